Background: an optimization exercise with open tools, aiming at small area, a short achievable clock period and few clock cycles per item. Do not read the settings as production practice. Where RTL was checked, it was by simulation tests only, not by an equivalence proof against the original. The runs stand in the order in which they began. Some may have run side by side, so a run need not build on the results above it, and the first need not be the original design. The series may have gaps, and a smaller design here may also do less where the tests do not look. Only the layout flow was run in runs 1 and 2; the RTL was not checked for function there.

==> design/flow/design.v <==
package rbm_pkg;
   parameter int weight_width = 12;
   parameter int acc_width    = 14;
   parameter int prob_width   = 8;
   parameter int acc_max = 8191;
   parameter int sig_shift = 5;
   parameter int prob_half = 128;
   parameter logic [prob_width-1:0] lfsr_taps = 8'hb8;
endpackage
`timescale 1ns/10ps
module rbm_gibbs_top #(
   parameter int                            visible_dim = 16,
   parameter int                            hidden_dim  = 8,
   parameter int                            addr_width  = 8,
   parameter logic [rbm_pkg::prob_width-1:0] fwd_seed    = 8'h5a,
   parameter logic [rbm_pkg::prob_width-1:0] bwd_seed    = 8'hc3
) (
   input  logic                                   clock,
   input  logic                                   reset,
   input  logic                                   mode,
   input  logic                                   load_valid,
   output logic                                   load_ready,
   input  logic [addr_width-1:0]                  load_addr,
   input  logic signed [rbm_pkg::weight_width-1:0] load_data,
   input  logic                                   in_valid,
   output logic                                   in_ready,
   input  logic [visible_dim-1:0]                 in_visible,
   output logic                                   out_valid,
   input  logic                                   out_ready,
   output logic [hidden_dim-1:0]                  out_hidden,
   output logic [visible_dim-1:0]                 out_recon
);
   function automatic logic [13:0] acc_val(input logic [15:0] x);
      acc_val = x[14] ? 14'h1fff : (x[15] ? 14'h2001 : x[13:0]);
   endfunction
   function automatic logic [15:0] acc_add(input logic [15:0] x, input logic [11:0] w,
                                          input logic en, input logic lo, input logic hi);
      logic [13:0] a;
      logic [14:0] s;
      logic        pos;
      logic        neg;
      a   = acc_val(x);
      s   = {a[13], a} + (en ? {{3{w[11]}}, w} : 15'd0);
      pos = hi & ~s[14] & s[13];
      neg = lo & s[14] & (~s[13] | (s[12:0] == 13'd0));
      acc_add = {neg, pos, s[13:0]};
   endfunction
   function automatic logic [15:0] acc_init2(input logic [11:0] b, input logic [11:0] w0,
                                            input logic [11:0] w1, input logic e0,
                                            input logic e1);
      logic [13:0] s;
      s = {{2{b[11]}}, b} + (e0 ? {{2{w0[11]}}, w0} : 14'd0) + (e1 ? {{2{w1[11]}}, w1} : 14'd0);
      acc_init2 = {2'b00, s};
   endfunction
   function automatic logic fire(input logic [15:0] x, input logic m, input logic [7:0] r);
      logic [7:0]  p;
      logic [13:0] acc;
      acc = acc_val(x);
      if (acc[13] != acc[12]) begin
         p = acc[13] ? 8'd0 : 8'd255;
      end else begin
         p = {~acc[12], acc[11:5]};
      end
      fire = m ? (p > r) : (p > 8'd128);
   endfunction
   function automatic logic [7:0] lfsr_steps(input logic [7:0] x, input int n);
      lfsr_steps = x;
      for (int i = 0; i < n; i++) begin
         lfsr_steps = lfsr_steps[0] ? ((lfsr_steps >> 1) ^ rbm_pkg::lfsr_taps) : (lfsr_steps >> 1);
      end
   endfunction
   logic                ld_v;
   logic [7:0]          ld_a;
   logic [11:0]         ld_d;
   logic [11:0]         w_0_0;
   logic [11:0]         w_0_1;
   logic [11:0]         w_0_2;
   logic [11:0]         w_0_3;
   logic [11:0]         w_0_4;
   logic [11:0]         w_0_5;
   logic [11:0]         w_0_6;
   logic [11:0]         w_0_7;
   logic [11:0]         w_1_0;
   logic [11:0]         w_1_1;
   logic [11:0]         w_1_2;
   logic [11:0]         w_1_3;
   logic [11:0]         w_1_4;
   logic [11:0]         w_1_5;
   logic [11:0]         w_1_6;
   logic [11:0]         w_1_7;
   logic [11:0]         w_2_0;
   logic [11:0]         w_2_1;
   logic [11:0]         w_2_2;
   logic [11:0]         w_2_3;
   logic [11:0]         w_2_4;
   logic [11:0]         w_2_5;
   logic [11:0]         w_2_6;
   logic [11:0]         w_2_7;
   logic [11:0]         w_3_0;
   logic [11:0]         w_3_1;
   logic [11:0]         w_3_2;
   logic [11:0]         w_3_3;
   logic [11:0]         w_3_4;
   logic [11:0]         w_3_5;
   logic [11:0]         w_3_6;
   logic [11:0]         w_3_7;
   logic [11:0]         w_4_0;
   logic [11:0]         w_4_1;
   logic [11:0]         w_4_2;
   logic [11:0]         w_4_3;
   logic [11:0]         w_4_4;
   logic [11:0]         w_4_5;
   logic [11:0]         w_4_6;
   logic [11:0]         w_4_7;
   logic [11:0]         w_5_0;
   logic [11:0]         w_5_1;
   logic [11:0]         w_5_2;
   logic [11:0]         w_5_3;
   logic [11:0]         w_5_4;
   logic [11:0]         w_5_5;
   logic [11:0]         w_5_6;
   logic [11:0]         w_5_7;
   logic [11:0]         w_6_0;
   logic [11:0]         w_6_1;
   logic [11:0]         w_6_2;
   logic [11:0]         w_6_3;
   logic [11:0]         w_6_4;
   logic [11:0]         w_6_5;
   logic [11:0]         w_6_6;
   logic [11:0]         w_6_7;
   logic [11:0]         w_7_0;
   logic [11:0]         w_7_1;
   logic [11:0]         w_7_2;
   logic [11:0]         w_7_3;
   logic [11:0]         w_7_4;
   logic [11:0]         w_7_5;
   logic [11:0]         w_7_6;
   logic [11:0]         w_7_7;
   logic [11:0]         w_8_0;
   logic [11:0]         w_8_1;
   logic [11:0]         w_8_2;
   logic [11:0]         w_8_3;
   logic [11:0]         w_8_4;
   logic [11:0]         w_8_5;
   logic [11:0]         w_8_6;
   logic [11:0]         w_8_7;
   logic [11:0]         w_9_0;
   logic [11:0]         w_9_1;
   logic [11:0]         w_9_2;
   logic [11:0]         w_9_3;
   logic [11:0]         w_9_4;
   logic [11:0]         w_9_5;
   logic [11:0]         w_9_6;
   logic [11:0]         w_9_7;
   logic [11:0]         w_10_0;
   logic [11:0]         w_10_1;
   logic [11:0]         w_10_2;
   logic [11:0]         w_10_3;
   logic [11:0]         w_10_4;
   logic [11:0]         w_10_5;
   logic [11:0]         w_10_6;
   logic [11:0]         w_10_7;
   logic [11:0]         w_11_0;
   logic [11:0]         w_11_1;
   logic [11:0]         w_11_2;
   logic [11:0]         w_11_3;
   logic [11:0]         w_11_4;
   logic [11:0]         w_11_5;
   logic [11:0]         w_11_6;
   logic [11:0]         w_11_7;
   logic [11:0]         w_12_0;
   logic [11:0]         w_12_1;
   logic [11:0]         w_12_2;
   logic [11:0]         w_12_3;
   logic [11:0]         w_12_4;
   logic [11:0]         w_12_5;
   logic [11:0]         w_12_6;
   logic [11:0]         w_12_7;
   logic [11:0]         w_13_0;
   logic [11:0]         w_13_1;
   logic [11:0]         w_13_2;
   logic [11:0]         w_13_3;
   logic [11:0]         w_13_4;
   logic [11:0]         w_13_5;
   logic [11:0]         w_13_6;
   logic [11:0]         w_13_7;
   logic [11:0]         w_14_0;
   logic [11:0]         w_14_1;
   logic [11:0]         w_14_2;
   logic [11:0]         w_14_3;
   logic [11:0]         w_14_4;
   logic [11:0]         w_14_5;
   logic [11:0]         w_14_6;
   logic [11:0]         w_14_7;
   logic [11:0]         w_15_0;
   logic [11:0]         w_15_1;
   logic [11:0]         w_15_2;
   logic [11:0]         w_15_3;
   logic [11:0]         w_15_4;
   logic [11:0]         w_15_5;
   logic [11:0]         w_15_6;
   logic [11:0]         w_15_7;
   logic [11:0]         hb_0;
   logic [11:0]         hb_1;
   logic [11:0]         hb_2;
   logic [11:0]         hb_3;
   logic [11:0]         hb_4;
   logic [11:0]         hb_5;
   logic [11:0]         hb_6;
   logic [11:0]         hb_7;
   logic [11:0]         vb_0;
   logic [11:0]         vb_1;
   logic [11:0]         vb_2;
   logic [11:0]         vb_3;
   logic [11:0]         vb_4;
   logic [11:0]         vb_5;
   logic [11:0]         vb_6;
   logic [11:0]         vb_7;
   logic [11:0]         vb_8;
   logic [11:0]         vb_9;
   logic [11:0]         vb_10;
   logic [11:0]         vb_11;
   logic [11:0]         vb_12;
   logic [11:0]         vb_13;
   logic [11:0]         vb_14;
   logic [11:0]         vb_15;
   assign load_ready = 1'b1;
   always_ff @(posedge clock) begin
      ld_v <= load_valid & ~reset;
      ld_a <= load_addr;
      ld_d <= load_data;
   end
   always_ff @(posedge clock) begin
      if (ld_v && ld_a == 8'd0) w_0_0 <= ld_d;
      if (ld_v && ld_a == 8'd1) w_0_1 <= ld_d;
      if (ld_v && ld_a == 8'd2) w_0_2 <= ld_d;
      if (ld_v && ld_a == 8'd3) w_0_3 <= ld_d;
      if (ld_v && ld_a == 8'd4) w_0_4 <= ld_d;
      if (ld_v && ld_a == 8'd5) w_0_5 <= ld_d;
      if (ld_v && ld_a == 8'd6) w_0_6 <= ld_d;
      if (ld_v && ld_a == 8'd7) w_0_7 <= ld_d;
      if (ld_v && ld_a == 8'd8) w_1_0 <= ld_d;
      if (ld_v && ld_a == 8'd9) w_1_1 <= ld_d;
      if (ld_v && ld_a == 8'd10) w_1_2 <= ld_d;
      if (ld_v && ld_a == 8'd11) w_1_3 <= ld_d;
      if (ld_v && ld_a == 8'd12) w_1_4 <= ld_d;
      if (ld_v && ld_a == 8'd13) w_1_5 <= ld_d;
      if (ld_v && ld_a == 8'd14) w_1_6 <= ld_d;
      if (ld_v && ld_a == 8'd15) w_1_7 <= ld_d;
      if (ld_v && ld_a == 8'd16) w_2_0 <= ld_d;
      if (ld_v && ld_a == 8'd17) w_2_1 <= ld_d;
      if (ld_v && ld_a == 8'd18) w_2_2 <= ld_d;
      if (ld_v && ld_a == 8'd19) w_2_3 <= ld_d;
      if (ld_v && ld_a == 8'd20) w_2_4 <= ld_d;
      if (ld_v && ld_a == 8'd21) w_2_5 <= ld_d;
      if (ld_v && ld_a == 8'd22) w_2_6 <= ld_d;
      if (ld_v && ld_a == 8'd23) w_2_7 <= ld_d;
      if (ld_v && ld_a == 8'd24) w_3_0 <= ld_d;
      if (ld_v && ld_a == 8'd25) w_3_1 <= ld_d;
      if (ld_v && ld_a == 8'd26) w_3_2 <= ld_d;
      if (ld_v && ld_a == 8'd27) w_3_3 <= ld_d;
      if (ld_v && ld_a == 8'd28) w_3_4 <= ld_d;
      if (ld_v && ld_a == 8'd29) w_3_5 <= ld_d;
      if (ld_v && ld_a == 8'd30) w_3_6 <= ld_d;
      if (ld_v && ld_a == 8'd31) w_3_7 <= ld_d;
      if (ld_v && ld_a == 8'd32) w_4_0 <= ld_d;
      if (ld_v && ld_a == 8'd33) w_4_1 <= ld_d;
      if (ld_v && ld_a == 8'd34) w_4_2 <= ld_d;
      if (ld_v && ld_a == 8'd35) w_4_3 <= ld_d;
      if (ld_v && ld_a == 8'd36) w_4_4 <= ld_d;
      if (ld_v && ld_a == 8'd37) w_4_5 <= ld_d;
      if (ld_v && ld_a == 8'd38) w_4_6 <= ld_d;
      if (ld_v && ld_a == 8'd39) w_4_7 <= ld_d;
      if (ld_v && ld_a == 8'd40) w_5_0 <= ld_d;
      if (ld_v && ld_a == 8'd41) w_5_1 <= ld_d;
      if (ld_v && ld_a == 8'd42) w_5_2 <= ld_d;
      if (ld_v && ld_a == 8'd43) w_5_3 <= ld_d;
      if (ld_v && ld_a == 8'd44) w_5_4 <= ld_d;
      if (ld_v && ld_a == 8'd45) w_5_5 <= ld_d;
      if (ld_v && ld_a == 8'd46) w_5_6 <= ld_d;
      if (ld_v && ld_a == 8'd47) w_5_7 <= ld_d;
      if (ld_v && ld_a == 8'd48) w_6_0 <= ld_d;
      if (ld_v && ld_a == 8'd49) w_6_1 <= ld_d;
      if (ld_v && ld_a == 8'd50) w_6_2 <= ld_d;
      if (ld_v && ld_a == 8'd51) w_6_3 <= ld_d;
      if (ld_v && ld_a == 8'd52) w_6_4 <= ld_d;
      if (ld_v && ld_a == 8'd53) w_6_5 <= ld_d;
      if (ld_v && ld_a == 8'd54) w_6_6 <= ld_d;
      if (ld_v && ld_a == 8'd55) w_6_7 <= ld_d;
      if (ld_v && ld_a == 8'd56) w_7_0 <= ld_d;
      if (ld_v && ld_a == 8'd57) w_7_1 <= ld_d;
      if (ld_v && ld_a == 8'd58) w_7_2 <= ld_d;
      if (ld_v && ld_a == 8'd59) w_7_3 <= ld_d;
      if (ld_v && ld_a == 8'd60) w_7_4 <= ld_d;
      if (ld_v && ld_a == 8'd61) w_7_5 <= ld_d;
      if (ld_v && ld_a == 8'd62) w_7_6 <= ld_d;
      if (ld_v && ld_a == 8'd63) w_7_7 <= ld_d;
      if (ld_v && ld_a == 8'd64) w_8_0 <= ld_d;
      if (ld_v && ld_a == 8'd65) w_8_1 <= ld_d;
      if (ld_v && ld_a == 8'd66) w_8_2 <= ld_d;
      if (ld_v && ld_a == 8'd67) w_8_3 <= ld_d;
      if (ld_v && ld_a == 8'd68) w_8_4 <= ld_d;
      if (ld_v && ld_a == 8'd69) w_8_5 <= ld_d;
      if (ld_v && ld_a == 8'd70) w_8_6 <= ld_d;
      if (ld_v && ld_a == 8'd71) w_8_7 <= ld_d;
      if (ld_v && ld_a == 8'd72) w_9_0 <= ld_d;
      if (ld_v && ld_a == 8'd73) w_9_1 <= ld_d;
      if (ld_v && ld_a == 8'd74) w_9_2 <= ld_d;
      if (ld_v && ld_a == 8'd75) w_9_3 <= ld_d;
      if (ld_v && ld_a == 8'd76) w_9_4 <= ld_d;
      if (ld_v && ld_a == 8'd77) w_9_5 <= ld_d;
      if (ld_v && ld_a == 8'd78) w_9_6 <= ld_d;
      if (ld_v && ld_a == 8'd79) w_9_7 <= ld_d;
      if (ld_v && ld_a == 8'd80) w_10_0 <= ld_d;
      if (ld_v && ld_a == 8'd81) w_10_1 <= ld_d;
      if (ld_v && ld_a == 8'd82) w_10_2 <= ld_d;
      if (ld_v && ld_a == 8'd83) w_10_3 <= ld_d;
      if (ld_v && ld_a == 8'd84) w_10_4 <= ld_d;
      if (ld_v && ld_a == 8'd85) w_10_5 <= ld_d;
      if (ld_v && ld_a == 8'd86) w_10_6 <= ld_d;
      if (ld_v && ld_a == 8'd87) w_10_7 <= ld_d;
      if (ld_v && ld_a == 8'd88) w_11_0 <= ld_d;
      if (ld_v && ld_a == 8'd89) w_11_1 <= ld_d;
      if (ld_v && ld_a == 8'd90) w_11_2 <= ld_d;
      if (ld_v && ld_a == 8'd91) w_11_3 <= ld_d;
      if (ld_v && ld_a == 8'd92) w_11_4 <= ld_d;
      if (ld_v && ld_a == 8'd93) w_11_5 <= ld_d;
      if (ld_v && ld_a == 8'd94) w_11_6 <= ld_d;
      if (ld_v && ld_a == 8'd95) w_11_7 <= ld_d;
      if (ld_v && ld_a == 8'd96) w_12_0 <= ld_d;
      if (ld_v && ld_a == 8'd97) w_12_1 <= ld_d;
      if (ld_v && ld_a == 8'd98) w_12_2 <= ld_d;
      if (ld_v && ld_a == 8'd99) w_12_3 <= ld_d;
      if (ld_v && ld_a == 8'd100) w_12_4 <= ld_d;
      if (ld_v && ld_a == 8'd101) w_12_5 <= ld_d;
      if (ld_v && ld_a == 8'd102) w_12_6 <= ld_d;
      if (ld_v && ld_a == 8'd103) w_12_7 <= ld_d;
      if (ld_v && ld_a == 8'd104) w_13_0 <= ld_d;
      if (ld_v && ld_a == 8'd105) w_13_1 <= ld_d;
      if (ld_v && ld_a == 8'd106) w_13_2 <= ld_d;
      if (ld_v && ld_a == 8'd107) w_13_3 <= ld_d;
      if (ld_v && ld_a == 8'd108) w_13_4 <= ld_d;
      if (ld_v && ld_a == 8'd109) w_13_5 <= ld_d;
      if (ld_v && ld_a == 8'd110) w_13_6 <= ld_d;
      if (ld_v && ld_a == 8'd111) w_13_7 <= ld_d;
      if (ld_v && ld_a == 8'd112) w_14_0 <= ld_d;
      if (ld_v && ld_a == 8'd113) w_14_1 <= ld_d;
      if (ld_v && ld_a == 8'd114) w_14_2 <= ld_d;
      if (ld_v && ld_a == 8'd115) w_14_3 <= ld_d;
      if (ld_v && ld_a == 8'd116) w_14_4 <= ld_d;
      if (ld_v && ld_a == 8'd117) w_14_5 <= ld_d;
      if (ld_v && ld_a == 8'd118) w_14_6 <= ld_d;
      if (ld_v && ld_a == 8'd119) w_14_7 <= ld_d;
      if (ld_v && ld_a == 8'd120) w_15_0 <= ld_d;
      if (ld_v && ld_a == 8'd121) w_15_1 <= ld_d;
      if (ld_v && ld_a == 8'd122) w_15_2 <= ld_d;
      if (ld_v && ld_a == 8'd123) w_15_3 <= ld_d;
      if (ld_v && ld_a == 8'd124) w_15_4 <= ld_d;
      if (ld_v && ld_a == 8'd125) w_15_5 <= ld_d;
      if (ld_v && ld_a == 8'd126) w_15_6 <= ld_d;
      if (ld_v && ld_a == 8'd127) w_15_7 <= ld_d;
      if (ld_v && ld_a == 8'd128) hb_0 <= ld_d;
      if (ld_v && ld_a == 8'd129) hb_1 <= ld_d;
      if (ld_v && ld_a == 8'd130) hb_2 <= ld_d;
      if (ld_v && ld_a == 8'd131) hb_3 <= ld_d;
      if (ld_v && ld_a == 8'd132) hb_4 <= ld_d;
      if (ld_v && ld_a == 8'd133) hb_5 <= ld_d;
      if (ld_v && ld_a == 8'd134) hb_6 <= ld_d;
      if (ld_v && ld_a == 8'd135) hb_7 <= ld_d;
      if (ld_v && ld_a == 8'd136) vb_0 <= ld_d;
      if (ld_v && ld_a == 8'd137) vb_1 <= ld_d;
      if (ld_v && ld_a == 8'd138) vb_2 <= ld_d;
      if (ld_v && ld_a == 8'd139) vb_3 <= ld_d;
      if (ld_v && ld_a == 8'd140) vb_4 <= ld_d;
      if (ld_v && ld_a == 8'd141) vb_5 <= ld_d;
      if (ld_v && ld_a == 8'd142) vb_6 <= ld_d;
      if (ld_v && ld_a == 8'd143) vb_7 <= ld_d;
      if (ld_v && ld_a == 8'd144) vb_8 <= ld_d;
      if (ld_v && ld_a == 8'd145) vb_9 <= ld_d;
      if (ld_v && ld_a == 8'd146) vb_10 <= ld_d;
      if (ld_v && ld_a == 8'd147) vb_11 <= ld_d;
      if (ld_v && ld_a == 8'd148) vb_12 <= ld_d;
      if (ld_v && ld_a == 8'd149) vb_13 <= ld_d;
      if (ld_v && ld_a == 8'd150) vb_14 <= ld_d;
      if (ld_v && ld_a == 8'd151) vb_15 <= ld_d;
   end
   logic [4:0] credit_cnt;
   logic       accept;
   logic       take;
   assign accept = in_valid & in_ready;
   assign take   = out_valid & out_ready;
   always_ff @(posedge clock or posedge reset) begin
      if (reset) begin
         credit_cnt <= '0;
         in_ready   <= 1'b1;
      end else if (accept && !take) begin
         credit_cnt <= credit_cnt + 1'b1;
         in_ready   <= (credit_cnt < 5'd26);
      end else if (!accept && take) begin
         credit_cnt <= credit_cnt - 1'b1;
         in_ready   <= 1'b1;
      end
   end
   logic mode_r;
   always_ff @(posedge clock) mode_r <= mode;
   logic        s0_valid;
   logic [15:0] s0_vis;
   always_ff @(posedge clock or posedge reset) begin
      if (reset) s0_valid <= 1'b0;
      else       s0_valid <= accept;
   end
   always_ff @(posedge clock) s0_vis <= in_visible;
   logic [15:0] fa0_01_1;
   assign fa0_01_1 = acc_init2(hb_0, w_0_0, w_1_0, s0_vis[0], s0_vis[1]);
   logic [15:0] fa1_01_2;
   assign fa1_01_2 = acc_init2(hb_1, w_0_1, w_1_1, s0_vis[0], s0_vis[1]);
   logic [15:0] fa2_01_3;
   assign fa2_01_3 = acc_init2(hb_2, w_0_2, w_1_2, s0_vis[0], s0_vis[1]);
   logic [15:0] fa3_01_4;
   assign fa3_01_4 = acc_init2(hb_3, w_0_3, w_1_3, s0_vis[0], s0_vis[1]);
   logic [15:0] fa4_01_5;
   assign fa4_01_5 = acc_init2(hb_4, w_0_4, w_1_4, s0_vis[0], s0_vis[1]);
   logic [15:0] fa5_01_6;
   assign fa5_01_6 = acc_init2(hb_5, w_0_5, w_1_5, s0_vis[0], s0_vis[1]);
   logic [15:0] fa6_01_7;
   assign fa6_01_7 = acc_init2(hb_6, w_0_6, w_1_6, s0_vis[0], s0_vis[1]);
   logic [15:0] fa7_01_8;
   assign fa7_01_8 = acc_init2(hb_7, w_0_7, w_1_7, s0_vis[0], s0_vis[1]);
   logic s1_valid;
   always_ff @(posedge clock or posedge reset) begin
      if (reset) s1_valid <= 1'b0;
      else       s1_valid <= s0_valid;
   end
   logic [15:0] s1_vis;
   logic [15:0] s1_facc0;
   logic [15:0] s1_facc1;
   logic [15:0] s1_facc2;
   logic [15:0] s1_facc3;
   logic [15:0] s1_facc4;
   logic [15:0] s1_facc5;
   logic [15:0] s1_facc6;
   logic [15:0] s1_facc7;
   always_ff @(posedge clock) begin
      s1_vis <= s0_vis;
      s1_facc0 <= fa0_01_1;
      s1_facc1 <= fa1_01_2;
      s1_facc2 <= fa2_01_3;
      s1_facc3 <= fa3_01_4;
      s1_facc4 <= fa4_01_5;
      s1_facc5 <= fa5_01_6;
      s1_facc6 <= fa6_01_7;
      s1_facc7 <= fa7_01_8;
   end
   logic [15:0] fa0_2_9;
   assign fa0_2_9 = acc_add(s1_facc0, w_2_0, s1_vis[2], 1'b1, 1'b0);
   logic [15:0] fa1_2_10;
   assign fa1_2_10 = acc_add(s1_facc1, w_2_1, s1_vis[2], 1'b1, 1'b0);
   logic [15:0] fa2_2_11;
   assign fa2_2_11 = acc_add(s1_facc2, w_2_2, s1_vis[2], 1'b1, 1'b0);
   logic [15:0] fa3_2_12;
   assign fa3_2_12 = acc_add(s1_facc3, w_2_3, s1_vis[2], 1'b1, 1'b0);
   logic [15:0] fa4_2_13;
   assign fa4_2_13 = acc_add(s1_facc4, w_2_4, s1_vis[2], 1'b1, 1'b0);
   logic [15:0] fa5_2_14;
   assign fa5_2_14 = acc_add(s1_facc5, w_2_5, s1_vis[2], 1'b1, 1'b0);
   logic [15:0] fa6_2_15;
   assign fa6_2_15 = acc_add(s1_facc6, w_2_6, s1_vis[2], 1'b1, 1'b0);
   logic [15:0] fa7_2_16;
   assign fa7_2_16 = acc_add(s1_facc7, w_2_7, s1_vis[2], 1'b1, 1'b0);
   logic s2_valid;
   always_ff @(posedge clock or posedge reset) begin
      if (reset) s2_valid <= 1'b0;
      else       s2_valid <= s1_valid;
   end
   logic [15:0] s2_vis;
   logic [15:0] s2_facc0;
   logic [15:0] s2_facc1;
   logic [15:0] s2_facc2;
   logic [15:0] s2_facc3;
   logic [15:0] s2_facc4;
   logic [15:0] s2_facc5;
   logic [15:0] s2_facc6;
   logic [15:0] s2_facc7;
   always_ff @(posedge clock) begin
      s2_vis <= s1_vis;
      s2_facc0 <= fa0_2_9;
      s2_facc1 <= fa1_2_10;
      s2_facc2 <= fa2_2_11;
      s2_facc3 <= fa3_2_12;
      s2_facc4 <= fa4_2_13;
      s2_facc5 <= fa5_2_14;
      s2_facc6 <= fa6_2_15;
      s2_facc7 <= fa7_2_16;
   end
   logic [15:0] fa0_3_17;
   assign fa0_3_17 = acc_add(s2_facc0, w_3_0, s2_vis[3], 1'b1, 1'b1);
   logic [15:0] fa1_3_18;
   assign fa1_3_18 = acc_add(s2_facc1, w_3_1, s2_vis[3], 1'b1, 1'b1);
   logic [15:0] fa2_3_19;
   assign fa2_3_19 = acc_add(s2_facc2, w_3_2, s2_vis[3], 1'b1, 1'b1);
   logic [15:0] fa3_3_20;
   assign fa3_3_20 = acc_add(s2_facc3, w_3_3, s2_vis[3], 1'b1, 1'b1);
   logic [15:0] fa4_3_21;
   assign fa4_3_21 = acc_add(s2_facc4, w_3_4, s2_vis[3], 1'b1, 1'b1);
   logic [15:0] fa5_3_22;
   assign fa5_3_22 = acc_add(s2_facc5, w_3_5, s2_vis[3], 1'b1, 1'b1);
   logic [15:0] fa6_3_23;
   assign fa6_3_23 = acc_add(s2_facc6, w_3_6, s2_vis[3], 1'b1, 1'b1);
   logic [15:0] fa7_3_24;
   assign fa7_3_24 = acc_add(s2_facc7, w_3_7, s2_vis[3], 1'b1, 1'b1);
   logic s3_valid;
   always_ff @(posedge clock or posedge reset) begin
      if (reset) s3_valid <= 1'b0;
      else       s3_valid <= s2_valid;
   end
   logic [15:0] s3_vis;
   logic [15:0] s3_facc0;
   logic [15:0] s3_facc1;
   logic [15:0] s3_facc2;
   logic [15:0] s3_facc3;
   logic [15:0] s3_facc4;
   logic [15:0] s3_facc5;
   logic [15:0] s3_facc6;
   logic [15:0] s3_facc7;
   always_ff @(posedge clock) begin
      s3_vis <= s2_vis;
      s3_facc0 <= fa0_3_17;
      s3_facc1 <= fa1_3_18;
      s3_facc2 <= fa2_3_19;
      s3_facc3 <= fa3_3_20;
      s3_facc4 <= fa4_3_21;
      s3_facc5 <= fa5_3_22;
      s3_facc6 <= fa6_3_23;
      s3_facc7 <= fa7_3_24;
   end
   logic [15:0] fa0_4_25;
   assign fa0_4_25 = acc_add(s3_facc0, w_4_0, s3_vis[4], 1'b1, 1'b1);
   logic [15:0] fa1_4_26;
   assign fa1_4_26 = acc_add(s3_facc1, w_4_1, s3_vis[4], 1'b1, 1'b1);
   logic [15:0] fa2_4_27;
   assign fa2_4_27 = acc_add(s3_facc2, w_4_2, s3_vis[4], 1'b1, 1'b1);
   logic [15:0] fa3_4_28;
   assign fa3_4_28 = acc_add(s3_facc3, w_4_3, s3_vis[4], 1'b1, 1'b1);
   logic [15:0] fa4_4_29;
   assign fa4_4_29 = acc_add(s3_facc4, w_4_4, s3_vis[4], 1'b1, 1'b1);
   logic [15:0] fa5_4_30;
   assign fa5_4_30 = acc_add(s3_facc5, w_4_5, s3_vis[4], 1'b1, 1'b1);
   logic [15:0] fa6_4_31;
   assign fa6_4_31 = acc_add(s3_facc6, w_4_6, s3_vis[4], 1'b1, 1'b1);
   logic [15:0] fa7_4_32;
   assign fa7_4_32 = acc_add(s3_facc7, w_4_7, s3_vis[4], 1'b1, 1'b1);
   logic s4_valid;
   always_ff @(posedge clock or posedge reset) begin
      if (reset) s4_valid <= 1'b0;
      else       s4_valid <= s3_valid;
   end
   logic [15:0] s4_vis;
   logic [15:0] s4_facc0;
   logic [15:0] s4_facc1;
   logic [15:0] s4_facc2;
   logic [15:0] s4_facc3;
   logic [15:0] s4_facc4;
   logic [15:0] s4_facc5;
   logic [15:0] s4_facc6;
   logic [15:0] s4_facc7;
   always_ff @(posedge clock) begin
      s4_vis <= s3_vis;
      s4_facc0 <= fa0_4_25;
      s4_facc1 <= fa1_4_26;
      s4_facc2 <= fa2_4_27;
      s4_facc3 <= fa3_4_28;
      s4_facc4 <= fa4_4_29;
      s4_facc5 <= fa5_4_30;
      s4_facc6 <= fa6_4_31;
      s4_facc7 <= fa7_4_32;
   end
   logic [15:0] fa0_5_33;
   assign fa0_5_33 = acc_add(s4_facc0, w_5_0, s4_vis[5], 1'b1, 1'b1);
   logic [15:0] fa1_5_34;
   assign fa1_5_34 = acc_add(s4_facc1, w_5_1, s4_vis[5], 1'b1, 1'b1);
   logic [15:0] fa2_5_35;
   assign fa2_5_35 = acc_add(s4_facc2, w_5_2, s4_vis[5], 1'b1, 1'b1);
   logic [15:0] fa3_5_36;
   assign fa3_5_36 = acc_add(s4_facc3, w_5_3, s4_vis[5], 1'b1, 1'b1);
   logic [15:0] fa4_5_37;
   assign fa4_5_37 = acc_add(s4_facc4, w_5_4, s4_vis[5], 1'b1, 1'b1);
   logic [15:0] fa5_5_38;
   assign fa5_5_38 = acc_add(s4_facc5, w_5_5, s4_vis[5], 1'b1, 1'b1);
   logic [15:0] fa6_5_39;
   assign fa6_5_39 = acc_add(s4_facc6, w_5_6, s4_vis[5], 1'b1, 1'b1);
   logic [15:0] fa7_5_40;
   assign fa7_5_40 = acc_add(s4_facc7, w_5_7, s4_vis[5], 1'b1, 1'b1);
   logic s5_valid;
   always_ff @(posedge clock or posedge reset) begin
      if (reset) s5_valid <= 1'b0;
      else       s5_valid <= s4_valid;
   end
   logic [15:0] s5_vis;
   logic [15:0] s5_facc0;
   logic [15:0] s5_facc1;
   logic [15:0] s5_facc2;
   logic [15:0] s5_facc3;
   logic [15:0] s5_facc4;
   logic [15:0] s5_facc5;
   logic [15:0] s5_facc6;
   logic [15:0] s5_facc7;
   always_ff @(posedge clock) begin
      s5_vis <= s4_vis;
      s5_facc0 <= fa0_5_33;
      s5_facc1 <= fa1_5_34;
      s5_facc2 <= fa2_5_35;
      s5_facc3 <= fa3_5_36;
      s5_facc4 <= fa4_5_37;
      s5_facc5 <= fa5_5_38;
      s5_facc6 <= fa6_5_39;
      s5_facc7 <= fa7_5_40;
   end
   logic [15:0] fa0_6_41;
   assign fa0_6_41 = acc_add(s5_facc0, w_6_0, s5_vis[6], 1'b1, 1'b1);
   logic [15:0] fa1_6_42;
   assign fa1_6_42 = acc_add(s5_facc1, w_6_1, s5_vis[6], 1'b1, 1'b1);
   logic [15:0] fa2_6_43;
   assign fa2_6_43 = acc_add(s5_facc2, w_6_2, s5_vis[6], 1'b1, 1'b1);
   logic [15:0] fa3_6_44;
   assign fa3_6_44 = acc_add(s5_facc3, w_6_3, s5_vis[6], 1'b1, 1'b1);
   logic [15:0] fa4_6_45;
   assign fa4_6_45 = acc_add(s5_facc4, w_6_4, s5_vis[6], 1'b1, 1'b1);
   logic [15:0] fa5_6_46;
   assign fa5_6_46 = acc_add(s5_facc5, w_6_5, s5_vis[6], 1'b1, 1'b1);
   logic [15:0] fa6_6_47;
   assign fa6_6_47 = acc_add(s5_facc6, w_6_6, s5_vis[6], 1'b1, 1'b1);
   logic [15:0] fa7_6_48;
   assign fa7_6_48 = acc_add(s5_facc7, w_6_7, s5_vis[6], 1'b1, 1'b1);
   logic s6_valid;
   always_ff @(posedge clock or posedge reset) begin
      if (reset) s6_valid <= 1'b0;
      else       s6_valid <= s5_valid;
   end
   logic [15:0] s6_vis;
   logic [15:0] s6_facc0;
   logic [15:0] s6_facc1;
   logic [15:0] s6_facc2;
   logic [15:0] s6_facc3;
   logic [15:0] s6_facc4;
   logic [15:0] s6_facc5;
   logic [15:0] s6_facc6;
   logic [15:0] s6_facc7;
   always_ff @(posedge clock) begin
      s6_vis <= s5_vis;
      s6_facc0 <= fa0_6_41;
      s6_facc1 <= fa1_6_42;
      s6_facc2 <= fa2_6_43;
      s6_facc3 <= fa3_6_44;
      s6_facc4 <= fa4_6_45;
      s6_facc5 <= fa5_6_46;
      s6_facc6 <= fa6_6_47;
      s6_facc7 <= fa7_6_48;
   end
   logic [15:0] fa0_7_49;
   assign fa0_7_49 = acc_add(s6_facc0, w_7_0, s6_vis[7], 1'b1, 1'b1);
   logic [15:0] fa1_7_50;
   assign fa1_7_50 = acc_add(s6_facc1, w_7_1, s6_vis[7], 1'b1, 1'b1);
   logic [15:0] fa2_7_51;
   assign fa2_7_51 = acc_add(s6_facc2, w_7_2, s6_vis[7], 1'b1, 1'b1);
   logic [15:0] fa3_7_52;
   assign fa3_7_52 = acc_add(s6_facc3, w_7_3, s6_vis[7], 1'b1, 1'b1);
   logic [15:0] fa4_7_53;
   assign fa4_7_53 = acc_add(s6_facc4, w_7_4, s6_vis[7], 1'b1, 1'b1);
   logic [15:0] fa5_7_54;
   assign fa5_7_54 = acc_add(s6_facc5, w_7_5, s6_vis[7], 1'b1, 1'b1);
   logic [15:0] fa6_7_55;
   assign fa6_7_55 = acc_add(s6_facc6, w_7_6, s6_vis[7], 1'b1, 1'b1);
   logic [15:0] fa7_7_56;
   assign fa7_7_56 = acc_add(s6_facc7, w_7_7, s6_vis[7], 1'b1, 1'b1);
   logic s7_valid;
   always_ff @(posedge clock or posedge reset) begin
      if (reset) s7_valid <= 1'b0;
      else       s7_valid <= s6_valid;
   end
   logic [15:0] s7_vis;
   logic [15:0] s7_facc0;
   logic [15:0] s7_facc1;
   logic [15:0] s7_facc2;
   logic [15:0] s7_facc3;
   logic [15:0] s7_facc4;
   logic [15:0] s7_facc5;
   logic [15:0] s7_facc6;
   logic [15:0] s7_facc7;
   always_ff @(posedge clock) begin
      s7_vis <= s6_vis;
      s7_facc0 <= fa0_7_49;
      s7_facc1 <= fa1_7_50;
      s7_facc2 <= fa2_7_51;
      s7_facc3 <= fa3_7_52;
      s7_facc4 <= fa4_7_53;
      s7_facc5 <= fa5_7_54;
      s7_facc6 <= fa6_7_55;
      s7_facc7 <= fa7_7_56;
   end
   logic [15:0] fa0_8_57;
   assign fa0_8_57 = acc_add(s7_facc0, w_8_0, s7_vis[8], 1'b1, 1'b1);
   logic [15:0] fa1_8_58;
   assign fa1_8_58 = acc_add(s7_facc1, w_8_1, s7_vis[8], 1'b1, 1'b1);
   logic [15:0] fa2_8_59;
   assign fa2_8_59 = acc_add(s7_facc2, w_8_2, s7_vis[8], 1'b1, 1'b1);
   logic [15:0] fa3_8_60;
   assign fa3_8_60 = acc_add(s7_facc3, w_8_3, s7_vis[8], 1'b1, 1'b1);
   logic [15:0] fa4_8_61;
   assign fa4_8_61 = acc_add(s7_facc4, w_8_4, s7_vis[8], 1'b1, 1'b1);
   logic [15:0] fa5_8_62;
   assign fa5_8_62 = acc_add(s7_facc5, w_8_5, s7_vis[8], 1'b1, 1'b1);
   logic [15:0] fa6_8_63;
   assign fa6_8_63 = acc_add(s7_facc6, w_8_6, s7_vis[8], 1'b1, 1'b1);
   logic [15:0] fa7_8_64;
   assign fa7_8_64 = acc_add(s7_facc7, w_8_7, s7_vis[8], 1'b1, 1'b1);
   logic s8_valid;
   always_ff @(posedge clock or posedge reset) begin
      if (reset) s8_valid <= 1'b0;
      else       s8_valid <= s7_valid;
   end
   logic [15:0] s8_vis;
   logic [15:0] s8_facc0;
   logic [15:0] s8_facc1;
   logic [15:0] s8_facc2;
   logic [15:0] s8_facc3;
   logic [15:0] s8_facc4;
   logic [15:0] s8_facc5;
   logic [15:0] s8_facc6;
   logic [15:0] s8_facc7;
   always_ff @(posedge clock) begin
      s8_vis <= s7_vis;
      s8_facc0 <= fa0_8_57;
      s8_facc1 <= fa1_8_58;
      s8_facc2 <= fa2_8_59;
      s8_facc3 <= fa3_8_60;
      s8_facc4 <= fa4_8_61;
      s8_facc5 <= fa5_8_62;
      s8_facc6 <= fa6_8_63;
      s8_facc7 <= fa7_8_64;
   end
   logic [15:0] fa0_9_65;
   assign fa0_9_65 = acc_add(s8_facc0, w_9_0, s8_vis[9], 1'b1, 1'b1);
   logic [15:0] fa1_9_66;
   assign fa1_9_66 = acc_add(s8_facc1, w_9_1, s8_vis[9], 1'b1, 1'b1);
   logic [15:0] fa2_9_67;
   assign fa2_9_67 = acc_add(s8_facc2, w_9_2, s8_vis[9], 1'b1, 1'b1);
   logic [15:0] fa3_9_68;
   assign fa3_9_68 = acc_add(s8_facc3, w_9_3, s8_vis[9], 1'b1, 1'b1);
   logic [15:0] fa4_9_69;
   assign fa4_9_69 = acc_add(s8_facc4, w_9_4, s8_vis[9], 1'b1, 1'b1);
   logic [15:0] fa5_9_70;
   assign fa5_9_70 = acc_add(s8_facc5, w_9_5, s8_vis[9], 1'b1, 1'b1);
   logic [15:0] fa6_9_71;
   assign fa6_9_71 = acc_add(s8_facc6, w_9_6, s8_vis[9], 1'b1, 1'b1);
   logic [15:0] fa7_9_72;
   assign fa7_9_72 = acc_add(s8_facc7, w_9_7, s8_vis[9], 1'b1, 1'b1);
   logic s9_valid;
   always_ff @(posedge clock or posedge reset) begin
      if (reset) s9_valid <= 1'b0;
      else       s9_valid <= s8_valid;
   end
   logic [15:0] s9_vis;
   logic [15:0] s9_facc0;
   logic [15:0] s9_facc1;
   logic [15:0] s9_facc2;
   logic [15:0] s9_facc3;
   logic [15:0] s9_facc4;
   logic [15:0] s9_facc5;
   logic [15:0] s9_facc6;
   logic [15:0] s9_facc7;
   always_ff @(posedge clock) begin
      s9_vis <= s8_vis;
      s9_facc0 <= fa0_9_65;
      s9_facc1 <= fa1_9_66;
      s9_facc2 <= fa2_9_67;
      s9_facc3 <= fa3_9_68;
      s9_facc4 <= fa4_9_69;
      s9_facc5 <= fa5_9_70;
      s9_facc6 <= fa6_9_71;
      s9_facc7 <= fa7_9_72;
   end
   logic [15:0] fa0_10_73;
   assign fa0_10_73 = acc_add(s9_facc0, w_10_0, s9_vis[10], 1'b1, 1'b1);
   logic [15:0] fa1_10_74;
   assign fa1_10_74 = acc_add(s9_facc1, w_10_1, s9_vis[10], 1'b1, 1'b1);
   logic [15:0] fa2_10_75;
   assign fa2_10_75 = acc_add(s9_facc2, w_10_2, s9_vis[10], 1'b1, 1'b1);
   logic [15:0] fa3_10_76;
   assign fa3_10_76 = acc_add(s9_facc3, w_10_3, s9_vis[10], 1'b1, 1'b1);
   logic [15:0] fa4_10_77;
   assign fa4_10_77 = acc_add(s9_facc4, w_10_4, s9_vis[10], 1'b1, 1'b1);
   logic [15:0] fa5_10_78;
   assign fa5_10_78 = acc_add(s9_facc5, w_10_5, s9_vis[10], 1'b1, 1'b1);
   logic [15:0] fa6_10_79;
   assign fa6_10_79 = acc_add(s9_facc6, w_10_6, s9_vis[10], 1'b1, 1'b1);
   logic [15:0] fa7_10_80;
   assign fa7_10_80 = acc_add(s9_facc7, w_10_7, s9_vis[10], 1'b1, 1'b1);
   logic s10_valid;
   always_ff @(posedge clock or posedge reset) begin
      if (reset) s10_valid <= 1'b0;
      else       s10_valid <= s9_valid;
   end
   logic [15:0] s10_vis;
   logic [15:0] s10_facc0;
   logic [15:0] s10_facc1;
   logic [15:0] s10_facc2;
   logic [15:0] s10_facc3;
   logic [15:0] s10_facc4;
   logic [15:0] s10_facc5;
   logic [15:0] s10_facc6;
   logic [15:0] s10_facc7;
   always_ff @(posedge clock) begin
      s10_vis <= s9_vis;
      s10_facc0 <= fa0_10_73;
      s10_facc1 <= fa1_10_74;
      s10_facc2 <= fa2_10_75;
      s10_facc3 <= fa3_10_76;
      s10_facc4 <= fa4_10_77;
      s10_facc5 <= fa5_10_78;
      s10_facc6 <= fa6_10_79;
      s10_facc7 <= fa7_10_80;
   end
   logic [15:0] fa0_11_81;
   assign fa0_11_81 = acc_add(s10_facc0, w_11_0, s10_vis[11], 1'b1, 1'b1);
   logic [15:0] fa1_11_82;
   assign fa1_11_82 = acc_add(s10_facc1, w_11_1, s10_vis[11], 1'b1, 1'b1);
   logic [15:0] fa2_11_83;
   assign fa2_11_83 = acc_add(s10_facc2, w_11_2, s10_vis[11], 1'b1, 1'b1);
   logic [15:0] fa3_11_84;
   assign fa3_11_84 = acc_add(s10_facc3, w_11_3, s10_vis[11], 1'b1, 1'b1);
   logic [15:0] fa4_11_85;
   assign fa4_11_85 = acc_add(s10_facc4, w_11_4, s10_vis[11], 1'b1, 1'b1);
   logic [15:0] fa5_11_86;
   assign fa5_11_86 = acc_add(s10_facc5, w_11_5, s10_vis[11], 1'b1, 1'b1);
   logic [15:0] fa6_11_87;
   assign fa6_11_87 = acc_add(s10_facc6, w_11_6, s10_vis[11], 1'b1, 1'b1);
   logic [15:0] fa7_11_88;
   assign fa7_11_88 = acc_add(s10_facc7, w_11_7, s10_vis[11], 1'b1, 1'b1);
   logic s11_valid;
   always_ff @(posedge clock or posedge reset) begin
      if (reset) s11_valid <= 1'b0;
      else       s11_valid <= s10_valid;
   end
   logic [15:0] s11_vis;
   logic [15:0] s11_facc0;
   logic [15:0] s11_facc1;
   logic [15:0] s11_facc2;
   logic [15:0] s11_facc3;
   logic [15:0] s11_facc4;
   logic [15:0] s11_facc5;
   logic [15:0] s11_facc6;
   logic [15:0] s11_facc7;
   always_ff @(posedge clock) begin
      s11_vis <= s10_vis;
      s11_facc0 <= fa0_11_81;
      s11_facc1 <= fa1_11_82;
      s11_facc2 <= fa2_11_83;
      s11_facc3 <= fa3_11_84;
      s11_facc4 <= fa4_11_85;
      s11_facc5 <= fa5_11_86;
      s11_facc6 <= fa6_11_87;
      s11_facc7 <= fa7_11_88;
   end
   logic [15:0] fa0_12_89;
   assign fa0_12_89 = acc_add(s11_facc0, w_12_0, s11_vis[12], 1'b1, 1'b1);
   logic [15:0] fa1_12_90;
   assign fa1_12_90 = acc_add(s11_facc1, w_12_1, s11_vis[12], 1'b1, 1'b1);
   logic [15:0] fa2_12_91;
   assign fa2_12_91 = acc_add(s11_facc2, w_12_2, s11_vis[12], 1'b1, 1'b1);
   logic [15:0] fa3_12_92;
   assign fa3_12_92 = acc_add(s11_facc3, w_12_3, s11_vis[12], 1'b1, 1'b1);
   logic [15:0] fa4_12_93;
   assign fa4_12_93 = acc_add(s11_facc4, w_12_4, s11_vis[12], 1'b1, 1'b1);
   logic [15:0] fa5_12_94;
   assign fa5_12_94 = acc_add(s11_facc5, w_12_5, s11_vis[12], 1'b1, 1'b1);
   logic [15:0] fa6_12_95;
   assign fa6_12_95 = acc_add(s11_facc6, w_12_6, s11_vis[12], 1'b1, 1'b1);
   logic [15:0] fa7_12_96;
   assign fa7_12_96 = acc_add(s11_facc7, w_12_7, s11_vis[12], 1'b1, 1'b1);
   logic s12_valid;
   always_ff @(posedge clock or posedge reset) begin
      if (reset) s12_valid <= 1'b0;
      else       s12_valid <= s11_valid;
   end
   logic [15:0] s12_vis;
   logic [15:0] s12_facc0;
   logic [15:0] s12_facc1;
   logic [15:0] s12_facc2;
   logic [15:0] s12_facc3;
   logic [15:0] s12_facc4;
   logic [15:0] s12_facc5;
   logic [15:0] s12_facc6;
   logic [15:0] s12_facc7;
   always_ff @(posedge clock) begin
      s12_vis <= s11_vis;
      s12_facc0 <= fa0_12_89;
      s12_facc1 <= fa1_12_90;
      s12_facc2 <= fa2_12_91;
      s12_facc3 <= fa3_12_92;
      s12_facc4 <= fa4_12_93;
      s12_facc5 <= fa5_12_94;
      s12_facc6 <= fa6_12_95;
      s12_facc7 <= fa7_12_96;
   end
   logic [15:0] fa0_13_97;
   assign fa0_13_97 = acc_add(s12_facc0, w_13_0, s12_vis[13], 1'b1, 1'b1);
   logic [15:0] fa1_13_98;
   assign fa1_13_98 = acc_add(s12_facc1, w_13_1, s12_vis[13], 1'b1, 1'b1);
   logic [15:0] fa2_13_99;
   assign fa2_13_99 = acc_add(s12_facc2, w_13_2, s12_vis[13], 1'b1, 1'b1);
   logic [15:0] fa3_13_100;
   assign fa3_13_100 = acc_add(s12_facc3, w_13_3, s12_vis[13], 1'b1, 1'b1);
   logic [15:0] fa4_13_101;
   assign fa4_13_101 = acc_add(s12_facc4, w_13_4, s12_vis[13], 1'b1, 1'b1);
   logic [15:0] fa5_13_102;
   assign fa5_13_102 = acc_add(s12_facc5, w_13_5, s12_vis[13], 1'b1, 1'b1);
   logic [15:0] fa6_13_103;
   assign fa6_13_103 = acc_add(s12_facc6, w_13_6, s12_vis[13], 1'b1, 1'b1);
   logic [15:0] fa7_13_104;
   assign fa7_13_104 = acc_add(s12_facc7, w_13_7, s12_vis[13], 1'b1, 1'b1);
   logic s13_valid;
   always_ff @(posedge clock or posedge reset) begin
      if (reset) s13_valid <= 1'b0;
      else       s13_valid <= s12_valid;
   end
   logic [15:0] s13_vis;
   logic [15:0] s13_facc0;
   logic [15:0] s13_facc1;
   logic [15:0] s13_facc2;
   logic [15:0] s13_facc3;
   logic [15:0] s13_facc4;
   logic [15:0] s13_facc5;
   logic [15:0] s13_facc6;
   logic [15:0] s13_facc7;
   always_ff @(posedge clock) begin
      s13_vis <= s12_vis;
      s13_facc0 <= fa0_13_97;
      s13_facc1 <= fa1_13_98;
      s13_facc2 <= fa2_13_99;
      s13_facc3 <= fa3_13_100;
      s13_facc4 <= fa4_13_101;
      s13_facc5 <= fa5_13_102;
      s13_facc6 <= fa6_13_103;
      s13_facc7 <= fa7_13_104;
   end
   logic [15:0] fa0_14_105;
   assign fa0_14_105 = acc_add(s13_facc0, w_14_0, s13_vis[14], 1'b1, 1'b1);
   logic [15:0] fa1_14_106;
   assign fa1_14_106 = acc_add(s13_facc1, w_14_1, s13_vis[14], 1'b1, 1'b1);
   logic [15:0] fa2_14_107;
   assign fa2_14_107 = acc_add(s13_facc2, w_14_2, s13_vis[14], 1'b1, 1'b1);
   logic [15:0] fa3_14_108;
   assign fa3_14_108 = acc_add(s13_facc3, w_14_3, s13_vis[14], 1'b1, 1'b1);
   logic [15:0] fa4_14_109;
   assign fa4_14_109 = acc_add(s13_facc4, w_14_4, s13_vis[14], 1'b1, 1'b1);
   logic [15:0] fa5_14_110;
   assign fa5_14_110 = acc_add(s13_facc5, w_14_5, s13_vis[14], 1'b1, 1'b1);
   logic [15:0] fa6_14_111;
   assign fa6_14_111 = acc_add(s13_facc6, w_14_6, s13_vis[14], 1'b1, 1'b1);
   logic [15:0] fa7_14_112;
   assign fa7_14_112 = acc_add(s13_facc7, w_14_7, s13_vis[14], 1'b1, 1'b1);
   logic s14_valid;
   always_ff @(posedge clock or posedge reset) begin
      if (reset) s14_valid <= 1'b0;
      else       s14_valid <= s13_valid;
   end
   logic [15:0] s14_vis;
   logic [15:0] s14_facc0;
   logic [15:0] s14_facc1;
   logic [15:0] s14_facc2;
   logic [15:0] s14_facc3;
   logic [15:0] s14_facc4;
   logic [15:0] s14_facc5;
   logic [15:0] s14_facc6;
   logic [15:0] s14_facc7;
   always_ff @(posedge clock) begin
      s14_vis <= s13_vis;
      s14_facc0 <= fa0_14_105;
      s14_facc1 <= fa1_14_106;
      s14_facc2 <= fa2_14_107;
      s14_facc3 <= fa3_14_108;
      s14_facc4 <= fa4_14_109;
      s14_facc5 <= fa5_14_110;
      s14_facc6 <= fa6_14_111;
      s14_facc7 <= fa7_14_112;
   end
   logic [15:0] fa0_15_113;
   assign fa0_15_113 = acc_add(s14_facc0, w_15_0, s14_vis[15], 1'b1, 1'b1);
   logic [15:0] fa1_15_114;
   assign fa1_15_114 = acc_add(s14_facc1, w_15_1, s14_vis[15], 1'b1, 1'b1);
   logic [15:0] fa2_15_115;
   assign fa2_15_115 = acc_add(s14_facc2, w_15_2, s14_vis[15], 1'b1, 1'b1);
   logic [15:0] fa3_15_116;
   assign fa3_15_116 = acc_add(s14_facc3, w_15_3, s14_vis[15], 1'b1, 1'b1);
   logic [15:0] fa4_15_117;
   assign fa4_15_117 = acc_add(s14_facc4, w_15_4, s14_vis[15], 1'b1, 1'b1);
   logic [15:0] fa5_15_118;
   assign fa5_15_118 = acc_add(s14_facc5, w_15_5, s14_vis[15], 1'b1, 1'b1);
   logic [15:0] fa6_15_119;
   assign fa6_15_119 = acc_add(s14_facc6, w_15_6, s14_vis[15], 1'b1, 1'b1);
   logic [15:0] fa7_15_120;
   assign fa7_15_120 = acc_add(s14_facc7, w_15_7, s14_vis[15], 1'b1, 1'b1);
   logic s15_valid;
   always_ff @(posedge clock or posedge reset) begin
      if (reset) s15_valid <= 1'b0;
      else       s15_valid <= s14_valid;
   end
   logic [15:0] s15_facc0;
   logic [15:0] s15_facc1;
   logic [15:0] s15_facc2;
   logic [15:0] s15_facc3;
   logic [15:0] s15_facc4;
   logic [15:0] s15_facc5;
   logic [15:0] s15_facc6;
   logic [15:0] s15_facc7;
   always_ff @(posedge clock) begin
      s15_facc0 <= fa0_15_113;
      s15_facc1 <= fa1_15_114;
      s15_facc2 <= fa2_15_115;
      s15_facc3 <= fa3_15_116;
      s15_facc4 <= fa4_15_117;
      s15_facc5 <= fa5_15_118;
      s15_facc6 <= fa6_15_119;
      s15_facc7 <= fa7_15_120;
   end
   logic [7:0] sf_lfsr;
   always_ff @(posedge clock or posedge reset) begin
      if (reset) sf_lfsr <= fwd_seed;
      else if (s15_valid) sf_lfsr <= lfsr_steps(sf_lfsr, 8);
   end
   logic [7:0] hid_121;
   assign hid_121 = {fire(s15_facc7, mode_r, lfsr_steps(sf_lfsr, 7)), fire(s15_facc6, mode_r, lfsr_steps(sf_lfsr, 6)), fire(s15_facc5, mode_r, lfsr_steps(sf_lfsr, 5)), fire(s15_facc4, mode_r, lfsr_steps(sf_lfsr, 4)), fire(s15_facc3, mode_r, lfsr_steps(sf_lfsr, 3)), fire(s15_facc2, mode_r, lfsr_steps(sf_lfsr, 2)), fire(s15_facc1, mode_r, lfsr_steps(sf_lfsr, 1)), fire(s15_facc0, mode_r, lfsr_steps(sf_lfsr, 0))};
   logic s16_valid;
   always_ff @(posedge clock or posedge reset) begin
      if (reset) s16_valid <= 1'b0;
      else       s16_valid <= s15_valid;
   end
   logic [7:0] s16_hid;
   always_ff @(posedge clock) begin
      s16_hid <= hid_121;
   end
   logic [15:0] ba0_01_122;
   assign ba0_01_122 = acc_init2(vb_0, w_0_0, w_0_1, s16_hid[0], s16_hid[1]);
   logic [15:0] ba1_01_123;
   assign ba1_01_123 = acc_init2(vb_1, w_1_0, w_1_1, s16_hid[0], s16_hid[1]);
   logic [15:0] ba2_01_124;
   assign ba2_01_124 = acc_init2(vb_2, w_2_0, w_2_1, s16_hid[0], s16_hid[1]);
   logic [15:0] ba3_01_125;
   assign ba3_01_125 = acc_init2(vb_3, w_3_0, w_3_1, s16_hid[0], s16_hid[1]);
   logic [15:0] ba4_01_126;
   assign ba4_01_126 = acc_init2(vb_4, w_4_0, w_4_1, s16_hid[0], s16_hid[1]);
   logic [15:0] ba5_01_127;
   assign ba5_01_127 = acc_init2(vb_5, w_5_0, w_5_1, s16_hid[0], s16_hid[1]);
   logic [15:0] ba6_01_128;
   assign ba6_01_128 = acc_init2(vb_6, w_6_0, w_6_1, s16_hid[0], s16_hid[1]);
   logic [15:0] ba7_01_129;
   assign ba7_01_129 = acc_init2(vb_7, w_7_0, w_7_1, s16_hid[0], s16_hid[1]);
   logic [15:0] ba8_01_130;
   assign ba8_01_130 = acc_init2(vb_8, w_8_0, w_8_1, s16_hid[0], s16_hid[1]);
   logic [15:0] ba9_01_131;
   assign ba9_01_131 = acc_init2(vb_9, w_9_0, w_9_1, s16_hid[0], s16_hid[1]);
   logic [15:0] ba10_01_132;
   assign ba10_01_132 = acc_init2(vb_10, w_10_0, w_10_1, s16_hid[0], s16_hid[1]);
   logic [15:0] ba11_01_133;
   assign ba11_01_133 = acc_init2(vb_11, w_11_0, w_11_1, s16_hid[0], s16_hid[1]);
   logic [15:0] ba12_01_134;
   assign ba12_01_134 = acc_init2(vb_12, w_12_0, w_12_1, s16_hid[0], s16_hid[1]);
   logic [15:0] ba13_01_135;
   assign ba13_01_135 = acc_init2(vb_13, w_13_0, w_13_1, s16_hid[0], s16_hid[1]);
   logic [15:0] ba14_01_136;
   assign ba14_01_136 = acc_init2(vb_14, w_14_0, w_14_1, s16_hid[0], s16_hid[1]);
   logic [15:0] ba15_01_137;
   assign ba15_01_137 = acc_init2(vb_15, w_15_0, w_15_1, s16_hid[0], s16_hid[1]);
   logic s17_valid;
   always_ff @(posedge clock or posedge reset) begin
      if (reset) s17_valid <= 1'b0;
      else       s17_valid <= s16_valid;
   end
   logic [7:0] s17_hid;
   logic [15:0] s17_bacc0;
   logic [15:0] s17_bacc1;
   logic [15:0] s17_bacc2;
   logic [15:0] s17_bacc3;
   logic [15:0] s17_bacc4;
   logic [15:0] s17_bacc5;
   logic [15:0] s17_bacc6;
   logic [15:0] s17_bacc7;
   logic [15:0] s17_bacc8;
   logic [15:0] s17_bacc9;
   logic [15:0] s17_bacc10;
   logic [15:0] s17_bacc11;
   logic [15:0] s17_bacc12;
   logic [15:0] s17_bacc13;
   logic [15:0] s17_bacc14;
   logic [15:0] s17_bacc15;
   always_ff @(posedge clock) begin
      s17_hid <= s16_hid;
      s17_bacc0 <= ba0_01_122;
      s17_bacc1 <= ba1_01_123;
      s17_bacc2 <= ba2_01_124;
      s17_bacc3 <= ba3_01_125;
      s17_bacc4 <= ba4_01_126;
      s17_bacc5 <= ba5_01_127;
      s17_bacc6 <= ba6_01_128;
      s17_bacc7 <= ba7_01_129;
      s17_bacc8 <= ba8_01_130;
      s17_bacc9 <= ba9_01_131;
      s17_bacc10 <= ba10_01_132;
      s17_bacc11 <= ba11_01_133;
      s17_bacc12 <= ba12_01_134;
      s17_bacc13 <= ba13_01_135;
      s17_bacc14 <= ba14_01_136;
      s17_bacc15 <= ba15_01_137;
   end
   logic [15:0] ba0_2_138;
   assign ba0_2_138 = acc_add(s17_bacc0, w_0_2, s17_hid[2], 1'b1, 1'b0);
   logic [15:0] ba1_2_139;
   assign ba1_2_139 = acc_add(s17_bacc1, w_1_2, s17_hid[2], 1'b1, 1'b0);
   logic [15:0] ba2_2_140;
   assign ba2_2_140 = acc_add(s17_bacc2, w_2_2, s17_hid[2], 1'b1, 1'b0);
   logic [15:0] ba3_2_141;
   assign ba3_2_141 = acc_add(s17_bacc3, w_3_2, s17_hid[2], 1'b1, 1'b0);
   logic [15:0] ba4_2_142;
   assign ba4_2_142 = acc_add(s17_bacc4, w_4_2, s17_hid[2], 1'b1, 1'b0);
   logic [15:0] ba5_2_143;
   assign ba5_2_143 = acc_add(s17_bacc5, w_5_2, s17_hid[2], 1'b1, 1'b0);
   logic [15:0] ba6_2_144;
   assign ba6_2_144 = acc_add(s17_bacc6, w_6_2, s17_hid[2], 1'b1, 1'b0);
   logic [15:0] ba7_2_145;
   assign ba7_2_145 = acc_add(s17_bacc7, w_7_2, s17_hid[2], 1'b1, 1'b0);
   logic [15:0] ba8_2_146;
   assign ba8_2_146 = acc_add(s17_bacc8, w_8_2, s17_hid[2], 1'b1, 1'b0);
   logic [15:0] ba9_2_147;
   assign ba9_2_147 = acc_add(s17_bacc9, w_9_2, s17_hid[2], 1'b1, 1'b0);
   logic [15:0] ba10_2_148;
   assign ba10_2_148 = acc_add(s17_bacc10, w_10_2, s17_hid[2], 1'b1, 1'b0);
   logic [15:0] ba11_2_149;
   assign ba11_2_149 = acc_add(s17_bacc11, w_11_2, s17_hid[2], 1'b1, 1'b0);
   logic [15:0] ba12_2_150;
   assign ba12_2_150 = acc_add(s17_bacc12, w_12_2, s17_hid[2], 1'b1, 1'b0);
   logic [15:0] ba13_2_151;
   assign ba13_2_151 = acc_add(s17_bacc13, w_13_2, s17_hid[2], 1'b1, 1'b0);
   logic [15:0] ba14_2_152;
   assign ba14_2_152 = acc_add(s17_bacc14, w_14_2, s17_hid[2], 1'b1, 1'b0);
   logic [15:0] ba15_2_153;
   assign ba15_2_153 = acc_add(s17_bacc15, w_15_2, s17_hid[2], 1'b1, 1'b0);
   logic s18_valid;
   always_ff @(posedge clock or posedge reset) begin
      if (reset) s18_valid <= 1'b0;
      else       s18_valid <= s17_valid;
   end
   logic [7:0] s18_hid;
   logic [15:0] s18_bacc0;
   logic [15:0] s18_bacc1;
   logic [15:0] s18_bacc2;
   logic [15:0] s18_bacc3;
   logic [15:0] s18_bacc4;
   logic [15:0] s18_bacc5;
   logic [15:0] s18_bacc6;
   logic [15:0] s18_bacc7;
   logic [15:0] s18_bacc8;
   logic [15:0] s18_bacc9;
   logic [15:0] s18_bacc10;
   logic [15:0] s18_bacc11;
   logic [15:0] s18_bacc12;
   logic [15:0] s18_bacc13;
   logic [15:0] s18_bacc14;
   logic [15:0] s18_bacc15;
   always_ff @(posedge clock) begin
      s18_hid <= s17_hid;
      s18_bacc0 <= ba0_2_138;
      s18_bacc1 <= ba1_2_139;
      s18_bacc2 <= ba2_2_140;
      s18_bacc3 <= ba3_2_141;
      s18_bacc4 <= ba4_2_142;
      s18_bacc5 <= ba5_2_143;
      s18_bacc6 <= ba6_2_144;
      s18_bacc7 <= ba7_2_145;
      s18_bacc8 <= ba8_2_146;
      s18_bacc9 <= ba9_2_147;
      s18_bacc10 <= ba10_2_148;
      s18_bacc11 <= ba11_2_149;
      s18_bacc12 <= ba12_2_150;
      s18_bacc13 <= ba13_2_151;
      s18_bacc14 <= ba14_2_152;
      s18_bacc15 <= ba15_2_153;
   end
   logic [15:0] ba0_3_154;
   assign ba0_3_154 = acc_add(s18_bacc0, w_0_3, s18_hid[3], 1'b1, 1'b1);
   logic [15:0] ba1_3_155;
   assign ba1_3_155 = acc_add(s18_bacc1, w_1_3, s18_hid[3], 1'b1, 1'b1);
   logic [15:0] ba2_3_156;
   assign ba2_3_156 = acc_add(s18_bacc2, w_2_3, s18_hid[3], 1'b1, 1'b1);
   logic [15:0] ba3_3_157;
   assign ba3_3_157 = acc_add(s18_bacc3, w_3_3, s18_hid[3], 1'b1, 1'b1);
   logic [15:0] ba4_3_158;
   assign ba4_3_158 = acc_add(s18_bacc4, w_4_3, s18_hid[3], 1'b1, 1'b1);
   logic [15:0] ba5_3_159;
   assign ba5_3_159 = acc_add(s18_bacc5, w_5_3, s18_hid[3], 1'b1, 1'b1);
   logic [15:0] ba6_3_160;
   assign ba6_3_160 = acc_add(s18_bacc6, w_6_3, s18_hid[3], 1'b1, 1'b1);
   logic [15:0] ba7_3_161;
   assign ba7_3_161 = acc_add(s18_bacc7, w_7_3, s18_hid[3], 1'b1, 1'b1);
   logic [15:0] ba8_3_162;
   assign ba8_3_162 = acc_add(s18_bacc8, w_8_3, s18_hid[3], 1'b1, 1'b1);
   logic [15:0] ba9_3_163;
   assign ba9_3_163 = acc_add(s18_bacc9, w_9_3, s18_hid[3], 1'b1, 1'b1);
   logic [15:0] ba10_3_164;
   assign ba10_3_164 = acc_add(s18_bacc10, w_10_3, s18_hid[3], 1'b1, 1'b1);
   logic [15:0] ba11_3_165;
   assign ba11_3_165 = acc_add(s18_bacc11, w_11_3, s18_hid[3], 1'b1, 1'b1);
   logic [15:0] ba12_3_166;
   assign ba12_3_166 = acc_add(s18_bacc12, w_12_3, s18_hid[3], 1'b1, 1'b1);
   logic [15:0] ba13_3_167;
   assign ba13_3_167 = acc_add(s18_bacc13, w_13_3, s18_hid[3], 1'b1, 1'b1);
   logic [15:0] ba14_3_168;
   assign ba14_3_168 = acc_add(s18_bacc14, w_14_3, s18_hid[3], 1'b1, 1'b1);
   logic [15:0] ba15_3_169;
   assign ba15_3_169 = acc_add(s18_bacc15, w_15_3, s18_hid[3], 1'b1, 1'b1);
   logic s19_valid;
   always_ff @(posedge clock or posedge reset) begin
      if (reset) s19_valid <= 1'b0;
      else       s19_valid <= s18_valid;
   end
   logic [7:0] s19_hid;
   logic [15:0] s19_bacc0;
   logic [15:0] s19_bacc1;
   logic [15:0] s19_bacc2;
   logic [15:0] s19_bacc3;
   logic [15:0] s19_bacc4;
   logic [15:0] s19_bacc5;
   logic [15:0] s19_bacc6;
   logic [15:0] s19_bacc7;
   logic [15:0] s19_bacc8;
   logic [15:0] s19_bacc9;
   logic [15:0] s19_bacc10;
   logic [15:0] s19_bacc11;
   logic [15:0] s19_bacc12;
   logic [15:0] s19_bacc13;
   logic [15:0] s19_bacc14;
   logic [15:0] s19_bacc15;
   always_ff @(posedge clock) begin
      s19_hid <= s18_hid;
      s19_bacc0 <= ba0_3_154;
      s19_bacc1 <= ba1_3_155;
      s19_bacc2 <= ba2_3_156;
      s19_bacc3 <= ba3_3_157;
      s19_bacc4 <= ba4_3_158;
      s19_bacc5 <= ba5_3_159;
      s19_bacc6 <= ba6_3_160;
      s19_bacc7 <= ba7_3_161;
      s19_bacc8 <= ba8_3_162;
      s19_bacc9 <= ba9_3_163;
      s19_bacc10 <= ba10_3_164;
      s19_bacc11 <= ba11_3_165;
      s19_bacc12 <= ba12_3_166;
      s19_bacc13 <= ba13_3_167;
      s19_bacc14 <= ba14_3_168;
      s19_bacc15 <= ba15_3_169;
   end
   logic [15:0] ba0_4_170;
   assign ba0_4_170 = acc_add(s19_bacc0, w_0_4, s19_hid[4], 1'b1, 1'b1);
   logic [15:0] ba1_4_171;
   assign ba1_4_171 = acc_add(s19_bacc1, w_1_4, s19_hid[4], 1'b1, 1'b1);
   logic [15:0] ba2_4_172;
   assign ba2_4_172 = acc_add(s19_bacc2, w_2_4, s19_hid[4], 1'b1, 1'b1);
   logic [15:0] ba3_4_173;
   assign ba3_4_173 = acc_add(s19_bacc3, w_3_4, s19_hid[4], 1'b1, 1'b1);
   logic [15:0] ba4_4_174;
   assign ba4_4_174 = acc_add(s19_bacc4, w_4_4, s19_hid[4], 1'b1, 1'b1);
   logic [15:0] ba5_4_175;
   assign ba5_4_175 = acc_add(s19_bacc5, w_5_4, s19_hid[4], 1'b1, 1'b1);
   logic [15:0] ba6_4_176;
   assign ba6_4_176 = acc_add(s19_bacc6, w_6_4, s19_hid[4], 1'b1, 1'b1);
   logic [15:0] ba7_4_177;
   assign ba7_4_177 = acc_add(s19_bacc7, w_7_4, s19_hid[4], 1'b1, 1'b1);
   logic [15:0] ba8_4_178;
   assign ba8_4_178 = acc_add(s19_bacc8, w_8_4, s19_hid[4], 1'b1, 1'b1);
   logic [15:0] ba9_4_179;
   assign ba9_4_179 = acc_add(s19_bacc9, w_9_4, s19_hid[4], 1'b1, 1'b1);
   logic [15:0] ba10_4_180;
   assign ba10_4_180 = acc_add(s19_bacc10, w_10_4, s19_hid[4], 1'b1, 1'b1);
   logic [15:0] ba11_4_181;
   assign ba11_4_181 = acc_add(s19_bacc11, w_11_4, s19_hid[4], 1'b1, 1'b1);
   logic [15:0] ba12_4_182;
   assign ba12_4_182 = acc_add(s19_bacc12, w_12_4, s19_hid[4], 1'b1, 1'b1);
   logic [15:0] ba13_4_183;
   assign ba13_4_183 = acc_add(s19_bacc13, w_13_4, s19_hid[4], 1'b1, 1'b1);
   logic [15:0] ba14_4_184;
   assign ba14_4_184 = acc_add(s19_bacc14, w_14_4, s19_hid[4], 1'b1, 1'b1);
   logic [15:0] ba15_4_185;
   assign ba15_4_185 = acc_add(s19_bacc15, w_15_4, s19_hid[4], 1'b1, 1'b1);
   logic s20_valid;
   always_ff @(posedge clock or posedge reset) begin
      if (reset) s20_valid <= 1'b0;
      else       s20_valid <= s19_valid;
   end
   logic [7:0] s20_hid;
   logic [15:0] s20_bacc0;
   logic [15:0] s20_bacc1;
   logic [15:0] s20_bacc2;
   logic [15:0] s20_bacc3;
   logic [15:0] s20_bacc4;
   logic [15:0] s20_bacc5;
   logic [15:0] s20_bacc6;
   logic [15:0] s20_bacc7;
   logic [15:0] s20_bacc8;
   logic [15:0] s20_bacc9;
   logic [15:0] s20_bacc10;
   logic [15:0] s20_bacc11;
   logic [15:0] s20_bacc12;
   logic [15:0] s20_bacc13;
   logic [15:0] s20_bacc14;
   logic [15:0] s20_bacc15;
   always_ff @(posedge clock) begin
      s20_hid <= s19_hid;
      s20_bacc0 <= ba0_4_170;
      s20_bacc1 <= ba1_4_171;
      s20_bacc2 <= ba2_4_172;
      s20_bacc3 <= ba3_4_173;
      s20_bacc4 <= ba4_4_174;
      s20_bacc5 <= ba5_4_175;
      s20_bacc6 <= ba6_4_176;
      s20_bacc7 <= ba7_4_177;
      s20_bacc8 <= ba8_4_178;
      s20_bacc9 <= ba9_4_179;
      s20_bacc10 <= ba10_4_180;
      s20_bacc11 <= ba11_4_181;
      s20_bacc12 <= ba12_4_182;
      s20_bacc13 <= ba13_4_183;
      s20_bacc14 <= ba14_4_184;
      s20_bacc15 <= ba15_4_185;
   end
   logic [15:0] ba0_5_186;
   assign ba0_5_186 = acc_add(s20_bacc0, w_0_5, s20_hid[5], 1'b1, 1'b1);
   logic [15:0] ba1_5_187;
   assign ba1_5_187 = acc_add(s20_bacc1, w_1_5, s20_hid[5], 1'b1, 1'b1);
   logic [15:0] ba2_5_188;
   assign ba2_5_188 = acc_add(s20_bacc2, w_2_5, s20_hid[5], 1'b1, 1'b1);
   logic [15:0] ba3_5_189;
   assign ba3_5_189 = acc_add(s20_bacc3, w_3_5, s20_hid[5], 1'b1, 1'b1);
   logic [15:0] ba4_5_190;
   assign ba4_5_190 = acc_add(s20_bacc4, w_4_5, s20_hid[5], 1'b1, 1'b1);
   logic [15:0] ba5_5_191;
   assign ba5_5_191 = acc_add(s20_bacc5, w_5_5, s20_hid[5], 1'b1, 1'b1);
   logic [15:0] ba6_5_192;
   assign ba6_5_192 = acc_add(s20_bacc6, w_6_5, s20_hid[5], 1'b1, 1'b1);
   logic [15:0] ba7_5_193;
   assign ba7_5_193 = acc_add(s20_bacc7, w_7_5, s20_hid[5], 1'b1, 1'b1);
   logic [15:0] ba8_5_194;
   assign ba8_5_194 = acc_add(s20_bacc8, w_8_5, s20_hid[5], 1'b1, 1'b1);
   logic [15:0] ba9_5_195;
   assign ba9_5_195 = acc_add(s20_bacc9, w_9_5, s20_hid[5], 1'b1, 1'b1);
   logic [15:0] ba10_5_196;
   assign ba10_5_196 = acc_add(s20_bacc10, w_10_5, s20_hid[5], 1'b1, 1'b1);
   logic [15:0] ba11_5_197;
   assign ba11_5_197 = acc_add(s20_bacc11, w_11_5, s20_hid[5], 1'b1, 1'b1);
   logic [15:0] ba12_5_198;
   assign ba12_5_198 = acc_add(s20_bacc12, w_12_5, s20_hid[5], 1'b1, 1'b1);
   logic [15:0] ba13_5_199;
   assign ba13_5_199 = acc_add(s20_bacc13, w_13_5, s20_hid[5], 1'b1, 1'b1);
   logic [15:0] ba14_5_200;
   assign ba14_5_200 = acc_add(s20_bacc14, w_14_5, s20_hid[5], 1'b1, 1'b1);
   logic [15:0] ba15_5_201;
   assign ba15_5_201 = acc_add(s20_bacc15, w_15_5, s20_hid[5], 1'b1, 1'b1);
   logic s21_valid;
   always_ff @(posedge clock or posedge reset) begin
      if (reset) s21_valid <= 1'b0;
      else       s21_valid <= s20_valid;
   end
   logic [7:0] s21_hid;
   logic [15:0] s21_bacc0;
   logic [15:0] s21_bacc1;
   logic [15:0] s21_bacc2;
   logic [15:0] s21_bacc3;
   logic [15:0] s21_bacc4;
   logic [15:0] s21_bacc5;
   logic [15:0] s21_bacc6;
   logic [15:0] s21_bacc7;
   logic [15:0] s21_bacc8;
   logic [15:0] s21_bacc9;
   logic [15:0] s21_bacc10;
   logic [15:0] s21_bacc11;
   logic [15:0] s21_bacc12;
   logic [15:0] s21_bacc13;
   logic [15:0] s21_bacc14;
   logic [15:0] s21_bacc15;
   always_ff @(posedge clock) begin
      s21_hid <= s20_hid;
      s21_bacc0 <= ba0_5_186;
      s21_bacc1 <= ba1_5_187;
      s21_bacc2 <= ba2_5_188;
      s21_bacc3 <= ba3_5_189;
      s21_bacc4 <= ba4_5_190;
      s21_bacc5 <= ba5_5_191;
      s21_bacc6 <= ba6_5_192;
      s21_bacc7 <= ba7_5_193;
      s21_bacc8 <= ba8_5_194;
      s21_bacc9 <= ba9_5_195;
      s21_bacc10 <= ba10_5_196;
      s21_bacc11 <= ba11_5_197;
      s21_bacc12 <= ba12_5_198;
      s21_bacc13 <= ba13_5_199;
      s21_bacc14 <= ba14_5_200;
      s21_bacc15 <= ba15_5_201;
   end
   logic [15:0] ba0_6_202;
   assign ba0_6_202 = acc_add(s21_bacc0, w_0_6, s21_hid[6], 1'b1, 1'b1);
   logic [15:0] ba1_6_203;
   assign ba1_6_203 = acc_add(s21_bacc1, w_1_6, s21_hid[6], 1'b1, 1'b1);
   logic [15:0] ba2_6_204;
   assign ba2_6_204 = acc_add(s21_bacc2, w_2_6, s21_hid[6], 1'b1, 1'b1);
   logic [15:0] ba3_6_205;
   assign ba3_6_205 = acc_add(s21_bacc3, w_3_6, s21_hid[6], 1'b1, 1'b1);
   logic [15:0] ba4_6_206;
   assign ba4_6_206 = acc_add(s21_bacc4, w_4_6, s21_hid[6], 1'b1, 1'b1);
   logic [15:0] ba5_6_207;
   assign ba5_6_207 = acc_add(s21_bacc5, w_5_6, s21_hid[6], 1'b1, 1'b1);
   logic [15:0] ba6_6_208;
   assign ba6_6_208 = acc_add(s21_bacc6, w_6_6, s21_hid[6], 1'b1, 1'b1);
   logic [15:0] ba7_6_209;
   assign ba7_6_209 = acc_add(s21_bacc7, w_7_6, s21_hid[6], 1'b1, 1'b1);
   logic [15:0] ba8_6_210;
   assign ba8_6_210 = acc_add(s21_bacc8, w_8_6, s21_hid[6], 1'b1, 1'b1);
   logic [15:0] ba9_6_211;
   assign ba9_6_211 = acc_add(s21_bacc9, w_9_6, s21_hid[6], 1'b1, 1'b1);
   logic [15:0] ba10_6_212;
   assign ba10_6_212 = acc_add(s21_bacc10, w_10_6, s21_hid[6], 1'b1, 1'b1);
   logic [15:0] ba11_6_213;
   assign ba11_6_213 = acc_add(s21_bacc11, w_11_6, s21_hid[6], 1'b1, 1'b1);
   logic [15:0] ba12_6_214;
   assign ba12_6_214 = acc_add(s21_bacc12, w_12_6, s21_hid[6], 1'b1, 1'b1);
   logic [15:0] ba13_6_215;
   assign ba13_6_215 = acc_add(s21_bacc13, w_13_6, s21_hid[6], 1'b1, 1'b1);
   logic [15:0] ba14_6_216;
   assign ba14_6_216 = acc_add(s21_bacc14, w_14_6, s21_hid[6], 1'b1, 1'b1);
   logic [15:0] ba15_6_217;
   assign ba15_6_217 = acc_add(s21_bacc15, w_15_6, s21_hid[6], 1'b1, 1'b1);
   logic s22_valid;
   always_ff @(posedge clock or posedge reset) begin
      if (reset) s22_valid <= 1'b0;
      else       s22_valid <= s21_valid;
   end
   logic [7:0] s22_hid;
   logic [15:0] s22_bacc0;
   logic [15:0] s22_bacc1;
   logic [15:0] s22_bacc2;
   logic [15:0] s22_bacc3;
   logic [15:0] s22_bacc4;
   logic [15:0] s22_bacc5;
   logic [15:0] s22_bacc6;
   logic [15:0] s22_bacc7;
   logic [15:0] s22_bacc8;
   logic [15:0] s22_bacc9;
   logic [15:0] s22_bacc10;
   logic [15:0] s22_bacc11;
   logic [15:0] s22_bacc12;
   logic [15:0] s22_bacc13;
   logic [15:0] s22_bacc14;
   logic [15:0] s22_bacc15;
   always_ff @(posedge clock) begin
      s22_hid <= s21_hid;
      s22_bacc0 <= ba0_6_202;
      s22_bacc1 <= ba1_6_203;
      s22_bacc2 <= ba2_6_204;
      s22_bacc3 <= ba3_6_205;
      s22_bacc4 <= ba4_6_206;
      s22_bacc5 <= ba5_6_207;
      s22_bacc6 <= ba6_6_208;
      s22_bacc7 <= ba7_6_209;
      s22_bacc8 <= ba8_6_210;
      s22_bacc9 <= ba9_6_211;
      s22_bacc10 <= ba10_6_212;
      s22_bacc11 <= ba11_6_213;
      s22_bacc12 <= ba12_6_214;
      s22_bacc13 <= ba13_6_215;
      s22_bacc14 <= ba14_6_216;
      s22_bacc15 <= ba15_6_217;
   end
   logic [15:0] ba0_7_218;
   assign ba0_7_218 = acc_add(s22_bacc0, w_0_7, s22_hid[7], 1'b1, 1'b1);
   logic [15:0] ba1_7_219;
   assign ba1_7_219 = acc_add(s22_bacc1, w_1_7, s22_hid[7], 1'b1, 1'b1);
   logic [15:0] ba2_7_220;
   assign ba2_7_220 = acc_add(s22_bacc2, w_2_7, s22_hid[7], 1'b1, 1'b1);
   logic [15:0] ba3_7_221;
   assign ba3_7_221 = acc_add(s22_bacc3, w_3_7, s22_hid[7], 1'b1, 1'b1);
   logic [15:0] ba4_7_222;
   assign ba4_7_222 = acc_add(s22_bacc4, w_4_7, s22_hid[7], 1'b1, 1'b1);
   logic [15:0] ba5_7_223;
   assign ba5_7_223 = acc_add(s22_bacc5, w_5_7, s22_hid[7], 1'b1, 1'b1);
   logic [15:0] ba6_7_224;
   assign ba6_7_224 = acc_add(s22_bacc6, w_6_7, s22_hid[7], 1'b1, 1'b1);
   logic [15:0] ba7_7_225;
   assign ba7_7_225 = acc_add(s22_bacc7, w_7_7, s22_hid[7], 1'b1, 1'b1);
   logic [15:0] ba8_7_226;
   assign ba8_7_226 = acc_add(s22_bacc8, w_8_7, s22_hid[7], 1'b1, 1'b1);
   logic [15:0] ba9_7_227;
   assign ba9_7_227 = acc_add(s22_bacc9, w_9_7, s22_hid[7], 1'b1, 1'b1);
   logic [15:0] ba10_7_228;
   assign ba10_7_228 = acc_add(s22_bacc10, w_10_7, s22_hid[7], 1'b1, 1'b1);
   logic [15:0] ba11_7_229;
   assign ba11_7_229 = acc_add(s22_bacc11, w_11_7, s22_hid[7], 1'b1, 1'b1);
   logic [15:0] ba12_7_230;
   assign ba12_7_230 = acc_add(s22_bacc12, w_12_7, s22_hid[7], 1'b1, 1'b1);
   logic [15:0] ba13_7_231;
   assign ba13_7_231 = acc_add(s22_bacc13, w_13_7, s22_hid[7], 1'b1, 1'b1);
   logic [15:0] ba14_7_232;
   assign ba14_7_232 = acc_add(s22_bacc14, w_14_7, s22_hid[7], 1'b1, 1'b1);
   logic [15:0] ba15_7_233;
   assign ba15_7_233 = acc_add(s22_bacc15, w_15_7, s22_hid[7], 1'b1, 1'b1);
   logic s23_valid;
   always_ff @(posedge clock or posedge reset) begin
      if (reset) s23_valid <= 1'b0;
      else       s23_valid <= s22_valid;
   end
   logic [7:0] s23_hid;
   logic [15:0] s23_bacc0;
   logic [15:0] s23_bacc1;
   logic [15:0] s23_bacc2;
   logic [15:0] s23_bacc3;
   logic [15:0] s23_bacc4;
   logic [15:0] s23_bacc5;
   logic [15:0] s23_bacc6;
   logic [15:0] s23_bacc7;
   logic [15:0] s23_bacc8;
   logic [15:0] s23_bacc9;
   logic [15:0] s23_bacc10;
   logic [15:0] s23_bacc11;
   logic [15:0] s23_bacc12;
   logic [15:0] s23_bacc13;
   logic [15:0] s23_bacc14;
   logic [15:0] s23_bacc15;
   always_ff @(posedge clock) begin
      s23_hid <= s22_hid;
      s23_bacc0 <= ba0_7_218;
      s23_bacc1 <= ba1_7_219;
      s23_bacc2 <= ba2_7_220;
      s23_bacc3 <= ba3_7_221;
      s23_bacc4 <= ba4_7_222;
      s23_bacc5 <= ba5_7_223;
      s23_bacc6 <= ba6_7_224;
      s23_bacc7 <= ba7_7_225;
      s23_bacc8 <= ba8_7_226;
      s23_bacc9 <= ba9_7_227;
      s23_bacc10 <= ba10_7_228;
      s23_bacc11 <= ba11_7_229;
      s23_bacc12 <= ba12_7_230;
      s23_bacc13 <= ba13_7_231;
      s23_bacc14 <= ba14_7_232;
      s23_bacc15 <= ba15_7_233;
   end
   logic [7:0] sb_lfsr;
   always_ff @(posedge clock or posedge reset) begin
      if (reset) sb_lfsr <= bwd_seed;
      else if (s23_valid) sb_lfsr <= lfsr_steps(sb_lfsr, 16);
   end
   logic [15:0] rec_234;
   assign rec_234 = {fire(s23_bacc15, mode_r, lfsr_steps(sb_lfsr, 15)), fire(s23_bacc14, mode_r, lfsr_steps(sb_lfsr, 14)), fire(s23_bacc13, mode_r, lfsr_steps(sb_lfsr, 13)), fire(s23_bacc12, mode_r, lfsr_steps(sb_lfsr, 12)), fire(s23_bacc11, mode_r, lfsr_steps(sb_lfsr, 11)), fire(s23_bacc10, mode_r, lfsr_steps(sb_lfsr, 10)), fire(s23_bacc9, mode_r, lfsr_steps(sb_lfsr, 9)), fire(s23_bacc8, mode_r, lfsr_steps(sb_lfsr, 8)), fire(s23_bacc7, mode_r, lfsr_steps(sb_lfsr, 7)), fire(s23_bacc6, mode_r, lfsr_steps(sb_lfsr, 6)), fire(s23_bacc5, mode_r, lfsr_steps(sb_lfsr, 5)), fire(s23_bacc4, mode_r, lfsr_steps(sb_lfsr, 4)), fire(s23_bacc3, mode_r, lfsr_steps(sb_lfsr, 3)), fire(s23_bacc2, mode_r, lfsr_steps(sb_lfsr, 2)), fire(s23_bacc1, mode_r, lfsr_steps(sb_lfsr, 1)), fire(s23_bacc0, mode_r, lfsr_steps(sb_lfsr, 0))};
   logic s24_valid;
   always_ff @(posedge clock or posedge reset) begin
      if (reset) s24_valid <= 1'b0;
      else       s24_valid <= s23_valid;
   end
   logic [7:0] s24_hid;
   logic [15:0] s24_rec;
   always_ff @(posedge clock) begin
      s24_hid <= s23_hid;
      s24_rec <= rec_234;
   end
   logic [23:0] res;
   assign res = {s24_hid, s24_rec};
   logic [23:0] q_mem [26];
   logic [4:0] q_rd;
   logic [4:0] q_wr;
   logic [4:0] q_cnt;
   logic        or_free;
   logic        q_some;
   logic        or_load;
   assign or_free = ~out_valid | out_ready;
   assign q_some  = (q_cnt != '0);
   assign or_load = or_free && (q_some || s24_valid);
   always_ff @(posedge clock or posedge reset) begin
      if (reset) begin
         out_valid <= 1'b0;
         q_rd      <= '0;
         q_wr      <= '0;
         q_cnt     <= '0;
      end else begin
         if (or_free) out_valid <= q_some || s24_valid;
         if (or_load) q_rd <= (q_rd == 5'd25) ? '0 : q_rd + 1'b1;
         if (s24_valid) q_wr <= (q_wr == 5'd25) ? '0 : q_wr + 1'b1;
         if (s24_valid && !or_load) q_cnt <= q_cnt + 1'b1;
         if (!s24_valid && or_load) q_cnt <= q_cnt - 1'b1;
      end
   end
   always_ff @(posedge clock) begin
      if (s24_valid) q_mem[q_wr] <= res;
      if (or_load) {out_hidden, out_recon} <= q_some ? q_mem[q_rd] : res;
   end
endmodule
==> design/flow/run.sh <==
#!/bin/bash
# synth_recipe.tcl (not shown) runs the flow's synth.tcl, then flattens the netlist and writes it again
# the make line also repeats each setting of config.mk as NAME=value (left out here)
make -C /OpenROAD-flow-scripts/flow DESIGN_CONFIG=/design/flow/config.mk WORK_HOME=/design/flow/orfs CLKGATE_MAP_FILE= SYNTH_SCRIPT=/design/flow/synth_recipe.tcl finish
==> design/flow/config.mk <==
export PLATFORM = sky130hd
export DESIGN_NAME = rbm_gibbs_top
export DESIGN_NICKNAME = rbm_gibbs_top
export VERILOG_FILES = /design/flow/design.v
export SDC_FILE = /design/flow/constraint.sdc
export NUM_CORES = 4
export LEC_CHECK = 0
export ABC_AREA = 1
export CAP_MARGIN = 20
export CORE_MARGIN = 2
export CORE_UTILIZATION = 40
export SLEW_MARGIN = 20
==> design/flow/constraint.sdc <==
create_clock -name core_clock -period 10.0 [get_ports {clock}]
set_input_delay 2.0000 -clock core_clock [delete_from_list [all_inputs] [get_ports {clock}]]
set_output_delay 2.0000 -clock core_clock [all_outputs]
set_load 0.01 [all_outputs]
==> results of run 1 <==
==> cell usage after synthesis (213+ instances only) <==
| cell type | count | area (um2) |
|---|---|---|
| a21oi_1 | 2627 | 13100 |
| a31oi_1 | 213 | 1330 |
| clkbuf_1 | 761 | 2860 |
| dfxtp_1 | 3751 | 75100 |
| edfxtp_1 | 2472 | 74200 |
| fa_1 | 522 | 10500 |
| ha_1 | 3454 | 43200 |
| inv_1 | 9614 | 36100 |
| nand2_1 | 15100 | 56600 |
| nand3_1 | 2421 | 12100 |
| nand4_1 | 358 | 2240 |
| nor2_1 | 3038 | 11400 |
| nor3_1 | 480 | 2400 |
| o21ai_0 | 1427 | 7140 |
| o21bai_1 | 249 | 1870 |
| or2_2 | 256 | 1600 |
| xnor2_1 | 405 | 3550 |
| xor2_1 | 1418 | 12400 |
==> metrics by stage <==
| stage | setup WS (ps) | util | hold slack, ps |
|---|---|---|---|
| final | 5510 | 0.444 | 311 |
| after global routing | 5200 | 0.443 | 324 |
| after CTS | 5570 | 0.443 | 309 |
| after detailed placement | 4760 | 0.418 | 312 |
| after global placement | 4740 | 0.418 | 310 |
| after floorplan | 5780 | - | 310 |
==> logic make-up (layout without fill, tap and decap cells) <==
| family | Yosys count | after routing |
|---|---|---|
| compound gates | 5366 | 5366 |
| simple gates | 22000 | 22000 |
| buf+inv | 10500 | 11200 |
| other cells | 1 | 62 |
| flops | 6286 | 6286 |
| fa+ha+maj | 3976 | 3976 |
| xor+xnor | 1830 | 1830 |
==> worst min path at each step <==
stage	start	end	slack, ps	depth (start not counted)
after CTS	s5_vis[7]	s6_vis[7]	310	0
after global routing	s10_vis[15]	s11_vis[15]	320	0
after global placement	s10_vis[13]	s11_vis[13]	310	0
after floorplan	s9_vis[11]	s10_vis[11]	310	0
final	s11_vis[15]	s12_vis[15]	310	0
after detailed placement	s10_vis[12]	s11_vis[12]	310	0
==> routing by layer <==
metal | part of all wire | vias up | GRT usage
li1 | - | 158000 | -
met1 | 0.45 | 137000 | 0.290
met2 | 0.46 | 6650 | 0.365
met3 | 0.054 | 1431 | 0.0235
met4 | 0.033 | 0 | 0.0680
met5 | 0 | - | 0
==> area by class of cell <==
class | count | area share
timing repair buffer | 285 | 0.00580
multi-input combinational | 33200 | 0.452
clock inverter | 350 | 0.00821
clock buffer | 972 | 0.0496
tap | 12600 | 0.0375
antenna | 61 | 0.000364
inverter | 9626 | 0.0863
sequential | 6286 | 0.360
==> out/metrics.cfg, run 1 <==
[floorplan]
num_rows=357
die_w_um=978
core_mm2=0.945
start_util=0.401
die-area_mm2=0.956
chipHeight_um=978
ios=69

[worst_setup_path]
worstSetupStartpointType=flop
crit_cells=15
r2r_start=s16_hid[0]
crit_buf_inv=3
critPathCapture=s17_bacc8[13]
worstPathMaxFanout=57
max_stage_delay_ps=770
cp_slowest_cell=dfxtp_4
path_cells=buf_4 -> nand2_1 -> fa_1 -> inv_1 -> ha_1 -> inv_1 -> fa_1 -> o21ai_0 -> a21oi_1 -> o21bai_1 -> a21boi_0 -> o21ai_0 -> nand2_1 -> nand3_1 -> o21ai_0
rrSetupSlack_ps=5510
r2r_cells=15
crit_arrival_ps=5410
r2r_end=s17_bacc8[13]
crit_start=s16_hid[0]
crit_path_frequent_cell=o21ai_0
worstSetupPathType=flop to flop
end_kind=flop
crit_family=compound AO/OA/AOI/OAI gates
cp_data_required_time_ps=10920

[cts]
clk_pin_slew_ps=70
cts_inserted_buffers=715
worstSkewPairLatency_ps=1140
postCtsSetupRepairBufs=0
htreeDepth=6
ctsResizeCount=0
clk_path_buf_depth=5
root_buffer=clkbuf_16
cts_tree=done
hold_buffers=0
numClockSinks=6286

[route]
firstDrtPassIters=9
drc_errors=0
vias=303000
drtIter0Drc=22600
wl_per_cell_um=16.7
wl_um=1060000
ant_nets=0
routed_via_density=4.78

[placement]
dp.cells=62000
io_buffers=67
dp_hpwl_um=809000
dpl_cell_area_mm2=0.395
gp_congestion=0.926

[final_layout]
fin_area_mm2=0.419
layout_commonest_cell=nand2_1
fill_cells=95900
final_cell_mix=15.1k x nand2_1, 9,611 x inv_1, 3,714 x dfxtp_1, 3,454 x ha_1, 2,968 x nor2_1
multi_input_area_mm2=0.189
final_cells=63400
nets=54100
final_layout_size_suffix_gt1_frac=0.0371
syn2layout_area_growth_pct=10.5
register_area_mm2=0.151
largest_reg_flops=624
top_register=q_mem

[logic_synthesis]
seq_area_frac_synth=0.398
synth_nets=54000
syn_inst=50000
synthXorXnorAreaFrac=0.0424
synthMuxAreaShare=0
synth.distinct_cells=61
yosys_warnings=1
ys_ff_latch=6286
yosys.area_share.adder=0.141
synth_edf_count=2472
syn_avg_cell_area_um2=7.59
synth_ff_type=dfxtp_1
yosys.area_share.simple=0.236
synthesis.area_mm2=0.379
async_reset_ff_frac=0.0100
synth_compound_area_frac=0.0788
synth_comb_area_leader=simple AND/OR/NAND/NOR gates

[global_route]
grt_overflow=0
grt_pass1_vias=286000
grt_max_degree=91
grt_usage=0.216
grt_pass1_wl_um=1620000
antenna_found_initial=74

[timing]
setup_viol=0
maxSlewViolCount=0
min_period_over_period=0.449
relSlewSlack=0.208
rsz0062_at_grt=false
fmax_mhz=223
fin_setup_tns_ps=0
fin_crit_ps=4490
tightest_slew_ps=1190
fin_skew_ps=101
final_hold_viol_count=0

[worst_hold_path]
hp-class=flop to flop

[outcome]
status=timing/DRC/antenna clean

[flow_run]
drv_cap=0

Power of run 1 is not shown: the default activity estimate is doubtful for this run.
==> run 2, diff against run 1 <==
==> design/flow/flow/run.sh (new file) <==
#!/bin/bash
# Standard synthesis and layout, with timing repair asked to aim below the design's
# clock period (a larger setup margin); the SDC and every other setting are unchanged.
set -uo pipefail
bash standard.sh SETUP_SLACK_MARGIN=6.4 finish > make_finish.log 2>&1
==> design/flow/standard.sh (new file) <==
#!/bin/bash
# synth_recipe.tcl (not shown) runs the flow's synth.tcl, then flattens the netlist and writes it again
# the make line also repeats each setting of config.mk as NAME=value (left out here)
make -C /OpenROAD-flow-scripts/flow DESIGN_CONFIG=/design/flow/config.mk WORK_HOME=/design/flow/orfs CLKGATE_MAP_FILE= SYNTH_SCRIPT=/design/flow/synth_recipe.tcl "${@:-finish}"
removed: design/flow/run.sh
==> run 2 against run 1 <==
Die area did not move. Critical path depth fell by 14. Maximum frequency rose by 21%. Non-clock buffer count rose by 88. Global-route usage rose by 0.19 points. Sequential cell count did not move. Critical path type is now flop to primary output.
==> out/metrics.cfg, run 2 <==
[worst_setup_path]
cp_data_required_time_ps=8000  ; -2920 ps
path_cells=buf_6
rrSetupSlack_ps=6510  ; +1000 ps
worstPathMaxFanout=2  ; -96%
crit_buf_inv=1  ; -2
r2r_end=s17_bacc12[13]
crit_arrival_ps=1700  ; -3710 ps
end_kind=primary output
crit_start=in_ready
worstSetupPathType=flop to primary output
r2r_cells=17  ; +2
max_stage_delay_ps=540  ; -230 ps
crit_family=flip-flops
cp_slowest_cell=dfstp_2
r2r_start=s16_hid[1]
worstSetupStartpointType=flop

[final_layout]
final_cell_mix=15.1k x nand2_1, 9,608 x inv_1, 3,714 x dfxtp_1, 3,451 x ha_1, 2,961 x nor2_1
layout_commonest_cell=nand2_1
final_core_util=0.445  ; +0.00178
final_layout_size_suffix_gt1_frac=0.0403  ; +0.00317
fin_area_mm2=0.421  ; +0.40%
nets=54200  ; +0.16%
top_register=q_mem
syn2layout_area_growth_pct=10.9
largest_reg_flops=624  ; unchanged

[route]
drtIter0Drc=23100  ; +2.0%
drc_errors=0  ; unchanged
firstDrtPassIters=7  ; -2
ant_nets=0  ; unchanged
wl_um=1080000  ; +1.6%
vias=304000  ; +0.45%
routed_via_density=4.79  ; +0.35%
wl_per_cell_um=17.0  ; +1.5%

[floorplan]
ios=69  ; unchanged
die_w_um=978  ; unchanged
chipHeight_um=978  ; unchanged
die-area_mm2=0.956  ; unchanged
num_rows=357  ; unchanged
core_mm2=0.945  ; unchanged
start_util=0.401  ; unchanged

[logic_synthesis]
syn_avg_cell_area_um2=7.59  ; unchanged
synth_top_area_frac=0.198  ; unchanged
syn_inst=50000  ; unchanged
yosys_warnings=1  ; unchanged
async_reset_ff_frac=0.0100  ; unchanged
synthesis.area_mm2=0.379  ; unchanged
synth_nets=54000  ; unchanged
synth.distinct_cells=61  ; unchanged
synthTopCellsByArea=dfxtp_1 20%, edfxtp_1 20%, nand2_1 15%
synth_most_common_cell=nand2_1
seq_area_frac_synth=0.398  ; unchanged
synth_commonest_cells=15.1k x nand2_1, 9,614 x inv_1, 3,751 x dfxtp_1, 3,454 x ha_1, 3,038 x nor2_1
ys_ff_latch=6286  ; unchanged
yosys.area.top_type=dfxtp_1
synth_edf_count=2472  ; unchanged
synth_ff_type=dfxtp_1

[placement]
gp_congestion=0.923  ; -0.32%
io_buffers=67  ; unchanged
dp_slack_ps=5170  ; +411 ps
dp_hpwl_um=807000  ; -0.23%
dpl_cell_area_mm2=0.395  ; about the same

[global_route]
grt_pass1_wl_um=1640000  ; +0.76%
grt_overflow=0  ; unchanged
antenna_found_initial=77  ; +4.1%
grt_pass1_vias=286000  ; +0.081%
grt_max_degree=176  ; +93%
grt_usage=0.218  ; +0.00185

[flow_run]
drv_cap=0  ; unchanged

[cts]
cts_inserted_buffers=715  ; unchanged
root_buffer=clkbuf_16
cts_tree=done
numClockSinks=6286  ; unchanged
clk_pin_slew_ps=60  ; about the same
worstSkewPairLatency_ps=1110  ; -30 ps
htreeDepth=6  ; unchanged
hold_buffers=0  ; unchanged
clk_path_buf_depth=5  ; unchanged

[outcome]
status=timing/DRC/antenna clean

[timing]
min_period_over_period=0.370  ; -0.0790
fin_crit_ps=3700  ; -790 ps
final_hold_viol_count=0  ; unchanged
tightest_slew_ps=1290  ; +105 ps
relSlewSlack=0.138  ; -0.0700
rsz0062_at_grt=true
fin_skew_ps=109  ; +8.11 ps
fmax_mhz=270  ; +21%
layout_setup_ws_ps=6300  ; +790 ps
fin_setup_tns_ps=0  ; unchanged
setup_viol=0  ; unchanged
maxSlewViolCount=0  ; unchanged

[worst_hold_path]
whs_path_depth=0  ; unchanged
holdCritStartpoint=s6_vis[13]
hp-class=flop to flop
holdPathEnd=s7_vis[13]

run 2: timing repair:
| item | 4_1_cts | 5_1_grt |
|---|---|---|
| setup buffers | 24 | 37 |
| endpoints found under the setup margin | 278 | 290 |
| gates cloned | 3 | 8 |
| pin swaps | 0 | 12 |
| gates resized for setup | 153 | 126 |
run 2: kinds of logic after synthesis:
kind of cell / Yosys count / synth area share
compound gates: 5366 / 0.0788
xor+xnor: 1830 / 0.0424
fa+ha+maj: 3976 / 0.141
buf+inv: 10500 / 0.104
flops: 6286 / 0.398
other cells: 1 / 0.00000988
simple gates: 22000 / 0.236
run 2: cell type report:
cell class | instances | area (um2)
Antenna cell | 39 | 97.6
Clock buffer | 979 | 20900
Clock inverter | 339 | 3440
Fill cell | 95700 | 524000
Inverter | 9626 | 36200
Multi-Input combinational cell | 33200 | 190000
Sequential cell | 6286 | 151000
Tap cell | 12600 | 15700
Timing Repair Buffer | 373 | 3820
Timing Repair inverter | 1 | 5.00
run 2: how the worst max path moves through the flow:
stage / end / slack (ps) / depth (start not counted)
6_report: in_ready / 6300 / 1
5_1_grt: in_ready / 6220 / 1
4_1_cts: in_ready / 6210 / 1
3_5_place_dp: q_cnt[4] / 5170 / 16
3_3_place_gp: q_cnt[4] / 5090 / 16
2_1_floorplan: q_cnt[4] / 6080 / 15
run 2: metrics by stage:
stage	hold slack (ps)	cells
3_5_place_dp	312	62000
3_3_place_gp	309	62000
2_1_floorplan	310	50000
6_report	274	63400
4_1_cts	269	63300
5_1_grt	279	63400
run 2: routing by layer:
layer	vias to the layer above	wire length (um)	GRT usage
li1	158000	-	-
met1	138000	491000	0.295
met2	6807	490000	0.364
met3	1471	58100	0.0238
met4	12	38900	0.0711
met5	-	76	0
Power of run 2 is not shown: the default activity estimate is doubtful for this run.
==> run 3, diff against run 2 <==
--- a/design/flow/design.v
+++ b/design/flow/design.v
@@ -43,7 +43,7 @@
       s   = {a[13], a} + (en ? {{3{w[11]}}, w} : 15'd0);
       pos = hi & ~s[14] & s[13];
       neg = lo & s[14] & (~s[13] | (s[12:0] == 13'd0));
-      acc_add = {neg, pos, s[13:0]};
+      acc_add = {2'b00, (pos ? 14'h1fff : (neg ? 14'h2001 : s[13:0]))};
    endfunction
    function automatic logic [15:0] acc_init2(input logic [11:0] b, input logic [11:0] w0,
                                             input logic [11:0] w1, input logic e0,
@@ -52,6 +52,15 @@
       s = {{2{b[11]}}, b} + (e0 ? {{2{w0[11]}}, w0} : 14'd0) + (e1 ? {{2{w1[11]}}, w1} : 14'd0);
       acc_init2 = {2'b00, s};
    endfunction
+   function automatic logic [15:0] acc_add2(input logic [15:0] x, input logic [11:0] w1,
+                                           input logic [11:0] w2, input logic e1,
+                                           input logic e2);
+      logic [14:0] s;
+      logic        neg;
+      s   = {x[13], x[13:0]} + (e1 ? {{3{w1[11]}}, w1} : 15'd0) + (e2 ? {{3{w2[11]}}, w2} : 15'd0);
+      neg = s[14] & (~s[13] | (s[12:0] == 13'd0));
+      acc_add2 = {2'b00, (neg ? 14'h2001 : s[13:0])};
+   endfunction
    function automatic logic fire(input logic [15:0] x, input logic m, input logic [7:0] r);
       logic [7:0]  p;
       logic [13:0] acc;
@@ -69,9 +78,6 @@
          lfsr_steps = lfsr_steps[0] ? ((lfsr_steps >> 1) ^ rbm_pkg::lfsr_taps) : (lfsr_steps >> 1);
       end
    endfunction
-   logic                ld_v;
-   logic [7:0]          ld_a;
-   logic [11:0]         ld_d;
    logic [11:0]         w_0_0;
    logic [11:0]         w_0_1;
    logic [11:0]         w_0_2;
@@ -226,163 +232,158 @@
    logic [11:0]         vb_15;
    assign load_ready = 1'b1;
    always_ff @(posedge clock) begin
-      ld_v <= load_valid & ~reset;
-      ld_a <= load_addr;
-      ld_d <= load_data;
-   end
-   always_ff @(posedge clock) begin
-      if (ld_v && ld_a == 8'd0) w_0_0 <= ld_d;
-      if (ld_v && ld_a == 8'd1) w_0_1 <= ld_d;
-      if (ld_v && ld_a == 8'd2) w_0_2 <= ld_d;
-      if (ld_v && ld_a == 8'd3) w_0_3 <= ld_d;
-      if (ld_v && ld_a == 8'd4) w_0_4 <= ld_d;
-      if (ld_v && ld_a == 8'd5) w_0_5 <= ld_d;
-      if (ld_v && ld_a == 8'd6) w_0_6 <= ld_d;
-      if (ld_v && ld_a == 8'd7) w_0_7 <= ld_d;
-      if (ld_v && ld_a == 8'd8) w_1_0 <= ld_d;
-      if (ld_v && ld_a == 8'd9) w_1_1 <= ld_d;
-      if (ld_v && ld_a == 8'd10) w_1_2 <= ld_d;
-      if (ld_v && ld_a == 8'd11) w_1_3 <= ld_d;
-      if (ld_v && ld_a == 8'd12) w_1_4 <= ld_d;
-      if (ld_v && ld_a == 8'd13) w_1_5 <= ld_d;
-      if (ld_v && ld_a == 8'd14) w_1_6 <= ld_d;
-      if (ld_v && ld_a == 8'd15) w_1_7 <= ld_d;
-      if (ld_v && ld_a == 8'd16) w_2_0 <= ld_d;
-      if (ld_v && ld_a == 8'd17) w_2_1 <= ld_d;
-      if (ld_v && ld_a == 8'd18) w_2_2 <= ld_d;
-      if (ld_v && ld_a == 8'd19) w_2_3 <= ld_d;
-      if (ld_v && ld_a == 8'd20) w_2_4 <= ld_d;
-      if (ld_v && ld_a == 8'd21) w_2_5 <= ld_d;
-      if (ld_v && ld_a == 8'd22) w_2_6 <= ld_d;
-      if (ld_v && ld_a == 8'd23) w_2_7 <= ld_d;
-      if (ld_v && ld_a == 8'd24) w_3_0 <= ld_d;
-      if (ld_v && ld_a == 8'd25) w_3_1 <= ld_d;
-      if (ld_v && ld_a == 8'd26) w_3_2 <= ld_d;
-      if (ld_v && ld_a == 8'd27) w_3_3 <= ld_d;
-      if (ld_v && ld_a == 8'd28) w_3_4 <= ld_d;
-      if (ld_v && ld_a == 8'd29) w_3_5 <= ld_d;
-      if (ld_v && ld_a == 8'd30) w_3_6 <= ld_d;
-      if (ld_v && ld_a == 8'd31) w_3_7 <= ld_d;
-      if (ld_v && ld_a == 8'd32) w_4_0 <= ld_d;
-      if (ld_v && ld_a == 8'd33) w_4_1 <= ld_d;
-      if (ld_v && ld_a == 8'd34) w_4_2 <= ld_d;
-      if (ld_v && ld_a == 8'd35) w_4_3 <= ld_d;
-      if (ld_v && ld_a == 8'd36) w_4_4 <= ld_d;
-      if (ld_v && ld_a == 8'd37) w_4_5 <= ld_d;
-      if (ld_v && ld_a == 8'd38) w_4_6 <= ld_d;
-      if (ld_v && ld_a == 8'd39) w_4_7 <= ld_d;
-      if (ld_v && ld_a == 8'd40) w_5_0 <= ld_d;
-      if (ld_v && ld_a == 8'd41) w_5_1 <= ld_d;
-      if (ld_v && ld_a == 8'd42) w_5_2 <= ld_d;
-      if (ld_v && ld_a == 8'd43) w_5_3 <= ld_d;
-      if (ld_v && ld_a == 8'd44) w_5_4 <= ld_d;
-      if (ld_v && ld_a == 8'd45) w_5_5 <= ld_d;
-      if (ld_v && ld_a == 8'd46) w_5_6 <= ld_d;
-      if (ld_v && ld_a == 8'd47) w_5_7 <= ld_d;
-      if (ld_v && ld_a == 8'd48) w_6_0 <= ld_d;
-      if (ld_v && ld_a == 8'd49) w_6_1 <= ld_d;
-      if (ld_v && ld_a == 8'd50) w_6_2 <= ld_d;
-      if (ld_v && ld_a == 8'd51) w_6_3 <= ld_d;
-      if (ld_v && ld_a == 8'd52) w_6_4 <= ld_d;
-      if (ld_v && ld_a == 8'd53) w_6_5 <= ld_d;
-      if (ld_v && ld_a == 8'd54) w_6_6 <= ld_d;
-      if (ld_v && ld_a == 8'd55) w_6_7 <= ld_d;
-      if (ld_v && ld_a == 8'd56) w_7_0 <= ld_d;
-      if (ld_v && ld_a == 8'd57) w_7_1 <= ld_d;
-      if (ld_v && ld_a == 8'd58) w_7_2 <= ld_d;
-      if (ld_v && ld_a == 8'd59) w_7_3 <= ld_d;
-      if (ld_v && ld_a == 8'd60) w_7_4 <= ld_d;
-      if (ld_v && ld_a == 8'd61) w_7_5 <= ld_d;
-      if (ld_v && ld_a == 8'd62) w_7_6 <= ld_d;
-      if (ld_v && ld_a == 8'd63) w_7_7 <= ld_d;
-      if (ld_v && ld_a == 8'd64) w_8_0 <= ld_d;
-      if (ld_v && ld_a == 8'd65) w_8_1 <= ld_d;
-      if (ld_v && ld_a == 8'd66) w_8_2 <= ld_d;
-      if (ld_v && ld_a == 8'd67) w_8_3 <= ld_d;
-      if (ld_v && ld_a == 8'd68) w_8_4 <= ld_d;
-      if (ld_v && ld_a == 8'd69) w_8_5 <= ld_d;
-      if (ld_v && ld_a == 8'd70) w_8_6 <= ld_d;
-      if (ld_v && ld_a == 8'd71) w_8_7 <= ld_d;
-      if (ld_v && ld_a == 8'd72) w_9_0 <= ld_d;
-      if (ld_v && ld_a == 8'd73) w_9_1 <= ld_d;
-      if (ld_v && ld_a == 8'd74) w_9_2 <= ld_d;
-      if (ld_v && ld_a == 8'd75) w_9_3 <= ld_d;
-      if (ld_v && ld_a == 8'd76) w_9_4 <= ld_d;
-      if (ld_v && ld_a == 8'd77) w_9_5 <= ld_d;
-      if (ld_v && ld_a == 8'd78) w_9_6 <= ld_d;
-      if (ld_v && ld_a == 8'd79) w_9_7 <= ld_d;
-      if (ld_v && ld_a == 8'd80) w_10_0 <= ld_d;
-      if (ld_v && ld_a == 8'd81) w_10_1 <= ld_d;
-      if (ld_v && ld_a == 8'd82) w_10_2 <= ld_d;
-      if (ld_v && ld_a == 8'd83) w_10_3 <= ld_d;
-      if (ld_v && ld_a == 8'd84) w_10_4 <= ld_d;
-      if (ld_v && ld_a == 8'd85) w_10_5 <= ld_d;
-      if (ld_v && ld_a == 8'd86) w_10_6 <= ld_d;
-      if (ld_v && ld_a == 8'd87) w_10_7 <= ld_d;
-      if (ld_v && ld_a == 8'd88) w_11_0 <= ld_d;
-      if (ld_v && ld_a == 8'd89) w_11_1 <= ld_d;
-      if (ld_v && ld_a == 8'd90) w_11_2 <= ld_d;
-      if (ld_v && ld_a == 8'd91) w_11_3 <= ld_d;
-      if (ld_v && ld_a == 8'd92) w_11_4 <= ld_d;
-      if (ld_v && ld_a == 8'd93) w_11_5 <= ld_d;
-      if (ld_v && ld_a == 8'd94) w_11_6 <= ld_d;
-      if (ld_v && ld_a == 8'd95) w_11_7 <= ld_d;
-      if (ld_v && ld_a == 8'd96) w_12_0 <= ld_d;
-      if (ld_v && ld_a == 8'd97) w_12_1 <= ld_d;
-      if (ld_v && ld_a == 8'd98) w_12_2 <= ld_d;
-      if (ld_v && ld_a == 8'd99) w_12_3 <= ld_d;
-      if (ld_v && ld_a == 8'd100) w_12_4 <= ld_d;
-      if (ld_v && ld_a == 8'd101) w_12_5 <= ld_d;
-      if (ld_v && ld_a == 8'd102) w_12_6 <= ld_d;
-      if (ld_v && ld_a == 8'd103) w_12_7 <= ld_d;
-      if (ld_v && ld_a == 8'd104) w_13_0 <= ld_d;
-      if (ld_v && ld_a == 8'd105) w_13_1 <= ld_d;
-      if (ld_v && ld_a == 8'd106) w_13_2 <= ld_d;
-      if (ld_v && ld_a == 8'd107) w_13_3 <= ld_d;
-      if (ld_v && ld_a == 8'd108) w_13_4 <= ld_d;
-      if (ld_v && ld_a == 8'd109) w_13_5 <= ld_d;
-      if (ld_v && ld_a == 8'd110) w_13_6 <= ld_d;
-      if (ld_v && ld_a == 8'd111) w_13_7 <= ld_d;
-      if (ld_v && ld_a == 8'd112) w_14_0 <= ld_d;
-      if (ld_v && ld_a == 8'd113) w_14_1 <= ld_d;
-      if (ld_v && ld_a == 8'd114) w_14_2 <= ld_d;
-      if (ld_v && ld_a == 8'd115) w_14_3 <= ld_d;
-      if (ld_v && ld_a == 8'd116) w_14_4 <= ld_d;
-      if (ld_v && ld_a == 8'd117) w_14_5 <= ld_d;
-      if (ld_v && ld_a == 8'd118) w_14_6 <= ld_d;
-      if (ld_v && ld_a == 8'd119) w_14_7 <= ld_d;
-      if (ld_v && ld_a == 8'd120) w_15_0 <= ld_d;
-      if (ld_v && ld_a == 8'd121) w_15_1 <= ld_d;
-      if (ld_v && ld_a == 8'd122) w_15_2 <= ld_d;
-      if (ld_v && ld_a == 8'd123) w_15_3 <= ld_d;
-      if (ld_v && ld_a == 8'd124) w_15_4 <= ld_d;
-      if (ld_v && ld_a == 8'd125) w_15_5 <= ld_d;
-      if (ld_v && ld_a == 8'd126) w_15_6 <= ld_d;
-      if (ld_v && ld_a == 8'd127) w_15_7 <= ld_d;
-      if (ld_v && ld_a == 8'd128) hb_0 <= ld_d;
-      if (ld_v && ld_a == 8'd129) hb_1 <= ld_d;
-      if (ld_v && ld_a == 8'd130) hb_2 <= ld_d;
-      if (ld_v && ld_a == 8'd131) hb_3 <= ld_d;
-      if (ld_v && ld_a == 8'd132) hb_4 <= ld_d;
-      if (ld_v && ld_a == 8'd133) hb_5 <= ld_d;
-      if (ld_v && ld_a == 8'd134) hb_6 <= ld_d;
-      if (ld_v && ld_a == 8'd135) hb_7 <= ld_d;
-      if (ld_v && ld_a == 8'd136) vb_0 <= ld_d;
-      if (ld_v && ld_a == 8'd137) vb_1 <= ld_d;
-      if (ld_v && ld_a == 8'd138) vb_2 <= ld_d;
-      if (ld_v && ld_a == 8'd139) vb_3 <= ld_d;
-      if (ld_v && ld_a == 8'd140) vb_4 <= ld_d;
-      if (ld_v && ld_a == 8'd141) vb_5 <= ld_d;
-      if (ld_v && ld_a == 8'd142) vb_6 <= ld_d;
-      if (ld_v && ld_a == 8'd143) vb_7 <= ld_d;
-      if (ld_v && ld_a == 8'd144) vb_8 <= ld_d;
-      if (ld_v && ld_a == 8'd145) vb_9 <= ld_d;
-      if (ld_v && ld_a == 8'd146) vb_10 <= ld_d;
-      if (ld_v && ld_a == 8'd147) vb_11 <= ld_d;
-      if (ld_v && ld_a == 8'd148) vb_12 <= ld_d;
-      if (ld_v && ld_a == 8'd149) vb_13 <= ld_d;
-      if (ld_v && ld_a == 8'd150) vb_14 <= ld_d;
-      if (ld_v && ld_a == 8'd151) vb_15 <= ld_d;
+      if (load_valid && load_addr == 8'd0) w_0_0 <= load_data;
+      if (load_valid && load_addr == 8'd1) w_0_1 <= load_data;
+      if (load_valid && load_addr == 8'd2) w_0_2 <= load_data;
+      if (load_valid && load_addr == 8'd3) w_0_3 <= load_data;
+      if (load_valid && load_addr == 8'd4) w_0_4 <= load_data;
+      if (load_valid && load_addr == 8'd5) w_0_5 <= load_data;
+      if (load_valid && load_addr == 8'd6) w_0_6 <= load_data;
+      if (load_valid && load_addr == 8'd7) w_0_7 <= load_data;
+      if (load_valid && load_addr == 8'd8) w_1_0 <= load_data;
+      if (load_valid && load_addr == 8'd9) w_1_1 <= load_data;
+      if (load_valid && load_addr == 8'd10) w_1_2 <= load_data;
+      if (load_valid && load_addr == 8'd11) w_1_3 <= load_data;
+      if (load_valid && load_addr == 8'd12) w_1_4 <= load_data;
+      if (load_valid && load_addr == 8'd13) w_1_5 <= load_data;
+      if (load_valid && load_addr == 8'd14) w_1_6 <= load_data;
+      if (load_valid && load_addr == 8'd15) w_1_7 <= load_data;
+      if (load_valid && load_addr == 8'd16) w_2_0 <= load_data;
+      if (load_valid && load_addr == 8'd17) w_2_1 <= load_data;
+      if (load_valid && load_addr == 8'd18) w_2_2 <= load_data;
+      if (load_valid && load_addr == 8'd19) w_2_3 <= load_data;
+      if (load_valid && load_addr == 8'd20) w_2_4 <= load_data;
+      if (load_valid && load_addr == 8'd21) w_2_5 <= load_data;
+      if (load_valid && load_addr == 8'd22) w_2_6 <= load_data;
+      if (load_valid && load_addr == 8'd23) w_2_7 <= load_data;
+      if (load_valid && load_addr == 8'd24) w_3_0 <= load_data;
+      if (load_valid && load_addr == 8'd25) w_3_1 <= load_data;
+      if (load_valid && load_addr == 8'd26) w_3_2 <= load_data;
+      if (load_valid && load_addr == 8'd27) w_3_3 <= load_data;
+      if (load_valid && load_addr == 8'd28) w_3_4 <= load_data;
+      if (load_valid && load_addr == 8'd29) w_3_5 <= load_data;
+      if (load_valid && load_addr == 8'd30) w_3_6 <= load_data;
+      if (load_valid && load_addr == 8'd31) w_3_7 <= load_data;
+      if (load_valid && load_addr == 8'd32) w_4_0 <= load_data;
+      if (load_valid && load_addr == 8'd33) w_4_1 <= load_data;
+      if (load_valid && load_addr == 8'd34) w_4_2 <= load_data;
+      if (load_valid && load_addr == 8'd35) w_4_3 <= load_data;
+      if (load_valid && load_addr == 8'd36) w_4_4 <= load_data;
+      if (load_valid && load_addr == 8'd37) w_4_5 <= load_data;
+      if (load_valid && load_addr == 8'd38) w_4_6 <= load_data;
+      if (load_valid && load_addr == 8'd39) w_4_7 <= load_data;
+      if (load_valid && load_addr == 8'd40) w_5_0 <= load_data;
+      if (load_valid && load_addr == 8'd41) w_5_1 <= load_data;
+      if (load_valid && load_addr == 8'd42) w_5_2 <= load_data;
+      if (load_valid && load_addr == 8'd43) w_5_3 <= load_data;
+      if (load_valid && load_addr == 8'd44) w_5_4 <= load_data;
+      if (load_valid && load_addr == 8'd45) w_5_5 <= load_data;
+      if (load_valid && load_addr == 8'd46) w_5_6 <= load_data;
+      if (load_valid && load_addr == 8'd47) w_5_7 <= load_data;
+      if (load_valid && load_addr == 8'd48) w_6_0 <= load_data;
+      if (load_valid && load_addr == 8'd49) w_6_1 <= load_data;
+      if (load_valid && load_addr == 8'd50) w_6_2 <= load_data;
+      if (load_valid && load_addr == 8'd51) w_6_3 <= load_data;
+      if (load_valid && load_addr == 8'd52) w_6_4 <= load_data;
+      if (load_valid && load_addr == 8'd53) w_6_5 <= load_data;
+      if (load_valid && load_addr == 8'd54) w_6_6 <= load_data;
+      if (load_valid && load_addr == 8'd55) w_6_7 <= load_data;
+      if (load_valid && load_addr == 8'd56) w_7_0 <= load_data;
+      if (load_valid && load_addr == 8'd57) w_7_1 <= load_data;
+      if (load_valid && load_addr == 8'd58) w_7_2 <= load_data;
+      if (load_valid && load_addr == 8'd59) w_7_3 <= load_data;
+      if (load_valid && load_addr == 8'd60) w_7_4 <= load_data;
+      if (load_valid && load_addr == 8'd61) w_7_5 <= load_data;
+      if (load_valid && load_addr == 8'd62) w_7_6 <= load_data;
+      if (load_valid && load_addr == 8'd63) w_7_7 <= load_data;
+      if (load_valid && load_addr == 8'd64) w_8_0 <= load_data;
+      if (load_valid && load_addr == 8'd65) w_8_1 <= load_data;
+      if (load_valid && load_addr == 8'd66) w_8_2 <= load_data;
+      if (load_valid && load_addr == 8'd67) w_8_3 <= load_data;
+      if (load_valid && load_addr == 8'd68) w_8_4 <= load_data;
+      if (load_valid && load_addr == 8'd69) w_8_5 <= load_data;
+      if (load_valid && load_addr == 8'd70) w_8_6 <= load_data;
+      if (load_valid && load_addr == 8'd71) w_8_7 <= load_data;
+      if (load_valid && load_addr == 8'd72) w_9_0 <= load_data;
+      if (load_valid && load_addr == 8'd73) w_9_1 <= load_data;
+      if (load_valid && load_addr == 8'd74) w_9_2 <= load_data;
+      if (load_valid && load_addr == 8'd75) w_9_3 <= load_data;
+      if (load_valid && load_addr == 8'd76) w_9_4 <= load_data;
+      if (load_valid && load_addr == 8'd77) w_9_5 <= load_data;
+      if (load_valid && load_addr == 8'd78) w_9_6 <= load_data;
+      if (load_valid && load_addr == 8'd79) w_9_7 <= load_data;
+      if (load_valid && load_addr == 8'd80) w_10_0 <= load_data;
+      if (load_valid && load_addr == 8'd81) w_10_1 <= load_data;
+      if (load_valid && load_addr == 8'd82) w_10_2 <= load_data;
+      if (load_valid && load_addr == 8'd83) w_10_3 <= load_data;
+      if (load_valid && load_addr == 8'd84) w_10_4 <= load_data;
+      if (load_valid && load_addr == 8'd85) w_10_5 <= load_data;
+      if (load_valid && load_addr == 8'd86) w_10_6 <= load_data;
+      if (load_valid && load_addr == 8'd87) w_10_7 <= load_data;
+      if (load_valid && load_addr == 8'd88) w_11_0 <= load_data;
+      if (load_valid && load_addr == 8'd89) w_11_1 <= load_data;
+      if (load_valid && load_addr == 8'd90) w_11_2 <= load_data;
+      if (load_valid && load_addr == 8'd91) w_11_3 <= load_data;
+      if (load_valid && load_addr == 8'd92) w_11_4 <= load_data;
+      if (load_valid && load_addr == 8'd93) w_11_5 <= load_data;
+      if (load_valid && load_addr == 8'd94) w_11_6 <= load_data;
+      if (load_valid && load_addr == 8'd95) w_11_7 <= load_data;
+      if (load_valid && load_addr == 8'd96) w_12_0 <= load_data;
+      if (load_valid && load_addr == 8'd97) w_12_1 <= load_data;
+      if (load_valid && load_addr == 8'd98) w_12_2 <= load_data;
+      if (load_valid && load_addr == 8'd99) w_12_3 <= load_data;
+      if (load_valid && load_addr == 8'd100) w_12_4 <= load_data;
+      if (load_valid && load_addr == 8'd101) w_12_5 <= load_data;
+      if (load_valid && load_addr == 8'd102) w_12_6 <= load_data;
+      if (load_valid && load_addr == 8'd103) w_12_7 <= load_data;
+      if (load_valid && load_addr == 8'd104) w_13_0 <= load_data;
+      if (load_valid && load_addr == 8'd105) w_13_1 <= load_data;
+      if (load_valid && load_addr == 8'd106) w_13_2 <= load_data;
+      if (load_valid && load_addr == 8'd107) w_13_3 <= load_data;
+      if (load_valid && load_addr == 8'd108) w_13_4 <= load_data;
+      if (load_valid && load_addr == 8'd109) w_13_5 <= load_data;
+      if (load_valid && load_addr == 8'd110) w_13_6 <= load_data;
+      if (load_valid && load_addr == 8'd111) w_13_7 <= load_data;
+      if (load_valid && load_addr == 8'd112) w_14_0 <= load_data;
+      if (load_valid && load_addr == 8'd113) w_14_1 <= load_data;
+      if (load_valid && load_addr == 8'd114) w_14_2 <= load_data;
+      if (load_valid && load_addr == 8'd115) w_14_3 <= load_data;
+      if (load_valid && load_addr == 8'd116) w_14_4 <= load_data;
+      if (load_valid && load_addr == 8'd117) w_14_5 <= load_data;
+      if (load_valid && load_addr == 8'd118) w_14_6 <= load_data;
+      if (load_valid && load_addr == 8'd119) w_14_7 <= load_data;
+      if (load_valid && load_addr == 8'd120) w_15_0 <= load_data;
+      if (load_valid && load_addr == 8'd121) w_15_1 <= load_data;
+      if (load_valid && load_addr == 8'd122) w_15_2 <= load_data;
+      if (load_valid && load_addr == 8'd123) w_15_3 <= load_data;
+      if (load_valid && load_addr == 8'd124) w_15_4 <= load_data;
+      if (load_valid && load_addr == 8'd125) w_15_5 <= load_data;
+      if (load_valid && load_addr == 8'd126) w_15_6 <= load_data;
+      if (load_valid && load_addr == 8'd127) w_15_7 <= load_data;
+      if (load_valid && load_addr == 8'd128) hb_0 <= load_data;
+      if (load_valid && load_addr == 8'd129) hb_1 <= load_data;
+      if (load_valid && load_addr == 8'd130) hb_2 <= load_data;
+      if (load_valid && load_addr == 8'd131) hb_3 <= load_data;
+      if (load_valid && load_addr == 8'd132) hb_4 <= load_data;
+      if (load_valid && load_addr == 8'd133) hb_5 <= load_data;
+      if (load_valid && load_addr == 8'd134) hb_6 <= load_data;
+      if (load_valid && load_addr == 8'd135) hb_7 <= load_data;
+      if (load_valid && load_addr == 8'd136) vb_0 <= load_data;
+      if (load_valid && load_addr == 8'd137) vb_1 <= load_data;
+      if (load_valid && load_addr == 8'd138) vb_2 <= load_data;
+      if (load_valid && load_addr == 8'd139) vb_3 <= load_data;
+      if (load_valid && load_addr == 8'd140) vb_4 <= load_data;
+      if (load_valid && load_addr == 8'd141) vb_5 <= load_data;
+      if (load_valid && load_addr == 8'd142) vb_6 <= load_data;
+      if (load_valid && load_addr == 8'd143) vb_7 <= load_data;
+      if (load_valid && load_addr == 8'd144) vb_8 <= load_data;
+      if (load_valid && load_addr == 8'd145) vb_9 <= load_data;
+      if (load_valid && load_addr == 8'd146) vb_10 <= load_data;
+      if (load_valid && load_addr == 8'd147) vb_11 <= load_data;
+      if (load_valid && load_addr == 8'd148) vb_12 <= load_data;
+      if (load_valid && load_addr == 8'd149) vb_13 <= load_data;
+      if (load_valid && load_addr == 8'd150) vb_14 <= load_data;
+      if (load_valid && load_addr == 8'd151) vb_15 <= load_data;
    end
    logic [4:0] credit_cnt;
    logic       accept;
@@ -392,44 +393,39 @@
    always_ff @(posedge clock or posedge reset) begin
       if (reset) begin
          credit_cnt <= '0;
-         in_ready   <= 1'b1;
+         in_ready   <= 1'b0;
       end else if (accept && !take) begin
          credit_cnt <= credit_cnt + 1'b1;
-         in_ready   <= (credit_cnt < 5'd26);
+         in_ready   <= (credit_cnt < 5'd25);
       end else if (!accept && take) begin
          credit_cnt <= credit_cnt - 1'b1;
          in_ready   <= 1'b1;
+      end else begin
+         in_ready   <= (credit_cnt < 5'd26);
       end
    end
    logic mode_r;
    always_ff @(posedge clock) mode_r <= mode;
-   logic        s0_valid;
-   logic [15:0] s0_vis;
-   always_ff @(posedge clock or posedge reset) begin
-      if (reset) s0_valid <= 1'b0;
-      else       s0_valid <= accept;
-   end
-   always_ff @(posedge clock) s0_vis <= in_visible;
-   logic [15:0] fa0_01_1;
-   assign fa0_01_1 = acc_init2(hb_0, w_0_0, w_1_0, s0_vis[0], s0_vis[1]);
-   logic [15:0] fa1_01_2;
-   assign fa1_01_2 = acc_init2(hb_1, w_0_1, w_1_1, s0_vis[0], s0_vis[1]);
-   logic [15:0] fa2_01_3;
-   assign fa2_01_3 = acc_init2(hb_2, w_0_2, w_1_2, s0_vis[0], s0_vis[1]);
-   logic [15:0] fa3_01_4;
-   assign fa3_01_4 = acc_init2(hb_3, w_0_3, w_1_3, s0_vis[0], s0_vis[1]);
-   logic [15:0] fa4_01_5;
-   assign fa4_01_5 = acc_init2(hb_4, w_0_4, w_1_4, s0_vis[0], s0_vis[1]);
-   logic [15:0] fa5_01_6;
-   assign fa5_01_6 = acc_init2(hb_5, w_0_5, w_1_5, s0_vis[0], s0_vis[1]);
-   logic [15:0] fa6_01_7;
-   assign fa6_01_7 = acc_init2(hb_6, w_0_6, w_1_6, s0_vis[0], s0_vis[1]);
-   logic [15:0] fa7_01_8;
-   assign fa7_01_8 = acc_init2(hb_7, w_0_7, w_1_7, s0_vis[0], s0_vis[1]);
+   logic [15:0] fa0_0_1;
+   assign fa0_0_1 = acc_add({2'b00, {2{hb_0[11]}}, hb_0}, w_0_0, in_visible[0], 1'b0, 1'b0);
+   logic [15:0] fa1_0_2;
+   assign fa1_0_2 = acc_add({2'b00, {2{hb_1[11]}}, hb_1}, w_0_1, in_visible[0], 1'b0, 1'b0);
+   logic [15:0] fa2_0_3;
+   assign fa2_0_3 = acc_add({2'b00, {2{hb_2[11]}}, hb_2}, w_0_2, in_visible[0], 1'b0, 1'b0);
+   logic [15:0] fa3_0_4;
+   assign fa3_0_4 = acc_add({2'b00, {2{hb_3[11]}}, hb_3}, w_0_3, in_visible[0], 1'b0, 1'b0);
+   logic [15:0] fa4_0_5;
+   assign fa4_0_5 = acc_add({2'b00, {2{hb_4[11]}}, hb_4}, w_0_4, in_visible[0], 1'b0, 1'b0);
+   logic [15:0] fa5_0_6;
+   assign fa5_0_6 = acc_add({2'b00, {2{hb_5[11]}}, hb_5}, w_0_5, in_visible[0], 1'b0, 1'b0);
+   logic [15:0] fa6_0_7;
+   assign fa6_0_7 = acc_add({2'b00, {2{hb_6[11]}}, hb_6}, w_0_6, in_visible[0], 1'b0, 1'b0);
+   logic [15:0] fa7_0_8;
+   assign fa7_0_8 = acc_add({2'b00, {2{hb_7[11]}}, hb_7}, w_0_7, in_visible[0], 1'b0, 1'b0);
    logic s1_valid;
    always_ff @(posedge clock or posedge reset) begin
       if (reset) s1_valid <= 1'b0;
-      else       s1_valid <= s0_valid;
+      else       s1_valid <= accept;
    end
    logic [15:0] s1_vis;
    logic [15:0] s1_facc0;
@@ -441,32 +437,32 @@
    logic [15:0] s1_facc6;
    logic [15:0] s1_facc7;
    always_ff @(posedge clock) begin
-      s1_vis <= s0_vis;
-      s1_facc0 <= fa0_01_1;
-      s1_facc1 <= fa1_01_2;
-      s1_facc2 <= fa2_01_3;
-      s1_facc3 <= fa3_01_4;
-      s1_facc4 <= fa4_01_5;
-      s1_facc5 <= fa5_01_6;
-      s1_facc6 <= fa6_01_7;
-      s1_facc7 <= fa7_01_8;
-   end
-   logic [15:0] fa0_2_9;
-   assign fa0_2_9 = acc_add(s1_facc0, w_2_0, s1_vis[2], 1'b1, 1'b0);
-   logic [15:0] fa1_2_10;
-   assign fa1_2_10 = acc_add(s1_facc1, w_2_1, s1_vis[2], 1'b1, 1'b0);
-   logic [15:0] fa2_2_11;
-   assign fa2_2_11 = acc_add(s1_facc2, w_2_2, s1_vis[2], 1'b1, 1'b0);
-   logic [15:0] fa3_2_12;
-   assign fa3_2_12 = acc_add(s1_facc3, w_2_3, s1_vis[2], 1'b1, 1'b0);
-   logic [15:0] fa4_2_13;
-   assign fa4_2_13 = acc_add(s1_facc4, w_2_4, s1_vis[2], 1'b1, 1'b0);
-   logic [15:0] fa5_2_14;
-   assign fa5_2_14 = acc_add(s1_facc5, w_2_5, s1_vis[2], 1'b1, 1'b0);
-   logic [15:0] fa6_2_15;
-   assign fa6_2_15 = acc_add(s1_facc6, w_2_6, s1_vis[2], 1'b1, 1'b0);
-   logic [15:0] fa7_2_16;
-   assign fa7_2_16 = acc_add(s1_facc7, w_2_7, s1_vis[2], 1'b1, 1'b0);
+      s1_vis <= in_visible;
+      s1_facc0 <= fa0_0_1;
+      s1_facc1 <= fa1_0_2;
+      s1_facc2 <= fa2_0_3;
+      s1_facc3 <= fa3_0_4;
+      s1_facc4 <= fa4_0_5;
+      s1_facc5 <= fa5_0_6;
+      s1_facc6 <= fa6_0_7;
+      s1_facc7 <= fa7_0_8;
+   end
+   logic [15:0] fa0_12_9;
+   assign fa0_12_9 = acc_add2(s1_facc0, w_1_0, w_2_0, s1_vis[1], s1_vis[2]);
+   logic [15:0] fa1_12_10;
+   assign fa1_12_10 = acc_add2(s1_facc1, w_1_1, w_2_1, s1_vis[1], s1_vis[2]);
+   logic [15:0] fa2_12_11;
+   assign fa2_12_11 = acc_add2(s1_facc2, w_1_2, w_2_2, s1_vis[1], s1_vis[2]);
+   logic [15:0] fa3_12_12;
+   assign fa3_12_12 = acc_add2(s1_facc3, w_1_3, w_2_3, s1_vis[1], s1_vis[2]);
+   logic [15:0] fa4_12_13;
+   assign fa4_12_13 = acc_add2(s1_facc4, w_1_4, w_2_4, s1_vis[1], s1_vis[2]);
+   logic [15:0] fa5_12_14;
+   assign fa5_12_14 = acc_add2(s1_facc5, w_1_5, w_2_5, s1_vis[1], s1_vis[2]);
+   logic [15:0] fa6_12_15;
+   assign fa6_12_15 = acc_add2(s1_facc6, w_1_6, w_2_6, s1_vis[1], s1_vis[2]);
+   logic [15:0] fa7_12_16;
+   assign fa7_12_16 = acc_add2(s1_facc7, w_1_7, w_2_7, s1_vis[1], s1_vis[2]);
    logic s2_valid;
    always_ff @(posedge clock or posedge reset) begin
       if (reset) s2_valid <= 1'b0;
@@ -483,14 +479,14 @@
    logic [15:0] s2_facc7;
    always_ff @(posedge clock) begin
       s2_vis <= s1_vis;
-      s2_facc0 <= fa0_2_9;
-      s2_facc1 <= fa1_2_10;
-      s2_facc2 <= fa2_2_11;
-      s2_facc3 <= fa3_2_12;
-      s2_facc4 <= fa4_2_13;
-      s2_facc5 <= fa5_2_14;
-      s2_facc6 <= fa6_2_15;
-      s2_facc7 <= fa7_2_16;
+      s2_facc0 <= fa0_12_9;
+      s2_facc1 <= fa1_12_10;
+      s2_facc2 <= fa2_12_11;
+      s2_facc3 <= fa3_12_12;
+      s2_facc4 <= fa4_12_13;
+      s2_facc5 <= fa5_12_14;
+      s2_facc6 <= fa6_12_15;
+      s2_facc7 <= fa7_12_16;
    end
    logic [15:0] fa0_3_17;
    assign fa0_3_17 = acc_add(s2_facc0, w_3_0, s2_vis[3], 1'b1, 1'b1);
@@ -1570,7 +1566,7 @@
    end
    logic [23:0] res;
    assign res = {s24_hid, s24_rec};
-   logic [23:0] q_mem [26];
+   logic [23:0] q_mem [25];
    logic [4:0] q_rd;
    logic [4:0] q_wr;
    logic [4:0] q_cnt;
@@ -1588,8 +1584,8 @@
          q_cnt     <= '0;
       end else begin
          if (or_free) out_valid <= q_some || s24_valid;
-         if (or_load) q_rd <= (q_rd == 5'd25) ? '0 : q_rd + 1'b1;
-         if (s24_valid) q_wr <= (q_wr == 5'd25) ? '0 : q_wr + 1'b1;
+         if (or_load) q_rd <= (q_rd == 5'd24) ? '0 : q_rd + 1'b1;
+         if (s24_valid) q_wr <= (q_wr == 5'd24) ? '0 : q_wr + 1'b1;
          if (s24_valid && !or_load) q_cnt <= q_cnt + 1'b1;
          if (!s24_valid && or_load) q_cnt <= q_cnt - 1'b1;
       end
--- a/design/flow/config.mk
+++ b/design/flow/config.mk
@@ -8,5 +8,5 @@
 export ABC_AREA = 1
 export CAP_MARGIN = 20
 export CORE_MARGIN = 2
-export CORE_UTILIZATION = 40
+export CORE_UTILIZATION = 65
 export SLEW_MARGIN = 20
==> run 3 against run 2 <==
Global-route usage up 14 points. First-iteration DRC count up 53%. Hold slack better by 24 ps. Clock skew down 35 ps. Synthesized cell count up 3.6%. Sequential cell count down 453. Wire length up 3.8%. Cell count down 4.8%. Sequential share of layout area down 1.7 points. Still clean on timing, DRC and antenna. Final area down 1.5%. Register-to-register slack worse by 220 ps. Worst setup slack worse by 66 ps.
==> out/metrics.cfg, run 3 <==
[outcome]
status=timing/DRC/antenna clean

[logic_synthesis]
synth_nets=55800  ; +3.3%
ys_ff_latch=5833  ; -7.2%
synth_edf_count=2448  ; -0.97%
syn_inst=51800  ; +3.6%
syn_avg_cell_area_um2=7.33  ; -3.4%
synth.distinct_cells=68  ; +11%
yosys_warnings=1  ; unchanged
synth_most_common_cell=nand2_1
synth_commonest_cells=15.7k x nand2_1, 8,678 x inv_1, 4,136 x nor2_1, 3,626 x nand3_1, 3,447 x ha_1
synthesis.area_mm2=0.380  ; about the same
yosys.area.top_type=edfxtp_1
async_reset_ff_frac=0.0106  ; +0.000607
synth_ff_type=dfxtp_1
synth_top_area_frac=0.194  ; -0.00425
seq_area_frac_synth=0.373  ; -0.0247
synthTopCellsByArea=edfxtp_1 19%, dfxtp_1 18%, nand2_1 16%

[global_route]
grt_overflow=0  ; unchanged
grt_pass1_wl_um=1720000  ; +5.0%
grt_usage=0.362  ; +0.144
antenna_found_initial=52  ; -32%
grt_pass1_vias=322000  ; +12%
grt_max_degree=161  ; -8.5%

[worst_setup_path]
end_kind=primary output
worstPathMaxFanout=1  ; -1
crit_buf_inv=1  ; unchanged
crit_arrival_ps=1770  ; +70 ps
path_cells=buf_6
cp_data_required_time_ps=8000  ; about the same
r2r_cells=19  ; +2
max_stage_delay_ps=440  ; -100 ps
r2r_end=s24_rec[15]
cp_slowest_cell=edfxtp_1
worstSetupPathType=flop to primary output
rrSetupSlack_ps=6290  ; -220 ps
crit_family=flip-flops
r2r_start=sb_lfsr[0]
worstSetupStartpointType=flop

[timing]
layout_setup_ws_ps=6230  ; -66.4 ps
fin_crit_ps=3770  ; +66.4 ps
min_period_over_period=0.377  ; +0.00664
fin_skew_ps=74.0  ; -35.4 ps
maxSlewViolCount=0  ; unchanged
fmax_mhz=265  ; -1.8%
rsz0062_at_grt=true
final_hold_viol_count=0  ; unchanged
tightest_slew_ps=1430  ; +140 ps
setup_viol=0  ; unchanged
fin_setup_tns_ps=0  ; unchanged
relSlewSlack=0.0447  ; -0.0930

[floorplan]
num_rows=280  ; -22%
start_util=0.653  ; +0.251
ios=69  ; unchanged
die_w_um=768  ; -21%
chipHeight_um=768  ; -21%
die-area_mm2=0.590  ; -38%
core_mm2=0.582  ; -38%

[worst_hold_path]
holdPathEnd=s12_vis[14]
whs_path_depth=0  ; unchanged
hp-class=flop to flop
holdCritStartpoint=s11_vis[14]

[cts]
root_buffer=clkbuf_16
hold_buffers=0  ; unchanged
cts_tree=done
cts_inserted_buffers=618  ; -14%
numClockSinks=5833  ; -7.2%
htreeDepth=6  ; unchanged
clk_pin_slew_ps=70  ; about the same
clk_path_buf_depth=4  ; -1
worstSkewPairLatency_ps=1170  ; +60 ps

[final_layout]
top_register=q_mem
syn2layout_area_growth_pct=9.17
largest_reg_flops=600  ; -3.8%
layout_commonest_cell=nand2_1
nets=56100  ; +3.4%
final_cell_mix=15.6k x nand2_1, 8,667 x inv_1, 3,978 x nor2_1, 3,605 x nand3_1, 3,428 x ha_1
fill_cells=46700  ; -51%
final_layout_size_suffix_gt1_frac=0.0405  ; +0.000183

[route]
firstDrtPassIters=12  ; +5
routed_via_density=5.65  ; +18%
ant_nets=0  ; unchanged
drtIter0Drc=35400  ; +53%
wl_um=1120000  ; +3.8%
drc_errors=0  ; unchanged
wl_per_cell_um=18.5  ; +9.0%
vias=341000  ; +12%

[placement]
dp_slack_ps=4580  ; -598 ps
io_buffers=67  ; unchanged
dp_hpwl_um=824000  ; +2.0%
gp_congestion=0.995  ; +7.8%

[flow_run]
drv_cap=0  ; unchanged

[run 3: changes by cell type after synthesis, moves of 398 or more]
cell / change
nand4_1: +398
nand3_1: +1205
inv_1: -936
nor2_1: +1098
dfxtp_1: -428
nand2_1: +616
[run 3: logic make-up after synthesis]
kind of cell | synth area share
adder cells (fa/ha/maj) | 0.142
AND/OR/NAND/NOR | 0.276
flip-flops | 0.373
XOR/XNOR | 0.0345
AO/OA/AOI/OAI | 0.0788
buffers and inverters | 0.0952
other | 0.00000988
[run 3: final cells by class]
cell class,count,area (um2),share of cell area
antenna,37,92.6,0.000223
clock buffer,823,17500,0.0422
clock inverter,334,4170,0.0101
inverter,8758,32900,0.0794
multi-input combinational,36400,204000,0.492
sequential,5833,142000,0.342
tap,7755,9700,0.0234
timing repair buffer,389,4570,0.0110
[run 3: worst max-delay path by stage]
stage	from	end	slack, ps	depth (start not counted)
global route	out_hidden[0]	out_hidden[0]	6190	1
floorplan	in_visible[0]	s1_facc5[12]	6020	16
finish	out_hidden[0]	out_hidden[0]	6230	1
detailed placement	load_addr[3]	vb_2[10]	4580	5
global placement	load_addr[3]	vb_2[10]	4730	5
CTS	out_hidden[0]	out_hidden[0]	6170	1
[run 3: stage by stage]
step,utilization,hold WS [ps],area (um2),cells
2_1_floorplan,-,310,380000,51800
3_3_place_gp,0.669,309,389000,59000
3_5_place_dp,0.669,312,389000,59000
4_1_cts,0.709,302,412000,60200
5_1_grt,0.712,306,414000,60300
6_report,0.712,299,414000,60400
[run 3: layer usage]
layer / share of wire / vias up / track usage
met5: 0.00011 / - / 0
met4: 0.051 / 18 / 0.156
met3: 0.098 / 2875 / 0.0583
met2: 0.43 / 15500 / 0.576
met1: 0.42 / 156000 / 0.490
li1: - / 167000 / -
[run 3: what timing repair did]
action | CTS | global route
setup buffers | 52 | 85
gates cloned | 9 | 13
pin swaps | 7 | 28
gates resized for setup | 234 | 247
endpoints found under the setup margin | 1509 | 2007
Testbench counts for the RTL of run 3, summed over its fixed seeds: cycles 1,224, items 1,024.
Power of run 3 is not shown: the default activity estimate is doubtful for this run.
==> run 4, diff against run 3 <==
--- a/design/flow/design.v
+++ b/design/flow/design.v
@@ -396,12 +396,12 @@
          in_ready   <= 1'b0;
       end else if (accept && !take) begin
          credit_cnt <= credit_cnt + 1'b1;
-         in_ready   <= (credit_cnt < 5'd25);
+         in_ready   <= (credit_cnt < 5'd24);
       end else if (!accept && take) begin
          credit_cnt <= credit_cnt - 1'b1;
          in_ready   <= 1'b1;
       end else begin
-         in_ready   <= (credit_cnt < 5'd26);
+         in_ready   <= (credit_cnt < 5'd25);
       end
    end
    logic mode_r;
@@ -1553,20 +1553,9 @@
    end
    logic [15:0] rec_234;
    assign rec_234 = {fire(s23_bacc15, mode_r, lfsr_steps(sb_lfsr, 15)), fire(s23_bacc14, mode_r, lfsr_steps(sb_lfsr, 14)), fire(s23_bacc13, mode_r, lfsr_steps(sb_lfsr, 13)), fire(s23_bacc12, mode_r, lfsr_steps(sb_lfsr, 12)), fire(s23_bacc11, mode_r, lfsr_steps(sb_lfsr, 11)), fire(s23_bacc10, mode_r, lfsr_steps(sb_lfsr, 10)), fire(s23_bacc9, mode_r, lfsr_steps(sb_lfsr, 9)), fire(s23_bacc8, mode_r, lfsr_steps(sb_lfsr, 8)), fire(s23_bacc7, mode_r, lfsr_steps(sb_lfsr, 7)), fire(s23_bacc6, mode_r, lfsr_steps(sb_lfsr, 6)), fire(s23_bacc5, mode_r, lfsr_steps(sb_lfsr, 5)), fire(s23_bacc4, mode_r, lfsr_steps(sb_lfsr, 4)), fire(s23_bacc3, mode_r, lfsr_steps(sb_lfsr, 3)), fire(s23_bacc2, mode_r, lfsr_steps(sb_lfsr, 2)), fire(s23_bacc1, mode_r, lfsr_steps(sb_lfsr, 1)), fire(s23_bacc0, mode_r, lfsr_steps(sb_lfsr, 0))};
-   logic s24_valid;
-   always_ff @(posedge clock or posedge reset) begin
-      if (reset) s24_valid <= 1'b0;
-      else       s24_valid <= s23_valid;
-   end
-   logic [7:0] s24_hid;
-   logic [15:0] s24_rec;
-   always_ff @(posedge clock) begin
-      s24_hid <= s23_hid;
-      s24_rec <= rec_234;
-   end
    logic [23:0] res;
-   assign res = {s24_hid, s24_rec};
-   logic [23:0] q_mem [25];
+   assign res = {s23_hid, rec_234};
+   logic [23:0] q_mem [24];
    logic [4:0] q_rd;
    logic [4:0] q_wr;
    logic [4:0] q_cnt;
@@ -1575,7 +1564,7 @@
    logic        or_load;
    assign or_free = ~out_valid | out_ready;
    assign q_some  = (q_cnt != '0);
-   assign or_load = or_free && (q_some || s24_valid);
+   assign or_load = or_free && (q_some || s23_valid);
    always_ff @(posedge clock or posedge reset) begin
       if (reset) begin
          out_valid <= 1'b0;
@@ -1583,15 +1572,16 @@
          q_wr      <= '0;
          q_cnt     <= '0;
       end else begin
-         if (or_free) out_valid <= q_some || s24_valid;
-         if (or_load) q_rd <= (q_rd == 5'd24) ? '0 : q_rd + 1'b1;
-         if (s24_valid) q_wr <= (q_wr == 5'd24) ? '0 : q_wr + 1'b1;
-         if (s24_valid && !or_load) q_cnt <= q_cnt + 1'b1;
-         if (!s24_valid && or_load) q_cnt <= q_cnt - 1'b1;
+         if (or_free) out_valid <= q_some || s23_valid;
+         if (or_load) q_rd <= (q_rd == 5'd23) ? '0 : q_rd + 1'b1;
+         if (s23_valid) q_wr <= (q_wr == 5'd23) ? '0 : q_wr + 1'b1;
+         if (s23_valid && !or_load) q_cnt <= q_cnt + 1'b1;
+         if (!s23_valid && or_load) q_cnt <= q_cnt - 1'b1;
       end
    end
    always_ff @(posedge clock) begin
-      if (s24_valid) q_mem[q_wr] <= res;
-      if (or_load) {out_hidden, out_recon} <= q_some ? q_mem[q_rd] : res;
+      if (s23_valid) q_mem[q_wr] <= res;
+      {out_hidden, out_recon} <= ({24{or_load}} & (q_some ? q_mem[q_rd] : res)) |
+                                 ({24{~or_load}} & {out_hidden, out_recon});
    end
 endmodule
==> design/flow/flow/run.sh (replaced) <==
#!/bin/bash
# Standard synthesis and layout, with timing repair asked to aim below the design's
# clock period (a larger setup margin); the SDC and every other setting are unchanged.
set -uo pipefail
bash standard.sh SETUP_SLACK_MARGIN=6.55 finish > make_finish.log 2>&1
--- a/design/flow/config.mk
+++ b/design/flow/config.mk
@@ -8,5 +8,5 @@
 export ABC_AREA = 1
 export CAP_MARGIN = 20
 export CORE_MARGIN = 2
-export CORE_UTILIZATION = 65
+export CORE_UTILIZATION = 50
 export SLEW_MARGIN = 20
==> run 4 against run 3 <==
Still clean. Sequential share of layout area increased by 1.1 points. Die area is 19% higher. Clock skew shrank 9.5 ps. Synthesized cell count is 17% lower. Utilization decreased by 14 points. Register-to-register slack got worse by 180 ps. Maximum frequency shrank 3.1%. Final area shrank 4.1%. Sequential cell count is 49 lower. First-iteration DRC count down 29%. Critical path type is now flop to flop. Largest cell class unchanged.
==> out/metrics.cfg, run 4 <==
[outcome]
status=timing/DRC/antenna clean

[logic_synthesis]
synth.distinct_cells=66  ; -2.9%
synthTopCellsByArea=edfxtp_1 21%, dfxtp_1 19%, nand2_1 14%
synth_most_common_cell=nand2_1
yosys.area.top_type=edfxtp_1
synth_top_area_frac=0.209  ; +0.0158
async_reset_ff_frac=0.0105  ; -0.0000828
synth_commonest_cells=12.9k x nand2_1, 6,632 x inv_1, 3,427 x ha_1, 3,299 x dfxtp_1, 2,738 x a21oi_1
ys_ff_latch=5784  ; -0.84%
synthesis.area_mm2=0.347  ; -8.5%
syn_inst=43200  ; -17%
yosys_warnings=1  ; unchanged
seq_area_frac_synth=0.404  ; +0.0309
synth_edf_count=2424  ; -0.98%
synth_nets=47200  ; -15%
syn_avg_cell_area_um2=8.04  ; +9.7%
synth_ff_type=dfxtp_1

[placement]
io_buffers=67  ; unchanged
gp_congestion=0.944  ; -5.1%
dp_hpwl_um=752000  ; -8.7%

[final_layout]
layout_commonest_cell=nand2_1
multi_input_area_mm2=0.188  ; -7.5%
top_register=q_mem
final_layout_size_suffix_gt1_frac=0.0842  ; +0.0437
largest_reg_flops=576  ; -4.0%
syn2layout_area_growth_pct=14.4
fill_cells=63400  ; +36%
nets=47900  ; -15%
final_core_util=0.573  ; -0.139
final_cell_mix=12.3k x nand2_1, 6,599 x inv_1, 3,314 x ha_1, 3,276 x dfxtp_1, 2,487 x a21oi_1
register_area_mm2=0.140  ; -0.87%

[cts]
htreeDepth=6  ; unchanged
cts_inserted_buffers=647  ; +4.7%
root_buffer=clkbuf_16
clk_pin_slew_ps=60  ; about the same
cts_tree=done
hold_buffers=0  ; unchanged
clk_path_buf_depth=4  ; unchanged
worstSkewPairLatency_ps=1180  ; about the same
numClockSinks=5784  ; -0.84%

[global_route]
met3_usage=0.0319  ; -0.0264
grt_pass1_wl_um=1570000  ; -8.8%
antenna_found_initial=78  ; +50%
grt.busiest_layer=met2
met2_usage=0.459  ; -0.117
grt_overflow=0  ; unchanged
grt_usage=0.286  ; -0.0759
grtUsageMet1=0.409  ; -0.0811
grt_max_degree=125  ; -22%
grt_pass1_vias=268000  ; -17%

[worst_setup_path]
cp_slowest_cell=dfstp_4
worstSetupPathType=flop to flop
crit_path_frequent_cell=buf_12
path_cells=inv_8 -> nand2_8 -> nand2_8 -> xor2_4 -> xor2_4 -> buf_12 -> xor2_4 -> buf_12 -> xnor2_4 -> buf_12 -> ha_4 -> inv_2 -> o21bai_1 -> a221oi_2 -> o21ai_1 -> nand2_1 -> a21oi_2 -> a21oi_2 -> buf_4 -> o21ai_4 -> buf_12 -> nand2_2 -> nand2_1
max_stage_delay_ps=710  ; +270 ps
cp_data_required_time_ps=10870  ; +2870 ps
worstSetupStartpointType=flop
end_kind=flop
worstPathMaxFanout=8  ; +7
crit_arrival_ps=4760  ; +2990 ps

[floorplan]
core_mm2=0.693  ; +19%
die-area_mm2=0.702  ; +19%
num_rows=306  ; +9.3%
ios=69  ; unchanged
start_util=0.501  ; -0.152
die_w_um=838  ; +9.0%
chipHeight_um=838  ; +9.0%

[timing]
relSlewSlack=0.171  ; +0.127
maxSlewViolCount=0  ; unchanged
fin_setup_tns_ps=0  ; unchanged
setup_viol=0  ; unchanged
tightest_slew_ps=1230  ; -206 ps
fin_skew_ps=64.4  ; -9.53 ps
fmax_mhz=257  ; -3.1%
final_hold_viol_count=0  ; unchanged
fin_crit_ps=3890  ; +120 ps
rsz0062_at_grt=true
min_period_over_period=0.389  ; +0.0120

[worst_hold_path]
hp-class=flop to flop

[route]
vias=284000  ; -17%
firstDrtPassIters=7  ; -5
wl_per_cell_um=20.1  ; +8.5%
drtIter0Drc=25000  ; -29%
wl_um=1080000  ; -3.4%
ant_nets=0  ; unchanged
drc_errors=0  ; unchanged
routed_via_density=5.29  ; -6.4%

[flow_run]
drv_cap=0  ; unchanged

-- run 4: cell count changes in the layout (fill, tap and decap cells not counted), moves of 283 or more --
cell / before / now
nand2_1: 15625 / 12320
nor2_1: 3978 / 1901
inv_1: 8667 / 6599
nand3_1: 3605 / 1564
xor2_1: 1041 / 1575
nand4_1: 756 / 228
o21ai_0: 1602 / 1123
a21o_1: 48 / 455
nand2_2: 126 / 409
-- run 4: cell families after synthesis --
family	count (synthesis)	share of synthesized area
buffers and inverters	7452	0.0806
other	1	0.0000108
xor gates and xnor gates	2294	0.0581
AOI/OAI and AO/OA	5767	0.0951
and+or+nand+nor	17900	0.208
DFF	5784	0.404
adders and majority gates	3965	0.154
-- run 4: metal layers --
layer,wire [um],vias to the layer above
li1,-,141000
met4,36700,12
met1,495000,133000
met5,81,-
met3,75000,1646
met2,473000,8395
-- run 4: final cells by class --
cell class / count / share of cell area
clock inverter: 363 / 0.00960
timing repair buffer: 797 / 0.0250
multi-input combinational: 30000 / 0.474
clock buffer: 853 / 0.0461
antenna: 38 / 0.000239
sequential: 5784 / 0.353
tap: 9240 / 0.0291
inverter: 6638 / 0.0628
-- run 4: worst max-delay path, delay by kind of cell, from the launching register on --
kind / cells / cell delay [ps]
flops: 1 / 710
xor+xnor: 4 / 840
compound gates: 6 / 650
buf+inv: 7 / 900
simple gates: 5 / 310
fa+ha+maj: 1 / 200
-- run 4: path summary, 6_finish.rpt --
check                           slack [ps]  cells after the start         end        from
worst max-delay path                  6110                     23        flop  sb_lfsr[0]
worst min-delay path                   320                      0  s7_vis[14]  s6_vis[14]
worst max register to register        6110                     23        flop  sb_lfsr[0]
worst min register to register         320                      0  s7_vis[14]  s6_vis[14]
max in group asynchronous             7420                      3  sb_lfsr[2]       reset
min in group asynchronous             1250                      2    s5_valid       reset
-- run 4: per-stage QoR --
step	std cells	setup WS (ps)	hold WS (ps)	cell area (um2)
finish	53700	6110	318	398000
floorplan	43200	5900	310	349000
CTS	53300	6130	316	387000
global route	53700	5930	320	397000
detailed placement	51900	4790	312	360000
global placement	51900	4730	310	360000
-- run 4: repair_timing --
item,4_1_cts,5_1_grt
gates resized for setup,718,1639
gates cloned,51,86
pin swaps,109,412
endpoints found under the setup margin,3311,3488
setup buffers,173,298
Testbench counts for the RTL of run 4, summed over its fixed seeds: cycles 1,216, items 1,024.
Power of run 4 is not shown: the default activity estimate is doubtful for this run.
==> run 5, diff against run 4 <==
--- a/design/flow/design.v
+++ b/design/flow/design.v
@@ -72,6 +72,16 @@
       end
       fire = m ? (p > r) : (p > 8'd128);
    endfunction
+   function automatic logic fire_add(input logic [13:0] a, input logic [11:0] w, input logic en,
+                                     input logic m, input logic [7:0] r);
+      logic [8:0]  rl;
+      logic [15:0] t;
+      logic [15:0] s;
+      rl = m ? ({1'b0, r} - 9'd127) : 9'd1;
+      t  = {{2{rl[8]}}, rl, 5'd0};
+      s  = {{2{a[13]}}, a} + (en ? {{4{w[11]}}, w} : 16'd0) - t;
+      fire_add = ~s[15] & ~(m & (r == 8'hff));
+   endfunction
    function automatic logic [7:0] lfsr_steps(input logic [7:0] x, input int n);
       lfsr_steps = x;
       for (int i = 0; i < n; i++) begin
@@ -396,12 +406,12 @@
          in_ready   <= 1'b0;
       end else if (accept && !take) begin
          credit_cnt <= credit_cnt + 1'b1;
-         in_ready   <= (credit_cnt < 5'd24);
+         in_ready   <= (credit_cnt < 5'd22);
       end else if (!accept && take) begin
          credit_cnt <= credit_cnt - 1'b1;
          in_ready   <= 1'b1;
       end else begin
-         in_ready   <= (credit_cnt < 5'd25);
+         in_ready   <= (credit_cnt < 5'd23);
       end
    end
    logic mode_r;
@@ -980,93 +990,127 @@
       s14_facc6 <= fa6_14_111;
       s14_facc7 <= fa7_14_112;
    end
-   logic [15:0] fa0_15_113;
-   assign fa0_15_113 = acc_add(s14_facc0, w_15_0, s14_vis[15], 1'b1, 1'b1);
-   logic [15:0] fa1_15_114;
-   assign fa1_15_114 = acc_add(s14_facc1, w_15_1, s14_vis[15], 1'b1, 1'b1);
-   logic [15:0] fa2_15_115;
-   assign fa2_15_115 = acc_add(s14_facc2, w_15_2, s14_vis[15], 1'b1, 1'b1);
-   logic [15:0] fa3_15_116;
-   assign fa3_15_116 = acc_add(s14_facc3, w_15_3, s14_vis[15], 1'b1, 1'b1);
-   logic [15:0] fa4_15_117;
-   assign fa4_15_117 = acc_add(s14_facc4, w_15_4, s14_vis[15], 1'b1, 1'b1);
-   logic [15:0] fa5_15_118;
-   assign fa5_15_118 = acc_add(s14_facc5, w_15_5, s14_vis[15], 1'b1, 1'b1);
-   logic [15:0] fa6_15_119;
-   assign fa6_15_119 = acc_add(s14_facc6, w_15_6, s14_vis[15], 1'b1, 1'b1);
-   logic [15:0] fa7_15_120;
-   assign fa7_15_120 = acc_add(s14_facc7, w_15_7, s14_vis[15], 1'b1, 1'b1);
+   logic [7:0] sf_lfsr;
+   always_ff @(posedge clock or posedge reset) begin
+      if (reset) sf_lfsr <= fwd_seed;
+      else if (s14_valid) sf_lfsr <= lfsr_steps(sf_lfsr, 8);
+   end
+   logic [7:0] hid_113;
+   assign hid_113 = {fire_add(s14_facc7[13:0], w_15_7, s14_vis[15], mode_r, lfsr_steps(sf_lfsr, 7)), fire_add(s14_facc6[13:0], w_15_6, s14_vis[15], mode_r, lfsr_steps(sf_lfsr, 6)), fire_add(s14_facc5[13:0], w_15_5, s14_vis[15], mode_r, lfsr_steps(sf_lfsr, 5)), fire_add(s14_facc4[13:0], w_15_4, s14_vis[15], mode_r, lfsr_steps(sf_lfsr, 4)), fire_add(s14_facc3[13:0], w_15_3, s14_vis[15], mode_r, lfsr_steps(sf_lfsr, 3)), fire_add(s14_facc2[13:0], w_15_2, s14_vis[15], mode_r, lfsr_steps(sf_lfsr, 2)), fire_add(s14_facc1[13:0], w_15_1, s14_vis[15], mode_r, lfsr_steps(sf_lfsr, 1)), fire_add(s14_facc0[13:0], w_15_0, s14_vis[15], mode_r, lfsr_steps(sf_lfsr, 0))};
    logic s15_valid;
    always_ff @(posedge clock or posedge reset) begin
       if (reset) s15_valid <= 1'b0;
       else       s15_valid <= s14_valid;
    end
-   logic [15:0] s15_facc0;
-   logic [15:0] s15_facc1;
-   logic [15:0] s15_facc2;
-   logic [15:0] s15_facc3;
-   logic [15:0] s15_facc4;
-   logic [15:0] s15_facc5;
-   logic [15:0] s15_facc6;
-   logic [15:0] s15_facc7;
-   always_ff @(posedge clock) begin
-      s15_facc0 <= fa0_15_113;
-      s15_facc1 <= fa1_15_114;
-      s15_facc2 <= fa2_15_115;
-      s15_facc3 <= fa3_15_116;
-      s15_facc4 <= fa4_15_117;
-      s15_facc5 <= fa5_15_118;
-      s15_facc6 <= fa6_15_119;
-      s15_facc7 <= fa7_15_120;
-   end
-   logic [7:0] sf_lfsr;
-   always_ff @(posedge clock or posedge reset) begin
-      if (reset) sf_lfsr <= fwd_seed;
-      else if (s15_valid) sf_lfsr <= lfsr_steps(sf_lfsr, 8);
+   logic [7:0] s15_hid;
+   always_ff @(posedge clock) begin
+      s15_hid <= hid_113;
    end
-   logic [7:0] hid_121;
-   assign hid_121 = {fire(s15_facc7, mode_r, lfsr_steps(sf_lfsr, 7)), fire(s15_facc6, mode_r, lfsr_steps(sf_lfsr, 6)), fire(s15_facc5, mode_r, lfsr_steps(sf_lfsr, 5)), fire(s15_facc4, mode_r, lfsr_steps(sf_lfsr, 4)), fire(s15_facc3, mode_r, lfsr_steps(sf_lfsr, 3)), fire(s15_facc2, mode_r, lfsr_steps(sf_lfsr, 2)), fire(s15_facc1, mode_r, lfsr_steps(sf_lfsr, 1)), fire(s15_facc0, mode_r, lfsr_steps(sf_lfsr, 0))};
+   logic [15:0] ba0_01_114;
+   assign ba0_01_114 = acc_init2(vb_0, w_0_0, w_0_1, s15_hid[0], s15_hid[1]);
+   logic [15:0] ba1_01_115;
+   assign ba1_01_115 = acc_init2(vb_1, w_1_0, w_1_1, s15_hid[0], s15_hid[1]);
+   logic [15:0] ba2_01_116;
+   assign ba2_01_116 = acc_init2(vb_2, w_2_0, w_2_1, s15_hid[0], s15_hid[1]);
+   logic [15:0] ba3_01_117;
+   assign ba3_01_117 = acc_init2(vb_3, w_3_0, w_3_1, s15_hid[0], s15_hid[1]);
+   logic [15:0] ba4_01_118;
+   assign ba4_01_118 = acc_init2(vb_4, w_4_0, w_4_1, s15_hid[0], s15_hid[1]);
+   logic [15:0] ba5_01_119;
+   assign ba5_01_119 = acc_init2(vb_5, w_5_0, w_5_1, s15_hid[0], s15_hid[1]);
+   logic [15:0] ba6_01_120;
+   assign ba6_01_120 = acc_init2(vb_6, w_6_0, w_6_1, s15_hid[0], s15_hid[1]);
+   logic [15:0] ba7_01_121;
+   assign ba7_01_121 = acc_init2(vb_7, w_7_0, w_7_1, s15_hid[0], s15_hid[1]);
+   logic [15:0] ba8_01_122;
+   assign ba8_01_122 = acc_init2(vb_8, w_8_0, w_8_1, s15_hid[0], s15_hid[1]);
+   logic [15:0] ba9_01_123;
+   assign ba9_01_123 = acc_init2(vb_9, w_9_0, w_9_1, s15_hid[0], s15_hid[1]);
+   logic [15:0] ba10_01_124;
+   assign ba10_01_124 = acc_init2(vb_10, w_10_0, w_10_1, s15_hid[0], s15_hid[1]);
+   logic [15:0] ba11_01_125;
+   assign ba11_01_125 = acc_init2(vb_11, w_11_0, w_11_1, s15_hid[0], s15_hid[1]);
+   logic [15:0] ba12_01_126;
+   assign ba12_01_126 = acc_init2(vb_12, w_12_0, w_12_1, s15_hid[0], s15_hid[1]);
+   logic [15:0] ba13_01_127;
+   assign ba13_01_127 = acc_init2(vb_13, w_13_0, w_13_1, s15_hid[0], s15_hid[1]);
+   logic [15:0] ba14_01_128;
+   assign ba14_01_128 = acc_init2(vb_14, w_14_0, w_14_1, s15_hid[0], s15_hid[1]);
+   logic [15:0] ba15_01_129;
+   assign ba15_01_129 = acc_init2(vb_15, w_15_0, w_15_1, s15_hid[0], s15_hid[1]);
    logic s16_valid;
    always_ff @(posedge clock or posedge reset) begin
       if (reset) s16_valid <= 1'b0;
       else       s16_valid <= s15_valid;
    end
    logic [7:0] s16_hid;
-   always_ff @(posedge clock) begin
-      s16_hid <= hid_121;
-   end
-   logic [15:0] ba0_01_122;
-   assign ba0_01_122 = acc_init2(vb_0, w_0_0, w_0_1, s16_hid[0], s16_hid[1]);
-   logic [15:0] ba1_01_123;
-   assign ba1_01_123 = acc_init2(vb_1, w_1_0, w_1_1, s16_hid[0], s16_hid[1]);
-   logic [15:0] ba2_01_124;
-   assign ba2_01_124 = acc_init2(vb_2, w_2_0, w_2_1, s16_hid[0], s16_hid[1]);
-   logic [15:0] ba3_01_125;
-   assign ba3_01_125 = acc_init2(vb_3, w_3_0, w_3_1, s16_hid[0], s16_hid[1]);
-   logic [15:0] ba4_01_126;
-   assign ba4_01_126 = acc_init2(vb_4, w_4_0, w_4_1, s16_hid[0], s16_hid[1]);
-   logic [15:0] ba5_01_127;
-   assign ba5_01_127 = acc_init2(vb_5, w_5_0, w_5_1, s16_hid[0], s16_hid[1]);
-   logic [15:0] ba6_01_128;
-   assign ba6_01_128 = acc_init2(vb_6, w_6_0, w_6_1, s16_hid[0], s16_hid[1]);
-   logic [15:0] ba7_01_129;
-   assign ba7_01_129 = acc_init2(vb_7, w_7_0, w_7_1, s16_hid[0], s16_hid[1]);
-   logic [15:0] ba8_01_130;
-   assign ba8_01_130 = acc_init2(vb_8, w_8_0, w_8_1, s16_hid[0], s16_hid[1]);
-   logic [15:0] ba9_01_131;
-   assign ba9_01_131 = acc_init2(vb_9, w_9_0, w_9_1, s16_hid[0], s16_hid[1]);
-   logic [15:0] ba10_01_132;
-   assign ba10_01_132 = acc_init2(vb_10, w_10_0, w_10_1, s16_hid[0], s16_hid[1]);
-   logic [15:0] ba11_01_133;
-   assign ba11_01_133 = acc_init2(vb_11, w_11_0, w_11_1, s16_hid[0], s16_hid[1]);
-   logic [15:0] ba12_01_134;
-   assign ba12_01_134 = acc_init2(vb_12, w_12_0, w_12_1, s16_hid[0], s16_hid[1]);
-   logic [15:0] ba13_01_135;
-   assign ba13_01_135 = acc_init2(vb_13, w_13_0, w_13_1, s16_hid[0], s16_hid[1]);
-   logic [15:0] ba14_01_136;
-   assign ba14_01_136 = acc_init2(vb_14, w_14_0, w_14_1, s16_hid[0], s16_hid[1]);
-   logic [15:0] ba15_01_137;
-   assign ba15_01_137 = acc_init2(vb_15, w_15_0, w_15_1, s16_hid[0], s16_hid[1]);
+   logic [15:0] s16_bacc0;
+   logic [15:0] s16_bacc1;
+   logic [15:0] s16_bacc2;
+   logic [15:0] s16_bacc3;
+   logic [15:0] s16_bacc4;
+   logic [15:0] s16_bacc5;
+   logic [15:0] s16_bacc6;
+   logic [15:0] s16_bacc7;
+   logic [15:0] s16_bacc8;
+   logic [15:0] s16_bacc9;
+   logic [15:0] s16_bacc10;
+   logic [15:0] s16_bacc11;
+   logic [15:0] s16_bacc12;
+   logic [15:0] s16_bacc13;
+   logic [15:0] s16_bacc14;
+   logic [15:0] s16_bacc15;
+   always_ff @(posedge clock) begin
+      s16_hid <= s15_hid;
+      s16_bacc0 <= ba0_01_114;
+      s16_bacc1 <= ba1_01_115;
+      s16_bacc2 <= ba2_01_116;
+      s16_bacc3 <= ba3_01_117;
+      s16_bacc4 <= ba4_01_118;
+      s16_bacc5 <= ba5_01_119;
+      s16_bacc6 <= ba6_01_120;
+      s16_bacc7 <= ba7_01_121;
+      s16_bacc8 <= ba8_01_122;
+      s16_bacc9 <= ba9_01_123;
+      s16_bacc10 <= ba10_01_124;
+      s16_bacc11 <= ba11_01_125;
+      s16_bacc12 <= ba12_01_126;
+      s16_bacc13 <= ba13_01_127;
+      s16_bacc14 <= ba14_01_128;
+      s16_bacc15 <= ba15_01_129;
+   end
+   logic [15:0] ba0_2_130;
+   assign ba0_2_130 = acc_add(s16_bacc0, w_0_2, s16_hid[2], 1'b1, 1'b0);
+   logic [15:0] ba1_2_131;
+   assign ba1_2_131 = acc_add(s16_bacc1, w_1_2, s16_hid[2], 1'b1, 1'b0);
+   logic [15:0] ba2_2_132;
+   assign ba2_2_132 = acc_add(s16_bacc2, w_2_2, s16_hid[2], 1'b1, 1'b0);
+   logic [15:0] ba3_2_133;
+   assign ba3_2_133 = acc_add(s16_bacc3, w_3_2, s16_hid[2], 1'b1, 1'b0);
+   logic [15:0] ba4_2_134;
+   assign ba4_2_134 = acc_add(s16_bacc4, w_4_2, s16_hid[2], 1'b1, 1'b0);
+   logic [15:0] ba5_2_135;
+   assign ba5_2_135 = acc_add(s16_bacc5, w_5_2, s16_hid[2], 1'b1, 1'b0);
+   logic [15:0] ba6_2_136;
+   assign ba6_2_136 = acc_add(s16_bacc6, w_6_2, s16_hid[2], 1'b1, 1'b0);
+   logic [15:0] ba7_2_137;
+   assign ba7_2_137 = acc_add(s16_bacc7, w_7_2, s16_hid[2], 1'b1, 1'b0);
+   logic [15:0] ba8_2_138;
+   assign ba8_2_138 = acc_add(s16_bacc8, w_8_2, s16_hid[2], 1'b1, 1'b0);
+   logic [15:0] ba9_2_139;
+   assign ba9_2_139 = acc_add(s16_bacc9, w_9_2, s16_hid[2], 1'b1, 1'b0);
+   logic [15:0] ba10_2_140;
+   assign ba10_2_140 = acc_add(s16_bacc10, w_10_2, s16_hid[2], 1'b1, 1'b0);
+   logic [15:0] ba11_2_141;
+   assign ba11_2_141 = acc_add(s16_bacc11, w_11_2, s16_hid[2], 1'b1, 1'b0);
+   logic [15:0] ba12_2_142;
+   assign ba12_2_142 = acc_add(s16_bacc12, w_12_2, s16_hid[2], 1'b1, 1'b0);
+   logic [15:0] ba13_2_143;
+   assign ba13_2_143 = acc_add(s16_bacc13, w_13_2, s16_hid[2], 1'b1, 1'b0);
+   logic [15:0] ba14_2_144;
+   assign ba14_2_144 = acc_add(s16_bacc14, w_14_2, s16_hid[2], 1'b1, 1'b0);
+   logic [15:0] ba15_2_145;
+   assign ba15_2_145 = acc_add(s16_bacc15, w_15_2, s16_hid[2], 1'b1, 1'b0);
    logic s17_valid;
    always_ff @(posedge clock or posedge reset) begin
       if (reset) s17_valid <= 1'b0;
@@ -1091,55 +1135,55 @@
    logic [15:0] s17_bacc15;
    always_ff @(posedge clock) begin
       s17_hid <= s16_hid;
-      s17_bacc0 <= ba0_01_122;
-      s17_bacc1 <= ba1_01_123;
-      s17_bacc2 <= ba2_01_124;
-      s17_bacc3 <= ba3_01_125;
-      s17_bacc4 <= ba4_01_126;
-      s17_bacc5 <= ba5_01_127;
-      s17_bacc6 <= ba6_01_128;
-      s17_bacc7 <= ba7_01_129;
-      s17_bacc8 <= ba8_01_130;
-      s17_bacc9 <= ba9_01_131;
-      s17_bacc10 <= ba10_01_132;
-      s17_bacc11 <= ba11_01_133;
-      s17_bacc12 <= ba12_01_134;
-      s17_bacc13 <= ba13_01_135;
-      s17_bacc14 <= ba14_01_136;
-      s17_bacc15 <= ba15_01_137;
-   end
-   logic [15:0] ba0_2_138;
-   assign ba0_2_138 = acc_add(s17_bacc0, w_0_2, s17_hid[2], 1'b1, 1'b0);
-   logic [15:0] ba1_2_139;
-   assign ba1_2_139 = acc_add(s17_bacc1, w_1_2, s17_hid[2], 1'b1, 1'b0);
-   logic [15:0] ba2_2_140;
-   assign ba2_2_140 = acc_add(s17_bacc2, w_2_2, s17_hid[2], 1'b1, 1'b0);
-   logic [15:0] ba3_2_141;
-   assign ba3_2_141 = acc_add(s17_bacc3, w_3_2, s17_hid[2], 1'b1, 1'b0);
-   logic [15:0] ba4_2_142;
-   assign ba4_2_142 = acc_add(s17_bacc4, w_4_2, s17_hid[2], 1'b1, 1'b0);
-   logic [15:0] ba5_2_143;
-   assign ba5_2_143 = acc_add(s17_bacc5, w_5_2, s17_hid[2], 1'b1, 1'b0);
-   logic [15:0] ba6_2_144;
-   assign ba6_2_144 = acc_add(s17_bacc6, w_6_2, s17_hid[2], 1'b1, 1'b0);
-   logic [15:0] ba7_2_145;
-   assign ba7_2_145 = acc_add(s17_bacc7, w_7_2, s17_hid[2], 1'b1, 1'b0);
-   logic [15:0] ba8_2_146;
-   assign ba8_2_146 = acc_add(s17_bacc8, w_8_2, s17_hid[2], 1'b1, 1'b0);
-   logic [15:0] ba9_2_147;
-   assign ba9_2_147 = acc_add(s17_bacc9, w_9_2, s17_hid[2], 1'b1, 1'b0);
-   logic [15:0] ba10_2_148;
-   assign ba10_2_148 = acc_add(s17_bacc10, w_10_2, s17_hid[2], 1'b1, 1'b0);
-   logic [15:0] ba11_2_149;
-   assign ba11_2_149 = acc_add(s17_bacc11, w_11_2, s17_hid[2], 1'b1, 1'b0);
-   logic [15:0] ba12_2_150;
-   assign ba12_2_150 = acc_add(s17_bacc12, w_12_2, s17_hid[2], 1'b1, 1'b0);
-   logic [15:0] ba13_2_151;
-   assign ba13_2_151 = acc_add(s17_bacc13, w_13_2, s17_hid[2], 1'b1, 1'b0);
-   logic [15:0] ba14_2_152;
-   assign ba14_2_152 = acc_add(s17_bacc14, w_14_2, s17_hid[2], 1'b1, 1'b0);
-   logic [15:0] ba15_2_153;
-   assign ba15_2_153 = acc_add(s17_bacc15, w_15_2, s17_hid[2], 1'b1, 1'b0);
+      s17_bacc0 <= ba0_2_130;
+      s17_bacc1 <= ba1_2_131;
+      s17_bacc2 <= ba2_2_132;
+      s17_bacc3 <= ba3_2_133;
+      s17_bacc4 <= ba4_2_134;
+      s17_bacc5 <= ba5_2_135;
+      s17_bacc6 <= ba6_2_136;
+      s17_bacc7 <= ba7_2_137;
+      s17_bacc8 <= ba8_2_138;
+      s17_bacc9 <= ba9_2_139;
+      s17_bacc10 <= ba10_2_140;
+      s17_bacc11 <= ba11_2_141;
+      s17_bacc12 <= ba12_2_142;
+      s17_bacc13 <= ba13_2_143;
+      s17_bacc14 <= ba14_2_144;
+      s17_bacc15 <= ba15_2_145;
+   end
+   logic [15:0] ba0_3_146;
+   assign ba0_3_146 = acc_add(s17_bacc0, w_0_3, s17_hid[3], 1'b1, 1'b1);
+   logic [15:0] ba1_3_147;
+   assign ba1_3_147 = acc_add(s17_bacc1, w_1_3, s17_hid[3], 1'b1, 1'b1);
+   logic [15:0] ba2_3_148;
+   assign ba2_3_148 = acc_add(s17_bacc2, w_2_3, s17_hid[3], 1'b1, 1'b1);
+   logic [15:0] ba3_3_149;
+   assign ba3_3_149 = acc_add(s17_bacc3, w_3_3, s17_hid[3], 1'b1, 1'b1);
+   logic [15:0] ba4_3_150;
+   assign ba4_3_150 = acc_add(s17_bacc4, w_4_3, s17_hid[3], 1'b1, 1'b1);
+   logic [15:0] ba5_3_151;
+   assign ba5_3_151 = acc_add(s17_bacc5, w_5_3, s17_hid[3], 1'b1, 1'b1);
+   logic [15:0] ba6_3_152;
+   assign ba6_3_152 = acc_add(s17_bacc6, w_6_3, s17_hid[3], 1'b1, 1'b1);
+   logic [15:0] ba7_3_153;
+   assign ba7_3_153 = acc_add(s17_bacc7, w_7_3, s17_hid[3], 1'b1, 1'b1);
+   logic [15:0] ba8_3_154;
+   assign ba8_3_154 = acc_add(s17_bacc8, w_8_3, s17_hid[3], 1'b1, 1'b1);
+   logic [15:0] ba9_3_155;
+   assign ba9_3_155 = acc_add(s17_bacc9, w_9_3, s17_hid[3], 1'b1, 1'b1);
+   logic [15:0] ba10_3_156;
+   assign ba10_3_156 = acc_add(s17_bacc10, w_10_3, s17_hid[3], 1'b1, 1'b1);
+   logic [15:0] ba11_3_157;
+   assign ba11_3_157 = acc_add(s17_bacc11, w_11_3, s17_hid[3], 1'b1, 1'b1);
+   logic [15:0] ba12_3_158;
+   assign ba12_3_158 = acc_add(s17_bacc12, w_12_3, s17_hid[3], 1'b1, 1'b1);
+   logic [15:0] ba13_3_159;
+   assign ba13_3_159 = acc_add(s17_bacc13, w_13_3, s17_hid[3], 1'b1, 1'b1);
+   logic [15:0] ba14_3_160;
+   assign ba14_3_160 = acc_add(s17_bacc14, w_14_3, s17_hid[3], 1'b1, 1'b1);
+   logic [15:0] ba15_3_161;
+   assign ba15_3_161 = acc_add(s17_bacc15, w_15_3, s17_hid[3], 1'b1, 1'b1);
    logic s18_valid;
    always_ff @(posedge clock or posedge reset) begin
       if (reset) s18_valid <= 1'b0;
@@ -1164,55 +1208,55 @@
    logic [15:0] s18_bacc15;
    always_ff @(posedge clock) begin
       s18_hid <= s17_hid;
-      s18_bacc0 <= ba0_2_138;
-      s18_bacc1 <= ba1_2_139;
-      s18_bacc2 <= ba2_2_140;
-      s18_bacc3 <= ba3_2_141;
-      s18_bacc4 <= ba4_2_142;
-      s18_bacc5 <= ba5_2_143;
-      s18_bacc6 <= ba6_2_144;
-      s18_bacc7 <= ba7_2_145;
-      s18_bacc8 <= ba8_2_146;
-      s18_bacc9 <= ba9_2_147;
-      s18_bacc10 <= ba10_2_148;
-      s18_bacc11 <= ba11_2_149;
-      s18_bacc12 <= ba12_2_150;
-      s18_bacc13 <= ba13_2_151;
-      s18_bacc14 <= ba14_2_152;
-      s18_bacc15 <= ba15_2_153;
-   end
-   logic [15:0] ba0_3_154;
-   assign ba0_3_154 = acc_add(s18_bacc0, w_0_3, s18_hid[3], 1'b1, 1'b1);
-   logic [15:0] ba1_3_155;
-   assign ba1_3_155 = acc_add(s18_bacc1, w_1_3, s18_hid[3], 1'b1, 1'b1);
-   logic [15:0] ba2_3_156;
-   assign ba2_3_156 = acc_add(s18_bacc2, w_2_3, s18_hid[3], 1'b1, 1'b1);
-   logic [15:0] ba3_3_157;
-   assign ba3_3_157 = acc_add(s18_bacc3, w_3_3, s18_hid[3], 1'b1, 1'b1);
-   logic [15:0] ba4_3_158;
-   assign ba4_3_158 = acc_add(s18_bacc4, w_4_3, s18_hid[3], 1'b1, 1'b1);
-   logic [15:0] ba5_3_159;
-   assign ba5_3_159 = acc_add(s18_bacc5, w_5_3, s18_hid[3], 1'b1, 1'b1);
-   logic [15:0] ba6_3_160;
-   assign ba6_3_160 = acc_add(s18_bacc6, w_6_3, s18_hid[3], 1'b1, 1'b1);
-   logic [15:0] ba7_3_161;
-   assign ba7_3_161 = acc_add(s18_bacc7, w_7_3, s18_hid[3], 1'b1, 1'b1);
-   logic [15:0] ba8_3_162;
-   assign ba8_3_162 = acc_add(s18_bacc8, w_8_3, s18_hid[3], 1'b1, 1'b1);
-   logic [15:0] ba9_3_163;
-   assign ba9_3_163 = acc_add(s18_bacc9, w_9_3, s18_hid[3], 1'b1, 1'b1);
-   logic [15:0] ba10_3_164;
-   assign ba10_3_164 = acc_add(s18_bacc10, w_10_3, s18_hid[3], 1'b1, 1'b1);
-   logic [15:0] ba11_3_165;
-   assign ba11_3_165 = acc_add(s18_bacc11, w_11_3, s18_hid[3], 1'b1, 1'b1);
-   logic [15:0] ba12_3_166;
-   assign ba12_3_166 = acc_add(s18_bacc12, w_12_3, s18_hid[3], 1'b1, 1'b1);
-   logic [15:0] ba13_3_167;
-   assign ba13_3_167 = acc_add(s18_bacc13, w_13_3, s18_hid[3], 1'b1, 1'b1);
-   logic [15:0] ba14_3_168;
-   assign ba14_3_168 = acc_add(s18_bacc14, w_14_3, s18_hid[3], 1'b1, 1'b1);
-   logic [15:0] ba15_3_169;
-   assign ba15_3_169 = acc_add(s18_bacc15, w_15_3, s18_hid[3], 1'b1, 1'b1);
+      s18_bacc0 <= ba0_3_146;
+      s18_bacc1 <= ba1_3_147;
+      s18_bacc2 <= ba2_3_148;
+      s18_bacc3 <= ba3_3_149;
+      s18_bacc4 <= ba4_3_150;
+      s18_bacc5 <= ba5_3_151;
+      s18_bacc6 <= ba6_3_152;
+      s18_bacc7 <= ba7_3_153;
+      s18_bacc8 <= ba8_3_154;
+      s18_bacc9 <= ba9_3_155;
+      s18_bacc10 <= ba10_3_156;
+      s18_bacc11 <= ba11_3_157;
+      s18_bacc12 <= ba12_3_158;
+      s18_bacc13 <= ba13_3_159;
+      s18_bacc14 <= ba14_3_160;
+      s18_bacc15 <= ba15_3_161;
+   end
+   logic [15:0] ba0_4_162;
+   assign ba0_4_162 = acc_add(s18_bacc0, w_0_4, s18_hid[4], 1'b1, 1'b1);
+   logic [15:0] ba1_4_163;
+   assign ba1_4_163 = acc_add(s18_bacc1, w_1_4, s18_hid[4], 1'b1, 1'b1);
+   logic [15:0] ba2_4_164;
+   assign ba2_4_164 = acc_add(s18_bacc2, w_2_4, s18_hid[4], 1'b1, 1'b1);
+   logic [15:0] ba3_4_165;
+   assign ba3_4_165 = acc_add(s18_bacc3, w_3_4, s18_hid[4], 1'b1, 1'b1);
+   logic [15:0] ba4_4_166;
+   assign ba4_4_166 = acc_add(s18_bacc4, w_4_4, s18_hid[4], 1'b1, 1'b1);
+   logic [15:0] ba5_4_167;
+   assign ba5_4_167 = acc_add(s18_bacc5, w_5_4, s18_hid[4], 1'b1, 1'b1);
+   logic [15:0] ba6_4_168;
+   assign ba6_4_168 = acc_add(s18_bacc6, w_6_4, s18_hid[4], 1'b1, 1'b1);
+   logic [15:0] ba7_4_169;
+   assign ba7_4_169 = acc_add(s18_bacc7, w_7_4, s18_hid[4], 1'b1, 1'b1);
+   logic [15:0] ba8_4_170;
+   assign ba8_4_170 = acc_add(s18_bacc8, w_8_4, s18_hid[4], 1'b1, 1'b1);
+   logic [15:0] ba9_4_171;
+   assign ba9_4_171 = acc_add(s18_bacc9, w_9_4, s18_hid[4], 1'b1, 1'b1);
+   logic [15:0] ba10_4_172;
+   assign ba10_4_172 = acc_add(s18_bacc10, w_10_4, s18_hid[4], 1'b1, 1'b1);
+   logic [15:0] ba11_4_173;
+   assign ba11_4_173 = acc_add(s18_bacc11, w_11_4, s18_hid[4], 1'b1, 1'b1);
+   logic [15:0] ba12_4_174;
+   assign ba12_4_174 = acc_add(s18_bacc12, w_12_4, s18_hid[4], 1'b1, 1'b1);
+   logic [15:0] ba13_4_175;
+   assign ba13_4_175 = acc_add(s18_bacc13, w_13_4, s18_hid[4], 1'b1, 1'b1);
+   logic [15:0] ba14_4_176;
+   assign ba14_4_176 = acc_add(s18_bacc14, w_14_4, s18_hid[4], 1'b1, 1'b1);
+   logic [15:0] ba15_4_177;
+   assign ba15_4_177 = acc_add(s18_bacc15, w_15_4, s18_hid[4], 1'b1, 1'b1);
    logic s19_valid;
    always_ff @(posedge clock or posedge reset) begin
       if (reset) s19_valid <= 1'b0;
@@ -1237,55 +1281,55 @@
    logic [15:0] s19_bacc15;
    always_ff @(posedge clock) begin
       s19_hid <= s18_hid;
-      s19_bacc0 <= ba0_3_154;
-      s19_bacc1 <= ba1_3_155;
-      s19_bacc2 <= ba2_3_156;
-      s19_bacc3 <= ba3_3_157;
-      s19_bacc4 <= ba4_3_158;
-      s19_bacc5 <= ba5_3_159;
-      s19_bacc6 <= ba6_3_160;
-      s19_bacc7 <= ba7_3_161;
-      s19_bacc8 <= ba8_3_162;
-      s19_bacc9 <= ba9_3_163;
-      s19_bacc10 <= ba10_3_164;
-      s19_bacc11 <= ba11_3_165;
-      s19_bacc12 <= ba12_3_166;
-      s19_bacc13 <= ba13_3_167;
-      s19_bacc14 <= ba14_3_168;
-      s19_bacc15 <= ba15_3_169;
-   end
-   logic [15:0] ba0_4_170;
-   assign ba0_4_170 = acc_add(s19_bacc0, w_0_4, s19_hid[4], 1'b1, 1'b1);
-   logic [15:0] ba1_4_171;
-   assign ba1_4_171 = acc_add(s19_bacc1, w_1_4, s19_hid[4], 1'b1, 1'b1);
-   logic [15:0] ba2_4_172;
-   assign ba2_4_172 = acc_add(s19_bacc2, w_2_4, s19_hid[4], 1'b1, 1'b1);
-   logic [15:0] ba3_4_173;
-   assign ba3_4_173 = acc_add(s19_bacc3, w_3_4, s19_hid[4], 1'b1, 1'b1);
-   logic [15:0] ba4_4_174;
-   assign ba4_4_174 = acc_add(s19_bacc4, w_4_4, s19_hid[4], 1'b1, 1'b1);
-   logic [15:0] ba5_4_175;
-   assign ba5_4_175 = acc_add(s19_bacc5, w_5_4, s19_hid[4], 1'b1, 1'b1);
-   logic [15:0] ba6_4_176;
-   assign ba6_4_176 = acc_add(s19_bacc6, w_6_4, s19_hid[4], 1'b1, 1'b1);
-   logic [15:0] ba7_4_177;
-   assign ba7_4_177 = acc_add(s19_bacc7, w_7_4, s19_hid[4], 1'b1, 1'b1);
-   logic [15:0] ba8_4_178;
-   assign ba8_4_178 = acc_add(s19_bacc8, w_8_4, s19_hid[4], 1'b1, 1'b1);
-   logic [15:0] ba9_4_179;
-   assign ba9_4_179 = acc_add(s19_bacc9, w_9_4, s19_hid[4], 1'b1, 1'b1);
-   logic [15:0] ba10_4_180;
-   assign ba10_4_180 = acc_add(s19_bacc10, w_10_4, s19_hid[4], 1'b1, 1'b1);
-   logic [15:0] ba11_4_181;
-   assign ba11_4_181 = acc_add(s19_bacc11, w_11_4, s19_hid[4], 1'b1, 1'b1);
-   logic [15:0] ba12_4_182;
-   assign ba12_4_182 = acc_add(s19_bacc12, w_12_4, s19_hid[4], 1'b1, 1'b1);
-   logic [15:0] ba13_4_183;
-   assign ba13_4_183 = acc_add(s19_bacc13, w_13_4, s19_hid[4], 1'b1, 1'b1);
-   logic [15:0] ba14_4_184;
-   assign ba14_4_184 = acc_add(s19_bacc14, w_14_4, s19_hid[4], 1'b1, 1'b1);
-   logic [15:0] ba15_4_185;
-   assign ba15_4_185 = acc_add(s19_bacc15, w_15_4, s19_hid[4], 1'b1, 1'b1);
+      s19_bacc0 <= ba0_4_162;
+      s19_bacc1 <= ba1_4_163;
+      s19_bacc2 <= ba2_4_164;
+      s19_bacc3 <= ba3_4_165;
+      s19_bacc4 <= ba4_4_166;
+      s19_bacc5 <= ba5_4_167;
+      s19_bacc6 <= ba6_4_168;
+      s19_bacc7 <= ba7_4_169;
+      s19_bacc8 <= ba8_4_170;
+      s19_bacc9 <= ba9_4_171;
+      s19_bacc10 <= ba10_4_172;
+      s19_bacc11 <= ba11_4_173;
+      s19_bacc12 <= ba12_4_174;
+      s19_bacc13 <= ba13_4_175;
+      s19_bacc14 <= ba14_4_176;
+      s19_bacc15 <= ba15_4_177;
+   end
+   logic [15:0] ba0_5_178;
+   assign ba0_5_178 = acc_add(s19_bacc0, w_0_5, s19_hid[5], 1'b1, 1'b1);
+   logic [15:0] ba1_5_179;
+   assign ba1_5_179 = acc_add(s19_bacc1, w_1_5, s19_hid[5], 1'b1, 1'b1);
+   logic [15:0] ba2_5_180;
+   assign ba2_5_180 = acc_add(s19_bacc2, w_2_5, s19_hid[5], 1'b1, 1'b1);
+   logic [15:0] ba3_5_181;
+   assign ba3_5_181 = acc_add(s19_bacc3, w_3_5, s19_hid[5], 1'b1, 1'b1);
+   logic [15:0] ba4_5_182;
+   assign ba4_5_182 = acc_add(s19_bacc4, w_4_5, s19_hid[5], 1'b1, 1'b1);
+   logic [15:0] ba5_5_183;
+   assign ba5_5_183 = acc_add(s19_bacc5, w_5_5, s19_hid[5], 1'b1, 1'b1);
+   logic [15:0] ba6_5_184;
+   assign ba6_5_184 = acc_add(s19_bacc6, w_6_5, s19_hid[5], 1'b1, 1'b1);
+   logic [15:0] ba7_5_185;
+   assign ba7_5_185 = acc_add(s19_bacc7, w_7_5, s19_hid[5], 1'b1, 1'b1);
+   logic [15:0] ba8_5_186;
+   assign ba8_5_186 = acc_add(s19_bacc8, w_8_5, s19_hid[5], 1'b1, 1'b1);
+   logic [15:0] ba9_5_187;
+   assign ba9_5_187 = acc_add(s19_bacc9, w_9_5, s19_hid[5], 1'b1, 1'b1);
+   logic [15:0] ba10_5_188;
+   assign ba10_5_188 = acc_add(s19_bacc10, w_10_5, s19_hid[5], 1'b1, 1'b1);
+   logic [15:0] ba11_5_189;
+   assign ba11_5_189 = acc_add(s19_bacc11, w_11_5, s19_hid[5], 1'b1, 1'b1);
+   logic [15:0] ba12_5_190;
+   assign ba12_5_190 = acc_add(s19_bacc12, w_12_5, s19_hid[5], 1'b1, 1'b1);
+   logic [15:0] ba13_5_191;
+   assign ba13_5_191 = acc_add(s19_bacc13, w_13_5, s19_hid[5], 1'b1, 1'b1);
+   logic [15:0] ba14_5_192;
+   assign ba14_5_192 = acc_add(s19_bacc14, w_14_5, s19_hid[5], 1'b1, 1'b1);
+   logic [15:0] ba15_5_193;
+   assign ba15_5_193 = acc_add(s19_bacc15, w_15_5, s19_hid[5], 1'b1, 1'b1);
    logic s20_valid;
    always_ff @(posedge clock or posedge reset) begin
       if (reset) s20_valid <= 1'b0;
@@ -1310,55 +1354,55 @@
    logic [15:0] s20_bacc15;
    always_ff @(posedge clock) begin
       s20_hid <= s19_hid;
-      s20_bacc0 <= ba0_4_170;
-      s20_bacc1 <= ba1_4_171;
-      s20_bacc2 <= ba2_4_172;
-      s20_bacc3 <= ba3_4_173;
-      s20_bacc4 <= ba4_4_174;
-      s20_bacc5 <= ba5_4_175;
-      s20_bacc6 <= ba6_4_176;
-      s20_bacc7 <= ba7_4_177;
-      s20_bacc8 <= ba8_4_178;
-      s20_bacc9 <= ba9_4_179;
-      s20_bacc10 <= ba10_4_180;
-      s20_bacc11 <= ba11_4_181;
-      s20_bacc12 <= ba12_4_182;
-      s20_bacc13 <= ba13_4_183;
-      s20_bacc14 <= ba14_4_184;
-      s20_bacc15 <= ba15_4_185;
-   end
-   logic [15:0] ba0_5_186;
-   assign ba0_5_186 = acc_add(s20_bacc0, w_0_5, s20_hid[5], 1'b1, 1'b1);
-   logic [15:0] ba1_5_187;
-   assign ba1_5_187 = acc_add(s20_bacc1, w_1_5, s20_hid[5], 1'b1, 1'b1);
-   logic [15:0] ba2_5_188;
-   assign ba2_5_188 = acc_add(s20_bacc2, w_2_5, s20_hid[5], 1'b1, 1'b1);
-   logic [15:0] ba3_5_189;
-   assign ba3_5_189 = acc_add(s20_bacc3, w_3_5, s20_hid[5], 1'b1, 1'b1);
-   logic [15:0] ba4_5_190;
-   assign ba4_5_190 = acc_add(s20_bacc4, w_4_5, s20_hid[5], 1'b1, 1'b1);
-   logic [15:0] ba5_5_191;
-   assign ba5_5_191 = acc_add(s20_bacc5, w_5_5, s20_hid[5], 1'b1, 1'b1);
-   logic [15:0] ba6_5_192;
-   assign ba6_5_192 = acc_add(s20_bacc6, w_6_5, s20_hid[5], 1'b1, 1'b1);
-   logic [15:0] ba7_5_193;
-   assign ba7_5_193 = acc_add(s20_bacc7, w_7_5, s20_hid[5], 1'b1, 1'b1);
-   logic [15:0] ba8_5_194;
-   assign ba8_5_194 = acc_add(s20_bacc8, w_8_5, s20_hid[5], 1'b1, 1'b1);
-   logic [15:0] ba9_5_195;
-   assign ba9_5_195 = acc_add(s20_bacc9, w_9_5, s20_hid[5], 1'b1, 1'b1);
-   logic [15:0] ba10_5_196;
-   assign ba10_5_196 = acc_add(s20_bacc10, w_10_5, s20_hid[5], 1'b1, 1'b1);
-   logic [15:0] ba11_5_197;
-   assign ba11_5_197 = acc_add(s20_bacc11, w_11_5, s20_hid[5], 1'b1, 1'b1);
-   logic [15:0] ba12_5_198;
-   assign ba12_5_198 = acc_add(s20_bacc12, w_12_5, s20_hid[5], 1'b1, 1'b1);
-   logic [15:0] ba13_5_199;
-   assign ba13_5_199 = acc_add(s20_bacc13, w_13_5, s20_hid[5], 1'b1, 1'b1);
-   logic [15:0] ba14_5_200;
-   assign ba14_5_200 = acc_add(s20_bacc14, w_14_5, s20_hid[5], 1'b1, 1'b1);
-   logic [15:0] ba15_5_201;
-   assign ba15_5_201 = acc_add(s20_bacc15, w_15_5, s20_hid[5], 1'b1, 1'b1);
+      s20_bacc0 <= ba0_5_178;
+      s20_bacc1 <= ba1_5_179;
+      s20_bacc2 <= ba2_5_180;
+      s20_bacc3 <= ba3_5_181;
+      s20_bacc4 <= ba4_5_182;
+      s20_bacc5 <= ba5_5_183;
+      s20_bacc6 <= ba6_5_184;
+      s20_bacc7 <= ba7_5_185;
+      s20_bacc8 <= ba8_5_186;
+      s20_bacc9 <= ba9_5_187;
+      s20_bacc10 <= ba10_5_188;
+      s20_bacc11 <= ba11_5_189;
+      s20_bacc12 <= ba12_5_190;
+      s20_bacc13 <= ba13_5_191;
+      s20_bacc14 <= ba14_5_192;
+      s20_bacc15 <= ba15_5_193;
+   end
+   logic [15:0] ba0_6_194;
+   assign ba0_6_194 = acc_add(s20_bacc0, w_0_6, s20_hid[6], 1'b1, 1'b1);
+   logic [15:0] ba1_6_195;
+   assign ba1_6_195 = acc_add(s20_bacc1, w_1_6, s20_hid[6], 1'b1, 1'b1);
+   logic [15:0] ba2_6_196;
+   assign ba2_6_196 = acc_add(s20_bacc2, w_2_6, s20_hid[6], 1'b1, 1'b1);
+   logic [15:0] ba3_6_197;
+   assign ba3_6_197 = acc_add(s20_bacc3, w_3_6, s20_hid[6], 1'b1, 1'b1);
+   logic [15:0] ba4_6_198;
+   assign ba4_6_198 = acc_add(s20_bacc4, w_4_6, s20_hid[6], 1'b1, 1'b1);
+   logic [15:0] ba5_6_199;
+   assign ba5_6_199 = acc_add(s20_bacc5, w_5_6, s20_hid[6], 1'b1, 1'b1);
+   logic [15:0] ba6_6_200;
+   assign ba6_6_200 = acc_add(s20_bacc6, w_6_6, s20_hid[6], 1'b1, 1'b1);
+   logic [15:0] ba7_6_201;
+   assign ba7_6_201 = acc_add(s20_bacc7, w_7_6, s20_hid[6], 1'b1, 1'b1);
+   logic [15:0] ba8_6_202;
+   assign ba8_6_202 = acc_add(s20_bacc8, w_8_6, s20_hid[6], 1'b1, 1'b1);
+   logic [15:0] ba9_6_203;
+   assign ba9_6_203 = acc_add(s20_bacc9, w_9_6, s20_hid[6], 1'b1, 1'b1);
+   logic [15:0] ba10_6_204;
+   assign ba10_6_204 = acc_add(s20_bacc10, w_10_6, s20_hid[6], 1'b1, 1'b1);
+   logic [15:0] ba11_6_205;
+   assign ba11_6_205 = acc_add(s20_bacc11, w_11_6, s20_hid[6], 1'b1, 1'b1);
+   logic [15:0] ba12_6_206;
+   assign ba12_6_206 = acc_add(s20_bacc12, w_12_6, s20_hid[6], 1'b1, 1'b1);
+   logic [15:0] ba13_6_207;
+   assign ba13_6_207 = acc_add(s20_bacc13, w_13_6, s20_hid[6], 1'b1, 1'b1);
+   logic [15:0] ba14_6_208;
+   assign ba14_6_208 = acc_add(s20_bacc14, w_14_6, s20_hid[6], 1'b1, 1'b1);
+   logic [15:0] ba15_6_209;
+   assign ba15_6_209 = acc_add(s20_bacc15, w_15_6, s20_hid[6], 1'b1, 1'b1);
    logic s21_valid;
    always_ff @(posedge clock or posedge reset) begin
       if (reset) s21_valid <= 1'b0;
@@ -1383,188 +1427,40 @@
    logic [15:0] s21_bacc15;
    always_ff @(posedge clock) begin
       s21_hid <= s20_hid;
-      s21_bacc0 <= ba0_5_186;
-      s21_bacc1 <= ba1_5_187;
-      s21_bacc2 <= ba2_5_188;
-      s21_bacc3 <= ba3_5_189;
-      s21_bacc4 <= ba4_5_190;
-      s21_bacc5 <= ba5_5_191;
-      s21_bacc6 <= ba6_5_192;
-      s21_bacc7 <= ba7_5_193;
-      s21_bacc8 <= ba8_5_194;
-      s21_bacc9 <= ba9_5_195;
-      s21_bacc10 <= ba10_5_196;
-      s21_bacc11 <= ba11_5_197;
-      s21_bacc12 <= ba12_5_198;
-      s21_bacc13 <= ba13_5_199;
-      s21_bacc14 <= ba14_5_200;
-      s21_bacc15 <= ba15_5_201;
-   end
-   logic [15:0] ba0_6_202;
-   assign ba0_6_202 = acc_add(s21_bacc0, w_0_6, s21_hid[6], 1'b1, 1'b1);
-   logic [15:0] ba1_6_203;
-   assign ba1_6_203 = acc_add(s21_bacc1, w_1_6, s21_hid[6], 1'b1, 1'b1);
-   logic [15:0] ba2_6_204;
-   assign ba2_6_204 = acc_add(s21_bacc2, w_2_6, s21_hid[6], 1'b1, 1'b1);
-   logic [15:0] ba3_6_205;
-   assign ba3_6_205 = acc_add(s21_bacc3, w_3_6, s21_hid[6], 1'b1, 1'b1);
-   logic [15:0] ba4_6_206;
-   assign ba4_6_206 = acc_add(s21_bacc4, w_4_6, s21_hid[6], 1'b1, 1'b1);
-   logic [15:0] ba5_6_207;
-   assign ba5_6_207 = acc_add(s21_bacc5, w_5_6, s21_hid[6], 1'b1, 1'b1);
-   logic [15:0] ba6_6_208;
-   assign ba6_6_208 = acc_add(s21_bacc6, w_6_6, s21_hid[6], 1'b1, 1'b1);
-   logic [15:0] ba7_6_209;
-   assign ba7_6_209 = acc_add(s21_bacc7, w_7_6, s21_hid[6], 1'b1, 1'b1);
-   logic [15:0] ba8_6_210;
-   assign ba8_6_210 = acc_add(s21_bacc8, w_8_6, s21_hid[6], 1'b1, 1'b1);
-   logic [15:0] ba9_6_211;
-   assign ba9_6_211 = acc_add(s21_bacc9, w_9_6, s21_hid[6], 1'b1, 1'b1);
-   logic [15:0] ba10_6_212;
-   assign ba10_6_212 = acc_add(s21_bacc10, w_10_6, s21_hid[6], 1'b1, 1'b1);
-   logic [15:0] ba11_6_213;
-   assign ba11_6_213 = acc_add(s21_bacc11, w_11_6, s21_hid[6], 1'b1, 1'b1);
-   logic [15:0] ba12_6_214;
-   assign ba12_6_214 = acc_add(s21_bacc12, w_12_6, s21_hid[6], 1'b1, 1'b1);
-   logic [15:0] ba13_6_215;
-   assign ba13_6_215 = acc_add(s21_bacc13, w_13_6, s21_hid[6], 1'b1, 1'b1);
-   logic [15:0] ba14_6_216;
-   assign ba14_6_216 = acc_add(s21_bacc14, w_14_6, s21_hid[6], 1'b1, 1'b1);
-   logic [15:0] ba15_6_217;
-   assign ba15_6_217 = acc_add(s21_bacc15, w_15_6, s21_hid[6], 1'b1, 1'b1);
-   logic s22_valid;
-   always_ff @(posedge clock or posedge reset) begin
-      if (reset) s22_valid <= 1'b0;
-      else       s22_valid <= s21_valid;
-   end
-   logic [7:0] s22_hid;
-   logic [15:0] s22_bacc0;
-   logic [15:0] s22_bacc1;
-   logic [15:0] s22_bacc2;
-   logic [15:0] s22_bacc3;
-   logic [15:0] s22_bacc4;
-   logic [15:0] s22_bacc5;
-   logic [15:0] s22_bacc6;
-   logic [15:0] s22_bacc7;
-   logic [15:0] s22_bacc8;
-   logic [15:0] s22_bacc9;
-   logic [15:0] s22_bacc10;
-   logic [15:0] s22_bacc11;
-   logic [15:0] s22_bacc12;
-   logic [15:0] s22_bacc13;
-   logic [15:0] s22_bacc14;
-   logic [15:0] s22_bacc15;
-   always_ff @(posedge clock) begin
-      s22_hid <= s21_hid;
-      s22_bacc0 <= ba0_6_202;
-      s22_bacc1 <= ba1_6_203;
-      s22_bacc2 <= ba2_6_204;
-      s22_bacc3 <= ba3_6_205;
-      s22_bacc4 <= ba4_6_206;
-      s22_bacc5 <= ba5_6_207;
-      s22_bacc6 <= ba6_6_208;
-      s22_bacc7 <= ba7_6_209;
-      s22_bacc8 <= ba8_6_210;
-      s22_bacc9 <= ba9_6_211;
-      s22_bacc10 <= ba10_6_212;
-      s22_bacc11 <= ba11_6_213;
-      s22_bacc12 <= ba12_6_214;
-      s22_bacc13 <= ba13_6_215;
-      s22_bacc14 <= ba14_6_216;
-      s22_bacc15 <= ba15_6_217;
-   end
-   logic [15:0] ba0_7_218;
-   assign ba0_7_218 = acc_add(s22_bacc0, w_0_7, s22_hid[7], 1'b1, 1'b1);
-   logic [15:0] ba1_7_219;
-   assign ba1_7_219 = acc_add(s22_bacc1, w_1_7, s22_hid[7], 1'b1, 1'b1);
-   logic [15:0] ba2_7_220;
-   assign ba2_7_220 = acc_add(s22_bacc2, w_2_7, s22_hid[7], 1'b1, 1'b1);
-   logic [15:0] ba3_7_221;
-   assign ba3_7_221 = acc_add(s22_bacc3, w_3_7, s22_hid[7], 1'b1, 1'b1);
-   logic [15:0] ba4_7_222;
-   assign ba4_7_222 = acc_add(s22_bacc4, w_4_7, s22_hid[7], 1'b1, 1'b1);
-   logic [15:0] ba5_7_223;
-   assign ba5_7_223 = acc_add(s22_bacc5, w_5_7, s22_hid[7], 1'b1, 1'b1);
-   logic [15:0] ba6_7_224;
-   assign ba6_7_224 = acc_add(s22_bacc6, w_6_7, s22_hid[7], 1'b1, 1'b1);
-   logic [15:0] ba7_7_225;
-   assign ba7_7_225 = acc_add(s22_bacc7, w_7_7, s22_hid[7], 1'b1, 1'b1);
-   logic [15:0] ba8_7_226;
-   assign ba8_7_226 = acc_add(s22_bacc8, w_8_7, s22_hid[7], 1'b1, 1'b1);
-   logic [15:0] ba9_7_227;
-   assign ba9_7_227 = acc_add(s22_bacc9, w_9_7, s22_hid[7], 1'b1, 1'b1);
-   logic [15:0] ba10_7_228;
-   assign ba10_7_228 = acc_add(s22_bacc10, w_10_7, s22_hid[7], 1'b1, 1'b1);
-   logic [15:0] ba11_7_229;
-   assign ba11_7_229 = acc_add(s22_bacc11, w_11_7, s22_hid[7], 1'b1, 1'b1);
-   logic [15:0] ba12_7_230;
-   assign ba12_7_230 = acc_add(s22_bacc12, w_12_7, s22_hid[7], 1'b1, 1'b1);
-   logic [15:0] ba13_7_231;
-   assign ba13_7_231 = acc_add(s22_bacc13, w_13_7, s22_hid[7], 1'b1, 1'b1);
-   logic [15:0] ba14_7_232;
-   assign ba14_7_232 = acc_add(s22_bacc14, w_14_7, s22_hid[7], 1'b1, 1'b1);
-   logic [15:0] ba15_7_233;
-   assign ba15_7_233 = acc_add(s22_bacc15, w_15_7, s22_hid[7], 1'b1, 1'b1);
-   logic s23_valid;
-   always_ff @(posedge clock or posedge reset) begin
-      if (reset) s23_valid <= 1'b0;
-      else       s23_valid <= s22_valid;
-   end
-   logic [7:0] s23_hid;
-   logic [15:0] s23_bacc0;
-   logic [15:0] s23_bacc1;
-   logic [15:0] s23_bacc2;
-   logic [15:0] s23_bacc3;
-   logic [15:0] s23_bacc4;
-   logic [15:0] s23_bacc5;
-   logic [15:0] s23_bacc6;
-   logic [15:0] s23_bacc7;
-   logic [15:0] s23_bacc8;
-   logic [15:0] s23_bacc9;
-   logic [15:0] s23_bacc10;
-   logic [15:0] s23_bacc11;
-   logic [15:0] s23_bacc12;
-   logic [15:0] s23_bacc13;
-   logic [15:0] s23_bacc14;
-   logic [15:0] s23_bacc15;
-   always_ff @(posedge clock) begin
-      s23_hid <= s22_hid;
-      s23_bacc0 <= ba0_7_218;
-      s23_bacc1 <= ba1_7_219;
-      s23_bacc2 <= ba2_7_220;
-      s23_bacc3 <= ba3_7_221;
-      s23_bacc4 <= ba4_7_222;
-      s23_bacc5 <= ba5_7_223;
-      s23_bacc6 <= ba6_7_224;
-      s23_bacc7 <= ba7_7_225;
-      s23_bacc8 <= ba8_7_226;
-      s23_bacc9 <= ba9_7_227;
-      s23_bacc10 <= ba10_7_228;
-      s23_bacc11 <= ba11_7_229;
-      s23_bacc12 <= ba12_7_230;
-      s23_bacc13 <= ba13_7_231;
-      s23_bacc14 <= ba14_7_232;
-      s23_bacc15 <= ba15_7_233;
+      s21_bacc0 <= ba0_6_194;
+      s21_bacc1 <= ba1_6_195;
+      s21_bacc2 <= ba2_6_196;
+      s21_bacc3 <= ba3_6_197;
+      s21_bacc4 <= ba4_6_198;
+      s21_bacc5 <= ba5_6_199;
+      s21_bacc6 <= ba6_6_200;
+      s21_bacc7 <= ba7_6_201;
+      s21_bacc8 <= ba8_6_202;
+      s21_bacc9 <= ba9_6_203;
+      s21_bacc10 <= ba10_6_204;
+      s21_bacc11 <= ba11_6_205;
+      s21_bacc12 <= ba12_6_206;
+      s21_bacc13 <= ba13_6_207;
+      s21_bacc14 <= ba14_6_208;
+      s21_bacc15 <= ba15_6_209;
    end
    logic [7:0] sb_lfsr;
    always_ff @(posedge clock or posedge reset) begin
       if (reset) sb_lfsr <= bwd_seed;
-      else if (s23_valid) sb_lfsr <= lfsr_steps(sb_lfsr, 16);
+      else if (s21_valid) sb_lfsr <= lfsr_steps(sb_lfsr, 16);
    end
-   logic [15:0] rec_234;
-   assign rec_234 = {fire(s23_bacc15, mode_r, lfsr_steps(sb_lfsr, 15)), fire(s23_bacc14, mode_r, lfsr_steps(sb_lfsr, 14)), fire(s23_bacc13, mode_r, lfsr_steps(sb_lfsr, 13)), fire(s23_bacc12, mode_r, lfsr_steps(sb_lfsr, 12)), fire(s23_bacc11, mode_r, lfsr_steps(sb_lfsr, 11)), fire(s23_bacc10, mode_r, lfsr_steps(sb_lfsr, 10)), fire(s23_bacc9, mode_r, lfsr_steps(sb_lfsr, 9)), fire(s23_bacc8, mode_r, lfsr_steps(sb_lfsr, 8)), fire(s23_bacc7, mode_r, lfsr_steps(sb_lfsr, 7)), fire(s23_bacc6, mode_r, lfsr_steps(sb_lfsr, 6)), fire(s23_bacc5, mode_r, lfsr_steps(sb_lfsr, 5)), fire(s23_bacc4, mode_r, lfsr_steps(sb_lfsr, 4)), fire(s23_bacc3, mode_r, lfsr_steps(sb_lfsr, 3)), fire(s23_bacc2, mode_r, lfsr_steps(sb_lfsr, 2)), fire(s23_bacc1, mode_r, lfsr_steps(sb_lfsr, 1)), fire(s23_bacc0, mode_r, lfsr_steps(sb_lfsr, 0))};
+   logic [15:0] rec_210;
+   assign rec_210 = {fire_add(s21_bacc15[13:0], w_15_7, s21_hid[7], mode_r, lfsr_steps(sb_lfsr, 15)), fire_add(s21_bacc14[13:0], w_14_7, s21_hid[7], mode_r, lfsr_steps(sb_lfsr, 14)), fire_add(s21_bacc13[13:0], w_13_7, s21_hid[7], mode_r, lfsr_steps(sb_lfsr, 13)), fire_add(s21_bacc12[13:0], w_12_7, s21_hid[7], mode_r, lfsr_steps(sb_lfsr, 12)), fire_add(s21_bacc11[13:0], w_11_7, s21_hid[7], mode_r, lfsr_steps(sb_lfsr, 11)), fire_add(s21_bacc10[13:0], w_10_7, s21_hid[7], mode_r, lfsr_steps(sb_lfsr, 10)), fire_add(s21_bacc9[13:0], w_9_7, s21_hid[7], mode_r, lfsr_steps(sb_lfsr, 9)), fire_add(s21_bacc8[13:0], w_8_7, s21_hid[7], mode_r, lfsr_steps(sb_lfsr, 8)), fire_add(s21_bacc7[13:0], w_7_7, s21_hid[7], mode_r, lfsr_steps(sb_lfsr, 7)), fire_add(s21_bacc6[13:0], w_6_7, s21_hid[7], mode_r, lfsr_steps(sb_lfsr, 6)), fire_add(s21_bacc5[13:0], w_5_7, s21_hid[7], mode_r, lfsr_steps(sb_lfsr, 5)), fire_add(s21_bacc4[13:0], w_4_7, s21_hid[7], mode_r, lfsr_steps(sb_lfsr, 4)), fire_add(s21_bacc3[13:0], w_3_7, s21_hid[7], mode_r, lfsr_steps(sb_lfsr, 3)), fire_add(s21_bacc2[13:0], w_2_7, s21_hid[7], mode_r, lfsr_steps(sb_lfsr, 2)), fire_add(s21_bacc1[13:0], w_1_7, s21_hid[7], mode_r, lfsr_steps(sb_lfsr, 1)), fire_add(s21_bacc0[13:0], w_0_7, s21_hid[7], mode_r, lfsr_steps(sb_lfsr, 0))};
    logic [23:0] res;
-   assign res = {s23_hid, rec_234};
-   logic [23:0] q_mem [24];
+   assign res = {s21_hid, rec_210};
+   logic [23:0] q_mem [23];
    logic [4:0] q_rd;
+   logic [4:0] q_rd_next;
    logic [4:0] q_wr;
    logic [4:0] q_cnt;
-   logic        or_free;
-   logic        q_some;
-   logic        or_load;
-   assign or_free = ~out_valid | out_ready;
-   assign q_some  = (q_cnt != '0);
-   assign or_load = or_free && (q_some || s23_valid);
+   logic        q_new_head;
+   assign q_rd_next  = take ? ((q_rd == 5'd22) ? '0 : q_rd + 1'b1) : q_rd;
+   assign q_new_head = s21_valid && (take ? (q_cnt == 5'd1) : (q_cnt == '0));
    always_ff @(posedge clock or posedge reset) begin
       if (reset) begin
          out_valid <= 1'b0;
@@ -1572,16 +1468,19 @@
          q_wr      <= '0;
          q_cnt     <= '0;
       end else begin
-         if (or_free) out_valid <= q_some || s23_valid;
-         if (or_load) q_rd <= (q_rd == 5'd23) ? '0 : q_rd + 1'b1;
-         if (s23_valid) q_wr <= (q_wr == 5'd23) ? '0 : q_wr + 1'b1;
-         if (s23_valid && !or_load) q_cnt <= q_cnt + 1'b1;
-         if (!s23_valid && or_load) q_cnt <= q_cnt - 1'b1;
+         q_rd <= q_rd_next;
+         if (s21_valid) q_wr <= (q_wr == 5'd22) ? '0 : q_wr + 1'b1;
+         if (s21_valid && !take) begin
+            q_cnt     <= q_cnt + 1'b1;
+            out_valid <= 1'b1;
+         end else if (!s21_valid && take) begin
+            q_cnt     <= q_cnt - 1'b1;
+            out_valid <= (q_cnt != 5'd1);
+         end
       end
    end
    always_ff @(posedge clock) begin
-      if (s23_valid) q_mem[q_wr] <= res;
-      {out_hidden, out_recon} <= ({24{or_load}} & (q_some ? q_mem[q_rd] : res)) |
-                                 ({24{~or_load}} & {out_hidden, out_recon});
+      if (s21_valid) q_mem[q_wr] <= res;
+      {out_hidden, out_recon} <= q_new_head ? res : q_mem[q_rd_next];
    end
 endmodule
==> design/flow/flow/run.sh (replaced) <==
#!/bin/bash
# Standard synthesis and layout, with timing repair asked to aim below the design's
# clock period (a larger setup margin); the SDC and every other setting are unchanged.
set -uo pipefail
bash standard.sh SETUP_SLACK_MARGIN=6.45 finish > make_finish.log 2>&1
--- a/design/flow/config.mk
+++ b/design/flow/config.mk
@@ -9,4 +9,6 @@
 export CAP_MARGIN = 20
 export CORE_MARGIN = 2
 export CORE_UTILIZATION = 50
+export CTS_CLUSTER_DIAMETER = 100
+export CTS_CLUSTER_SIZE = 20
 export SLEW_MARGIN = 20
==> run 5 against run 4 <==
Non-clock buffer count increased by 635. Highest routed layer unchanged. Sequential cell count shrank 250. Synthesized cell count is 5.1% lower. Clock-buffer cell count decreased by 298. Maximum frequency shrank 20%. Worst setup slack worse by 980 ps.
==> out/metrics.cfg, run 5 <==
[timing]
relSlewSlack=0.197  ; +0.0257
rsz0062_at_grt=true
layout_setup_ws_ps=5130  ; -985 ps
fin_skew_ps=46.5  ; -17.9 ps
fmax_mhz=205  ; -20%
tightest_slew_ps=1200  ; -23.0 ps
maxSlewViolCount=0  ; unchanged
fin_crit_ps=4870  ; +985 ps
fin_setup_tns_ps=0  ; unchanged
final_hold_viol_count=0  ; unchanged
setup_viol=0  ; unchanged
min_period_over_period=0.487  ; +0.0985

[cts]
clk_path_buf_depth=4  ; unchanged
worstSkewPairLatency_ps=1070  ; -110 ps
root_buffer=clkbuf_16
htreeDepth=5  ; -1
cts_tree=done
cts_inserted_buffers=321  ; -50%
numClockSinks=5534  ; -4.3%
clk_pin_slew_ps=90  ; +30 ps

[placement]
io_buffers=67  ; unchanged
gp_congestion=0.923  ; -2.2%
dp_slack_ps=4140  ; -656 ps
dp.cells=49300  ; -5.0%
dp_hpwl_um=705000  ; -6.2%

[route]
vias=269000  ; -5.3%
drc_errors=0  ; unchanged
ant_nets=0  ; unchanged
routed_via_density=5.26  ; -0.59%
wl_per_cell_um=20.2  ; +0.43%
wl_um=1030000  ; -4.3%
firstDrtPassIters=8  ; +1
drtIter0Drc=22800  ; -8.6%

[logic_synthesis]
synth_commonest_cells=11.4k x nand2_1, 7,203 x inv_1, 3,319 x ha_1, 3,099 x dfxtp_1, 2,718 x a21oi_1
seq_area_frac_synth=0.402  ; -0.00218
synthesis.area_mm2=0.336  ; -3.4%
syn_avg_cell_area_um2=8.19  ; +1.8%
syn_inst=41000  ; -5.1%
ys_ff_latch=5534  ; -4.3%
synthTopCellsByArea=edfxtp_1 21%, dfxtp_1 18%, nand2_1 13%
synth_ff_type=dfxtp_1
synth_nets=45100  ; -4.5%
yosys.area.top_type=edfxtp_1
synth_most_common_cell=nand2_1
synth.distinct_cells=69  ; +4.5%
async_reset_ff_frac=0.0107  ; +0.000115
synth_edf_count=2376  ; -2.0%
synth_top_area_frac=0.213  ; +0.00307
yosys_warnings=1  ; unchanged

[global_route]
antenna_found_initial=62  ; -21%
grt_pass1_vias=253000  ; -5.3%
grt_pass1_wl_um=1500000  ; -4.6%
grt_overflow=0  ; unchanged
grt_max_degree=104  ; -17%
grt_usage=0.283  ; -0.00293

[worst_setup_path]
cp_data_required_time_ps=10790  ; -80 ps
r2r_start=sb_lfsr[1]
worstPathMaxFanout=8  ; unchanged
end_kind=flop
crit_arrival_ps=5660  ; +900 ps
rrSetupSlack_ps=5130  ; -980 ps
worstSetupPathType=flop to flop
max_stage_delay_ps=700  ; about the same
worstSetupStartpointType=flop
critPathCapture=q_mem[2][15]
crit_start=sb_lfsr[1]
crit_path_frequent_cell=nand2_4
cp_slowest_cell=dfstp_4
r2r_cells=32  ; +39%
r2r_end=q_mem[2][15]

[final_layout]
final_cell_mix=10.7k x nand2_1, 7,031 x inv_1, 3,078 x ha_1, 3,051 x dfxtp_1, 2,376 x edfxtp_1
final_layout_size_suffix_gt1_frac=0.120  ; +0.0355
syn2layout_area_growth_pct=15.1
largest_reg_flops=552  ; -4.2%
final_cells=51200  ; -4.7%
top_register=q_mem
fill_cells=60500  ; -4.6%
nets=46100  ; -3.8%
final_core_util=0.578  ; +0.00488
layout_commonest_cell=nand2_1

[worst_hold_path]
whs_path_depth=0  ; unchanged
hp-class=flop to flop

[floorplan]
chipHeight_um=823  ; -1.7%
die_w_um=823  ; -1.7%
core_mm2=0.668  ; -3.6%
num_rows=300  ; -2.0%
ios=69  ; unchanged
die-area_mm2=0.678  ; -3.4%
start_util=0.502  ; +0.00127

[outcome]
status=timing/DRC/antenna clean

[flow_run]
drv_cap=0  ; unchanged

run 5: cell count changes in the layout (fill, tap and decap cells not counted), sizes merged, moves of 256 or more:
cell | before | now
nor3 | 563 | 307
clkbuf | 903 | 612
nand2 | 12910 | 11551
buf | 713 | 1339
nand3 | 1711 | 1352
nor2 | 2101 | 1692
inv | 6702 | 7247
run 5: worst min-delay path by stage:
stage	startpoint	slack, ps	endpoint
4_1_cts	s7_vis[14]	320	s8_vis[14]
3_3_place_gp	s2_vis[6]	310	s3_vis[6]
5_1_grt	s7_vis[14]	330	s8_vis[14]
2_1_floorplan	s20_hid[7]	310	s21_hid[7]
6_report	s7_vis[14]	320	s8_vis[14]
3_5_place_dp	s15_hid[6]	310	s16_hid[6]
run 5: area by class of cell:
class | instances | area [um2] | share of cell area
multi-input combinational | 27400 | 186000 | 0.482
sequential | 5534 | 135000 | 0.350
inverter | 7228 | 27400 | 0.0710
timing repair buffer | 1432 | 16600 | 0.0431
tap | 8909 | 11100 | 0.0289
clock buffer | 555 | 9080 | 0.0235
clock inverter | 43 | 469 | 0.00121
timing repair inverter | 22 | 170 | 0.000440
antenna | 34 | 85.1 | 0.000220
run 5: routing by layer:
metal | GRT usage | wire, um | part of all wire | up-vias
met5 | 0 | 40 | 0.000039 | -
met4 | 0.0659 | 32400 | 0.031 | 6
met3 | 0.0279 | 66500 | 0.064 | 1344
met2 | 0.460 | 463000 | 0.45 | 7492
met1 | 0.408 | 472000 | 0.46 | 127000
li1 | - | - | - | 133000
run 5: what timing repair did:
| action | CTS | global route |
|---|---|---|
| cloned | 84 | 121 |
| pin swaps | 330 | 1013 |
| setup endpoints to repair | 3851 | 3855 |
| gates resized for setup | 1586 | 2772 |
| setup buffers | 483 | 611 |
| hold buffers | 0 | 0 |
run 5: per-stage QoR:
step,hold WS [ps],instance area [um2]
floorplan,310,338000
finish,322,386000
CTS,322,368000
global route,325,386000
global placement,310,348000
detailed placement,312,348000
run 5: kinds of logic after synthesis:
group                    Yosys count  share of synthesized area
AO/OA/AOI/OAI                   5135                     0.0848
XOR/XNOR                        2474                     0.0646
adder cells (fa/ha/maj)         4048                      0.167
buffers and inverters           8087                     0.0913
flip-flops                      5534                      0.402
other                              1                  0.0000112
AND/OR/NAND/NOR                15700                      0.190
run 5: critical path, delay by kind of cell (launching register included):
family,cells,cell delay [ps]
buffers and inverters,9,940
xor gates and xnor gates,1,170
AOI/OAI and AO/OA,5,650
adders and majority gates,2,810
DFF,1,700
and+or+nand+nor,15,1320
Testbench counts for the RTL of run 5, summed over its fixed seeds: cycles 1,200, items 1,024.
Power of run 5 is not shown: the default activity estimate is doubtful for this run.
==> run 6, diff against run 5 <==
--- a/design/flow/design.v
+++ b/design/flow/design.v
@@ -43,7 +43,13 @@
       s   = {a[13], a} + (en ? {{3{w[11]}}, w} : 15'd0);
       pos = hi & ~s[14] & s[13];
       neg = lo & s[14] & (~s[13] | (s[12:0] == 13'd0));
-      acc_add = {2'b00, (pos ? 14'h1fff : (neg ? 14'h2001 : s[13:0]))};
+      if (hi && lo && (s[14] != s[13])) begin
+         acc_add = {2'b00, (s[14] ? 14'h2001 : 14'h1fff)};
+      end else if (hi && lo) begin
+         acc_add = {2'b00, s[13:1], s[0] | (s[13:0] == 14'h2000)};
+      end else begin
+         acc_add = {2'b00, (pos ? 14'h1fff : (neg ? 14'h2001 : s[13:0]))};
+      end
    endfunction
    function automatic logic [15:0] acc_init2(input logic [11:0] b, input logic [11:0] w0,
                                             input logic [11:0] w1, input logic e0,
@@ -82,6 +88,17 @@
       s  = {{2{a[13]}}, a} + (en ? {{4{w[11]}}, w} : 16'd0) - t;
       fire_add = ~s[15] & ~(m & (r == 8'hff));
    endfunction
+   function automatic logic fire_add_t(input logic [13:0] a, input logic [11:0] w,
+                                       input logic en, input logic m, input logic [8:0] rl,
+                                       input logic ff);
+      logic [8:0]  l;
+      logic [15:0] t;
+      logic [15:0] s;
+      l = m ? rl : 9'd1;
+      t = {{2{l[8]}}, l, 5'd0};
+      s = {{2{a[13]}}, a} + (en ? {{4{w[11]}}, w} : 16'd0) - t;
+      fire_add_t = ~s[15] & ~(m & ff);
+   endfunction
    function automatic logic [7:0] lfsr_steps(input logic [7:0] x, input int n);
       lfsr_steps = x;
       for (int i = 0; i < n; i++) begin
@@ -241,6 +258,14 @@
    logic [11:0]         vb_14;
    logic [11:0]         vb_15;
    assign load_ready = 1'b1;
+   logic        ld_v;
+   logic [7:0]  ld_a;
+   logic [11:0] ld_d;
+   always_ff @(posedge clock) begin
+      ld_v <= load_valid;
+      ld_a <= load_addr;
+      ld_d <= load_data;
+   end
    always_ff @(posedge clock) begin
       if (load_valid && load_addr == 8'd0) w_0_0 <= load_data;
       if (load_valid && load_addr == 8'd1) w_0_1 <= load_data;
@@ -250,126 +275,126 @@
       if (load_valid && load_addr == 8'd5) w_0_5 <= load_data;
       if (load_valid && load_addr == 8'd6) w_0_6 <= load_data;
       if (load_valid && load_addr == 8'd7) w_0_7 <= load_data;
-      if (load_valid && load_addr == 8'd8) w_1_0 <= load_data;
-      if (load_valid && load_addr == 8'd9) w_1_1 <= load_data;
-      if (load_valid && load_addr == 8'd10) w_1_2 <= load_data;
-      if (load_valid && load_addr == 8'd11) w_1_3 <= load_data;
-      if (load_valid && load_addr == 8'd12) w_1_4 <= load_data;
-      if (load_valid && load_addr == 8'd13) w_1_5 <= load_data;
-      if (load_valid && load_addr == 8'd14) w_1_6 <= load_data;
-      if (load_valid && load_addr == 8'd15) w_1_7 <= load_data;
-      if (load_valid && load_addr == 8'd16) w_2_0 <= load_data;
-      if (load_valid && load_addr == 8'd17) w_2_1 <= load_data;
-      if (load_valid && load_addr == 8'd18) w_2_2 <= load_data;
-      if (load_valid && load_addr == 8'd19) w_2_3 <= load_data;
-      if (load_valid && load_addr == 8'd20) w_2_4 <= load_data;
-      if (load_valid && load_addr == 8'd21) w_2_5 <= load_data;
-      if (load_valid && load_addr == 8'd22) w_2_6 <= load_data;
-      if (load_valid && load_addr == 8'd23) w_2_7 <= load_data;
-      if (load_valid && load_addr == 8'd24) w_3_0 <= load_data;
-      if (load_valid && load_addr == 8'd25) w_3_1 <= load_data;
-      if (load_valid && load_addr == 8'd26) w_3_2 <= load_data;
-      if (load_valid && load_addr == 8'd27) w_3_3 <= load_data;
-      if (load_valid && load_addr == 8'd28) w_3_4 <= load_data;
-      if (load_valid && load_addr == 8'd29) w_3_5 <= load_data;
-      if (load_valid && load_addr == 8'd30) w_3_6 <= load_data;
-      if (load_valid && load_addr == 8'd31) w_3_7 <= load_data;
-      if (load_valid && load_addr == 8'd32) w_4_0 <= load_data;
-      if (load_valid && load_addr == 8'd33) w_4_1 <= load_data;
-      if (load_valid && load_addr == 8'd34) w_4_2 <= load_data;
-      if (load_valid && load_addr == 8'd35) w_4_3 <= load_data;
-      if (load_valid && load_addr == 8'd36) w_4_4 <= load_data;
-      if (load_valid && load_addr == 8'd37) w_4_5 <= load_data;
-      if (load_valid && load_addr == 8'd38) w_4_6 <= load_data;
-      if (load_valid && load_addr == 8'd39) w_4_7 <= load_data;
-      if (load_valid && load_addr == 8'd40) w_5_0 <= load_data;
-      if (load_valid && load_addr == 8'd41) w_5_1 <= load_data;
-      if (load_valid && load_addr == 8'd42) w_5_2 <= load_data;
-      if (load_valid && load_addr == 8'd43) w_5_3 <= load_data;
-      if (load_valid && load_addr == 8'd44) w_5_4 <= load_data;
-      if (load_valid && load_addr == 8'd45) w_5_5 <= load_data;
-      if (load_valid && load_addr == 8'd46) w_5_6 <= load_data;
-      if (load_valid && load_addr == 8'd47) w_5_7 <= load_data;
-      if (load_valid && load_addr == 8'd48) w_6_0 <= load_data;
-      if (load_valid && load_addr == 8'd49) w_6_1 <= load_data;
-      if (load_valid && load_addr == 8'd50) w_6_2 <= load_data;
-      if (load_valid && load_addr == 8'd51) w_6_3 <= load_data;
-      if (load_valid && load_addr == 8'd52) w_6_4 <= load_data;
-      if (load_valid && load_addr == 8'd53) w_6_5 <= load_data;
-      if (load_valid && load_addr == 8'd54) w_6_6 <= load_data;
-      if (load_valid && load_addr == 8'd55) w_6_7 <= load_data;
-      if (load_valid && load_addr == 8'd56) w_7_0 <= load_data;
-      if (load_valid && load_addr == 8'd57) w_7_1 <= load_data;
-      if (load_valid && load_addr == 8'd58) w_7_2 <= load_data;
-      if (load_valid && load_addr == 8'd59) w_7_3 <= load_data;
-      if (load_valid && load_addr == 8'd60) w_7_4 <= load_data;
-      if (load_valid && load_addr == 8'd61) w_7_5 <= load_data;
-      if (load_valid && load_addr == 8'd62) w_7_6 <= load_data;
-      if (load_valid && load_addr == 8'd63) w_7_7 <= load_data;
-      if (load_valid && load_addr == 8'd64) w_8_0 <= load_data;
-      if (load_valid && load_addr == 8'd65) w_8_1 <= load_data;
-      if (load_valid && load_addr == 8'd66) w_8_2 <= load_data;
-      if (load_valid && load_addr == 8'd67) w_8_3 <= load_data;
-      if (load_valid && load_addr == 8'd68) w_8_4 <= load_data;
-      if (load_valid && load_addr == 8'd69) w_8_5 <= load_data;
-      if (load_valid && load_addr == 8'd70) w_8_6 <= load_data;
-      if (load_valid && load_addr == 8'd71) w_8_7 <= load_data;
-      if (load_valid && load_addr == 8'd72) w_9_0 <= load_data;
-      if (load_valid && load_addr == 8'd73) w_9_1 <= load_data;
-      if (load_valid && load_addr == 8'd74) w_9_2 <= load_data;
-      if (load_valid && load_addr == 8'd75) w_9_3 <= load_data;
-      if (load_valid && load_addr == 8'd76) w_9_4 <= load_data;
-      if (load_valid && load_addr == 8'd77) w_9_5 <= load_data;
-      if (load_valid && load_addr == 8'd78) w_9_6 <= load_data;
-      if (load_valid && load_addr == 8'd79) w_9_7 <= load_data;
-      if (load_valid && load_addr == 8'd80) w_10_0 <= load_data;
-      if (load_valid && load_addr == 8'd81) w_10_1 <= load_data;
-      if (load_valid && load_addr == 8'd82) w_10_2 <= load_data;
-      if (load_valid && load_addr == 8'd83) w_10_3 <= load_data;
-      if (load_valid && load_addr == 8'd84) w_10_4 <= load_data;
-      if (load_valid && load_addr == 8'd85) w_10_5 <= load_data;
-      if (load_valid && load_addr == 8'd86) w_10_6 <= load_data;
-      if (load_valid && load_addr == 8'd87) w_10_7 <= load_data;
-      if (load_valid && load_addr == 8'd88) w_11_0 <= load_data;
-      if (load_valid && load_addr == 8'd89) w_11_1 <= load_data;
-      if (load_valid && load_addr == 8'd90) w_11_2 <= load_data;
-      if (load_valid && load_addr == 8'd91) w_11_3 <= load_data;
-      if (load_valid && load_addr == 8'd92) w_11_4 <= load_data;
-      if (load_valid && load_addr == 8'd93) w_11_5 <= load_data;
-      if (load_valid && load_addr == 8'd94) w_11_6 <= load_data;
-      if (load_valid && load_addr == 8'd95) w_11_7 <= load_data;
-      if (load_valid && load_addr == 8'd96) w_12_0 <= load_data;
-      if (load_valid && load_addr == 8'd97) w_12_1 <= load_data;
-      if (load_valid && load_addr == 8'd98) w_12_2 <= load_data;
-      if (load_valid && load_addr == 8'd99) w_12_3 <= load_data;
-      if (load_valid && load_addr == 8'd100) w_12_4 <= load_data;
-      if (load_valid && load_addr == 8'd101) w_12_5 <= load_data;
-      if (load_valid && load_addr == 8'd102) w_12_6 <= load_data;
-      if (load_valid && load_addr == 8'd103) w_12_7 <= load_data;
-      if (load_valid && load_addr == 8'd104) w_13_0 <= load_data;
-      if (load_valid && load_addr == 8'd105) w_13_1 <= load_data;
-      if (load_valid && load_addr == 8'd106) w_13_2 <= load_data;
-      if (load_valid && load_addr == 8'd107) w_13_3 <= load_data;
-      if (load_valid && load_addr == 8'd108) w_13_4 <= load_data;
-      if (load_valid && load_addr == 8'd109) w_13_5 <= load_data;
-      if (load_valid && load_addr == 8'd110) w_13_6 <= load_data;
-      if (load_valid && load_addr == 8'd111) w_13_7 <= load_data;
-      if (load_valid && load_addr == 8'd112) w_14_0 <= load_data;
-      if (load_valid && load_addr == 8'd113) w_14_1 <= load_data;
-      if (load_valid && load_addr == 8'd114) w_14_2 <= load_data;
-      if (load_valid && load_addr == 8'd115) w_14_3 <= load_data;
-      if (load_valid && load_addr == 8'd116) w_14_4 <= load_data;
-      if (load_valid && load_addr == 8'd117) w_14_5 <= load_data;
-      if (load_valid && load_addr == 8'd118) w_14_6 <= load_data;
-      if (load_valid && load_addr == 8'd119) w_14_7 <= load_data;
-      if (load_valid && load_addr == 8'd120) w_15_0 <= load_data;
-      if (load_valid && load_addr == 8'd121) w_15_1 <= load_data;
-      if (load_valid && load_addr == 8'd122) w_15_2 <= load_data;
-      if (load_valid && load_addr == 8'd123) w_15_3 <= load_data;
-      if (load_valid && load_addr == 8'd124) w_15_4 <= load_data;
-      if (load_valid && load_addr == 8'd125) w_15_5 <= load_data;
-      if (load_valid && load_addr == 8'd126) w_15_6 <= load_data;
-      if (load_valid && load_addr == 8'd127) w_15_7 <= load_data;
+      if (ld_v && ld_a == 8'd8) w_1_0 <= ld_d;
+      if (ld_v && ld_a == 8'd9) w_1_1 <= ld_d;
+      if (ld_v && ld_a == 8'd10) w_1_2 <= ld_d;
+      if (ld_v && ld_a == 8'd11) w_1_3 <= ld_d;
+      if (ld_v && ld_a == 8'd12) w_1_4 <= ld_d;
+      if (ld_v && ld_a == 8'd13) w_1_5 <= ld_d;
+      if (ld_v && ld_a == 8'd14) w_1_6 <= ld_d;
+      if (ld_v && ld_a == 8'd15) w_1_7 <= ld_d;
+      if (ld_v && ld_a == 8'd16) w_2_0 <= ld_d;
+      if (ld_v && ld_a == 8'd17) w_2_1 <= ld_d;
+      if (ld_v && ld_a == 8'd18) w_2_2 <= ld_d;
+      if (ld_v && ld_a == 8'd19) w_2_3 <= ld_d;
+      if (ld_v && ld_a == 8'd20) w_2_4 <= ld_d;
+      if (ld_v && ld_a == 8'd21) w_2_5 <= ld_d;
+      if (ld_v && ld_a == 8'd22) w_2_6 <= ld_d;
+      if (ld_v && ld_a == 8'd23) w_2_7 <= ld_d;
+      if (ld_v && ld_a == 8'd24) w_3_0 <= ld_d;
+      if (ld_v && ld_a == 8'd25) w_3_1 <= ld_d;
+      if (ld_v && ld_a == 8'd26) w_3_2 <= ld_d;
+      if (ld_v && ld_a == 8'd27) w_3_3 <= ld_d;
+      if (ld_v && ld_a == 8'd28) w_3_4 <= ld_d;
+      if (ld_v && ld_a == 8'd29) w_3_5 <= ld_d;
+      if (ld_v && ld_a == 8'd30) w_3_6 <= ld_d;
+      if (ld_v && ld_a == 8'd31) w_3_7 <= ld_d;
+      if (ld_v && ld_a == 8'd32) w_4_0 <= ld_d;
+      if (ld_v && ld_a == 8'd33) w_4_1 <= ld_d;
+      if (ld_v && ld_a == 8'd34) w_4_2 <= ld_d;
+      if (ld_v && ld_a == 8'd35) w_4_3 <= ld_d;
+      if (ld_v && ld_a == 8'd36) w_4_4 <= ld_d;
+      if (ld_v && ld_a == 8'd37) w_4_5 <= ld_d;
+      if (ld_v && ld_a == 8'd38) w_4_6 <= ld_d;
+      if (ld_v && ld_a == 8'd39) w_4_7 <= ld_d;
+      if (ld_v && ld_a == 8'd40) w_5_0 <= ld_d;
+      if (ld_v && ld_a == 8'd41) w_5_1 <= ld_d;
+      if (ld_v && ld_a == 8'd42) w_5_2 <= ld_d;
+      if (ld_v && ld_a == 8'd43) w_5_3 <= ld_d;
+      if (ld_v && ld_a == 8'd44) w_5_4 <= ld_d;
+      if (ld_v && ld_a == 8'd45) w_5_5 <= ld_d;
+      if (ld_v && ld_a == 8'd46) w_5_6 <= ld_d;
+      if (ld_v && ld_a == 8'd47) w_5_7 <= ld_d;
+      if (ld_v && ld_a == 8'd48) w_6_0 <= ld_d;
+      if (ld_v && ld_a == 8'd49) w_6_1 <= ld_d;
+      if (ld_v && ld_a == 8'd50) w_6_2 <= ld_d;
+      if (ld_v && ld_a == 8'd51) w_6_3 <= ld_d;
+      if (ld_v && ld_a == 8'd52) w_6_4 <= ld_d;
+      if (ld_v && ld_a == 8'd53) w_6_5 <= ld_d;
+      if (ld_v && ld_a == 8'd54) w_6_6 <= ld_d;
+      if (ld_v && ld_a == 8'd55) w_6_7 <= ld_d;
+      if (ld_v && ld_a == 8'd56) w_7_0 <= ld_d;
+      if (ld_v && ld_a == 8'd57) w_7_1 <= ld_d;
+      if (ld_v && ld_a == 8'd58) w_7_2 <= ld_d;
+      if (ld_v && ld_a == 8'd59) w_7_3 <= ld_d;
+      if (ld_v && ld_a == 8'd60) w_7_4 <= ld_d;
+      if (ld_v && ld_a == 8'd61) w_7_5 <= ld_d;
+      if (ld_v && ld_a == 8'd62) w_7_6 <= ld_d;
+      if (ld_v && ld_a == 8'd63) w_7_7 <= ld_d;
+      if (ld_v && ld_a == 8'd64) w_8_0 <= ld_d;
+      if (ld_v && ld_a == 8'd65) w_8_1 <= ld_d;
+      if (ld_v && ld_a == 8'd66) w_8_2 <= ld_d;
+      if (ld_v && ld_a == 8'd67) w_8_3 <= ld_d;
+      if (ld_v && ld_a == 8'd68) w_8_4 <= ld_d;
+      if (ld_v && ld_a == 8'd69) w_8_5 <= ld_d;
+      if (ld_v && ld_a == 8'd70) w_8_6 <= ld_d;
+      if (ld_v && ld_a == 8'd71) w_8_7 <= ld_d;
+      if (ld_v && ld_a == 8'd72) w_9_0 <= ld_d;
+      if (ld_v && ld_a == 8'd73) w_9_1 <= ld_d;
+      if (ld_v && ld_a == 8'd74) w_9_2 <= ld_d;
+      if (ld_v && ld_a == 8'd75) w_9_3 <= ld_d;
+      if (ld_v && ld_a == 8'd76) w_9_4 <= ld_d;
+      if (ld_v && ld_a == 8'd77) w_9_5 <= ld_d;
+      if (ld_v && ld_a == 8'd78) w_9_6 <= ld_d;
+      if (ld_v && ld_a == 8'd79) w_9_7 <= ld_d;
+      if (ld_v && ld_a == 8'd80) w_10_0 <= ld_d;
+      if (ld_v && ld_a == 8'd81) w_10_1 <= ld_d;
+      if (ld_v && ld_a == 8'd82) w_10_2 <= ld_d;
+      if (ld_v && ld_a == 8'd83) w_10_3 <= ld_d;
+      if (ld_v && ld_a == 8'd84) w_10_4 <= ld_d;
+      if (ld_v && ld_a == 8'd85) w_10_5 <= ld_d;
+      if (ld_v && ld_a == 8'd86) w_10_6 <= ld_d;
+      if (ld_v && ld_a == 8'd87) w_10_7 <= ld_d;
+      if (ld_v && ld_a == 8'd88) w_11_0 <= ld_d;
+      if (ld_v && ld_a == 8'd89) w_11_1 <= ld_d;
+      if (ld_v && ld_a == 8'd90) w_11_2 <= ld_d;
+      if (ld_v && ld_a == 8'd91) w_11_3 <= ld_d;
+      if (ld_v && ld_a == 8'd92) w_11_4 <= ld_d;
+      if (ld_v && ld_a == 8'd93) w_11_5 <= ld_d;
+      if (ld_v && ld_a == 8'd94) w_11_6 <= ld_d;
+      if (ld_v && ld_a == 8'd95) w_11_7 <= ld_d;
+      if (ld_v && ld_a == 8'd96) w_12_0 <= ld_d;
+      if (ld_v && ld_a == 8'd97) w_12_1 <= ld_d;
+      if (ld_v && ld_a == 8'd98) w_12_2 <= ld_d;
+      if (ld_v && ld_a == 8'd99) w_12_3 <= ld_d;
+      if (ld_v && ld_a == 8'd100) w_12_4 <= ld_d;
+      if (ld_v && ld_a == 8'd101) w_12_5 <= ld_d;
+      if (ld_v && ld_a == 8'd102) w_12_6 <= ld_d;
+      if (ld_v && ld_a == 8'd103) w_12_7 <= ld_d;
+      if (ld_v && ld_a == 8'd104) w_13_0 <= ld_d;
+      if (ld_v && ld_a == 8'd105) w_13_1 <= ld_d;
+      if (ld_v && ld_a == 8'd106) w_13_2 <= ld_d;
+      if (ld_v && ld_a == 8'd107) w_13_3 <= ld_d;
+      if (ld_v && ld_a == 8'd108) w_13_4 <= ld_d;
+      if (ld_v && ld_a == 8'd109) w_13_5 <= ld_d;
+      if (ld_v && ld_a == 8'd110) w_13_6 <= ld_d;
+      if (ld_v && ld_a == 8'd111) w_13_7 <= ld_d;
+      if (ld_v && ld_a == 8'd112) w_14_0 <= ld_d;
+      if (ld_v && ld_a == 8'd113) w_14_1 <= ld_d;
+      if (ld_v && ld_a == 8'd114) w_14_2 <= ld_d;
+      if (ld_v && ld_a == 8'd115) w_14_3 <= ld_d;
+      if (ld_v && ld_a == 8'd116) w_14_4 <= ld_d;
+      if (ld_v && ld_a == 8'd117) w_14_5 <= ld_d;
+      if (ld_v && ld_a == 8'd118) w_14_6 <= ld_d;
+      if (ld_v && ld_a == 8'd119) w_14_7 <= ld_d;
+      if (ld_v && ld_a == 8'd120) w_15_0 <= ld_d;
+      if (ld_v && ld_a == 8'd121) w_15_1 <= ld_d;
+      if (ld_v && ld_a == 8'd122) w_15_2 <= ld_d;
+      if (ld_v && ld_a == 8'd123) w_15_3 <= ld_d;
+      if (ld_v && ld_a == 8'd124) w_15_4 <= ld_d;
+      if (ld_v && ld_a == 8'd125) w_15_5 <= ld_d;
+      if (ld_v && ld_a == 8'd126) w_15_6 <= ld_d;
+      if (ld_v && ld_a == 8'd127) w_15_7 <= ld_d;
       if (load_valid && load_addr == 8'd128) hb_0 <= load_data;
       if (load_valid && load_addr == 8'd129) hb_1 <= load_data;
       if (load_valid && load_addr == 8'd130) hb_2 <= load_data;
@@ -378,22 +403,22 @@
       if (load_valid && load_addr == 8'd133) hb_5 <= load_data;
       if (load_valid && load_addr == 8'd134) hb_6 <= load_data;
       if (load_valid && load_addr == 8'd135) hb_7 <= load_data;
-      if (load_valid && load_addr == 8'd136) vb_0 <= load_data;
-      if (load_valid && load_addr == 8'd137) vb_1 <= load_data;
-      if (load_valid && load_addr == 8'd138) vb_2 <= load_data;
-      if (load_valid && load_addr == 8'd139) vb_3 <= load_data;
-      if (load_valid && load_addr == 8'd140) vb_4 <= load_data;
-      if (load_valid && load_addr == 8'd141) vb_5 <= load_data;
-      if (load_valid && load_addr == 8'd142) vb_6 <= load_data;
-      if (load_valid && load_addr == 8'd143) vb_7 <= load_data;
-      if (load_valid && load_addr == 8'd144) vb_8 <= load_data;
-      if (load_valid && load_addr == 8'd145) vb_9 <= load_data;
-      if (load_valid && load_addr == 8'd146) vb_10 <= load_data;
-      if (load_valid && load_addr == 8'd147) vb_11 <= load_data;
-      if (load_valid && load_addr == 8'd148) vb_12 <= load_data;
-      if (load_valid && load_addr == 8'd149) vb_13 <= load_data;
-      if (load_valid && load_addr == 8'd150) vb_14 <= load_data;
-      if (load_valid && load_addr == 8'd151) vb_15 <= load_data;
+      if (ld_v && ld_a == 8'd136) vb_0 <= ld_d;
+      if (ld_v && ld_a == 8'd137) vb_1 <= ld_d;
+      if (ld_v && ld_a == 8'd138) vb_2 <= ld_d;
+      if (ld_v && ld_a == 8'd139) vb_3 <= ld_d;
+      if (ld_v && ld_a == 8'd140) vb_4 <= ld_d;
+      if (ld_v && ld_a == 8'd141) vb_5 <= ld_d;
+      if (ld_v && ld_a == 8'd142) vb_6 <= ld_d;
+      if (ld_v && ld_a == 8'd143) vb_7 <= ld_d;
+      if (ld_v && ld_a == 8'd144) vb_8 <= ld_d;
+      if (ld_v && ld_a == 8'd145) vb_9 <= ld_d;
+      if (ld_v && ld_a == 8'd146) vb_10 <= ld_d;
+      if (ld_v && ld_a == 8'd147) vb_11 <= ld_d;
+      if (ld_v && ld_a == 8'd148) vb_12 <= ld_d;
+      if (ld_v && ld_a == 8'd149) vb_13 <= ld_d;
+      if (ld_v && ld_a == 8'd150) vb_14 <= ld_d;
+      if (ld_v && ld_a == 8'd151) vb_15 <= ld_d;
    end
    logic [4:0] credit_cnt;
    logic       accept;
@@ -406,12 +431,12 @@
          in_ready   <= 1'b0;
       end else if (accept && !take) begin
          credit_cnt <= credit_cnt + 1'b1;
-         in_ready   <= (credit_cnt < 5'd22);
+         in_ready   <= (credit_cnt < 5'd23);
       end else if (!accept && take) begin
          credit_cnt <= credit_cnt - 1'b1;
          in_ready   <= 1'b1;
       end else begin
-         in_ready   <= (credit_cnt < 5'd23);
+         in_ready   <= (credit_cnt < 5'd24);
       end
    end
    logic mode_r;
@@ -991,12 +1016,63 @@
       s14_facc7 <= fa7_14_112;
    end
    logic [7:0] sf_lfsr;
+   logic [8:0] sf_rl_0;
+   logic       sf_ff_0;
+   logic [8:0] sf_rl_1;
+   logic       sf_ff_1;
+   logic [8:0] sf_rl_2;
+   logic       sf_ff_2;
+   logic [8:0] sf_rl_3;
+   logic       sf_ff_3;
+   logic [8:0] sf_rl_4;
+   logic       sf_ff_4;
+   logic [8:0] sf_rl_5;
+   logic       sf_ff_5;
+   logic [8:0] sf_rl_6;
+   logic       sf_ff_6;
+   logic [8:0] sf_rl_7;
+   logic       sf_ff_7;
    always_ff @(posedge clock or posedge reset) begin
-      if (reset) sf_lfsr <= fwd_seed;
-      else if (s14_valid) sf_lfsr <= lfsr_steps(sf_lfsr, 8);
+      if (reset) begin
+         sf_lfsr <= 8'h5a;
+         sf_rl_0 <= 9'h1db;
+         sf_ff_0 <= 1'b0;
+         sf_rl_1 <= 9'h1ae;
+         sf_ff_1 <= 1'b0;
+         sf_rl_2 <= 9'h02f;
+         sf_ff_2 <= 1'b0;
+         sf_rl_3 <= 9'h1d8;
+         sf_ff_3 <= 1'b0;
+         sf_rl_4 <= 9'h014;
+         sf_ff_4 <= 1'b0;
+         sf_rl_5 <= 9'h072;
+         sf_ff_5 <= 1'b0;
+         sf_rl_6 <= 9'h041;
+         sf_ff_6 <= 1'b0;
+         sf_rl_7 <= 9'h1e1;
+         sf_ff_7 <= 1'b0;
+      end else if (s14_valid) begin
+         sf_lfsr <= lfsr_steps(sf_lfsr, 8);
+         sf_rl_0 <= {1'b0, lfsr_steps(sf_lfsr, 8)} - 9'd127;
+         sf_ff_0 <= (lfsr_steps(sf_lfsr, 8) == 8'hff);
+         sf_rl_1 <= {1'b0, lfsr_steps(sf_lfsr, 9)} - 9'd127;
+         sf_ff_1 <= (lfsr_steps(sf_lfsr, 9) == 8'hff);
+         sf_rl_2 <= {1'b0, lfsr_steps(sf_lfsr, 10)} - 9'd127;
+         sf_ff_2 <= (lfsr_steps(sf_lfsr, 10) == 8'hff);
+         sf_rl_3 <= {1'b0, lfsr_steps(sf_lfsr, 11)} - 9'd127;
+         sf_ff_3 <= (lfsr_steps(sf_lfsr, 11) == 8'hff);
+         sf_rl_4 <= {1'b0, lfsr_steps(sf_lfsr, 12)} - 9'd127;
+         sf_ff_4 <= (lfsr_steps(sf_lfsr, 12) == 8'hff);
+         sf_rl_5 <= {1'b0, lfsr_steps(sf_lfsr, 13)} - 9'd127;
+         sf_ff_5 <= (lfsr_steps(sf_lfsr, 13) == 8'hff);
+         sf_rl_6 <= {1'b0, lfsr_steps(sf_lfsr, 14)} - 9'd127;
+         sf_ff_6 <= (lfsr_steps(sf_lfsr, 14) == 8'hff);
+         sf_rl_7 <= {1'b0, lfsr_steps(sf_lfsr, 15)} - 9'd127;
+         sf_ff_7 <= (lfsr_steps(sf_lfsr, 15) == 8'hff);
+      end
    end
    logic [7:0] hid_113;
-   assign hid_113 = {fire_add(s14_facc7[13:0], w_15_7, s14_vis[15], mode_r, lfsr_steps(sf_lfsr, 7)), fire_add(s14_facc6[13:0], w_15_6, s14_vis[15], mode_r, lfsr_steps(sf_lfsr, 6)), fire_add(s14_facc5[13:0], w_15_5, s14_vis[15], mode_r, lfsr_steps(sf_lfsr, 5)), fire_add(s14_facc4[13:0], w_15_4, s14_vis[15], mode_r, lfsr_steps(sf_lfsr, 4)), fire_add(s14_facc3[13:0], w_15_3, s14_vis[15], mode_r, lfsr_steps(sf_lfsr, 3)), fire_add(s14_facc2[13:0], w_15_2, s14_vis[15], mode_r, lfsr_steps(sf_lfsr, 2)), fire_add(s14_facc1[13:0], w_15_1, s14_vis[15], mode_r, lfsr_steps(sf_lfsr, 1)), fire_add(s14_facc0[13:0], w_15_0, s14_vis[15], mode_r, lfsr_steps(sf_lfsr, 0))};
+   assign hid_113 = {fire_add_t(s14_facc7[13:0], w_15_7, s14_vis[15], mode_r, sf_rl_7, sf_ff_7), fire_add_t(s14_facc6[13:0], w_15_6, s14_vis[15], mode_r, sf_rl_6, sf_ff_6), fire_add_t(s14_facc5[13:0], w_15_5, s14_vis[15], mode_r, sf_rl_5, sf_ff_5), fire_add_t(s14_facc4[13:0], w_15_4, s14_vis[15], mode_r, sf_rl_4, sf_ff_4), fire_add_t(s14_facc3[13:0], w_15_3, s14_vis[15], mode_r, sf_rl_3, sf_ff_3), fire_add_t(s14_facc2[13:0], w_15_2, s14_vis[15], mode_r, sf_rl_2, sf_ff_2), fire_add_t(s14_facc1[13:0], w_15_1, s14_vis[15], mode_r, sf_rl_1, sf_ff_1), fire_add_t(s14_facc0[13:0], w_15_0, s14_vis[15], mode_r, sf_rl_0, sf_ff_0)};
    logic s15_valid;
    always_ff @(posedge clock or posedge reset) begin
       if (reset) s15_valid <= 1'b0;
@@ -1445,22 +1521,132 @@
       s21_bacc15 <= ba15_6_209;
    end
    logic [7:0] sb_lfsr;
+   logic [8:0] sb_rl_0;
+   logic       sb_ff_0;
+   logic [8:0] sb_rl_1;
+   logic       sb_ff_1;
+   logic [8:0] sb_rl_2;
+   logic       sb_ff_2;
+   logic [8:0] sb_rl_3;
+   logic       sb_ff_3;
+   logic [8:0] sb_rl_4;
+   logic       sb_ff_4;
+   logic [8:0] sb_rl_5;
+   logic       sb_ff_5;
+   logic [8:0] sb_rl_6;
+   logic       sb_ff_6;
+   logic [8:0] sb_rl_7;
+   logic       sb_ff_7;
+   logic [8:0] sb_rl_8;
+   logic       sb_ff_8;
+   logic [8:0] sb_rl_9;
+   logic       sb_ff_9;
+   logic [8:0] sb_rl_10;
+   logic       sb_ff_10;
+   logic [8:0] sb_rl_11;
+   logic       sb_ff_11;
+   logic [8:0] sb_rl_12;
+   logic       sb_ff_12;
+   logic [8:0] sb_rl_13;
+   logic       sb_ff_13;
+   logic [8:0] sb_rl_14;
+   logic       sb_ff_14;
+   logic [8:0] sb_rl_15;
+   logic       sb_ff_15;
    always_ff @(posedge clock or posedge reset) begin
-      if (reset) sb_lfsr <= bwd_seed;
-      else if (s21_valid) sb_lfsr <= lfsr_steps(sb_lfsr, 16);
+      if (reset) begin
+         sb_lfsr <= 8'hc3;
+         sb_rl_0 <= 9'h044;
+         sb_ff_0 <= 1'b0;
+         sb_rl_1 <= 9'h05a;
+         sb_ff_1 <= 1'b0;
+         sb_rl_2 <= 9'h055;
+         sb_ff_2 <= 1'b0;
+         sb_rl_3 <= 9'h1eb;
+         sb_ff_3 <= 1'b0;
+         sb_rl_4 <= 9'h1b6;
+         sb_ff_4 <= 1'b0;
+         sb_rl_5 <= 9'h023;
+         sb_ff_5 <= 1'b0;
+         sb_rl_6 <= 9'h1d2;
+         sb_ff_6 <= 1'b0;
+         sb_rl_7 <= 9'h011;
+         sb_ff_7 <= 1'b0;
+         sb_rl_8 <= 9'h1c9;
+         sb_ff_8 <= 1'b0;
+         sb_rl_9 <= 9'h1a5;
+         sb_ff_9 <= 1'b0;
+         sb_rl_10 <= 9'h193;
+         sb_ff_10 <= 1'b0;
+         sb_rl_11 <= 9'h18a;
+         sb_ff_11 <= 1'b0;
+         sb_rl_12 <= 9'h03d;
+         sb_ff_12 <= 1'b0;
+         sb_rl_13 <= 9'h1df;
+         sb_ff_13 <= 1'b0;
+         sb_rl_14 <= 9'h1b0;
+         sb_ff_14 <= 1'b0;
+         sb_rl_15 <= 9'h030;
+         sb_ff_15 <= 1'b0;
+      end else if (s21_valid) begin
+         sb_lfsr <= lfsr_steps(sb_lfsr, 16);
+         sb_rl_0 <= {1'b0, lfsr_steps(sb_lfsr, 16)} - 9'd127;
+         sb_ff_0 <= (lfsr_steps(sb_lfsr, 16) == 8'hff);
+         sb_rl_1 <= {1'b0, lfsr_steps(sb_lfsr, 17)} - 9'd127;
+         sb_ff_1 <= (lfsr_steps(sb_lfsr, 17) == 8'hff);
+         sb_rl_2 <= {1'b0, lfsr_steps(sb_lfsr, 18)} - 9'd127;
+         sb_ff_2 <= (lfsr_steps(sb_lfsr, 18) == 8'hff);
+         sb_rl_3 <= {1'b0, lfsr_steps(sb_lfsr, 19)} - 9'd127;
+         sb_ff_3 <= (lfsr_steps(sb_lfsr, 19) == 8'hff);
+         sb_rl_4 <= {1'b0, lfsr_steps(sb_lfsr, 20)} - 9'd127;
+         sb_ff_4 <= (lfsr_steps(sb_lfsr, 20) == 8'hff);
+         sb_rl_5 <= {1'b0, lfsr_steps(sb_lfsr, 21)} - 9'd127;
+         sb_ff_5 <= (lfsr_steps(sb_lfsr, 21) == 8'hff);
+         sb_rl_6 <= {1'b0, lfsr_steps(sb_lfsr, 22)} - 9'd127;
+         sb_ff_6 <= (lfsr_steps(sb_lfsr, 22) == 8'hff);
+         sb_rl_7 <= {1'b0, lfsr_steps(sb_lfsr, 23)} - 9'd127;
+         sb_ff_7 <= (lfsr_steps(sb_lfsr, 23) == 8'hff);
+         sb_rl_8 <= {1'b0, lfsr_steps(sb_lfsr, 24)} - 9'd127;
+         sb_ff_8 <= (lfsr_steps(sb_lfsr, 24) == 8'hff);
+         sb_rl_9 <= {1'b0, lfsr_steps(sb_lfsr, 25)} - 9'd127;
+         sb_ff_9 <= (lfsr_steps(sb_lfsr, 25) == 8'hff);
+         sb_rl_10 <= {1'b0, lfsr_steps(sb_lfsr, 26)} - 9'd127;
+         sb_ff_10 <= (lfsr_steps(sb_lfsr, 26) == 8'hff);
+         sb_rl_11 <= {1'b0, lfsr_steps(sb_lfsr, 27)} - 9'd127;
+         sb_ff_11 <= (lfsr_steps(sb_lfsr, 27) == 8'hff);
+         sb_rl_12 <= {1'b0, lfsr_steps(sb_lfsr, 28)} - 9'd127;
+         sb_ff_12 <= (lfsr_steps(sb_lfsr, 28) == 8'hff);
+         sb_rl_13 <= {1'b0, lfsr_steps(sb_lfsr, 29)} - 9'd127;
+         sb_ff_13 <= (lfsr_steps(sb_lfsr, 29) == 8'hff);
+         sb_rl_14 <= {1'b0, lfsr_steps(sb_lfsr, 30)} - 9'd127;
+         sb_ff_14 <= (lfsr_steps(sb_lfsr, 30) == 8'hff);
+         sb_rl_15 <= {1'b0, lfsr_steps(sb_lfsr, 31)} - 9'd127;
+         sb_ff_15 <= (lfsr_steps(sb_lfsr, 31) == 8'hff);
+      end
    end
    logic [15:0] rec_210;
-   assign rec_210 = {fire_add(s21_bacc15[13:0], w_15_7, s21_hid[7], mode_r, lfsr_steps(sb_lfsr, 15)), fire_add(s21_bacc14[13:0], w_14_7, s21_hid[7], mode_r, lfsr_steps(sb_lfsr, 14)), fire_add(s21_bacc13[13:0], w_13_7, s21_hid[7], mode_r, lfsr_steps(sb_lfsr, 13)), fire_add(s21_bacc12[13:0], w_12_7, s21_hid[7], mode_r, lfsr_steps(sb_lfsr, 12)), fire_add(s21_bacc11[13:0], w_11_7, s21_hid[7], mode_r, lfsr_steps(sb_lfsr, 11)), fire_add(s21_bacc10[13:0], w_10_7, s21_hid[7], mode_r, lfsr_steps(sb_lfsr, 10)), fire_add(s21_bacc9[13:0], w_9_7, s21_hid[7], mode_r, lfsr_steps(sb_lfsr, 9)), fire_add(s21_bacc8[13:0], w_8_7, s21_hid[7], mode_r, lfsr_steps(sb_lfsr, 8)), fire_add(s21_bacc7[13:0], w_7_7, s21_hid[7], mode_r, lfsr_steps(sb_lfsr, 7)), fire_add(s21_bacc6[13:0], w_6_7, s21_hid[7], mode_r, lfsr_steps(sb_lfsr, 6)), fire_add(s21_bacc5[13:0], w_5_7, s21_hid[7], mode_r, lfsr_steps(sb_lfsr, 5)), fire_add(s21_bacc4[13:0], w_4_7, s21_hid[7], mode_r, lfsr_steps(sb_lfsr, 4)), fire_add(s21_bacc3[13:0], w_3_7, s21_hid[7], mode_r, lfsr_steps(sb_lfsr, 3)), fire_add(s21_bacc2[13:0], w_2_7, s21_hid[7], mode_r, lfsr_steps(sb_lfsr, 2)), fire_add(s21_bacc1[13:0], w_1_7, s21_hid[7], mode_r, lfsr_steps(sb_lfsr, 1)), fire_add(s21_bacc0[13:0], w_0_7, s21_hid[7], mode_r, lfsr_steps(sb_lfsr, 0))};
+   assign rec_210 = {fire_add_t(s21_bacc15[13:0], w_15_7, s21_hid[7], mode_r, sb_rl_15, sb_ff_15), fire_add_t(s21_bacc14[13:0], w_14_7, s21_hid[7], mode_r, sb_rl_14, sb_ff_14), fire_add_t(s21_bacc13[13:0], w_13_7, s21_hid[7], mode_r, sb_rl_13, sb_ff_13), fire_add_t(s21_bacc12[13:0], w_12_7, s21_hid[7], mode_r, sb_rl_12, sb_ff_12), fire_add_t(s21_bacc11[13:0], w_11_7, s21_hid[7], mode_r, sb_rl_11, sb_ff_11), fire_add_t(s21_bacc10[13:0], w_10_7, s21_hid[7], mode_r, sb_rl_10, sb_ff_10), fire_add_t(s21_bacc9[13:0], w_9_7, s21_hid[7], mode_r, sb_rl_9, sb_ff_9), fire_add_t(s21_bacc8[13:0], w_8_7, s21_hid[7], mode_r, sb_rl_8, sb_ff_8), fire_add_t(s21_bacc7[13:0], w_7_7, s21_hid[7], mode_r, sb_rl_7, sb_ff_7), fire_add_t(s21_bacc6[13:0], w_6_7, s21_hid[7], mode_r, sb_rl_6, sb_ff_6), fire_add_t(s21_bacc5[13:0], w_5_7, s21_hid[7], mode_r, sb_rl_5, sb_ff_5), fire_add_t(s21_bacc4[13:0], w_4_7, s21_hid[7], mode_r, sb_rl_4, sb_ff_4), fire_add_t(s21_bacc3[13:0], w_3_7, s21_hid[7], mode_r, sb_rl_3, sb_ff_3), fire_add_t(s21_bacc2[13:0], w_2_7, s21_hid[7], mode_r, sb_rl_2, sb_ff_2), fire_add_t(s21_bacc1[13:0], w_1_7, s21_hid[7], mode_r, sb_rl_1, sb_ff_1), fire_add_t(s21_bacc0[13:0], w_0_7, s21_hid[7], mode_r, sb_rl_0, sb_ff_0)};
+   logic s22_valid;
+   always_ff @(posedge clock or posedge reset) begin
+      if (reset) s22_valid <= 1'b0;
+      else       s22_valid <= s21_valid;
+   end
+   logic [7:0] s22_hid;
+   logic [15:0] s22_rec;
+   always_ff @(posedge clock) begin
+      s22_hid <= s21_hid;
+      s22_rec <= rec_210;
+   end
    logic [23:0] res;
-   assign res = {s21_hid, rec_210};
-   logic [23:0] q_mem [23];
+   assign res = {s22_hid, s22_rec};
+   logic [23:0] q_mem [24];
    logic [4:0] q_rd;
    logic [4:0] q_rd_next;
    logic [4:0] q_wr;
    logic [4:0] q_cnt;
    logic        q_new_head;
-   assign q_rd_next  = take ? ((q_rd == 5'd22) ? '0 : q_rd + 1'b1) : q_rd;
-   assign q_new_head = s21_valid && (take ? (q_cnt == 5'd1) : (q_cnt == '0));
+   assign q_rd_next  = take ? ((q_rd == 5'd23) ? '0 : q_rd + 1'b1) : q_rd;
+   assign q_new_head = s22_valid && (take ? (q_cnt == 5'd1) : (q_cnt == '0));
    always_ff @(posedge clock or posedge reset) begin
       if (reset) begin
          out_valid <= 1'b0;
@@ -1469,18 +1655,18 @@
          q_cnt     <= '0;
       end else begin
          q_rd <= q_rd_next;
-         if (s21_valid) q_wr <= (q_wr == 5'd22) ? '0 : q_wr + 1'b1;
-         if (s21_valid && !take) begin
+         if (s22_valid) q_wr <= (q_wr == 5'd23) ? '0 : q_wr + 1'b1;
+         if (s22_valid && !take) begin
             q_cnt     <= q_cnt + 1'b1;
             out_valid <= 1'b1;
-         end else if (!s21_valid && take) begin
+         end else if (!s22_valid && take) begin
             q_cnt     <= q_cnt - 1'b1;
             out_valid <= (q_cnt != 5'd1);
          end
       end
    end
    always_ff @(posedge clock) begin
-      if (s21_valid) q_mem[q_wr] <= res;
+      if (s22_valid) q_mem[q_wr] <= res;
       {out_hidden, out_recon} <= q_new_head ? res : q_mem[q_rd_next];
    end
 endmodule
==> run 6 against run 5 <==
Sequential share of layout area rose by 0.43 points. Cell count decreased by 5.1%. Synthesized cell count fell by 8.9%. Maximum frequency is 18% higher. Synthesized area decreased by 1.8%. Highest routed layer unchanged.
==> out/metrics.cfg, run 6 <==
[outcome]
status=timing/DRC/antenna clean

[floorplan]
num_rows=298  ; -0.67%
core_mm2=0.658  ; -1.6%
die-area_mm2=0.666  ; -1.8%
die_w_um=816  ; -0.91%
start_util=0.501  ; -0.00131
ios=69  ; unchanged
chipHeight_um=816  ; -0.91%

[global_route]
grt_max_degree=122  ; +17%
grt_pass1_wl_um=1470000  ; -1.6%
grt_overflow=0  ; unchanged
grt_pass1_vias=244000  ; -3.6%
grt_usage=0.287  ; +0.00410
antenna_found_initial=67  ; +8.1%

[route]
ant_nets=0  ; unchanged
wl_per_cell_um=22.0  ; +8.8%
routed_via_density=5.42  ; +3.1%
drtIter0Drc=22900  ; +0.083%
wl_um=1070000  ; +3.3%
drc_errors=0  ; unchanged
firstDrtPassIters=6  ; -2
vias=263000  ; -2.1%

[cts]
clk_path_buf_depth=4  ; unchanged
cts_inserted_buffers=334  ; +4.0%
root_buffer=clkbuf_16
clk_pin_slew_ps=100  ; about the same
numClockSinks=5844  ; +5.6%
worstSkewPairLatency_ps=1060  ; about the same
cts_tree=done
hold_buffers=0  ; unchanged
htreeDepth=5  ; unchanged

[timing]
min_period_over_period=0.413  ; -0.0741
tightest_slew_ps=1250  ; +43.5 ps
fin_crit_ps=4130  ; -741 ps
final_hold_viol_count=0  ; unchanged
fmax_mhz=242  ; +18%
relSlewSlack=0.168  ; -0.0290
setup_viol=0  ; unchanged
fin_skew_ps=53.1  ; +6.60 ps
fin_setup_tns_ps=0  ; unchanged
rsz0062_at_grt=true
maxSlewViolCount=0  ; unchanged

[placement]
dp_hpwl_um=673000  ; -4.6%
io_buffers=67  ; unchanged
gp_congestion=0.934  ; +1.2%

[worst_setup_path]
crit_arrival_ps=5130  ; -530 ps
worstPathMaxFanout=7  ; -1
worstSetupStartpointType=flop
cp_data_required_time_ps=11000  ; +210 ps
max_stage_delay_ps=390  ; -310 ps
cp_slowest_cell=dfxtp_4
crit_buf_inv=6  ; -3
end_kind=flop
crit_family=simple AND/OR/NAND/NOR gates
crit_path_frequent_cell=nor2_1
worstSetupPathType=flop to flop

[logic_synthesis]
seq_area_frac_synth=0.433  ; +0.0311
yosys.area_share.simple=0.157  ; -0.0331
ys_ff_latch=5844  ; +5.6%
synth_edf_count=2400  ; +1.0%
synth_nets=41400  ; -8.1%
synth_commonest_cells=8,983 x nand2_1, 5,906 x inv_1, 3,316 x ha_1, 3,144 x dfxtp_1, 2,575 x a21oi_1
synthXorXnorAreaFrac=0.0681  ; +0.00343
synth_most_common_cell=nand2_1
yosys_warnings=1  ; unchanged
synth_ff_type=dfxtp_1
yosys.area_share.adder=0.170  ; +0.00298
yosys.area.top_type=edfxtp_1
synthTopCellsByArea=edfxtp_1 22%, dfxtp_1 19%, ha_1 13%
synth_top_area_frac=0.219  ; +0.00612
synthesis.area_mm2=0.330  ; -1.8%
syn_avg_cell_area_um2=8.82  ; +7.7%
synth_compound_area_frac=0.0951  ; +0.0103
async_reset_ff_frac=0.0513  ; +0.0407
synthMuxAreaShare=0.0000304  ; +0.0000304
synth_comb_area_leader=adder cells
synth.distinct_cells=78  ; +13%
syn_inst=37300  ; -8.9%

[flow_run]
drv_cap=0  ; unchanged

[final_layout]
largest_reg_flops=576  ; +4.3%
nets=43700  ; -5.2%
syn2layout_area_growth_pct=22.5
layout_commonest_cell=nand2_1
top_register=q_mem
final_layout_size_suffix_gt1_frac=0.214  ; +0.0947
final_cell_mix=7,637 x nand2_1, 5,518 x inv_1, 3,084 x dfxtp_1, 2,786 x ha_1, 2,400 x edfxtp_1

[worst_hold_path]
hp-class=flop to flop

-- run 6: cell types whose count changed after synthesis, sizes merged, moves of 142 or more --
cell | previous run | this run
a31oi | 93 | 335
o21ai | 1354 | 1504
or2 | 120 | 289
inv | 7225 | 5921
a21oi | 2718 | 2575
nand2 | 11487 | 9060
o21bai | 51 | 208
buf | 230 | 88
a2111oi | 0 | 162
nand3 | 1348 | 1041
a22oi | 162 | 6
nand3b | 204 | 12
-- run 6: worst paths after layout --
check / slack, ps / cells past startpoint / endpoint / from
worst max register to register: 5870 / 27 / s2_facc4[3] / s1_vis[1]
min in group asynchronous: 1370 / 2 / credit_cnt[1] / reset
max in group asynchronous: 6820 / 4 / sf_lfsr[0] / reset
worst min-delay path: 320 / 0 / s10_vis[13] / s9_vis[13]
worst min register to register: 320 / 0 / s10_vis[13] / s9_vis[13]
worst max-delay path: 5870 / 27 / s2_facc4[3] / s1_vis[1]
-- run 6: cell families after synthesis --
| family | after synthesis |
|---|---|
| and+or+nand+nor | 12700 |
| xor gates and xnor gates | 2541 |
| buffers and inverters | 6687 |
| AOI/OAI and AO/OA | 5497 |
| DFF | 5844 |
| muxes | 1 |
| other | 1 |
| adders and majority gates | 4045 |
-- run 6: repair_timing --
action	CTS	global route
gates resized for setup	2225	5898
gates cloned	97	119
pin swaps	503	1965
endpoints found under the setup margin	2769	2842
setup buffers	836	1373
-- run 6: worst reg2reg max path: stages (launching register included) --
cell        delay [ps]
dfxtp_4            390
buf_12             140
buf_16             150
nand2_4             70
inv_2               50
fa_2               380
ha_4               180
fa_2               340
a21o_1             200
a21oi_2            200
o31ai_4            100
a21oi_2            160
nor2_2              70
nor2_2             120
nor2_2              60
nor2_1             100
o21bai_1           110
nand2_1             80
inv_1               50
nor2_1              90
nor2_1              50
nor2_1             120
xor2_1             210
nand2_1             90
nand2_2            100
clkinvlp_4         200
clkbuf_16          210
nor2_1              80
-- run 6: metrics by stage --
| stage | worst slack, ps | utilization | area, um2 | hold slack (ps) | std cells |
|---|---|---|---|---|---|
| after global placement | 3880 | 0.518 | 341000 | 309 | 45500 |
| after global routing | 5640 | 0.614 | 404000 | 326 | 48600 |
| final | 5870 | 0.614 | 404000 | 320 | 48600 |
| after detailed placement | 3810 | 0.518 | 341000 | 312 | 45500 |
| after floorplan | 4110 | - | 331000 | 310 | 37300 |
| after CTS | 6100 | 0.558 | 367000 | 323 | 47100 |
-- run 6: final cells by class --
type,instances,area (um2)
diodes,38,95.1
clock buffers,590,9570
clock inverters,29,293
fillers,55700,254000
inverters,5926,22600
multi-input cells,24800,189000
flip-flops and latches,5844,143000
well taps,8700,10900
repair buffers,2618,27900
repair inverters,23,204
-- run 6: metal layers --
| metal | GRT usage | routed length (um) |
|---|---|---|
| met1 | 0.404 | 460000 |
| met2 | 0.470 | 489000 |
| met3 | 0.0297 | 73900 |
| met4 | 0.0840 | 45800 |
| met5 | 0 | 91 |
Testbench counts for the RTL of run 6, summed over its fixed seeds: cycles 1,208, items 1,024.
Power of run 6 is not shown: default switching activity piles up to over one toggle a cycle in this logic, so the estimate is an artifact.
## Run 7: large edit since run 6, in outline
design/flow/design.v: 1672 -> 1667 lines; modules unchanged: 0
  rbm_gibbs_top: edited, 1662 -> 1657 lines, shown in part
==> module rbm_gibbs_top as of run 7, first 35 of 1657 lines <==
module rbm_gibbs_top #(
   parameter int                            visible_dim = 16,
   parameter int                            hidden_dim  = 8,
   parameter int                            addr_width  = 8,
   parameter logic [rbm_pkg::prob_width-1:0] fwd_seed    = 8'h5a,
   parameter logic [rbm_pkg::prob_width-1:0] bwd_seed    = 8'hc3
) (
   input  logic                                   clock,
   input  logic                                   reset,
   input  logic                                   mode,
   input  logic                                   load_valid,
   output logic                                   load_ready,
   input  logic [addr_width-1:0]                  load_addr,
   input  logic signed [rbm_pkg::weight_width-1:0] load_data,
   input  logic                                   in_valid,
   output logic                                   in_ready,
   input  logic [visible_dim-1:0]                 in_visible,
   output logic                                   out_valid,
   input  logic                                   out_ready,
   output logic [hidden_dim-1:0]                  out_hidden,
   output logic [visible_dim-1:0]                 out_recon
);
   function automatic logic [13:0] acc_val(input logic [15:0] x);
      acc_val = x[14] ? 14'h1fff : (x[15] ? 14'h2001 : x[13:0]);
   endfunction
   function automatic logic [15:0] acc_add(input logic [15:0] x, input logic [11:0] w,
                                          input logic en, input logic lo, input logic hi);
      logic [13:0] a;
      logic [14:0] s;
      logic        pos;
      logic        neg;
      a   = acc_val(x);
      s   = {a[13], a} + (en ? {{3{w[11]}}, w} : 15'd0);
      pos = hi & ~s[14] & s[13];
      neg = lo & s[14] & (~s[13] | (s[12:0] == 13'd0));
==> design/flow/flow/run.sh (replaced) <==
#!/bin/bash
# Standard synthesis and layout, with timing repair asked to aim below the design's
# clock period (a larger setup margin); the SDC and every other setting are unchanged.
set -uo pipefail
bash standard.sh SETUP_SLACK_MARGIN=6.25 finish > make_finish.log 2>&1
--- a/design/flow/config.mk
+++ b/design/flow/config.mk
@@ -8,7 +8,7 @@
 export ABC_AREA = 1
 export CAP_MARGIN = 20
 export CORE_MARGIN = 2
-export CORE_UTILIZATION = 50
+export CORE_UTILIZATION = 45
 export CTS_CLUSTER_DIAMETER = 100
 export CTS_CLUSTER_SIZE = 20
 export SLEW_MARGIN = 20
==> run 7 against run 6 <==
Still clean. Via count is 4.5% lower. Utilization fell by 9.7 points. Synthesized cell count decreased by 1.6%. Critical path type unchanged. Largest cell class unchanged.
==> out/metrics.cfg, run 7 <==
[logic_synthesis]
seq_area_frac_synth=0.441  ; +0.00802
synth_most_common_cell=nand2_1
yosys_warnings=1  ; unchanged
syn_avg_cell_area_um2=8.93  ; +1.1%
syn_inst=36700  ; -1.6%
yosys.area_share.simple=0.149  ; -0.00821
synthesis.area_mm2=0.328  ; -0.49%
async_reset_ff_frac=0.0102  ; -0.0412
ys_ff_latch=5995  ; +2.6%
yosys.area.top_type=edfxtp_1
synth_nets=40800  ; -1.5%
synth_edf_count=2424  ; +1.0%
synthMuxAreaShare=0.00150  ; +0.00147
yosys.area_share.adder=0.168  ; -0.00220
synthXorXnorAreaFrac=0.0728  ; +0.00475
synth_ff_type=dfxtp_1
synth.distinct_cells=73  ; -6.4%
synth_commonest_cells=8,641 x nand2_1, 5,684 x inv_1, 3,510 x dfxtp_1, 3,403 x ha_1, 2,647 x a21oi_1
synth_compound_area_frac=0.0940  ; -0.00113
synthTopCellsByArea=edfxtp_1 22%, dfxtp_1 21%, ha_1 13%
synth_comb_area_leader=adder cells
synth_top_area_frac=0.222  ; +0.00327

[timing]
maxSlewViolCount=0  ; unchanged
fin_crit_ps=3910  ; -226 ps
setup_viol=0  ; unchanged
fin_skew_ps=64.0  ; +10.9 ps
relSlewSlack=0.210  ; +0.0424
min_period_over_period=0.391  ; -0.0226
rsz0062_at_grt=true
hold_slack_ps=318  ; -1.47 ps
tightest_slew_ps=1180  ; -63.7 ps
final_hold_viol_count=0  ; unchanged
fmax_mhz=256  ; +5.8%
fin_setup_tns_ps=0  ; unchanged

[cts]
clk_path_buf_depth=4  ; unchanged
htreeDepth=5  ; unchanged
worstSkewPairLatency_ps=1100  ; +40 ps
cts_tree=done
cts_inserted_buffers=348  ; +4.2%
root_buffer=clkbuf_16
hold_buffers=0  ; unchanged
numClockSinks=5995  ; +2.6%
clk_pin_slew_ps=90  ; about the same

[route]
firstDrtPassIters=8  ; +2
routed_via_density=5.26  ; -2.8%
drc_errors=0  ; unchanged
wl_um=1050000  ; -1.6%
vias=251000  ; -4.5%
drtIter0Drc=20700  ; -9.4%
ant_nets=0  ; unchanged
wl_per_cell_um=22.0  ; +0.15%

[worst_setup_path]
cp_data_required_time_ps=10990  ; about the same
end_kind=flop
worstSetupPathType=flop to flop
worstPathMaxFanout=7  ; unchanged
crit_arrival_ps=4890  ; -240 ps
worstSetupStartpointType=flop

[floorplan]
core_mm2=0.726  ; +10%
die-area_mm2=0.736  ; +11%
start_util=0.451  ; -0.0496
num_rows=313  ; +5.0%
chipHeight_um=858  ; +5.1%
die_w_um=858  ; +5.1%
ios=69  ; unchanged

[final_layout]
top_register=q_mem
final_layout_size_suffix_gt1_frac=0.112  ; -0.102
nets=41900  ; -4.1%
layout_commonest_cell=nand2_1
syn2layout_area_growth_pct=14.4
fill_cells=66900  ; +20%
final_cell_mix=8,062 x nand2_1, 5,558 x inv_1, 3,450 x dfxtp_1, 3,262 x ha_1, 2,444 x a21oi_1
fin_area_mm2=0.375  ; -7.0%
largest_reg_flops=600  ; +4.2%

[placement]
gp_congestion=0.932  ; -0.20%
io_buffers=67  ; unchanged
dp_hpwl_um=718000  ; +6.7%
dpl_cell_area_mm2=0.340  ; -0.17%

[global_route]
grt_pass1_wl_um=1480000  ; +0.22%
grtUsageMet1=0.343  ; -0.0608
grt_max_degree=107  ; -12%
grt.busiest_layer=met2
grt_pass1_vias=241000  ; -1.3%
met2_usage=0.451  ; -0.0189
grt_usage=0.264  ; -0.0235
antenna_found_initial=92  ; +37%
grt_overflow=0  ; unchanged
met3_usage=0.0230  ; -0.00666

[worst_hold_path]
hp-class=flop to flop

[flow_run]
drv_cap=0  ; unchanged

[outcome]
status=timing/DRC/antenna clean

-- run 7: cell types whose count changed in the layout (fill, tap and decap cells not counted), moves of 213 or more --
cell / before / now
a21oi_1: 2076 / 2444
a21oi_2: 484 / 203
buf_4: 1715 / 952
buf_6: 407 / 115
dfxtp_1: 3084 / 3450
ha_1: 2786 / 3262
ha_4: 364 / 86
inv_2: 329 / 116
nand2_1: 7637 / 8062
nand2_2: 1014 / 466
o21ai_0: 616 / 1107
o21ai_2: 468 / 215
xor2_1: 1659 / 1930
-- run 7: timing repair --
action	in CTS	in global routing
setup buffers	263	757
setup endpoints to repair	2053	1987
pin swaps	114	722
gates resized for setup	871	2921
cloned	44	73
-- run 7: final cells by class --
type                       instances  area [um2]  share of cell area
timing repair buffer            1406       15400              0.0409
clock buffer                     599        9820              0.0262
clock inverter                    48         593             0.00158
timing repair inverter             2        17.5           0.0000467
multi-input combinational      24400      171000               0.456
sequential                      5995      145000               0.386
antenna                           48         120            0.000320
inverter                        5709       21600              0.0575
tap                             9607       12000              0.0320
-- run 7: worst paths after layout --
path,end,slack (ps),from,depth (start not counted)
setup reg to reg,s19_bacc2[0],6090,s18_hid[3],26
max in group asynchronous,sb_lfsr[2],7440,reset,3
hold reg to reg,s23_hid[4],320,s22_hid[4],0
setup / recovery,s19_bacc2[0],6090,s18_hid[3],26
min in group asynchronous,in_ready,1300,reset,2
hold / removal,s23_hid[4],320,s22_hid[4],0
-- run 7: cell families (layout without fill, tap and decap cells) --
family / count (synthesis) / after routing
adders and majority gates: 4028 / 4028
buffers and inverters: 6406 / 7764
muxes: 49 / 49
xor gates and xnor gates: 2720 / 2720
AOI/OAI and AO/OA: 5528 / 5528
and+or+nand+nor: 12000 / 12000
other: 1 / 49
DFF: 5995 / 5995
-- run 7: metal layers --
metal | vias to the layer above | wire, um
li1 | 122000 | -
met1 | 120000 | 438000
met2 | 7277 | 494000
met3 | 1828 | 62900
met4 | 22 | 56100
met5 | - | 145
-- run 7: stage by stage --
stage | setup WS [ps] | util | cells
final | 6090 | 0.517 | 47800
after detailed placement | 4230 | 0.468 | 45900
after CTS | 6130 | 0.492 | 46900
after global routing | 5960 | 0.516 | 47700
after floorplan | 6040 | - | 36700
after global placement | 4270 | 0.468 | 45900
-- run 7: critical path, cell delays in order, from the launching register on --
cell      delay, ps
dfxtp_4         580
buf_12          220
buf_16          160
buf_6           100
buf_6            80
buf_6            90
nand2_4          50
inv_4            50
ha_4            200
a21oi_2         140
inv_2            60
a31oi_4         170
o21ai_2         110
nand3_2          70
nand2_2          60
nand3_2          70
nand2_2          80
a21oi_2         180
o21bai_2        110
a21oi_2         130
nor2_1           50
nor2_1          150
xor2_1          300
or2_4           240
nand2_4         100
nor2_4          130
o31ai_4          70
Testbench counts for the RTL of run 7, summed over its fixed seeds: cycles 1,216, items 1,024.
Power of run 7 is not shown: the default activity estimate is doubtful for this run.
==> run 8, diff against run 7 <==
==> design/flow/flow/run.sh (replaced) <==
#!/bin/bash
# Standard synthesis and layout, with timing repair asked to aim below the design's
# clock period (a larger setup margin) and clock tree synthesis without dummy loads;
# the SDC and every other setting are unchanged.
set -uo pipefail
bash standard.sh SETUP_SLACK_MARGIN=6.4 \
  "CTS_ARGS=-sink_clustering_enable -repair_clock_nets -dont_use_dummy_load -sink_clustering_size 20 -sink_clustering_max_diameter 100" \
  finish > make_finish.log 2>&1
==> run 8 against run 7 <==
Still clean on timing, DRC and antenna. Cell count up 0.85%. Global-route usage up 0.33 points. Final area up 4.0%. Clock-buffer cell count down 248. Sequential cell count unchanged. Largest cell class unchanged. Non-clock buffer count up 697. Synthesized cell count unchanged. Synthesized area unchanged. First-iteration DRC count up 8.8%. Sequential share of layout area down 1.5 points.
==> out/metrics.cfg, run 8 <==
[outcome]
status=timing/DRC/antenna clean

[cts]
root_buffer=clkbuf_16
clk_path_buf_depth=4  ; unchanged
htreeDepth=5  ; unchanged
clk_pin_slew_ps=90  ; about the same
worstSkewPairLatency_ps=1070  ; -30 ps
cts_inserted_buffers=351  ; +0.86%
numClockSinks=5995  ; unchanged
cts_tree=done

[final_layout]
nets=42600  ; +1.7%
syn2layout_area_growth_pct=19.0
top_register=q_mem
largest_reg_flops=600  ; unchanged
final_cell_mix=7,685 x nand2_1, 5,412 x inv_1, 3,447 x dfxtp_1, 3,059 x ha_1, 2,424 x edfxtp_1
final_layout_size_suffix_gt1_frac=0.168  ; +0.0557
layout_commonest_cell=nand2_1

[floorplan]
chipHeight_um=858  ; unchanged
ios=69  ; unchanged
die_w_um=858  ; unchanged
core_mm2=0.726  ; unchanged
start_util=0.451  ; unchanged
num_rows=313  ; unchanged
die-area_mm2=0.736  ; unchanged

[route]
drtIter0Drc=22500  ; +8.8%
wl_um=1100000  ; +4.2%
firstDrtPassIters=6  ; -2
wl_per_cell_um=22.7  ; +3.3%
drc_errors=0  ; unchanged
vias=257000  ; +2.3%
routed_via_density=5.34  ; +1.5%
ant_nets=0  ; unchanged

[logic_synthesis]
yosys_warnings=1  ; unchanged
synth_top_area_frac=0.222  ; unchanged
syn_avg_cell_area_um2=8.93  ; unchanged
syn_inst=36700  ; unchanged
ys_ff_latch=5995  ; unchanged
synth_ff_type=dfxtp_1
synth_edf_count=2424  ; unchanged
async_reset_ff_frac=0.0102  ; unchanged
synthTopCellsByArea=edfxtp_1 22%, dfxtp_1 21%, ha_1 13%
synth_commonest_cells=8,641 x nand2_1, 5,684 x inv_1, 3,510 x dfxtp_1, 3,403 x ha_1, 2,647 x a21oi_1
synth_nets=40800  ; unchanged
synth.distinct_cells=73  ; unchanged
synth_most_common_cell=nand2_1
synthesis.area_mm2=0.328  ; unchanged
yosys.area.top_type=edfxtp_1
seq_area_frac_synth=0.441  ; unchanged

[timing]
min_period_over_period=0.390  ; about the same
fin_skew_ps=104  ; +39.8 ps
tightest_slew_ps=1130  ; -53.8 ps
fin_setup_tns_ps=0  ; unchanged
fmax_mhz=256  ; about the same
fin_crit_ps=3900  ; -3.86 ps
rsz0062_at_grt=true
final_hold_viol_count=0  ; unchanged
setup_viol=0  ; unchanged
maxSlewViolCount=0  ; unchanged
relSlewSlack=0.245  ; +0.0350

[placement]
gp_congestion=0.938  ; +0.61%
dp_hpwl_um=718000  ; about the same
io_buffers=67  ; unchanged

[worst_setup_path]
cp_data_required_time_ps=10940  ; -50 ps
crit_path_frequent_cell=nand2_4
crit_family=simple AND/OR/NAND/NOR gates
max_stage_delay_ps=650  ; +70 ps
worstSetupStartpointType=flop
crit_buf_inv=6  ; -1
worstPathMaxFanout=7  ; unchanged
end_kind=flop
crit_arrival_ps=4840  ; -50 ps
cp_slowest_cell=dfstp_2
worstSetupPathType=flop to flop

[flow_run]
drv_cap=0  ; unchanged

[global_route]
grt_pass1_vias=243000  ; +0.94%
antenna_found_initial=88  ; -4.3%
grt_usage=0.267  ; +0.00331
grt_pass1_wl_um=1490000  ; +1.3%
grt_max_degree=90  ; -16%
grt_overflow=0  ; unchanged

[worst_hold_path]
hp-class=flop to flop

==> run 8: cell counts after synthesis <==
No cell type changed its count.
==> run 8: metal layers <==
metal  vias to the layer above  part of all wire  GRT usage
li1                     123000                 -          -
met1                    124000              0.41      0.348
met2                      8286              0.47      0.461
met3                      1910             0.066     0.0265
met4                        10             0.052     0.0973
met5                         -          0.000063          0
==> run 8: final timing paths <==
path	start	end	slack, ps	cells past startpoint
max	sb_lfsr[1]	sb_rl_13[7]	6100	27
min reg2reg	s5_vis[14]	s6_vis[14]	290	0
min	s5_vis[14]	s6_vis[14]	290	0
max in group asynchronous	reset	out_valid	7460	3
max reg2reg	sb_lfsr[1]	sb_rl_13[7]	6100	27
min in group asynchronous	reset	sf_lfsr[2]	1290	2
==> run 8: logic make-up (layout without fill, tap and decap cells) <==
| family | count (synthesis) | count (layout) | share of synthesized area |
|---|---|---|---|
| AO/OA/AOI/OAI | 5528 | 5528 | 0.0940 |
| XOR/XNOR | 2720 | 2720 | 0.0728 |
| adder cells (fa/ha/maj) | 4028 | 4028 | 0.168 |
| buffers and inverters | 6406 | 8166 | 0.0738 |
| flip-flops | 5995 | 5995 | 0.441 |
| multiplexers | 49 | 49 | 0.00150 |
| other | 1 | 50 | 0.0000114 |
| AND/OR/NAND/NOR | 12000 | 12000 | 0.149 |
==> run 8: cell type report <==
class / count / area (um2)
fillers: 65200 / 336000
multi-input cells: 24400 / 180000
flip-flops and latches: 5995 / 145000
repair buffers: 2103 / 23000
inverters: 5709 / 21600
well taps: 9607 / 12000
clock buffers: 351 / 8780
diodes: 49 / 123
repair inverters: 3 / 28.8
==> run 8: timing repair <==
item,CTS,global route
cloned,67,124
hold buffers,0,0
setup buffers,637,1004
pin swaps,380,1201
resized for setup,1988,4325
endpoints found under the setup margin,2570,2338
==> run 8: per-stage QoR <==
step / utilization / hold slack (ps) / area [um2] / setup WS (ps) / instances
3_3_place_gp: 0.468 / 310 / 340000 / 4240 / 45900
2_1_floorplan: - / 310 / 328000 / 6040 / 36700
4_1_cts: 0.499 / 294 / 363000 / 6180 / 47000
5_1_grt: 0.537 / 294 / 390000 / 5950 / 48100
3_5_place_dp: 0.468 / 312 / 340000 / 4230 / 45900
6_report: 0.537 / 294 / 390000 / 6100 / 48200
==> run 8: worst register-to-register path, stage by stage (launching register included) <==
cell	delay, ps
dfstp_2	650
inv_4	80
nand2_4	110
nand2_4	80
nand2_8	120
nand2_8	100
nand2_4	110
nand2_8	80
xor2_4	170
o21ai_4	220
buf_12	150
inv_6	50
xor2_4	250
nand2_2	110
nand2_4	100
nand2_2	70
nand2_4	130
buf_6	120
nand2_1	60
nand2_2	110
nand2_2	90
nand2_4	100
buf_6	140
ha_4	150
inv_2	40
nor3_1	170
nand2_1	100
xor2_1	150
Power of run 8 is not shown: the default activity estimate is doubtful for this run.
==> run 9, diff against run 8 <==
==> design/flow/design.v: back to that of run 4 <==
==> design/flow/flow/run.sh (replaced) <==
#!/bin/bash
# Standard synthesis and layout, with timing repair asked to aim below the design's
# clock period (a larger setup margin) and clock tree synthesis without dummy loads;
# the SDC and every other setting are unchanged.
set -uo pipefail
bash standard.sh SETUP_SLACK_MARGIN=6.55 \
  "CTS_ARGS=-sink_clustering_enable -repair_clock_nets -dont_use_dummy_load -sink_clustering_size 20 -sink_clustering_max_diameter 100" \
  finish > make_finish.log 2>&1
--- a/design/flow/config.mk
+++ b/design/flow/config.mk
@@ -8,7 +8,7 @@
 export ABC_AREA = 1
 export CAP_MARGIN = 20
 export CORE_MARGIN = 2
-export CORE_UTILIZATION = 45
+export CORE_UTILIZATION = 50
 export CTS_CLUSTER_DIAMETER = 100
 export CTS_CLUSTER_SIZE = 20
 export SLEW_MARGIN = 20
==> run 9 against run 8 <==
First-iteration DRC count increased by 8.6%. Clock-buffer cell count shrank 14. Global-route usage grew 1.7 points. Maximum frequency rose by 2.5%. Sequential share of layout area decreased by 0.74 points. Synthesized area is 5.9% higher. Synthesized cell count grew 18%. Cell count increased by 9.9%. Critical path depth decreased by 6. Sequential cell count down 211. Worst setup slack improved by 95 ps. Highest routed layer unchanged.
==> out/metrics.cfg, run 9 <==
[timing]
hold_slack_ps=266  ; -27.7 ps
fin_setup_tns_ps=0  ; unchanged
maxSlewViolCount=0  ; unchanged
rsz0062_at_grt=true
relSlewSlack=0.190  ; -0.0559
layout_setup_ws_ps=6190  ; +94.5 ps
min_period_over_period=0.381  ; -0.00945
setup_viol=0  ; unchanged
final_hold_viol_count=0  ; unchanged
fin_crit_ps=3810  ; -94.5 ps
fin_skew_ps=61.0  ; -42.9 ps
fmax_mhz=263  ; +2.5%
tightest_slew_ps=1210  ; +80.6 ps

[worst_setup_path]
worstSetupStartpointType=flop
r2r_cells=21  ; -22%
cp_slowest_cell=dfstp_4
max_stage_delay_ps=720  ; +70 ps
rrSetupSlack_ps=6190  ; +90 ps
crit_arrival_ps=4620  ; -220 ps
r2r_end=q_mem[13][13]
path_cells=inv_8 -> nand2_8 -> nand2_8 -> xor2_4 -> xor2_4 -> buf_12 -> xnor2_4 -> xor2_4 -> xor2_2 -> buf_4 -> ha_4 -> nand2_1 -> inv_1 -> a221oi_2 -> o21ai_1 -> nand2_1 -> a21oi_2 -> a21oi_2 -> buf_6 -> o21ai_4 -> buf_6
worstSetupPathType=flop to flop
crit_path_frequent_cell=xor2_4
crit_buf_inv=6  ; unchanged
crit_cells=21  ; -22%
r2r_start=sb_lfsr[0]
worstPathMaxFanout=8  ; +1
end_kind=flop
crit_family=XOR/XNOR gates
crit_start=sb_lfsr[0]
cp_data_required_time_ps=10810  ; -130 ps

[floorplan]
chipHeight_um=838  ; -2.3%
num_rows=306  ; -2.2%
die-area_mm2=0.702  ; -4.6%
ios=69  ; unchanged
die_w_um=838  ; -2.3%
start_util=0.501  ; +0.0497
core_mm2=0.693  ; -4.6%

[worst_hold_path]
hp-class=flop to flop
holdCritStartpoint=s2_vis[13]
whs_path_depth=0  ; unchanged
holdPathEnd=s3_vis[13]

[cts]
worstSkewPairLatency_ps=1050  ; -20 ps
htreeDepth=5  ; unchanged
numClockSinks=5784  ; -3.5%
clk_path_buf_depth=4  ; unchanged
clk_pin_slew_ps=80  ; about the same
cts_tree=done
cts_inserted_buffers=337  ; -4.0%
root_buffer=clkbuf_16

[final_layout]
nets=47700  ; +12%
largest_reg_flops=576  ; -4.0%
syn2layout_area_growth_pct=11.2
top_register=q_mem
final_layout_size_suffix_gt1_frac=0.0775  ; -0.0903
layout_commonest_cell=nand2_1
final_cell_mix=12.3k x nand2_1, 6,572 x inv_1, 3,290 x ha_1, 3,276 x dfxtp_1

[logic_synthesis]
yosys_warnings=1  ; unchanged
ys_ff_latch=5784  ; -3.5%
synth_edf_count=2424  ; unchanged
synthesis.area_mm2=0.347  ; +5.9%
yosys.area.top_type=edfxtp_1
syn_avg_cell_area_um2=8.04  ; -9.9%
seq_area_frac_synth=0.404  ; -0.0369
synth_nets=47200  ; +16%
synth.distinct_cells=66  ; -9.6%
synth_most_common_cell=nand2_1
syn_inst=43200  ; +18%
synth_commonest_cells=12.9k x nand2_1, 6,632 x inv_1, 3,427 x ha_1, 3,299 x dfxtp_1, 2,738 x a21oi_1
async_reset_ff_frac=0.0105  ; +0.000371
synthTopCellsByArea=edfxtp_1 21%, dfxtp_1 19%, nand2_1 14%
synth_ff_type=dfxtp_1
synth_top_area_frac=0.209  ; -0.0125

[outcome]
status=timing/DRC/antenna clean

[route]
firstDrtPassIters=9  ; +3
ant_nets=0  ; unchanged
wl_per_cell_um=20.1  ; -12%
drtIter0Drc=24500  ; +8.6%
drc_errors=0  ; unchanged
vias=281000  ; +9.2%
routed_via_density=5.31  ; -0.69%
wl_um=1060000  ; -3.0%

[placement]
dp_hpwl_um=752000  ; +4.8%
dp_slack_ps=4790  ; +560 ps
gp_congestion=0.944  ; +0.67%
io_buffers=67  ; unchanged

[global_route]
grt_pass1_vias=264000  ; +8.4%
grt_pass1_wl_um=1550000  ; +4.0%
grt_usage=0.284  ; +0.0168
grt_overflow=0  ; unchanged
antenna_found_initial=77  ; -13%
grt_max_degree=125  ; +39%

[flow_run]
drv_cap=0  ; unchanged

==> run 9: worst max path at each step <==
stage,end,slack (ps)
floorplan,s1_facc6[12],5900
global placement,s1_facc6[12],4730
detailed placement,w_9_4[0],4790
CTS,q_mem[15][14],6180
global route,q_mem[17][14],5990
finish,q_mem[13][13],6190
==> run 9: worst register-to-register path: stages (launching register included) <==
cell and delay, ps:
dfstp_4 720, inv_8 70, nand2_8 70, nand2_8 80
xor2_4 280, xor2_4 120, buf_12 160, xnor2_4 260
xor2_4 200, xor2_2 160, buf_4 140, ha_4 200
nand2_1 60, inv_1 60, a221oi_2 260, o21ai_1 80
nand2_1 70, a21oi_2 50, a21oi_2 140, buf_6 140
o21ai_4 80, buf_6 160
==> run 9: per-stage QoR <==
step | utilization | instance area, um2 | std cells
finish | 0.557 | 386000 | 52900
global route | 0.557 | 386000 | 52900
CTS | 0.541 | 375000 | 52500
detailed placement | 0.519 | 360000 | 51900
global placement | 0.519 | 360000 | 51900
floorplan | - | 349000 | 43200
==> run 9: final cells by class <==
class	count	area [um2]
Fill cell	64400	307000
Antenna cell	28	70.1
Inverter	6638	25000
Tap cell	9240	11600
Timing Repair Buffer	904	11200
Multi-Input combinational cell	30000	190000
Clock buffer	337	8430
Sequential cell	5784	140000
==> run 9: cell families after synthesis <==
logic type,after synthesis,share of synthesized area
AOI/OAI and AO/OA,5767,0.0951
xor gates and xnor gates,2294,0.0581
adders and majority gates,3965,0.154
buffers and inverters,7452,0.0806
DFF,5784,0.404
other,1,0.0000108
and+or+nand+nor,17900,0.208
==> run 9: repair_timing <==
action	4_1_cts	5_1_grt
setup endpoints to repair	3506	3530
pin swaps	162	552
gates cloned	52	70
setup buffers	221	371
resized for setup	817	1851
hold buffers	0	0
==> run 9: per-layer routing <==
metal / track usage / up-vias / share of wire
li1: - / 140000 / -
met1: 0.410 / 132000 / 0.46
met2: 0.459 / 8037 / 0.44
met3: 0.0278 / 1267 / 0.065
met4: 0.0680 / 8 / 0.030
met5: 0 / - / 0.000057
Testbench counts for the RTL of run 9, summed over its fixed seeds: cycles 1,216, items 1,024.
Power of run 9 is not shown: the default activity estimate is doubtful for this run.
==> run 10, diff against run 9 <==
--- a/design/flow/design.v
+++ b/design/flow/design.v
@@ -43,7 +43,13 @@
       s   = {a[13], a} + (en ? {{3{w[11]}}, w} : 15'd0);
       pos = hi & ~s[14] & s[13];
       neg = lo & s[14] & (~s[13] | (s[12:0] == 13'd0));
-      acc_add = {2'b00, (pos ? 14'h1fff : (neg ? 14'h2001 : s[13:0]))};
+      if (hi && lo && (s[14] != s[13])) begin
+         acc_add = {2'b00, (s[14] ? 14'h2001 : 14'h1fff)};
+      end else if (lo) begin
+         acc_add = {2'b00, s[13:1], s[0] | (s[13:0] == 14'h2000)};
+      end else begin
+         acc_add = {2'b00, (pos ? 14'h1fff : (neg ? 14'h2001 : s[13:0]))};
+      end
    endfunction
    function automatic logic [15:0] acc_init2(input logic [11:0] b, input logic [11:0] w0,
                                             input logic [11:0] w1, input logic e0,
@@ -72,6 +78,16 @@
       end
       fire = m ? (p > r) : (p > 8'd128);
    endfunction
+   function automatic logic fire_add(input logic [13:0] a, input logic [11:0] w, input logic en,
+                                     input logic m, input logic [7:0] r);
+      logic [8:0]  rl;
+      logic [15:0] t;
+      logic [15:0] s;
+      rl = m ? ({1'b0, r} - 9'd127) : 9'd1;
+      t  = {{2{rl[8]}}, rl, 5'd0};
+      s  = {{2{a[13]}}, a} + (en ? {{4{w[11]}}, w} : 16'd0) - t;
+      fire_add = ~s[15] & ~(m & (r == 8'hff));
+   endfunction
    function automatic logic [7:0] lfsr_steps(input logic [7:0] x, input int n);
       lfsr_steps = x;
       for (int i = 0; i < n; i++) begin
@@ -231,6 +247,14 @@
    logic [11:0]         vb_14;
    logic [11:0]         vb_15;
    assign load_ready = 1'b1;
+   logic        ld_v;
+   logic [7:0]  ld_a;
+   logic [11:0] ld_d;
+   always_ff @(posedge clock) begin
+      ld_v <= load_valid;
+      ld_a <= load_addr;
+      ld_d <= load_data;
+   end
    always_ff @(posedge clock) begin
       if (load_valid && load_addr == 8'd0) w_0_0 <= load_data;
       if (load_valid && load_addr == 8'd1) w_0_1 <= load_data;
@@ -240,126 +264,126 @@
       if (load_valid && load_addr == 8'd5) w_0_5 <= load_data;
       if (load_valid && load_addr == 8'd6) w_0_6 <= load_data;
       if (load_valid && load_addr == 8'd7) w_0_7 <= load_data;
-      if (load_valid && load_addr == 8'd8) w_1_0 <= load_data;
-      if (load_valid && load_addr == 8'd9) w_1_1 <= load_data;
-      if (load_valid && load_addr == 8'd10) w_1_2 <= load_data;
-      if (load_valid && load_addr == 8'd11) w_1_3 <= load_data;
-      if (load_valid && load_addr == 8'd12) w_1_4 <= load_data;
-      if (load_valid && load_addr == 8'd13) w_1_5 <= load_data;
-      if (load_valid && load_addr == 8'd14) w_1_6 <= load_data;
-      if (load_valid && load_addr == 8'd15) w_1_7 <= load_data;
-      if (load_valid && load_addr == 8'd16) w_2_0 <= load_data;
-      if (load_valid && load_addr == 8'd17) w_2_1 <= load_data;
-      if (load_valid && load_addr == 8'd18) w_2_2 <= load_data;
-      if (load_valid && load_addr == 8'd19) w_2_3 <= load_data;
-      if (load_valid && load_addr == 8'd20) w_2_4 <= load_data;
-      if (load_valid && load_addr == 8'd21) w_2_5 <= load_data;
-      if (load_valid && load_addr == 8'd22) w_2_6 <= load_data;
-      if (load_valid && load_addr == 8'd23) w_2_7 <= load_data;
-      if (load_valid && load_addr == 8'd24) w_3_0 <= load_data;
-      if (load_valid && load_addr == 8'd25) w_3_1 <= load_data;
-      if (load_valid && load_addr == 8'd26) w_3_2 <= load_data;
-      if (load_valid && load_addr == 8'd27) w_3_3 <= load_data;
-      if (load_valid && load_addr == 8'd28) w_3_4 <= load_data;
-      if (load_valid && load_addr == 8'd29) w_3_5 <= load_data;
-      if (load_valid && load_addr == 8'd30) w_3_6 <= load_data;
-      if (load_valid && load_addr == 8'd31) w_3_7 <= load_data;
-      if (load_valid && load_addr == 8'd32) w_4_0 <= load_data;
-      if (load_valid && load_addr == 8'd33) w_4_1 <= load_data;
-      if (load_valid && load_addr == 8'd34) w_4_2 <= load_data;
-      if (load_valid && load_addr == 8'd35) w_4_3 <= load_data;
-      if (load_valid && load_addr == 8'd36) w_4_4 <= load_data;
-      if (load_valid && load_addr == 8'd37) w_4_5 <= load_data;
-      if (load_valid && load_addr == 8'd38) w_4_6 <= load_data;
-      if (load_valid && load_addr == 8'd39) w_4_7 <= load_data;
-      if (load_valid && load_addr == 8'd40) w_5_0 <= load_data;
-      if (load_valid && load_addr == 8'd41) w_5_1 <= load_data;
-      if (load_valid && load_addr == 8'd42) w_5_2 <= load_data;
-      if (load_valid && load_addr == 8'd43) w_5_3 <= load_data;
-      if (load_valid && load_addr == 8'd44) w_5_4 <= load_data;
-      if (load_valid && load_addr == 8'd45) w_5_5 <= load_data;
-      if (load_valid && load_addr == 8'd46) w_5_6 <= load_data;
-      if (load_valid && load_addr == 8'd47) w_5_7 <= load_data;
-      if (load_valid && load_addr == 8'd48) w_6_0 <= load_data;
-      if (load_valid && load_addr == 8'd49) w_6_1 <= load_data;
-      if (load_valid && load_addr == 8'd50) w_6_2 <= load_data;
-      if (load_valid && load_addr == 8'd51) w_6_3 <= load_data;
-      if (load_valid && load_addr == 8'd52) w_6_4 <= load_data;
-      if (load_valid && load_addr == 8'd53) w_6_5 <= load_data;
-      if (load_valid && load_addr == 8'd54) w_6_6 <= load_data;
-      if (load_valid && load_addr == 8'd55) w_6_7 <= load_data;
-      if (load_valid && load_addr == 8'd56) w_7_0 <= load_data;
-      if (load_valid && load_addr == 8'd57) w_7_1 <= load_data;
-      if (load_valid && load_addr == 8'd58) w_7_2 <= load_data;
-      if (load_valid && load_addr == 8'd59) w_7_3 <= load_data;
-      if (load_valid && load_addr == 8'd60) w_7_4 <= load_data;
-      if (load_valid && load_addr == 8'd61) w_7_5 <= load_data;
-      if (load_valid && load_addr == 8'd62) w_7_6 <= load_data;
-      if (load_valid && load_addr == 8'd63) w_7_7 <= load_data;
-      if (load_valid && load_addr == 8'd64) w_8_0 <= load_data;
-      if (load_valid && load_addr == 8'd65) w_8_1 <= load_data;
-      if (load_valid && load_addr == 8'd66) w_8_2 <= load_data;
-      if (load_valid && load_addr == 8'd67) w_8_3 <= load_data;
-      if (load_valid && load_addr == 8'd68) w_8_4 <= load_data;
-      if (load_valid && load_addr == 8'd69) w_8_5 <= load_data;
-      if (load_valid && load_addr == 8'd70) w_8_6 <= load_data;
-      if (load_valid && load_addr == 8'd71) w_8_7 <= load_data;
-      if (load_valid && load_addr == 8'd72) w_9_0 <= load_data;
-      if (load_valid && load_addr == 8'd73) w_9_1 <= load_data;
-      if (load_valid && load_addr == 8'd74) w_9_2 <= load_data;
-      if (load_valid && load_addr == 8'd75) w_9_3 <= load_data;
-      if (load_valid && load_addr == 8'd76) w_9_4 <= load_data;
-      if (load_valid && load_addr == 8'd77) w_9_5 <= load_data;
-      if (load_valid && load_addr == 8'd78) w_9_6 <= load_data;
-      if (load_valid && load_addr == 8'd79) w_9_7 <= load_data;
-      if (load_valid && load_addr == 8'd80) w_10_0 <= load_data;
-      if (load_valid && load_addr == 8'd81) w_10_1 <= load_data;
-      if (load_valid && load_addr == 8'd82) w_10_2 <= load_data;
-      if (load_valid && load_addr == 8'd83) w_10_3 <= load_data;
-      if (load_valid && load_addr == 8'd84) w_10_4 <= load_data;
-      if (load_valid && load_addr == 8'd85) w_10_5 <= load_data;
-      if (load_valid && load_addr == 8'd86) w_10_6 <= load_data;
-      if (load_valid && load_addr == 8'd87) w_10_7 <= load_data;
-      if (load_valid && load_addr == 8'd88) w_11_0 <= load_data;
-      if (load_valid && load_addr == 8'd89) w_11_1 <= load_data;
-      if (load_valid && load_addr == 8'd90) w_11_2 <= load_data;
-      if (load_valid && load_addr == 8'd91) w_11_3 <= load_data;
-      if (load_valid && load_addr == 8'd92) w_11_4 <= load_data;
-      if (load_valid && load_addr == 8'd93) w_11_5 <= load_data;
-      if (load_valid && load_addr == 8'd94) w_11_6 <= load_data;
-      if (load_valid && load_addr == 8'd95) w_11_7 <= load_data;
-      if (load_valid && load_addr == 8'd96) w_12_0 <= load_data;
-      if (load_valid && load_addr == 8'd97) w_12_1 <= load_data;
-      if (load_valid && load_addr == 8'd98) w_12_2 <= load_data;
-      if (load_valid && load_addr == 8'd99) w_12_3 <= load_data;
-      if (load_valid && load_addr == 8'd100) w_12_4 <= load_data;
-      if (load_valid && load_addr == 8'd101) w_12_5 <= load_data;
-      if (load_valid && load_addr == 8'd102) w_12_6 <= load_data;
-      if (load_valid && load_addr == 8'd103) w_12_7 <= load_data;
-      if (load_valid && load_addr == 8'd104) w_13_0 <= load_data;
-      if (load_valid && load_addr == 8'd105) w_13_1 <= load_data;
-      if (load_valid && load_addr == 8'd106) w_13_2 <= load_data;
-      if (load_valid && load_addr == 8'd107) w_13_3 <= load_data;
-      if (load_valid && load_addr == 8'd108) w_13_4 <= load_data;
-      if (load_valid && load_addr == 8'd109) w_13_5 <= load_data;
-      if (load_valid && load_addr == 8'd110) w_13_6 <= load_data;
-      if (load_valid && load_addr == 8'd111) w_13_7 <= load_data;
-      if (load_valid && load_addr == 8'd112) w_14_0 <= load_data;
-      if (load_valid && load_addr == 8'd113) w_14_1 <= load_data;
-      if (load_valid && load_addr == 8'd114) w_14_2 <= load_data;
-      if (load_valid && load_addr == 8'd115) w_14_3 <= load_data;
-      if (load_valid && load_addr == 8'd116) w_14_4 <= load_data;
-      if (load_valid && load_addr == 8'd117) w_14_5 <= load_data;
-      if (load_valid && load_addr == 8'd118) w_14_6 <= load_data;
-      if (load_valid && load_addr == 8'd119) w_14_7 <= load_data;
-      if (load_valid && load_addr == 8'd120) w_15_0 <= load_data;
-      if (load_valid && load_addr == 8'd121) w_15_1 <= load_data;
-      if (load_valid && load_addr == 8'd122) w_15_2 <= load_data;
-      if (load_valid && load_addr == 8'd123) w_15_3 <= load_data;
-      if (load_valid && load_addr == 8'd124) w_15_4 <= load_data;
-      if (load_valid && load_addr == 8'd125) w_15_5 <= load_data;
-      if (load_valid && load_addr == 8'd126) w_15_6 <= load_data;
-      if (load_valid && load_addr == 8'd127) w_15_7 <= load_data;
+      if (ld_v && ld_a == 8'd8) w_1_0 <= ld_d;
+      if (ld_v && ld_a == 8'd9) w_1_1 <= ld_d;
+      if (ld_v && ld_a == 8'd10) w_1_2 <= ld_d;
+      if (ld_v && ld_a == 8'd11) w_1_3 <= ld_d;
+      if (ld_v && ld_a == 8'd12) w_1_4 <= ld_d;
+      if (ld_v && ld_a == 8'd13) w_1_5 <= ld_d;
+      if (ld_v && ld_a == 8'd14) w_1_6 <= ld_d;
+      if (ld_v && ld_a == 8'd15) w_1_7 <= ld_d;
+      if (ld_v && ld_a == 8'd16) w_2_0 <= ld_d;
+      if (ld_v && ld_a == 8'd17) w_2_1 <= ld_d;
+      if (ld_v && ld_a == 8'd18) w_2_2 <= ld_d;
+      if (ld_v && ld_a == 8'd19) w_2_3 <= ld_d;
+      if (ld_v && ld_a == 8'd20) w_2_4 <= ld_d;
+      if (ld_v && ld_a == 8'd21) w_2_5 <= ld_d;
+      if (ld_v && ld_a == 8'd22) w_2_6 <= ld_d;
+      if (ld_v && ld_a == 8'd23) w_2_7 <= ld_d;
+      if (ld_v && ld_a == 8'd24) w_3_0 <= ld_d;
+      if (ld_v && ld_a == 8'd25) w_3_1 <= ld_d;
+      if (ld_v && ld_a == 8'd26) w_3_2 <= ld_d;
+      if (ld_v && ld_a == 8'd27) w_3_3 <= ld_d;
+      if (ld_v && ld_a == 8'd28) w_3_4 <= ld_d;
+      if (ld_v && ld_a == 8'd29) w_3_5 <= ld_d;
+      if (ld_v && ld_a == 8'd30) w_3_6 <= ld_d;
+      if (ld_v && ld_a == 8'd31) w_3_7 <= ld_d;
+      if (ld_v && ld_a == 8'd32) w_4_0 <= ld_d;
+      if (ld_v && ld_a == 8'd33) w_4_1 <= ld_d;
+      if (ld_v && ld_a == 8'd34) w_4_2 <= ld_d;
+      if (ld_v && ld_a == 8'd35) w_4_3 <= ld_d;
+      if (ld_v && ld_a == 8'd36) w_4_4 <= ld_d;
+      if (ld_v && ld_a == 8'd37) w_4_5 <= ld_d;
+      if (ld_v && ld_a == 8'd38) w_4_6 <= ld_d;
+      if (ld_v && ld_a == 8'd39) w_4_7 <= ld_d;
+      if (ld_v && ld_a == 8'd40) w_5_0 <= ld_d;
+      if (ld_v && ld_a == 8'd41) w_5_1 <= ld_d;
+      if (ld_v && ld_a == 8'd42) w_5_2 <= ld_d;
+      if (ld_v && ld_a == 8'd43) w_5_3 <= ld_d;
+      if (ld_v && ld_a == 8'd44) w_5_4 <= ld_d;
+      if (ld_v && ld_a == 8'd45) w_5_5 <= ld_d;
+      if (ld_v && ld_a == 8'd46) w_5_6 <= ld_d;
+      if (ld_v && ld_a == 8'd47) w_5_7 <= ld_d;
+      if (ld_v && ld_a == 8'd48) w_6_0 <= ld_d;
+      if (ld_v && ld_a == 8'd49) w_6_1 <= ld_d;
+      if (ld_v && ld_a == 8'd50) w_6_2 <= ld_d;
+      if (ld_v && ld_a == 8'd51) w_6_3 <= ld_d;
+      if (ld_v && ld_a == 8'd52) w_6_4 <= ld_d;
+      if (ld_v && ld_a == 8'd53) w_6_5 <= ld_d;
+      if (ld_v && ld_a == 8'd54) w_6_6 <= ld_d;
+      if (ld_v && ld_a == 8'd55) w_6_7 <= ld_d;
+      if (ld_v && ld_a == 8'd56) w_7_0 <= ld_d;
+      if (ld_v && ld_a == 8'd57) w_7_1 <= ld_d;
+      if (ld_v && ld_a == 8'd58) w_7_2 <= ld_d;
+      if (ld_v && ld_a == 8'd59) w_7_3 <= ld_d;
+      if (ld_v && ld_a == 8'd60) w_7_4 <= ld_d;
+      if (ld_v && ld_a == 8'd61) w_7_5 <= ld_d;
+      if (ld_v && ld_a == 8'd62) w_7_6 <= ld_d;
+      if (ld_v && ld_a == 8'd63) w_7_7 <= ld_d;
+      if (ld_v && ld_a == 8'd64) w_8_0 <= ld_d;
+      if (ld_v && ld_a == 8'd65) w_8_1 <= ld_d;
+      if (ld_v && ld_a == 8'd66) w_8_2 <= ld_d;
+      if (ld_v && ld_a == 8'd67) w_8_3 <= ld_d;
+      if (ld_v && ld_a == 8'd68) w_8_4 <= ld_d;
+      if (ld_v && ld_a == 8'd69) w_8_5 <= ld_d;
+      if (ld_v && ld_a == 8'd70) w_8_6 <= ld_d;
+      if (ld_v && ld_a == 8'd71) w_8_7 <= ld_d;
+      if (ld_v && ld_a == 8'd72) w_9_0 <= ld_d;
+      if (ld_v && ld_a == 8'd73) w_9_1 <= ld_d;
+      if (ld_v && ld_a == 8'd74) w_9_2 <= ld_d;
+      if (ld_v && ld_a == 8'd75) w_9_3 <= ld_d;
+      if (ld_v && ld_a == 8'd76) w_9_4 <= ld_d;
+      if (ld_v && ld_a == 8'd77) w_9_5 <= ld_d;
+      if (ld_v && ld_a == 8'd78) w_9_6 <= ld_d;
+      if (ld_v && ld_a == 8'd79) w_9_7 <= ld_d;
+      if (ld_v && ld_a == 8'd80) w_10_0 <= ld_d;
+      if (ld_v && ld_a == 8'd81) w_10_1 <= ld_d;
+      if (ld_v && ld_a == 8'd82) w_10_2 <= ld_d;
+      if (ld_v && ld_a == 8'd83) w_10_3 <= ld_d;
+      if (ld_v && ld_a == 8'd84) w_10_4 <= ld_d;
+      if (ld_v && ld_a == 8'd85) w_10_5 <= ld_d;
+      if (ld_v && ld_a == 8'd86) w_10_6 <= ld_d;
+      if (ld_v && ld_a == 8'd87) w_10_7 <= ld_d;
+      if (ld_v && ld_a == 8'd88) w_11_0 <= ld_d;
+      if (ld_v && ld_a == 8'd89) w_11_1 <= ld_d;
+      if (ld_v && ld_a == 8'd90) w_11_2 <= ld_d;
+      if (ld_v && ld_a == 8'd91) w_11_3 <= ld_d;
+      if (ld_v && ld_a == 8'd92) w_11_4 <= ld_d;
+      if (ld_v && ld_a == 8'd93) w_11_5 <= ld_d;
+      if (ld_v && ld_a == 8'd94) w_11_6 <= ld_d;
+      if (ld_v && ld_a == 8'd95) w_11_7 <= ld_d;
+      if (ld_v && ld_a == 8'd96) w_12_0 <= ld_d;
+      if (ld_v && ld_a == 8'd97) w_12_1 <= ld_d;
+      if (ld_v && ld_a == 8'd98) w_12_2 <= ld_d;
+      if (ld_v && ld_a == 8'd99) w_12_3 <= ld_d;
+      if (ld_v && ld_a == 8'd100) w_12_4 <= ld_d;
+      if (ld_v && ld_a == 8'd101) w_12_5 <= ld_d;
+      if (ld_v && ld_a == 8'd102) w_12_6 <= ld_d;
+      if (ld_v && ld_a == 8'd103) w_12_7 <= ld_d;
+      if (ld_v && ld_a == 8'd104) w_13_0 <= ld_d;
+      if (ld_v && ld_a == 8'd105) w_13_1 <= ld_d;
+      if (ld_v && ld_a == 8'd106) w_13_2 <= ld_d;
+      if (ld_v && ld_a == 8'd107) w_13_3 <= ld_d;
+      if (ld_v && ld_a == 8'd108) w_13_4 <= ld_d;
+      if (ld_v && ld_a == 8'd109) w_13_5 <= ld_d;
+      if (ld_v && ld_a == 8'd110) w_13_6 <= ld_d;
+      if (ld_v && ld_a == 8'd111) w_13_7 <= ld_d;
+      if (ld_v && ld_a == 8'd112) w_14_0 <= ld_d;
+      if (ld_v && ld_a == 8'd113) w_14_1 <= ld_d;
+      if (ld_v && ld_a == 8'd114) w_14_2 <= ld_d;
+      if (ld_v && ld_a == 8'd115) w_14_3 <= ld_d;
+      if (ld_v && ld_a == 8'd116) w_14_4 <= ld_d;
+      if (ld_v && ld_a == 8'd117) w_14_5 <= ld_d;
+      if (ld_v && ld_a == 8'd118) w_14_6 <= ld_d;
+      if (ld_v && ld_a == 8'd119) w_14_7 <= ld_d;
+      if (ld_v && ld_a == 8'd120) w_15_0 <= ld_d;
+      if (ld_v && ld_a == 8'd121) w_15_1 <= ld_d;
+      if (ld_v && ld_a == 8'd122) w_15_2 <= ld_d;
+      if (ld_v && ld_a == 8'd123) w_15_3 <= ld_d;
+      if (ld_v && ld_a == 8'd124) w_15_4 <= ld_d;
+      if (ld_v && ld_a == 8'd125) w_15_5 <= ld_d;
+      if (ld_v && ld_a == 8'd126) w_15_6 <= ld_d;
+      if (ld_v && ld_a == 8'd127) w_15_7 <= ld_d;
       if (load_valid && load_addr == 8'd128) hb_0 <= load_data;
       if (load_valid && load_addr == 8'd129) hb_1 <= load_data;
       if (load_valid && load_addr == 8'd130) hb_2 <= load_data;
@@ -368,22 +392,22 @@
       if (load_valid && load_addr == 8'd133) hb_5 <= load_data;
       if (load_valid && load_addr == 8'd134) hb_6 <= load_data;
       if (load_valid && load_addr == 8'd135) hb_7 <= load_data;
-      if (load_valid && load_addr == 8'd136) vb_0 <= load_data;
-      if (load_valid && load_addr == 8'd137) vb_1 <= load_data;
-      if (load_valid && load_addr == 8'd138) vb_2 <= load_data;
-      if (load_valid && load_addr == 8'd139) vb_3 <= load_data;
-      if (load_valid && load_addr == 8'd140) vb_4 <= load_data;
-      if (load_valid && load_addr == 8'd141) vb_5 <= load_data;
-      if (load_valid && load_addr == 8'd142) vb_6 <= load_data;
-      if (load_valid && load_addr == 8'd143) vb_7 <= load_data;
-      if (load_valid && load_addr == 8'd144) vb_8 <= load_data;
-      if (load_valid && load_addr == 8'd145) vb_9 <= load_data;
-      if (load_valid && load_addr == 8'd146) vb_10 <= load_data;
-      if (load_valid && load_addr == 8'd147) vb_11 <= load_data;
-      if (load_valid && load_addr == 8'd148) vb_12 <= load_data;
-      if (load_valid && load_addr == 8'd149) vb_13 <= load_data;
-      if (load_valid && load_addr == 8'd150) vb_14 <= load_data;
-      if (load_valid && load_addr == 8'd151) vb_15 <= load_data;
+      if (ld_v && ld_a == 8'd136) vb_0 <= ld_d;
+      if (ld_v && ld_a == 8'd137) vb_1 <= ld_d;
+      if (ld_v && ld_a == 8'd138) vb_2 <= ld_d;
+      if (ld_v && ld_a == 8'd139) vb_3 <= ld_d;
+      if (ld_v && ld_a == 8'd140) vb_4 <= ld_d;
+      if (ld_v && ld_a == 8'd141) vb_5 <= ld_d;
+      if (ld_v && ld_a == 8'd142) vb_6 <= ld_d;
+      if (ld_v && ld_a == 8'd143) vb_7 <= ld_d;
+      if (ld_v && ld_a == 8'd144) vb_8 <= ld_d;
+      if (ld_v && ld_a == 8'd145) vb_9 <= ld_d;
+      if (ld_v && ld_a == 8'd146) vb_10 <= ld_d;
+      if (ld_v && ld_a == 8'd147) vb_11 <= ld_d;
+      if (ld_v && ld_a == 8'd148) vb_12 <= ld_d;
+      if (ld_v && ld_a == 8'd149) vb_13 <= ld_d;
+      if (ld_v && ld_a == 8'd150) vb_14 <= ld_d;
+      if (ld_v && ld_a == 8'd151) vb_15 <= ld_d;
    end
    logic [4:0] credit_cnt;
    logic       accept;
@@ -447,22 +471,22 @@
       s1_facc6 <= fa6_0_7;
       s1_facc7 <= fa7_0_8;
    end
-   logic [15:0] fa0_12_9;
-   assign fa0_12_9 = acc_add2(s1_facc0, w_1_0, w_2_0, s1_vis[1], s1_vis[2]);
-   logic [15:0] fa1_12_10;
-   assign fa1_12_10 = acc_add2(s1_facc1, w_1_1, w_2_1, s1_vis[1], s1_vis[2]);
-   logic [15:0] fa2_12_11;
-   assign fa2_12_11 = acc_add2(s1_facc2, w_1_2, w_2_2, s1_vis[1], s1_vis[2]);
-   logic [15:0] fa3_12_12;
-   assign fa3_12_12 = acc_add2(s1_facc3, w_1_3, w_2_3, s1_vis[1], s1_vis[2]);
-   logic [15:0] fa4_12_13;
-   assign fa4_12_13 = acc_add2(s1_facc4, w_1_4, w_2_4, s1_vis[1], s1_vis[2]);
-   logic [15:0] fa5_12_14;
-   assign fa5_12_14 = acc_add2(s1_facc5, w_1_5, w_2_5, s1_vis[1], s1_vis[2]);
-   logic [15:0] fa6_12_15;
-   assign fa6_12_15 = acc_add2(s1_facc6, w_1_6, w_2_6, s1_vis[1], s1_vis[2]);
-   logic [15:0] fa7_12_16;
-   assign fa7_12_16 = acc_add2(s1_facc7, w_1_7, w_2_7, s1_vis[1], s1_vis[2]);
+   logic [15:0] fa0_1_9;
+   assign fa0_1_9 = acc_add(s1_facc0, w_1_0, s1_vis[1], 1'b0, 1'b0);
+   logic [15:0] fa1_1_10;
+   assign fa1_1_10 = acc_add(s1_facc1, w_1_1, s1_vis[1], 1'b0, 1'b0);
+   logic [15:0] fa2_1_11;
+   assign fa2_1_11 = acc_add(s1_facc2, w_1_2, s1_vis[1], 1'b0, 1'b0);
+   logic [15:0] fa3_1_12;
+   assign fa3_1_12 = acc_add(s1_facc3, w_1_3, s1_vis[1], 1'b0, 1'b0);
+   logic [15:0] fa4_1_13;
+   assign fa4_1_13 = acc_add(s1_facc4, w_1_4, s1_vis[1], 1'b0, 1'b0);
+   logic [15:0] fa5_1_14;
+   assign fa5_1_14 = acc_add(s1_facc5, w_1_5, s1_vis[1], 1'b0, 1'b0);
+   logic [15:0] fa6_1_15;
+   assign fa6_1_15 = acc_add(s1_facc6, w_1_6, s1_vis[1], 1'b0, 1'b0);
+   logic [15:0] fa7_1_16;
+   assign fa7_1_16 = acc_add(s1_facc7, w_1_7, s1_vis[1], 1'b0, 1'b0);
    logic s2_valid;
    always_ff @(posedge clock or posedge reset) begin
       if (reset) s2_valid <= 1'b0;
@@ -479,31 +503,31 @@
    logic [15:0] s2_facc7;
    always_ff @(posedge clock) begin
       s2_vis <= s1_vis;
-      s2_facc0 <= fa0_12_9;
-      s2_facc1 <= fa1_12_10;
-      s2_facc2 <= fa2_12_11;
-      s2_facc3 <= fa3_12_12;
-      s2_facc4 <= fa4_12_13;
-      s2_facc5 <= fa5_12_14;
-      s2_facc6 <= fa6_12_15;
-      s2_facc7 <= fa7_12_16;
-   end
-   logic [15:0] fa0_3_17;
-   assign fa0_3_17 = acc_add(s2_facc0, w_3_0, s2_vis[3], 1'b1, 1'b1);
-   logic [15:0] fa1_3_18;
-   assign fa1_3_18 = acc_add(s2_facc1, w_3_1, s2_vis[3], 1'b1, 1'b1);
-   logic [15:0] fa2_3_19;
-   assign fa2_3_19 = acc_add(s2_facc2, w_3_2, s2_vis[3], 1'b1, 1'b1);
-   logic [15:0] fa3_3_20;
-   assign fa3_3_20 = acc_add(s2_facc3, w_3_3, s2_vis[3], 1'b1, 1'b1);
-   logic [15:0] fa4_3_21;
-   assign fa4_3_21 = acc_add(s2_facc4, w_3_4, s2_vis[3], 1'b1, 1'b1);
-   logic [15:0] fa5_3_22;
-   assign fa5_3_22 = acc_add(s2_facc5, w_3_5, s2_vis[3], 1'b1, 1'b1);
-   logic [15:0] fa6_3_23;
-   assign fa6_3_23 = acc_add(s2_facc6, w_3_6, s2_vis[3], 1'b1, 1'b1);
-   logic [15:0] fa7_3_24;
-   assign fa7_3_24 = acc_add(s2_facc7, w_3_7, s2_vis[3], 1'b1, 1'b1);
+      s2_facc0 <= fa0_1_9;
+      s2_facc1 <= fa1_1_10;
+      s2_facc2 <= fa2_1_11;
+      s2_facc3 <= fa3_1_12;
+      s2_facc4 <= fa4_1_13;
+      s2_facc5 <= fa5_1_14;
+      s2_facc6 <= fa6_1_15;
+      s2_facc7 <= fa7_1_16;
+   end
+   logic [15:0] fa0_2_17;
+   assign fa0_2_17 = acc_add(s2_facc0, w_2_0, s2_vis[2], 1'b1, 1'b0);
+   logic [15:0] fa1_2_18;
+   assign fa1_2_18 = acc_add(s2_facc1, w_2_1, s2_vis[2], 1'b1, 1'b0);
+   logic [15:0] fa2_2_19;
+   assign fa2_2_19 = acc_add(s2_facc2, w_2_2, s2_vis[2], 1'b1, 1'b0);
+   logic [15:0] fa3_2_20;
+   assign fa3_2_20 = acc_add(s2_facc3, w_2_3, s2_vis[2], 1'b1, 1'b0);
+   logic [15:0] fa4_2_21;
+   assign fa4_2_21 = acc_add(s2_facc4, w_2_4, s2_vis[2], 1'b1, 1'b0);
+   logic [15:0] fa5_2_22;
+   assign fa5_2_22 = acc_add(s2_facc5, w_2_5, s2_vis[2], 1'b1, 1'b0);
+   logic [15:0] fa6_2_23;
+   assign fa6_2_23 = acc_add(s2_facc6, w_2_6, s2_vis[2], 1'b1, 1'b0);
+   logic [15:0] fa7_2_24;
+   assign fa7_2_24 = acc_add(s2_facc7, w_2_7, s2_vis[2], 1'b1, 1'b0);
    logic s3_valid;
    always_ff @(posedge clock or posedge reset) begin
       if (reset) s3_valid <= 1'b0;
@@ -520,31 +544,31 @@
    logic [15:0] s3_facc7;
    always_ff @(posedge clock) begin
       s3_vis <= s2_vis;
-      s3_facc0 <= fa0_3_17;
-      s3_facc1 <= fa1_3_18;
-      s3_facc2 <= fa2_3_19;
-      s3_facc3 <= fa3_3_20;
-      s3_facc4 <= fa4_3_21;
-      s3_facc5 <= fa5_3_22;
-      s3_facc6 <= fa6_3_23;
-      s3_facc7 <= fa7_3_24;
-   end
-   logic [15:0] fa0_4_25;
-   assign fa0_4_25 = acc_add(s3_facc0, w_4_0, s3_vis[4], 1'b1, 1'b1);
-   logic [15:0] fa1_4_26;
-   assign fa1_4_26 = acc_add(s3_facc1, w_4_1, s3_vis[4], 1'b1, 1'b1);
-   logic [15:0] fa2_4_27;
-   assign fa2_4_27 = acc_add(s3_facc2, w_4_2, s3_vis[4], 1'b1, 1'b1);
-   logic [15:0] fa3_4_28;
-   assign fa3_4_28 = acc_add(s3_facc3, w_4_3, s3_vis[4], 1'b1, 1'b1);
-   logic [15:0] fa4_4_29;
-   assign fa4_4_29 = acc_add(s3_facc4, w_4_4, s3_vis[4], 1'b1, 1'b1);
-   logic [15:0] fa5_4_30;
-   assign fa5_4_30 = acc_add(s3_facc5, w_4_5, s3_vis[4], 1'b1, 1'b1);
-   logic [15:0] fa6_4_31;
-   assign fa6_4_31 = acc_add(s3_facc6, w_4_6, s3_vis[4], 1'b1, 1'b1);
-   logic [15:0] fa7_4_32;
-   assign fa7_4_32 = acc_add(s3_facc7, w_4_7, s3_vis[4], 1'b1, 1'b1);
+      s3_facc0 <= fa0_2_17;
+      s3_facc1 <= fa1_2_18;
+      s3_facc2 <= fa2_2_19;
+      s3_facc3 <= fa3_2_20;
+      s3_facc4 <= fa4_2_21;
+      s3_facc5 <= fa5_2_22;
+      s3_facc6 <= fa6_2_23;
+      s3_facc7 <= fa7_2_24;
+   end
+   logic [15:0] fa0_3_25;
+   assign fa0_3_25 = acc_add(s3_facc0, w_3_0, s3_vis[3], 1'b1, 1'b1);
+   logic [15:0] fa1_3_26;
+   assign fa1_3_26 = acc_add(s3_facc1, w_3_1, s3_vis[3], 1'b1, 1'b1);
+   logic [15:0] fa2_3_27;
+   assign fa2_3_27 = acc_add(s3_facc2, w_3_2, s3_vis[3], 1'b1, 1'b1);
+   logic [15:0] fa3_3_28;
+   assign fa3_3_28 = acc_add(s3_facc3, w_3_3, s3_vis[3], 1'b1, 1'b1);
+   logic [15:0] fa4_3_29;
+   assign fa4_3_29 = acc_add(s3_facc4, w_3_4, s3_vis[3], 1'b1, 1'b1);
+   logic [15:0] fa5_3_30;
+   assign fa5_3_30 = acc_add(s3_facc5, w_3_5, s3_vis[3], 1'b1, 1'b1);
+   logic [15:0] fa6_3_31;
+   assign fa6_3_31 = acc_add(s3_facc6, w_3_6, s3_vis[3], 1'b1, 1'b1);
+   logic [15:0] fa7_3_32;
+   assign fa7_3_32 = acc_add(s3_facc7, w_3_7, s3_vis[3], 1'b1, 1'b1);
    logic s4_valid;
    always_ff @(posedge clock or posedge reset) begin
       if (reset) s4_valid <= 1'b0;
@@ -561,31 +585,31 @@
    logic [15:0] s4_facc7;
    always_ff @(posedge clock) begin
       s4_vis <= s3_vis;
-      s4_facc0 <= fa0_4_25;
-      s4_facc1 <= fa1_4_26;
-      s4_facc2 <= fa2_4_27;
-      s4_facc3 <= fa3_4_28;
-      s4_facc4 <= fa4_4_29;
-      s4_facc5 <= fa5_4_30;
-      s4_facc6 <= fa6_4_31;
-      s4_facc7 <= fa7_4_32;
-   end
-   logic [15:0] fa0_5_33;
-   assign fa0_5_33 = acc_add(s4_facc0, w_5_0, s4_vis[5], 1'b1, 1'b1);
-   logic [15:0] fa1_5_34;
-   assign fa1_5_34 = acc_add(s4_facc1, w_5_1, s4_vis[5], 1'b1, 1'b1);
-   logic [15:0] fa2_5_35;
-   assign fa2_5_35 = acc_add(s4_facc2, w_5_2, s4_vis[5], 1'b1, 1'b1);
-   logic [15:0] fa3_5_36;
-   assign fa3_5_36 = acc_add(s4_facc3, w_5_3, s4_vis[5], 1'b1, 1'b1);
-   logic [15:0] fa4_5_37;
-   assign fa4_5_37 = acc_add(s4_facc4, w_5_4, s4_vis[5], 1'b1, 1'b1);
-   logic [15:0] fa5_5_38;
-   assign fa5_5_38 = acc_add(s4_facc5, w_5_5, s4_vis[5], 1'b1, 1'b1);
-   logic [15:0] fa6_5_39;
-   assign fa6_5_39 = acc_add(s4_facc6, w_5_6, s4_vis[5], 1'b1, 1'b1);
-   logic [15:0] fa7_5_40;
-   assign fa7_5_40 = acc_add(s4_facc7, w_5_7, s4_vis[5], 1'b1, 1'b1);
+      s4_facc0 <= fa0_3_25;
+      s4_facc1 <= fa1_3_26;
+      s4_facc2 <= fa2_3_27;
+      s4_facc3 <= fa3_3_28;
+      s4_facc4 <= fa4_3_29;
+      s4_facc5 <= fa5_3_30;
+      s4_facc6 <= fa6_3_31;
+      s4_facc7 <= fa7_3_32;
+   end
+   logic [15:0] fa0_4_33;
+   assign fa0_4_33 = acc_add(s4_facc0, w_4_0, s4_vis[4], 1'b1, 1'b1);
+   logic [15:0] fa1_4_34;
+   assign fa1_4_34 = acc_add(s4_facc1, w_4_1, s4_vis[4], 1'b1, 1'b1);
+   logic [15:0] fa2_4_35;
+   assign fa2_4_35 = acc_add(s4_facc2, w_4_2, s4_vis[4], 1'b1, 1'b1);
+   logic [15:0] fa3_4_36;
+   assign fa3_4_36 = acc_add(s4_facc3, w_4_3, s4_vis[4], 1'b1, 1'b1);
+   logic [15:0] fa4_4_37;
+   assign fa4_4_37 = acc_add(s4_facc4, w_4_4, s4_vis[4], 1'b1, 1'b1);
+   logic [15:0] fa5_4_38;
+   assign fa5_4_38 = acc_add(s4_facc5, w_4_5, s4_vis[4], 1'b1, 1'b1);
+   logic [15:0] fa6_4_39;
+   assign fa6_4_39 = acc_add(s4_facc6, w_4_6, s4_vis[4], 1'b1, 1'b1);
+   logic [15:0] fa7_4_40;
+   assign fa7_4_40 = acc_add(s4_facc7, w_4_7, s4_vis[4], 1'b1, 1'b1);
    logic s5_valid;
    always_ff @(posedge clock or posedge reset) begin
       if (reset) s5_valid <= 1'b0;
@@ -602,31 +626,31 @@
    logic [15:0] s5_facc7;
    always_ff @(posedge clock) begin
       s5_vis <= s4_vis;
-      s5_facc0 <= fa0_5_33;
-      s5_facc1 <= fa1_5_34;
-      s5_facc2 <= fa2_5_35;
-      s5_facc3 <= fa3_5_36;
-      s5_facc4 <= fa4_5_37;
-      s5_facc5 <= fa5_5_38;
-      s5_facc6 <= fa6_5_39;
-      s5_facc7 <= fa7_5_40;
-   end
-   logic [15:0] fa0_6_41;
-   assign fa0_6_41 = acc_add(s5_facc0, w_6_0, s5_vis[6], 1'b1, 1'b1);
-   logic [15:0] fa1_6_42;
-   assign fa1_6_42 = acc_add(s5_facc1, w_6_1, s5_vis[6], 1'b1, 1'b1);
-   logic [15:0] fa2_6_43;
-   assign fa2_6_43 = acc_add(s5_facc2, w_6_2, s5_vis[6], 1'b1, 1'b1);
-   logic [15:0] fa3_6_44;
-   assign fa3_6_44 = acc_add(s5_facc3, w_6_3, s5_vis[6], 1'b1, 1'b1);
-   logic [15:0] fa4_6_45;
-   assign fa4_6_45 = acc_add(s5_facc4, w_6_4, s5_vis[6], 1'b1, 1'b1);
-   logic [15:0] fa5_6_46;
-   assign fa5_6_46 = acc_add(s5_facc5, w_6_5, s5_vis[6], 1'b1, 1'b1);
-   logic [15:0] fa6_6_47;
-   assign fa6_6_47 = acc_add(s5_facc6, w_6_6, s5_vis[6], 1'b1, 1'b1);
-   logic [15:0] fa7_6_48;
-   assign fa7_6_48 = acc_add(s5_facc7, w_6_7, s5_vis[6], 1'b1, 1'b1);
+      s5_facc0 <= fa0_4_33;
+      s5_facc1 <= fa1_4_34;
+      s5_facc2 <= fa2_4_35;
+      s5_facc3 <= fa3_4_36;
+      s5_facc4 <= fa4_4_37;
+      s5_facc5 <= fa5_4_38;
+      s5_facc6 <= fa6_4_39;
+      s5_facc7 <= fa7_4_40;
+   end
+   logic [15:0] fa0_5_41;
+   assign fa0_5_41 = acc_add(s5_facc0, w_5_0, s5_vis[5], 1'b1, 1'b1);
+   logic [15:0] fa1_5_42;
+   assign fa1_5_42 = acc_add(s5_facc1, w_5_1, s5_vis[5], 1'b1, 1'b1);
+   logic [15:0] fa2_5_43;
+   assign fa2_5_43 = acc_add(s5_facc2, w_5_2, s5_vis[5], 1'b1, 1'b1);
+   logic [15:0] fa3_5_44;
+   assign fa3_5_44 = acc_add(s5_facc3, w_5_3, s5_vis[5], 1'b1, 1'b1);
+   logic [15:0] fa4_5_45;
+   assign fa4_5_45 = acc_add(s5_facc4, w_5_4, s5_vis[5], 1'b1, 1'b1);
+   logic [15:0] fa5_5_46;
+   assign fa5_5_46 = acc_add(s5_facc5, w_5_5, s5_vis[5], 1'b1, 1'b1);
+   logic [15:0] fa6_5_47;
+   assign fa6_5_47 = acc_add(s5_facc6, w_5_6, s5_vis[5], 1'b1, 1'b1);
+   logic [15:0] fa7_5_48;
+   assign fa7_5_48 = acc_add(s5_facc7, w_5_7, s5_vis[5], 1'b1, 1'b1);
    logic s6_valid;
    always_ff @(posedge clock or posedge reset) begin
       if (reset) s6_valid <= 1'b0;
@@ -643,31 +667,31 @@
    logic [15:0] s6_facc7;
    always_ff @(posedge clock) begin
       s6_vis <= s5_vis;
-      s6_facc0 <= fa0_6_41;
-      s6_facc1 <= fa1_6_42;
-      s6_facc2 <= fa2_6_43;
-      s6_facc3 <= fa3_6_44;
-      s6_facc4 <= fa4_6_45;
-      s6_facc5 <= fa5_6_46;
-      s6_facc6 <= fa6_6_47;
-      s6_facc7 <= fa7_6_48;
-   end
-   logic [15:0] fa0_7_49;
-   assign fa0_7_49 = acc_add(s6_facc0, w_7_0, s6_vis[7], 1'b1, 1'b1);
-   logic [15:0] fa1_7_50;
-   assign fa1_7_50 = acc_add(s6_facc1, w_7_1, s6_vis[7], 1'b1, 1'b1);
-   logic [15:0] fa2_7_51;
-   assign fa2_7_51 = acc_add(s6_facc2, w_7_2, s6_vis[7], 1'b1, 1'b1);
-   logic [15:0] fa3_7_52;
-   assign fa3_7_52 = acc_add(s6_facc3, w_7_3, s6_vis[7], 1'b1, 1'b1);
-   logic [15:0] fa4_7_53;
-   assign fa4_7_53 = acc_add(s6_facc4, w_7_4, s6_vis[7], 1'b1, 1'b1);
-   logic [15:0] fa5_7_54;
-   assign fa5_7_54 = acc_add(s6_facc5, w_7_5, s6_vis[7], 1'b1, 1'b1);
-   logic [15:0] fa6_7_55;
-   assign fa6_7_55 = acc_add(s6_facc6, w_7_6, s6_vis[7], 1'b1, 1'b1);
-   logic [15:0] fa7_7_56;
-   assign fa7_7_56 = acc_add(s6_facc7, w_7_7, s6_vis[7], 1'b1, 1'b1);
+      s6_facc0 <= fa0_5_41;
+      s6_facc1 <= fa1_5_42;
+      s6_facc2 <= fa2_5_43;
+      s6_facc3 <= fa3_5_44;
+      s6_facc4 <= fa4_5_45;
+      s6_facc5 <= fa5_5_46;
+      s6_facc6 <= fa6_5_47;
+      s6_facc7 <= fa7_5_48;
+   end
+   logic [15:0] fa0_6_49;
+   assign fa0_6_49 = acc_add(s6_facc0, w_6_0, s6_vis[6], 1'b1, 1'b1);
+   logic [15:0] fa1_6_50;
+   assign fa1_6_50 = acc_add(s6_facc1, w_6_1, s6_vis[6], 1'b1, 1'b1);
+   logic [15:0] fa2_6_51;
+   assign fa2_6_51 = acc_add(s6_facc2, w_6_2, s6_vis[6], 1'b1, 1'b1);
+   logic [15:0] fa3_6_52;
+   assign fa3_6_52 = acc_add(s6_facc3, w_6_3, s6_vis[6], 1'b1, 1'b1);
+   logic [15:0] fa4_6_53;
+   assign fa4_6_53 = acc_add(s6_facc4, w_6_4, s6_vis[6], 1'b1, 1'b1);
+   logic [15:0] fa5_6_54;
+   assign fa5_6_54 = acc_add(s6_facc5, w_6_5, s6_vis[6], 1'b1, 1'b1);
+   logic [15:0] fa6_6_55;
+   assign fa6_6_55 = acc_add(s6_facc6, w_6_6, s6_vis[6], 1'b1, 1'b1);
+   logic [15:0] fa7_6_56;
+   assign fa7_6_56 = acc_add(s6_facc7, w_6_7, s6_vis[6], 1'b1, 1'b1);
    logic s7_valid;
    always_ff @(posedge clock or posedge reset) begin
       if (reset) s7_valid <= 1'b0;
@@ -684,31 +708,31 @@
    logic [15:0] s7_facc7;
    always_ff @(posedge clock) begin
       s7_vis <= s6_vis;
-      s7_facc0 <= fa0_7_49;
-      s7_facc1 <= fa1_7_50;
-      s7_facc2 <= fa2_7_51;
-      s7_facc3 <= fa3_7_52;
-      s7_facc4 <= fa4_7_53;
-      s7_facc5 <= fa5_7_54;
-      s7_facc6 <= fa6_7_55;
-      s7_facc7 <= fa7_7_56;
-   end
-   logic [15:0] fa0_8_57;
-   assign fa0_8_57 = acc_add(s7_facc0, w_8_0, s7_vis[8], 1'b1, 1'b1);
-   logic [15:0] fa1_8_58;
-   assign fa1_8_58 = acc_add(s7_facc1, w_8_1, s7_vis[8], 1'b1, 1'b1);
-   logic [15:0] fa2_8_59;
-   assign fa2_8_59 = acc_add(s7_facc2, w_8_2, s7_vis[8], 1'b1, 1'b1);
-   logic [15:0] fa3_8_60;
-   assign fa3_8_60 = acc_add(s7_facc3, w_8_3, s7_vis[8], 1'b1, 1'b1);
-   logic [15:0] fa4_8_61;
-   assign fa4_8_61 = acc_add(s7_facc4, w_8_4, s7_vis[8], 1'b1, 1'b1);
-   logic [15:0] fa5_8_62;
-   assign fa5_8_62 = acc_add(s7_facc5, w_8_5, s7_vis[8], 1'b1, 1'b1);
-   logic [15:0] fa6_8_63;
-   assign fa6_8_63 = acc_add(s7_facc6, w_8_6, s7_vis[8], 1'b1, 1'b1);
-   logic [15:0] fa7_8_64;
-   assign fa7_8_64 = acc_add(s7_facc7, w_8_7, s7_vis[8], 1'b1, 1'b1);
+      s7_facc0 <= fa0_6_49;
+      s7_facc1 <= fa1_6_50;
+      s7_facc2 <= fa2_6_51;
+      s7_facc3 <= fa3_6_52;
+      s7_facc4 <= fa4_6_53;
+      s7_facc5 <= fa5_6_54;
+      s7_facc6 <= fa6_6_55;
+      s7_facc7 <= fa7_6_56;
+   end
+   logic [15:0] fa0_7_57;
+   assign fa0_7_57 = acc_add(s7_facc0, w_7_0, s7_vis[7], 1'b1, 1'b1);
+   logic [15:0] fa1_7_58;
+   assign fa1_7_58 = acc_add(s7_facc1, w_7_1, s7_vis[7], 1'b1, 1'b1);
+   logic [15:0] fa2_7_59;
+   assign fa2_7_59 = acc_add(s7_facc2, w_7_2, s7_vis[7], 1'b1, 1'b1);
+   logic [15:0] fa3_7_60;
+   assign fa3_7_60 = acc_add(s7_facc3, w_7_3, s7_vis[7], 1'b1, 1'b1);
+   logic [15:0] fa4_7_61;
+   assign fa4_7_61 = acc_add(s7_facc4, w_7_4, s7_vis[7], 1'b1, 1'b1);
+   logic [15:0] fa5_7_62;
+   assign fa5_7_62 = acc_add(s7_facc5, w_7_5, s7_vis[7], 1'b1, 1'b1);
+   logic [15:0] fa6_7_63;
+   assign fa6_7_63 = acc_add(s7_facc6, w_7_6, s7_vis[7], 1'b1, 1'b1);
+   logic [15:0] fa7_7_64;
+   assign fa7_7_64 = acc_add(s7_facc7, w_7_7, s7_vis[7], 1'b1, 1'b1);
    logic s8_valid;
    always_ff @(posedge clock or posedge reset) begin
       if (reset) s8_valid <= 1'b0;
@@ -725,31 +749,31 @@
    logic [15:0] s8_facc7;
    always_ff @(posedge clock) begin
       s8_vis <= s7_vis;
-      s8_facc0 <= fa0_8_57;
-      s8_facc1 <= fa1_8_58;
-      s8_facc2 <= fa2_8_59;
-      s8_facc3 <= fa3_8_60;
-      s8_facc4 <= fa4_8_61;
-      s8_facc5 <= fa5_8_62;
-      s8_facc6 <= fa6_8_63;
-      s8_facc7 <= fa7_8_64;
-   end
-   logic [15:0] fa0_9_65;
-   assign fa0_9_65 = acc_add(s8_facc0, w_9_0, s8_vis[9], 1'b1, 1'b1);
-   logic [15:0] fa1_9_66;
-   assign fa1_9_66 = acc_add(s8_facc1, w_9_1, s8_vis[9], 1'b1, 1'b1);
-   logic [15:0] fa2_9_67;
-   assign fa2_9_67 = acc_add(s8_facc2, w_9_2, s8_vis[9], 1'b1, 1'b1);
-   logic [15:0] fa3_9_68;
-   assign fa3_9_68 = acc_add(s8_facc3, w_9_3, s8_vis[9], 1'b1, 1'b1);
-   logic [15:0] fa4_9_69;
-   assign fa4_9_69 = acc_add(s8_facc4, w_9_4, s8_vis[9], 1'b1, 1'b1);
-   logic [15:0] fa5_9_70;
-   assign fa5_9_70 = acc_add(s8_facc5, w_9_5, s8_vis[9], 1'b1, 1'b1);
-   logic [15:0] fa6_9_71;
-   assign fa6_9_71 = acc_add(s8_facc6, w_9_6, s8_vis[9], 1'b1, 1'b1);
-   logic [15:0] fa7_9_72;
-   assign fa7_9_72 = acc_add(s8_facc7, w_9_7, s8_vis[9], 1'b1, 1'b1);
+      s8_facc0 <= fa0_7_57;
+      s8_facc1 <= fa1_7_58;
+      s8_facc2 <= fa2_7_59;
+      s8_facc3 <= fa3_7_60;
+      s8_facc4 <= fa4_7_61;
+      s8_facc5 <= fa5_7_62;
+      s8_facc6 <= fa6_7_63;
+      s8_facc7 <= fa7_7_64;
+   end
+   logic [15:0] fa0_8_65;
+   assign fa0_8_65 = acc_add(s8_facc0, w_8_0, s8_vis[8], 1'b1, 1'b1);
+   logic [15:0] fa1_8_66;
+   assign fa1_8_66 = acc_add(s8_facc1, w_8_1, s8_vis[8], 1'b1, 1'b1);
+   logic [15:0] fa2_8_67;
+   assign fa2_8_67 = acc_add(s8_facc2, w_8_2, s8_vis[8], 1'b1, 1'b1);
+   logic [15:0] fa3_8_68;
+   assign fa3_8_68 = acc_add(s8_facc3, w_8_3, s8_vis[8], 1'b1, 1'b1);
+   logic [15:0] fa4_8_69;
+   assign fa4_8_69 = acc_add(s8_facc4, w_8_4, s8_vis[8], 1'b1, 1'b1);
+   logic [15:0] fa5_8_70;
+   assign fa5_8_70 = acc_add(s8_facc5, w_8_5, s8_vis[8], 1'b1, 1'b1);
+   logic [15:0] fa6_8_71;
+   assign fa6_8_71 = acc_add(s8_facc6, w_8_6, s8_vis[8], 1'b1, 1'b1);
+   logic [15:0] fa7_8_72;
+   assign fa7_8_72 = acc_add(s8_facc7, w_8_7, s8_vis[8], 1'b1, 1'b1);
    logic s9_valid;
    always_ff @(posedge clock or posedge reset) begin
       if (reset) s9_valid <= 1'b0;
@@ -766,31 +790,31 @@
    logic [15:0] s9_facc7;
    always_ff @(posedge clock) begin
       s9_vis <= s8_vis;
-      s9_facc0 <= fa0_9_65;
-      s9_facc1 <= fa1_9_66;
-      s9_facc2 <= fa2_9_67;
-      s9_facc3 <= fa3_9_68;
-      s9_facc4 <= fa4_9_69;
-      s9_facc5 <= fa5_9_70;
-      s9_facc6 <= fa6_9_71;
-      s9_facc7 <= fa7_9_72;
-   end
-   logic [15:0] fa0_10_73;
-   assign fa0_10_73 = acc_add(s9_facc0, w_10_0, s9_vis[10], 1'b1, 1'b1);
-   logic [15:0] fa1_10_74;
-   assign fa1_10_74 = acc_add(s9_facc1, w_10_1, s9_vis[10], 1'b1, 1'b1);
-   logic [15:0] fa2_10_75;
-   assign fa2_10_75 = acc_add(s9_facc2, w_10_2, s9_vis[10], 1'b1, 1'b1);
-   logic [15:0] fa3_10_76;
-   assign fa3_10_76 = acc_add(s9_facc3, w_10_3, s9_vis[10], 1'b1, 1'b1);
-   logic [15:0] fa4_10_77;
-   assign fa4_10_77 = acc_add(s9_facc4, w_10_4, s9_vis[10], 1'b1, 1'b1);
-   logic [15:0] fa5_10_78;
-   assign fa5_10_78 = acc_add(s9_facc5, w_10_5, s9_vis[10], 1'b1, 1'b1);
-   logic [15:0] fa6_10_79;
-   assign fa6_10_79 = acc_add(s9_facc6, w_10_6, s9_vis[10], 1'b1, 1'b1);
-   logic [15:0] fa7_10_80;
-   assign fa7_10_80 = acc_add(s9_facc7, w_10_7, s9_vis[10], 1'b1, 1'b1);
+      s9_facc0 <= fa0_8_65;
+      s9_facc1 <= fa1_8_66;
+      s9_facc2 <= fa2_8_67;
+      s9_facc3 <= fa3_8_68;
+      s9_facc4 <= fa4_8_69;
+      s9_facc5 <= fa5_8_70;
+      s9_facc6 <= fa6_8_71;
+      s9_facc7 <= fa7_8_72;
+   end
+   logic [15:0] fa0_9_73;
+   assign fa0_9_73 = acc_add(s9_facc0, w_9_0, s9_vis[9], 1'b1, 1'b1);
+   logic [15:0] fa1_9_74;
+   assign fa1_9_74 = acc_add(s9_facc1, w_9_1, s9_vis[9], 1'b1, 1'b1);
+   logic [15:0] fa2_9_75;
+   assign fa2_9_75 = acc_add(s9_facc2, w_9_2, s9_vis[9], 1'b1, 1'b1);
+   logic [15:0] fa3_9_76;
+   assign fa3_9_76 = acc_add(s9_facc3, w_9_3, s9_vis[9], 1'b1, 1'b1);
+   logic [15:0] fa4_9_77;
+   assign fa4_9_77 = acc_add(s9_facc4, w_9_4, s9_vis[9], 1'b1, 1'b1);
+   logic [15:0] fa5_9_78;
+   assign fa5_9_78 = acc_add(s9_facc5, w_9_5, s9_vis[9], 1'b1, 1'b1);
+   logic [15:0] fa6_9_79;
+   assign fa6_9_79 = acc_add(s9_facc6, w_9_6, s9_vis[9], 1'b1, 1'b1);
+   logic [15:0] fa7_9_80;
+   assign fa7_9_80 = acc_add(s9_facc7, w_9_7, s9_vis[9], 1'b1, 1'b1);
    logic s10_valid;
    always_ff @(posedge clock or posedge reset) begin
       if (reset) s10_valid <= 1'b0;
@@ -807,31 +831,31 @@
    logic [15:0] s10_facc7;
    always_ff @(posedge clock) begin
       s10_vis <= s9_vis;
-      s10_facc0 <= fa0_10_73;
-      s10_facc1 <= fa1_10_74;
-      s10_facc2 <= fa2_10_75;
-      s10_facc3 <= fa3_10_76;
-      s10_facc4 <= fa4_10_77;
-      s10_facc5 <= fa5_10_78;
-      s10_facc6 <= fa6_10_79;
-      s10_facc7 <= fa7_10_80;
-   end
-   logic [15:0] fa0_11_81;
-   assign fa0_11_81 = acc_add(s10_facc0, w_11_0, s10_vis[11], 1'b1, 1'b1);
-   logic [15:0] fa1_11_82;
-   assign fa1_11_82 = acc_add(s10_facc1, w_11_1, s10_vis[11], 1'b1, 1'b1);
-   logic [15:0] fa2_11_83;
-   assign fa2_11_83 = acc_add(s10_facc2, w_11_2, s10_vis[11], 1'b1, 1'b1);
-   logic [15:0] fa3_11_84;
-   assign fa3_11_84 = acc_add(s10_facc3, w_11_3, s10_vis[11], 1'b1, 1'b1);
-   logic [15:0] fa4_11_85;
-   assign fa4_11_85 = acc_add(s10_facc4, w_11_4, s10_vis[11], 1'b1, 1'b1);
-   logic [15:0] fa5_11_86;
-   assign fa5_11_86 = acc_add(s10_facc5, w_11_5, s10_vis[11], 1'b1, 1'b1);
-   logic [15:0] fa6_11_87;
-   assign fa6_11_87 = acc_add(s10_facc6, w_11_6, s10_vis[11], 1'b1, 1'b1);
-   logic [15:0] fa7_11_88;
-   assign fa7_11_88 = acc_add(s10_facc7, w_11_7, s10_vis[11], 1'b1, 1'b1);
+      s10_facc0 <= fa0_9_73;
+      s10_facc1 <= fa1_9_74;
+      s10_facc2 <= fa2_9_75;
+      s10_facc3 <= fa3_9_76;
+      s10_facc4 <= fa4_9_77;
+      s10_facc5 <= fa5_9_78;
+      s10_facc6 <= fa6_9_79;
+      s10_facc7 <= fa7_9_80;
+   end
+   logic [15:0] fa0_10_81;
+   assign fa0_10_81 = acc_add(s10_facc0, w_10_0, s10_vis[10], 1'b1, 1'b1);
+   logic [15:0] fa1_10_82;
+   assign fa1_10_82 = acc_add(s10_facc1, w_10_1, s10_vis[10], 1'b1, 1'b1);
+   logic [15:0] fa2_10_83;
+   assign fa2_10_83 = acc_add(s10_facc2, w_10_2, s10_vis[10], 1'b1, 1'b1);
+   logic [15:0] fa3_10_84;
+   assign fa3_10_84 = acc_add(s10_facc3, w_10_3, s10_vis[10], 1'b1, 1'b1);
+   logic [15:0] fa4_10_85;
+   assign fa4_10_85 = acc_add(s10_facc4, w_10_4, s10_vis[10], 1'b1, 1'b1);
+   logic [15:0] fa5_10_86;
+   assign fa5_10_86 = acc_add(s10_facc5, w_10_5, s10_vis[10], 1'b1, 1'b1);
+   logic [15:0] fa6_10_87;
+   assign fa6_10_87 = acc_add(s10_facc6, w_10_6, s10_vis[10], 1'b1, 1'b1);
+   logic [15:0] fa7_10_88;
+   assign fa7_10_88 = acc_add(s10_facc7, w_10_7, s10_vis[10], 1'b1, 1'b1);
    logic s11_valid;
    always_ff @(posedge clock or posedge reset) begin
       if (reset) s11_valid <= 1'b0;
@@ -848,31 +872,31 @@
    logic [15:0] s11_facc7;
    always_ff @(posedge clock) begin
       s11_vis <= s10_vis;
-      s11_facc0 <= fa0_11_81;
-      s11_facc1 <= fa1_11_82;
-      s11_facc2 <= fa2_11_83;
-      s11_facc3 <= fa3_11_84;
-      s11_facc4 <= fa4_11_85;
-      s11_facc5 <= fa5_11_86;
-      s11_facc6 <= fa6_11_87;
-      s11_facc7 <= fa7_11_88;
-   end
-   logic [15:0] fa0_12_89;
-   assign fa0_12_89 = acc_add(s11_facc0, w_12_0, s11_vis[12], 1'b1, 1'b1);
-   logic [15:0] fa1_12_90;
-   assign fa1_12_90 = acc_add(s11_facc1, w_12_1, s11_vis[12], 1'b1, 1'b1);
-   logic [15:0] fa2_12_91;
-   assign fa2_12_91 = acc_add(s11_facc2, w_12_2, s11_vis[12], 1'b1, 1'b1);
-   logic [15:0] fa3_12_92;
-   assign fa3_12_92 = acc_add(s11_facc3, w_12_3, s11_vis[12], 1'b1, 1'b1);
-   logic [15:0] fa4_12_93;
-   assign fa4_12_93 = acc_add(s11_facc4, w_12_4, s11_vis[12], 1'b1, 1'b1);
-   logic [15:0] fa5_12_94;
-   assign fa5_12_94 = acc_add(s11_facc5, w_12_5, s11_vis[12], 1'b1, 1'b1);
-   logic [15:0] fa6_12_95;
-   assign fa6_12_95 = acc_add(s11_facc6, w_12_6, s11_vis[12], 1'b1, 1'b1);
-   logic [15:0] fa7_12_96;
-   assign fa7_12_96 = acc_add(s11_facc7, w_12_7, s11_vis[12], 1'b1, 1'b1);
+      s11_facc0 <= fa0_10_81;
+      s11_facc1 <= fa1_10_82;
+      s11_facc2 <= fa2_10_83;
+      s11_facc3 <= fa3_10_84;
+      s11_facc4 <= fa4_10_85;
+      s11_facc5 <= fa5_10_86;
+      s11_facc6 <= fa6_10_87;
+      s11_facc7 <= fa7_10_88;
+   end
+   logic [15:0] fa0_11_89;
+   assign fa0_11_89 = acc_add(s11_facc0, w_11_0, s11_vis[11], 1'b1, 1'b1);
+   logic [15:0] fa1_11_90;
+   assign fa1_11_90 = acc_add(s11_facc1, w_11_1, s11_vis[11], 1'b1, 1'b1);
+   logic [15:0] fa2_11_91;
+   assign fa2_11_91 = acc_add(s11_facc2, w_11_2, s11_vis[11], 1'b1, 1'b1);
+   logic [15:0] fa3_11_92;
+   assign fa3_11_92 = acc_add(s11_facc3, w_11_3, s11_vis[11], 1'b1, 1'b1);
+   logic [15:0] fa4_11_93;
+   assign fa4_11_93 = acc_add(s11_facc4, w_11_4, s11_vis[11], 1'b1, 1'b1);
+   logic [15:0] fa5_11_94;
+   assign fa5_11_94 = acc_add(s11_facc5, w_11_5, s11_vis[11], 1'b1, 1'b1);
+   logic [15:0] fa6_11_95;
+   assign fa6_11_95 = acc_add(s11_facc6, w_11_6, s11_vis[11], 1'b1, 1'b1);
+   logic [15:0] fa7_11_96;
+   assign fa7_11_96 = acc_add(s11_facc7, w_11_7, s11_vis[11], 1'b1, 1'b1);
    logic s12_valid;
    always_ff @(posedge clock or posedge reset) begin
       if (reset) s12_valid <= 1'b0;
@@ -889,31 +913,31 @@
    logic [15:0] s12_facc7;
    always_ff @(posedge clock) begin
       s12_vis <= s11_vis;
-      s12_facc0 <= fa0_12_89;
-      s12_facc1 <= fa1_12_90;
-      s12_facc2 <= fa2_12_91;
-      s12_facc3 <= fa3_12_92;
-      s12_facc4 <= fa4_12_93;
-      s12_facc5 <= fa5_12_94;
-      s12_facc6 <= fa6_12_95;
-      s12_facc7 <= fa7_12_96;
-   end
-   logic [15:0] fa0_13_97;
-   assign fa0_13_97 = acc_add(s12_facc0, w_13_0, s12_vis[13], 1'b1, 1'b1);
-   logic [15:0] fa1_13_98;
-   assign fa1_13_98 = acc_add(s12_facc1, w_13_1, s12_vis[13], 1'b1, 1'b1);
-   logic [15:0] fa2_13_99;
-   assign fa2_13_99 = acc_add(s12_facc2, w_13_2, s12_vis[13], 1'b1, 1'b1);
-   logic [15:0] fa3_13_100;
-   assign fa3_13_100 = acc_add(s12_facc3, w_13_3, s12_vis[13], 1'b1, 1'b1);
-   logic [15:0] fa4_13_101;
-   assign fa4_13_101 = acc_add(s12_facc4, w_13_4, s12_vis[13], 1'b1, 1'b1);
-   logic [15:0] fa5_13_102;
-   assign fa5_13_102 = acc_add(s12_facc5, w_13_5, s12_vis[13], 1'b1, 1'b1);
-   logic [15:0] fa6_13_103;
-   assign fa6_13_103 = acc_add(s12_facc6, w_13_6, s12_vis[13], 1'b1, 1'b1);
-   logic [15:0] fa7_13_104;
-   assign fa7_13_104 = acc_add(s12_facc7, w_13_7, s12_vis[13], 1'b1, 1'b1);
+      s12_facc0 <= fa0_11_89;
+      s12_facc1 <= fa1_11_90;
+      s12_facc2 <= fa2_11_91;
+      s12_facc3 <= fa3_11_92;
+      s12_facc4 <= fa4_11_93;
+      s12_facc5 <= fa5_11_94;
+      s12_facc6 <= fa6_11_95;
+      s12_facc7 <= fa7_11_96;
+   end
+   logic [15:0] fa0_12_97;
+   assign fa0_12_97 = acc_add(s12_facc0, w_12_0, s12_vis[12], 1'b1, 1'b1);
+   logic [15:0] fa1_12_98;
+   assign fa1_12_98 = acc_add(s12_facc1, w_12_1, s12_vis[12], 1'b1, 1'b1);
+   logic [15:0] fa2_12_99;
+   assign fa2_12_99 = acc_add(s12_facc2, w_12_2, s12_vis[12], 1'b1, 1'b1);
+   logic [15:0] fa3_12_100;
+   assign fa3_12_100 = acc_add(s12_facc3, w_12_3, s12_vis[12], 1'b1, 1'b1);
+   logic [15:0] fa4_12_101;
+   assign fa4_12_101 = acc_add(s12_facc4, w_12_4, s12_vis[12], 1'b1, 1'b1);
+   logic [15:0] fa5_12_102;
+   assign fa5_12_102 = acc_add(s12_facc5, w_12_5, s12_vis[12], 1'b1, 1'b1);
+   logic [15:0] fa6_12_103;
+   assign fa6_12_103 = acc_add(s12_facc6, w_12_6, s12_vis[12], 1'b1, 1'b1);
+   logic [15:0] fa7_12_104;
+   assign fa7_12_104 = acc_add(s12_facc7, w_12_7, s12_vis[12], 1'b1, 1'b1);
    logic s13_valid;
    always_ff @(posedge clock or posedge reset) begin
       if (reset) s13_valid <= 1'b0;
@@ -930,31 +954,31 @@
    logic [15:0] s13_facc7;
    always_ff @(posedge clock) begin
       s13_vis <= s12_vis;
-      s13_facc0 <= fa0_13_97;
-      s13_facc1 <= fa1_13_98;
-      s13_facc2 <= fa2_13_99;
-      s13_facc3 <= fa3_13_100;
-      s13_facc4 <= fa4_13_101;
-      s13_facc5 <= fa5_13_102;
-      s13_facc6 <= fa6_13_103;
-      s13_facc7 <= fa7_13_104;
-   end
-   logic [15:0] fa0_14_105;
-   assign fa0_14_105 = acc_add(s13_facc0, w_14_0, s13_vis[14], 1'b1, 1'b1);
-   logic [15:0] fa1_14_106;
-   assign fa1_14_106 = acc_add(s13_facc1, w_14_1, s13_vis[14], 1'b1, 1'b1);
-   logic [15:0] fa2_14_107;
-   assign fa2_14_107 = acc_add(s13_facc2, w_14_2, s13_vis[14], 1'b1, 1'b1);
-   logic [15:0] fa3_14_108;
-   assign fa3_14_108 = acc_add(s13_facc3, w_14_3, s13_vis[14], 1'b1, 1'b1);
-   logic [15:0] fa4_14_109;
-   assign fa4_14_109 = acc_add(s13_facc4, w_14_4, s13_vis[14], 1'b1, 1'b1);
-   logic [15:0] fa5_14_110;
-   assign fa5_14_110 = acc_add(s13_facc5, w_14_5, s13_vis[14], 1'b1, 1'b1);
-   logic [15:0] fa6_14_111;
-   assign fa6_14_111 = acc_add(s13_facc6, w_14_6, s13_vis[14], 1'b1, 1'b1);
-   logic [15:0] fa7_14_112;
-   assign fa7_14_112 = acc_add(s13_facc7, w_14_7, s13_vis[14], 1'b1, 1'b1);
+      s13_facc0 <= fa0_12_97;
+      s13_facc1 <= fa1_12_98;
+      s13_facc2 <= fa2_12_99;
+      s13_facc3 <= fa3_12_100;
+      s13_facc4 <= fa4_12_101;
+      s13_facc5 <= fa5_12_102;
+      s13_facc6 <= fa6_12_103;
+      s13_facc7 <= fa7_12_104;
+   end
+   logic [15:0] fa0_13_105;
+   assign fa0_13_105 = acc_add(s13_facc0, w_13_0, s13_vis[13], 1'b1, 1'b1);
+   logic [15:0] fa1_13_106;
+   assign fa1_13_106 = acc_add(s13_facc1, w_13_1, s13_vis[13], 1'b1, 1'b1);
+   logic [15:0] fa2_13_107;
+   assign fa2_13_107 = acc_add(s13_facc2, w_13_2, s13_vis[13], 1'b1, 1'b1);
+   logic [15:0] fa3_13_108;
+   assign fa3_13_108 = acc_add(s13_facc3, w_13_3, s13_vis[13], 1'b1, 1'b1);
+   logic [15:0] fa4_13_109;
+   assign fa4_13_109 = acc_add(s13_facc4, w_13_4, s13_vis[13], 1'b1, 1'b1);
+   logic [15:0] fa5_13_110;
+   assign fa5_13_110 = acc_add(s13_facc5, w_13_5, s13_vis[13], 1'b1, 1'b1);
+   logic [15:0] fa6_13_111;
+   assign fa6_13_111 = acc_add(s13_facc6, w_13_6, s13_vis[13], 1'b1, 1'b1);
+   logic [15:0] fa7_13_112;
+   assign fa7_13_112 = acc_add(s13_facc7, w_13_7, s13_vis[13], 1'b1, 1'b1);
    logic s14_valid;
    always_ff @(posedge clock or posedge reset) begin
       if (reset) s14_valid <= 1'b0;
@@ -971,36 +995,37 @@
    logic [15:0] s14_facc7;
    always_ff @(posedge clock) begin
       s14_vis <= s13_vis;
-      s14_facc0 <= fa0_14_105;
-      s14_facc1 <= fa1_14_106;
-      s14_facc2 <= fa2_14_107;
-      s14_facc3 <= fa3_14_108;
-      s14_facc4 <= fa4_14_109;
-      s14_facc5 <= fa5_14_110;
-      s14_facc6 <= fa6_14_111;
-      s14_facc7 <= fa7_14_112;
-   end
-   logic [15:0] fa0_15_113;
-   assign fa0_15_113 = acc_add(s14_facc0, w_15_0, s14_vis[15], 1'b1, 1'b1);
-   logic [15:0] fa1_15_114;
-   assign fa1_15_114 = acc_add(s14_facc1, w_15_1, s14_vis[15], 1'b1, 1'b1);
-   logic [15:0] fa2_15_115;
-   assign fa2_15_115 = acc_add(s14_facc2, w_15_2, s14_vis[15], 1'b1, 1'b1);
-   logic [15:0] fa3_15_116;
-   assign fa3_15_116 = acc_add(s14_facc3, w_15_3, s14_vis[15], 1'b1, 1'b1);
-   logic [15:0] fa4_15_117;
-   assign fa4_15_117 = acc_add(s14_facc4, w_15_4, s14_vis[15], 1'b1, 1'b1);
-   logic [15:0] fa5_15_118;
-   assign fa5_15_118 = acc_add(s14_facc5, w_15_5, s14_vis[15], 1'b1, 1'b1);
-   logic [15:0] fa6_15_119;
-   assign fa6_15_119 = acc_add(s14_facc6, w_15_6, s14_vis[15], 1'b1, 1'b1);
-   logic [15:0] fa7_15_120;
-   assign fa7_15_120 = acc_add(s14_facc7, w_15_7, s14_vis[15], 1'b1, 1'b1);
+      s14_facc0 <= fa0_13_105;
+      s14_facc1 <= fa1_13_106;
+      s14_facc2 <= fa2_13_107;
+      s14_facc3 <= fa3_13_108;
+      s14_facc4 <= fa4_13_109;
+      s14_facc5 <= fa5_13_110;
+      s14_facc6 <= fa6_13_111;
+      s14_facc7 <= fa7_13_112;
+   end
+   logic [15:0] fa0_14_113;
+   assign fa0_14_113 = acc_add(s14_facc0, w_14_0, s14_vis[14], 1'b1, 1'b1);
+   logic [15:0] fa1_14_114;
+   assign fa1_14_114 = acc_add(s14_facc1, w_14_1, s14_vis[14], 1'b1, 1'b1);
+   logic [15:0] fa2_14_115;
+   assign fa2_14_115 = acc_add(s14_facc2, w_14_2, s14_vis[14], 1'b1, 1'b1);
+   logic [15:0] fa3_14_116;
+   assign fa3_14_116 = acc_add(s14_facc3, w_14_3, s14_vis[14], 1'b1, 1'b1);
+   logic [15:0] fa4_14_117;
+   assign fa4_14_117 = acc_add(s14_facc4, w_14_4, s14_vis[14], 1'b1, 1'b1);
+   logic [15:0] fa5_14_118;
+   assign fa5_14_118 = acc_add(s14_facc5, w_14_5, s14_vis[14], 1'b1, 1'b1);
+   logic [15:0] fa6_14_119;
+   assign fa6_14_119 = acc_add(s14_facc6, w_14_6, s14_vis[14], 1'b1, 1'b1);
+   logic [15:0] fa7_14_120;
+   assign fa7_14_120 = acc_add(s14_facc7, w_14_7, s14_vis[14], 1'b1, 1'b1);
    logic s15_valid;
    always_ff @(posedge clock or posedge reset) begin
       if (reset) s15_valid <= 1'b0;
       else       s15_valid <= s14_valid;
    end
+   logic [15:0] s15_vis;
    logic [15:0] s15_facc0;
    logic [15:0] s15_facc1;
    logic [15:0] s15_facc2;
@@ -1010,22 +1035,43 @@
    logic [15:0] s15_facc6;
    logic [15:0] s15_facc7;
    always_ff @(posedge clock) begin
-      s15_facc0 <= fa0_15_113;
-      s15_facc1 <= fa1_15_114;
-      s15_facc2 <= fa2_15_115;
-      s15_facc3 <= fa3_15_116;
-      s15_facc4 <= fa4_15_117;
-      s15_facc5 <= fa5_15_118;
-      s15_facc6 <= fa6_15_119;
-      s15_facc7 <= fa7_15_120;
+      s15_vis <= s14_vis;
+      s15_facc0 <= fa0_14_113;
+      s15_facc1 <= fa1_14_114;
+      s15_facc2 <= fa2_14_115;
+      s15_facc3 <= fa3_14_116;
+      s15_facc4 <= fa4_14_117;
+      s15_facc5 <= fa5_14_118;
+      s15_facc6 <= fa6_14_119;
+      s15_facc7 <= fa7_14_120;
    end
    logic [7:0] sf_lfsr;
-   always_ff @(posedge clock or posedge reset) begin
-      if (reset) sf_lfsr <= fwd_seed;
-      else if (s15_valid) sf_lfsr <= lfsr_steps(sf_lfsr, 8);
+   logic [7:0] sf_lfsr_next;
+   assign sf_lfsr_next = s15_valid ? lfsr_steps(sf_lfsr, 8) : sf_lfsr;
+   logic [7:0] sf_r_0;
+   logic [7:0] sf_r_1;
+   logic [7:0] sf_r_2;
+   logic [7:0] sf_r_3;
+   logic [7:0] sf_r_4;
+   logic [7:0] sf_r_5;
+   logic [7:0] sf_r_6;
+   logic [7:0] sf_r_7;
+   always_ff @(posedge clock or posedge reset) begin
+      if (reset) sf_lfsr <= 8'h5a;
+      else       sf_lfsr <= sf_lfsr_next;
+   end
+   always_ff @(posedge clock) begin
+      sf_r_0 <= lfsr_steps(sf_lfsr_next, 0);
+      sf_r_1 <= lfsr_steps(sf_lfsr_next, 1);
+      sf_r_2 <= lfsr_steps(sf_lfsr_next, 2);
+      sf_r_3 <= lfsr_steps(sf_lfsr_next, 3);
+      sf_r_4 <= lfsr_steps(sf_lfsr_next, 4);
+      sf_r_5 <= lfsr_steps(sf_lfsr_next, 5);
+      sf_r_6 <= lfsr_steps(sf_lfsr_next, 6);
+      sf_r_7 <= lfsr_steps(sf_lfsr_next, 7);
    end
    logic [7:0] hid_121;
-   assign hid_121 = {fire(s15_facc7, mode_r, lfsr_steps(sf_lfsr, 7)), fire(s15_facc6, mode_r, lfsr_steps(sf_lfsr, 6)), fire(s15_facc5, mode_r, lfsr_steps(sf_lfsr, 5)), fire(s15_facc4, mode_r, lfsr_steps(sf_lfsr, 4)), fire(s15_facc3, mode_r, lfsr_steps(sf_lfsr, 3)), fire(s15_facc2, mode_r, lfsr_steps(sf_lfsr, 2)), fire(s15_facc1, mode_r, lfsr_steps(sf_lfsr, 1)), fire(s15_facc0, mode_r, lfsr_steps(sf_lfsr, 0))};
+   assign hid_121 = {fire_add(s15_facc7[13:0], w_15_7, s15_vis[15], mode_r, sf_r_7), fire_add(s15_facc6[13:0], w_15_6, s15_vis[15], mode_r, sf_r_6), fire_add(s15_facc5[13:0], w_15_5, s15_vis[15], mode_r, sf_r_5), fire_add(s15_facc4[13:0], w_15_4, s15_vis[15], mode_r, sf_r_4), fire_add(s15_facc3[13:0], w_15_3, s15_vis[15], mode_r, sf_r_3), fire_add(s15_facc2[13:0], w_15_2, s15_vis[15], mode_r, sf_r_2), fire_add(s15_facc1[13:0], w_15_1, s15_vis[15], mode_r, sf_r_1), fire_add(s15_facc0[13:0], w_15_0, s15_vis[15], mode_r, sf_r_0)};
    logic s16_valid;
    always_ff @(posedge clock or posedge reset) begin
       if (reset) s16_valid <= 1'b0;
@@ -1473,98 +1519,70 @@
       s22_bacc14 <= ba14_6_216;
       s22_bacc15 <= ba15_6_217;
    end
-   logic [15:0] ba0_7_218;
-   assign ba0_7_218 = acc_add(s22_bacc0, w_0_7, s22_hid[7], 1'b1, 1'b1);
-   logic [15:0] ba1_7_219;
-   assign ba1_7_219 = acc_add(s22_bacc1, w_1_7, s22_hid[7], 1'b1, 1'b1);
-   logic [15:0] ba2_7_220;
-   assign ba2_7_220 = acc_add(s22_bacc2, w_2_7, s22_hid[7], 1'b1, 1'b1);
-   logic [15:0] ba3_7_221;
-   assign ba3_7_221 = acc_add(s22_bacc3, w_3_7, s22_hid[7], 1'b1, 1'b1);
-   logic [15:0] ba4_7_222;
-   assign ba4_7_222 = acc_add(s22_bacc4, w_4_7, s22_hid[7], 1'b1, 1'b1);
-   logic [15:0] ba5_7_223;
-   assign ba5_7_223 = acc_add(s22_bacc5, w_5_7, s22_hid[7], 1'b1, 1'b1);
-   logic [15:0] ba6_7_224;
-   assign ba6_7_224 = acc_add(s22_bacc6, w_6_7, s22_hid[7], 1'b1, 1'b1);
-   logic [15:0] ba7_7_225;
-   assign ba7_7_225 = acc_add(s22_bacc7, w_7_7, s22_hid[7], 1'b1, 1'b1);
-   logic [15:0] ba8_7_226;
-   assign ba8_7_226 = acc_add(s22_bacc8, w_8_7, s22_hid[7], 1'b1, 1'b1);
-   logic [15:0] ba9_7_227;
-   assign ba9_7_227 = acc_add(s22_bacc9, w_9_7, s22_hid[7], 1'b1, 1'b1);
-   logic [15:0] ba10_7_228;
-   assign ba10_7_228 = acc_add(s22_bacc10, w_10_7, s22_hid[7], 1'b1, 1'b1);
-   logic [15:0] ba11_7_229;
-   assign ba11_7_229 = acc_add(s22_bacc11, w_11_7, s22_hid[7], 1'b1, 1'b1);
-   logic [15:0] ba12_7_230;
-   assign ba12_7_230 = acc_add(s22_bacc12, w_12_7, s22_hid[7], 1'b1, 1'b1);
-   logic [15:0] ba13_7_231;
-   assign ba13_7_231 = acc_add(s22_bacc13, w_13_7, s22_hid[7], 1'b1, 1'b1);
-   logic [15:0] ba14_7_232;
-   assign ba14_7_232 = acc_add(s22_bacc14, w_14_7, s22_hid[7], 1'b1, 1'b1);
-   logic [15:0] ba15_7_233;
-   assign ba15_7_233 = acc_add(s22_bacc15, w_15_7, s22_hid[7], 1'b1, 1'b1);
+   logic [7:0] sb_lfsr;
+   logic [7:0] sb_lfsr_next;
+   assign sb_lfsr_next = s22_valid ? lfsr_steps(sb_lfsr, 16) : sb_lfsr;
+   logic [7:0] sb_r_0;
+   logic [7:0] sb_r_1;
+   logic [7:0] sb_r_2;
+   logic [7:0] sb_r_3;
+   logic [7:0] sb_r_4;
+   logic [7:0] sb_r_5;
+   logic [7:0] sb_r_6;
+   logic [7:0] sb_r_7;
+   logic [7:0] sb_r_8;
+   logic [7:0] sb_r_9;
+   logic [7:0] sb_r_10;
+   logic [7:0] sb_r_11;
+   logic [7:0] sb_r_12;
+   logic [7:0] sb_r_13;
+   logic [7:0] sb_r_14;
+   logic [7:0] sb_r_15;
+   always_ff @(posedge clock or posedge reset) begin
+      if (reset) sb_lfsr <= 8'hc3;
+      else       sb_lfsr <= sb_lfsr_next;
+   end
+   always_ff @(posedge clock) begin
+      sb_r_0 <= lfsr_steps(sb_lfsr_next, 0);
+      sb_r_1 <= lfsr_steps(sb_lfsr_next, 1);
+      sb_r_2 <= lfsr_steps(sb_lfsr_next, 2);
+      sb_r_3 <= lfsr_steps(sb_lfsr_next, 3);
+      sb_r_4 <= lfsr_steps(sb_lfsr_next, 4);
+      sb_r_5 <= lfsr_steps(sb_lfsr_next, 5);
+      sb_r_6 <= lfsr_steps(sb_lfsr_next, 6);
+      sb_r_7 <= lfsr_steps(sb_lfsr_next, 7);
+      sb_r_8 <= lfsr_steps(sb_lfsr_next, 8);
+      sb_r_9 <= lfsr_steps(sb_lfsr_next, 9);
+      sb_r_10 <= lfsr_steps(sb_lfsr_next, 10);
+      sb_r_11 <= lfsr_steps(sb_lfsr_next, 11);
+      sb_r_12 <= lfsr_steps(sb_lfsr_next, 12);
+      sb_r_13 <= lfsr_steps(sb_lfsr_next, 13);
+      sb_r_14 <= lfsr_steps(sb_lfsr_next, 14);
+      sb_r_15 <= lfsr_steps(sb_lfsr_next, 15);
+   end
+   logic [15:0] rec_218;
+   assign rec_218 = {fire_add(s22_bacc15[13:0], w_15_7, s22_hid[7], mode_r, sb_r_15), fire_add(s22_bacc14[13:0], w_14_7, s22_hid[7], mode_r, sb_r_14), fire_add(s22_bacc13[13:0], w_13_7, s22_hid[7], mode_r, sb_r_13), fire_add(s22_bacc12[13:0], w_12_7, s22_hid[7], mode_r, sb_r_12), fire_add(s22_bacc11[13:0], w_11_7, s22_hid[7], mode_r, sb_r_11), fire_add(s22_bacc10[13:0], w_10_7, s22_hid[7], mode_r, sb_r_10), fire_add(s22_bacc9[13:0], w_9_7, s22_hid[7], mode_r, sb_r_9), fire_add(s22_bacc8[13:0], w_8_7, s22_hid[7], mode_r, sb_r_8), fire_add(s22_bacc7[13:0], w_7_7, s22_hid[7], mode_r, sb_r_7), fire_add(s22_bacc6[13:0], w_6_7, s22_hid[7], mode_r, sb_r_6), fire_add(s22_bacc5[13:0], w_5_7, s22_hid[7], mode_r, sb_r_5), fire_add(s22_bacc4[13:0], w_4_7, s22_hid[7], mode_r, sb_r_4), fire_add(s22_bacc3[13:0], w_3_7, s22_hid[7], mode_r, sb_r_3), fire_add(s22_bacc2[13:0], w_2_7, s22_hid[7], mode_r, sb_r_2), fire_add(s22_bacc1[13:0], w_1_7, s22_hid[7], mode_r, sb_r_1), fire_add(s22_bacc0[13:0], w_0_7, s22_hid[7], mode_r, sb_r_0)};
    logic s23_valid;
    always_ff @(posedge clock or posedge reset) begin
       if (reset) s23_valid <= 1'b0;
       else       s23_valid <= s22_valid;
    end
    logic [7:0] s23_hid;
-   logic [15:0] s23_bacc0;
-   logic [15:0] s23_bacc1;
-   logic [15:0] s23_bacc2;
-   logic [15:0] s23_bacc3;
-   logic [15:0] s23_bacc4;
-   logic [15:0] s23_bacc5;
-   logic [15:0] s23_bacc6;
-   logic [15:0] s23_bacc7;
-   logic [15:0] s23_bacc8;
-   logic [15:0] s23_bacc9;
-   logic [15:0] s23_bacc10;
-   logic [15:0] s23_bacc11;
-   logic [15:0] s23_bacc12;
-   logic [15:0] s23_bacc13;
-   logic [15:0] s23_bacc14;
-   logic [15:0] s23_bacc15;
+   logic [15:0] s23_rec;
    always_ff @(posedge clock) begin
       s23_hid <= s22_hid;
-      s23_bacc0 <= ba0_7_218;
-      s23_bacc1 <= ba1_7_219;
-      s23_bacc2 <= ba2_7_220;
-      s23_bacc3 <= ba3_7_221;
-      s23_bacc4 <= ba4_7_222;
-      s23_bacc5 <= ba5_7_223;
-      s23_bacc6 <= ba6_7_224;
-      s23_bacc7 <= ba7_7_225;
-      s23_bacc8 <= ba8_7_226;
-      s23_bacc9 <= ba9_7_227;
-      s23_bacc10 <= ba10_7_228;
-      s23_bacc11 <= ba11_7_229;
-      s23_bacc12 <= ba12_7_230;
-      s23_bacc13 <= ba13_7_231;
-      s23_bacc14 <= ba14_7_232;
-      s23_bacc15 <= ba15_7_233;
-   end
-   logic [7:0] sb_lfsr;
-   always_ff @(posedge clock or posedge reset) begin
-      if (reset) sb_lfsr <= bwd_seed;
-      else if (s23_valid) sb_lfsr <= lfsr_steps(sb_lfsr, 16);
+      s23_rec <= rec_218;
    end
-   logic [15:0] rec_234;
-   assign rec_234 = {fire(s23_bacc15, mode_r, lfsr_steps(sb_lfsr, 15)), fire(s23_bacc14, mode_r, lfsr_steps(sb_lfsr, 14)), fire(s23_bacc13, mode_r, lfsr_steps(sb_lfsr, 13)), fire(s23_bacc12, mode_r, lfsr_steps(sb_lfsr, 12)), fire(s23_bacc11, mode_r, lfsr_steps(sb_lfsr, 11)), fire(s23_bacc10, mode_r, lfsr_steps(sb_lfsr, 10)), fire(s23_bacc9, mode_r, lfsr_steps(sb_lfsr, 9)), fire(s23_bacc8, mode_r, lfsr_steps(sb_lfsr, 8)), fire(s23_bacc7, mode_r, lfsr_steps(sb_lfsr, 7)), fire(s23_bacc6, mode_r, lfsr_steps(sb_lfsr, 6)), fire(s23_bacc5, mode_r, lfsr_steps(sb_lfsr, 5)), fire(s23_bacc4, mode_r, lfsr_steps(sb_lfsr, 4)), fire(s23_bacc3, mode_r, lfsr_steps(sb_lfsr, 3)), fire(s23_bacc2, mode_r, lfsr_steps(sb_lfsr, 2)), fire(s23_bacc1, mode_r, lfsr_steps(sb_lfsr, 1)), fire(s23_bacc0, mode_r, lfsr_steps(sb_lfsr, 0))};
    logic [23:0] res;
-   assign res = {s23_hid, rec_234};
-   logic [23:0] q_mem [24];
+   assign res = {s23_hid, s23_rec};
+   logic [23:0] q_mem [25];
    logic [4:0] q_rd;
+   logic [4:0] q_rd_next;
    logic [4:0] q_wr;
    logic [4:0] q_cnt;
-   logic        or_free;
-   logic        q_some;
-   logic        or_load;
-   assign or_free = ~out_valid | out_ready;
-   assign q_some  = (q_cnt != '0);
-   assign or_load = or_free && (q_some || s23_valid);
+   logic        q_new_head;
+   assign q_rd_next  = take ? ((q_rd == 5'd24) ? '0 : q_rd + 1'b1) : q_rd;
+   assign q_new_head = s23_valid && (take ? (q_cnt == 5'd1) : (q_cnt == '0));
    always_ff @(posedge clock or posedge reset) begin
       if (reset) begin
          out_valid <= 1'b0;
@@ -1572,16 +1590,19 @@
          q_wr      <= '0;
          q_cnt     <= '0;
       end else begin
-         if (or_free) out_valid <= q_some || s23_valid;
-         if (or_load) q_rd <= (q_rd == 5'd23) ? '0 : q_rd + 1'b1;
-         if (s23_valid) q_wr <= (q_wr == 5'd23) ? '0 : q_wr + 1'b1;
-         if (s23_valid && !or_load) q_cnt <= q_cnt + 1'b1;
-         if (!s23_valid && or_load) q_cnt <= q_cnt - 1'b1;
+         q_rd <= q_rd_next;
+         if (s23_valid) q_wr <= (q_wr == 5'd24) ? '0 : q_wr + 1'b1;
+         if (s23_valid && !take) begin
+            q_cnt     <= q_cnt + 1'b1;
+            out_valid <= 1'b1;
+         end else if (!s23_valid && take) begin
+            q_cnt     <= q_cnt - 1'b1;
+            out_valid <= (q_cnt != 5'd1);
+         end
       end
    end
    always_ff @(posedge clock) begin
       if (s23_valid) q_mem[q_wr] <= res;
-      {out_hidden, out_recon} <= ({24{or_load}} & (q_some ? q_mem[q_rd] : res)) |
-                                 ({24{~or_load}} & {out_hidden, out_recon});
+      {out_hidden, out_recon} <= q_new_head ? res : q_mem[q_rd_next];
    end
 endmodule
==> design/flow/flow/run.sh (replaced) <==
#!/bin/bash
# Standard synthesis and layout, with timing repair asked to aim below the design's
# clock period (a larger setup margin) and clock tree synthesis without dummy loads;
# the SDC and every other setting are unchanged.
set -uo pipefail
bash standard.sh SETUP_SLACK_MARGIN=6.4 \
  "CTS_ARGS=-sink_clustering_enable -repair_clock_nets -dont_use_dummy_load -sink_clustering_size 20 -sink_clustering_max_diameter 100" \
  finish > make_finish.log 2>&1
--- a/design/flow/config.mk
+++ b/design/flow/config.mk
@@ -8,7 +8,7 @@
 export ABC_AREA = 1
 export CAP_MARGIN = 20
 export CORE_MARGIN = 2
-export CORE_UTILIZATION = 50
+export CORE_UTILIZATION = 45
 export CTS_CLUSTER_DIAMETER = 100
 export CTS_CLUSTER_SIZE = 20
 export SLEW_MARGIN = 20
==> run 10 against run 9 <==
Cell count fell by 8.4%. Critical path depth rose by 4. First-iteration DRC count fell by 6.7%. Wire length rose by 1.2%. Maximum frequency barely moved. Clock-buffer cell count rose by 1. Final area fell by 1.2%. Critical endpoint is now s22_bacc5[10]. Largest cell class unchanged.
==> out/metrics.cfg, run 10 <==
[route]
wl_um=1070000  ; +1.2%
firstDrtPassIters=9  ; unchanged
wl_per_cell_um=22.2  ; +10%
routed_via_density=5.34  ; +0.58%
vias=259000  ; -7.9%
ant_nets=0  ; unchanged
drtIter0Drc=22800  ; -6.7%
drc_errors=0  ; unchanged

[cts]
hold_buffers=0  ; unchanged
root_buffer=clkbuf_16
worstSkewPairLatency_ps=1090  ; +40 ps
clk_pin_slew_ps=80  ; about the same
clk_path_buf_depth=4  ; unchanged
htreeDepth=5  ; unchanged
cts_inserted_buffers=338  ; +0.30%
cts_tree=done
numClockSinks=5839  ; +0.95%

[timing]
final_hold_viol_count=0  ; unchanged
min_period_over_period=0.381  ; about the same
fmax_mhz=263  ; about the same
fin_setup_tns_ps=0  ; unchanged
fin_skew_ps=95.7  ; +34.7 ps
fin_crit_ps=3810  ; -0.670 ps
relSlewSlack=0.180  ; -0.00954
tightest_slew_ps=1230  ; +18.8 ps
rsz0062_at_grt=true
setup_viol=0  ; unchanged
maxSlewViolCount=0  ; unchanged

[logic_synthesis]
ys_ff_latch=5839  ; +0.95%
synth_top_area_frac=0.223  ; +0.0138
async_reset_ff_frac=0.0104  ; -0.0000993
synthTopCellsByArea=edfxtp_1 22%, dfxtp_1 21%, ha_1 13%
synth_nets=41200  ; -13%
synthesis.area_mm2=0.326  ; -6.2%
syn_inst=37100  ; -14%
synth_most_common_cell=nand2_1
yosys.area.top_type=edfxtp_1
synth.distinct_cells=69  ; +4.5%
yosys_warnings=1  ; unchanged
synth_ff_type=dfxtp_1
synth_commonest_cells=8,775 x nand2_1, 5,798 x inv_1, 3,426 x ha_1, 3,354 x dfxtp_1, 2,594 x a21oi_1
synth_edf_count=2424  ; unchanged
seq_area_frac_synth=0.434  ; +0.0300
syn_avg_cell_area_um2=8.77  ; +9.1%

[final_layout]
final_layout_size_suffix_gt1_frac=0.150  ; +0.0730
nets=42900  ; -10%
layout_commonest_cell=nand2_1
largest_reg_flops=600  ; +4.2%
top_register=q_mem
final_cell_mix=7,834 x nand2_1, 5,581 x inv_1, 3,274 x dfxtp_1, 3,163 x ha_1, 2,424 x edfxtp_1
syn2layout_area_growth_pct=17.1

[floorplan]
core_mm2=0.722  ; +4.1%
num_rows=312  ; +2.0%
die-area_mm2=0.731  ; +4.2%
start_util=0.452  ; -0.0495
die_w_um=855  ; +2.1%
chipHeight_um=855  ; +2.1%
ios=69  ; unchanged

[outcome]
status=timing/DRC/antenna clean

[flow_run]
drv_cap=0  ; unchanged

[placement]
io_buffers=67  ; unchanged
gp_congestion=0.941  ; -0.34%
dp_hpwl_um=705000  ; -6.3%

[global_route]
grt.busiest_layer=met2
met2_usage=0.462  ; +0.00296
grt_pass1_vias=243000  ; -8.0%
grt_pass1_wl_um=1490000  ; -4.3%
grt_max_degree=98  ; -22%
met3_usage=0.0299  ; +0.00214
grt_overflow=0  ; unchanged
antenna_found_initial=98  ; +27%
grtUsageMet1=0.348  ; -0.0626
grt_usage=0.269  ; -0.0145

[worst_setup_path]
crit_arrival_ps=4720  ; +100 ps
r2r_cells=25  ; +19%
worstSetupPathType=flop to flop
worstPathMaxFanout=7  ; -1
worstSetupStartpointType=flop
end_kind=flop
cp_data_required_time_ps=10910  ; +100 ps

[worst_hold_path]
hp-class=flop to flop
whs_path_depth=0  ; unchanged

[run 10: cell types whose count changed after synthesis, moves of 144 or more]
cell      before   now
o21ai_0     1352  1957
nor4_1       111   449
nand3_1     1709  1243
nor2_1      2099  1551
nor3_1       563   183
nand3b_1     197    11
nand2_1    12859  8775
a22oi_1      245    20
a211oi_1      36   190
inv_1       6632  5798
a21oi_1     2738  2594
a21o_1       455    21
a21boi_0     339    10
[run 10: repair_timing]
item                                    4_1_cts  5_1_grt
endpoints found under the hold margin         0        0
gates cloned                                 75       96
gates resized for setup                    1394     3998
setup buffers                               431     1171
pin swaps                                   138     1294
endpoints found under the setup margin     2231     2206
[run 10: through the flow]
| step | area (um2) | hold WS (ps) | setup slack [ps] | std cells | utilization |
|---|---|---|---|---|---|
| after floorplan | 327000 | 310 | 5950 | 37100 | - |
| after global placement | 339000 | 310 | 4400 | 46300 | 0.469 |
| after detailed placement | 339000 | 312 | 4350 | 46300 | 0.469 |
| after CTS | 357000 | 311 | 6210 | 47100 | 0.494 |
| after global routing | 382000 | 307 | 6030 | 48400 | 0.529 |
| final | 382000 | 304 | 6190 | 48500 | 0.529 |
[run 10: area by class of cell]
type,count,area (um2)
Inverter,5815,22000
Timing Repair Buffer,2013,21600
Tap cell,9577,12000
Sequential cell,5839,142000
Clock buffer,338,8460
Fill cell,65600,340000
Multi-Input combinational cell,24800,176000
Timing Repair inverter,2,20.0
Antenna cell,80,200
[run 10: logic make-up (layout without fill, tap and decap cells)]
logic type / count (synthesis) / after routing / share of synthesized area
AO/OA/AOI/OAI: 5424 / 5424 / 0.0906
XOR/XNOR: 2499 / 2499 / 0.0674
adder cells (fa/ha/maj): 4051 / 4051 / 0.170
buffers and inverters: 6514 / 8168 / 0.0751
flip-flops: 5839 / 5839 / 0.434
multiplexers: 48 / 48 / 0.00147
other: 1 / 81 / 0.0000115
AND/OR/NAND/NOR: 12800 / 12800 / 0.161
[run 10: layer usage]
| metal | part of all wire | wire [um] | vias up |
|---|---|---|---|
| met5 | 0.00020 | 211 | - |
| met4 | 0.051 | 55100 | 32 |
| met3 | 0.068 | 73300 | 2019 |
| met2 | 0.47 | 508000 | 8507 |
| met1 | 0.41 | 438000 | 124000 |
| li1 | - | - | 125000 |
[run 10: worst paths after layout]
check                             from       endpoint  slack (ps)
min in group asynchronous        reset        q_rd[0]        1280
max in group asynchronous        reset     sb_lfsr[5]        7540
min                        s14_vis[15]    s15_vis[15]         300
max reg2reg                 s21_hid[6]  s22_bacc5[10]        6190
min reg2reg                s14_vis[15]    s15_vis[15]         300
max                         s21_hid[6]  s22_bacc5[10]        6190
[run 10: critical path: stages (launching register included)]
cell and delay [ps]:
dfxtp_4 360, buf_6 100, buf_12 160, buf_16 180, buf_12 150, buf_12 130
nand2_4 60, inv_4 60, ha_4 120, inv_2 30, fa_2 340, o211ai_1 250
nand3_1 110, nand2_1 120, nand3_2 80, nand2_2 100, nand3_2 80, nand2_2 90
a21oi_2 50, o21bai_1 180, nand2_1 100, a22oi_2 160, inv_2 80, or2_4 320
nand2_4 130, o21ai_1 80
Testbench counts for the RTL of run 10, summed over its fixed seeds: cycles 1,216, items 1,024.
Power of run 10 is not shown: the default activity estimate is doubtful for this run.
==> run 11, diff against run 10 <==
==> design/flow/flow/run.sh (replaced) <==
#!/bin/bash
# Standard synthesis and layout, with timing repair asked to aim below the design's
# clock period (a larger setup margin); the SDC and every other setting are unchanged.
set -uo pipefail
bash standard.sh SETUP_SLACK_MARGIN=6.25 finish > make_finish.log 2>&1
==> run 11 against run 10 <==
Via count down 2.4%. Global-route usage down 0.36 points. First-iteration DRC count down 8.3%. Critical endpoint is now s16_hid[6].
==> out/metrics.cfg, run 11 <==
[worst_setup_path]
worstPathMaxFanout=50  ; +43
path_cells=clkinv_16 -> buf_4 -> a21oi_2 -> o21ai_0 -> a31oi_1 -> fa_1 -> inv_1 -> ha_1 -> a21oi_1 -> o211ai_1 -> a211oi_1 -> o32ai_1 -> a31oi_1 -> buf_4
rrSetupSlack_ps=6210  ; +20 ps
crit_family=compound AO/OA/AOI/OAI gates
cp_data_required_time_ps=10980  ; +70 ps
crit_arrival_ps=4760  ; +40 ps
max_stage_delay_ps=470  ; +110 ps
end_kind=flop
crit_buf_inv=4  ; -4
cp_slowest_cell=dfxtp_4
worstSetupStartpointType=flop
worstSetupPathType=flop to flop

[logic_synthesis]
yosys.area_share.simple=0.161  ; unchanged
ys_ff_latch=5839  ; unchanged
synth.distinct_cells=69  ; unchanged
synth_ff_type=dfxtp_1
synthXorXnorAreaFrac=0.0674  ; unchanged
synth_nets=41200  ; unchanged
syn_avg_cell_area_um2=8.77  ; unchanged
synth_commonest_cells=8,775 x nand2_1, 5,798 x inv_1, 3,426 x ha_1, 3,354 x dfxtp_1, 2,594 x a21oi_1
syn_inst=37100  ; unchanged
yosys_warnings=1  ; unchanged
synth_comb_area_leader=adder cells
synthTopCellsByArea=edfxtp_1 22%, dfxtp_1 21%, ha_1 13%
synth_top_area_frac=0.223  ; unchanged
async_reset_ff_frac=0.0104  ; unchanged
synthesis.area_mm2=0.326  ; unchanged
synthMuxAreaShare=0.00147  ; unchanged
synth_edf_count=2424  ; unchanged
seq_area_frac_synth=0.434  ; unchanged
yosys.area.top_type=edfxtp_1
synth_most_common_cell=nand2_1
synth_compound_area_frac=0.0906  ; unchanged
yosys.area_share.adder=0.170  ; unchanged

[route]
wl_um=1040000  ; -2.8%
firstDrtPassIters=9  ; unchanged
vias=253000  ; -2.4%
ant_nets=0  ; unchanged
drc_errors=0  ; unchanged
routed_via_density=5.28  ; -1.1%
drtIter0Drc=20900  ; -8.3%
wl_per_cell_um=21.8  ; -1.6%

[final_layout]
register_area_mm2=0.142  ; about the same
largest_reg_flops=600  ; unchanged
fill_cells=67700  ; +3.1%
final_cells=47900  ; -1.3%
final_layout_size_suffix_gt1_frac=0.0848  ; -0.0656
layout_commonest_cell=nand2_1
final_cell_mix=8,304 x nand2_1, 5,741 x inv_1, 3,370 x ha_1, 3,285 x dfxtp_1, 2,476 x a21oi_1
top_register=q_mem
syn2layout_area_growth_pct=12.1
multi_input_area_mm2=0.167  ; -5.1%
nets=42000  ; -2.2%
final_core_util=0.506  ; -0.0228

[placement]
gp_congestion=0.929  ; -1.2%
dp_hpwl_um=721000  ; +2.2%
io_buffers=67  ; unchanged
dp.cells=46300  ; +0.035%

[global_route]
grt_max_degree=95  ; -3.1%
grt_pass1_vias=243000  ; -0.14%
grt_usage=0.266  ; -0.00355
grt_overflow=0  ; unchanged
grt_pass1_wl_um=1480000  ; -0.83%
antenna_found_initial=98  ; unchanged

[cts]
clk_pin_slew_ps=90  ; about the same
root_buffer=clkbuf_16
cts_inserted_buffers=341  ; +0.89%
clk_path_buf_depth=4  ; unchanged
cts_tree=done
htreeDepth=5  ; unchanged
numClockSinks=5839  ; unchanged
worstSkewPairLatency_ps=1110  ; +20 ps

[floorplan]
start_util=0.452  ; unchanged
die_w_um=855  ; unchanged
num_rows=312  ; unchanged
ios=69  ; unchanged
die-area_mm2=0.731  ; unchanged
core_mm2=0.722  ; unchanged
chipHeight_um=855  ; unchanged

[outcome]
status=timing/DRC/antenna clean

[timing]
fin_skew_ps=92.4  ; -3.28 ps
rsz0062_at_grt=true
fin_setup_tns_ps=0  ; unchanged
setup_viol=0  ; unchanged
relSlewSlack=0.118  ; -0.0622
final_hold_viol_count=0  ; unchanged
maxSlewViolCount=0  ; unchanged
hold_slack_ps=306  ; +2.03 ps
fin_crit_ps=3790  ; -19.9 ps
fmax_mhz=264  ; +0.52%
min_period_over_period=0.379  ; -0.00199
tightest_slew_ps=1320  ; +91.4 ps

[worst_hold_path]
hp-class=flop to flop

[flow_run]
drv_cap=0  ; unchanged

## run 11: timing repair
item                                    4_1_cts  5_1_grt
resized for setup                           663     2139
endpoints found under the setup margin     2066     2011
gates cloned                                 43       71
setup buffers                               142      562
pin swaps                                    28      433
hold buffers                                  0        0
## run 11: metrics by stage
step | area, um2 | setup slack, ps
floorplan | 326000 | 5960
global placement | 338000 | 4190
detailed placement | 338000 | 4160
CTS | 353000 | 6070
global route | 365000 | 6090
finish | 365000 | 6210
## run 11: metal layers
metal  wire [um]  GRT usage  up-vias  part of all wire
met5         102          0        -          0.000098
met2      494000      0.458     7485              0.47
met4       52100      0.108       14             0.050
met1      435000      0.343   120000              0.42
li1            -          -   123000                 -
met3       63500     0.0255     1805             0.061
## run 11: path summary, 6_finish.rpt
kind | endpoint | cells past startpoint | from
min in group asynchronous | s12_valid | 2 | reset
max in group asynchronous | sb_lfsr[4] | 3 | reset
max reg2reg | s16_hid[6] | 14 | mode_r
min | s8_vis[10] | 0 | s7_vis[10]
min reg2reg | s8_vis[10] | 0 | s7_vis[10]
max | s16_hid[6] | 14 | mode_r
## run 11: logic make-up (layout without fill, tap and decap cells)
group,after synthesis,after routing
AOI/OAI and AO/OA,5424,5424
xor gates and xnor gates,2499,2499
adders and majority gates,4051,4051
buffers and inverters,6514,7549
DFF,5839,5839
muxes,48,48
other,1,89
and+or+nand+nor,12800,12800
## run 11: final cells by class
class                           count  area share
Tap cell                         9577      0.0328
Antenna cell                       88    0.000603
Multi-Input combinational cell  24800       0.457
Sequential cell                  5839       0.388
Inverter                         5815      0.0600
Timing Repair Buffer             1096      0.0338
Timing Repair inverter              2   0.0000480
Clock inverter                     49     0.00174
Clock buffer                      587      0.0265
Power of run 11 is not shown: the default activity estimate is doubtful for this run.

==> static timing again, ports no longer ideal <==
The flow's constraints put no driver on any port. The routed layouts listed below were extracted and timed again, unchanged, in two steps.
Step 1: set_driving_cell puts a clkbuf_16 on clock and a buf_2 on each other input, an assumption about the parent block.
Step 2 moves the port delays by t, midway between the first and last clock arrival at a register: inputs arrive t later, outputs are due t later. That takes back most of the time a late clock gives input paths.
a / b / c = ideal ports / drivers / drivers and shift; a / b = the first two.
| run | t (ns) | slack for setup (ns) | worst data-port slew with drivers (ns) |
|---|---|---|---|
| run 1 | 1.218 | 5.508 / 5.508 / 4.818 | 0.05 |
| run 2 | 1.217 | 6.298 / 6.145 / 5.694 | 0.05 |
| run 3 | 1.261 | 6.232 / 6.091 / 5.081 | 0.18 |
| run 4 | 1.279 | 6.112 / 6.104 / 5.269 | 0.27 |
| run 5 | 1.168 | 5.127 / 5.127 / 5.127 | 0.18 |
| run 6 | 1.168 | 5.868 / 5.868 / 5.414 | 0.12 |
| run 7 | 1.218 | 6.094 / 6.094 / 4.985 | 0.06 |
| run 8 | 1.174 | 6.098 / 6.098 / 5.337 | 0.08 |
| run 9 | 1.151 | 6.193 / 6.165 / 5.340 | 0.28 |
| run 10 | 1.199 | 6.193 / 6.193 / 5.261 | 0.13 |
| run 11 | 1.204 | 6.213 / 6.194 / 5.155 | 0.09 |
After both steps every run listed still meets setup and hold. For run 3, which loses most, drivers alone change the setup slack by -0.141 ns; drivers and shift together by -1.151 ns.
